Background: an optimization exercise with open tools, aiming at small area, a short achievable clock period and few clock cycles per item. Do not read the settings as production practice.
The RTL was checked by simulation tests, not by an equivalence proof against the original design.
The runs stand in the order in which they began. Some may have run side by side, so a run need not build on the results above it, and the first need not be the original design.
Some runs may be left out. An edit can pass the tests and still lose a function that they never use.

File: config.mk
export PLATFORM = sky130hd
export DESIGN_NAME = civil_datetime_to_ajd_fraction
export DESIGN_NICKNAME = civil_datetime_to_ajd_fraction
export VERILOG_FILES = /design/flow/design.v
export SDC_FILE = /design/flow/constraint.sdc
export NUM_CORES = 4
export LEC_CHECK = 0
export CAP_MARGIN = 20
export CORE_MARGIN = 2
export CORE_UTILIZATION = 40
export SLEW_MARGIN = 20
File: constraint.sdc
create_clock -name core_clock -period 10.0 [get_ports {clk}]
set_input_delay 2.0000 -clock core_clock [delete_from_list [all_inputs] [get_ports {clk}]]
set_output_delay 2.0000 -clock core_clock [all_outputs]
set_load 0.01 [all_outputs]
File: design.v
package cdajd_pkg;
    localparam int NUM_W    = 57;
    localparam int JD_W     = 23;
    localparam int NUMOUT_W = 40;
    localparam int DEN_W    = 18;
    typedef enum logic [4:0] {
        S_IDLE,
        S_JD1,
        S_JD2,
        S_SPLIT,
        S_GINIT,
        S_GTEST,
        S_GWAIT,
        S_QN,
        S_QNWAIT,
        S_QD,
        S_QDWAIT,
        S_T2A,
        S_T2B,
        S_T3A,
        S_T3B,
        S_OUT
    } state_t;
    typedef enum logic [4:0] {
        OP_NONE,
        OP_LOAD,
        OP_JD1,
        OP_JD2,
        OP_DATE,
        OP_T1,
        OP_T2A,
        OP_T2B,
        OP_T3A,
        OP_T3B,
        OP_GINIT,
        OP_GDIV,
        OP_GSTEP,
        OP_QN,
        OP_QNTAKE,
        OP_QD,
        OP_QDTAKE,
        OP_OUT
    } op_t;
    typedef struct packed {
        op_t op;
    } cmd_t;
    typedef struct packed {
        logic mode;
        logic a_zero;
        logic div_done;
        logic out_busy;
    } status_t;
    function automatic logic [8:0] month_term(input logic [3:0] m);
        logic [8:0] t;
        begin
            case (m)
                4'd3:    t = 9'd122;
                4'd4:    t = 9'd153;
                4'd5:    t = 9'd183;
                4'd6:    t = 9'd214;
                4'd7:    t = 9'd244;
                4'd8:    t = 9'd275;
                4'd9:    t = 9'd306;
                4'd10:   t = 9'd336;
                4'd11:   t = 9'd367;
                4'd12:   t = 9'd397;
                4'd13:   t = 9'd428;
                4'd14:   t = 9'd459;
                4'd15:   t = 9'd489;
                default: t = 9'd0;
            endcase
            month_term = t;
        end
    endfunction
endpackage
module cdajd_div #(
    parameter int WIDTH = cdajd_pkg::NUM_W
) (
    input  logic             clk,
    input  logic             rst_n,
    input  logic             start,
    input  logic [WIDTH-1:0] dividend,
    input  logic [WIDTH-1:0] divisor,
    output logic             done,
    output logic [WIDTH-1:0] quotient,
    output logic [WIDTH-1:0] remainder
);
    localparam int CNT_W = $clog2(WIDTH);
    logic             busy_reg, busy_next;
    logic             done_reg, done_next;
    logic [CNT_W-1:0] cnt_reg, cnt_next;
    logic [WIDTH-1:0] quo_reg, quo_next;
    logic [WIDTH-1:0] rem_reg, rem_next;
    logic [WIDTH-1:0] dvsr_reg, dvsr_next;
    logic [WIDTH:0]   shifted;
    logic [WIDTH:0]   diff;
    assign shifted = {rem_reg, quo_reg[WIDTH-1]};
    assign diff    = shifted - {1'b0, dvsr_reg};
    always_comb
    begin
        busy_next = busy_reg;
        done_next = done_reg;
        cnt_next  = cnt_reg;
        quo_next  = quo_reg;
        rem_next  = rem_reg;
        dvsr_next = dvsr_reg;
        if (start)
        begin
            busy_next = 1'b1;
            done_next = 1'b0;
            cnt_next  = CNT_W'(WIDTH - 1);
            quo_next  = dividend;
            rem_next  = '0;
            dvsr_next = divisor;
        end
        else if (busy_reg)
        begin
            if (!diff[WIDTH])
            begin
                rem_next = diff[WIDTH-1:0];
                quo_next = {quo_reg[WIDTH-2:0], 1'b1};
            end
            else
            begin
                rem_next = shifted[WIDTH-1:0];
                quo_next = {quo_reg[WIDTH-2:0], 1'b0};
            end
            if (cnt_reg == '0)
            begin
                busy_next = 1'b0;
                done_next = 1'b1;
            end
            else
            begin
                cnt_next = cnt_reg - CNT_W'(1);
            end
        end
    end
    always_ff @(posedge clk or negedge rst_n)
    begin
        if (!rst_n)
        begin
            busy_reg <= 1'b0;
            done_reg <= 1'b0;
            cnt_reg  <= '0;
        end
        else
        begin
            busy_reg <= busy_next;
            done_reg <= done_next;
            cnt_reg  <= cnt_next;
        end
    end
    always_ff @(posedge clk)
    begin
        quo_reg  <= quo_next;
        rem_reg  <= rem_next;
        dvsr_reg <= dvsr_next;
    end
    assign done      = done_reg;
    assign quotient  = quo_reg;
    assign remainder = rem_reg;
endmodule
module cdajd_ctrl (
    input  logic                clk,
    input  logic                rst_n,
    input  logic                in_valid,
    output logic                in_ready,
    input  cdajd_pkg::status_t  status,
    output cdajd_pkg::cmd_t     cmd
);
    cdajd_pkg::state_t state_reg, state_next;
    logic [1:0]        stage_reg, stage_next;
    always_comb
    begin
        state_next = state_reg;
        stage_next = stage_reg;
        case (state_reg)
            cdajd_pkg::S_IDLE:
            begin
                if (in_valid)
                begin
                    state_next = cdajd_pkg::S_JD1;
                end
            end
            cdajd_pkg::S_JD1:
            begin
                state_next = cdajd_pkg::S_JD2;
            end
            cdajd_pkg::S_JD2:
            begin
                state_next = cdajd_pkg::S_SPLIT;
            end
            cdajd_pkg::S_SPLIT:
            begin
                stage_next = 2'd0;
                state_next = status.mode ? cdajd_pkg::S_GINIT : cdajd_pkg::S_OUT;
            end
            cdajd_pkg::S_GINIT:
            begin
                state_next = cdajd_pkg::S_GTEST;
            end
            cdajd_pkg::S_GTEST:
            begin
                state_next = status.a_zero ? cdajd_pkg::S_QN : cdajd_pkg::S_GWAIT;
            end
            cdajd_pkg::S_GWAIT:
            begin
                if (status.div_done)
                begin
                    state_next = cdajd_pkg::S_GTEST;
                end
            end
            cdajd_pkg::S_QN:
            begin
                state_next = cdajd_pkg::S_QNWAIT;
            end
            cdajd_pkg::S_QNWAIT:
            begin
                if (status.div_done)
                begin
                    state_next = cdajd_pkg::S_QD;
                end
            end
            cdajd_pkg::S_QD:
            begin
                state_next = cdajd_pkg::S_QDWAIT;
            end
            cdajd_pkg::S_QDWAIT:
            begin
                if (status.div_done)
                begin
                    case (stage_reg)
                        2'd0:    state_next = cdajd_pkg::S_T2A;
                        2'd1:    state_next = cdajd_pkg::S_T3A;
                        default: state_next = cdajd_pkg::S_OUT;
                    endcase
                end
            end
            cdajd_pkg::S_T2A:
            begin
                state_next = cdajd_pkg::S_T2B;
            end
            cdajd_pkg::S_T2B:
            begin
                stage_next = 2'd1;
                state_next = cdajd_pkg::S_GINIT;
            end
            cdajd_pkg::S_T3A:
            begin
                state_next = cdajd_pkg::S_T3B;
            end
            cdajd_pkg::S_T3B:
            begin
                stage_next = 2'd2;
                state_next = cdajd_pkg::S_GINIT;
            end
            cdajd_pkg::S_OUT:
            begin
                if (!status.out_busy)
                begin
                    state_next = cdajd_pkg::S_IDLE;
                end
            end
            default:
            begin
                state_next = cdajd_pkg::S_IDLE;
            end
        endcase
    end
    always_comb
    begin
        cmd.op   = cdajd_pkg::OP_NONE;
        in_ready = 1'b0;
        case (state_reg)
            cdajd_pkg::S_IDLE:
            begin
                in_ready = 1'b1;
                if (in_valid)
                begin
                    cmd.op = cdajd_pkg::OP_LOAD;
                end
            end
            cdajd_pkg::S_JD1:    cmd.op = cdajd_pkg::OP_JD1;
            cdajd_pkg::S_JD2:    cmd.op = cdajd_pkg::OP_JD2;
            cdajd_pkg::S_SPLIT:  cmd.op = status.mode ? cdajd_pkg::OP_T1 : cdajd_pkg::OP_DATE;
            cdajd_pkg::S_GINIT:  cmd.op = cdajd_pkg::OP_GINIT;
            cdajd_pkg::S_GTEST:
            begin
                if (!status.a_zero)
                begin
                    cmd.op = cdajd_pkg::OP_GDIV;
                end
            end
            cdajd_pkg::S_GWAIT:
            begin
                if (status.div_done)
                begin
                    cmd.op = cdajd_pkg::OP_GSTEP;
                end
            end
            cdajd_pkg::S_QN:     cmd.op = cdajd_pkg::OP_QN;
            cdajd_pkg::S_QNWAIT:
            begin
                if (status.div_done)
                begin
                    cmd.op = cdajd_pkg::OP_QNTAKE;
                end
            end
            cdajd_pkg::S_QD:     cmd.op = cdajd_pkg::OP_QD;
            cdajd_pkg::S_QDWAIT:
            begin
                if (status.div_done)
                begin
                    cmd.op = cdajd_pkg::OP_QDTAKE;
                end
            end
            cdajd_pkg::S_T2A:    cmd.op = cdajd_pkg::OP_T2A;
            cdajd_pkg::S_T2B:    cmd.op = cdajd_pkg::OP_T2B;
            cdajd_pkg::S_T3A:    cmd.op = cdajd_pkg::OP_T3A;
            cdajd_pkg::S_T3B:    cmd.op = cdajd_pkg::OP_T3B;
            cdajd_pkg::S_OUT:
            begin
                if (!status.out_busy)
                begin
                    cmd.op = cdajd_pkg::OP_OUT;
                end
            end
            default:
            begin
                cmd.op = cdajd_pkg::OP_NONE;
            end
        endcase
    end
    always_ff @(posedge clk or negedge rst_n)
    begin
        if (!rst_n)
        begin
            state_reg <= cdajd_pkg::S_IDLE;
            stage_reg <= 2'd0;
        end
        else
        begin
            state_reg <= state_next;
            stage_reg <= stage_next;
        end
    end
endmodule
module cdajd_datapath (
    input  logic                clk,
    input  logic                rst_n,
    input  cdajd_pkg::cmd_t     cmd,
    output cdajd_pkg::status_t  status,
    input  logic                mode,
    input  logic [13:0]         year,
    input  logic [3:0]          month,
    input  logic [4:0]          day,
    input  logic [4:0]          hour,
    input  logic [5:0]          minute,
    input  logic [5:0]          second,
    input  logic                out_ready,
    output logic                out_valid,
    output logic [22:0]         julian_day,
    output logic [39:0]         ajd_numerator,
    output logic [17:0]         ajd_denominator
);
    localparam int W = cdajd_pkg::NUM_W;
    logic        mode_reg, mode_next;
    logic [13:0] year_reg, year_next;
    logic [3:0]  month_reg, month_next;
    logic [4:0]  day_reg, day_next;
    logic [4:0]  hour_reg, hour_next;
    logic [5:0]  minute_reg, minute_next;
    logic [5:0]  second_reg, second_next;
    logic [25:0] yprod_reg, yprod_next;
    logic [7:0]  cent_reg, cent_next;
    logic [8:0]  mterm_reg, mterm_next;
    logic [22:0] jd_reg, jd_next;
    logic [W-1:0] num_reg, num_next;
    logic [W-1:0] den_reg, den_next;
    logic [W-1:0] a_reg, a_next;
    logic [W-1:0] b_reg, b_next;
    logic [W-1:0] tmp_reg, tmp_next;
    logic [W-1:0] tmp2_reg, tmp2_next;
    logic        out_valid_reg, out_valid_next;
    logic [22:0] res_jd_reg, res_jd_next;
    logic [39:0] res_num_reg, res_num_next;
    logic [17:0] res_den_reg, res_den_next;
    logic         early;
    logic [13:0]  yadj;
    logic [14:0]  yplus;
    logic [3:0]   madj;
    logic [27:0]  cent_prod;
    logic [25:0]  jd_sum;
    logic [54:0]  jd_den_prod;
    logic         div_start;
    logic [W-1:0] div_dividend;
    logic [W-1:0] div_divisor;
    logic         div_done;
    logic [W-1:0] div_quo;
    logic [W-1:0] div_rem;
    cdajd_div #(
        .WIDTH(W)
    ) u_div (
        .clk      (clk),
        .rst_n    (rst_n),
        .start    (div_start),
        .dividend (div_dividend),
        .divisor  (div_divisor),
        .done     (div_done),
        .quotient (div_quo),
        .remainder(div_rem)
    );
    assign early     = (month_reg <= 4'd2);
    assign yadj      = year_reg - 14'(early);
    assign yplus     = 15'(year_reg) + 15'd4716 - 15'(early);
    assign madj      = early ? month_reg + 4'd12 : month_reg;
    assign cent_prod = 28'(yadj) * 28'd5243;
    assign jd_sum    = 26'(yprod_reg >> 2) + 26'(mterm_reg) + 26'(day_reg) + 26'd2
                     + 26'(cent_reg >> 2) - 26'(cent_reg) - 26'd1524;
    assign jd_den_prod = jd_reg * den_reg[31:0];
    always_comb
    begin
        div_start    = 1'b0;
        div_dividend = b_reg;
        div_divisor  = a_reg;
        case (cmd.op)
            cdajd_pkg::OP_GDIV:
            begin
                div_start = 1'b1;
            end
            cdajd_pkg::OP_QN:
            begin
                div_start    = 1'b1;
                div_dividend = num_reg;
                div_divisor  = b_reg;
            end
            cdajd_pkg::OP_QD:
            begin
                div_start    = 1'b1;
                div_dividend = den_reg;
                div_divisor  = b_reg;
            end
            default:
            begin
                div_start = 1'b0;
            end
        endcase
    end
    always_comb
    begin
        mode_next   = mode_reg;
        year_next   = year_reg;
        month_next  = month_reg;
        day_next    = day_reg;
        hour_next   = hour_reg;
        minute_next = minute_reg;
        second_next = second_reg;
        yprod_next  = yprod_reg;
        cent_next   = cent_reg;
        mterm_next  = mterm_reg;
        jd_next     = jd_reg;
        num_next    = num_reg;
        den_next    = den_reg;
        a_next      = a_reg;
        b_next      = b_reg;
        tmp_next    = tmp_reg;
        tmp2_next   = tmp2_reg;
        res_jd_next  = res_jd_reg;
        res_num_next = res_num_reg;
        res_den_next = res_den_reg;
        out_valid_next = out_valid_reg && !out_ready;
        case (cmd.op)
            cdajd_pkg::OP_LOAD:
            begin
                mode_next   = mode;
                year_next   = year;
                month_next  = month;
                day_next    = day;
                hour_next   = hour;
                minute_next = minute;
                second_next = second;
            end
            cdajd_pkg::OP_JD1:
            begin
                yprod_next = 26'(yplus) * 26'd1461;
                cent_next  = (early && year_reg == 14'd0) ? 8'd0 : cent_prod[26:19];
                mterm_next = cdajd_pkg::month_term(madj);
            end
            cdajd_pkg::OP_JD2:
            begin
                jd_next = jd_sum[22:0];
            end
            cdajd_pkg::OP_DATE:
            begin
                num_next = W'({jd_reg, 1'b0}) - W'(1);
                den_next = W'(2);
            end
            cdajd_pkg::OP_T1:
            begin
                num_next = W'(hour_reg) * W'(1440) + W'(minute_reg) * W'(24);
                den_next = W'(34560);
            end
            cdajd_pkg::OP_T2A:
            begin
                tmp_next  = W'(34'(num_reg[15:0]) * 34'd86400);
                tmp2_next = W'(22'(second_reg) * 22'(den_reg[15:0]));
                den_next  = W'(34'(den_reg[15:0]) * 34'd86400);
            end
            cdajd_pkg::OP_T2B:
            begin
                num_next = tmp_reg + tmp2_reg;
            end
            cdajd_pkg::OP_T3A:
            begin
                tmp_next = W'(jd_den_prod);
            end
            cdajd_pkg::OP_T3B:
            begin
                num_next = {tmp_reg[W-2:0], 1'b0} + {num_reg[W-2:0], 1'b0} - den_reg;
                den_next = {den_reg[W-2:0], 1'b0};
            end
            cdajd_pkg::OP_GINIT:
            begin
                a_next = num_reg;
                b_next = den_reg;
            end
            cdajd_pkg::OP_GSTEP:
            begin
                a_next = div_rem;
                b_next = a_reg;
            end
            cdajd_pkg::OP_QNTAKE:
            begin
                num_next = div_quo;
            end
            cdajd_pkg::OP_QDTAKE:
            begin
                den_next = div_quo;
            end
            cdajd_pkg::OP_OUT:
            begin
                res_jd_next    = jd_reg;
                res_num_next   = num_reg[39:0];
                res_den_next   = den_reg[17:0];
                out_valid_next = 1'b1;
            end
            default:
            begin
                mode_next = mode_reg;
            end
        endcase
    end
    always_ff @(posedge clk or negedge rst_n)
    begin
        if (!rst_n)
        begin
            out_valid_reg <= 1'b0;
        end
        else
        begin
            out_valid_reg <= out_valid_next;
        end
    end
    always_ff @(posedge clk)
    begin
        mode_reg    <= mode_next;
        year_reg    <= year_next;
        month_reg   <= month_next;
        day_reg     <= day_next;
        hour_reg    <= hour_next;
        minute_reg  <= minute_next;
        second_reg  <= second_next;
        yprod_reg   <= yprod_next;
        cent_reg    <= cent_next;
        mterm_reg   <= mterm_next;
        jd_reg      <= jd_next;
        num_reg     <= num_next;
        den_reg     <= den_next;
        a_reg       <= a_next;
        b_reg       <= b_next;
        tmp_reg     <= tmp_next;
        tmp2_reg    <= tmp2_next;
        res_jd_reg  <= res_jd_next;
        res_num_reg <= res_num_next;
        res_den_reg <= res_den_next;
    end
    assign status.mode     = mode_reg;
    assign status.a_zero   = (a_reg == '0);
    assign status.div_done = div_done;
    assign status.out_busy = out_valid_reg && !out_ready;
    assign out_valid       = out_valid_reg;
    assign julian_day      = res_jd_reg;
    assign ajd_numerator   = res_num_reg;
    assign ajd_denominator = res_den_reg;
endmodule
module civil_datetime_to_ajd_fraction (
    input  logic        clk,
    input  logic        rst_n,
    input  logic        in_valid,
    output logic        in_ready,
    input  logic        in_mode,
    input  logic [13:0] in_year,
    input  logic [3:0]  in_month,
    input  logic [4:0]  in_day,
    input  logic [4:0]  in_hour,
    input  logic [5:0]  in_minute,
    input  logic [5:0]  in_second,
    output logic        out_valid,
    input  logic        out_ready,
    output logic [22:0] out_julian_day,
    output logic [39:0] out_ajd_numerator,
    output logic [17:0] out_ajd_denominator
);
    cdajd_pkg::cmd_t    cmd;
    cdajd_pkg::status_t status;
    logic               ready;
    cdajd_ctrl u_ctrl (
        .clk     (clk),
        .rst_n   (rst_n),
        .in_valid(in_valid),
        .in_ready(ready),
        .status  (status),
        .cmd     (cmd)
    );
    cdajd_datapath u_datapath (
        .clk            (clk),
        .rst_n          (rst_n),
        .cmd            (cmd),
        .status         (status),
        .mode           (in_mode),
        .year           (in_year),
        .month          (in_month),
        .day            (in_day),
        .hour           (in_hour),
        .minute         (in_minute),
        .second         (in_second),
        .out_ready      (out_ready),
        .out_valid      (out_valid),
        .julian_day     (out_julian_day),
        .ajd_numerator  (out_ajd_numerator),
        .ajd_denominator(out_ajd_denominator)
    );
    assign in_ready = ready;
endmodule
File: run.sh
#!/bin/bash
# synth_recipe.tcl (not shown) runs the flow's synth.tcl, then flattens the netlist and writes it again
# the make line also repeats each setting of config.mk as NAME=value (left out here)
make -C /OpenROAD-flow-scripts/flow DESIGN_CONFIG=/design/flow/config.mk WORK_HOME=/design/flow/orfs CLKGATE_MAP_FILE= SYNTH_SCRIPT=/design/flow/synth_recipe.tcl finish
==> Implementation_results.wiki, run 1 <==
{| class="wikitable"
! Metric !! Value
|-
| Status || complete, no violations
|-
| Clock-pin slew on the worst setup and hold paths || 0.06 ns
|-
| Number of setup buffers added after CTS || 0
|-
| Synth Flop Type || sky130_fd_sc_hd__edfxtp_1
|-
| Clk sinks || 676
|-
| Synth cell types || 86
|-
| Synth Area per Inst || 9.57 um2
|-
| Finished Layout Cells || 11000
|-
| Number of top-level pins || 128
|-
| Count of final setup violators || 0
|-
| Initial Utilization || 40.2%
|-
| Post-Route Skew || 0.0379 ns
|-
| Number of antenna violations at the first check in global routing || 13
|-
| Number of clock buffers inserted by TritonCTS || 90
|-
| Final routed wire length divided by cell count || 21.9 um
|-
| Number of nets in the layout || 10000
|-
| CTS tree || done
|-
| Number of max-cap violations || 0
|-
| Number of warnings reported in the yosys synthesis log || 3
|-
| CTS Hold Bufs || 0
|-
| Register bit total from synthesis || 676
|-
| Initial DRT Pass Iterations || 6
|-
| Highest net fanout along the worst path || 19
|-
| Area of the core region || 197000 um2
|-
| Global routing usage summed across all routing layers || 23.9%
|-
| Number of enable-type register cells in the synthesized netlist || 604
|-
| Resized Gates After CTS || 0
|-
| Setup Total Neg Slack || 0 ns
|-
| Share of the yosys chip area belonging to registers || 24.9%
|-
| Post-synthesis net count || 10000
|-
| Number of global-route vias before repair || 61900
|-
| Core Rows || 163
|-
| Most common cell after layout, fill and taps aside || sky130_fd_sc_hd__inv_1
|-
| Clock root buffer || sky130_fd_sc_hd__clkbuf_16
|-
| Post-route fraction of the period consumed by the critical path || 88.0%
|-
| Hold violation total from the final report || 0
|-
| Area growth from synthesis to layout || 9.07%
|-
| H-tree Lvls || 3
|-
| Pre-CTS worst setup slack || 1.31 ns
|-
| RSZ-0062 raised after global routing || false
|-
| Worst Setup End Kind || register
|-
| Share of post-route cells with drive strength above 1 || 5.18%
|-
| Maximum number of pins on one net before global-route repair || 84
|-
| Buffers on Ports || 127
|-
| Post-DRT Antenna Nets || 0
|-
| Final RePlAce weighted congestion || 0.961
|-
| Syn Std Cell Area || 79100 um2
|-
| Mapped Cells || 8258
|-
| Clock latency (worst-skew pair) || 0.75 ns
|-
| X dimension of the die || 449 um
|-
| Utilization after layout || 43.8%
|-
| Half-perimeter wire length of the detailed placement result || 186000 um
|-
| Vertical extent of the die || 449 um
|-
| Worst setup path class || reg -> reg
|-
| Area of the die || 201000 um2
|-
| Bufs on Longest Clock Path || 3
|-
| Total length of routed wires || 240000 um
|-
| Data arrival time of the critical path || 9.24 ns
|-
| Peak clock frequency supported by timing || 114 MHz
|-
| Starting DRC count in detailed routing || 5156
|-
| Required @ worst endpoint || 10.45 ns
|-
| Synth async-reset ratio || 2.22%
|-
| Overall overflow remaining after global route || 0
|-
| Remaining DRCs || 0
|-
| Number of placed instances, taps included || 10800
|-
| HP Class || reg -> reg
|-
| Crit path time final || 8.80 ns
|-
| Vias per inst || 5.44
|-
| Fill cell count || 19000
|-
| Setup ws final || 1.20 ns
|-
| Global-route wire length before repair || 372000 um
|-
| Commonest non-fill, non-tap cells in the layout || sky130_fd_sc_hd__inv_1 (1565), sky130_fd_sc_hd__fa_1 (948), sky130_fd_sc_hd__ha_1 (795)
|-
| Crit start category || register
|-
| Tightest Pin Transition || 1.20 ns
|-
| Count of final max-slew check failures || 0
|-
| Headroom to the max-slew limit || 19.8%
|-
| Total vias in the final route || 59500
|}
==> cells by family after synthesis <==
group | synth area share, %
xor gates and xnor gates | 4.01
muxes | 1.77
and+or+nand+nor | 11.5
adders and majority gates | 36.6
buffers and inverters | 9.15
DFF | 24.9
AOI/OAI and AO/OA | 12.1
==> final cells by class <==
type	count	area (um2)	area share [%]
multi-input cells	5660	52300	60.7
flip-flops and latches	676	19700	22.8
inverters	1569	5890	6.83
well taps	2640	3300	3.83
clock buffers	122	2480	2.88
repair buffers	238	2120	2.46
clock inverters	42	459	0.532
diodes	6	15.0	0.0174
==> worst paths after layout <==
check                                        startpoint                           end  slack (ns)  depth (start not counted)
min                        u_datapath.u_div.rem_reg[30]  u_datapath.u_div.rem_reg[30]        0.53                          2
max                                u_datapath.jd_reg[3]        u_datapath.tmp_reg[51]        1.20                         23
max in group asynchronous                         rst_n     u_datapath.u_div.busy_reg        7.77                          1
min reg2reg                u_datapath.u_div.rem_reg[30]  u_datapath.u_div.rem_reg[30]        0.53                          2
min in group asynchronous                         rst_n           u_ctrl.state_reg[3]        1.70                          1
max reg2reg                        u_datapath.jd_reg[3]        u_datapath.tmp_reg[51]        1.20                         23
==> layer usage <==
metal / vias up / share of wire, % / wire, um / GRT usage (%)
met2: 2262 / 45 / 108000 / 37.9
li1: 27100 / - / - / -
met4: 2 / 3.4 / 8120 / 8.09
met3: 396 / 8.0 / 19200 / 4.17
met5: - / 0.0050 / 12 / 0
met1: 29800 / 44 / 105000 / 32.9
==> critical path, cell delays in order (launching register included) <==
cell and delay [ns]:
sky130_fd_sc_hd__edfxtp_1 0.98, sky130_fd_sc_hd__buf_4 0.40, sky130_fd_sc_hd__nand2_1 0.11, sky130_fd_sc_hd__fa_1 0.54, sky130_fd_sc_hd__fa_1 0.48, sky130_fd_sc_hd__fa_1 0.52, sky130_fd_sc_hd__fa_1 0.52, sky130_fd_sc_hd__inv_1 0.05
sky130_fd_sc_hd__fa_1 0.49, sky130_fd_sc_hd__fa_1 0.50, sky130_fd_sc_hd__inv_1 0.06, sky130_fd_sc_hd__fa_1 0.48, sky130_fd_sc_hd__inv_1 0.04, sky130_fd_sc_hd__ha_1 0.36, sky130_fd_sc_hd__a21oi_1 0.26, sky130_fd_sc_hd__o221ai_1 0.17
sky130_fd_sc_hd__a221oi_1 0.45, sky130_fd_sc_hd__o311ai_0 0.32, sky130_fd_sc_hd__a21oi_1 0.63, sky130_fd_sc_hd__o21ba_2 0.33, sky130_fd_sc_hd__o31ai_1 0.15, sky130_fd_sc_hd__a221oi_1 0.37, sky130_fd_sc_hd__xor2_1 0.20, sky130_fd_sc_hd__nor2_1 0.05
==> synth_stat cells, types with 9 or more instances <==
cell | instances | share of area (%)
sky130_fd_sc_hd__edfxtp_1 | 604 | 23
sky130_fd_sc_hd__o211ai_1 | 19 | 0.18
sky130_fd_sc_hd__o31ai_1 | 20 | 0.19
sky130_fd_sc_hd__a221oi_1 | 33 | 0.37
sky130_fd_sc_hd__fa_1 | 948 | 24
sky130_fd_sc_hd__a211oi_1 | 32 | 0.30
sky130_fd_sc_hd__nand2b_1 | 37 | 0.29
sky130_fd_sc_hd__o21bai_1 | 59 | 0.56
sky130_fd_sc_hd__a31oi_1 | 32 | 0.25
sky130_fd_sc_hd__a311oi_1 | 9 | 0.10
sky130_fd_sc_hd__a222oi_1 | 15 | 0.19
sky130_fd_sc_hd__nand3_1 | 89 | 0.56
sky130_fd_sc_hd__and3_1 | 44 | 0.35
sky130_fd_sc_hd__ha_1 | 795 | 13
sky130_fd_sc_hd__dfrtp_1 | 15 | 0.47
sky130_fd_sc_hd__o41ai_1 | 9 | 0.10
sky130_fd_sc_hd__a31o_2 | 18 | 0.20
sky130_fd_sc_hd__and2_1 | 359 | 2.8
sky130_fd_sc_hd__nand4_1 | 41 | 0.32
sky130_fd_sc_hd__nor4_1 | 27 | 0.21
sky130_fd_sc_hd__a21oi_1 | 447 | 2.8
sky130_fd_sc_hd__dfxtp_1 | 57 | 1.4
sky130_fd_sc_hd__buf_1 | 30 | 0.14
sky130_fd_sc_hd__o22ai_1 | 11 | 0.087
sky130_fd_sc_hd__clkbuf_1 | 315 | 1.5
sky130_fd_sc_hd__o21ai_0 | 391 | 2.5
sky130_fd_sc_hd__nor2b_1 | 34 | 0.27
sky130_fd_sc_hd__o21a_1 | 33 | 0.31
sky130_fd_sc_hd__o221ai_1 | 11 | 0.12
sky130_fd_sc_hd__nand2_1 | 784 | 3.7
sky130_fd_sc_hd__nor2_1 | 330 | 1.6
sky130_fd_sc_hd__or2_2 | 12 | 0.095
sky130_fd_sc_hd__xor2_1 | 123 | 1.4
sky130_fd_sc_hd__nor3_1 | 86 | 0.54
sky130_fd_sc_hd__a22oi_1 | 83 | 0.79
sky130_fd_sc_hd__a21o_1 | 163 | 1.5
sky130_fd_sc_hd__xnor2_1 | 236 | 2.6
sky130_fd_sc_hd__mux2_2 | 110 | 1.6
sky130_fd_sc_hd__or3_1 | 29 | 0.23
sky130_fd_sc_hd__and4_1 | 9 | 0.10
sky130_fd_sc_hd__a22o_1 | 32 | 0.35
sky130_fd_sc_hd__a221o_1 | 16 | 0.20
sky130_fd_sc_hd__inv_1 | 1565 | 7.4
sky130_fd_sc_hd__a41oi_1 | 11 | 0.12
sky130_fd_sc_hd__mux2i_1 | 16 | 0.20
==> through the flow <==
| step | hold WS (ns) | area, um2 |
|---|---|---|
| detailed placement | 0.522 | 83200 |
| global route | 0.561 | 86200 |
| CTS | 0.532 | 86200 |
| global placement | 0.511 | 83200 |
| floorplan | 0.421 | 79100 |
| finish | 0.531 | 86200 |
Testbench counts, summed over its fixed seeds: cycles 1,033,718, items 768.
Power of run 1 is left out: the tool's default activity adds up to more than one toggle a clock period on the data nets, which glitch-free logic cannot reach.
## Run 2: large edit since run 1, in outline
design.v: 645 -> 1647 lines; modules unchanged: 0
  cdajd_gcd: new, 56 lines
  cdajd_zinv: new, 232 lines, not shown
  cdajd_cent: new, 140 lines
  cdajd_jdn: new, 369 lines, not shown
  cdajd_qlane: new, 183 lines
  cdajd_mult: new, 488 lines, shown in part
  civil_datetime_to_ajd_fraction: edited, 49 -> 113 lines
  removed: cdajd_div, cdajd_ctrl, cdajd_datapath
  code outside the modules changed too, not shown
==> module cdajd_gcd as of run 2 <==
module cdajd_gcd (
    input  logic [4:0] hh,
    input  logic [5:0] mi,
    input  logic [5:0] ss,
    output logic [2:0] a,
    output logic [1:0] b,
    output logic [1:0] c
);
    logic [6:0] w;
    logic [4:0] sr3;
    logic [3:0] sr5;
    logic [6:0] mr;
    logic [3:0] hr;
    logic [4:0] x9;
    logic [3:0] x5;
    assign w = {hh[2:0], 4'd0} + {mi[0], 6'd0} - {mi[4:0], 2'd0} + {1'b0, ss} + 7'd64;
    always_comb
    begin
        if      (w[0]) a = 3'd0;
        else if (w[1]) a = 3'd1;
        else if (w[2]) a = 3'd2;
        else if (w[3]) a = 3'd3;
        else if (w[4]) a = 3'd4;
        else if (w[5]) a = 3'd5;
        else if (w[6]) a = 3'd6;
        else           a = 3'd7;
    end
    assign sr3 = cdajd_pkg::s_res3(ss);
    assign mr  = cdajd_pkg::m_res(mi);
    assign hr  = cdajd_pkg::h_res(hh);
    assign x9  = 5'(hr) + 5'(mr[6:3]) + 5'(sr3[3:0]);
    always_comb
    begin
        if (!sr3[4])
            b = 2'd0;
        else
        begin
            case (x9)
                5'd0, 5'd9, 5'd18:                 b = 2'd3;
                5'd3, 5'd6, 5'd12, 5'd15, 5'd21:   b = 2'd2;
                default:                           b = 2'd1;
            endcase
        end
    end
    assign sr5 = cdajd_pkg::s_res5(ss);
    assign x5  = 4'(mr[2:0]) + 4'(sr5[2:0]);
    always_comb
    begin
        if (!sr5[3])
            c = 2'd0;
        else if (x5 == 4'd0 || x5 == 4'd5)
            c = 2'd2;
        else
            c = 2'd1;
    end
endmodule
==> module cdajd_cent as of run 2 <==
module cdajd_cent (
    input  logic [13:0] year,
    input  logic [3:0]  month,
    output logic [7:0]  cent
);
    logic        e, d;
    logic [22:0] cp;
    assign e = (month <= 4'd2);
    assign d = e && (year[1:0] == 2'd0);
    logic ce_w1, ce_w2;
    logic ce_w3, ce_w4;
    logic ce_w5, ce_w6;
    logic ce_w7, ce_w8;
    logic ce_w9, ce_w10;
    logic ce_w11, ce_w12;
    logic ce_w13, ce_w14;
    logic ce_w15, ce_w16;
    logic ce_w17, ce_w18;
    logic ce_w19, ce_w20;
    logic ce_w21, ce_w22;
    logic ce_w23, ce_w24;
    logic ce_w25, ce_w26;
    logic ce_w27, ce_w28;
    logic ce_w29, ce_w30;
    logic ce_w31, ce_w32;
    logic ce_w33, ce_w34;
    logic ce_w35, ce_w36;
    logic ce_w37, ce_w38;
    logic ce_w39, ce_w40;
    logic ce_w41, ce_w42;
    logic ce_w43, ce_w44;
    logic ce_w45, ce_w46;
    logic ce_w47, ce_w48;
    logic ce_w49, ce_w50;
    logic ce_w51, ce_w52;
    logic ce_w53, ce_w54;
    logic ce_w55, ce_w56;
    logic ce_w57, ce_w58;
    logic ce_w59, ce_w60;
    logic ce_w61, ce_w62;
    logic ce_w63, ce_w64;
    logic ce_w65, ce_w66;
    logic ce_w67, ce_w68;
    logic ce_w69, ce_w70;
    logic ce_w71, ce_w72;
    logic ce_w73, ce_w74;
    logic ce_w75, ce_w76;
    logic ce_w77, ce_w78;
    logic ce_w79, ce_w80;
    logic ce_w81, ce_w82;
    logic [39:0] ce_ra, ce_rb;
    logic [39:0] ce_sum;
    assign ce_w1 = year[3] ^ year[5];
    assign ce_w2 = year[3] & year[5];
    assign ce_w3 = year[4] ^ year[6] ^ year[9];
    assign ce_w4 = (year[4] & year[6]) | (year[4] & year[9]) | (year[6] & year[9]);
    assign ce_w5 = year[5] ^ year[7] ^ year[10];
    assign ce_w6 = (year[5] & year[7]) | (year[5] & year[10]) | (year[7] & year[10]);
    assign ce_w7 = year[6] ^ year[8] ^ year[11];
    assign ce_w8 = (year[6] & year[8]) | (year[6] & year[11]) | (year[8] & year[11]);
    assign ce_w9 = year[7] ^ year[9] ^ year[12];
    assign ce_w10 = (year[7] & year[9]) | (year[7] & year[12]) | (year[9] & year[12]);
    assign ce_w11 = year[8] ^ year[10] ^ year[13];
    assign ce_w12 = (year[8] & year[10]) | (year[8] & year[13]) | (year[10] & year[13]);
    assign ce_w13 = year[9] ^ year[11];
    assign ce_w14 = year[9] & year[11];
    assign ce_w15 = year[10] ^ year[12];
    assign ce_w16 = year[10] & year[12];
    assign ce_w17 = year[11] ^ year[13];
    assign ce_w18 = year[11] & year[13];
    assign ce_w19 = year[3] ^ year[6];
    assign ce_w20 = year[3] & year[6];
    assign ce_w21 = year[2] ^ year[4] ^ year[7];
    assign ce_w22 = (year[2] & year[4]) | (year[2] & year[7]) | (year[4] & year[7]);
    assign ce_w23 = year[8] ^ ~year[13] ^ d;
    assign ce_w24 = (year[8] & ~year[13]) | (year[8] & d) | (~year[13] & d);
    assign ce_w25 = ce_w2 ^ d ^ ce_w3;
    assign ce_w26 = (ce_w2 & d) | (ce_w2 & ce_w3) | (d & ce_w3);
    assign ce_w27 = ce_w4 ^ d ^ ce_w5;
    assign ce_w28 = (ce_w4 & d) | (ce_w4 & ce_w5) | (d & ce_w5);
    assign ce_w29 = ce_w6 ^ d ^ ce_w7;
    assign ce_w30 = (ce_w6 & d) | (ce_w6 & ce_w7) | (d & ce_w7);
    assign ce_w31 = ce_w8 ^ d ^ ce_w9;
    assign ce_w32 = (ce_w8 & d) | (ce_w8 & ce_w9) | (d & ce_w9);
    assign ce_w33 = ce_w10 ^ d ^ ce_w11;
    assign ce_w34 = (ce_w10 & d) | (ce_w10 & ce_w11) | (d & ce_w11);
    assign ce_w35 = ce_w12 ^ d ^ ce_w13;
    assign ce_w36 = (ce_w12 & d) | (ce_w12 & ce_w13) | (d & ce_w13);
    assign ce_w37 = ce_w14 ^ d ^ ce_w15;
    assign ce_w38 = (ce_w14 & d) | (ce_w14 & ce_w15) | (d & ce_w15);
    assign ce_w39 = ce_w16 ^ d ^ ce_w17;
    assign ce_w40 = (ce_w16 & d) | (ce_w16 & ce_w17) | (d & ce_w17);
    assign ce_w41 = ce_w18 ^ year[12] ^ d;
    assign ce_w42 = (ce_w18 & year[12]) | (ce_w18 & d) | (year[12] & d);
    assign ce_w43 = year[13] ^ d;
    assign ce_w44 = year[13] & d;
    assign ce_w45 = ~year[2] ^ d;
    assign ce_w46 = ~year[2] & d;
    assign ce_w47 = year[2] ^ ~year[7];
    assign ce_w48 = year[2] & ~year[7];
    assign ce_w49 = year[3] ^ ~year[8] ^ d;
    assign ce_w50 = (year[3] & ~year[8]) | (year[3] & d) | (~year[8] & d);
    assign ce_w51 = year[4] ^ ~year[9] ^ d;
    assign ce_w52 = (year[4] & ~year[9]) | (year[4] & d) | (~year[9] & d);
    assign ce_w53 = year[2] ^ year[5] ^ ~year[10];
    assign ce_w54 = (year[2] & year[5]) | (year[2] & ~year[10]) | (year[5] & ~year[10]);
    assign ce_w55 = ~year[11] ^ d ^ ce_w19;
    assign ce_w56 = (~year[11] & d) | (~year[11] & ce_w19) | (d & ce_w19);
    assign ce_w57 = ce_w20 ^ ~year[12] ^ ce_w21;
    assign ce_w58 = (ce_w20 & ~year[12]) | (ce_w20 & ce_w21) | (~year[12] & ce_w21);
    assign ce_w59 = ce_w22 ^ ce_w1 ^ ce_w23;
    assign ce_w60 = (ce_w22 & ce_w1) | (ce_w22 & ce_w23) | (ce_w1 & ce_w23);
    assign ce_w61 = ce_w24 ^ ce_w25 ^ 1'b1;
    assign ce_w62 = (ce_w24 & ce_w25) | (ce_w24 & 1'b1) | (ce_w25 & 1'b1);
    assign ce_w63 = ce_w26 ^ ce_w27 ^ 1'b1;
    assign ce_w64 = (ce_w26 & ce_w27) | (ce_w26 & 1'b1) | (ce_w27 & 1'b1);
    assign ce_w65 = ce_w28 ^ ce_w29 ^ 1'b1;
    assign ce_w66 = (ce_w28 & ce_w29) | (ce_w28 & 1'b1) | (ce_w29 & 1'b1);
    assign ce_w67 = ce_w30 ^ ce_w31 ^ 1'b1;
    assign ce_w68 = (ce_w30 & ce_w31) | (ce_w30 & 1'b1) | (ce_w31 & 1'b1);
    assign ce_w69 = ce_w32 ^ ce_w33 ^ 1'b1;
    assign ce_w70 = (ce_w32 & ce_w33) | (ce_w32 & 1'b1) | (ce_w33 & 1'b1);
    assign ce_w71 = ce_w34 ^ ce_w35 ^ 1'b1;
    assign ce_w72 = (ce_w34 & ce_w35) | (ce_w34 & 1'b1) | (ce_w35 & 1'b1);
    assign ce_w73 = ce_w36 ^ ce_w37 ^ 1'b1;
    assign ce_w74 = (ce_w36 & ce_w37) | (ce_w36 & 1'b1) | (ce_w37 & 1'b1);
    assign ce_w75 = ce_w38 ^ ce_w39 ^ 1'b1;
    assign ce_w76 = (ce_w38 & ce_w39) | (ce_w38 & 1'b1) | (ce_w39 & 1'b1);
    assign ce_w77 = ce_w40 ^ ce_w41 ^ 1'b1;
    assign ce_w78 = (ce_w40 & ce_w41) | (ce_w40 & 1'b1) | (ce_w41 & 1'b1);
    assign ce_w79 = ce_w42 ^ ce_w43 ^ 1'b1;
    assign ce_w80 = (ce_w42 & ce_w43) | (ce_w42 & 1'b1) | (ce_w43 & 1'b1);
    assign ce_w81 = ce_w44 ^ d ^ 1'b1;
    assign ce_w82 = (ce_w44 & d) | (ce_w44 & 1'b1) | (d & 1'b1);
    assign ce_ra = {17'd0, ce_w80, ce_w78, ce_w76, ce_w74, ce_w72, ce_w70, ce_w68, ce_w66, ce_w64, ce_w62, ce_w60, ce_w58, ce_w56, ce_w54, ce_w52, ce_w50, ce_w48, d, ~year[6], ~year[5], ~year[4], ce_w46, 1'b1};
    assign ce_rb = {17'd0, ce_w81, ce_w79, ce_w77, ce_w75, ce_w73, ce_w71, ce_w69, ce_w67, ce_w65, ce_w63, ce_w61, ce_w59, ce_w57, ce_w55, ce_w53, ce_w51, ce_w49, ce_w47, 1'b0, 1'b0, 1'b0, ~year[3], ce_w45};
    assign ce_sum = cdajd_pkg::bk_add(ce_ra, ce_rb);
    assign cp = ce_sum[22:0];
    assign cent = (e && year == 14'd0) ? 8'd0 : cp[22:15];
endmodule
==> module cdajd_qlane as of run 2 <==
module cdajd_qlane (
    input  logic [17:0] zi,
    input  logic [2:0]  a,
    input  logic [1:0]  b,
    input  logic [1:0]  c,
    output logic [17:0] q
);
    logic [8:0]  pl;
    logic        n0, n1, n2;
    logic [1:0]  s2, s3, s4;
    logic [17:0] r0, r1, r2, r3, r4;
    logic [17:0] qu;
    logic signed [17:0] qs;
    assign pl = cdajd_pkg::row_plan({b, c});
    assign n0 = pl[8];
    assign n1 = pl[7];
    assign s2 = pl[6:5];
    assign n2 = pl[4];
    assign s3 = pl[3:2];
    assign s4 = pl[1:0];
    assign r0 = zi ^ {18{n0}};
    assign r1 = {zi[16:0] ^ {17{n1}}, 1'b0};
    always_comb
    begin
        case (s2)
            2'd0:    r2 = {zi[15:0] ^ {16{n2}}, 2'd0};
            2'd1:    r2 = {zi[14:0], 3'd0};
            2'd2:    r2 = {zi[13:0], 4'd0};
            default: r2 = {zi[12:0], 5'd0};
        endcase
        case (s3)
            2'd0:    r3 = 18'd0;
            2'd1:    r3 = {zi[12:0], 5'd0};
            2'd2:    r3 = {zi[11:0], 6'd0};
            default: r3 = {zi[10:0], 7'd0};
        endcase
        case (s4)
            2'd0:    r4 = 18'd0;
            2'd1:    r4 = {zi[10:0], 7'd0};
            default: r4 = {zi[8:0], 9'd0};
        endcase
    end
    logic ql_w1, ql_w2;
    logic ql_w3, ql_w4;
    logic ql_w5, ql_w6;
    logic ql_w7, ql_w8;
    logic ql_w9, ql_w10;
    logic ql_w11, ql_w12;
    logic ql_w13, ql_w14;
    logic ql_w15, ql_w16;
    logic ql_w17, ql_w18;
    logic ql_w19, ql_w20;
    logic ql_w21, ql_w22;
    logic ql_w23, ql_w24;
    logic ql_w25, ql_w26;
    logic ql_w27, ql_w28;
    logic ql_w29, ql_w30;
    logic ql_w31, ql_w32;
    logic ql_w33, ql_w34;
    logic ql_w35, ql_w36;
    logic ql_w37, ql_w38;
    logic ql_w39, ql_w40;
    logic ql_w41, ql_w42;
    logic ql_w43, ql_w44;
    logic ql_w45, ql_w46;
    logic ql_w47, ql_w48;
    logic ql_w49, ql_w50;
    logic ql_w51, ql_w52;
    logic ql_w53, ql_w54;
    logic ql_w55, ql_w56;
    logic ql_w57, ql_w58;
    logic ql_w59, ql_w60;
    logic ql_w61, ql_w62;
    logic ql_w63, ql_w64;
    logic ql_w65, ql_w66;
    logic ql_w67, ql_w68;
    logic ql_w69, ql_w70;
    logic ql_w71, ql_w72;
    logic ql_w73, ql_w74;
    logic ql_w75, ql_w76;
    logic ql_w77, ql_w78;
    logic ql_w79, ql_w80;
    logic ql_w81, ql_w82;
    logic ql_w83, ql_w84;
    logic ql_w85, ql_w86;
    logic ql_w87, ql_w88;
    logic [39:0] ql_ra, ql_rb;
    logic [39:0] ql_sum;
    assign ql_w1 = r0[7] ^ r1[7];
    assign ql_w2 = r0[7] & r1[7];
    assign ql_w3 = r0[8] ^ r1[8] ^ r2[8];
    assign ql_w4 = (r0[8] & r1[8]) | (r0[8] & r2[8]) | (r1[8] & r2[8]);
    assign ql_w5 = r0[9] ^ r1[9] ^ r2[9];
    assign ql_w6 = (r0[9] & r1[9]) | (r0[9] & r2[9]) | (r1[9] & r2[9]);
    assign ql_w7 = r0[10] ^ r1[10] ^ r2[10];
    assign ql_w8 = (r0[10] & r1[10]) | (r0[10] & r2[10]) | (r1[10] & r2[10]);
    assign ql_w9 = r0[11] ^ r1[11] ^ r2[11];
    assign ql_w10 = (r0[11] & r1[11]) | (r0[11] & r2[11]) | (r1[11] & r2[11]);
    assign ql_w11 = r0[12] ^ r1[12] ^ r2[12];
    assign ql_w12 = (r0[12] & r1[12]) | (r0[12] & r2[12]) | (r1[12] & r2[12]);
    assign ql_w13 = r0[13] ^ r1[13] ^ r2[13];
    assign ql_w14 = (r0[13] & r1[13]) | (r0[13] & r2[13]) | (r1[13] & r2[13]);
    assign ql_w15 = r0[14] ^ r1[14] ^ r2[14];
    assign ql_w16 = (r0[14] & r1[14]) | (r0[14] & r2[14]) | (r1[14] & r2[14]);
    assign ql_w17 = r0[15] ^ r1[15] ^ r2[15];
    assign ql_w18 = (r0[15] & r1[15]) | (r0[15] & r2[15]) | (r1[15] & r2[15]);
    assign ql_w19 = r0[16] ^ r1[16] ^ r2[16];
    assign ql_w20 = (r0[16] & r1[16]) | (r0[16] & r2[16]) | (r1[16] & r2[16]);
    assign ql_w21 = r0[17] ^ r1[17] ^ r2[17];
    assign ql_w22 = (r0[17] & r1[17]) | (r0[17] & r2[17]) | (r1[17] & r2[17]);
    assign ql_w23 = r0[2] ^ r1[2];
    assign ql_w24 = r0[2] & r1[2];
    assign ql_w25 = r0[3] ^ r1[3];
    assign ql_w26 = r0[3] & r1[3];
    assign ql_w27 = r0[4] ^ r1[4];
    assign ql_w28 = r0[4] & r1[4];
    assign ql_w29 = r0[5] ^ r1[5] ^ r2[5];
    assign ql_w30 = (r0[5] & r1[5]) | (r0[5] & r2[5]) | (r1[5] & r2[5]);
    assign ql_w31 = r0[6] ^ r1[6] ^ r2[6];
    assign ql_w32 = (r0[6] & r1[6]) | (r0[6] & r2[6]) | (r1[6] & r2[6]);
    assign ql_w33 = r2[7] ^ r3[7] ^ r4[7];
    assign ql_w34 = (r2[7] & r3[7]) | (r2[7] & r4[7]) | (r3[7] & r4[7]);
    assign ql_w35 = ql_w2 ^ r3[8] ^ r4[8];
    assign ql_w36 = (ql_w2 & r3[8]) | (ql_w2 & r4[8]) | (r3[8] & r4[8]);
    assign ql_w37 = ql_w4 ^ r3[9] ^ r4[9];
    assign ql_w38 = (ql_w4 & r3[9]) | (ql_w4 & r4[9]) | (r3[9] & r4[9]);
    assign ql_w39 = ql_w6 ^ r3[10] ^ r4[10];
    assign ql_w40 = (ql_w6 & r3[10]) | (ql_w6 & r4[10]) | (r3[10] & r4[10]);
    assign ql_w41 = ql_w8 ^ r3[11] ^ r4[11];
    assign ql_w42 = (ql_w8 & r3[11]) | (ql_w8 & r4[11]) | (r3[11] & r4[11]);
    assign ql_w43 = ql_w10 ^ r3[12] ^ r4[12];
    assign ql_w44 = (ql_w10 & r3[12]) | (ql_w10 & r4[12]) | (r3[12] & r4[12]);
    assign ql_w45 = ql_w12 ^ r3[13] ^ r4[13];
    assign ql_w46 = (ql_w12 & r3[13]) | (ql_w12 & r4[13]) | (r3[13] & r4[13]);
    assign ql_w47 = ql_w14 ^ r3[14] ^ r4[14];
    assign ql_w48 = (ql_w14 & r3[14]) | (ql_w14 & r4[14]) | (r3[14] & r4[14]);
    assign ql_w49 = ql_w16 ^ r3[15] ^ r4[15];
    assign ql_w50 = (ql_w16 & r3[15]) | (ql_w16 & r4[15]) | (r3[15] & r4[15]);
    assign ql_w51 = ql_w18 ^ r3[16] ^ r4[16];
    assign ql_w52 = (ql_w18 & r3[16]) | (ql_w18 & r4[16]) | (r3[16] & r4[16]);
    assign ql_w53 = ql_w20 ^ r3[17] ^ r4[17];
    assign ql_w54 = (ql_w20 & r3[17]) | (ql_w20 & r4[17]) | (r3[17] & r4[17]);
    assign ql_w55 = r0[1] ^ r1[1];
    assign ql_w56 = r0[1] & r1[1];
    assign ql_w57 = r2[2] ^ n2 ^ ql_w23;
    assign ql_w58 = (r2[2] & n2) | (r2[2] & ql_w23) | (n2 & ql_w23);
    assign ql_w59 = ql_w24 ^ r2[3] ^ ql_w25;
    assign ql_w60 = (ql_w24 & r2[3]) | (ql_w24 & ql_w25) | (r2[3] & ql_w25);
    assign ql_w61 = ql_w26 ^ r2[4] ^ ql_w27;
    assign ql_w62 = (ql_w26 & r2[4]) | (ql_w26 & ql_w27) | (r2[4] & ql_w27);
    assign ql_w63 = ql_w28 ^ r3[5] ^ ql_w29;
    assign ql_w64 = (ql_w28 & r3[5]) | (ql_w28 & ql_w29) | (r3[5] & ql_w29);
    assign ql_w65 = ql_w30 ^ r3[6] ^ ql_w31;
    assign ql_w66 = (ql_w30 & r3[6]) | (ql_w30 & ql_w31) | (r3[6] & ql_w31);
    assign ql_w67 = ql_w32 ^ ql_w1 ^ ql_w33;
    assign ql_w68 = (ql_w32 & ql_w1) | (ql_w32 & ql_w33) | (ql_w1 & ql_w33);
    assign ql_w69 = ql_w34 ^ ql_w3 ^ ql_w35;
    assign ql_w70 = (ql_w34 & ql_w3) | (ql_w34 & ql_w35) | (ql_w3 & ql_w35);
    assign ql_w71 = ql_w36 ^ ql_w5 ^ ql_w37;
    assign ql_w72 = (ql_w36 & ql_w5) | (ql_w36 & ql_w37) | (ql_w5 & ql_w37);
    assign ql_w73 = ql_w38 ^ ql_w7 ^ ql_w39;
    assign ql_w74 = (ql_w38 & ql_w7) | (ql_w38 & ql_w39) | (ql_w7 & ql_w39);
    assign ql_w75 = ql_w40 ^ ql_w9 ^ ql_w41;
    assign ql_w76 = (ql_w40 & ql_w9) | (ql_w40 & ql_w41) | (ql_w9 & ql_w41);
    assign ql_w77 = ql_w42 ^ ql_w11 ^ ql_w43;
    assign ql_w78 = (ql_w42 & ql_w11) | (ql_w42 & ql_w43) | (ql_w11 & ql_w43);
    assign ql_w79 = ql_w44 ^ ql_w13 ^ ql_w45;
    assign ql_w80 = (ql_w44 & ql_w13) | (ql_w44 & ql_w45) | (ql_w13 & ql_w45);
    assign ql_w81 = ql_w46 ^ ql_w15 ^ ql_w47;
    assign ql_w82 = (ql_w46 & ql_w15) | (ql_w46 & ql_w47) | (ql_w15 & ql_w47);
    assign ql_w83 = ql_w48 ^ ql_w17 ^ ql_w49;
    assign ql_w84 = (ql_w48 & ql_w17) | (ql_w48 & ql_w49) | (ql_w17 & ql_w49);
    assign ql_w85 = ql_w50 ^ ql_w19 ^ ql_w51;
    assign ql_w86 = (ql_w50 & ql_w19) | (ql_w50 & ql_w51) | (ql_w19 & ql_w51);
    assign ql_w87 = ql_w52 ^ ql_w21 ^ ql_w53;
    assign ql_w88 = (ql_w52 & ql_w21) | (ql_w52 & ql_w53) | (ql_w21 & ql_w53);
    assign ql_ra = {22'd0, ql_w86, ql_w84, ql_w82, ql_w80, ql_w78, ql_w76, ql_w74, ql_w72, ql_w70, ql_w68, ql_w66, ql_w64, ql_w62, ql_w60, ql_w58, ql_w56, n1, r0[0]};
    assign ql_rb = {22'd0, ql_w87, ql_w85, ql_w83, ql_w81, ql_w79, ql_w77, ql_w75, ql_w73, ql_w71, ql_w69, ql_w67, ql_w65, ql_w63, ql_w61, ql_w59, ql_w57, ql_w55, n0};
    assign ql_sum = cdajd_pkg::bk_add(ql_ra, ql_rb);
    assign qu = ql_sum[17:0];
    assign qs = qu;
    assign q  = qs >>> a;
endmodule
==> module cdajd_mult as of run 2, first 63 of 488 lines <==
module cdajd_mult (
    input  logic [22:0] jd,
    input  logic [17:0] q,
    input  logic [2:0]  a,
    input  logic [1:0]  b,
    input  logic [1:0]  c,
    output logic [39:0] num
);
    logic [29:0] jj;
    logic [8:0]  pl;
    logic        n0, n1, n2, k2;
    logic [1:0]  s2, s3, s4;
    logic [39:0] r0, r1, r2, r3, r4;
    logic [17:0] rq;
    assign jj = {7'd0, jd} << (3'd7 - a);
    assign pl = cdajd_pkg::row_plan({b, c});
    assign n0 = pl[8];
    assign n1 = pl[7];
    assign s2 = pl[6:5];
    assign n2 = pl[4];
    assign s3 = pl[3:2];
    assign s4 = pl[1:0];
    assign r0 = {9'd0, ~n0, jj ^ {30{n0}}};
    assign r1 = {8'd0, ~n1, jj ^ {30{n1}}, 1'b0};
    assign k2 = ~n2 | (s2 != 2'd0);
    always_comb
    begin
        case (s2)
            2'd0:    r2 = {8'd0, jj ^ {30{n2}}, 2'd0};
            2'd1:    r2 = {7'd0, jj, 3'd0};
            2'd2:    r2 = {6'd0, jj, 4'd0};
            default: r2 = {5'd0, jj, 5'd0};
        endcase
        case (s3)
            2'd0:    r3 = 40'd0;
            2'd1:    r3 = {5'd0, jj, 5'd0};
            2'd2:    r3 = {4'd0, jj, 6'd0};
            default: r3 = {3'd0, jj, 7'd0};
        endcase
        case (s4)
            2'd0:    r4 = 40'd0;
            2'd1:    r4 = {3'd0, jj, 7'd0};
            default: r4 = {1'd0, jj, 9'd0};
        endcase
    end
    assign rq = {~q[17], q[16:0]};
    logic nm_w1, nm_w2;
    logic nm_w3, nm_w4;
    logic nm_w5, nm_w6;
    logic nm_w7, nm_w8;
    logic nm_w9, nm_w10;
    logic nm_w11, nm_w12;
    logic nm_w13, nm_w14;
    logic nm_w15, nm_w16;
    logic nm_w17, nm_w18;
    logic nm_w19, nm_w20;
    logic nm_w21, nm_w22;
    logic nm_w23, nm_w24;
    logic nm_w25, nm_w26;
    logic nm_w27, nm_w28;
    logic nm_w29, nm_w30;
    logic nm_w31, nm_w32;
    logic nm_w33, nm_w34;
==> module civil_datetime_to_ajd_fraction as of run 2 <==
module civil_datetime_to_ajd_fraction (
    input  logic        clk,
    input  logic        rst_n,
    input  logic        in_valid,
    output logic        in_ready,
    input  logic        in_mode,
    input  logic [13:0] in_year,
    input  logic [3:0]  in_month,
    input  logic [4:0]  in_day,
    input  logic [4:0]  in_hour,
    input  logic [5:0]  in_minute,
    input  logic [5:0]  in_second,
    output logic        out_valid,
    input  logic        out_ready,
    output logic [22:0] out_julian_day,
    output logic [39:0] out_ajd_numerator,
    output logic [17:0] out_ajd_denominator
);
    logic v1, v2, ov;
    logic adv_o, adv_2, adv_1;
    assign adv_o    = !ov || out_ready;
    assign adv_2    = !v2 || adv_o;
    assign adv_1    = !v1 || adv_2;
    logic full_r;
    assign in_ready = !full_r || out_ready;
    always_ff @(posedge clk or negedge rst_n)
    begin
        if (!rst_n)
        begin
            v1 <= 1'b0;
            v2 <= 1'b0;
            ov <= 1'b0;
            full_r <= 1'b0;
        end
        else
        begin
            if (adv_1) v1 <= in_valid;
            if (adv_2) v2 <= v1;
            if (adv_o) ov <= v2;
            full_r <= (adv_1 ? in_valid : v1) && (adv_2 ? v1 : v2) && (adv_o ? v2 : ov);
        end
    end
    logic [4:0]  hh;
    logic [5:0]  mi, ss;
    logic [2:0]  aa;
    logic [1:0]  ba, ca;
    logic [17:0] za;     
    assign hh = in_mode ? in_hour   : 5'd0;
    assign mi = in_mode ? in_minute : 6'd0;
    assign ss = in_mode ? in_second : 6'd0;
    logic [7:0]  centa;
    cdajd_gcd  u_gcd  (.hh(hh), .mi(mi), .ss(ss), .a(aa), .b(ba), .c(ca));
    cdajd_zinv u_zi   (.hh(hh), .mi(mi), .ss(ss), .zi(za));
    cdajd_cent u_cent (.year(in_year), .month(in_month), .cent(centa));
    logic [13:0] year1;
    logic [3:0]  month1;
    logic [4:0]  day1;
    logic [7:0]  cent1;
    logic [17:0] z1;
    logic [2:0]  a1;
    logic [1:0]  b1, c1;
    always_ff @(posedge clk)
    begin
        if (adv_1)
        begin
            year1  <= in_year;
            month1 <= in_month;
            day1   <= in_day;
            cent1  <= centa;
            z1     <= za;
            a1     <= aa;
            b1     <= ba;
            c1     <= ca;
        end
    end
    logic [22:0] jdb;
    logic [17:0] qb;
    cdajd_jdn  u_jd (.year(year1), .month(month1), .day(day1), .cent(cent1), .jd(jdb));
    cdajd_qlane u_q (.zi(z1), .a(a1), .b(b1), .c(c1), .q(qb));
    logic [22:0] jd2;
    logic [17:0] q2;
    logic [2:0]  a2;
    logic [1:0]  b2, c2;
    always_ff @(posedge clk)
    begin
        if (adv_2)
        begin
            jd2 <= jdb;
            q2  <= qb;
            a2  <= a1;
            b2  <= b1;
            c2  <= c1;
        end
    end
    logic [39:0] numc;
    cdajd_mult u_mul (.jd(jd2), .q(q2), .a(a2), .b(b2), .c(c2), .num(numc));
    logic [22:0] rjd;
    logic [39:0] rnum;
    logic [16:0] rden;
    always_ff @(posedge clk)
    begin
        if (adv_o)
        begin
            rjd  <= jd2;
            rnum <= numc;
            rden <= cdajd_pkg::den_of({a2, b2, c2});
        end
    end
    assign out_valid           = ov;
    assign out_julian_day      = rjd;
    assign out_ajd_numerator   = rnum;
    assign out_ajd_denominator = {1'b0, rden};
endmodule
--- a/config.mk
+++ b/config.mk
@@ -5,6 +5,7 @@
 export SDC_FILE = /design/flow/constraint.sdc
 export NUM_CORES = 4
 export LEC_CHECK = 0
+export ABC_AREA = 1
 export CAP_MARGIN = 20
 export CORE_MARGIN = 2
 export CORE_UTILIZATION = 40
==> Implementation_results.wiki, run 2 <==
{| class="wikitable"
! Metric !! Value
|-
| Status || complete, no violations (unchanged)
|-
| Hold violation total from the final report || 0 (unchanged)
|-
| Most numerous cell in the Yosys netlist || sky130_fd_sc_hd__inv_1 (unchanged)
|-
| Worst Min Path Start || jd2[3] (was u_datapath.u_div.rem_reg[30])
|-
| Count of final setup violators || 0 (unchanged)
|-
| CTS Hold Bufs || 0 (unchanged)
|-
| Bufs on Longest Clock Path || 2 (was 3)
|-
| Area growth from synthesis to layout || 9.69% (was 9.07%)
|-
| Antenna cell count || 0 (was 6)
|-
| Headroom to the max-slew limit || 35.4% (was 19.8%)
|-
| Worst setup path class || in -> reg (was reg -> reg)
|-
| Register bit total from synthesis || 188 (was 676)
|-
| Mapped Cells || 3089 (was 8258)
|-
| Worst Setup End Kind || register (unchanged)
|-
| Final RePlAce weighted congestion || 0.953 (was 0.961)
|-
| Maximum number of pins on one net before global-route repair || 58 (was 84)
|-
| Tightest Pin Transition || 0.968 ns (was 1.20 ns)
|-
| Flip-flop count of the largest register, all copies and words added || 40
|-
| Post-route fraction of the period consumed by the critical path || 78.5% (was 88.0%)
|-
| Number of placed instances, taps included || 4004 (was 10800)
|-
| Global routing usage summed across all routing layers || 19.6% (was 23.9%)
|-
| Core Rows || 95 (was 163)
|-
| Synth Area per Inst || 8.82 um2 (was 9.57 um2)
|-
| Number of max-cap violations || 0 (unchanged)
|-
| Crit start category || input port (was register)
|-
| Share of the yosys chip area belonging to registers || 20.6% (was 24.9%)
|-
| Crit path time final || 7.85 ns (was 8.80 ns)
|-
| Count of final max-slew check failures || 0 (unchanged)
|-
| HP Class || reg -> reg (unchanged)
|-
| Clock-pin slew on the worst setup and hold paths || 0.08 ns (was 0.06 ns)
|-
| Number of enable-type register cells in the synthesized netlist || 184 (was 604)
|-
| H-tree Lvls || 4 (was 3)
|-
| Number of antenna violations at the first check in global routing || 0 (was 13)
|-
| Starting DRC count in detailed routing || 1481 (was 5156)
|-
| Highest net fanout along the worst path || 17 (was 19)
|-
| Area of the core region || 67300 um2 (was 197000 um2)
|-
| Number of setup buffers added after CTS || 0 (unchanged)
|-
| Share of post-route cells with drive strength above 1 || 4.84% (was 5.18%)
|-
| Resized Gates After CTS || 0 (unchanged)
|-
| Required @ worst endpoint || 10.26 ns (was 10.45 ns)
|-
| Final routed wire length divided by cell count || 16.6 um (was 21.9 um)
|-
| Initial Utilization || 40.5% (was 40.2%)
|-
| Buffers on Ports || 126 (was 127)
|-
| Critical Path Start || in_mode (was u_datapath.jd_reg[3])
|-
| CTS tree || done (unchanged)
|-
| Syn Std Cell Area || 27300 um2 (was 79100 um2)
|-
| Crit Reg-Reg Startpoint || c2[1] (was u_datapath.jd_reg[3])
|-
| Top area cells in the synthesized netlist || sky130_fd_sc_hd__fa_1 (26%), sky130_fd_sc_hd__edfxtp_1 (20%), sky130_fd_sc_hd__ha_1 (12%) (was sky130_fd_sc_hd__fa_1 (24%), sky130_fd_sc_hd__edfxtp_1 (23%), sky130_fd_sc_hd__ha_1 (13%))
|-
| Largest registers || rnum x40, jd2 x23, rjd x23
|-
| Area of the die || 70200 um2 (was 201000 um2)
|-
| Number of clock buffers inserted by TritonCTS || 17 (was 90)
|-
| Remaining DRCs || 0 (unchanged)
|-
| Post-Route Skew || 0.0131 ns (was 0.0379 ns)
|-
| Initial DRT Pass Iterations || 6 (unchanged)
|-
| Number of top-level pins || 128 (unchanged)
|-
| Post-DRT Antenna Nets || 0 (unchanged)
|-
| Most common cell after layout, fill and taps aside || sky130_fd_sc_hd__inv_1 (unchanged)
|-
| Overall overflow remaining after global route || 0 (unchanged)
|-
| X dimension of the die || 265 um (was 449 um)
|-
| Number of nets in the layout || 3801 (was 10000)
|-
| Clock latency (worst-skew pair) || 0.50 ns (was 0.75 ns)
|-
| Post-synthesis cell type with the largest combined area || sky130_fd_sc_hd__fa_1 (unchanged)
|-
| Synth cell types || 61 (was 86)
|-
| Most frequent cells after synthesis || sky130_fd_sc_hd__inv_1 (704), sky130_fd_sc_hd__nand2_1 (396), sky130_fd_sc_hd__fa_1 (352) (was sky130_fd_sc_hd__inv_1 (1565), sky130_fd_sc_hd__fa_1 (948), sky130_fd_sc_hd__ha_1 (795))
|-
| Most flops, register || rnum
|-
| Number of global-route vias before repair || 20300 (was 61900)
|-
| Post-synthesis net count || 3740 (was 10000)
|-
| Number of warnings reported in the yosys synthesis log || 7 (was 3)
|-
| RSZ-0062 raised after global routing || false (unchanged)
|-
| Synth async-reset ratio || 2.13% (was 2.22%)
|-
| Total vias in the final route || 20600 (was 59500)
|-
| Vertical extent of the die || 265 um (was 449 um)
|-
| Global-route wire length before repair || 109000 um (was 372000 um)
|-
| Vias per inst || 5.10 (was 5.44)
|-
| Total length of routed wires || 66800 um (was 240000 um)
|-
| Peak clock frequency supported by timing || 127 MHz (was 114 MHz)
|-
| Clock root buffer || sky130_fd_sc_hd__clkbuf_16 (unchanged)
|-
| Data arrival time of the critical path || 8.11 ns (was 9.24 ns)
|-
| Half-perimeter wire length of the detailed placement result || 54600 um (was 186000 um)
|-
| Synth Flop Type || sky130_fd_sc_hd__edfxtp_1 (unchanged)
|-
| Setup Total Neg Slack || 0 ns (unchanged)
|-
| Commonest non-fill, non-tap cells in the layout || sky130_fd_sc_hd__inv_1 (704), sky130_fd_sc_hd__nand2_1 (394), sky130_fd_sc_hd__fa_1 (352) (was sky130_fd_sc_hd__inv_1 (1565), sky130_fd_sc_hd__fa_1 (948), sky130_fd_sc_hd__ha_1 (795))
|-
| Finished Layout Cells || 4036 (was 11000)
|-
| Fraction of synthesized cell area taken by the top area cell type || 25.9% (was 24.0%)
|-
| Clk sinks || 188 (was 676)
|}
## run 2: routing by layer
layer,up-vias,part of all wire (%),track usage (%)
met4,0,2.1,5.44
li1,10000,-,-
met1,9898,44,25.7
met2,562,49,33.8
met5,-,0,0
met3,93,4.7,2.72
## run 2: worst max-delay path: stages
cell	delay [ns]
sky130_fd_sc_hd__clkdlybuf4s50_1	0.74
sky130_fd_sc_hd__nand2_1	0.63
sky130_fd_sc_hd__inv_1	0.44
sky130_fd_sc_hd__fa_1	0.52
sky130_fd_sc_hd__inv_1	0.08
sky130_fd_sc_hd__fa_1	0.42
sky130_fd_sc_hd__fa_1	0.49
sky130_fd_sc_hd__inv_1	0.05
sky130_fd_sc_hd__fa_1	0.43
sky130_fd_sc_hd__ha_1	0.33
sky130_fd_sc_hd__a21oi_1	0.21
sky130_fd_sc_hd__nor2_1	0.06
sky130_fd_sc_hd__a211oi_1	0.16
sky130_fd_sc_hd__nand2_1	0.11
sky130_fd_sc_hd__nand3_1	0.08
sky130_fd_sc_hd__nand2_1	0.09
sky130_fd_sc_hd__nand2_1	0.07
sky130_fd_sc_hd__nand2_1	0.06
sky130_fd_sc_hd__fa_1	0.38
sky130_fd_sc_hd__xnor2_1	0.19
sky130_fd_sc_hd__xor2_1	0.18
sky130_fd_sc_hd__xor2_1	0.19
sky130_fd_sc_hd__xnor2_1	0.13
sky130_fd_sc_hd__inv_1	0.05
## run 2: path summary, 6_finish.rpt
| path | to | depth (start not counted) | slack (ns) |
|---|---|---|---|
| max in group asynchronous | v1 | 1 | 8.13 |
| max reg2reg | rnum[39] | 31 | 2.62 |
| min in group asynchronous | full_r | 1 | 1.70 |
| min reg2reg | rjd[3] | 0 | 0.48 |
| min | rjd[3] | 0 | 0.48 |
| max | z1[17] | 24 | 2.15 |
## run 2: stage by stage
stage | instance area (um2) | utilization (%) | setup slack (ns) | hold slack [ns]
after floorplan | 27300 | - | 3.01 | 0.424
after global placement | 29200 | 43.5 | 1.70 | 0.462
after detailed placement | 29200 | 43.5 | 1.66 | 0.463
after CTS | 29900 | 44.4 | 2.20 | 0.483
after global routing | 29900 | 44.4 | 1.66 | 0.485
final | 29900 | 44.4 | 2.15 | 0.482
## run 2: logic make-up (layout without fill, tap and decap cells)
logic type / after synthesis / in the layout / share of synthesized area, %
AOI/OAI and AO/OA: 582 / 582 / 13.1
xor gates and xnor gates: 169 / 169 / 5.43
adders and majority gates: 606 / 606 / 37.5
buffers and inverters: 837 / 911 / 12.0
DFF: 188 / 188 / 20.6
muxes: 11 / 11 / 0.404
other: 1 / 1 / 0.0138
and+or+nand+nor: 695 / 695 / 10.9
## run 2: cell type report
class | count | area, um2
well taps | 873 | 1090
repair buffers | 138 | 1350
flip-flops and latches | 188 | 5630
multi-input cells | 2064 | 18400
inverters | 741 | 2790
fillers | 6628 | 37400
clock inverters | 15 | 220
clock buffers | 17 | 425
Testbench counts for the RTL of run 2, summed over its fixed seeds: cycles 792, items 768.
Power of run 2 is left out for the same reason.
==> run 3, diff against run 2 <==
--- a/design.v
+++ b/design.v
@@ -27,22 +27,13 @@
     function automatic logic [8:0] row_plan(input logic [3:0] x);
         row_plan = ROW_PLAN_T[x * 9 +: 9];
     endfunction
-    function automatic logic [79:0] csa(input logic [39:0] x, input logic [39:0] y, input logic [39:0] z);
-        logic [39:0] s;
-        logic [39:0] c;
-        begin
-            s   = x ^ y ^ z;
-            c   = (x & y) | (x & z) | (y & z);
-            csa = {c[38:0], 1'b0, s};
-        end
-    endfunction
-    function automatic logic [39:0] bk_add(input logic [39:0] x, input logic [39:0] y);
+    function automatic logic [47:0] bk_add(input logic [47:0] x, input logic [47:0] y);
         logic [63:0] g;
         logic [63:0] p;
-        logic [39:0] pp;
+        logic [47:0] pp;
         begin
-            g  = {24'd0, x & y};
-            p  = {24'd0, x ^ y};
+            g  = {16'd0, x & y};
+            p  = {16'd0, x ^ y};
             pp = x ^ y;
             for (int d = 0; d < 6; d++)
             begin
@@ -60,7 +51,7 @@
                     p[i] = p[i] & p[i - (1 << d)];
                 end
             end
-            bk_add = pp ^ {g[38:0], 1'b0};
+            bk_add = pp ^ {g[46:0], 1'b0};
         end
     endfunction
 endpackage
@@ -199,8 +190,8 @@
     logic zi_w141, zi_w142;
     logic zi_w143, zi_w144;
     logic zi_w145, zi_w146;
-    logic [39:0] zi_ra, zi_rb;
-    logic [39:0] zi_sum;
+    logic [47:0] zi_ra, zi_rb;
+    logic [47:0] zi_sum;
     assign zi_w1 = ~hh[0] ^ mi[2];
     assign zi_w2 = ~hh[0] & mi[2];
     assign zi_w3 = ~hh[1] ^ mi[3];
@@ -347,8 +338,8 @@
     assign zi_w144 = (zi_w110 & zi_w77) | (zi_w110 & zi_w111) | (zi_w77 & zi_w111);
     assign zi_w145 = zi_w112 ^ zi_w81 ^ zi_w113;
     assign zi_w146 = (zi_w112 & zi_w81) | (zi_w112 & zi_w113) | (zi_w81 & zi_w113);
-    assign zi_ra = {22'd0, zi_w144, zi_w142, zi_w140, zi_w138, zi_w136, zi_w134, zi_w132, zi_w130, zi_w128, zi_w126, zi_w124, zi_w122, zi_w120, zi_w118, zi_w116, 1'b1, ~ss[1], ~ss[0]};
-    assign zi_rb = {22'd0, zi_w145, zi_w143, zi_w141, zi_w139, zi_w137, zi_w135, zi_w133, zi_w131, zi_w129, zi_w127, zi_w125, zi_w123, zi_w121, zi_w119, zi_w117, zi_w115, 1'b0, 1'b1};
+    assign zi_ra = {30'd0, zi_w144, zi_w142, zi_w140, zi_w138, zi_w136, zi_w134, zi_w132, zi_w130, zi_w128, zi_w126, zi_w124, zi_w122, zi_w120, zi_w118, zi_w116, 1'b1, ~ss[1], ~ss[0]};
+    assign zi_rb = {30'd0, zi_w145, zi_w143, zi_w141, zi_w139, zi_w137, zi_w135, zi_w133, zi_w131, zi_w129, zi_w127, zi_w125, zi_w123, zi_w121, zi_w119, zi_w117, zi_w115, 1'b0, 1'b1};
     assign zi_sum = cdajd_pkg::bk_add(zi_ra, zi_rb);
     assign zi = zi_sum[17:0];
 endmodule
@@ -402,8 +393,8 @@
     logic ce_w77, ce_w78;
     logic ce_w79, ce_w80;
     logic ce_w81, ce_w82;
-    logic [39:0] ce_ra, ce_rb;
-    logic [39:0] ce_sum;
+    logic [47:0] ce_ra, ce_rb;
+    logic [47:0] ce_sum;
     assign ce_w1 = year[3] ^ year[5];
     assign ce_w2 = year[3] & year[5];
     assign ce_w3 = year[4] ^ year[6] ^ year[9];
@@ -486,8 +477,8 @@
     assign ce_w80 = (ce_w42 & ce_w43) | (ce_w42 & 1'b1) | (ce_w43 & 1'b1);
     assign ce_w81 = ce_w44 ^ d ^ 1'b1;
     assign ce_w82 = (ce_w44 & d) | (ce_w44 & 1'b1) | (d & 1'b1);
-    assign ce_ra = {17'd0, ce_w80, ce_w78, ce_w76, ce_w74, ce_w72, ce_w70, ce_w68, ce_w66, ce_w64, ce_w62, ce_w60, ce_w58, ce_w56, ce_w54, ce_w52, ce_w50, ce_w48, d, ~year[6], ~year[5], ~year[4], ce_w46, 1'b1};
-    assign ce_rb = {17'd0, ce_w81, ce_w79, ce_w77, ce_w75, ce_w73, ce_w71, ce_w69, ce_w67, ce_w65, ce_w63, ce_w61, ce_w59, ce_w57, ce_w55, ce_w53, ce_w51, ce_w49, ce_w47, 1'b0, 1'b0, 1'b0, ~year[3], ce_w45};
+    assign ce_ra = {25'd0, ce_w80, ce_w78, ce_w76, ce_w74, ce_w72, ce_w70, ce_w68, ce_w66, ce_w64, ce_w62, ce_w60, ce_w58, ce_w56, ce_w54, ce_w52, ce_w50, ce_w48, d, ~year[6], ~year[5], ~year[4], ce_w46, 1'b1};
+    assign ce_rb = {25'd0, ce_w81, ce_w79, ce_w77, ce_w75, ce_w73, ce_w71, ce_w69, ce_w67, ce_w65, ce_w63, ce_w61, ce_w59, ce_w57, ce_w55, ce_w53, ce_w51, ce_w49, ce_w47, 1'b0, 1'b0, 1'b0, ~year[3], ce_w45};
     assign ce_sum = cdajd_pkg::bk_add(ce_ra, ce_rb);
     assign cp = ce_sum[22:0];
     assign cent = (e && year == 14'd0) ? 8'd0 : cp[22:15];
@@ -622,8 +613,8 @@
     logic jd_w227, jd_w228;
     logic jd_w229, jd_w230;
     logic jd_w231, jd_w232;
-    logic [39:0] jd_ra, jd_rb;
-    logic [39:0] jd_sum;
+    logic [47:0] jd_ra, jd_rb;
+    logic [47:0] jd_sum;
     assign jd_w1 = year[0] ^ year[2];
     assign jd_w2 = year[0] & year[2];
     assign jd_w3 = year[0] ^ year[1];
@@ -856,14 +847,13 @@
     assign jd_w230 = (jd_w188 & jd_w189) | (jd_w188 & 1'b1) | (jd_w189 & 1'b1);
     assign jd_w231 = jd_w190 ^ year[12] ^ 1'b1;
     assign jd_w232 = (jd_w190 & year[12]) | (jd_w190 & 1'b1) | (year[12] & 1'b1);
-    assign jd_ra = {17'd0, 1'b0, jd_w232, jd_w230, jd_w228, jd_w226, jd_w224, jd_w222, jd_w220, jd_w218, jd_w216, jd_w214, jd_w212, jd_w210, jd_w208, jd_w206, jd_w204, jd_w202, jd_w200, jd_w198, jd_w196, jd_w194, jd_w192, 1'b1};
-    assign jd_rb = {17'd0, 1'b0, year[13], jd_w231, jd_w229, jd_w227, jd_w225, jd_w223, jd_w221, jd_w219, jd_w217, jd_w215, jd_w213, jd_w211, jd_w209, jd_w207, jd_w205, jd_w203, jd_w201, jd_w199, jd_w197, jd_w195, jd_w193, jd_w191};
+    assign jd_ra = {25'd0, 1'b0, jd_w232, jd_w230, jd_w228, jd_w226, jd_w224, jd_w222, jd_w220, jd_w218, jd_w216, jd_w214, jd_w212, jd_w210, jd_w208, jd_w206, jd_w204, jd_w202, jd_w200, jd_w198, jd_w196, jd_w194, jd_w192, 1'b1};
+    assign jd_rb = {25'd0, 1'b0, year[13], jd_w231, jd_w229, jd_w227, jd_w225, jd_w223, jd_w221, jd_w219, jd_w217, jd_w215, jd_w213, jd_w211, jd_w209, jd_w207, jd_w205, jd_w203, jd_w201, jd_w199, jd_w197, jd_w195, jd_w193, jd_w191};
     assign jd_sum = cdajd_pkg::bk_add(jd_ra, jd_rb);
     assign jd = jd_sum[22:0];
 endmodule
 module cdajd_qlane (
     input  logic [17:0] zi,
-    input  logic [2:0]  a,
     input  logic [1:0]  b,
     input  logic [1:0]  c,
     output logic [17:0] q
@@ -872,8 +862,6 @@
     logic        n0, n1, n2;
     logic [1:0]  s2, s3, s4;
     logic [17:0] r0, r1, r2, r3, r4;
-    logic [17:0] qu;
-    logic signed [17:0] qs;
     assign pl = cdajd_pkg::row_plan({b, c});
     assign n0 = pl[8];
     assign n1 = pl[7];
@@ -947,8 +935,8 @@
     logic ql_w83, ql_w84;
     logic ql_w85, ql_w86;
     logic ql_w87, ql_w88;
-    logic [39:0] ql_ra, ql_rb;
-    logic [39:0] ql_sum;
+    logic [47:0] ql_ra, ql_rb;
+    logic [47:0] ql_sum;
     assign ql_w1 = r0[7] ^ r1[7];
     assign ql_w2 = r0[7] & r1[7];
     assign ql_w3 = r0[8] ^ r1[8] ^ r2[8];
@@ -1037,28 +1025,27 @@
     assign ql_w86 = (ql_w50 & ql_w19) | (ql_w50 & ql_w51) | (ql_w19 & ql_w51);
     assign ql_w87 = ql_w52 ^ ql_w21 ^ ql_w53;
     assign ql_w88 = (ql_w52 & ql_w21) | (ql_w52 & ql_w53) | (ql_w21 & ql_w53);
-    assign ql_ra = {22'd0, ql_w86, ql_w84, ql_w82, ql_w80, ql_w78, ql_w76, ql_w74, ql_w72, ql_w70, ql_w68, ql_w66, ql_w64, ql_w62, ql_w60, ql_w58, ql_w56, n1, r0[0]};
-    assign ql_rb = {22'd0, ql_w87, ql_w85, ql_w83, ql_w81, ql_w79, ql_w77, ql_w75, ql_w73, ql_w71, ql_w69, ql_w67, ql_w65, ql_w63, ql_w61, ql_w59, ql_w57, ql_w55, n0};
+    assign ql_ra = {30'd0, ql_w86, ql_w84, ql_w82, ql_w80, ql_w78, ql_w76, ql_w74, ql_w72, ql_w70, ql_w68, ql_w66, ql_w64, ql_w62, ql_w60, ql_w58, ql_w56, n1, r0[0]};
+    assign ql_rb = {30'd0, ql_w87, ql_w85, ql_w83, ql_w81, ql_w79, ql_w77, ql_w75, ql_w73, ql_w71, ql_w69, ql_w67, ql_w65, ql_w63, ql_w61, ql_w59, ql_w57, ql_w55, n0};
     assign ql_sum = cdajd_pkg::bk_add(ql_ra, ql_rb);
-    assign qu = ql_sum[17:0];
-    assign qs = qu;
-    assign q  = qs >>> a;
+    assign q = ql_sum[17:0];
 endmodule
 module cdajd_mult (
     input  logic [22:0] jd,
-    input  logic [17:0] q,
+    input  logic [17:0] qp,
     input  logic [2:0]  a,
     input  logic [1:0]  b,
     input  logic [1:0]  c,
     output logic [39:0] num
 );
-    logic [29:0] jj;
     logic [8:0]  pl;
-    logic        n0, n1, n2, k2;
+    logic        n0, n1, n2, k0, k1, k2;
     logic [1:0]  s2, s3, s4;
-    logic [39:0] r0, r1, r2, r3, r4;
+    logic [22:0] r0, r1;
+    logic [25:0] r2;
+    logic [24:0] r3, r4;
     logic [17:0] rq;
-    assign jj = {7'd0, jd} << (3'd7 - a);
+    logic [46:0] w;
     assign pl = cdajd_pkg::row_plan({b, c});
     assign n0 = pl[8];
     assign n1 = pl[7];
@@ -1066,30 +1053,32 @@
     assign n2 = pl[4];
     assign s3 = pl[3:2];
     assign s4 = pl[1:0];
-    assign r0 = {9'd0, ~n0, jj ^ {30{n0}}};
-    assign r1 = {8'd0, ~n1, jj ^ {30{n1}}, 1'b0};
+    assign k0 = ~n0;
+    assign k1 = ~n1;
     assign k2 = ~n2 | (s2 != 2'd0);
+    assign r0 = jd ^ {23{n0}};
+    assign r1 = jd ^ {23{n1}};
     always_comb
     begin
         case (s2)
-            2'd0:    r2 = {8'd0, jj ^ {30{n2}}, 2'd0};
-            2'd1:    r2 = {7'd0, jj, 3'd0};
-            2'd2:    r2 = {6'd0, jj, 4'd0};
-            default: r2 = {5'd0, jj, 5'd0};
+            2'd0:    r2 = {3'd0, jd ^ {23{n2}}};
+            2'd1:    r2 = {2'd0, jd, 1'd0};
+            2'd2:    r2 = {1'd0, jd, 2'd0};
+            default: r2 = {jd, 3'd0};
         endcase
         case (s3)
-            2'd0:    r3 = 40'd0;
-            2'd1:    r3 = {5'd0, jj, 5'd0};
-            2'd2:    r3 = {4'd0, jj, 6'd0};
-            default: r3 = {3'd0, jj, 7'd0};
+            2'd0:    r3 = 25'd0;
+            2'd1:    r3 = {2'd0, jd};
+            2'd2:    r3 = {1'd0, jd, 1'd0};
+            default: r3 = {jd, 2'd0};
         endcase
         case (s4)
-            2'd0:    r4 = 40'd0;
-            2'd1:    r4 = {3'd0, jj, 7'd0};
-            default: r4 = {1'd0, jj, 9'd0};
+            2'd0:    r4 = 25'd0;
+            2'd1:    r4 = {2'd0, jd};
+            default: r4 = {jd, 2'd0};
         endcase
     end
-    assign rq = {~q[17], q[16:0]};
+    assign rq = {~qp[17], qp[16:0]};
     logic nm_w1, nm_w2;
     logic nm_w3, nm_w4;
     logic nm_w5, nm_w6;
@@ -1207,330 +1196,247 @@
     logic nm_w229, nm_w230;
     logic nm_w231, nm_w232;
     logic nm_w233, nm_w234;
-    logic nm_w235, nm_w236;
-    logic nm_w237, nm_w238;
-    logic nm_w239, nm_w240;
-    logic nm_w241, nm_w242;
-    logic nm_w243, nm_w244;
-    logic nm_w245, nm_w246;
-    logic nm_w247, nm_w248;
-    logic nm_w249, nm_w250;
-    logic nm_w251, nm_w252;
-    logic nm_w253, nm_w254;
-    logic nm_w255, nm_w256;
-    logic nm_w257, nm_w258;
-    logic nm_w259, nm_w260;
-    logic nm_w261, nm_w262;
-    logic nm_w263, nm_w264;
-    logic nm_w265, nm_w266;
-    logic nm_w267, nm_w268;
-    logic nm_w269, nm_w270;
-    logic nm_w271, nm_w272;
-    logic nm_w273, nm_w274;
-    logic nm_w275, nm_w276;
-    logic nm_w277, nm_w278;
-    logic nm_w279, nm_w280;
-    logic nm_w281, nm_w282;
-    logic nm_w283, nm_w284;
-    logic nm_w285, nm_w286;
-    logic nm_w287, nm_w288;
-    logic nm_w289, nm_w290;
-    logic [39:0] nm_ra, nm_rb;
-    logic [39:0] nm_sum;
-    assign nm_w1 = r0[17] ^ r1[17];
-    assign nm_w2 = r0[17] & r1[17];
-    assign nm_w3 = r0[18] ^ r1[18];
-    assign nm_w4 = r0[18] & r1[18];
-    assign nm_w5 = r0[19] ^ r1[19];
-    assign nm_w6 = r0[19] & r1[19];
-    assign nm_w7 = r0[20] ^ r1[20];
-    assign nm_w8 = r0[20] & r1[20];
-    assign nm_w9 = r0[21] ^ r1[21];
-    assign nm_w10 = r0[21] & r1[21];
-    assign nm_w11 = r0[22] ^ r1[22];
-    assign nm_w12 = r0[22] & r1[22];
-    assign nm_w13 = r0[23] ^ r1[23];
-    assign nm_w14 = r0[23] & r1[23];
-    assign nm_w15 = r0[24] ^ r1[24];
-    assign nm_w16 = r0[24] & r1[24];
-    assign nm_w17 = r0[25] ^ r1[25];
-    assign nm_w18 = r0[25] & r1[25];
-    assign nm_w19 = r0[26] ^ r1[26];
-    assign nm_w20 = r0[26] & r1[26];
-    assign nm_w21 = r0[27] ^ r1[27];
-    assign nm_w22 = r0[27] & r1[27];
-    assign nm_w23 = r0[28] ^ r1[28];
-    assign nm_w24 = r0[28] & r1[28];
-    assign nm_w25 = r0[29] ^ r1[29];
-    assign nm_w26 = r0[29] & r1[29];
-    assign nm_w27 = r0[2] ^ r1[2];
-    assign nm_w28 = r0[2] & r1[2];
-    assign nm_w29 = r0[3] ^ r1[3];
-    assign nm_w30 = r0[3] & r1[3];
-    assign nm_w31 = r0[4] ^ r1[4];
-    assign nm_w32 = r0[4] & r1[4];
-    assign nm_w33 = r0[5] ^ r1[5] ^ r2[5];
-    assign nm_w34 = (r0[5] & r1[5]) | (r0[5] & r2[5]) | (r1[5] & r2[5]);
-    assign nm_w35 = r0[6] ^ r1[6] ^ r2[6];
-    assign nm_w36 = (r0[6] & r1[6]) | (r0[6] & r2[6]) | (r1[6] & r2[6]);
-    assign nm_w37 = r0[7] ^ r1[7] ^ r2[7];
-    assign nm_w38 = (r0[7] & r1[7]) | (r0[7] & r2[7]) | (r1[7] & r2[7]);
-    assign nm_w39 = r3[7] ^ r4[7];
-    assign nm_w40 = r3[7] & r4[7];
-    assign nm_w41 = r0[8] ^ r1[8] ^ r2[8];
-    assign nm_w42 = (r0[8] & r1[8]) | (r0[8] & r2[8]) | (r1[8] & r2[8]);
-    assign nm_w43 = r3[8] ^ r4[8] ^ rq[8];
-    assign nm_w44 = (r3[8] & r4[8]) | (r3[8] & rq[8]) | (r4[8] & rq[8]);
-    assign nm_w45 = r0[9] ^ r1[9] ^ r2[9];
-    assign nm_w46 = (r0[9] & r1[9]) | (r0[9] & r2[9]) | (r1[9] & r2[9]);
-    assign nm_w47 = r3[9] ^ r4[9] ^ rq[9];
-    assign nm_w48 = (r3[9] & r4[9]) | (r3[9] & rq[9]) | (r4[9] & rq[9]);
-    assign nm_w49 = r0[10] ^ r1[10] ^ r2[10];
-    assign nm_w50 = (r0[10] & r1[10]) | (r0[10] & r2[10]) | (r1[10] & r2[10]);
-    assign nm_w51 = r3[10] ^ r4[10] ^ rq[10];
-    assign nm_w52 = (r3[10] & r4[10]) | (r3[10] & rq[10]) | (r4[10] & rq[10]);
-    assign nm_w53 = r0[11] ^ r1[11] ^ r2[11];
-    assign nm_w54 = (r0[11] & r1[11]) | (r0[11] & r2[11]) | (r1[11] & r2[11]);
-    assign nm_w55 = r3[11] ^ r4[11] ^ rq[11];
-    assign nm_w56 = (r3[11] & r4[11]) | (r3[11] & rq[11]) | (r4[11] & rq[11]);
-    assign nm_w57 = r0[12] ^ r1[12] ^ r2[12];
-    assign nm_w58 = (r0[12] & r1[12]) | (r0[12] & r2[12]) | (r1[12] & r2[12]);
-    assign nm_w59 = r3[12] ^ r4[12] ^ rq[12];
-    assign nm_w60 = (r3[12] & r4[12]) | (r3[12] & rq[12]) | (r4[12] & rq[12]);
-    assign nm_w61 = r0[13] ^ r1[13] ^ r2[13];
-    assign nm_w62 = (r0[13] & r1[13]) | (r0[13] & r2[13]) | (r1[13] & r2[13]);
-    assign nm_w63 = r3[13] ^ r4[13] ^ rq[13];
-    assign nm_w64 = (r3[13] & r4[13]) | (r3[13] & rq[13]) | (r4[13] & rq[13]);
-    assign nm_w65 = r0[14] ^ r1[14] ^ r2[14];
-    assign nm_w66 = (r0[14] & r1[14]) | (r0[14] & r2[14]) | (r1[14] & r2[14]);
-    assign nm_w67 = r3[14] ^ r4[14] ^ rq[14];
-    assign nm_w68 = (r3[14] & r4[14]) | (r3[14] & rq[14]) | (r4[14] & rq[14]);
-    assign nm_w69 = r0[15] ^ r1[15] ^ r2[15];
-    assign nm_w70 = (r0[15] & r1[15]) | (r0[15] & r2[15]) | (r1[15] & r2[15]);
-    assign nm_w71 = r3[15] ^ r4[15] ^ rq[15];
-    assign nm_w72 = (r3[15] & r4[15]) | (r3[15] & rq[15]) | (r4[15] & rq[15]);
-    assign nm_w73 = r0[16] ^ r1[16] ^ r2[16];
-    assign nm_w74 = (r0[16] & r1[16]) | (r0[16] & r2[16]) | (r1[16] & r2[16]);
-    assign nm_w75 = r3[16] ^ r4[16] ^ rq[16];
-    assign nm_w76 = (r3[16] & r4[16]) | (r3[16] & rq[16]) | (r4[16] & rq[16]);
-    assign nm_w77 = r2[17] ^ r3[17] ^ r4[17];
-    assign nm_w78 = (r2[17] & r3[17]) | (r2[17] & r4[17]) | (r3[17] & r4[17]);
-    assign nm_w79 = rq[17] ^ nm_w1 ^ 1'b1;
-    assign nm_w80 = (rq[17] & nm_w1) | (rq[17] & 1'b1) | (nm_w1 & 1'b1);
-    assign nm_w81 = nm_w2 ^ r2[18] ^ r3[18];
-    assign nm_w82 = (nm_w2 & r2[18]) | (nm_w2 & r3[18]) | (r2[18] & r3[18]);
-    assign nm_w83 = r4[18] ^ nm_w3 ^ 1'b1;
-    assign nm_w84 = (r4[18] & nm_w3) | (r4[18] & 1'b1) | (nm_w3 & 1'b1);
-    assign nm_w85 = nm_w4 ^ r2[19] ^ r3[19];
-    assign nm_w86 = (nm_w4 & r2[19]) | (nm_w4 & r3[19]) | (r2[19] & r3[19]);
-    assign nm_w87 = r4[19] ^ nm_w5 ^ 1'b1;
-    assign nm_w88 = (r4[19] & nm_w5) | (r4[19] & 1'b1) | (nm_w5 & 1'b1);
-    assign nm_w89 = nm_w6 ^ r2[20] ^ r3[20];
-    assign nm_w90 = (nm_w6 & r2[20]) | (nm_w6 & r3[20]) | (r2[20] & r3[20]);
-    assign nm_w91 = r4[20] ^ nm_w7 ^ 1'b1;
-    assign nm_w92 = (r4[20] & nm_w7) | (r4[20] & 1'b1) | (nm_w7 & 1'b1);
-    assign nm_w93 = nm_w8 ^ r2[21] ^ r3[21];
-    assign nm_w94 = (nm_w8 & r2[21]) | (nm_w8 & r3[21]) | (r2[21] & r3[21]);
-    assign nm_w95 = r4[21] ^ nm_w9 ^ 1'b1;
-    assign nm_w96 = (r4[21] & nm_w9) | (r4[21] & 1'b1) | (nm_w9 & 1'b1);
-    assign nm_w97 = nm_w10 ^ r2[22] ^ r3[22];
-    assign nm_w98 = (nm_w10 & r2[22]) | (nm_w10 & r3[22]) | (r2[22] & r3[22]);
-    assign nm_w99 = r4[22] ^ nm_w11 ^ 1'b1;
-    assign nm_w100 = (r4[22] & nm_w11) | (r4[22] & 1'b1) | (nm_w11 & 1'b1);
-    assign nm_w101 = nm_w12 ^ r2[23] ^ r3[23];
-    assign nm_w102 = (nm_w12 & r2[23]) | (nm_w12 & r3[23]) | (r2[23] & r3[23]);
-    assign nm_w103 = r4[23] ^ nm_w13 ^ 1'b1;
-    assign nm_w104 = (r4[23] & nm_w13) | (r4[23] & 1'b1) | (nm_w13 & 1'b1);
-    assign nm_w105 = nm_w14 ^ r2[24] ^ r3[24];
-    assign nm_w106 = (nm_w14 & r2[24]) | (nm_w14 & r3[24]) | (r2[24] & r3[24]);
-    assign nm_w107 = r4[24] ^ nm_w15 ^ 1'b1;
-    assign nm_w108 = (r4[24] & nm_w15) | (r4[24] & 1'b1) | (nm_w15 & 1'b1);
-    assign nm_w109 = nm_w16 ^ r2[25] ^ r3[25];
-    assign nm_w110 = (nm_w16 & r2[25]) | (nm_w16 & r3[25]) | (r2[25] & r3[25]);
-    assign nm_w111 = r4[25] ^ nm_w17 ^ 1'b1;
-    assign nm_w112 = (r4[25] & nm_w17) | (r4[25] & 1'b1) | (nm_w17 & 1'b1);
-    assign nm_w113 = nm_w18 ^ r2[26] ^ r3[26];
-    assign nm_w114 = (nm_w18 & r2[26]) | (nm_w18 & r3[26]) | (r2[26] & r3[26]);
-    assign nm_w115 = r4[26] ^ nm_w19 ^ 1'b1;
-    assign nm_w116 = (r4[26] & nm_w19) | (r4[26] & 1'b1) | (nm_w19 & 1'b1);
-    assign nm_w117 = nm_w20 ^ r2[27] ^ r3[27];
-    assign nm_w118 = (nm_w20 & r2[27]) | (nm_w20 & r3[27]) | (r2[27] & r3[27]);
-    assign nm_w119 = r4[27] ^ nm_w21 ^ 1'b1;
-    assign nm_w120 = (r4[27] & nm_w21) | (r4[27] & 1'b1) | (nm_w21 & 1'b1);
-    assign nm_w121 = nm_w22 ^ r2[28] ^ r3[28];
-    assign nm_w122 = (nm_w22 & r2[28]) | (nm_w22 & r3[28]) | (r2[28] & r3[28]);
-    assign nm_w123 = r4[28] ^ nm_w23 ^ 1'b1;
-    assign nm_w124 = (r4[28] & nm_w23) | (r4[28] & 1'b1) | (nm_w23 & 1'b1);
-    assign nm_w125 = nm_w24 ^ r2[29] ^ r3[29];
-    assign nm_w126 = (nm_w24 & r2[29]) | (nm_w24 & r3[29]) | (r2[29] & r3[29]);
-    assign nm_w127 = r4[29] ^ nm_w25 ^ 1'b1;
-    assign nm_w128 = (r4[29] & nm_w25) | (r4[29] & 1'b1) | (nm_w25 & 1'b1);
-    assign nm_w129 = nm_w26 ^ r0[30] ^ r1[30];
-    assign nm_w130 = (nm_w26 & r0[30]) | (nm_w26 & r1[30]) | (r0[30] & r1[30]);
-    assign nm_w131 = r2[30] ^ r3[30] ^ r4[30];
-    assign nm_w132 = (r2[30] & r3[30]) | (r2[30] & r4[30]) | (r3[30] & r4[30]);
-    assign nm_w133 = r1[31] ^ r2[31] ^ r3[31];
-    assign nm_w134 = (r1[31] & r2[31]) | (r1[31] & r3[31]) | (r2[31] & r3[31]);
-    assign nm_w135 = r2[32] ^ r3[32];
-    assign nm_w136 = r2[32] & r3[32];
-    assign nm_w137 = r2[33] ^ r3[33];
-    assign nm_w138 = r2[33] & r3[33];
-    assign nm_w139 = r2[34] ^ r3[34];
-    assign nm_w140 = r2[34] & r3[34];
-    assign nm_w141 = r0[1] ^ r1[1];
-    assign nm_w142 = r0[1] & r1[1];
-    assign nm_w143 = r2[2] ^ rq[2] ^ n2;
-    assign nm_w144 = (r2[2] & rq[2]) | (r2[2] & n2) | (rq[2] & n2);
-    assign nm_w145 = nm_w28 ^ r2[3] ^ rq[3];
-    assign nm_w146 = (nm_w28 & r2[3]) | (nm_w28 & rq[3]) | (r2[3] & rq[3]);
-    assign nm_w147 = nm_w30 ^ r2[4] ^ rq[4];
-    assign nm_w148 = (nm_w30 & r2[4]) | (nm_w30 & rq[4]) | (r2[4] & rq[4]);
-    assign nm_w149 = nm_w32 ^ r3[5] ^ rq[5];
-    assign nm_w150 = (nm_w32 & r3[5]) | (nm_w32 & rq[5]) | (r3[5] & rq[5]);
-    assign nm_w151 = nm_w34 ^ r3[6] ^ rq[6];
-    assign nm_w152 = (nm_w34 & r3[6]) | (nm_w34 & rq[6]) | (r3[6] & rq[6]);
-    assign nm_w153 = nm_w36 ^ rq[7] ^ nm_w37;
-    assign nm_w154 = (nm_w36 & rq[7]) | (nm_w36 & nm_w37) | (rq[7] & nm_w37);
-    assign nm_w155 = nm_w38 ^ nm_w40 ^ nm_w41;
-    assign nm_w156 = (nm_w38 & nm_w40) | (nm_w38 & nm_w41) | (nm_w40 & nm_w41);
-    assign nm_w157 = nm_w42 ^ nm_w44 ^ nm_w45;
-    assign nm_w158 = (nm_w42 & nm_w44) | (nm_w42 & nm_w45) | (nm_w44 & nm_w45);
-    assign nm_w159 = nm_w46 ^ nm_w48 ^ nm_w49;
-    assign nm_w160 = (nm_w46 & nm_w48) | (nm_w46 & nm_w49) | (nm_w48 & nm_w49);
-    assign nm_w161 = nm_w50 ^ nm_w52 ^ nm_w53;
-    assign nm_w162 = (nm_w50 & nm_w52) | (nm_w50 & nm_w53) | (nm_w52 & nm_w53);
-    assign nm_w163 = nm_w54 ^ nm_w56 ^ nm_w57;
-    assign nm_w164 = (nm_w54 & nm_w56) | (nm_w54 & nm_w57) | (nm_w56 & nm_w57);
-    assign nm_w165 = nm_w58 ^ nm_w60 ^ nm_w61;
-    assign nm_w166 = (nm_w58 & nm_w60) | (nm_w58 & nm_w61) | (nm_w60 & nm_w61);
-    assign nm_w167 = nm_w62 ^ nm_w64 ^ nm_w65;
-    assign nm_w168 = (nm_w62 & nm_w64) | (nm_w62 & nm_w65) | (nm_w64 & nm_w65);
-    assign nm_w169 = nm_w66 ^ nm_w68 ^ nm_w69;
-    assign nm_w170 = (nm_w66 & nm_w68) | (nm_w66 & nm_w69) | (nm_w68 & nm_w69);
-    assign nm_w171 = nm_w70 ^ nm_w72 ^ nm_w73;
-    assign nm_w172 = (nm_w70 & nm_w72) | (nm_w70 & nm_w73) | (nm_w72 & nm_w73);
-    assign nm_w173 = nm_w74 ^ nm_w76 ^ nm_w77;
-    assign nm_w174 = (nm_w74 & nm_w76) | (nm_w74 & nm_w77) | (nm_w76 & nm_w77);
-    assign nm_w175 = nm_w78 ^ nm_w80 ^ nm_w81;
-    assign nm_w176 = (nm_w78 & nm_w80) | (nm_w78 & nm_w81) | (nm_w80 & nm_w81);
-    assign nm_w177 = nm_w82 ^ nm_w84 ^ nm_w85;
-    assign nm_w178 = (nm_w82 & nm_w84) | (nm_w82 & nm_w85) | (nm_w84 & nm_w85);
-    assign nm_w179 = nm_w86 ^ nm_w88 ^ nm_w89;
-    assign nm_w180 = (nm_w86 & nm_w88) | (nm_w86 & nm_w89) | (nm_w88 & nm_w89);
-    assign nm_w181 = nm_w90 ^ nm_w92 ^ nm_w93;
-    assign nm_w182 = (nm_w90 & nm_w92) | (nm_w90 & nm_w93) | (nm_w92 & nm_w93);
-    assign nm_w183 = nm_w94 ^ nm_w96 ^ nm_w97;
-    assign nm_w184 = (nm_w94 & nm_w96) | (nm_w94 & nm_w97) | (nm_w96 & nm_w97);
-    assign nm_w185 = nm_w98 ^ nm_w100 ^ nm_w101;
-    assign nm_w186 = (nm_w98 & nm_w100) | (nm_w98 & nm_w101) | (nm_w100 & nm_w101);
-    assign nm_w187 = nm_w102 ^ nm_w104 ^ nm_w105;
-    assign nm_w188 = (nm_w102 & nm_w104) | (nm_w102 & nm_w105) | (nm_w104 & nm_w105);
-    assign nm_w189 = nm_w106 ^ nm_w108 ^ nm_w109;
-    assign nm_w190 = (nm_w106 & nm_w108) | (nm_w106 & nm_w109) | (nm_w108 & nm_w109);
-    assign nm_w191 = nm_w110 ^ nm_w112 ^ nm_w113;
-    assign nm_w192 = (nm_w110 & nm_w112) | (nm_w110 & nm_w113) | (nm_w112 & nm_w113);
-    assign nm_w193 = nm_w114 ^ nm_w116 ^ nm_w117;
-    assign nm_w194 = (nm_w114 & nm_w116) | (nm_w114 & nm_w117) | (nm_w116 & nm_w117);
-    assign nm_w195 = nm_w118 ^ nm_w120 ^ nm_w121;
-    assign nm_w196 = (nm_w118 & nm_w120) | (nm_w118 & nm_w121) | (nm_w120 & nm_w121);
-    assign nm_w197 = nm_w122 ^ nm_w124 ^ nm_w125;
-    assign nm_w198 = (nm_w122 & nm_w124) | (nm_w122 & nm_w125) | (nm_w124 & nm_w125);
-    assign nm_w199 = nm_w126 ^ nm_w128 ^ nm_w129;
-    assign nm_w200 = (nm_w126 & nm_w128) | (nm_w126 & nm_w129) | (nm_w128 & nm_w129);
-    assign nm_w201 = nm_w130 ^ nm_w132 ^ r4[31];
-    assign nm_w202 = (nm_w130 & nm_w132) | (nm_w130 & r4[31]) | (nm_w132 & r4[31]);
-    assign nm_w203 = nm_w134 ^ r4[32] ^ k2;
-    assign nm_w204 = (nm_w134 & r4[32]) | (nm_w134 & k2) | (r4[32] & k2);
-    assign nm_w205 = nm_w136 ^ r4[33] ^ nm_w137;
-    assign nm_w206 = (nm_w136 & r4[33]) | (nm_w136 & nm_w137) | (r4[33] & nm_w137);
-    assign nm_w207 = nm_w138 ^ r4[34] ^ nm_w139;
-    assign nm_w208 = (nm_w138 & r4[34]) | (nm_w138 & nm_w139) | (r4[34] & nm_w139);
-    assign nm_w209 = nm_w140 ^ r3[35] ^ r4[35];
-    assign nm_w210 = (nm_w140 & r3[35]) | (nm_w140 & r4[35]) | (r3[35] & r4[35]);
-    assign nm_w211 = r3[36] ^ r4[36];
-    assign nm_w212 = r3[36] & r4[36];
-    assign nm_w213 = r0[0] ^ rq[0];
-    assign nm_w214 = r0[0] & rq[0];
-    assign nm_w215 = rq[1] ^ n1 ^ nm_w141;
-    assign nm_w216 = (rq[1] & n1) | (rq[1] & nm_w141) | (n1 & nm_w141);
-    assign nm_w217 = nm_w142 ^ nm_w27 ^ nm_w143;
-    assign nm_w218 = (nm_w142 & nm_w27) | (nm_w142 & nm_w143) | (nm_w27 & nm_w143);
-    assign nm_w219 = nm_w144 ^ nm_w29 ^ nm_w145;
-    assign nm_w220 = (nm_w144 & nm_w29) | (nm_w144 & nm_w145) | (nm_w29 & nm_w145);
-    assign nm_w221 = nm_w146 ^ nm_w31 ^ nm_w147;
-    assign nm_w222 = (nm_w146 & nm_w31) | (nm_w146 & nm_w147) | (nm_w31 & nm_w147);
-    assign nm_w223 = nm_w148 ^ nm_w33 ^ nm_w149;
-    assign nm_w224 = (nm_w148 & nm_w33) | (nm_w148 & nm_w149) | (nm_w33 & nm_w149);
-    assign nm_w225 = nm_w150 ^ nm_w35 ^ nm_w151;
-    assign nm_w226 = (nm_w150 & nm_w35) | (nm_w150 & nm_w151) | (nm_w35 & nm_w151);
-    assign nm_w227 = nm_w152 ^ nm_w39 ^ nm_w153;
-    assign nm_w228 = (nm_w152 & nm_w39) | (nm_w152 & nm_w153) | (nm_w39 & nm_w153);
-    assign nm_w229 = nm_w154 ^ nm_w43 ^ nm_w155;
-    assign nm_w230 = (nm_w154 & nm_w43) | (nm_w154 & nm_w155) | (nm_w43 & nm_w155);
-    assign nm_w231 = nm_w156 ^ nm_w47 ^ nm_w157;
-    assign nm_w232 = (nm_w156 & nm_w47) | (nm_w156 & nm_w157) | (nm_w47 & nm_w157);
-    assign nm_w233 = nm_w158 ^ nm_w51 ^ nm_w159;
-    assign nm_w234 = (nm_w158 & nm_w51) | (nm_w158 & nm_w159) | (nm_w51 & nm_w159);
-    assign nm_w235 = nm_w160 ^ nm_w55 ^ nm_w161;
-    assign nm_w236 = (nm_w160 & nm_w55) | (nm_w160 & nm_w161) | (nm_w55 & nm_w161);
-    assign nm_w237 = nm_w162 ^ nm_w59 ^ nm_w163;
-    assign nm_w238 = (nm_w162 & nm_w59) | (nm_w162 & nm_w163) | (nm_w59 & nm_w163);
-    assign nm_w239 = nm_w164 ^ nm_w63 ^ nm_w165;
-    assign nm_w240 = (nm_w164 & nm_w63) | (nm_w164 & nm_w165) | (nm_w63 & nm_w165);
-    assign nm_w241 = nm_w166 ^ nm_w67 ^ nm_w167;
-    assign nm_w242 = (nm_w166 & nm_w67) | (nm_w166 & nm_w167) | (nm_w67 & nm_w167);
-    assign nm_w243 = nm_w168 ^ nm_w71 ^ nm_w169;
-    assign nm_w244 = (nm_w168 & nm_w71) | (nm_w168 & nm_w169) | (nm_w71 & nm_w169);
-    assign nm_w245 = nm_w170 ^ nm_w75 ^ nm_w171;
-    assign nm_w246 = (nm_w170 & nm_w75) | (nm_w170 & nm_w171) | (nm_w75 & nm_w171);
-    assign nm_w247 = nm_w172 ^ nm_w79 ^ nm_w173;
-    assign nm_w248 = (nm_w172 & nm_w79) | (nm_w172 & nm_w173) | (nm_w79 & nm_w173);
-    assign nm_w249 = nm_w174 ^ nm_w83 ^ nm_w175;
-    assign nm_w250 = (nm_w174 & nm_w83) | (nm_w174 & nm_w175) | (nm_w83 & nm_w175);
-    assign nm_w251 = nm_w176 ^ nm_w87 ^ nm_w177;
-    assign nm_w252 = (nm_w176 & nm_w87) | (nm_w176 & nm_w177) | (nm_w87 & nm_w177);
-    assign nm_w253 = nm_w178 ^ nm_w91 ^ nm_w179;
-    assign nm_w254 = (nm_w178 & nm_w91) | (nm_w178 & nm_w179) | (nm_w91 & nm_w179);
-    assign nm_w255 = nm_w180 ^ nm_w95 ^ nm_w181;
-    assign nm_w256 = (nm_w180 & nm_w95) | (nm_w180 & nm_w181) | (nm_w95 & nm_w181);
-    assign nm_w257 = nm_w182 ^ nm_w99 ^ nm_w183;
-    assign nm_w258 = (nm_w182 & nm_w99) | (nm_w182 & nm_w183) | (nm_w99 & nm_w183);
-    assign nm_w259 = nm_w184 ^ nm_w103 ^ nm_w185;
-    assign nm_w260 = (nm_w184 & nm_w103) | (nm_w184 & nm_w185) | (nm_w103 & nm_w185);
-    assign nm_w261 = nm_w186 ^ nm_w107 ^ nm_w187;
-    assign nm_w262 = (nm_w186 & nm_w107) | (nm_w186 & nm_w187) | (nm_w107 & nm_w187);
-    assign nm_w263 = nm_w188 ^ nm_w111 ^ nm_w189;
-    assign nm_w264 = (nm_w188 & nm_w111) | (nm_w188 & nm_w189) | (nm_w111 & nm_w189);
-    assign nm_w265 = nm_w190 ^ nm_w115 ^ nm_w191;
-    assign nm_w266 = (nm_w190 & nm_w115) | (nm_w190 & nm_w191) | (nm_w115 & nm_w191);
-    assign nm_w267 = nm_w192 ^ nm_w119 ^ nm_w193;
-    assign nm_w268 = (nm_w192 & nm_w119) | (nm_w192 & nm_w193) | (nm_w119 & nm_w193);
-    assign nm_w269 = nm_w194 ^ nm_w123 ^ nm_w195;
-    assign nm_w270 = (nm_w194 & nm_w123) | (nm_w194 & nm_w195) | (nm_w123 & nm_w195);
-    assign nm_w271 = nm_w196 ^ nm_w127 ^ nm_w197;
-    assign nm_w272 = (nm_w196 & nm_w127) | (nm_w196 & nm_w197) | (nm_w127 & nm_w197);
-    assign nm_w273 = nm_w198 ^ nm_w131 ^ nm_w199;
-    assign nm_w274 = (nm_w198 & nm_w131) | (nm_w198 & nm_w199) | (nm_w131 & nm_w199);
-    assign nm_w275 = nm_w200 ^ nm_w133 ^ nm_w201;
-    assign nm_w276 = (nm_w200 & nm_w133) | (nm_w200 & nm_w201) | (nm_w133 & nm_w201);
-    assign nm_w277 = nm_w202 ^ nm_w135 ^ nm_w203;
-    assign nm_w278 = (nm_w202 & nm_w135) | (nm_w202 & nm_w203) | (nm_w135 & nm_w203);
-    assign nm_w279 = nm_w204 ^ nm_w205 ^ 1'b1;
-    assign nm_w280 = (nm_w204 & nm_w205) | (nm_w204 & 1'b1) | (nm_w205 & 1'b1);
-    assign nm_w281 = nm_w206 ^ nm_w207 ^ 1'b1;
-    assign nm_w282 = (nm_w206 & nm_w207) | (nm_w206 & 1'b1) | (nm_w207 & 1'b1);
-    assign nm_w283 = nm_w208 ^ nm_w209 ^ 1'b1;
-    assign nm_w284 = (nm_w208 & nm_w209) | (nm_w208 & 1'b1) | (nm_w209 & 1'b1);
-    assign nm_w285 = nm_w210 ^ nm_w211 ^ 1'b1;
-    assign nm_w286 = (nm_w210 & nm_w211) | (nm_w210 & 1'b1) | (nm_w211 & 1'b1);
-    assign nm_w287 = nm_w212 ^ r4[37] ^ 1'b1;
-    assign nm_w288 = (nm_w212 & r4[37]) | (nm_w212 & 1'b1) | (r4[37] & 1'b1);
-    assign nm_w289 = r4[38] ^ 1'b1;
-    assign nm_w290 = r4[38] & 1'b1;
-    assign nm_ra = {nm_w290, nm_w288, nm_w286, nm_w284, nm_w282, nm_w280, nm_w278, nm_w276, nm_w274, nm_w272, nm_w270, nm_w268, nm_w266, nm_w264, nm_w262, nm_w260, nm_w258, nm_w256, nm_w254, nm_w252, nm_w250, nm_w248, nm_w246, nm_w244, nm_w242, nm_w240, nm_w238, nm_w236, nm_w234, nm_w232, nm_w230, nm_w228, nm_w226, nm_w224, nm_w222, nm_w220, nm_w218, nm_w216, nm_w214, n0};
-    assign nm_rb = {1'b1, nm_w289, nm_w287, nm_w285, nm_w283, nm_w281, nm_w279, nm_w277, nm_w275, nm_w273, nm_w271, nm_w269, nm_w267, nm_w265, nm_w263, nm_w261, nm_w259, nm_w257, nm_w255, nm_w253, nm_w251, nm_w249, nm_w247, nm_w245, nm_w243, nm_w241, nm_w239, nm_w237, nm_w235, nm_w233, nm_w231, nm_w229, nm_w227, nm_w225, nm_w223, nm_w221, nm_w219, nm_w217, nm_w215, nm_w213};
+    logic [47:0] nm_ra, nm_rb;
+    logic [47:0] nm_sum;
+    assign nm_w1 = r0[10] ^ r1[9];
+    assign nm_w2 = r0[10] & r1[9];
+    assign nm_w3 = r0[11] ^ r1[10];
+    assign nm_w4 = r0[11] & r1[10];
+    assign nm_w5 = r0[12] ^ r1[11];
+    assign nm_w6 = r0[12] & r1[11];
+    assign nm_w7 = r0[13] ^ r1[12];
+    assign nm_w8 = r0[13] & r1[12];
+    assign nm_w9 = r0[14] ^ r1[13];
+    assign nm_w10 = r0[14] & r1[13];
+    assign nm_w11 = r0[15] ^ r1[14];
+    assign nm_w12 = r0[15] & r1[14];
+    assign nm_w13 = r0[16] ^ r1[15];
+    assign nm_w14 = r0[16] & r1[15];
+    assign nm_w15 = r0[17] ^ r1[16];
+    assign nm_w16 = r0[17] & r1[16];
+    assign nm_w17 = r0[18] ^ r1[17];
+    assign nm_w18 = r0[18] & r1[17];
+    assign nm_w19 = r0[19] ^ r1[18];
+    assign nm_w20 = r0[19] & r1[18];
+    assign nm_w21 = r0[20] ^ r1[19];
+    assign nm_w22 = r0[20] & r1[19];
+    assign nm_w23 = r0[21] ^ r1[20];
+    assign nm_w24 = r0[21] & r1[20];
+    assign nm_w25 = r0[22] ^ r1[21];
+    assign nm_w26 = r0[22] & r1[21];
+    assign nm_w27 = r0[2] ^ r1[1];
+    assign nm_w28 = r0[2] & r1[1];
+    assign nm_w29 = r0[3] ^ r1[2];
+    assign nm_w30 = r0[3] & r1[2];
+    assign nm_w31 = r0[4] ^ r1[3];
+    assign nm_w32 = r0[4] & r1[3];
+    assign nm_w33 = r0[5] ^ r1[4] ^ r2[3];
+    assign nm_w34 = (r0[5] & r1[4]) | (r0[5] & r2[3]) | (r1[4] & r2[3]);
+    assign nm_w35 = r0[6] ^ r1[5] ^ r2[4];
+    assign nm_w36 = (r0[6] & r1[5]) | (r0[6] & r2[4]) | (r1[5] & r2[4]);
+    assign nm_w37 = r0[7] ^ r1[6] ^ r2[5];
+    assign nm_w38 = (r0[7] & r1[6]) | (r0[7] & r2[5]) | (r1[6] & r2[5]);
+    assign nm_w39 = r3[2] ^ r4[0];
+    assign nm_w40 = r3[2] & r4[0];
+    assign nm_w41 = r0[8] ^ r1[7] ^ r2[6];
+    assign nm_w42 = (r0[8] & r1[7]) | (r0[8] & r2[6]) | (r1[7] & r2[6]);
+    assign nm_w43 = r3[3] ^ r4[1] ^ rq[15];
+    assign nm_w44 = (r3[3] & r4[1]) | (r3[3] & rq[15]) | (r4[1] & rq[15]);
+    assign nm_w45 = r0[9] ^ r1[8] ^ r2[7];
+    assign nm_w46 = (r0[9] & r1[8]) | (r0[9] & r2[7]) | (r1[8] & r2[7]);
+    assign nm_w47 = r3[4] ^ r4[2] ^ rq[16];
+    assign nm_w48 = (r3[4] & r4[2]) | (r3[4] & rq[16]) | (r4[2] & rq[16]);
+    assign nm_w49 = r2[8] ^ r3[5] ^ r4[3];
+    assign nm_w50 = (r2[8] & r3[5]) | (r2[8] & r4[3]) | (r3[5] & r4[3]);
+    assign nm_w51 = rq[17] ^ nm_w1 ^ 1'b1;
+    assign nm_w52 = (rq[17] & nm_w1) | (rq[17] & 1'b1) | (nm_w1 & 1'b1);
+    assign nm_w53 = nm_w2 ^ r2[9] ^ r3[6];
+    assign nm_w54 = (nm_w2 & r2[9]) | (nm_w2 & r3[6]) | (r2[9] & r3[6]);
+    assign nm_w55 = r4[4] ^ nm_w3 ^ 1'b1;
+    assign nm_w56 = (r4[4] & nm_w3) | (r4[4] & 1'b1) | (nm_w3 & 1'b1);
+    assign nm_w57 = nm_w4 ^ r2[10] ^ r3[7];
+    assign nm_w58 = (nm_w4 & r2[10]) | (nm_w4 & r3[7]) | (r2[10] & r3[7]);
+    assign nm_w59 = r4[5] ^ nm_w5 ^ 1'b1;
+    assign nm_w60 = (r4[5] & nm_w5) | (r4[5] & 1'b1) | (nm_w5 & 1'b1);
+    assign nm_w61 = nm_w6 ^ r2[11] ^ r3[8];
+    assign nm_w62 = (nm_w6 & r2[11]) | (nm_w6 & r3[8]) | (r2[11] & r3[8]);
+    assign nm_w63 = r4[6] ^ nm_w7 ^ 1'b1;
+    assign nm_w64 = (r4[6] & nm_w7) | (r4[6] & 1'b1) | (nm_w7 & 1'b1);
+    assign nm_w65 = nm_w8 ^ r2[12] ^ r3[9];
+    assign nm_w66 = (nm_w8 & r2[12]) | (nm_w8 & r3[9]) | (r2[12] & r3[9]);
+    assign nm_w67 = r4[7] ^ nm_w9 ^ 1'b1;
+    assign nm_w68 = (r4[7] & nm_w9) | (r4[7] & 1'b1) | (nm_w9 & 1'b1);
+    assign nm_w69 = nm_w10 ^ r2[13] ^ r3[10];
+    assign nm_w70 = (nm_w10 & r2[13]) | (nm_w10 & r3[10]) | (r2[13] & r3[10]);
+    assign nm_w71 = r4[8] ^ nm_w11 ^ 1'b1;
+    assign nm_w72 = (r4[8] & nm_w11) | (r4[8] & 1'b1) | (nm_w11 & 1'b1);
+    assign nm_w73 = nm_w12 ^ r2[14] ^ r3[11];
+    assign nm_w74 = (nm_w12 & r2[14]) | (nm_w12 & r3[11]) | (r2[14] & r3[11]);
+    assign nm_w75 = r4[9] ^ nm_w13 ^ 1'b1;
+    assign nm_w76 = (r4[9] & nm_w13) | (r4[9] & 1'b1) | (nm_w13 & 1'b1);
+    assign nm_w77 = nm_w14 ^ r2[15] ^ r3[12];
+    assign nm_w78 = (nm_w14 & r2[15]) | (nm_w14 & r3[12]) | (r2[15] & r3[12]);
+    assign nm_w79 = r4[10] ^ nm_w15 ^ 1'b1;
+    assign nm_w80 = (r4[10] & nm_w15) | (r4[10] & 1'b1) | (nm_w15 & 1'b1);
+    assign nm_w81 = nm_w16 ^ r2[16] ^ r3[13];
+    assign nm_w82 = (nm_w16 & r2[16]) | (nm_w16 & r3[13]) | (r2[16] & r3[13]);
+    assign nm_w83 = r4[11] ^ nm_w17 ^ 1'b1;
+    assign nm_w84 = (r4[11] & nm_w17) | (r4[11] & 1'b1) | (nm_w17 & 1'b1);
+    assign nm_w85 = nm_w18 ^ r2[17] ^ r3[14];
+    assign nm_w86 = (nm_w18 & r2[17]) | (nm_w18 & r3[14]) | (r2[17] & r3[14]);
+    assign nm_w87 = r4[12] ^ nm_w19 ^ 1'b1;
+    assign nm_w88 = (r4[12] & nm_w19) | (r4[12] & 1'b1) | (nm_w19 & 1'b1);
+    assign nm_w89 = nm_w20 ^ r2[18] ^ r3[15];
+    assign nm_w90 = (nm_w20 & r2[18]) | (nm_w20 & r3[15]) | (r2[18] & r3[15]);
+    assign nm_w91 = r4[13] ^ nm_w21 ^ 1'b1;
+    assign nm_w92 = (r4[13] & nm_w21) | (r4[13] & 1'b1) | (nm_w21 & 1'b1);
+    assign nm_w93 = nm_w22 ^ r2[19] ^ r3[16];
+    assign nm_w94 = (nm_w22 & r2[19]) | (nm_w22 & r3[16]) | (r2[19] & r3[16]);
+    assign nm_w95 = r4[14] ^ nm_w23 ^ 1'b1;
+    assign nm_w96 = (r4[14] & nm_w23) | (r4[14] & 1'b1) | (nm_w23 & 1'b1);
+    assign nm_w97 = nm_w24 ^ r2[20] ^ r3[17];
+    assign nm_w98 = (nm_w24 & r2[20]) | (nm_w24 & r3[17]) | (r2[20] & r3[17]);
+    assign nm_w99 = r4[15] ^ nm_w25 ^ 1'b1;
+    assign nm_w100 = (r4[15] & nm_w25) | (r4[15] & 1'b1) | (nm_w25 & 1'b1);
+    assign nm_w101 = nm_w26 ^ r1[22] ^ r2[21];
+    assign nm_w102 = (nm_w26 & r1[22]) | (nm_w26 & r2[21]) | (r1[22] & r2[21]);
+    assign nm_w103 = r3[18] ^ r4[16] ^ k0;
+    assign nm_w104 = (r3[18] & r4[16]) | (r3[18] & k0) | (r4[16] & k0);
+    assign nm_w105 = r2[22] ^ r3[19] ^ r4[17];
+    assign nm_w106 = (r2[22] & r3[19]) | (r2[22] & r4[17]) | (r3[19] & r4[17]);
+    assign nm_w107 = r2[23] ^ r3[20];
+    assign nm_w108 = r2[23] & r3[20];
+    assign nm_w109 = r2[24] ^ r3[21];
+    assign nm_w110 = r2[24] & r3[21];
+    assign nm_w111 = r2[25] ^ r3[22];
+    assign nm_w112 = r2[25] & r3[22];
+    assign nm_w113 = r0[1] ^ r1[0];
+    assign nm_w114 = r0[1] & r1[0];
+    assign nm_w115 = r2[0] ^ rq[9] ^ n2;
+    assign nm_w116 = (r2[0] & rq[9]) | (r2[0] & n2) | (rq[9] & n2);
+    assign nm_w117 = nm_w28 ^ r2[1] ^ rq[10];
+    assign nm_w118 = (nm_w28 & r2[1]) | (nm_w28 & rq[10]) | (r2[1] & rq[10]);
+    assign nm_w119 = nm_w30 ^ r2[2] ^ rq[11];
+    assign nm_w120 = (nm_w30 & r2[2]) | (nm_w30 & rq[11]) | (r2[2] & rq[11]);
+    assign nm_w121 = nm_w32 ^ r3[0] ^ rq[12];
+    assign nm_w122 = (nm_w32 & r3[0]) | (nm_w32 & rq[12]) | (r3[0] & rq[12]);
+    assign nm_w123 = nm_w34 ^ r3[1] ^ rq[13];
+    assign nm_w124 = (nm_w34 & r3[1]) | (nm_w34 & rq[13]) | (r3[1] & rq[13]);
+    assign nm_w125 = nm_w36 ^ rq[14] ^ nm_w37;
+    assign nm_w126 = (nm_w36 & rq[14]) | (nm_w36 & nm_w37) | (rq[14] & nm_w37);
+    assign nm_w127 = nm_w38 ^ nm_w40 ^ nm_w41;
+    assign nm_w128 = (nm_w38 & nm_w40) | (nm_w38 & nm_w41) | (nm_w40 & nm_w41);
+    assign nm_w129 = nm_w42 ^ nm_w44 ^ nm_w45;
+    assign nm_w130 = (nm_w42 & nm_w44) | (nm_w42 & nm_w45) | (nm_w44 & nm_w45);
+    assign nm_w131 = nm_w46 ^ nm_w48 ^ nm_w49;
+    assign nm_w132 = (nm_w46 & nm_w48) | (nm_w46 & nm_w49) | (nm_w48 & nm_w49);
+    assign nm_w133 = nm_w50 ^ nm_w52 ^ nm_w53;
+    assign nm_w134 = (nm_w50 & nm_w52) | (nm_w50 & nm_w53) | (nm_w52 & nm_w53);
+    assign nm_w135 = nm_w54 ^ nm_w56 ^ nm_w57;
+    assign nm_w136 = (nm_w54 & nm_w56) | (nm_w54 & nm_w57) | (nm_w56 & nm_w57);
+    assign nm_w137 = nm_w58 ^ nm_w60 ^ nm_w61;
+    assign nm_w138 = (nm_w58 & nm_w60) | (nm_w58 & nm_w61) | (nm_w60 & nm_w61);
+    assign nm_w139 = nm_w62 ^ nm_w64 ^ nm_w65;
+    assign nm_w140 = (nm_w62 & nm_w64) | (nm_w62 & nm_w65) | (nm_w64 & nm_w65);
+    assign nm_w141 = nm_w66 ^ nm_w68 ^ nm_w69;
+    assign nm_w142 = (nm_w66 & nm_w68) | (nm_w66 & nm_w69) | (nm_w68 & nm_w69);
+    assign nm_w143 = nm_w70 ^ nm_w72 ^ nm_w73;
+    assign nm_w144 = (nm_w70 & nm_w72) | (nm_w70 & nm_w73) | (nm_w72 & nm_w73);
+    assign nm_w145 = nm_w74 ^ nm_w76 ^ nm_w77;
+    assign nm_w146 = (nm_w74 & nm_w76) | (nm_w74 & nm_w77) | (nm_w76 & nm_w77);
+    assign nm_w147 = nm_w78 ^ nm_w80 ^ nm_w81;
+    assign nm_w148 = (nm_w78 & nm_w80) | (nm_w78 & nm_w81) | (nm_w80 & nm_w81);
+    assign nm_w149 = nm_w82 ^ nm_w84 ^ nm_w85;
+    assign nm_w150 = (nm_w82 & nm_w84) | (nm_w82 & nm_w85) | (nm_w84 & nm_w85);
+    assign nm_w151 = nm_w86 ^ nm_w88 ^ nm_w89;
+    assign nm_w152 = (nm_w86 & nm_w88) | (nm_w86 & nm_w89) | (nm_w88 & nm_w89);
+    assign nm_w153 = nm_w90 ^ nm_w92 ^ nm_w93;
+    assign nm_w154 = (nm_w90 & nm_w92) | (nm_w90 & nm_w93) | (nm_w92 & nm_w93);
+    assign nm_w155 = nm_w94 ^ nm_w96 ^ nm_w97;
+    assign nm_w156 = (nm_w94 & nm_w96) | (nm_w94 & nm_w97) | (nm_w96 & nm_w97);
+    assign nm_w157 = nm_w98 ^ nm_w100 ^ nm_w101;
+    assign nm_w158 = (nm_w98 & nm_w100) | (nm_w98 & nm_w101) | (nm_w100 & nm_w101);
+    assign nm_w159 = nm_w102 ^ nm_w104 ^ k1;
+    assign nm_w160 = (nm_w102 & nm_w104) | (nm_w102 & k1) | (nm_w104 & k1);
+    assign nm_w161 = nm_w106 ^ r4[18] ^ k2;
+    assign nm_w162 = (nm_w106 & r4[18]) | (nm_w106 & k2) | (r4[18] & k2);
+    assign nm_w163 = nm_w108 ^ r4[19] ^ nm_w109;
+    assign nm_w164 = (nm_w108 & r4[19]) | (nm_w108 & nm_w109) | (r4[19] & nm_w109);
+    assign nm_w165 = nm_w110 ^ r4[20] ^ nm_w111;
+    assign nm_w166 = (nm_w110 & r4[20]) | (nm_w110 & nm_w111) | (r4[20] & nm_w111);
+    assign nm_w167 = nm_w112 ^ r3[23] ^ r4[21];
+    assign nm_w168 = (nm_w112 & r3[23]) | (nm_w112 & r4[21]) | (r3[23] & r4[21]);
+    assign nm_w169 = r3[24] ^ r4[22];
+    assign nm_w170 = r3[24] & r4[22];
+    assign nm_w171 = r0[0] ^ rq[7];
+    assign nm_w172 = r0[0] & rq[7];
+    assign nm_w173 = rq[8] ^ n1 ^ nm_w113;
+    assign nm_w174 = (rq[8] & n1) | (rq[8] & nm_w113) | (n1 & nm_w113);
+    assign nm_w175 = nm_w114 ^ nm_w27 ^ nm_w115;
+    assign nm_w176 = (nm_w114 & nm_w27) | (nm_w114 & nm_w115) | (nm_w27 & nm_w115);
+    assign nm_w177 = nm_w116 ^ nm_w29 ^ nm_w117;
+    assign nm_w178 = (nm_w116 & nm_w29) | (nm_w116 & nm_w117) | (nm_w29 & nm_w117);
+    assign nm_w179 = nm_w118 ^ nm_w31 ^ nm_w119;
+    assign nm_w180 = (nm_w118 & nm_w31) | (nm_w118 & nm_w119) | (nm_w31 & nm_w119);
+    assign nm_w181 = nm_w120 ^ nm_w33 ^ nm_w121;
+    assign nm_w182 = (nm_w120 & nm_w33) | (nm_w120 & nm_w121) | (nm_w33 & nm_w121);
+    assign nm_w183 = nm_w122 ^ nm_w35 ^ nm_w123;
+    assign nm_w184 = (nm_w122 & nm_w35) | (nm_w122 & nm_w123) | (nm_w35 & nm_w123);
+    assign nm_w185 = nm_w124 ^ nm_w39 ^ nm_w125;
+    assign nm_w186 = (nm_w124 & nm_w39) | (nm_w124 & nm_w125) | (nm_w39 & nm_w125);
+    assign nm_w187 = nm_w126 ^ nm_w43 ^ nm_w127;
+    assign nm_w188 = (nm_w126 & nm_w43) | (nm_w126 & nm_w127) | (nm_w43 & nm_w127);
+    assign nm_w189 = nm_w128 ^ nm_w47 ^ nm_w129;
+    assign nm_w190 = (nm_w128 & nm_w47) | (nm_w128 & nm_w129) | (nm_w47 & nm_w129);
+    assign nm_w191 = nm_w130 ^ nm_w51 ^ nm_w131;
+    assign nm_w192 = (nm_w130 & nm_w51) | (nm_w130 & nm_w131) | (nm_w51 & nm_w131);
+    assign nm_w193 = nm_w132 ^ nm_w55 ^ nm_w133;
+    assign nm_w194 = (nm_w132 & nm_w55) | (nm_w132 & nm_w133) | (nm_w55 & nm_w133);
+    assign nm_w195 = nm_w134 ^ nm_w59 ^ nm_w135;
+    assign nm_w196 = (nm_w134 & nm_w59) | (nm_w134 & nm_w135) | (nm_w59 & nm_w135);
+    assign nm_w197 = nm_w136 ^ nm_w63 ^ nm_w137;
+    assign nm_w198 = (nm_w136 & nm_w63) | (nm_w136 & nm_w137) | (nm_w63 & nm_w137);
+    assign nm_w199 = nm_w138 ^ nm_w67 ^ nm_w139;
+    assign nm_w200 = (nm_w138 & nm_w67) | (nm_w138 & nm_w139) | (nm_w67 & nm_w139);
+    assign nm_w201 = nm_w140 ^ nm_w71 ^ nm_w141;
+    assign nm_w202 = (nm_w140 & nm_w71) | (nm_w140 & nm_w141) | (nm_w71 & nm_w141);
+    assign nm_w203 = nm_w142 ^ nm_w75 ^ nm_w143;
+    assign nm_w204 = (nm_w142 & nm_w75) | (nm_w142 & nm_w143) | (nm_w75 & nm_w143);
+    assign nm_w205 = nm_w144 ^ nm_w79 ^ nm_w145;
+    assign nm_w206 = (nm_w144 & nm_w79) | (nm_w144 & nm_w145) | (nm_w79 & nm_w145);
+    assign nm_w207 = nm_w146 ^ nm_w83 ^ nm_w147;
+    assign nm_w208 = (nm_w146 & nm_w83) | (nm_w146 & nm_w147) | (nm_w83 & nm_w147);
+    assign nm_w209 = nm_w148 ^ nm_w87 ^ nm_w149;
+    assign nm_w210 = (nm_w148 & nm_w87) | (nm_w148 & nm_w149) | (nm_w87 & nm_w149);
+    assign nm_w211 = nm_w150 ^ nm_w91 ^ nm_w151;
+    assign nm_w212 = (nm_w150 & nm_w91) | (nm_w150 & nm_w151) | (nm_w91 & nm_w151);
+    assign nm_w213 = nm_w152 ^ nm_w95 ^ nm_w153;
+    assign nm_w214 = (nm_w152 & nm_w95) | (nm_w152 & nm_w153) | (nm_w95 & nm_w153);
+    assign nm_w215 = nm_w154 ^ nm_w99 ^ nm_w155;
+    assign nm_w216 = (nm_w154 & nm_w99) | (nm_w154 & nm_w155) | (nm_w99 & nm_w155);
+    assign nm_w217 = nm_w156 ^ nm_w103 ^ nm_w157;
+    assign nm_w218 = (nm_w156 & nm_w103) | (nm_w156 & nm_w157) | (nm_w103 & nm_w157);
+    assign nm_w219 = nm_w158 ^ nm_w105 ^ nm_w159;
+    assign nm_w220 = (nm_w158 & nm_w105) | (nm_w158 & nm_w159) | (nm_w105 & nm_w159);
+    assign nm_w221 = nm_w160 ^ nm_w107 ^ nm_w161;
+    assign nm_w222 = (nm_w160 & nm_w107) | (nm_w160 & nm_w161) | (nm_w107 & nm_w161);
+    assign nm_w223 = nm_w162 ^ nm_w163 ^ 1'b1;
+    assign nm_w224 = (nm_w162 & nm_w163) | (nm_w162 & 1'b1) | (nm_w163 & 1'b1);
+    assign nm_w225 = nm_w164 ^ nm_w165 ^ 1'b1;
+    assign nm_w226 = (nm_w164 & nm_w165) | (nm_w164 & 1'b1) | (nm_w165 & 1'b1);
+    assign nm_w227 = nm_w166 ^ nm_w167 ^ 1'b1;
+    assign nm_w228 = (nm_w166 & nm_w167) | (nm_w166 & 1'b1) | (nm_w167 & 1'b1);
+    assign nm_w229 = nm_w168 ^ nm_w169 ^ 1'b1;
+    assign nm_w230 = (nm_w168 & nm_w169) | (nm_w168 & 1'b1) | (nm_w169 & 1'b1);
+    assign nm_w231 = nm_w170 ^ r4[23] ^ 1'b1;
+    assign nm_w232 = (nm_w170 & r4[23]) | (nm_w170 & 1'b1) | (r4[23] & 1'b1);
+    assign nm_w233 = r4[24] ^ 1'b1;
+    assign nm_w234 = r4[24] & 1'b1;
+    assign nm_ra = {1'd0, 1'b1, 1'b1, 1'b1, 1'b1, 1'b1, 1'b1, 1'b1, nm_w234, nm_w232, nm_w230, nm_w228, nm_w226, nm_w224, nm_w222, nm_w220, nm_w218, nm_w216, nm_w214, nm_w212, nm_w210, nm_w208, nm_w206, nm_w204, nm_w202, nm_w200, nm_w198, nm_w196, nm_w194, nm_w192, nm_w190, nm_w188, nm_w186, nm_w184, nm_w182, nm_w180, nm_w178, nm_w176, nm_w174, nm_w172, n0, rq[6], rq[5], rq[4], rq[3], rq[2], rq[1], rq[0]};
+    assign nm_rb = {1'd0, 1'b0, 1'b0, 1'b0, 1'b0, 1'b0, 1'b0, 1'b0, 1'b1, nm_w233, nm_w231, nm_w229, nm_w227, nm_w225, nm_w223, nm_w221, nm_w219, nm_w217, nm_w215, nm_w213, nm_w211, nm_w209, nm_w207, nm_w205, nm_w203, nm_w201, nm_w199, nm_w197, nm_w195, nm_w193, nm_w191, nm_w189, nm_w187, nm_w185, nm_w183, nm_w181, nm_w179, nm_w177, nm_w175, nm_w173, nm_w171, 1'b0, 1'b0, 1'b0, 1'b0, 1'b0, 1'b0, 1'b0};
     assign nm_sum = cdajd_pkg::bk_add(nm_ra, nm_rb);
-    assign num = nm_sum[39:0];
+    assign w = nm_sum[46:0];
+    assign num = 40'(w >> a);
 endmodule
 module civil_datetime_to_ajd_fraction (
     input  logic        clk,
@@ -1550,47 +1456,50 @@
     output logic [39:0] out_ajd_numerator,
     output logic [17:0] out_ajd_denominator
 );
-    logic v1, v2, ov;
-    logic adv_o, adv_2, adv_1;
+    logic v1, v2, v3, ov;
+    logic adv_o, adv_3, adv_2, adv_1;
+    logic full_r;
     assign adv_o    = !ov || out_ready;
-    assign adv_2    = !v2 || adv_o;
+    assign adv_3    = !v3 || adv_o;
+    assign adv_2    = !v2 || adv_3;
     assign adv_1    = !v1 || adv_2;
-    logic full_r;
     assign in_ready = !full_r || out_ready;
     always_ff @(posedge clk or negedge rst_n)
     begin
         if (!rst_n)
         begin
-            v1 <= 1'b0;
-            v2 <= 1'b0;
-            ov <= 1'b0;
+            v1     <= 1'b0;
+            v2     <= 1'b0;
+            v3     <= 1'b0;
+            ov     <= 1'b0;
             full_r <= 1'b0;
         end
         else
         begin
             if (adv_1) v1 <= in_valid;
             if (adv_2) v2 <= v1;
-            if (adv_o) ov <= v2;
-            full_r <= (adv_1 ? in_valid : v1) && (adv_2 ? v1 : v2) && (adv_o ? v2 : ov);
+            if (adv_3) v3 <= v2;
+            if (adv_o) ov <= v3;
+            full_r <= (adv_1 ? in_valid : v1) && (adv_2 ? v1 : v2)
+                   && (adv_3 ? v2 : v3) && (adv_o ? v3 : ov);
         end
     end
     logic [4:0]  hh;
     logic [5:0]  mi, ss;
     logic [2:0]  aa;
     logic [1:0]  ba, ca;
-    logic [17:0] za;     
+    logic [7:0]  centa;
     assign hh = in_mode ? in_hour   : 5'd0;
     assign mi = in_mode ? in_minute : 6'd0;
     assign ss = in_mode ? in_second : 6'd0;
-    logic [7:0]  centa;
     cdajd_gcd  u_gcd  (.hh(hh), .mi(mi), .ss(ss), .a(aa), .b(ba), .c(ca));
-    cdajd_zinv u_zi   (.hh(hh), .mi(mi), .ss(ss), .zi(za));
     cdajd_cent u_cent (.year(in_year), .month(in_month), .cent(centa));
     logic [13:0] year1;
     logic [3:0]  month1;
     logic [4:0]  day1;
     logic [7:0]  cent1;
-    logic [17:0] z1;
+    logic [4:0]  hh1;
+    logic [5:0]  mi1, ss1;
     logic [2:0]  a1;
     logic [1:0]  b1, c1;
     always_ff @(posedge clk)
@@ -1601,18 +1510,20 @@
             month1 <= in_month;
             day1   <= in_day;
             cent1  <= centa;
-            z1     <= za;
+            hh1    <= hh;
+            mi1    <= mi;
+            ss1    <= ss;
             a1     <= aa;
             b1     <= ba;
             c1     <= ca;
         end
     end
     logic [22:0] jdb;
-    logic [17:0] qb;
+    logic [17:0] zib;     
     cdajd_jdn  u_jd (.year(year1), .month(month1), .day(day1), .cent(cent1), .jd(jdb));
-    cdajd_qlane u_q (.zi(z1), .a(a1), .b(b1), .c(c1), .q(qb));
+    cdajd_zinv u_zi (.hh(hh1), .mi(mi1), .ss(ss1), .zi(zib));
     logic [22:0] jd2;
-    logic [17:0] q2;
+    logic [17:0] zi2;
     logic [2:0]  a2;
     logic [1:0]  b2, c2;
     always_ff @(posedge clk)
@@ -1620,14 +1531,31 @@
         if (adv_2)
         begin
             jd2 <= jdb;
-            q2  <= qb;
+            zi2 <= zib;
             a2  <= a1;
             b2  <= b1;
             c2  <= c1;
         end
     end
+    logic [17:0] qpc;     
+    cdajd_qlane u_q (.zi(zi2), .b(b2), .c(c2), .q(qpc));
+    logic [22:0] jd3;
+    logic [17:0] qp3;
+    logic [2:0]  a3;
+    logic [1:0]  b3, c3;
+    always_ff @(posedge clk)
+    begin
+        if (adv_3)
+        begin
+            jd3 <= jd2;
+            qp3 <= qpc;
+            a3  <= a2;
+            b3  <= b2;
+            c3  <= c2;
+        end
+    end
     logic [39:0] numc;
-    cdajd_mult u_mul (.jd(jd2), .q(q2), .a(a2), .b(b2), .c(c2), .num(numc));
+    cdajd_mult u_mul (.jd(jd3), .qp(qp3), .a(a3), .b(b3), .c(c3), .num(numc));
     logic [22:0] rjd;
     logic [39:0] rnum;
     logic [16:0] rden;
@@ -1635,9 +1563,9 @@
     begin
         if (adv_o)
         begin
-            rjd  <= jd2;
+            rjd  <= jd3;
             rnum <= numc;
-            rden <= cdajd_pkg::den_of({a2, b2, c2});
+            rden <= cdajd_pkg::den_of({a3, b3, c3});
         end
     end
     assign out_valid           = ov;
==> Implementation_results.wiki, run 3 <==
{| class="wikitable"
! Metric !! Value
|-
| Busiest layer in global routing || met2 (unchanged)
|-
| Worst path top cell family by delay || adder cells (unchanged)
|-
| Flip-flop count of the largest register, all copies and words added || 40 (unchanged)
|-
| Commonest non-fill, non-tap cells in the layout || sky130_fd_sc_hd__inv_1 (619), sky130_fd_sc_hd__nand2_1 (387), sky130_fd_sc_hd__fa_1 (321) (was sky130_fd_sc_hd__inv_1 (704), sky130_fd_sc_hd__nand2_1 (394), sky130_fd_sc_hd__fa_1 (352))
|-
| Resized Gates After CTS || 0 (unchanged)
|-
| Buffers on Ports || 126 (unchanged)
|-
| Post-synthesis cell type with the largest combined area || sky130_fd_sc_hd__edfxtp_1 (was sky130_fd_sc_hd__fa_1)
|-
| Number of top-level pins || 128 (unchanged)
|-
| Highest net fanout along the worst path || 23 (was 17)
|-
| Crit Reg-Reg Startpoint || c3[1] (was c2[1])
|-
| Core Rows || 95 (unchanged)
|-
| Most numerous cell in the Yosys netlist || sky130_fd_sc_hd__inv_1 (unchanged)
|-
| Initial Utilization || 40.4% (was 40.5%)
|-
| Post-synthesis net count || 3528 (was 3740)
|-
| Post-Route Skew || 0.0125 ns (was 0.0131 ns)
|-
| Number of setup buffers added after CTS || 0 (unchanged)
|-
| Number of max-cap violations || 0 (unchanged)
|-
| Mapped Cells || 2911 (was 3089)
|-
| Register bit total from synthesis || 236 (was 188)
|-
| CP max-delay cell || sky130_fd_sc_hd__nor2_4 (was sky130_fd_sc_hd__clkdlybuf4s50_1)
|-
| H-tree Lvls || 1 (was 4)
|-
| Clock-pin slew on the worst setup and hold paths || 0.06 ns (was 0.08 ns)
|-
| Reg-to-reg endpoint || rnum[30] (was rnum[39])
|-
| Remaining DRCs || 0 (unchanged)
|-
| Global-route track usage on met2 || 28.3% (was 33.8%)
|-
| Cell count of the worst reg-to-reg path || 29 (was 31)
|-
| Final RePlAce weighted congestion || 0.922 (was 0.953)
|-
| X dimension of the die || 265 um (about the same)
|-
| Global routing usage on met3 || 2.59% (was 2.72%)
|-
| Headroom to the max-slew limit || 28.1% (was 35.4%)
|-
| Fraction of synthesized cell area taken by the top area cell type || 25.5% (was 25.9%)
|-
| Worst Setup End Kind || register (unchanged)
|-
| Met1 Usage GRT || 26.1% (was 25.7%)
|-
| Synth cell types || 63 (was 61)
|-
| Status || complete, no violations (unchanged)
|-
| Most common cell after layout, fill and taps aside || sky130_fd_sc_hd__inv_1 (unchanged)
|-
| Vias per inst || 5.05 (was 5.10)
|-
| Area of the die || 70100 um2 (was 70200 um2)
|-
| Count of final setup violators || 0 (unchanged)
|-
| Worst Min Path Start || jd2[3] (unchanged)
|-
| Clk sinks || 236 (was 188)
|-
| Hold path endpoint || jd3[3] (was rjd[3])
|-
| Worst setup path class || reg -> reg (was in -> reg)
|-
| Number of clock buffers inserted by TritonCTS || 29 (was 17)
|-
| CTS tree || done (unchanged)
|-
| Post-route fraction of the period consumed by the critical path || 71.3% (was 78.5%)
|-
| Largest incremental delay on the critical path || 0.58 ns (was 0.74 ns)
|-
| Required @ worst endpoint || 10.30 ns (was 10.26 ns)
|-
| Bufs on Longest Clock Path || 3 (was 2)
|-
| Area growth from synthesis to layout || 10.6% (was 9.69%)
|-
| Starting DRC count in detailed routing || 1381 (was 1481)
|-
| Crit path time final || 7.13 ns (was 7.85 ns)
|-
| Synth Flop Type || sky130_fd_sc_hd__edfxtp_1 (unchanged)
|-
| Count of final max-slew check failures || 0 (unchanged)
|-
| Share of the yosys chip area belonging to registers || 26.0% (was 20.6%)
|-
| Syn Std Cell Area || 27200 um2 (was 27300 um2)
|-
| Setup Total Neg Slack || 0 ns (unchanged)
|-
| Most flops, register || rnum (unchanged)
|-
| Total vias in the final route || 19500 (was 20600)
|-
| Most frequent cells after synthesis || sky130_fd_sc_hd__inv_1 (620), sky130_fd_sc_hd__nand2_1 (389), sky130_fd_sc_hd__fa_1 (321) (was sky130_fd_sc_hd__inv_1 (704), sky130_fd_sc_hd__nand2_1 (396), sky130_fd_sc_hd__fa_1 (352))
|-
| RSZ-0062 raised after global routing || false (unchanged)
|-
| Peak clock frequency supported by timing || 140 MHz (was 127 MHz)
|-
| Number of enable-type register cells in the synthesized netlist || 231 (was 184)
|-
| Data arrival time of the critical path || 7.43 ns (was 8.11 ns)
|-
| Maximum number of pins on one net before global-route repair || 78 (was 58)
|-
| Vertical extent of the die || 265 um (about the same)
|-
| Count of buffer and inverter cells on the critical path || 4 (was 5)
|-
| Area of the core region || 67300 um2 (unchanged)
|-
| Number of antenna violations at the first check in global routing || 2 (was 0)
|-
| Global-route wire length before repair || 102000 um (was 109000 um)
|-
| Tightest Pin Transition || 1.08 ns (was 0.968 ns)
|-
| Initial DRT Pass Iterations || 7 (was 6)
|-
| Total length of routed wires || 61200 um (was 66800 um)
|-
| Crit start category || register (was input port)
|-
| Half-perimeter wire length of the detailed placement result || 49200 um (was 54600 um)
|-
| Share of post-route cells with drive strength above 1 || 4.07% (was 4.84%)
|-
| Post-DRT Antenna Nets || 0 (unchanged)
|-
| Synth async-reset ratio || 2.12% (was 2.13%)
|-
| Critical Path Start || c3[1] (was in_mode)
|-
| Number of nets in the layout || 3593 (was 3801)
|-
| Top area cells in the synthesized netlist || sky130_fd_sc_hd__edfxtp_1 (26%), sky130_fd_sc_hd__fa_1 (24%), sky130_fd_sc_hd__ha_1 (12%) (was sky130_fd_sc_hd__fa_1 (26%), sky130_fd_sc_hd__edfxtp_1 (20%), sky130_fd_sc_hd__ha_1 (12%))
|-
| Worst R2R Setup Slack || 2.87 ns (was 2.62 ns)
|-
| Worst hold slack after final layout || 0.414 ns (was 0.482 ns)
|-
| Number of global-route vias before repair || 19500 (was 20300)
|-
| Clock latency (worst-skew pair) || 0.58 ns (was 0.50 ns)
|-
| CTS Hold Bufs || 0 (unchanged)
|-
| Synth Area per Inst || 9.34 um2 (was 8.82 um2)
|-
| Final routed wire length divided by cell count || 15.8 um (was 16.6 um)
|-
| Overall overflow remaining after global route || 0 (unchanged)
|-
| Hold violation total from the final report || 0 (unchanged)
|-
| Global routing usage summed across all routing layers || 17.8% (was 19.6%)
|-
| HP Class || reg -> reg (unchanged)
|-
| Clock root buffer || sky130_fd_sc_hd__clkbuf_16 (unchanged)
|-
| Number of cells on the worst hold path || 0 (unchanged)
|-
| Number of warnings reported in the yosys synthesis log || 7 (unchanged)
|-
| Antenna cell count || 0 (unchanged)
|}
-- run 3: changes by cell type in the layout (fill, tap and decap cells not counted), sizes merged, moves of 11 or more --
cell    before  now
o21ai      235  223
xor2       130  150
nand2      417  406
a21oi      132   94
inv        741  639
clkbuf      17   35
a22oi       16   29
fa         352  321
nor2       140  124
edfxtp     184  231
-- run 3: per-stage QoR --
stage          setup slack, ns  cell area, um2  util [%]  cells
2_1_floorplan             3.07           27200         -   2911
4_1_cts                   2.90           30100      44.7   3870
3_3_place_gp              2.94           29200      43.3   3818
3_5_place_dp              2.92           29200      43.3   3818
5_1_grt                   2.38           30100      44.7   3870
6_report                  2.87           30100      44.7   3870
-- run 3: worst max-delay path by stage --
stage                to  slack (ns)  depth (start not counted)
3_5_place_dp   rnum[30]        2.92                         29
5_1_grt        rnum[30]        2.38                         29
6_report       rnum[30]        2.87                         29
3_3_place_gp      b1[1]        2.94                         18
4_1_cts        rnum[30]        2.90                         29
2_1_floorplan     a1[0]        3.07                          6
-- run 3: cell type report --
type | instances | area [um2]
multi-input cells | 1927 | 17200
inverters | 646 | 2440
well taps | 873 | 1090
flip-flops and latches | 236 | 7060
clock inverters | 17 | 171
fillers | 6577 | 37200
clock buffers | 35 | 748
repair buffers | 136 | 1340
-- run 3: worst reg2reg max path: cells and delay by family (launching register included) --
| kind | cells | cell delay, ns |
|---|---|---|
| flops | 1 | 0.43 |
| xor+xnor | 1 | 0.15 |
| compound gates | 8 | 1.33 |
| fa+ha+maj | 6 | 2.44 |
| simple gates | 10 | 1.84 |
| buf+inv | 4 | 0.67 |
-- run 3: per-layer routing --
layer	wire (um)	vias to the layer above
met1	29700	9384
met2	27200	553
met4	1010	0
met5	0	-
met3	3310	72
li1	-	9540
-- run 3: logic make-up after synthesis --
logic type / Yosys count / share of synthesized area [%]
XOR/XNOR: 180 / 5.80
adder cells (fa/ha/maj): 572 / 35.2
AO/OA/AOI/OAI: 505 / 11.4
buffers and inverters: 748 / 10.7
multiplexers: 18 / 0.663
flip-flops: 236 / 26.0
AND/OR/NAND/NOR: 651 / 10.3
other: 1 / 0.0138
Testbench counts for the RTL of run 3, summed over its fixed seeds: cycles 800, items 768.
Power of run 3 is left out for the same reason.
==> run 4, diff against run 3 <==
--- a/design.v
+++ b/design.v
@@ -1034,11 +1034,9 @@
     input  logic [22:0] jd,
     input  logic [17:0] qp,
     input  logic [2:0]  a,
-    input  logic [1:0]  b,
-    input  logic [1:0]  c,
+    input  logic [8:0]  pl,
     output logic [39:0] num
 );
-    logic [8:0]  pl;
     logic        n0, n1, n2, k0, k1, k2;
     logic [1:0]  s2, s3, s4;
     logic [22:0] r0, r1;
@@ -1046,7 +1044,6 @@
     logic [24:0] r3, r4;
     logic [17:0] rq;
     logic [46:0] w;
-    assign pl = cdajd_pkg::row_plan({b, c});
     assign n0 = pl[8];
     assign n1 = pl[7];
     assign s2 = pl[6:5];
@@ -1543,6 +1540,7 @@
     logic [17:0] qp3;
     logic [2:0]  a3;
     logic [1:0]  b3, c3;
+    logic [8:0]  pl3;
     always_ff @(posedge clk)
     begin
         if (adv_3)
@@ -1552,24 +1550,28 @@
             a3  <= a2;
             b3  <= b2;
             c3  <= c2;
+            pl3 <= cdajd_pkg::row_plan({b2, c2});
         end
     end
     logic [39:0] numc;
-    cdajd_mult u_mul (.jd(jd3), .qp(qp3), .a(a3), .b(b3), .c(c3), .num(numc));
+    cdajd_mult u_mul (.jd(jd3), .qp(qp3), .a(a3), .pl(pl3), .num(numc));
     logic [22:0] rjd;
     logic [39:0] rnum;
-    logic [16:0] rden;
+    logic [2:0]  ra;
+    logic [1:0]  rb, rc;
     always_ff @(posedge clk)
     begin
         if (adv_o)
         begin
             rjd  <= jd3;
             rnum <= numc;
-            rden <= cdajd_pkg::den_of({a3, b3, c3});
+            ra   <= a3;
+            rb   <= b3;
+            rc   <= c3;
         end
     end
     assign out_valid           = ov;
     assign out_julian_day      = rjd;
     assign out_ajd_numerator   = rnum;
-    assign out_ajd_denominator = {1'b0, rden};
+    assign out_ajd_denominator = {1'b0, cdajd_pkg::den_of({ra, rb, rc})};
 endmodule
--- a/config.mk
+++ b/config.mk
@@ -8,5 +8,5 @@
 export ABC_AREA = 1
 export CAP_MARGIN = 20
 export CORE_MARGIN = 2
-export CORE_UTILIZATION = 40
+export CORE_UTILIZATION = 55
 export SLEW_MARGIN = 20
==> Implementation_results.wiki, run 4 <==
{| class="wikitable"
! Metric !! Value
|-
| Status || complete, no violations (unchanged)
|-
| Area of the die || 50800 um2 (was 70100 um2)
|-
| Clock-pin slew on the worst setup and hold paths || 0.06 ns (about the same)
|-
| Number of setup buffers added after CTS || 0 (unchanged)
|-
| Most frequent cells after synthesis || sky130_fd_sc_hd__inv_1 (647), sky130_fd_sc_hd__nand2_1 (426), sky130_fd_sc_hd__fa_1 (320) (was sky130_fd_sc_hd__inv_1 (620), sky130_fd_sc_hd__nand2_1 (389), sky130_fd_sc_hd__fa_1 (321))
|-
| RSZ-0062 raised after global routing || false (unchanged)
|-
| X dimension of the die || 225 um (was 265 um)
|-
| Synth Flop Type || sky130_fd_sc_hd__edfxtp_1 (unchanged)
|-
| Area of the core region || 48600 um2 (was 67300 um2)
|-
| Clk sinks || 235 (was 236)
|-
| Clock latency (worst-skew pair) || 0.57 ns (was 0.58 ns)
|-
| Peak clock frequency supported by timing || 146 MHz (was 140 MHz)
|-
| Share of the yosys chip area belonging to registers || 26.1% (was 26.0%)
|-
| Count of final setup violators || 0 (unchanged)
|-
| Area occupied by multi-input gates || 17000 um2 (was 17200 um2)
|-
| Highest net fanout along the worst path || 34 (was 23)
|-
| Synth async-reset ratio || 2.13% (was 2.12%)
|-
| CTS Hold Bufs || 0 (unchanged)
|-
| Overall overflow remaining after global route || 0 (unchanged)
|-
| Number of enable-type register cells in the synthesized netlist || 230 (was 231)
|-
| Share of post-route cells with drive strength above 1 || 3.06% (was 4.07%)
|-
| Busiest layer in global routing || met2 (unchanged)
|-
| Starting DRC count in detailed routing || 1745 (was 1381)
|-
| Register area || 7030 um2 (was 7060 um2)
|-
| Total length of routed wires || 65100 um (was 61200 um)
|-
| Maximum number of pins on one net before global-route repair || 72 (was 78)
|-
| Initial Utilization || 55.4% (was 40.4%)
|-
| Flip-flop count of the largest register, all copies and words added || 40 (unchanged)
|-
| Met1 Usage GRT || 33.6% (was 26.1%)
|-
| Antenna cell count || 0 (unchanged)
|-
| Cell count of the worst reg-to-reg path || 23 (was 29)
|-
| Number of warnings reported in the yosys synthesis log || 7 (unchanged)
|-
| Register bit total from synthesis || 235 (was 236)
|-
| Most common cell after layout, fill and taps aside || sky130_fd_sc_hd__inv_1 (unchanged)
|-
| Syn Std Cell Area || 27000 um2 (was 27200 um2)
|-
| Crit start category || register (unchanged)
|-
| Global-route track usage on met2 || 46.9% (was 28.3%)
|-
| Mapped Cells || 2941 (was 2911)
|-
| Setup Total Neg Slack || 0 ns (unchanged)
|-
| Post-route fraction of the period consumed by the critical path || 68.3% (was 71.3%)
|-
| Vertical extent of the die || 225 um (was 265 um)
|-
| Number of antenna violations at the first check in global routing || 1 (was 2)
|-
| Remaining DRCs || 0 (unchanged)
|-
| Number of top-level pins || 128 (unchanged)
|-
| Post-synthesis cell type with the largest combined area || sky130_fd_sc_hd__edfxtp_1 (unchanged)
|-
| Total vias in the final route || 20200 (was 19500)
|-
| Vias per inst || 5.53 (was 5.05)
|-
| Resized Gates After CTS || 0 (unchanged)
|-
| Number of nets in the layout || 3632 (was 3593)
|-
| Hold violation total from the final report || 0 (unchanged)
|-
| Initial DRT Pass Iterations || 6 (was 7)
|-
| Fill cell count || 4274 (was 6577)
|-
| Bufs on Longest Clock Path || 3 (unchanged)
|-
| Final routed wire length divided by cell count || 17.8 um (was 15.8 um)
|-
| Buffers on Ports || 126 (unchanged)
|-
| Half-perimeter wire length of the detailed placement result || 53300 um (was 49200 um)
|-
| Number of clock buffers inserted by TritonCTS || 27 (was 29)
|-
| CTS tree || done (unchanged)
|-
| Final RePlAce weighted congestion || 0.941 (was 0.922)
|-
| Post-synthesis net count || 3558 (was 3528)
|-
| H-tree Lvls || 1 (unchanged)
|-
| Global-route wire length before repair || 106000 um (was 102000 um)
|-
| Global routing usage on met3 || 3.22% (was 2.59%)
|-
| Core Rows || 81 (was 95)
|-
| Most numerous cell in the Yosys netlist || sky130_fd_sc_hd__inv_1 (unchanged)
|-
| Data arrival time of the critical path || 7.21 ns (was 7.43 ns)
|-
| Post-Route Skew || 0.0184 ns (was 0.0125 ns)
|-
| HP Class || reg -> reg (unchanged)
|-
| Most flops, register || rnum (unchanged)
|-
| Number of max-cap violations || 0 (unchanged)
|-
| Global routing usage summed across all routing layers || 26.2% (was 17.8%)
|-
| Headroom to the max-slew limit || 28.0% (was 28.1%)
|-
| Tightest Pin Transition || 1.08 ns (about the same)
|-
| Required @ worst endpoint || 10.38 ns (was 10.30 ns)
|-
| Post-DRT Antenna Nets || 0 (unchanged)
|-
| Area growth from synthesis to layout || 9.78% (was 10.6%)
|-
| Worst Setup End Kind || register (unchanged)
|-
| Synth cell types || 58 (was 63)
|-
| Count of final max-slew check failures || 0 (unchanged)
|-
| Commonest non-fill, non-tap cells in the layout || sky130_fd_sc_hd__inv_1 (645), sky130_fd_sc_hd__nand2_1 (424), sky130_fd_sc_hd__fa_1 (320) (was sky130_fd_sc_hd__inv_1 (619), sky130_fd_sc_hd__nand2_1 (387), sky130_fd_sc_hd__fa_1 (321))
|-
| Crit path time final || 6.83 ns (was 7.13 ns)
|-
| Number of global-route vias before repair || 20800 (was 19500)
|-
| Clock root buffer || sky130_fd_sc_hd__clkbuf_16 (unchanged)
|-
| Synth Area per Inst || 9.17 um2 (was 9.34 um2)
|-
| Top area cells in the synthesized netlist || sky130_fd_sc_hd__edfxtp_1 (26%), sky130_fd_sc_hd__fa_1 (24%), sky130_fd_sc_hd__ha_1 (12%) (unchanged)
|-
| Number of cells on the worst hold path || 0 (unchanged)
|-
| Worst setup path class || reg -> reg (unchanged)
|-
| Fraction of synthesized cell area taken by the top area cell type || 25.6% (was 25.5%)
|}
run 4: cell types whose count changed after synthesis, sizes merged, moves of 5 or more:
cell     change
nand2       +30
xor2        -30
a22oi       -25
inv         +21
o21ai       +19
o2111ai     +13
buf         -11
a31oi        +6
nor2         +6
nor4         -5
run 4: kinds of logic after synthesis:
family / Yosys count / share of synthesized area (%)
XOR/XNOR: 153 / 5.00
buffers and inverters: 761 / 10.8
other: 1 / 0.0139
AND/OR/NAND/NOR: 684 / 10.5
adder cells (fa/ha/maj): 572 / 35.4
flip-flops: 235 / 26.1
AO/OA/AOI/OAI: 513 / 11.3
multiplexers: 22 / 0.816
run 4: area by class of cell:
type	count	area share, %
timing repair buffer	137	4.56
clock inverter	17	0.680
sequential	235	23.7
tap	622	2.63
inverter	669	8.53
clock buffer	32	2.35
multi-input combinational	1945	57.5
run 4: path summary, 6_finish.rpt:
| kind | startpoint | to | slack, ns |
|---|---|---|---|
| max in group asynchronous | rst_n | v2 | 8.16 |
| min | jd2[2] | jd3[2] | 0.42 |
| max reg2reg | pl3[4] | rnum[29] | 3.17 |
| min reg2reg | jd2[2] | jd3[2] | 0.42 |
| min in group asynchronous | rst_n | ov | 1.65 |
| max | pl3[4] | rnum[29] | 3.17 |
run 4: stage by stage:
step	util [%]	hold WS, ns	worst slack [ns]	instances	area [um2]
2_1_floorplan	-	0.400	3.31	2941	27000
3_5_place_dp	59.0	0.406	3.20	3607	28700
3_3_place_gp	59.0	0.402	3.27	3607	28700
6_report	60.9	0.418	3.17	3657	29600
5_1_grt	60.9	0.423	2.61	3657	29600
4_1_cts	60.8	0.420	3.27	3656	29600
run 4: per-layer routing:
| metal | wire length [um] | vias up |
|---|---|---|
| met4 | 1770 | 0 |
| met1 | 27100 | 9878 |
| met3 | 3370 | 118 |
| met5 | 0 | - |
| li1 | - | 9625 |
| met2 | 32900 | 618 |
run 4: worst max-delay path, stage by stage (launching register included):
cell and delay [ns]:
sky130_fd_sc_hd__edfxtp_1 0.70, sky130_fd_sc_hd__clkinv_1 0.91, sky130_fd_sc_hd__a21oi_1 0.34, sky130_fd_sc_hd__o21ai_0 0.12, sky130_fd_sc_hd__a22oi_1 0.24, sky130_fd_sc_hd__fa_1 0.46, sky130_fd_sc_hd__inv_1 0.08, sky130_fd_sc_hd__fa_1 0.43
sky130_fd_sc_hd__fa_1 0.49, sky130_fd_sc_hd__inv_1 0.04, sky130_fd_sc_hd__ha_1 0.32, sky130_fd_sc_hd__nand2_1 0.09, sky130_fd_sc_hd__nor2_1 0.15, sky130_fd_sc_hd__nand3_1 0.09, sky130_fd_sc_hd__nand3_1 0.21, sky130_fd_sc_hd__a31oi_1 0.22
sky130_fd_sc_hd__o21bai_1 0.26, sky130_fd_sc_hd__a31oi_1 0.14, sky130_fd_sc_hd__fa_1 0.40, sky130_fd_sc_hd__xnor2_1 0.21, sky130_fd_sc_hd__mux2i_1 0.14, sky130_fd_sc_hd__o21ai_0 0.42, sky130_fd_sc_hd__nand2_1 0.09, sky130_fd_sc_hd__o21ai_0 0.09
Testbench counts for the RTL of run 4, summed over its fixed seeds: cycles 800, items 768.
Power of run 4 is left out for the same reason.
==> run 5, diff against run 4 <==
--- a/design.v
+++ b/design.v
@@ -346,12 +346,10 @@
 module cdajd_cent (
     input  logic [13:0] year,
     input  logic [3:0]  month,
-    output logic [7:0]  cent
+    output logic [7:0]  cy,
+    output logic        f
 );
-    logic        e, d;
     logic [22:0] cp;
-    assign e = (month <= 4'd2);
-    assign d = e && (year[1:0] == 2'd0);
     logic ce_w1, ce_w2;
     logic ce_w3, ce_w4;
     logic ce_w5, ce_w6;
@@ -376,127 +374,79 @@
     logic ce_w43, ce_w44;
     logic ce_w45, ce_w46;
     logic ce_w47, ce_w48;
-    logic ce_w49, ce_w50;
-    logic ce_w51, ce_w52;
-    logic ce_w53, ce_w54;
-    logic ce_w55, ce_w56;
-    logic ce_w57, ce_w58;
-    logic ce_w59, ce_w60;
-    logic ce_w61, ce_w62;
-    logic ce_w63, ce_w64;
-    logic ce_w65, ce_w66;
-    logic ce_w67, ce_w68;
-    logic ce_w69, ce_w70;
-    logic ce_w71, ce_w72;
-    logic ce_w73, ce_w74;
-    logic ce_w75, ce_w76;
-    logic ce_w77, ce_w78;
-    logic ce_w79, ce_w80;
-    logic ce_w81, ce_w82;
     logic [47:0] ce_ra, ce_rb;
     logic [47:0] ce_sum;
-    assign ce_w1 = year[3] ^ year[5];
-    assign ce_w2 = year[3] & year[5];
-    assign ce_w3 = year[4] ^ year[6] ^ year[9];
-    assign ce_w4 = (year[4] & year[6]) | (year[4] & year[9]) | (year[6] & year[9]);
-    assign ce_w5 = year[5] ^ year[7] ^ year[10];
-    assign ce_w6 = (year[5] & year[7]) | (year[5] & year[10]) | (year[7] & year[10]);
-    assign ce_w7 = year[6] ^ year[8] ^ year[11];
-    assign ce_w8 = (year[6] & year[8]) | (year[6] & year[11]) | (year[8] & year[11]);
-    assign ce_w9 = year[7] ^ year[9] ^ year[12];
-    assign ce_w10 = (year[7] & year[9]) | (year[7] & year[12]) | (year[9] & year[12]);
-    assign ce_w11 = year[8] ^ year[10] ^ year[13];
-    assign ce_w12 = (year[8] & year[10]) | (year[8] & year[13]) | (year[10] & year[13]);
-    assign ce_w13 = year[9] ^ year[11];
-    assign ce_w14 = year[9] & year[11];
-    assign ce_w15 = year[10] ^ year[12];
-    assign ce_w16 = year[10] & year[12];
-    assign ce_w17 = year[11] ^ year[13];
-    assign ce_w18 = year[11] & year[13];
-    assign ce_w19 = year[3] ^ year[6];
-    assign ce_w20 = year[3] & year[6];
-    assign ce_w21 = year[2] ^ year[4] ^ year[7];
-    assign ce_w22 = (year[2] & year[4]) | (year[2] & year[7]) | (year[4] & year[7]);
-    assign ce_w23 = year[8] ^ ~year[13] ^ d;
-    assign ce_w24 = (year[8] & ~year[13]) | (year[8] & d) | (~year[13] & d);
-    assign ce_w25 = ce_w2 ^ d ^ ce_w3;
-    assign ce_w26 = (ce_w2 & d) | (ce_w2 & ce_w3) | (d & ce_w3);
-    assign ce_w27 = ce_w4 ^ d ^ ce_w5;
-    assign ce_w28 = (ce_w4 & d) | (ce_w4 & ce_w5) | (d & ce_w5);
-    assign ce_w29 = ce_w6 ^ d ^ ce_w7;
-    assign ce_w30 = (ce_w6 & d) | (ce_w6 & ce_w7) | (d & ce_w7);
-    assign ce_w31 = ce_w8 ^ d ^ ce_w9;
-    assign ce_w32 = (ce_w8 & d) | (ce_w8 & ce_w9) | (d & ce_w9);
-    assign ce_w33 = ce_w10 ^ d ^ ce_w11;
-    assign ce_w34 = (ce_w10 & d) | (ce_w10 & ce_w11) | (d & ce_w11);
-    assign ce_w35 = ce_w12 ^ d ^ ce_w13;
-    assign ce_w36 = (ce_w12 & d) | (ce_w12 & ce_w13) | (d & ce_w13);
-    assign ce_w37 = ce_w14 ^ d ^ ce_w15;
-    assign ce_w38 = (ce_w14 & d) | (ce_w14 & ce_w15) | (d & ce_w15);
-    assign ce_w39 = ce_w16 ^ d ^ ce_w17;
-    assign ce_w40 = (ce_w16 & d) | (ce_w16 & ce_w17) | (d & ce_w17);
-    assign ce_w41 = ce_w18 ^ year[12] ^ d;
-    assign ce_w42 = (ce_w18 & year[12]) | (ce_w18 & d) | (year[12] & d);
-    assign ce_w43 = year[13] ^ d;
-    assign ce_w44 = year[13] & d;
-    assign ce_w45 = ~year[2] ^ d;
-    assign ce_w46 = ~year[2] & d;
-    assign ce_w47 = year[2] ^ ~year[7];
-    assign ce_w48 = year[2] & ~year[7];
-    assign ce_w49 = year[3] ^ ~year[8] ^ d;
-    assign ce_w50 = (year[3] & ~year[8]) | (year[3] & d) | (~year[8] & d);
-    assign ce_w51 = year[4] ^ ~year[9] ^ d;
-    assign ce_w52 = (year[4] & ~year[9]) | (year[4] & d) | (~year[9] & d);
-    assign ce_w53 = year[2] ^ year[5] ^ ~year[10];
-    assign ce_w54 = (year[2] & year[5]) | (year[2] & ~year[10]) | (year[5] & ~year[10]);
-    assign ce_w55 = ~year[11] ^ d ^ ce_w19;
-    assign ce_w56 = (~year[11] & d) | (~year[11] & ce_w19) | (d & ce_w19);
-    assign ce_w57 = ce_w20 ^ ~year[12] ^ ce_w21;
-    assign ce_w58 = (ce_w20 & ~year[12]) | (ce_w20 & ce_w21) | (~year[12] & ce_w21);
-    assign ce_w59 = ce_w22 ^ ce_w1 ^ ce_w23;
-    assign ce_w60 = (ce_w22 & ce_w1) | (ce_w22 & ce_w23) | (ce_w1 & ce_w23);
-    assign ce_w61 = ce_w24 ^ ce_w25 ^ 1'b1;
-    assign ce_w62 = (ce_w24 & ce_w25) | (ce_w24 & 1'b1) | (ce_w25 & 1'b1);
-    assign ce_w63 = ce_w26 ^ ce_w27 ^ 1'b1;
-    assign ce_w64 = (ce_w26 & ce_w27) | (ce_w26 & 1'b1) | (ce_w27 & 1'b1);
-    assign ce_w65 = ce_w28 ^ ce_w29 ^ 1'b1;
-    assign ce_w66 = (ce_w28 & ce_w29) | (ce_w28 & 1'b1) | (ce_w29 & 1'b1);
-    assign ce_w67 = ce_w30 ^ ce_w31 ^ 1'b1;
-    assign ce_w68 = (ce_w30 & ce_w31) | (ce_w30 & 1'b1) | (ce_w31 & 1'b1);
-    assign ce_w69 = ce_w32 ^ ce_w33 ^ 1'b1;
-    assign ce_w70 = (ce_w32 & ce_w33) | (ce_w32 & 1'b1) | (ce_w33 & 1'b1);
-    assign ce_w71 = ce_w34 ^ ce_w35 ^ 1'b1;
-    assign ce_w72 = (ce_w34 & ce_w35) | (ce_w34 & 1'b1) | (ce_w35 & 1'b1);
-    assign ce_w73 = ce_w36 ^ ce_w37 ^ 1'b1;
-    assign ce_w74 = (ce_w36 & ce_w37) | (ce_w36 & 1'b1) | (ce_w37 & 1'b1);
-    assign ce_w75 = ce_w38 ^ ce_w39 ^ 1'b1;
-    assign ce_w76 = (ce_w38 & ce_w39) | (ce_w38 & 1'b1) | (ce_w39 & 1'b1);
-    assign ce_w77 = ce_w40 ^ ce_w41 ^ 1'b1;
-    assign ce_w78 = (ce_w40 & ce_w41) | (ce_w40 & 1'b1) | (ce_w41 & 1'b1);
-    assign ce_w79 = ce_w42 ^ ce_w43 ^ 1'b1;
-    assign ce_w80 = (ce_w42 & ce_w43) | (ce_w42 & 1'b1) | (ce_w43 & 1'b1);
-    assign ce_w81 = ce_w44 ^ d ^ 1'b1;
-    assign ce_w82 = (ce_w44 & d) | (ce_w44 & 1'b1) | (d & 1'b1);
-    assign ce_ra = {25'd0, ce_w80, ce_w78, ce_w76, ce_w74, ce_w72, ce_w70, ce_w68, ce_w66, ce_w64, ce_w62, ce_w60, ce_w58, ce_w56, ce_w54, ce_w52, ce_w50, ce_w48, d, ~year[6], ~year[5], ~year[4], ce_w46, 1'b1};
-    assign ce_rb = {25'd0, ce_w81, ce_w79, ce_w77, ce_w75, ce_w73, ce_w71, ce_w69, ce_w67, ce_w65, ce_w63, ce_w61, ce_w59, ce_w57, ce_w55, ce_w53, ce_w51, ce_w49, ce_w47, 1'b0, 1'b0, 1'b0, ~year[3], ce_w45};
+    assign ce_w1 = year[2] ^ year[4];
+    assign ce_w2 = year[2] & year[4];
+    assign ce_w3 = year[3] ^ year[5] ^ year[8];
+    assign ce_w4 = (year[3] & year[5]) | (year[3] & year[8]) | (year[5] & year[8]);
+    assign ce_w5 = year[4] ^ year[6] ^ year[9];
+    assign ce_w6 = (year[4] & year[6]) | (year[4] & year[9]) | (year[6] & year[9]);
+    assign ce_w7 = year[5] ^ year[7] ^ year[10];
+    assign ce_w8 = (year[5] & year[7]) | (year[5] & year[10]) | (year[7] & year[10]);
+    assign ce_w9 = year[6] ^ year[8] ^ year[11];
+    assign ce_w10 = (year[6] & year[8]) | (year[6] & year[11]) | (year[8] & year[11]);
+    assign ce_w11 = year[7] ^ year[9] ^ year[12];
+    assign ce_w12 = (year[7] & year[9]) | (year[7] & year[12]) | (year[9] & year[12]);
+    assign ce_w13 = year[8] ^ year[10] ^ year[13];
+    assign ce_w14 = (year[8] & year[10]) | (year[8] & year[13]) | (year[10] & year[13]);
+    assign ce_w15 = year[9] ^ year[11];
+    assign ce_w16 = year[9] & year[11];
+    assign ce_w17 = year[10] ^ year[12];
+    assign ce_w18 = year[10] & year[12];
+    assign ce_w19 = year[11] ^ year[13];
+    assign ce_w20 = year[11] & year[13];
+    assign ce_w21 = year[2] ^ year[5];
+    assign ce_w22 = year[2] & year[5];
+    assign ce_w23 = year[3] ^ year[6] ^ ~year[11];
+    assign ce_w24 = (year[3] & year[6]) | (year[3] & ~year[11]) | (year[6] & ~year[11]);
+    assign ce_w25 = year[7] ^ ~year[12] ^ ce_w1;
+    assign ce_w26 = (year[7] & ~year[12]) | (year[7] & ce_w1) | (~year[12] & ce_w1);
+    assign ce_w27 = ce_w2 ^ ~year[13] ^ ce_w3;
+    assign ce_w28 = (ce_w2 & ~year[13]) | (ce_w2 & ce_w3) | (~year[13] & ce_w3);
+    assign ce_w29 = ce_w4 ^ ce_w5 ^ 1'b1;
+    assign ce_w30 = (ce_w4 & ce_w5) | (ce_w4 & 1'b1) | (ce_w5 & 1'b1);
+    assign ce_w31 = ce_w6 ^ ce_w7 ^ 1'b1;
+    assign ce_w32 = (ce_w6 & ce_w7) | (ce_w6 & 1'b1) | (ce_w7 & 1'b1);
+    assign ce_w33 = ce_w8 ^ ce_w9 ^ 1'b1;
+    assign ce_w34 = (ce_w8 & ce_w9) | (ce_w8 & 1'b1) | (ce_w9 & 1'b1);
+    assign ce_w35 = ce_w10 ^ ce_w11 ^ 1'b1;
+    assign ce_w36 = (ce_w10 & ce_w11) | (ce_w10 & 1'b1) | (ce_w11 & 1'b1);
+    assign ce_w37 = ce_w12 ^ ce_w13 ^ 1'b1;
+    assign ce_w38 = (ce_w12 & ce_w13) | (ce_w12 & 1'b1) | (ce_w13 & 1'b1);
+    assign ce_w39 = ce_w14 ^ ce_w15 ^ 1'b1;
+    assign ce_w40 = (ce_w14 & ce_w15) | (ce_w14 & 1'b1) | (ce_w15 & 1'b1);
+    assign ce_w41 = ce_w16 ^ ce_w17 ^ 1'b1;
+    assign ce_w42 = (ce_w16 & ce_w17) | (ce_w16 & 1'b1) | (ce_w17 & 1'b1);
+    assign ce_w43 = ce_w18 ^ ce_w19 ^ 1'b1;
+    assign ce_w44 = (ce_w18 & ce_w19) | (ce_w18 & 1'b1) | (ce_w19 & 1'b1);
+    assign ce_w45 = ce_w20 ^ year[12] ^ 1'b1;
+    assign ce_w46 = (ce_w20 & year[12]) | (ce_w20 & 1'b1) | (year[12] & 1'b1);
+    assign ce_w47 = year[13] ^ 1'b1;
+    assign ce_w48 = year[13] & 1'b1;
+    assign ce_ra = {25'd0, ce_w48, ce_w46, ce_w44, ce_w42, ce_w40, ce_w38, ce_w36, ce_w34, ce_w32, ce_w30, ce_w28, ce_w26, ce_w24, ce_w22, ~year[10], year[4], year[3], year[2], ~year[6], ~year[5], ~year[4], ~year[3], ~year[2]};
+    assign ce_rb = {25'd0, 1'b1, ce_w47, ce_w45, ce_w43, ce_w41, ce_w39, ce_w37, ce_w35, ce_w33, ce_w31, ce_w29, ce_w27, ce_w25, ce_w23, ce_w21, ~year[9], ~year[8], ~year[7], 1'b0, 1'b0, 1'b0, 1'b0, 1'b1};
     assign ce_sum = cdajd_pkg::bk_add(ce_ra, ce_rb);
     assign cp = ce_sum[22:0];
-    assign cent = (e && year == 14'd0) ? 8'd0 : cp[22:15];
+    assign cy = cp[22:15];
+    assign f  = (month <= 4'd2) && (year[1:0] == 2'd0) && (cp[14:0] < 15'd1311) && (year != 14'd0);
 endmodule
 module cdajd_jdn (
     input  logic [13:0] year,
     input  logic [3:0]  month,
     input  logic [4:0]  day,
-    input  logic [7:0]  cent,
+    input  logic [7:0]  cy,
+    input  logic        f,
     output logic [22:0] jd
 );
-    logic       e, d;
+    logic       e, d, g;
     logic [8:0] mt;
     logic [8:0] ev;
     assign e  = (month <= 4'd2);
     assign d  = e && (year[1:0] == 2'd0);
     assign mt = cdajd_pkg::month_term(month);
     assign ev = e ? (d ? 9'd366 : 9'd365) : 9'd0;
+    assign g  = f && (cy[1:0] == 2'd0);
     logic jd_w1, jd_w2;
     logic jd_w3, jd_w4;
     logic jd_w5, jd_w6;
@@ -613,6 +563,7 @@
     logic jd_w227, jd_w228;
     logic jd_w229, jd_w230;
     logic jd_w231, jd_w232;
+    logic jd_w233, jd_w234;
     logic [47:0] jd_ra, jd_rb;
     logic [47:0] jd_sum;
     assign jd_w1 = year[0] ^ year[2];
@@ -623,246 +574,245 @@
     assign jd_w6 = (year[1] & year[2]) | (year[1] & year[4]) | (year[2] & year[4]);
     assign jd_w7 = year[0] ^ year[2] ^ year[3];
     assign jd_w8 = (year[0] & year[2]) | (year[0] & year[3]) | (year[2] & year[3]);
-    assign jd_w9 = year[0] ^ year[2] ^ ~cent[0];
-    assign jd_w10 = (year[0] & year[2]) | (year[0] & ~cent[0]) | (year[2] & ~cent[0]);
-    assign jd_w11 = year[1] ^ year[3] ^ ~cent[1];
-    assign jd_w12 = (year[1] & year[3]) | (year[1] & ~cent[1]) | (year[3] & ~cent[1]);
-    assign jd_w13 = cent[3] ^ mt[1];
-    assign jd_w14 = cent[3] & mt[1];
-    assign jd_w15 = year[0] ^ year[2] ^ year[4];
-    assign jd_w16 = (year[0] & year[2]) | (year[0] & year[4]) | (year[2] & year[4]);
-    assign jd_w17 = ~cent[2] ^ cent[4] ^ mt[2];
-    assign jd_w18 = (~cent[2] & cent[4]) | (~cent[2] & mt[2]) | (cent[4] & mt[2]);
-    assign jd_w19 = day[2] ^ ~ev[2];
-    assign jd_w20 = day[2] & ~ev[2];
-    assign jd_w21 = year[0] ^ year[1] ^ year[3];
-    assign jd_w22 = (year[0] & year[1]) | (year[0] & year[3]) | (year[1] & year[3]);
-    assign jd_w23 = year[5] ^ ~cent[3] ^ cent[5];
-    assign jd_w24 = (year[5] & ~cent[3]) | (year[5] & cent[5]) | (~cent[3] & cent[5]);
-    assign jd_w25 = mt[3] ^ day[3] ^ ~ev[3];
-    assign jd_w26 = (mt[3] & day[3]) | (mt[3] & ~ev[3]) | (day[3] & ~ev[3]);
-    assign jd_w27 = year[1] ^ year[2] ^ year[4];
-    assign jd_w28 = (year[1] & year[2]) | (year[1] & year[4]) | (year[2] & year[4]);
-    assign jd_w29 = year[6] ^ ~cent[4] ^ cent[6];
-    assign jd_w30 = (year[6] & ~cent[4]) | (year[6] & cent[6]) | (~cent[4] & cent[6]);
-    assign jd_w31 = mt[4] ^ day[4] ^ ~ev[4];
-    assign jd_w32 = (mt[4] & day[4]) | (mt[4] & ~ev[4]) | (day[4] & ~ev[4]);
-    assign jd_w33 = year[3] ^ year[5] ^ year[7];
-    assign jd_w34 = (year[3] & year[5]) | (year[3] & year[7]) | (year[5] & year[7]);
-    assign jd_w35 = ~cent[5] ^ cent[7] ^ mt[5];
-    assign jd_w36 = (~cent[5] & cent[7]) | (~cent[5] & mt[5]) | (cent[7] & mt[5]);
-    assign jd_w37 = ~ev[5] ^ jd_w1 ^ 1'b1;
-    assign jd_w38 = (~ev[5] & jd_w1) | (~ev[5] & 1'b1) | (jd_w1 & 1'b1);
-    assign jd_w39 = jd_w2 ^ year[3] ^ year[4];
-    assign jd_w40 = (jd_w2 & year[3]) | (jd_w2 & year[4]) | (year[3] & year[4]);
-    assign jd_w41 = year[6] ^ year[8] ^ ~cent[6];
-    assign jd_w42 = (year[6] & year[8]) | (year[6] & ~cent[6]) | (year[8] & ~cent[6]);
-    assign jd_w43 = mt[6] ^ ~ev[6] ^ jd_w3;
-    assign jd_w44 = (mt[6] & ~ev[6]) | (mt[6] & jd_w3) | (~ev[6] & jd_w3);
-    assign jd_w45 = jd_w4 ^ year[5] ^ year[7];
-    assign jd_w46 = (jd_w4 & year[5]) | (jd_w4 & year[7]) | (year[5] & year[7]);
-    assign jd_w47 = year[9] ^ ~cent[7] ^ mt[7];
-    assign jd_w48 = (year[9] & ~cent[7]) | (year[9] & mt[7]) | (~cent[7] & mt[7]);
-    assign jd_w49 = ~ev[7] ^ jd_w5 ^ 1'b1;
-    assign jd_w50 = (~ev[7] & jd_w5) | (~ev[7] & 1'b1) | (jd_w5 & 1'b1);
-    assign jd_w51 = jd_w6 ^ year[5] ^ year[6];
-    assign jd_w52 = (jd_w6 & year[5]) | (jd_w6 & year[6]) | (year[5] & year[6]);
-    assign jd_w53 = year[8] ^ year[10] ^ mt[8];
-    assign jd_w54 = (year[8] & year[10]) | (year[8] & mt[8]) | (year[10] & mt[8]);
-    assign jd_w55 = ~ev[8] ^ jd_w7 ^ 1'b1;
-    assign jd_w56 = (~ev[8] & jd_w7) | (~ev[8] & 1'b1) | (jd_w7 & 1'b1);
-    assign jd_w57 = jd_w8 ^ year[1] ^ year[3];
-    assign jd_w58 = (jd_w8 & year[1]) | (jd_w8 & year[3]) | (year[1] & year[3]);
-    assign jd_w59 = year[4] ^ year[6] ^ year[7];
-    assign jd_w60 = (year[4] & year[6]) | (year[4] & year[7]) | (year[6] & year[7]);
-    assign jd_w61 = year[9] ^ year[11] ^ 1'b1;
-    assign jd_w62 = (year[9] & year[11]) | (year[9] & 1'b1) | (year[11] & 1'b1);
-    assign jd_w63 = year[2] ^ year[4] ^ year[5];
-    assign jd_w64 = (year[2] & year[4]) | (year[2] & year[5]) | (year[4] & year[5]);
-    assign jd_w65 = year[7] ^ year[8] ^ year[10];
-    assign jd_w66 = (year[7] & year[8]) | (year[7] & year[10]) | (year[8] & year[10]);
-    assign jd_w67 = year[12] ^ 1'b1;
-    assign jd_w68 = year[12] & 1'b1;
-    assign jd_w69 = year[3] ^ year[5] ^ year[6];
-    assign jd_w70 = (year[3] & year[5]) | (year[3] & year[6]) | (year[5] & year[6]);
-    assign jd_w71 = year[8] ^ year[9] ^ year[11];
-    assign jd_w72 = (year[8] & year[9]) | (year[8] & year[11]) | (year[9] & year[11]);
-    assign jd_w73 = year[13] ^ 1'b1;
-    assign jd_w74 = year[13] & 1'b1;
-    assign jd_w75 = year[4] ^ year[6] ^ year[7];
-    assign jd_w76 = (year[4] & year[6]) | (year[4] & year[7]) | (year[6] & year[7]);
-    assign jd_w77 = year[9] ^ year[10] ^ year[12];
-    assign jd_w78 = (year[9] & year[10]) | (year[9] & year[12]) | (year[10] & year[12]);
-    assign jd_w79 = year[5] ^ year[7] ^ year[8];
-    assign jd_w80 = (year[5] & year[7]) | (year[5] & year[8]) | (year[7] & year[8]);
-    assign jd_w81 = year[10] ^ year[11];
-    assign jd_w82 = year[10] & year[11];
-    assign jd_w83 = year[6] ^ year[8];
-    assign jd_w84 = year[6] & year[8];
-    assign jd_w85 = cent[2] ^ mt[0] ^ day[0];
-    assign jd_w86 = (cent[2] & mt[0]) | (cent[2] & day[0]) | (mt[0] & day[0]);
-    assign jd_w87 = jd_w10 ^ day[1] ^ ~ev[1];
-    assign jd_w88 = (jd_w10 & day[1]) | (jd_w10 & ~ev[1]) | (day[1] & ~ev[1]);
-    assign jd_w89 = jd_w11 ^ jd_w13;
-    assign jd_w90 = jd_w11 & jd_w13;
-    assign jd_w91 = jd_w12 ^ jd_w14 ^ jd_w15;
-    assign jd_w92 = (jd_w12 & jd_w14) | (jd_w12 & jd_w15) | (jd_w14 & jd_w15);
-    assign jd_w93 = jd_w17 ^ jd_w19 ^ 1'b1;
-    assign jd_w94 = (jd_w17 & jd_w19) | (jd_w17 & 1'b1) | (jd_w19 & 1'b1);
-    assign jd_w95 = jd_w16 ^ jd_w18 ^ jd_w20;
-    assign jd_w96 = (jd_w16 & jd_w18) | (jd_w16 & jd_w20) | (jd_w18 & jd_w20);
-    assign jd_w97 = jd_w21 ^ jd_w23 ^ jd_w25;
-    assign jd_w98 = (jd_w21 & jd_w23) | (jd_w21 & jd_w25) | (jd_w23 & jd_w25);
-    assign jd_w99 = jd_w22 ^ jd_w24 ^ jd_w26;
-    assign jd_w100 = (jd_w22 & jd_w24) | (jd_w22 & jd_w26) | (jd_w24 & jd_w26);
-    assign jd_w101 = jd_w27 ^ jd_w29 ^ jd_w31;
-    assign jd_w102 = (jd_w27 & jd_w29) | (jd_w27 & jd_w31) | (jd_w29 & jd_w31);
-    assign jd_w103 = jd_w28 ^ jd_w30 ^ jd_w32;
-    assign jd_w104 = (jd_w28 & jd_w30) | (jd_w28 & jd_w32) | (jd_w30 & jd_w32);
-    assign jd_w105 = jd_w33 ^ jd_w35 ^ jd_w37;
-    assign jd_w106 = (jd_w33 & jd_w35) | (jd_w33 & jd_w37) | (jd_w35 & jd_w37);
-    assign jd_w107 = jd_w34 ^ jd_w36 ^ jd_w38;
-    assign jd_w108 = (jd_w34 & jd_w36) | (jd_w34 & jd_w38) | (jd_w36 & jd_w38);
-    assign jd_w109 = jd_w39 ^ jd_w41 ^ jd_w43;
-    assign jd_w110 = (jd_w39 & jd_w41) | (jd_w39 & jd_w43) | (jd_w41 & jd_w43);
-    assign jd_w111 = jd_w40 ^ jd_w42 ^ jd_w44;
-    assign jd_w112 = (jd_w40 & jd_w42) | (jd_w40 & jd_w44) | (jd_w42 & jd_w44);
-    assign jd_w113 = jd_w45 ^ jd_w47 ^ jd_w49;
-    assign jd_w114 = (jd_w45 & jd_w47) | (jd_w45 & jd_w49) | (jd_w47 & jd_w49);
-    assign jd_w115 = jd_w46 ^ jd_w48 ^ jd_w50;
-    assign jd_w116 = (jd_w46 & jd_w48) | (jd_w46 & jd_w50) | (jd_w48 & jd_w50);
-    assign jd_w117 = jd_w51 ^ jd_w53 ^ jd_w55;
-    assign jd_w118 = (jd_w51 & jd_w53) | (jd_w51 & jd_w55) | (jd_w53 & jd_w55);
-    assign jd_w119 = jd_w52 ^ jd_w54 ^ jd_w56;
-    assign jd_w120 = (jd_w52 & jd_w54) | (jd_w52 & jd_w56) | (jd_w54 & jd_w56);
-    assign jd_w121 = jd_w57 ^ jd_w59 ^ jd_w61;
-    assign jd_w122 = (jd_w57 & jd_w59) | (jd_w57 & jd_w61) | (jd_w59 & jd_w61);
-    assign jd_w123 = jd_w58 ^ jd_w60 ^ jd_w62;
-    assign jd_w124 = (jd_w58 & jd_w60) | (jd_w58 & jd_w62) | (jd_w60 & jd_w62);
-    assign jd_w125 = jd_w63 ^ jd_w65 ^ jd_w67;
-    assign jd_w126 = (jd_w63 & jd_w65) | (jd_w63 & jd_w67) | (jd_w65 & jd_w67);
-    assign jd_w127 = jd_w64 ^ jd_w66 ^ jd_w68;
-    assign jd_w128 = (jd_w64 & jd_w66) | (jd_w64 & jd_w68) | (jd_w66 & jd_w68);
-    assign jd_w129 = jd_w69 ^ jd_w71 ^ jd_w73;
-    assign jd_w130 = (jd_w69 & jd_w71) | (jd_w69 & jd_w73) | (jd_w71 & jd_w73);
-    assign jd_w131 = jd_w70 ^ jd_w72 ^ jd_w74;
-    assign jd_w132 = (jd_w70 & jd_w72) | (jd_w70 & jd_w74) | (jd_w72 & jd_w74);
-    assign jd_w133 = jd_w75 ^ jd_w77 ^ 1'b1;
-    assign jd_w134 = (jd_w75 & jd_w77) | (jd_w75 & 1'b1) | (jd_w77 & 1'b1);
-    assign jd_w135 = jd_w76 ^ jd_w78 ^ year[13];
-    assign jd_w136 = (jd_w76 & jd_w78) | (jd_w76 & year[13]) | (jd_w78 & year[13]);
-    assign jd_w137 = jd_w79 ^ jd_w81 ^ 1'b1;
-    assign jd_w138 = (jd_w79 & jd_w81) | (jd_w79 & 1'b1) | (jd_w81 & 1'b1);
-    assign jd_w139 = jd_w80 ^ jd_w82 ^ year[9];
-    assign jd_w140 = (jd_w80 & jd_w82) | (jd_w80 & year[9]) | (jd_w82 & year[9]);
-    assign jd_w141 = year[11] ^ year[12] ^ jd_w83;
-    assign jd_w142 = (year[11] & year[12]) | (year[11] & jd_w83) | (year[12] & jd_w83);
-    assign jd_w143 = jd_w84 ^ year[7] ^ year[9];
-    assign jd_w144 = (jd_w84 & year[7]) | (jd_w84 & year[9]) | (year[7] & year[9]);
-    assign jd_w145 = year[10] ^ year[12] ^ year[13];
-    assign jd_w146 = (year[10] & year[12]) | (year[10] & year[13]) | (year[12] & year[13]);
-    assign jd_w147 = year[8] ^ year[10] ^ year[11];
-    assign jd_w148 = (year[8] & year[10]) | (year[8] & year[11]) | (year[10] & year[11]);
-    assign jd_w149 = year[9] ^ year[11];
-    assign jd_w150 = year[9] & year[11];
-    assign jd_w151 = ~ev[0] ^ jd_w9;
-    assign jd_w152 = ~ev[0] & jd_w9;
-    assign jd_w153 = jd_w86 ^ jd_w87 ^ jd_w89;
-    assign jd_w154 = (jd_w86 & jd_w87) | (jd_w86 & jd_w89) | (jd_w87 & jd_w89);
-    assign jd_w155 = jd_w88 ^ jd_w90 ^ jd_w91;
-    assign jd_w156 = (jd_w88 & jd_w90) | (jd_w88 & jd_w91) | (jd_w90 & jd_w91);
-    assign jd_w157 = jd_w92 ^ jd_w94 ^ jd_w95;
-    assign jd_w158 = (jd_w92 & jd_w94) | (jd_w92 & jd_w95) | (jd_w94 & jd_w95);
-    assign jd_w159 = jd_w96 ^ jd_w98 ^ jd_w99;
-    assign jd_w160 = (jd_w96 & jd_w98) | (jd_w96 & jd_w99) | (jd_w98 & jd_w99);
-    assign jd_w161 = jd_w100 ^ jd_w102 ^ jd_w103;
-    assign jd_w162 = (jd_w100 & jd_w102) | (jd_w100 & jd_w103) | (jd_w102 & jd_w103);
-    assign jd_w163 = jd_w104 ^ jd_w106 ^ jd_w107;
-    assign jd_w164 = (jd_w104 & jd_w106) | (jd_w104 & jd_w107) | (jd_w106 & jd_w107);
-    assign jd_w165 = jd_w108 ^ jd_w110 ^ jd_w111;
-    assign jd_w166 = (jd_w108 & jd_w110) | (jd_w108 & jd_w111) | (jd_w110 & jd_w111);
-    assign jd_w167 = jd_w112 ^ jd_w114 ^ jd_w115;
-    assign jd_w168 = (jd_w112 & jd_w114) | (jd_w112 & jd_w115) | (jd_w114 & jd_w115);
-    assign jd_w169 = jd_w116 ^ jd_w118 ^ jd_w119;
-    assign jd_w170 = (jd_w116 & jd_w118) | (jd_w116 & jd_w119) | (jd_w118 & jd_w119);
-    assign jd_w171 = jd_w120 ^ jd_w122 ^ jd_w123;
-    assign jd_w172 = (jd_w120 & jd_w122) | (jd_w120 & jd_w123) | (jd_w122 & jd_w123);
-    assign jd_w173 = jd_w124 ^ jd_w126 ^ jd_w127;
-    assign jd_w174 = (jd_w124 & jd_w126) | (jd_w124 & jd_w127) | (jd_w126 & jd_w127);
-    assign jd_w175 = jd_w128 ^ jd_w130 ^ jd_w131;
-    assign jd_w176 = (jd_w128 & jd_w130) | (jd_w128 & jd_w131) | (jd_w130 & jd_w131);
-    assign jd_w177 = jd_w132 ^ jd_w134 ^ jd_w135;
-    assign jd_w178 = (jd_w132 & jd_w134) | (jd_w132 & jd_w135) | (jd_w134 & jd_w135);
-    assign jd_w179 = jd_w136 ^ jd_w138 ^ jd_w139;
-    assign jd_w180 = (jd_w136 & jd_w138) | (jd_w136 & jd_w139) | (jd_w138 & jd_w139);
-    assign jd_w181 = jd_w140 ^ jd_w142 ^ jd_w143;
-    assign jd_w182 = (jd_w140 & jd_w142) | (jd_w140 & jd_w143) | (jd_w142 & jd_w143);
-    assign jd_w183 = jd_w144 ^ jd_w146 ^ year[13];
-    assign jd_w184 = (jd_w144 & jd_w146) | (jd_w144 & year[13]) | (jd_w146 & year[13]);
-    assign jd_w185 = jd_w148 ^ year[12] ^ jd_w149;
-    assign jd_w186 = (jd_w148 & year[12]) | (jd_w148 & jd_w149) | (year[12] & jd_w149);
-    assign jd_w187 = jd_w150 ^ year[10] ^ year[12];
-    assign jd_w188 = (jd_w150 & year[10]) | (jd_w150 & year[12]) | (year[10] & year[12]);
-    assign jd_w189 = year[11] ^ year[13];
-    assign jd_w190 = year[11] & year[13];
-    assign jd_w191 = jd_w85 ^ jd_w151;
-    assign jd_w192 = jd_w85 & jd_w151;
-    assign jd_w193 = jd_w152 ^ jd_w153 ^ 1'b1;
-    assign jd_w194 = (jd_w152 & jd_w153) | (jd_w152 & 1'b1) | (jd_w153 & 1'b1);
-    assign jd_w195 = jd_w154 ^ jd_w93 ^ jd_w155;
-    assign jd_w196 = (jd_w154 & jd_w93) | (jd_w154 & jd_w155) | (jd_w93 & jd_w155);
-    assign jd_w197 = jd_w156 ^ jd_w97 ^ jd_w157;
-    assign jd_w198 = (jd_w156 & jd_w97) | (jd_w156 & jd_w157) | (jd_w97 & jd_w157);
-    assign jd_w199 = jd_w158 ^ jd_w101 ^ jd_w159;
-    assign jd_w200 = (jd_w158 & jd_w101) | (jd_w158 & jd_w159) | (jd_w101 & jd_w159);
-    assign jd_w201 = jd_w160 ^ jd_w105 ^ jd_w161;
-    assign jd_w202 = (jd_w160 & jd_w105) | (jd_w160 & jd_w161) | (jd_w105 & jd_w161);
-    assign jd_w203 = jd_w162 ^ jd_w109 ^ jd_w163;
-    assign jd_w204 = (jd_w162 & jd_w109) | (jd_w162 & jd_w163) | (jd_w109 & jd_w163);
-    assign jd_w205 = jd_w164 ^ jd_w113 ^ jd_w165;
-    assign jd_w206 = (jd_w164 & jd_w113) | (jd_w164 & jd_w165) | (jd_w113 & jd_w165);
-    assign jd_w207 = jd_w166 ^ jd_w117 ^ jd_w167;
-    assign jd_w208 = (jd_w166 & jd_w117) | (jd_w166 & jd_w167) | (jd_w117 & jd_w167);
-    assign jd_w209 = jd_w168 ^ jd_w121 ^ jd_w169;
-    assign jd_w210 = (jd_w168 & jd_w121) | (jd_w168 & jd_w169) | (jd_w121 & jd_w169);
-    assign jd_w211 = jd_w170 ^ jd_w125 ^ jd_w171;
-    assign jd_w212 = (jd_w170 & jd_w125) | (jd_w170 & jd_w171) | (jd_w125 & jd_w171);
-    assign jd_w213 = jd_w172 ^ jd_w129 ^ jd_w173;
-    assign jd_w214 = (jd_w172 & jd_w129) | (jd_w172 & jd_w173) | (jd_w129 & jd_w173);
-    assign jd_w215 = jd_w174 ^ jd_w133 ^ jd_w175;
-    assign jd_w216 = (jd_w174 & jd_w133) | (jd_w174 & jd_w175) | (jd_w133 & jd_w175);
-    assign jd_w217 = jd_w176 ^ jd_w137 ^ jd_w177;
-    assign jd_w218 = (jd_w176 & jd_w137) | (jd_w176 & jd_w177) | (jd_w137 & jd_w177);
-    assign jd_w219 = jd_w178 ^ jd_w141 ^ jd_w179;
-    assign jd_w220 = (jd_w178 & jd_w141) | (jd_w178 & jd_w179) | (jd_w141 & jd_w179);
-    assign jd_w221 = jd_w180 ^ jd_w145 ^ jd_w181;
-    assign jd_w222 = (jd_w180 & jd_w145) | (jd_w180 & jd_w181) | (jd_w145 & jd_w181);
+    assign jd_w9 = year[0] ^ year[2] ^ ~cy[0];
+    assign jd_w10 = (year[0] & year[2]) | (year[0] & ~cy[0]) | (year[2] & ~cy[0]);
+    assign jd_w11 = cy[2] ^ f;
+    assign jd_w12 = cy[2] & f;
+    assign jd_w13 = year[1] ^ year[3] ^ ~cy[1];
+    assign jd_w14 = (year[1] & year[3]) | (year[1] & ~cy[1]) | (year[3] & ~cy[1]);
+    assign jd_w15 = cy[3] ^ mt[1] ^ day[1];
+    assign jd_w16 = (cy[3] & mt[1]) | (cy[3] & day[1]) | (mt[1] & day[1]);
+    assign jd_w17 = year[0] ^ year[2] ^ year[4];
+    assign jd_w18 = (year[0] & year[2]) | (year[0] & year[4]) | (year[2] & year[4]);
+    assign jd_w19 = ~cy[2] ^ cy[4] ^ mt[2];
+    assign jd_w20 = (~cy[2] & cy[4]) | (~cy[2] & mt[2]) | (cy[4] & mt[2]);
+    assign jd_w21 = day[2] ^ ~ev[2];
+    assign jd_w22 = day[2] & ~ev[2];
+    assign jd_w23 = year[0] ^ year[1] ^ year[3];
+    assign jd_w24 = (year[0] & year[1]) | (year[0] & year[3]) | (year[1] & year[3]);
+    assign jd_w25 = year[5] ^ ~cy[3] ^ cy[5];
+    assign jd_w26 = (year[5] & ~cy[3]) | (year[5] & cy[5]) | (~cy[3] & cy[5]);
+    assign jd_w27 = mt[3] ^ day[3] ^ ~ev[3];
+    assign jd_w28 = (mt[3] & day[3]) | (mt[3] & ~ev[3]) | (day[3] & ~ev[3]);
+    assign jd_w29 = year[1] ^ year[2] ^ year[4];
+    assign jd_w30 = (year[1] & year[2]) | (year[1] & year[4]) | (year[2] & year[4]);
+    assign jd_w31 = year[6] ^ ~cy[4] ^ cy[6];
+    assign jd_w32 = (year[6] & ~cy[4]) | (year[6] & cy[6]) | (~cy[4] & cy[6]);
+    assign jd_w33 = mt[4] ^ day[4] ^ ~ev[4];
+    assign jd_w34 = (mt[4] & day[4]) | (mt[4] & ~ev[4]) | (day[4] & ~ev[4]);
+    assign jd_w35 = year[3] ^ year[5] ^ year[7];
+    assign jd_w36 = (year[3] & year[5]) | (year[3] & year[7]) | (year[5] & year[7]);
+    assign jd_w37 = ~cy[5] ^ cy[7] ^ mt[5];
+    assign jd_w38 = (~cy[5] & cy[7]) | (~cy[5] & mt[5]) | (cy[7] & mt[5]);
+    assign jd_w39 = ~ev[5] ^ jd_w1 ^ 1'b1;
+    assign jd_w40 = (~ev[5] & jd_w1) | (~ev[5] & 1'b1) | (jd_w1 & 1'b1);
+    assign jd_w41 = jd_w2 ^ year[3] ^ year[4];
+    assign jd_w42 = (jd_w2 & year[3]) | (jd_w2 & year[4]) | (year[3] & year[4]);
+    assign jd_w43 = year[6] ^ year[8] ^ ~cy[6];
+    assign jd_w44 = (year[6] & year[8]) | (year[6] & ~cy[6]) | (year[8] & ~cy[6]);
+    assign jd_w45 = mt[6] ^ ~ev[6] ^ jd_w3;
+    assign jd_w46 = (mt[6] & ~ev[6]) | (mt[6] & jd_w3) | (~ev[6] & jd_w3);
+    assign jd_w47 = jd_w4 ^ year[5] ^ year[7];
+    assign jd_w48 = (jd_w4 & year[5]) | (jd_w4 & year[7]) | (year[5] & year[7]);
+    assign jd_w49 = year[9] ^ ~cy[7] ^ mt[7];
+    assign jd_w50 = (year[9] & ~cy[7]) | (year[9] & mt[7]) | (~cy[7] & mt[7]);
+    assign jd_w51 = ~ev[7] ^ jd_w5 ^ 1'b1;
+    assign jd_w52 = (~ev[7] & jd_w5) | (~ev[7] & 1'b1) | (jd_w5 & 1'b1);
+    assign jd_w53 = jd_w6 ^ year[5] ^ year[6];
+    assign jd_w54 = (jd_w6 & year[5]) | (jd_w6 & year[6]) | (year[5] & year[6]);
+    assign jd_w55 = year[8] ^ year[10] ^ mt[8];
+    assign jd_w56 = (year[8] & year[10]) | (year[8] & mt[8]) | (year[10] & mt[8]);
+    assign jd_w57 = ~ev[8] ^ jd_w7 ^ 1'b1;
+    assign jd_w58 = (~ev[8] & jd_w7) | (~ev[8] & 1'b1) | (jd_w7 & 1'b1);
+    assign jd_w59 = jd_w8 ^ year[1] ^ year[3];
+    assign jd_w60 = (jd_w8 & year[1]) | (jd_w8 & year[3]) | (year[1] & year[3]);
+    assign jd_w61 = year[4] ^ year[6] ^ year[7];
+    assign jd_w62 = (year[4] & year[6]) | (year[4] & year[7]) | (year[6] & year[7]);
+    assign jd_w63 = year[9] ^ year[11] ^ 1'b1;
+    assign jd_w64 = (year[9] & year[11]) | (year[9] & 1'b1) | (year[11] & 1'b1);
+    assign jd_w65 = year[2] ^ year[4] ^ year[5];
+    assign jd_w66 = (year[2] & year[4]) | (year[2] & year[5]) | (year[4] & year[5]);
+    assign jd_w67 = year[7] ^ year[8] ^ year[10];
+    assign jd_w68 = (year[7] & year[8]) | (year[7] & year[10]) | (year[8] & year[10]);
+    assign jd_w69 = year[12] ^ 1'b1;
+    assign jd_w70 = year[12] & 1'b1;
+    assign jd_w71 = year[3] ^ year[5] ^ year[6];
+    assign jd_w72 = (year[3] & year[5]) | (year[3] & year[6]) | (year[5] & year[6]);
+    assign jd_w73 = year[8] ^ year[9] ^ year[11];
+    assign jd_w74 = (year[8] & year[9]) | (year[8] & year[11]) | (year[9] & year[11]);
+    assign jd_w75 = year[13] ^ 1'b1;
+    assign jd_w76 = year[13] & 1'b1;
+    assign jd_w77 = year[4] ^ year[6] ^ year[7];
+    assign jd_w78 = (year[4] & year[6]) | (year[4] & year[7]) | (year[6] & year[7]);
+    assign jd_w79 = year[9] ^ year[10] ^ year[12];
+    assign jd_w80 = (year[9] & year[10]) | (year[9] & year[12]) | (year[10] & year[12]);
+    assign jd_w81 = year[5] ^ year[7] ^ year[8];
+    assign jd_w82 = (year[5] & year[7]) | (year[5] & year[8]) | (year[7] & year[8]);
+    assign jd_w83 = year[10] ^ year[11];
+    assign jd_w84 = year[10] & year[11];
+    assign jd_w85 = year[6] ^ year[8];
+    assign jd_w86 = year[6] & year[8];
+    assign jd_w87 = ~g ^ mt[0] ^ day[0];
+    assign jd_w88 = (~g & mt[0]) | (~g & day[0]) | (mt[0] & day[0]);
+    assign jd_w89 = jd_w10 ^ jd_w12 ^ ~ev[1];
+    assign jd_w90 = (jd_w10 & jd_w12) | (jd_w10 & ~ev[1]) | (jd_w12 & ~ev[1]);
+    assign jd_w91 = jd_w13 ^ jd_w15;
+    assign jd_w92 = jd_w13 & jd_w15;
+    assign jd_w93 = jd_w14 ^ jd_w16 ^ jd_w17;
+    assign jd_w94 = (jd_w14 & jd_w16) | (jd_w14 & jd_w17) | (jd_w16 & jd_w17);
+    assign jd_w95 = jd_w19 ^ jd_w21 ^ 1'b1;
+    assign jd_w96 = (jd_w19 & jd_w21) | (jd_w19 & 1'b1) | (jd_w21 & 1'b1);
+    assign jd_w97 = jd_w18 ^ jd_w20 ^ jd_w22;
+    assign jd_w98 = (jd_w18 & jd_w20) | (jd_w18 & jd_w22) | (jd_w20 & jd_w22);
+    assign jd_w99 = jd_w23 ^ jd_w25 ^ jd_w27;
+    assign jd_w100 = (jd_w23 & jd_w25) | (jd_w23 & jd_w27) | (jd_w25 & jd_w27);
+    assign jd_w101 = jd_w24 ^ jd_w26 ^ jd_w28;
+    assign jd_w102 = (jd_w24 & jd_w26) | (jd_w24 & jd_w28) | (jd_w26 & jd_w28);
+    assign jd_w103 = jd_w29 ^ jd_w31 ^ jd_w33;
+    assign jd_w104 = (jd_w29 & jd_w31) | (jd_w29 & jd_w33) | (jd_w31 & jd_w33);
+    assign jd_w105 = jd_w30 ^ jd_w32 ^ jd_w34;
+    assign jd_w106 = (jd_w30 & jd_w32) | (jd_w30 & jd_w34) | (jd_w32 & jd_w34);
+    assign jd_w107 = jd_w35 ^ jd_w37 ^ jd_w39;
+    assign jd_w108 = (jd_w35 & jd_w37) | (jd_w35 & jd_w39) | (jd_w37 & jd_w39);
+    assign jd_w109 = jd_w36 ^ jd_w38 ^ jd_w40;
+    assign jd_w110 = (jd_w36 & jd_w38) | (jd_w36 & jd_w40) | (jd_w38 & jd_w40);
+    assign jd_w111 = jd_w41 ^ jd_w43 ^ jd_w45;
+    assign jd_w112 = (jd_w41 & jd_w43) | (jd_w41 & jd_w45) | (jd_w43 & jd_w45);
+    assign jd_w113 = jd_w42 ^ jd_w44 ^ jd_w46;
+    assign jd_w114 = (jd_w42 & jd_w44) | (jd_w42 & jd_w46) | (jd_w44 & jd_w46);
+    assign jd_w115 = jd_w47 ^ jd_w49 ^ jd_w51;
+    assign jd_w116 = (jd_w47 & jd_w49) | (jd_w47 & jd_w51) | (jd_w49 & jd_w51);
+    assign jd_w117 = jd_w48 ^ jd_w50 ^ jd_w52;
+    assign jd_w118 = (jd_w48 & jd_w50) | (jd_w48 & jd_w52) | (jd_w50 & jd_w52);
+    assign jd_w119 = jd_w53 ^ jd_w55 ^ jd_w57;
+    assign jd_w120 = (jd_w53 & jd_w55) | (jd_w53 & jd_w57) | (jd_w55 & jd_w57);
+    assign jd_w121 = jd_w54 ^ jd_w56 ^ jd_w58;
+    assign jd_w122 = (jd_w54 & jd_w56) | (jd_w54 & jd_w58) | (jd_w56 & jd_w58);
+    assign jd_w123 = jd_w59 ^ jd_w61 ^ jd_w63;
+    assign jd_w124 = (jd_w59 & jd_w61) | (jd_w59 & jd_w63) | (jd_w61 & jd_w63);
+    assign jd_w125 = jd_w60 ^ jd_w62 ^ jd_w64;
+    assign jd_w126 = (jd_w60 & jd_w62) | (jd_w60 & jd_w64) | (jd_w62 & jd_w64);
+    assign jd_w127 = jd_w65 ^ jd_w67 ^ jd_w69;
+    assign jd_w128 = (jd_w65 & jd_w67) | (jd_w65 & jd_w69) | (jd_w67 & jd_w69);
+    assign jd_w129 = jd_w66 ^ jd_w68 ^ jd_w70;
+    assign jd_w130 = (jd_w66 & jd_w68) | (jd_w66 & jd_w70) | (jd_w68 & jd_w70);
+    assign jd_w131 = jd_w71 ^ jd_w73 ^ jd_w75;
+    assign jd_w132 = (jd_w71 & jd_w73) | (jd_w71 & jd_w75) | (jd_w73 & jd_w75);
+    assign jd_w133 = jd_w72 ^ jd_w74 ^ jd_w76;
+    assign jd_w134 = (jd_w72 & jd_w74) | (jd_w72 & jd_w76) | (jd_w74 & jd_w76);
+    assign jd_w135 = jd_w77 ^ jd_w79 ^ 1'b1;
+    assign jd_w136 = (jd_w77 & jd_w79) | (jd_w77 & 1'b1) | (jd_w79 & 1'b1);
+    assign jd_w137 = jd_w78 ^ jd_w80 ^ year[13];
+    assign jd_w138 = (jd_w78 & jd_w80) | (jd_w78 & year[13]) | (jd_w80 & year[13]);
+    assign jd_w139 = jd_w81 ^ jd_w83 ^ 1'b1;
+    assign jd_w140 = (jd_w81 & jd_w83) | (jd_w81 & 1'b1) | (jd_w83 & 1'b1);
+    assign jd_w141 = jd_w82 ^ jd_w84 ^ year[9];
+    assign jd_w142 = (jd_w82 & jd_w84) | (jd_w82 & year[9]) | (jd_w84 & year[9]);
+    assign jd_w143 = year[11] ^ year[12] ^ jd_w85;
+    assign jd_w144 = (year[11] & year[12]) | (year[11] & jd_w85) | (year[12] & jd_w85);
+    assign jd_w145 = jd_w86 ^ year[7] ^ year[9];
+    assign jd_w146 = (jd_w86 & year[7]) | (jd_w86 & year[9]) | (year[7] & year[9]);
+    assign jd_w147 = year[10] ^ year[12] ^ year[13];
+    assign jd_w148 = (year[10] & year[12]) | (year[10] & year[13]) | (year[12] & year[13]);
+    assign jd_w149 = year[8] ^ year[10] ^ year[11];
+    assign jd_w150 = (year[8] & year[10]) | (year[8] & year[11]) | (year[10] & year[11]);
+    assign jd_w151 = year[9] ^ year[11];
+    assign jd_w152 = year[9] & year[11];
+    assign jd_w153 = ~ev[0] ^ jd_w9;
+    assign jd_w154 = ~ev[0] & jd_w9;
+    assign jd_w155 = jd_w88 ^ jd_w89 ^ jd_w91;
+    assign jd_w156 = (jd_w88 & jd_w89) | (jd_w88 & jd_w91) | (jd_w89 & jd_w91);
+    assign jd_w157 = jd_w90 ^ jd_w92 ^ jd_w93;
+    assign jd_w158 = (jd_w90 & jd_w92) | (jd_w90 & jd_w93) | (jd_w92 & jd_w93);
+    assign jd_w159 = jd_w94 ^ jd_w96 ^ jd_w97;
+    assign jd_w160 = (jd_w94 & jd_w96) | (jd_w94 & jd_w97) | (jd_w96 & jd_w97);
+    assign jd_w161 = jd_w98 ^ jd_w100 ^ jd_w101;
+    assign jd_w162 = (jd_w98 & jd_w100) | (jd_w98 & jd_w101) | (jd_w100 & jd_w101);
+    assign jd_w163 = jd_w102 ^ jd_w104 ^ jd_w105;
+    assign jd_w164 = (jd_w102 & jd_w104) | (jd_w102 & jd_w105) | (jd_w104 & jd_w105);
+    assign jd_w165 = jd_w106 ^ jd_w108 ^ jd_w109;
+    assign jd_w166 = (jd_w106 & jd_w108) | (jd_w106 & jd_w109) | (jd_w108 & jd_w109);
+    assign jd_w167 = jd_w110 ^ jd_w112 ^ jd_w113;
+    assign jd_w168 = (jd_w110 & jd_w112) | (jd_w110 & jd_w113) | (jd_w112 & jd_w113);
+    assign jd_w169 = jd_w114 ^ jd_w116 ^ jd_w117;
+    assign jd_w170 = (jd_w114 & jd_w116) | (jd_w114 & jd_w117) | (jd_w116 & jd_w117);
+    assign jd_w171 = jd_w118 ^ jd_w120 ^ jd_w121;
+    assign jd_w172 = (jd_w118 & jd_w120) | (jd_w118 & jd_w121) | (jd_w120 & jd_w121);
+    assign jd_w173 = jd_w122 ^ jd_w124 ^ jd_w125;
+    assign jd_w174 = (jd_w122 & jd_w124) | (jd_w122 & jd_w125) | (jd_w124 & jd_w125);
+    assign jd_w175 = jd_w126 ^ jd_w128 ^ jd_w129;
+    assign jd_w176 = (jd_w126 & jd_w128) | (jd_w126 & jd_w129) | (jd_w128 & jd_w129);
+    assign jd_w177 = jd_w130 ^ jd_w132 ^ jd_w133;
+    assign jd_w178 = (jd_w130 & jd_w132) | (jd_w130 & jd_w133) | (jd_w132 & jd_w133);
+    assign jd_w179 = jd_w134 ^ jd_w136 ^ jd_w137;
+    assign jd_w180 = (jd_w134 & jd_w136) | (jd_w134 & jd_w137) | (jd_w136 & jd_w137);
+    assign jd_w181 = jd_w138 ^ jd_w140 ^ jd_w141;
+    assign jd_w182 = (jd_w138 & jd_w140) | (jd_w138 & jd_w141) | (jd_w140 & jd_w141);
+    assign jd_w183 = jd_w142 ^ jd_w144 ^ jd_w145;
+    assign jd_w184 = (jd_w142 & jd_w144) | (jd_w142 & jd_w145) | (jd_w144 & jd_w145);
+    assign jd_w185 = jd_w146 ^ jd_w148 ^ year[13];
+    assign jd_w186 = (jd_w146 & jd_w148) | (jd_w146 & year[13]) | (jd_w148 & year[13]);
+    assign jd_w187 = jd_w150 ^ year[12] ^ jd_w151;
+    assign jd_w188 = (jd_w150 & year[12]) | (jd_w150 & jd_w151) | (year[12] & jd_w151);
+    assign jd_w189 = jd_w152 ^ year[10] ^ year[12];
+    assign jd_w190 = (jd_w152 & year[10]) | (jd_w152 & year[12]) | (year[10] & year[12]);
+    assign jd_w191 = year[11] ^ year[13];
+    assign jd_w192 = year[11] & year[13];
+    assign jd_w193 = jd_w11 ^ jd_w87;
+    assign jd_w194 = jd_w11 & jd_w87;
+    assign jd_w195 = jd_w154 ^ jd_w155 ^ 1'b1;
+    assign jd_w196 = (jd_w154 & jd_w155) | (jd_w154 & 1'b1) | (jd_w155 & 1'b1);
+    assign jd_w197 = jd_w156 ^ jd_w95 ^ jd_w157;
+    assign jd_w198 = (jd_w156 & jd_w95) | (jd_w156 & jd_w157) | (jd_w95 & jd_w157);
+    assign jd_w199 = jd_w158 ^ jd_w99 ^ jd_w159;
+    assign jd_w200 = (jd_w158 & jd_w99) | (jd_w158 & jd_w159) | (jd_w99 & jd_w159);
+    assign jd_w201 = jd_w160 ^ jd_w103 ^ jd_w161;
+    assign jd_w202 = (jd_w160 & jd_w103) | (jd_w160 & jd_w161) | (jd_w103 & jd_w161);
+    assign jd_w203 = jd_w162 ^ jd_w107 ^ jd_w163;
+    assign jd_w204 = (jd_w162 & jd_w107) | (jd_w162 & jd_w163) | (jd_w107 & jd_w163);
+    assign jd_w205 = jd_w164 ^ jd_w111 ^ jd_w165;
+    assign jd_w206 = (jd_w164 & jd_w111) | (jd_w164 & jd_w165) | (jd_w111 & jd_w165);
+    assign jd_w207 = jd_w166 ^ jd_w115 ^ jd_w167;
+    assign jd_w208 = (jd_w166 & jd_w115) | (jd_w166 & jd_w167) | (jd_w115 & jd_w167);
+    assign jd_w209 = jd_w168 ^ jd_w119 ^ jd_w169;
+    assign jd_w210 = (jd_w168 & jd_w119) | (jd_w168 & jd_w169) | (jd_w119 & jd_w169);
+    assign jd_w211 = jd_w170 ^ jd_w123 ^ jd_w171;
+    assign jd_w212 = (jd_w170 & jd_w123) | (jd_w170 & jd_w171) | (jd_w123 & jd_w171);
+    assign jd_w213 = jd_w172 ^ jd_w127 ^ jd_w173;
+    assign jd_w214 = (jd_w172 & jd_w127) | (jd_w172 & jd_w173) | (jd_w127 & jd_w173);
+    assign jd_w215 = jd_w174 ^ jd_w131 ^ jd_w175;
+    assign jd_w216 = (jd_w174 & jd_w131) | (jd_w174 & jd_w175) | (jd_w131 & jd_w175);
+    assign jd_w217 = jd_w176 ^ jd_w135 ^ jd_w177;
+    assign jd_w218 = (jd_w176 & jd_w135) | (jd_w176 & jd_w177) | (jd_w135 & jd_w177);
+    assign jd_w219 = jd_w178 ^ jd_w139 ^ jd_w179;
+    assign jd_w220 = (jd_w178 & jd_w139) | (jd_w178 & jd_w179) | (jd_w139 & jd_w179);
+    assign jd_w221 = jd_w180 ^ jd_w143 ^ jd_w181;
+    assign jd_w222 = (jd_w180 & jd_w143) | (jd_w180 & jd_w181) | (jd_w143 & jd_w181);
     assign jd_w223 = jd_w182 ^ jd_w147 ^ jd_w183;
     assign jd_w224 = (jd_w182 & jd_w147) | (jd_w182 & jd_w183) | (jd_w147 & jd_w183);
-    assign jd_w225 = jd_w184 ^ jd_w185 ^ 1'b1;
-    assign jd_w226 = (jd_w184 & jd_w185) | (jd_w184 & 1'b1) | (jd_w185 & 1'b1);
-    assign jd_w227 = jd_w186 ^ year[13] ^ jd_w187;
-    assign jd_w228 = (jd_w186 & year[13]) | (jd_w186 & jd_w187) | (year[13] & jd_w187);
-    assign jd_w229 = jd_w188 ^ jd_w189 ^ 1'b1;
-    assign jd_w230 = (jd_w188 & jd_w189) | (jd_w188 & 1'b1) | (jd_w189 & 1'b1);
-    assign jd_w231 = jd_w190 ^ year[12] ^ 1'b1;
-    assign jd_w232 = (jd_w190 & year[12]) | (jd_w190 & 1'b1) | (year[12] & 1'b1);
-    assign jd_ra = {25'd0, 1'b0, jd_w232, jd_w230, jd_w228, jd_w226, jd_w224, jd_w222, jd_w220, jd_w218, jd_w216, jd_w214, jd_w212, jd_w210, jd_w208, jd_w206, jd_w204, jd_w202, jd_w200, jd_w198, jd_w196, jd_w194, jd_w192, 1'b1};
-    assign jd_rb = {25'd0, 1'b0, year[13], jd_w231, jd_w229, jd_w227, jd_w225, jd_w223, jd_w221, jd_w219, jd_w217, jd_w215, jd_w213, jd_w211, jd_w209, jd_w207, jd_w205, jd_w203, jd_w201, jd_w199, jd_w197, jd_w195, jd_w193, jd_w191};
+    assign jd_w225 = jd_w184 ^ jd_w149 ^ jd_w185;
+    assign jd_w226 = (jd_w184 & jd_w149) | (jd_w184 & jd_w185) | (jd_w149 & jd_w185);
+    assign jd_w227 = jd_w186 ^ jd_w187 ^ 1'b1;
+    assign jd_w228 = (jd_w186 & jd_w187) | (jd_w186 & 1'b1) | (jd_w187 & 1'b1);
+    assign jd_w229 = jd_w188 ^ year[13] ^ jd_w189;
+    assign jd_w230 = (jd_w188 & year[13]) | (jd_w188 & jd_w189) | (year[13] & jd_w189);
+    assign jd_w231 = jd_w190 ^ jd_w191 ^ 1'b1;
+    assign jd_w232 = (jd_w190 & jd_w191) | (jd_w190 & 1'b1) | (jd_w191 & 1'b1);
+    assign jd_w233 = jd_w192 ^ year[12] ^ 1'b1;
+    assign jd_w234 = (jd_w192 & year[12]) | (jd_w192 & 1'b1) | (year[12] & 1'b1);
+    assign jd_ra = {25'd0, 1'b0, jd_w234, jd_w232, jd_w230, jd_w228, jd_w226, jd_w224, jd_w222, jd_w220, jd_w218, jd_w216, jd_w214, jd_w212, jd_w210, jd_w208, jd_w206, jd_w204, jd_w202, jd_w200, jd_w198, jd_w196, jd_w194, jd_w153};
+    assign jd_rb = {25'd0, 1'b0, year[13], jd_w233, jd_w231, jd_w229, jd_w227, jd_w225, jd_w223, jd_w221, jd_w219, jd_w217, jd_w215, jd_w213, jd_w211, jd_w209, jd_w207, jd_w205, jd_w203, jd_w201, jd_w199, jd_w197, jd_w195, jd_w193};
     assign jd_sum = cdajd_pkg::bk_add(jd_ra, jd_rb);
     assign jd = jd_sum[22:0];
 endmodule
 module cdajd_qlane (
     input  logic [17:0] zi,
-    input  logic [1:0]  b,
-    input  logic [1:0]  c,
+    input  logic [8:0]  pl,     
     output logic [17:0] q
 );
-    logic [8:0]  pl;
     logic        n0, n1, n2;
     logic [1:0]  s2, s3, s4;
     logic [17:0] r0, r1, r2, r3, r4;
-    assign pl = cdajd_pkg::row_plan({b, c});
     assign n0 = pl[8];
     assign n1 = pl[7];
     assign s2 = pl[6:5];
@@ -1483,22 +1433,19 @@
     end
     logic [4:0]  hh;
     logic [5:0]  mi, ss;
-    logic [2:0]  aa;
-    logic [1:0]  ba, ca;
-    logic [7:0]  centa;
+    logic [7:0]  cya;
+    logic        fa;
     assign hh = in_mode ? in_hour   : 5'd0;
     assign mi = in_mode ? in_minute : 6'd0;
     assign ss = in_mode ? in_second : 6'd0;
-    cdajd_gcd  u_gcd  (.hh(hh), .mi(mi), .ss(ss), .a(aa), .b(ba), .c(ca));
-    cdajd_cent u_cent (.year(in_year), .month(in_month), .cent(centa));
+    cdajd_cent u_cent (.year(in_year), .month(in_month), .cy(cya), .f(fa));
     logic [13:0] year1;
     logic [3:0]  month1;
     logic [4:0]  day1;
-    logic [7:0]  cent1;
+    logic [7:0]  cy1;
+    logic        f1;
     logic [4:0]  hh1;
     logic [5:0]  mi1, ss1;
-    logic [2:0]  a1;
-    logic [1:0]  b1, c1;
     always_ff @(posedge clk)
     begin
         if (adv_1)
@@ -1506,23 +1453,25 @@
             year1  <= in_year;
             month1 <= in_month;
             day1   <= in_day;
-            cent1  <= centa;
+            cy1    <= cya;
+            f1     <= fa;
             hh1    <= hh;
             mi1    <= mi;
             ss1    <= ss;
-            a1     <= aa;
-            b1     <= ba;
-            c1     <= ca;
         end
     end
     logic [22:0] jdb;
     logic [17:0] zib;     
-    cdajd_jdn  u_jd (.year(year1), .month(month1), .day(day1), .cent(cent1), .jd(jdb));
+    logic [2:0]  a1;
+    logic [1:0]  b1, c1;
+    cdajd_gcd  u_gcd (.hh(hh1), .mi(mi1), .ss(ss1), .a(a1), .b(b1), .c(c1));
+    cdajd_jdn  u_jd (.year(year1), .month(month1), .day(day1), .cy(cy1), .f(f1), .jd(jdb));
     cdajd_zinv u_zi (.hh(hh1), .mi(mi1), .ss(ss1), .zi(zib));
     logic [22:0] jd2;
     logic [17:0] zi2;
     logic [2:0]  a2;
     logic [1:0]  b2, c2;
+    logic [8:0]  pl2;
     always_ff @(posedge clk)
     begin
         if (adv_2)
@@ -1532,10 +1481,11 @@
             a2  <= a1;
             b2  <= b1;
             c2  <= c1;
+            pl2 <= cdajd_pkg::row_plan({b1, c1});
         end
     end
     logic [17:0] qpc;     
-    cdajd_qlane u_q (.zi(zi2), .b(b2), .c(c2), .q(qpc));
+    cdajd_qlane u_q (.zi(zi2), .pl(pl2), .q(qpc));
     logic [22:0] jd3;
     logic [17:0] qp3;
     logic [2:0]  a3;
@@ -1550,7 +1500,7 @@
             a3  <= a2;
             b3  <= b2;
             c3  <= c2;
-            pl3 <= cdajd_pkg::row_plan({b2, c2});
+            pl3 <= pl2;
         end
     end
     logic [39:0] numc;
==> Implementation_results.wiki, run 5 <==
{| class="wikitable"
! Metric !! Value
|-
| Status || complete, no violations (unchanged)
|-
| RSZ-0062 raised after global routing || false (unchanged)
|-
| Highest net fanout along the worst path || 11 (was 34)
|-
| Maximum number of pins on one net before global-route repair || 72 (unchanged)
|-
| Share of post-route cells with drive strength above 1 || 2.82% (was 3.06%)
|-
| Half-perimeter wire length of the detailed placement result || 52500 um (was 53300 um)
|-
| Area growth from synthesis to layout || 9.50% (was 9.78%)
|-
| Fraction of synthesized cell area taken by the top area cell type || 26.1% (was 25.6%)
|-
| Headroom to the max-slew limit || 26.1% (was 28.0%)
|-
| Area of the die || 50600 um2 (was 50800 um2)
|-
| Worst setup path class || reg -> reg (unchanged)
|-
| HP Class || reg -> reg (unchanged)
|-
| Flip-flop count of the largest register, all copies and words added || 40 (unchanged)
|-
| Commonest non-fill, non-tap cells in the layout || sky130_fd_sc_hd__inv_1 (649), sky130_fd_sc_hd__nand2_1 (420), sky130_fd_sc_hd__fa_1 (312) (was sky130_fd_sc_hd__inv_1 (645), sky130_fd_sc_hd__nand2_1 (424), sky130_fd_sc_hd__fa_1 (320))
|-
| Clock-pin slew on the worst setup and hold paths || 0.07 ns (was 0.06 ns)
|-
| Number of max-cap violations || 0 (unchanged)
|-
| Worst Setup End Kind || register (unchanged)
|-
| Most flops, register || rnum (unchanged)
|-
| Vertical extent of the die || 225 um (about the same)
|-
| Post-synthesis net count || 3549 (was 3558)
|-
| Final RePlAce weighted congestion || 0.940 (was 0.941)
|-
| Bufs on Longest Clock Path || 3 (unchanged)
|-
| Post-DRT Antenna Nets || 0 (unchanged)
|-
| Number of placed instances, taps included || 3583 (was 3607)
|-
| Largest incremental delay on the critical path || 0.83 ns (was 0.91 ns)
|-
| CTS Hold Bufs || 0 (unchanged)
|-
| Vias per inst || 5.52 (was 5.53)
|-
| Remaining DRCs || 0 (unchanged)
|-
| Post-synthesis cell type with the largest combined area || sky130_fd_sc_hd__edfxtp_1 (unchanged)
|-
| Number of nets in the layout || 3605 (was 3632)
|-
| Clk sinks || 238 (was 235)
|-
| Critical Path Start || pl3[6] (was pl3[4])
|-
| Hold violation total from the final report || 0 (unchanged)
|-
| Crit Reg-Reg Startpoint || pl3[6] (was pl3[4])
|-
| Number of setup buffers added after CTS || 0 (unchanged)
|-
| Total vias in the final route || 20000 (was 20200)
|-
| Antenna cell count || 0 (unchanged)
|-
| Top area cells in the synthesized netlist || sky130_fd_sc_hd__edfxtp_1 (26%), sky130_fd_sc_hd__fa_1 (23%), sky130_fd_sc_hd__ha_1 (12%) (was sky130_fd_sc_hd__edfxtp_1 (26%), sky130_fd_sc_hd__fa_1 (24%), sky130_fd_sc_hd__ha_1 (12%))
|-
| Setup ws final || 2.80 ns (was 3.17 ns)
|-
| Mapped Cells || 2942 (was 2941)
|-
| Synth Flop Type || sky130_fd_sc_hd__edfxtp_1 (unchanged)
|-
| Number of enable-type register cells in the synthesized netlist || 233 (was 230)
|-
| Post-Route Skew || 0.0194 ns (was 0.0184 ns)
|-
| Initial DRT Pass Iterations || 6 (unchanged)
|-
| Core Rows || 80 (was 81)
|-
| Most repeated library cell on the critical path || sky130_fd_sc_hd__inv_1 (was sky130_fd_sc_hd__fa_1)
|-
| Setup Total Neg Slack || 0 ns (unchanged)
|-
| Crit start category || register (unchanged)
|-
| Register bit total from synthesis || 238 (was 235)
|-
| Initial Utilization || 56.0% (was 55.4%)
|-
| Pre-CTS worst setup slack || 3.03 ns (was 3.20 ns)
|-
| Synth Area per Inst || 9.12 um2 (was 9.17 um2)
|-
| Count of final max-slew check failures || 0 (unchanged)
|-
| Synth cell types || 56 (was 58)
|-
| Number of top-level pins || 128 (unchanged)
|-
| Post-route fraction of the period consumed by the critical path || 72.0% (was 68.3%)
|-
| Worst R2R Setup Slack || 2.80 ns (was 3.17 ns)
|-
| Number of antenna violations at the first check in global routing || 1 (unchanged)
|-
| Final routed wire length divided by cell count || 18.0 um (was 17.8 um)
|-
| Fill cell count || 4107 (was 4274)
|-
| Clock latency (worst-skew pair) || 0.57 ns (about the same)
|-
| X dimension of the die || 225 um (about the same)
|-
| Number of global-route vias before repair || 20200 (was 20800)
|-
| Most frequent cells after synthesis || sky130_fd_sc_hd__inv_1 (650), sky130_fd_sc_hd__nand2_1 (422), sky130_fd_sc_hd__fa_1 (312) (was sky130_fd_sc_hd__inv_1 (647), sky130_fd_sc_hd__nand2_1 (426), sky130_fd_sc_hd__fa_1 (320))
|-
| CP max-delay cell || sky130_fd_sc_hd__nor2_1 (was sky130_fd_sc_hd__clkinv_1)
|-
| Buffers on Ports || 126 (unchanged)
|-
| Share of the yosys chip area belonging to registers || 26.5% (was 26.1%)
|-
| Area of the core region || 47900 um2 (was 48600 um2)
|-
| Resized Gates After CTS || 0 (unchanged)
|-
| Synth async-reset ratio || 2.10% (was 2.13%)
|-
| Total length of routed wires || 65500 um (was 65100 um)
|-
| Count of final setup violators || 0 (unchanged)
|-
| Most common cell after layout, fill and taps aside || sky130_fd_sc_hd__inv_1 (unchanged)
|-
| Data arrival time of the critical path || 7.50 ns (was 7.21 ns)
|-
| Worst Min Path Start || a2[0] (was jd2[2])
|-
| Finished Layout Cells || 3631 (was 3657)
|-
| Overall overflow remaining after global route || 0 (unchanged)
|-
| Peak clock frequency supported by timing || 139 MHz (was 146 MHz)
|-
| Tightest Pin Transition || 1.11 ns (was 1.08 ns)
|-
| Crit path time final || 7.20 ns (was 6.83 ns)
|-
| Number of warnings reported in the yosys synthesis log || 7 (unchanged)
|-
| Starting DRC count in detailed routing || 1558 (was 1745)
|-
| Number of clock buffers inserted by TritonCTS || 28 (was 27)
|-
| Most numerous cell in the Yosys netlist || sky130_fd_sc_hd__inv_1 (unchanged)
|-
| Global routing usage summed across all routing layers || 26.3% (was 26.2%)
|-
| Clock root buffer || sky130_fd_sc_hd__clkbuf_16 (unchanged)
|-
| H-tree Lvls || 1 (unchanged)
|-
| Required @ worst endpoint || 10.30 ns (was 10.38 ns)
|-
| CTS tree || done (unchanged)
|-
| Global-route wire length before repair || 106000 um (about the same)
|-
| Syn Std Cell Area || 26800 um2 (was 27000 um2)
|}
-- run 5: stage by stage --
| step | utilization (%) | hold slack [ns] | instance area, um2 |
|---|---|---|---|
| floorplan | - | 0.400 | 26800 |
| global placement | 59.5 | 0.401 | 28500 |
| detailed placement | 59.5 | 0.407 | 28500 |
| CTS | 61.3 | 0.422 | 29400 |
| global route | 61.3 | 0.430 | 29400 |
| finish | 61.3 | 0.418 | 29400 |
-- run 5: worst max-delay path, delay by kind of cell, from the launching register on --
kind                     cells  cell delay (ns)
AO/OA/AOI/OAI                8             1.59
XOR/XNOR                     1             0.15
adder cells (fa/ha/maj)      5             2.14
buffers and inverters        6             1.05
flip-flops                   1             0.44
multiplexers                 1             0.15
AND/OR/NAND/NOR              6             1.40
-- run 5: per-layer routing --
layer,part of all wire [%],wire (um),GRT usage (%),vias to the layer above
met5,0,0,0,-
met4,3.0,1990,8.74,0
met3,4.9,3180,2.54,124
met2,50,32600,45.6,625
met1,42,27800,34.7,9688
li1,-,-,-,9592
-- run 5: worst paths after layout --
kind / to / cells after the start
setup / recovery: rnum[26] / 27
hold / removal: a3[0] / 0
setup reg to reg: rnum[26] / 27
hold reg to reg: a3[0] / 0
max in group asynchronous: ov / 1
min in group asynchronous: v3 / 1
-- run 5: final cells by class --
cell class / count / area (um2) / share of cell area [%]
Clock buffer: 32 / 737 / 2.51
Inverter: 664 / 2500 / 8.50
Clock inverter: 16 / 150 / 0.511
Timing Repair Buffer: 138 / 1350 / 4.60
Multi-Input combinational cell: 1928 / 16800 / 57.0
Tap cell: 615 / 769 / 2.62
Sequential cell: 238 / 7120 / 24.2
-- run 5: kinds of logic after synthesis --
group           synth area share (%)
simple gates                    9.84
fa+ha+maj                       34.9
mux                            0.746
other cells                   0.0140
compound gates                  11.7
buf+inv                         11.1
xor+xnor                        5.16
flops                           26.5
Testbench counts for the RTL of run 5, summed over its fixed seeds: cycles 800, items 768.
Power of run 5 is left out for the same reason.
==> run 6, diff against run 5 <==
--- a/config.mk
+++ b/config.mk
@@ -9,4 +9,5 @@
 export CAP_MARGIN = 20
 export CORE_MARGIN = 2
 export CORE_UTILIZATION = 55
+export SETUP_SLACK_MARGIN = 4.5
 export SLEW_MARGIN = 20
==> Implementation_results.wiki, run 6 <==
{| class="wikitable"
! Metric !! Value
|-
| Number of cells on the worst hold path || 0 (unchanged)
|-
| Buffers on Ports || 126 (unchanged)
|-
| CP max-delay cell || sky130_fd_sc_hd__fa_2 (was sky130_fd_sc_hd__nor2_1)
|-
| Most frequent cells after synthesis || sky130_fd_sc_hd__inv_1 (650), sky130_fd_sc_hd__nand2_1 (422), sky130_fd_sc_hd__fa_1 (312) (unchanged)
|-
| Area of the die || 50600 um2 (unchanged)
|-
| Tightest Pin Transition || 1.19 ns (was 1.11 ns)
|-
| Cell count of the worst reg-to-reg path || 23 (was 27)
|-
| Crit path time final || 5.68 ns (was 7.20 ns)
|-
| H-tree Lvls || 1 (unchanged)
|-
| Area of the core region || 47900 um2 (unchanged)
|-
| Post-Route Skew || 0.0122 ns (was 0.0194 ns)
|-
| Count of buffer and inverter cells on the critical path || 5 (was 6)
|-
| Total length of routed wires || 67800 um (was 65500 um)
|-
| Data arrival time of the critical path || 5.99 ns (was 7.50 ns)
|-
| Crit start category || register (unchanged)
|-
| Maximum number of pins on one net before global-route repair || 72 (unchanged)
|-
| X dimension of the die || 225 um (unchanged)
|-
| Setup Total Neg Slack || 0 ns (unchanged)
|-
| Share of the yosys chip area belonging to registers || 26.5% (unchanged)
|-
| Number of placed instances, taps included || 3585 (was 3583)
|-
| Post-detailed-placement cell area || 28500 um2 (about the same)
|-
| CTS tree || done (unchanged)
|-
| Area growth from synthesis to layout || 15.8% (was 9.50%)
|-
| Most flops, register || rnum (unchanged)
|-
| Largest incremental delay on the critical path || 0.56 ns (was 0.83 ns)
|-
| Commonest non-fill, non-tap cells in the layout || sky130_fd_sc_hd__inv_1 (624), sky130_fd_sc_hd__nand2_1 (398), sky130_fd_sc_hd__fa_1 (290) (was sky130_fd_sc_hd__inv_1 (649), sky130_fd_sc_hd__nand2_1 (420), sky130_fd_sc_hd__fa_1 (312))
|-
| Most numerous cell in the Yosys netlist || sky130_fd_sc_hd__inv_1 (unchanged)
|-
| Vias per inst || 5.50 (was 5.52)
|-
| Number of nets in the layout || 3701 (was 3605)
|-
| Status || complete, no violations (unchanged)
|-
| Final routed wire length divided by cell count || 18.2 um (was 18.0 um)
|-
| Synth Flop Type || sky130_fd_sc_hd__edfxtp_1 (unchanged)
|-
| Post-route fraction of the period consumed by the critical path || 56.8% (was 72.0%)
|-
| Total vias in the final route || 20500 (was 20000)
|-
| Synth async-reset ratio || 2.10% (unchanged)
|-
| Core Rows || 80 (unchanged)
|-
| Initial DRT Pass Iterations || 6 (unchanged)
|-
| Starting DRC count in detailed routing || 1720 (was 1558)
|-
| Worst setup path class || reg -> reg (unchanged)
|-
| Number of max-cap violations || 0 (unchanged)
|-
| Flip-flop count of the largest register, all copies and words added || 40 (unchanged)
|-
| Vertical extent of the die || 225 um (unchanged)
|-
| Highest net fanout along the worst path || 8 (was 11)
|-
| Count of final setup violators || 0 (unchanged)
|-
| Global-route wire length before repair || 107000 um (was 106000 um)
|-
| Number of enable-type register cells in the synthesized netlist || 233 (unchanged)
|-
| Count of final max-slew check failures || 0 (unchanged)
|-
| Bufs on Longest Clock Path || 3 (unchanged)
|-
| Fill cell count || 4024 (was 4107)
|-
| Antenna cell count || 0 (unchanged)
|-
| Initial Utilization || 56.0% (unchanged)
|-
| Headroom to the max-slew limit || 20.8% (was 26.1%)
|-
| Clock root buffer || sky130_fd_sc_hd__clkbuf_16 (unchanged)
|-
| Most common cell after layout, fill and taps aside || sky130_fd_sc_hd__inv_1 (unchanged)
|-
| Chain of cells forming the critical path || buf_6 -> nor2_4 -> clkinvlp_4 -> buf_6 -> o2111ai_4 -> o21ai_2 -> fa_1 -> inv_1 -> fa_1 -> fa_2 -> ha_4 -> nand4_1 -> nor3_4 -> nand2_4 -> nand3_4 -> a21oi_4 -> buf_4 -> fa_2 -> o21ai_2 -> nand2_1 -> o21ai_2 -> nand2_1 -> o21ai_0
|-
| Synth cell types || 56 (unchanged)
|-
| Post-DRT Antenna Nets || 0 (unchanged)
|-
| Most repeated library cell on the critical path || sky130_fd_sc_hd__o21ai_2 (was sky130_fd_sc_hd__inv_1)
|-
| Register area || 7120 um2 (unchanged)
|-
| Mapped Cells || 2942 (unchanged)
|-
| RSZ-0062 raised after global routing || true (was false)
|-
| Number of clock buffers inserted by TritonCTS || 29 (was 28)
|-
| Clock-pin slew on the worst setup and hold paths || 0.06 ns (was 0.07 ns)
|-
| Required @ worst endpoint || 10.30 ns (about the same)
|-
| Area occupied by multi-input gates || 17700 um2 (was 16800 um2)
|-
| Number of antenna violations at the first check in global routing || 0 (was 1)
|-
| Overall overflow remaining after global route || 0 (unchanged)
|-
| Synth Area per Inst || 9.12 um2 (unchanged)
|-
| Syn Std Cell Area || 26800 um2 (unchanged)
|-
| Register bit total from synthesis || 238 (unchanged)
|-
| Post-synthesis net count || 3549 (unchanged)
|-
| Fraction of synthesized cell area taken by the top area cell type || 26.1% (unchanged)
|-
| Share of post-route cells with drive strength above 1 || 11.5% (was 2.82%)
|-
| Number of cells on the critical path || 23 (was 27)
|-
| Number of top-level pins || 128 (unchanged)
|-
| Peak clock frequency supported by timing || 176 MHz (was 139 MHz)
|-
| Finished Layout Cells || 3729 (was 3631)
|-
| Half-perimeter wire length of the detailed placement result || 52900 um (was 52500 um)
|-
| Final RePlAce weighted congestion || 0.969 (was 0.940)
|-
| Number of warnings reported in the yosys synthesis log || 7 (unchanged)
|-
| Hold violation total from the final report || 0 (unchanged)
|-
| Worst hold slack after final layout || 0.415 ns (was 0.418 ns)
|-
| Post-synthesis cell type with the largest combined area || sky130_fd_sc_hd__edfxtp_1 (unchanged)
|-
| Worst path top cell family by delay || adder cells (unchanged)
|-
| Remaining DRCs || 0 (unchanged)
|-
| HP Class || reg -> reg (unchanged)
|-
| Clock latency (worst-skew pair) || 0.57 ns (about the same)
|-
| Clk sinks || 238 (unchanged)
|-
| Worst Setup End Kind || register (unchanged)
|-
| Global routing usage summed across all routing layers || 26.7% (was 26.3%)
|-
| Cell area after layout || 31100 um2 (was 29400 um2)
|-
| Number of global-route vias before repair || 20700 (was 20200)
|-
| Top area cells in the synthesized netlist || sky130_fd_sc_hd__edfxtp_1 (26%), sky130_fd_sc_hd__fa_1 (23%), sky130_fd_sc_hd__ha_1 (12%) (unchanged)
|}
==> run 6: logic make-up after synthesis <==
logic type                 synth area share, %
DFF                                       26.5
other                                   0.0140
xor gates and xnor gates                  5.16
buffers and inverters                     11.1
and+or+nand+nor                           9.84
AOI/OAI and AO/OA                         11.7
muxes                                    0.746
adders and majority gates                 34.9
==> run 6: path summary, 6_finish.rpt <==
check,start,slack [ns],end
max,pl3[6],4.32,rnum[31]
min,a2[0],0.42,a3[0]
max reg2reg,pl3[6],4.32,rnum[31]
min reg2reg,a2[0],0.42,a3[0]
max in group asynchronous,rst_n,8.16,v2
min in group asynchronous,rst_n,1.65,v1
==> run 6: layer usage <==
metal	part of all wire, %	routed length [um]	track usage [%]
met1	41	28000	34.8
met2	50	33900	46.4
met3	5.4	3680	3.13
met4	3.2	2180	8.65
met5	0	0	0
==> run 6: repair_timing <==
action,in CTS,in global routing
hold buffers,0,0
endpoints found under the setup margin,40,49
gates resized for setup,93,202
cloned,1,0
setup buffers,35,57
hold endpoints to repair,0,0
pin swaps,16,59
==> run 6: area by class of cell <==
| type | count | share of cell area [%] |
|---|---|---|
| inverter | 664 | 8.16 |
| multi-input combinational | 1928 | 56.8 |
| tap | 615 | 2.48 |
| sequential | 238 | 22.9 |
| clock buffer | 34 | 2.39 |
| timing repair buffer | 232 | 6.79 |
| clock inverter | 17 | 0.435 |
| timing repair inverter | 1 | 0.0241 |
==> run 6: metrics by stage <==
stage               worst slack, ns  utilization (%)
floorplan                      4.58                -
global placement               3.34             59.5
detailed placement             3.20             59.5
CTS                            4.44             62.4
global route                   4.08             64.8
finish                         4.32             64.8
==> run 6: worst reg2reg max path, cell delays in order, from the launching register on <==
cell and delay, ns:
sky130_fd_sc_hd__edfxtp_1 0.42, sky130_fd_sc_hd__buf_6 0.15, sky130_fd_sc_hd__nor2_4 0.22, sky130_fd_sc_hd__clkinvlp_4 0.31, sky130_fd_sc_hd__buf_6 0.21, sky130_fd_sc_hd__o2111ai_4 0.17, sky130_fd_sc_hd__o21ai_2 0.09, sky130_fd_sc_hd__fa_1 0.55
sky130_fd_sc_hd__inv_1 0.05, sky130_fd_sc_hd__fa_1 0.52, sky130_fd_sc_hd__fa_2 0.47, sky130_fd_sc_hd__ha_4 0.31, sky130_fd_sc_hd__nand4_1 0.25, sky130_fd_sc_hd__nor3_4 0.27, sky130_fd_sc_hd__nand2_4 0.07, sky130_fd_sc_hd__nand3_4 0.10
sky130_fd_sc_hd__a21oi_4 0.08, sky130_fd_sc_hd__buf_4 0.14, sky130_fd_sc_hd__fa_2 0.56, sky130_fd_sc_hd__o21ai_2 0.07, sky130_fd_sc_hd__nand2_1 0.13, sky130_fd_sc_hd__o21ai_2 0.09, sky130_fd_sc_hd__nand2_1 0.11, sky130_fd_sc_hd__o21ai_0 0.08
Power of run 6 is left out for the same reason.
==> run 7, diff against run 6 <==
--- a/design.v
+++ b/design.v
@@ -54,6 +54,12 @@
             bk_add = pp ^ {g[46:0], 1'b0};
         end
     endfunction
+    function automatic logic [11:0] row_sel(input logic [8:0] pl);
+        row_sel = {pl[8], pl[7], pl[4],
+                   pl[6:5] == 2'd3, pl[6:5] == 2'd2, pl[6:5] == 2'd1, pl[6:5] == 2'd0,
+                   pl[3:2] == 2'd3, pl[3:2] == 2'd2, pl[3:2] == 2'd1,
+                   pl[1:0] == 2'd2, pl[1:0] == 2'd1};
+    endfunction
 endpackage
 module cdajd_gcd (
     input  logic [4:0] hh,
@@ -807,40 +813,22 @@
 endmodule
 module cdajd_qlane (
     input  logic [17:0] zi,
-    input  logic [8:0]  pl,     
+    input  logic [11:0] sel,    
     output logic [17:0] q
 );
     logic        n0, n1, n2;
-    logic [1:0]  s2, s3, s4;
+    logic [3:0]  e2;
+    logic [2:0]  e3;
+    logic [1:0]  e4;
     logic [17:0] r0, r1, r2, r3, r4;
-    assign n0 = pl[8];
-    assign n1 = pl[7];
-    assign s2 = pl[6:5];
-    assign n2 = pl[4];
-    assign s3 = pl[3:2];
-    assign s4 = pl[1:0];
+    assign {n0, n1, n2, e2, e3, e4} = sel;
     assign r0 = zi ^ {18{n0}};
     assign r1 = {zi[16:0] ^ {17{n1}}, 1'b0};
-    always_comb
-    begin
-        case (s2)
-            2'd0:    r2 = {zi[15:0] ^ {16{n2}}, 2'd0};
-            2'd1:    r2 = {zi[14:0], 3'd0};
-            2'd2:    r2 = {zi[13:0], 4'd0};
-            default: r2 = {zi[12:0], 5'd0};
-        endcase
-        case (s3)
-            2'd0:    r3 = 18'd0;
-            2'd1:    r3 = {zi[12:0], 5'd0};
-            2'd2:    r3 = {zi[11:0], 6'd0};
-            default: r3 = {zi[10:0], 7'd0};
-        endcase
-        case (s4)
-            2'd0:    r4 = 18'd0;
-            2'd1:    r4 = {zi[10:0], 7'd0};
-            default: r4 = {zi[8:0], 9'd0};
-        endcase
-    end
+    assign r2 = ({18{e2[0]}} & {zi[15:0] ^ {16{n2}}, 2'd0}) | ({18{e2[1]}} & {zi[14:0], 3'd0})
+              | ({18{e2[2]}} & {zi[13:0], 4'd0}) | ({18{e2[3]}} & {zi[12:0], 5'd0});
+    assign r3 = ({18{e3[0]}} & {zi[12:0], 5'd0}) | ({18{e3[1]}} & {zi[11:0], 6'd0})
+              | ({18{e3[2]}} & {zi[10:0], 7'd0});
+    assign r4 = ({18{e4[0]}} & {zi[10:0], 7'd0}) | ({18{e4[1]}} & {zi[8:0], 9'd0});
     logic ql_w1, ql_w2;
     logic ql_w3, ql_w4;
     logic ql_w5, ql_w6;
@@ -984,47 +972,28 @@
     input  logic [22:0] jd,
     input  logic [17:0] qp,
     input  logic [2:0]  a,
-    input  logic [8:0]  pl,
+    input  logic [11:0] sel,    
     output logic [39:0] num
 );
     logic        n0, n1, n2, k0, k1, k2;
-    logic [1:0]  s2, s3, s4;
+    logic [3:0]  e2;
+    logic [2:0]  e3;
+    logic [1:0]  e4;
     logic [22:0] r0, r1;
     logic [25:0] r2;
     logic [24:0] r3, r4;
     logic [17:0] rq;
     logic [46:0] w;
-    assign n0 = pl[8];
-    assign n1 = pl[7];
-    assign s2 = pl[6:5];
-    assign n2 = pl[4];
-    assign s3 = pl[3:2];
-    assign s4 = pl[1:0];
+    assign {n0, n1, n2, e2, e3, e4} = sel;
     assign k0 = ~n0;
     assign k1 = ~n1;
-    assign k2 = ~n2 | (s2 != 2'd0);
+    assign k2 = ~n2 | ~e2[0];
     assign r0 = jd ^ {23{n0}};
     assign r1 = jd ^ {23{n1}};
-    always_comb
-    begin
-        case (s2)
-            2'd0:    r2 = {3'd0, jd ^ {23{n2}}};
-            2'd1:    r2 = {2'd0, jd, 1'd0};
-            2'd2:    r2 = {1'd0, jd, 2'd0};
-            default: r2 = {jd, 3'd0};
-        endcase
-        case (s3)
-            2'd0:    r3 = 25'd0;
-            2'd1:    r3 = {2'd0, jd};
-            2'd2:    r3 = {1'd0, jd, 1'd0};
-            default: r3 = {jd, 2'd0};
-        endcase
-        case (s4)
-            2'd0:    r4 = 25'd0;
-            2'd1:    r4 = {2'd0, jd};
-            default: r4 = {jd, 2'd0};
-        endcase
-    end
+    assign r2 = ({26{e2[0]}} & {3'd0, jd ^ {23{n2}}}) | ({26{e2[1]}} & {2'd0, jd, 1'd0})
+              | ({26{e2[2]}} & {1'd0, jd, 2'd0}) | ({26{e2[3]}} & {jd, 3'd0});
+    assign r3 = ({25{e3[0]}} & {2'd0, jd}) | ({25{e3[1]}} & {1'd0, jd, 1'd0}) | ({25{e3[2]}} & {jd, 2'd0});
+    assign r4 = ({25{e4[0]}} & {2'd0, jd}) | ({25{e4[1]}} & {jd, 2'd0});
     assign rq = {~qp[17], qp[16:0]};
     logic nm_w1, nm_w2;
     logic nm_w3, nm_w4;
@@ -1471,7 +1440,7 @@
     logic [17:0] zi2;
     logic [2:0]  a2;
     logic [1:0]  b2, c2;
-    logic [8:0]  pl2;
+    logic [11:0] sel2;
     always_ff @(posedge clk)
     begin
         if (adv_2)
@@ -1481,16 +1450,16 @@
             a2  <= a1;
             b2  <= b1;
             c2  <= c1;
-            pl2 <= cdajd_pkg::row_plan({b1, c1});
+            sel2 <= cdajd_pkg::row_sel(cdajd_pkg::row_plan({b1, c1}));
         end
     end
     logic [17:0] qpc;     
-    cdajd_qlane u_q (.zi(zi2), .pl(pl2), .q(qpc));
+    cdajd_qlane u_q (.zi(zi2), .sel(sel2), .q(qpc));
     logic [22:0] jd3;
     logic [17:0] qp3;
     logic [2:0]  a3;
     logic [1:0]  b3, c3;
-    logic [8:0]  pl3;
+    logic [11:0] sel3;
     always_ff @(posedge clk)
     begin
         if (adv_3)
@@ -1500,11 +1469,11 @@
             a3  <= a2;
             b3  <= b2;
             c3  <= c2;
-            pl3 <= pl2;
+            sel3 <= sel2;
         end
     end
     logic [39:0] numc;
-    cdajd_mult u_mul (.jd(jd3), .qp(qp3), .a(a3), .pl(pl3), .num(numc));
+    cdajd_mult u_mul (.jd(jd3), .qp(qp3), .a(a3), .sel(sel3), .num(numc));
     logic [22:0] rjd;
     logic [39:0] rnum;
     logic [2:0]  ra;
--- a/config.mk
+++ b/config.mk
@@ -9,5 +9,5 @@
 export CAP_MARGIN = 20
 export CORE_MARGIN = 2
 export CORE_UTILIZATION = 55
-export SETUP_SLACK_MARGIN = 4.5
+export SETUP_SLACK_MARGIN = 5
 export SLEW_MARGIN = 20
==> Implementation_results.wiki, run 7 <==
{| class="wikitable"
! Metric !! Value
|-
| Number of max-cap violations || 0 (unchanged)
|-
| CTS tree || done (unchanged)
|-
| Global-route wire length before repair || 110000 um (was 107000 um)
|-
| Hold violation total from the final report || 0 (unchanged)
|-
| Overall overflow remaining after global route || 0 (unchanged)
|-
| Vias per inst || 5.39 (was 5.50)
|-
| Headroom to the max-slew limit || 31.7% (was 20.8%)
|-
| Area of the die || 51100 um2 (was 50600 um2)
|-
| Synth Area per Inst || 9.03 um2 (was 9.12 um2)
|-
| Share of the yosys chip area belonging to registers || 26.7% (was 26.5%)
|-
| Core Rows || 81 (was 80)
|-
| Synth cell types || 58 (was 56)
|-
| Top area cells in the synthesized netlist || sky130_fd_sc_hd__edfxtp_1 (26%), sky130_fd_sc_hd__fa_1 (23%), sky130_fd_sc_hd__ha_1 (11%) (was sky130_fd_sc_hd__edfxtp_1 (26%), sky130_fd_sc_hd__fa_1 (23%), sky130_fd_sc_hd__ha_1 (12%))
|-
| X dimension of the die || 226 um (was 225 um)
|-
| Post-synthesis net count || 3613 (was 3549)
|-
| Starting DRC count in detailed routing || 1611 (was 1720)
|-
| Clk sinks || 242 (was 238)
|-
| Bufs on Longest Clock Path || 3 (unchanged)
|-
| Post-Route Skew || 0.0189 ns (was 0.0122 ns)
|-
| Crit start category || register (unchanged)
|-
| Most flops, register || rnum (unchanged)
|-
| HP Class || reg -> reg (unchanged)
|-
| Flip-flop count of the largest register, all copies and words added || 40 (unchanged)
|-
| Half-perimeter wire length of the detailed placement result || 50000 um (was 52900 um)
|-
| Syn Std Cell Area || 27100 um2 (was 26800 um2)
|-
| Number of enable-type register cells in the synthesized netlist || 237 (was 233)
|-
| Xor-xnor portion of the synthesized cell area || 5.06% (was 5.16%)
|-
| Highest net fanout along the worst path || 6 (was 8)
|-
| Clock-pin slew on the worst setup and hold paths || 0.06 ns (about the same)
|-
| Clock latency (worst-skew pair) || 0.55 ns (was 0.57 ns)
|-
| Most numerous cell in the Yosys netlist || sky130_fd_sc_hd__inv_1 (unchanged)
|-
| Commonest non-fill, non-tap cells in the layout || sky130_fd_sc_hd__inv_1 (631), sky130_fd_sc_hd__nand2_1 (501), sky130_fd_sc_hd__fa_1 (277) (was sky130_fd_sc_hd__inv_1 (624), sky130_fd_sc_hd__nand2_1 (398), sky130_fd_sc_hd__fa_1 (290))
|-
| Initial Utilization || 55.6% (was 56.0%)
|-
| Remaining DRCs || 0 (unchanged)
|-
| Vertical extent of the die || 226 um (was 225 um)
|-
| Most common cell after layout, fill and taps aside || sky130_fd_sc_hd__inv_1 (unchanged)
|-
| Number of clock buffers inserted by TritonCTS || 27 (was 29)
|-
| Count of final setup violators || 0 (unchanged)
|-
| Share of post-route cells with drive strength above 1 || 16.6% (was 11.5%)
|-
| Fraction of synthesized cell area taken by the top area cell type || 26.2% (was 26.1%)
|-
| Number of top-level pins || 128 (unchanged)
|-
| Multiplexer share of the synthesized area || 0.774% (was 0.746%)
|-
| Area of the core region || 48800 um2 (was 47900 um2)
|-
| Total vias in the final route || 21200 (was 20500)
|-
| Final routed wire length divided by cell count || 17.6 um (was 18.2 um)
|-
| Fill cell count || 3926 (was 4024)
|-
| Peak clock frequency supported by timing || 191 MHz (was 176 MHz)
|-
| Initial DRT Pass Iterations || 6 (unchanged)
|-
| Global routing usage summed across all routing layers || 27.1% (was 26.7%)
|-
| Post-DRT Antenna Nets || 0 (unchanged)
|-
| Synth Flop Type || sky130_fd_sc_hd__edfxtp_1 (unchanged)
|-
| H-tree Lvls || 1 (unchanged)
|-
| Worst Setup End Kind || register (unchanged)
|-
| Fraction of the mapped netlist area in compound gates || 9.55% (was 11.7%)
|-
| Crit path time final || 5.25 ns (was 5.68 ns)
|-
| Buffers on Ports || 126 (unchanged)
|-
| Status || complete, no violations (unchanged)
|-
| Setup Total Neg Slack || 0 ns (unchanged)
|-
| Tightest Pin Transition || 1.02 ns (was 1.19 ns)
|-
| Mapped Cells || 3007 (was 2942)
|-
| Most frequent cells after synthesis || sky130_fd_sc_hd__inv_1 (675), sky130_fd_sc_hd__nand2_1 (529), sky130_fd_sc_hd__fa_1 (312) (was sky130_fd_sc_hd__inv_1 (650), sky130_fd_sc_hd__nand2_1 (422), sky130_fd_sc_hd__fa_1 (312))
|-
| Total length of routed wires || 69400 um (was 67800 um)
|-
| Share of synthesized cell area in and, or, nand and nor gates || 11.9% (was 9.84%)
|-
| Number of antenna violations at the first check in global routing || 0 (unchanged)
|-
| Register bit total from synthesis || 242 (was 238)
|-
| Dominant combinational cell family by area after synthesis || adder cells (unchanged)
|-
| Synth async-reset ratio || 2.07% (was 2.10%)
|-
| Clock root buffer || sky130_fd_sc_hd__clkbuf_16 (unchanged)
|-
| Required @ worst endpoint || 10.27 ns (was 10.30 ns)
|-
| Number of nets in the layout || 3863 (was 3701)
|-
| Post-route fraction of the period consumed by the critical path || 52.5% (was 56.8%)
|-
| Maximum number of pins on one net before global-route repair || 72 (unchanged)
|-
| Final RePlAce weighted congestion || 0.920 (was 0.969)
|-
| Antenna cell count || 0 (unchanged)
|-
| Data arrival time of the critical path || 5.52 ns (was 5.99 ns)
|-
| Arithmetic-cell share of the synthesized area counting full adders, half adders and majority gates || 34.5% (was 34.9%)
|-
| Post-synthesis cell type with the largest combined area || sky130_fd_sc_hd__edfxtp_1 (unchanged)
|-
| Number of warnings reported in the yosys synthesis log || 7 (unchanged)
|-
| RSZ-0062 raised after global routing || true (unchanged)
|-
| Area growth from synthesis to layout || 20.1% (was 15.8%)
|-
| Worst setup path class || reg -> reg (unchanged)
|-
| Count of final max-slew check failures || 0 (unchanged)
|-
| Number of global-route vias before repair || 21300 (was 20700)
|}
[run 7: worst max-delay path, stage by stage (launching register included)]
cell	delay, ns
sky130_fd_sc_hd__edfxtp_1	0.49
sky130_fd_sc_hd__buf_4	0.18
sky130_fd_sc_hd__clkinvlp_4	0.21
sky130_fd_sc_hd__o22ai_2	0.23
sky130_fd_sc_hd__a21oi_1	0.09
sky130_fd_sc_hd__fa_1	0.42
sky130_fd_sc_hd__inv_1	0.10
sky130_fd_sc_hd__fa_1	0.42
sky130_fd_sc_hd__inv_1	0.08
sky130_fd_sc_hd__fa_1	0.41
sky130_fd_sc_hd__inv_1	0.10
sky130_fd_sc_hd__ha_4	0.22
sky130_fd_sc_hd__nand2_1	0.06
sky130_fd_sc_hd__nand2_1	0.06
sky130_fd_sc_hd__nand2_1	0.10
sky130_fd_sc_hd__nand2_1	0.06
sky130_fd_sc_hd__nand2_1	0.05
sky130_fd_sc_hd__nand2_1	0.07
sky130_fd_sc_hd__o21bai_4	0.20
sky130_fd_sc_hd__a31o_4	0.25
sky130_fd_sc_hd__fa_2	0.39
sky130_fd_sc_hd__xor2_2	0.17
sky130_fd_sc_hd__nand2_1	0.09
sky130_fd_sc_hd__o21ai_2	0.09
sky130_fd_sc_hd__o21ai_2	0.20
sky130_fd_sc_hd__inv_1	0.09
sky130_fd_sc_hd__nand2_1	0.06
sky130_fd_sc_hd__o21ai_0	0.09
[run 7: per-layer routing]
metal | share of wire (%) | up-vias | track usage, %
met3 | 5.2 | 209 | 3.12
li1 | - | 10100 | -
met5 | 0 | - | 0
met4 | 4.1 | 0 | 10.5
met1 | 40 | 10200 | 34.1
met2 | 50 | 750 | 47.9
[run 7: worst paths after layout]
check	start	end	slack, ns	depth (start not counted)
setup reg to reg	sel3[3]	rnum[24]	4.75	27
max in group asynchronous	rst_n	full_r	8.13	1
setup / recovery	sel3[3]	rnum[24]	4.75	27
hold / removal	b3[1]	rb[1]	0.41	0
hold reg to reg	b3[1]	rb[1]	0.41	0
min in group asynchronous	rst_n	v1	1.68	1
[run 7: what timing repair did]
item,CTS,global route
setup endpoints to repair,117,110
hold buffers,0,0
hold endpoints to repair,0,0
resized for setup,203,160
pin swaps,58,62
cloned,10,2
setup buffers,125,78
[run 7: kinds of logic (layout without fill, tap and decap cells)]
kind of cell / count (synthesis) / count (layout)
AO/OA/AOI/OAI: 427 / 427
AND/OR/NAND/NOR: 784 / 785
other: 1 / 1
multiplexers: 21 / 21
adder cells (fa/ha/maj): 561 / 561
flip-flops: 242 / 242
XOR/XNOR: 156 / 156
buffers and inverters: 815 / 1084
[run 7: area by class of cell]
| cell class | count | area [um2] | area share (%) |
|---|---|---|---|
| Clock buffer | 35 | 746 | 2.29 |
| Clock inverter | 14 | 160 | 0.491 |
| Timing Repair Buffer | 338 | 3030 | 9.31 |
| Sequential cell | 242 | 7240 | 22.2 |
| Inverter | 687 | 2640 | 8.10 |
| Tap cell | 664 | 831 | 2.55 |
| Timing Repair inverter | 10 | 70.1 | 0.215 |
| Multi-Input combinational cell | 1951 | 17900 | 54.8 |
[run 7: per-stage QoR]
| step | instances | instance area (um2) | hold slack (ns) | utilization, % | setup slack (ns) |
|---|---|---|---|---|---|
| after floorplan | 3007 | 27200 | 0.400 | - | 5.01 |
| after global placement | 3676 | 28800 | 0.403 | 58.9 | 3.57 |
| after detailed placement | 3676 | 28800 | 0.405 | 58.9 | 3.34 |
| after CTS | 3860 | 31400 | 0.411 | 64.4 | 4.85 |
| after global routing | 3941 | 32600 | 0.417 | 66.7 | 4.57 |
| final | 3941 | 32600 | 0.412 | 66.7 | 4.75 |
Testbench counts for the RTL of run 7, summed over its fixed seeds: cycles 800, items 768.
Power of run 7 is left out for the same reason.
==> run 8, diff against run 7 <==
--- a/config.mk
+++ b/config.mk
@@ -9,5 +9,5 @@
 export CAP_MARGIN = 20
 export CORE_MARGIN = 2
 export CORE_UTILIZATION = 55
-export SETUP_SLACK_MARGIN = 5
+export SETUP_SLACK_MARGIN = 4
 export SLEW_MARGIN = 20
==> Implementation_results.wiki, run 8 <==
{| class="wikitable"
! Metric !! Value
|-
| Status || complete, no violations (unchanged)
|-
| Area of the core region || 48800 um2 (unchanged)
|-
| Number of global-route vias before repair || 20100 (was 21300)
|-
| Mapped Cells || 3007 (unchanged)
|-
| Number of clock buffers inserted by TritonCTS || 29 (was 27)
|-
| Maximum number of pins on one net before global-route repair || 72 (unchanged)
|-
| Final routed wire length divided by cell count || 17.0 um (was 17.6 um)
|-
| Number of antenna violations at the first check in global routing || 0 (unchanged)
|-
| Number of top-level pins || 128 (unchanged)
|-
| Worst setup path class || reg -> reg (unchanged)
|-
| Top area cells in the synthesized netlist || sky130_fd_sc_hd__edfxtp_1 (26%), sky130_fd_sc_hd__fa_1 (23%), sky130_fd_sc_hd__ha_1 (11%) (unchanged)
|-
| Most repeated library cell on the critical path || sky130_fd_sc_hd__fa_1 (was sky130_fd_sc_hd__nand2_1)
|-
| Cell count of the worst reg-to-reg path || 23 (was 27)
|-
| CP max-delay cell || sky130_fd_sc_hd__edfxtp_1 (unchanged)
|-
| Worst Min Path Start || b3[1] (unchanged)
|-
| Core Rows || 81 (unchanged)
|-
| Synth cell types || 58 (unchanged)
|-
| Post-DRT Antenna Nets || 0 (unchanged)
|-
| Clock-pin slew on the worst setup and hold paths || 0.08 ns (was 0.06 ns)
|-
| Vertical extent of the die || 226 um (unchanged)
|-
| Required @ worst endpoint || 10.30 ns (was 10.27 ns)
|-
| Starting DRC count in detailed routing || 1301 (was 1611)
|-
| Clock root buffer || sky130_fd_sc_hd__clkbuf_16 (unchanged)
|-
| Most frequent cells after synthesis || sky130_fd_sc_hd__inv_1 (675), sky130_fd_sc_hd__nand2_1 (529), sky130_fd_sc_hd__fa_1 (312) (unchanged)
|-
| Clock latency (worst-skew pair) || 0.58 ns (was 0.55 ns)
|-
| Overall overflow remaining after global route || 0 (unchanged)
|-
| Clk sinks || 242 (unchanged)
|-
| Post-synthesis cell type with the largest combined area || sky130_fd_sc_hd__edfxtp_1 (unchanged)
|-
| Crit path time final || 5.73 ns (was 5.25 ns)
|-
| Remaining DRCs || 0 (unchanged)
|-
| Most common cell after layout, fill and taps aside || sky130_fd_sc_hd__inv_1 (unchanged)
|-
| Most flops, register || rnum (unchanged)
|-
| Peak clock frequency supported by timing || 175 MHz (was 191 MHz)
|-
| Share of the yosys chip area belonging to registers || 26.7% (unchanged)
|-
| Crit start category || register (unchanged)
|-
| Number of warnings reported in the yosys synthesis log || 7 (unchanged)
|-
| Antenna cell count || 0 (unchanged)
|-
| Synth Flop Type || sky130_fd_sc_hd__edfxtp_1 (unchanged)
|-
| Total vias in the final route || 20200 (was 21200)
|-
| Half-perimeter wire length of the detailed placement result || 50300 um (was 50000 um)
|-
| Worst Setup End Kind || register (unchanged)
|-
| Global-route wire length before repair || 103000 um (was 110000 um)
|-
| Area growth from synthesis to layout || 10.3% (was 20.1%)
|-
| Number of cells on the worst hold path || 0 (unchanged)
|-
| Global routing usage summed across all routing layers || 25.1% (was 27.1%)
|-
| Most numerous cell in the Yosys netlist || sky130_fd_sc_hd__inv_1 (unchanged)
|-
| Number of nets in the layout || 3671 (was 3863)
|-
| Chain of cells forming the critical path || clkinvlp_4 -> buf_12 -> buf_4 -> o2111ai_1 -> inv_1 -> fa_1 -> inv_1 -> fa_1 -> fa_1 -> ha_1 -> nand2_1 -> nor2_1 -> inv_1 -> nor3_1 -> nand2_1 -> nand3_1 -> a31oi_1 -> fa_1 -> xnor2_1 -> o21ai_0 -> o21ai_0 -> nand2_1 -> o21ai_0
|-
| Fraction of synthesized cell area taken by the top area cell type || 26.2% (unchanged)
|-
| Hold violation total from the final report || 0 (unchanged)
|-
| Initial DRT Pass Iterations || 6 (unchanged)
|-
| Synth async-reset ratio || 2.07% (unchanged)
|-
| Post-synthesis net count || 3613 (unchanged)
|-
| Synth Area per Inst || 9.03 um2 (unchanged)
|-
| Flip-flop count of the largest register, all copies and words added || 40 (unchanged)
|-
| Setup Total Neg Slack || 0 ns (unchanged)
|-
| Data arrival time of the critical path || 6.03 ns (was 5.52 ns)
|-
| Share of post-route cells with drive strength above 1 || 4.15% (was 16.6%)
|-
| HP Class || reg -> reg (unchanged)
|-
| Reg-to-reg endpoint || rnum[30] (was rnum[24])
|-
| Largest incremental delay on the critical path || 0.56 ns (was 0.49 ns)
|-
| Register area || 7240 um2 (unchanged)
|-
| Count of final setup violators || 0 (unchanged)
|-
| Buffers on Ports || 126 (unchanged)
|-
| H-tree Lvls || 1 (unchanged)
|-
| X dimension of the die || 226 um (unchanged)
|-
| Register bit total from synthesis || 242 (unchanged)
|-
| Count of final max-slew check failures || 0 (unchanged)
|-
| Post-route fraction of the period consumed by the critical path || 57.3% (was 52.5%)
|-
| Vias per inst || 5.38 (was 5.39)
|-
| Bufs on Longest Clock Path || 3 (unchanged)
|-
| Final RePlAce weighted congestion || 0.923 (was 0.920)
|-
| Number of enable-type register cells in the synthesized netlist || 237 (unchanged)
|-
| Area of the die || 51100 um2 (unchanged)
|-
| Syn Std Cell Area || 27100 um2 (unchanged)
|-
| Post-Route Skew || 0.0223 ns (was 0.0189 ns)
|-
| Commonest non-fill, non-tap cells in the layout || sky130_fd_sc_hd__inv_1 (669), sky130_fd_sc_hd__nand2_1 (527), sky130_fd_sc_hd__fa_1 (312) (was sky130_fd_sc_hd__inv_1 (631), sky130_fd_sc_hd__nand2_1 (501), sky130_fd_sc_hd__fa_1 (277))
|-
| Total length of routed wires || 63700 um (was 69400 um)
|-
| Highest net fanout along the worst path || 8 (was 6)
|-
| Crit Reg-Reg Startpoint || sel3[8] (was sel3[3])
|-
| Headroom to the max-slew limit || 29.0% (was 31.7%)
|-
| Worst R2R Setup Slack || 4.27 ns (was 4.75 ns)
|-
| RSZ-0062 raised after global routing || false (was true)
|-
| Area occupied by multi-input gates || 16800 um2 (was 17900 um2)
|-
| Hold path endpoint || rb[1] (unchanged)
|-
| Initial Utilization || 55.6% (unchanged)
|-
| Fill cell count || 4304 (was 3926)
|-
| CTS tree || done (unchanged)
|-
| Number of max-cap violations || 0 (unchanged)
|-
| Tightest Pin Transition || 1.06 ns (was 1.02 ns)
|}
run 8: cell counts after synthesis:
Identical to the previous run, type by type.
run 8: repair_timing:
item | CTS | global route
hold buffers | 0 | 0
setup buffers | 4 | 13
endpoints found under the setup margin | 27 | 20
gates resized for setup | 2 | 11
gates cloned | 1 | 3
run 8: worst max-delay path: cells and delay by family (launching register included):
family / cells / cell delay, ns
buffers and inverters: 6 / 0.81
xor gates and xnor gates: 1 / 0.15
AOI/OAI and AO/OA: 5 / 0.97
adders and majority gates: 5 / 2.16
DFF: 1 / 0.56
and+or+nand+nor: 6 / 0.79
run 8: worst max-delay path by stage:
stage / start / end / cells past startpoint / slack, ns
after floorplan: out_ready / cy1[0] / 6 / 4.55
after global placement: sel3[9] / rnum[26] / 25 / 3.61
after detailed placement: sel3[9] / rnum[24] / 25 / 3.42
after CTS: sel3[8] / rnum[24] / 23 / 4.05
after global routing: sel3[8] / rnum[30] / 23 / 3.97
final: sel3[8] / rnum[30] / 23 / 4.27
run 8: cell type report:
type                       instances  area share (%)
clock buffer                      34            2.49
multi-input combinational       1950            56.2
inverter                         687            8.69
tap                              664            2.78
clock inverter                    15           0.581
timing repair inverter             4           0.100
sequential                       242            24.2
timing repair buffer             151            4.99
run 8: metal layers:
metal / global-route usage (%) / share of wire, % / vias to the layer above / wire, um
li1: - / - / 9668 / -
met1: 32.4 / 42 / 9715 / 26600
met2: 45.0 / 50 / 629 / 32200
met3: 2.51 / 4.7 / 143 / 2990
met4: 7.07 / 3.0 / 0 / 1930
met5: 0 / 0 / - / 0
run 8: logic make-up after synthesis:
| kind of cell | synth area share, % |
|---|---|
| buffers and inverters | 11.5 |
| and+or+nand+nor | 11.9 |
| adders and majority gates | 34.5 |
| AOI/OAI and AO/OA | 9.55 |
| DFF | 26.7 |
| xor gates and xnor gates | 5.06 |
| muxes | 0.774 |
| other | 0.0138 |
run 8: through the flow:
stage | util (%) | worst slack [ns] | std cells | instance area (um2) | hold WS, ns
after floorplan | - | 4.55 | 3007 | 27100 | 0.400
after global placement | 58.9 | 3.61 | 3677 | 28800 | 0.402
after detailed placement | 58.9 | 3.42 | 3677 | 28800 | 0.405
after CTS | 60.9 | 4.05 | 3731 | 29800 | 0.416
after global routing | 61.3 | 3.97 | 3747 | 29900 | 0.425
final | 61.3 | 4.27 | 3747 | 29900 | 0.415
Power of run 8 is left out for the same reason.
==> run 9, diff against run 8 <==
--- a/design.v
+++ b/design.v
@@ -65,29 +65,15 @@
     input  logic [4:0] hh,
     input  logic [5:0] mi,
     input  logic [5:0] ss,
-    output logic [2:0] a,
     output logic [1:0] b,
     output logic [1:0] c
 );
-    logic [6:0] w;
     logic [4:0] sr3;
     logic [3:0] sr5;
     logic [6:0] mr;
     logic [3:0] hr;
     logic [4:0] x9;
     logic [3:0] x5;
-    assign w = {hh[2:0], 4'd0} + {mi[0], 6'd0} - {mi[4:0], 2'd0} + {1'b0, ss} + 7'd64;
-    always_comb
-    begin
-        if      (w[0]) a = 3'd0;
-        else if (w[1]) a = 3'd1;
-        else if (w[2]) a = 3'd2;
-        else if (w[3]) a = 3'd3;
-        else if (w[4]) a = 3'd4;
-        else if (w[5]) a = 3'd5;
-        else if (w[6]) a = 3'd6;
-        else           a = 3'd7;
-    end
     assign sr3 = cdajd_pkg::s_res3(ss);
     assign mr  = cdajd_pkg::m_res(mi);
     assign hr  = cdajd_pkg::h_res(hh);
@@ -554,260 +540,212 @@
     logic jd_w197, jd_w198;
     logic jd_w199, jd_w200;
     logic jd_w201, jd_w202;
-    logic jd_w203, jd_w204;
-    logic jd_w205, jd_w206;
-    logic jd_w207, jd_w208;
-    logic jd_w209, jd_w210;
-    logic jd_w211, jd_w212;
-    logic jd_w213, jd_w214;
-    logic jd_w215, jd_w216;
-    logic jd_w217, jd_w218;
-    logic jd_w219, jd_w220;
-    logic jd_w221, jd_w222;
-    logic jd_w223, jd_w224;
-    logic jd_w225, jd_w226;
-    logic jd_w227, jd_w228;
-    logic jd_w229, jd_w230;
-    logic jd_w231, jd_w232;
-    logic jd_w233, jd_w234;
     logic [47:0] jd_ra, jd_rb;
     logic [47:0] jd_sum;
-    assign jd_w1 = year[0] ^ year[2];
-    assign jd_w2 = year[0] & year[2];
-    assign jd_w3 = year[0] ^ year[1];
-    assign jd_w4 = year[0] & year[1];
-    assign jd_w5 = year[1] ^ year[2] ^ year[4];
-    assign jd_w6 = (year[1] & year[2]) | (year[1] & year[4]) | (year[2] & year[4]);
-    assign jd_w7 = year[0] ^ year[2] ^ year[3];
-    assign jd_w8 = (year[0] & year[2]) | (year[0] & year[3]) | (year[2] & year[3]);
-    assign jd_w9 = year[0] ^ year[2] ^ ~cy[0];
-    assign jd_w10 = (year[0] & year[2]) | (year[0] & ~cy[0]) | (year[2] & ~cy[0]);
-    assign jd_w11 = cy[2] ^ f;
-    assign jd_w12 = cy[2] & f;
-    assign jd_w13 = year[1] ^ year[3] ^ ~cy[1];
-    assign jd_w14 = (year[1] & year[3]) | (year[1] & ~cy[1]) | (year[3] & ~cy[1]);
-    assign jd_w15 = cy[3] ^ mt[1] ^ day[1];
-    assign jd_w16 = (cy[3] & mt[1]) | (cy[3] & day[1]) | (mt[1] & day[1]);
-    assign jd_w17 = year[0] ^ year[2] ^ year[4];
-    assign jd_w18 = (year[0] & year[2]) | (year[0] & year[4]) | (year[2] & year[4]);
-    assign jd_w19 = ~cy[2] ^ cy[4] ^ mt[2];
-    assign jd_w20 = (~cy[2] & cy[4]) | (~cy[2] & mt[2]) | (cy[4] & mt[2]);
-    assign jd_w21 = day[2] ^ ~ev[2];
-    assign jd_w22 = day[2] & ~ev[2];
-    assign jd_w23 = year[0] ^ year[1] ^ year[3];
-    assign jd_w24 = (year[0] & year[1]) | (year[0] & year[3]) | (year[1] & year[3]);
-    assign jd_w25 = year[5] ^ ~cy[3] ^ cy[5];
-    assign jd_w26 = (year[5] & ~cy[3]) | (year[5] & cy[5]) | (~cy[3] & cy[5]);
-    assign jd_w27 = mt[3] ^ day[3] ^ ~ev[3];
-    assign jd_w28 = (mt[3] & day[3]) | (mt[3] & ~ev[3]) | (day[3] & ~ev[3]);
-    assign jd_w29 = year[1] ^ year[2] ^ year[4];
-    assign jd_w30 = (year[1] & year[2]) | (year[1] & year[4]) | (year[2] & year[4]);
-    assign jd_w31 = year[6] ^ ~cy[4] ^ cy[6];
-    assign jd_w32 = (year[6] & ~cy[4]) | (year[6] & cy[6]) | (~cy[4] & cy[6]);
-    assign jd_w33 = mt[4] ^ day[4] ^ ~ev[4];
-    assign jd_w34 = (mt[4] & day[4]) | (mt[4] & ~ev[4]) | (day[4] & ~ev[4]);
-    assign jd_w35 = year[3] ^ year[5] ^ year[7];
-    assign jd_w36 = (year[3] & year[5]) | (year[3] & year[7]) | (year[5] & year[7]);
-    assign jd_w37 = ~cy[5] ^ cy[7] ^ mt[5];
-    assign jd_w38 = (~cy[5] & cy[7]) | (~cy[5] & mt[5]) | (cy[7] & mt[5]);
-    assign jd_w39 = ~ev[5] ^ jd_w1 ^ 1'b1;
-    assign jd_w40 = (~ev[5] & jd_w1) | (~ev[5] & 1'b1) | (jd_w1 & 1'b1);
-    assign jd_w41 = jd_w2 ^ year[3] ^ year[4];
-    assign jd_w42 = (jd_w2 & year[3]) | (jd_w2 & year[4]) | (year[3] & year[4]);
-    assign jd_w43 = year[6] ^ year[8] ^ ~cy[6];
-    assign jd_w44 = (year[6] & year[8]) | (year[6] & ~cy[6]) | (year[8] & ~cy[6]);
-    assign jd_w45 = mt[6] ^ ~ev[6] ^ jd_w3;
-    assign jd_w46 = (mt[6] & ~ev[6]) | (mt[6] & jd_w3) | (~ev[6] & jd_w3);
-    assign jd_w47 = jd_w4 ^ year[5] ^ year[7];
-    assign jd_w48 = (jd_w4 & year[5]) | (jd_w4 & year[7]) | (year[5] & year[7]);
-    assign jd_w49 = year[9] ^ ~cy[7] ^ mt[7];
-    assign jd_w50 = (year[9] & ~cy[7]) | (year[9] & mt[7]) | (~cy[7] & mt[7]);
-    assign jd_w51 = ~ev[7] ^ jd_w5 ^ 1'b1;
-    assign jd_w52 = (~ev[7] & jd_w5) | (~ev[7] & 1'b1) | (jd_w5 & 1'b1);
-    assign jd_w53 = jd_w6 ^ year[5] ^ year[6];
-    assign jd_w54 = (jd_w6 & year[5]) | (jd_w6 & year[6]) | (year[5] & year[6]);
-    assign jd_w55 = year[8] ^ year[10] ^ mt[8];
-    assign jd_w56 = (year[8] & year[10]) | (year[8] & mt[8]) | (year[10] & mt[8]);
-    assign jd_w57 = ~ev[8] ^ jd_w7 ^ 1'b1;
-    assign jd_w58 = (~ev[8] & jd_w7) | (~ev[8] & 1'b1) | (jd_w7 & 1'b1);
-    assign jd_w59 = jd_w8 ^ year[1] ^ year[3];
-    assign jd_w60 = (jd_w8 & year[1]) | (jd_w8 & year[3]) | (year[1] & year[3]);
-    assign jd_w61 = year[4] ^ year[6] ^ year[7];
-    assign jd_w62 = (year[4] & year[6]) | (year[4] & year[7]) | (year[6] & year[7]);
-    assign jd_w63 = year[9] ^ year[11] ^ 1'b1;
-    assign jd_w64 = (year[9] & year[11]) | (year[9] & 1'b1) | (year[11] & 1'b1);
-    assign jd_w65 = year[2] ^ year[4] ^ year[5];
-    assign jd_w66 = (year[2] & year[4]) | (year[2] & year[5]) | (year[4] & year[5]);
-    assign jd_w67 = year[7] ^ year[8] ^ year[10];
-    assign jd_w68 = (year[7] & year[8]) | (year[7] & year[10]) | (year[8] & year[10]);
-    assign jd_w69 = year[12] ^ 1'b1;
-    assign jd_w70 = year[12] & 1'b1;
-    assign jd_w71 = year[3] ^ year[5] ^ year[6];
-    assign jd_w72 = (year[3] & year[5]) | (year[3] & year[6]) | (year[5] & year[6]);
-    assign jd_w73 = year[8] ^ year[9] ^ year[11];
-    assign jd_w74 = (year[8] & year[9]) | (year[8] & year[11]) | (year[9] & year[11]);
-    assign jd_w75 = year[13] ^ 1'b1;
-    assign jd_w76 = year[13] & 1'b1;
-    assign jd_w77 = year[4] ^ year[6] ^ year[7];
-    assign jd_w78 = (year[4] & year[6]) | (year[4] & year[7]) | (year[6] & year[7]);
-    assign jd_w79 = year[9] ^ year[10] ^ year[12];
-    assign jd_w80 = (year[9] & year[10]) | (year[9] & year[12]) | (year[10] & year[12]);
-    assign jd_w81 = year[5] ^ year[7] ^ year[8];
-    assign jd_w82 = (year[5] & year[7]) | (year[5] & year[8]) | (year[7] & year[8]);
-    assign jd_w83 = year[10] ^ year[11];
-    assign jd_w84 = year[10] & year[11];
-    assign jd_w85 = year[6] ^ year[8];
-    assign jd_w86 = year[6] & year[8];
-    assign jd_w87 = ~g ^ mt[0] ^ day[0];
-    assign jd_w88 = (~g & mt[0]) | (~g & day[0]) | (mt[0] & day[0]);
-    assign jd_w89 = jd_w10 ^ jd_w12 ^ ~ev[1];
-    assign jd_w90 = (jd_w10 & jd_w12) | (jd_w10 & ~ev[1]) | (jd_w12 & ~ev[1]);
-    assign jd_w91 = jd_w13 ^ jd_w15;
-    assign jd_w92 = jd_w13 & jd_w15;
-    assign jd_w93 = jd_w14 ^ jd_w16 ^ jd_w17;
-    assign jd_w94 = (jd_w14 & jd_w16) | (jd_w14 & jd_w17) | (jd_w16 & jd_w17);
-    assign jd_w95 = jd_w19 ^ jd_w21 ^ 1'b1;
-    assign jd_w96 = (jd_w19 & jd_w21) | (jd_w19 & 1'b1) | (jd_w21 & 1'b1);
-    assign jd_w97 = jd_w18 ^ jd_w20 ^ jd_w22;
-    assign jd_w98 = (jd_w18 & jd_w20) | (jd_w18 & jd_w22) | (jd_w20 & jd_w22);
-    assign jd_w99 = jd_w23 ^ jd_w25 ^ jd_w27;
-    assign jd_w100 = (jd_w23 & jd_w25) | (jd_w23 & jd_w27) | (jd_w25 & jd_w27);
-    assign jd_w101 = jd_w24 ^ jd_w26 ^ jd_w28;
-    assign jd_w102 = (jd_w24 & jd_w26) | (jd_w24 & jd_w28) | (jd_w26 & jd_w28);
-    assign jd_w103 = jd_w29 ^ jd_w31 ^ jd_w33;
-    assign jd_w104 = (jd_w29 & jd_w31) | (jd_w29 & jd_w33) | (jd_w31 & jd_w33);
-    assign jd_w105 = jd_w30 ^ jd_w32 ^ jd_w34;
-    assign jd_w106 = (jd_w30 & jd_w32) | (jd_w30 & jd_w34) | (jd_w32 & jd_w34);
-    assign jd_w107 = jd_w35 ^ jd_w37 ^ jd_w39;
-    assign jd_w108 = (jd_w35 & jd_w37) | (jd_w35 & jd_w39) | (jd_w37 & jd_w39);
-    assign jd_w109 = jd_w36 ^ jd_w38 ^ jd_w40;
-    assign jd_w110 = (jd_w36 & jd_w38) | (jd_w36 & jd_w40) | (jd_w38 & jd_w40);
-    assign jd_w111 = jd_w41 ^ jd_w43 ^ jd_w45;
-    assign jd_w112 = (jd_w41 & jd_w43) | (jd_w41 & jd_w45) | (jd_w43 & jd_w45);
-    assign jd_w113 = jd_w42 ^ jd_w44 ^ jd_w46;
-    assign jd_w114 = (jd_w42 & jd_w44) | (jd_w42 & jd_w46) | (jd_w44 & jd_w46);
-    assign jd_w115 = jd_w47 ^ jd_w49 ^ jd_w51;
-    assign jd_w116 = (jd_w47 & jd_w49) | (jd_w47 & jd_w51) | (jd_w49 & jd_w51);
-    assign jd_w117 = jd_w48 ^ jd_w50 ^ jd_w52;
-    assign jd_w118 = (jd_w48 & jd_w50) | (jd_w48 & jd_w52) | (jd_w50 & jd_w52);
-    assign jd_w119 = jd_w53 ^ jd_w55 ^ jd_w57;
-    assign jd_w120 = (jd_w53 & jd_w55) | (jd_w53 & jd_w57) | (jd_w55 & jd_w57);
-    assign jd_w121 = jd_w54 ^ jd_w56 ^ jd_w58;
-    assign jd_w122 = (jd_w54 & jd_w56) | (jd_w54 & jd_w58) | (jd_w56 & jd_w58);
-    assign jd_w123 = jd_w59 ^ jd_w61 ^ jd_w63;
-    assign jd_w124 = (jd_w59 & jd_w61) | (jd_w59 & jd_w63) | (jd_w61 & jd_w63);
-    assign jd_w125 = jd_w60 ^ jd_w62 ^ jd_w64;
-    assign jd_w126 = (jd_w60 & jd_w62) | (jd_w60 & jd_w64) | (jd_w62 & jd_w64);
-    assign jd_w127 = jd_w65 ^ jd_w67 ^ jd_w69;
-    assign jd_w128 = (jd_w65 & jd_w67) | (jd_w65 & jd_w69) | (jd_w67 & jd_w69);
-    assign jd_w129 = jd_w66 ^ jd_w68 ^ jd_w70;
-    assign jd_w130 = (jd_w66 & jd_w68) | (jd_w66 & jd_w70) | (jd_w68 & jd_w70);
-    assign jd_w131 = jd_w71 ^ jd_w73 ^ jd_w75;
-    assign jd_w132 = (jd_w71 & jd_w73) | (jd_w71 & jd_w75) | (jd_w73 & jd_w75);
-    assign jd_w133 = jd_w72 ^ jd_w74 ^ jd_w76;
-    assign jd_w134 = (jd_w72 & jd_w74) | (jd_w72 & jd_w76) | (jd_w74 & jd_w76);
-    assign jd_w135 = jd_w77 ^ jd_w79 ^ 1'b1;
-    assign jd_w136 = (jd_w77 & jd_w79) | (jd_w77 & 1'b1) | (jd_w79 & 1'b1);
-    assign jd_w137 = jd_w78 ^ jd_w80 ^ year[13];
-    assign jd_w138 = (jd_w78 & jd_w80) | (jd_w78 & year[13]) | (jd_w80 & year[13]);
-    assign jd_w139 = jd_w81 ^ jd_w83 ^ 1'b1;
-    assign jd_w140 = (jd_w81 & jd_w83) | (jd_w81 & 1'b1) | (jd_w83 & 1'b1);
-    assign jd_w141 = jd_w82 ^ jd_w84 ^ year[9];
-    assign jd_w142 = (jd_w82 & jd_w84) | (jd_w82 & year[9]) | (jd_w84 & year[9]);
-    assign jd_w143 = year[11] ^ year[12] ^ jd_w85;
-    assign jd_w144 = (year[11] & year[12]) | (year[11] & jd_w85) | (year[12] & jd_w85);
-    assign jd_w145 = jd_w86 ^ year[7] ^ year[9];
-    assign jd_w146 = (jd_w86 & year[7]) | (jd_w86 & year[9]) | (year[7] & year[9]);
-    assign jd_w147 = year[10] ^ year[12] ^ year[13];
-    assign jd_w148 = (year[10] & year[12]) | (year[10] & year[13]) | (year[12] & year[13]);
-    assign jd_w149 = year[8] ^ year[10] ^ year[11];
-    assign jd_w150 = (year[8] & year[10]) | (year[8] & year[11]) | (year[10] & year[11]);
-    assign jd_w151 = year[9] ^ year[11];
-    assign jd_w152 = year[9] & year[11];
-    assign jd_w153 = ~ev[0] ^ jd_w9;
-    assign jd_w154 = ~ev[0] & jd_w9;
-    assign jd_w155 = jd_w88 ^ jd_w89 ^ jd_w91;
-    assign jd_w156 = (jd_w88 & jd_w89) | (jd_w88 & jd_w91) | (jd_w89 & jd_w91);
-    assign jd_w157 = jd_w90 ^ jd_w92 ^ jd_w93;
-    assign jd_w158 = (jd_w90 & jd_w92) | (jd_w90 & jd_w93) | (jd_w92 & jd_w93);
-    assign jd_w159 = jd_w94 ^ jd_w96 ^ jd_w97;
-    assign jd_w160 = (jd_w94 & jd_w96) | (jd_w94 & jd_w97) | (jd_w96 & jd_w97);
-    assign jd_w161 = jd_w98 ^ jd_w100 ^ jd_w101;
-    assign jd_w162 = (jd_w98 & jd_w100) | (jd_w98 & jd_w101) | (jd_w100 & jd_w101);
-    assign jd_w163 = jd_w102 ^ jd_w104 ^ jd_w105;
-    assign jd_w164 = (jd_w102 & jd_w104) | (jd_w102 & jd_w105) | (jd_w104 & jd_w105);
-    assign jd_w165 = jd_w106 ^ jd_w108 ^ jd_w109;
-    assign jd_w166 = (jd_w106 & jd_w108) | (jd_w106 & jd_w109) | (jd_w108 & jd_w109);
-    assign jd_w167 = jd_w110 ^ jd_w112 ^ jd_w113;
-    assign jd_w168 = (jd_w110 & jd_w112) | (jd_w110 & jd_w113) | (jd_w112 & jd_w113);
-    assign jd_w169 = jd_w114 ^ jd_w116 ^ jd_w117;
-    assign jd_w170 = (jd_w114 & jd_w116) | (jd_w114 & jd_w117) | (jd_w116 & jd_w117);
-    assign jd_w171 = jd_w118 ^ jd_w120 ^ jd_w121;
-    assign jd_w172 = (jd_w118 & jd_w120) | (jd_w118 & jd_w121) | (jd_w120 & jd_w121);
-    assign jd_w173 = jd_w122 ^ jd_w124 ^ jd_w125;
-    assign jd_w174 = (jd_w122 & jd_w124) | (jd_w122 & jd_w125) | (jd_w124 & jd_w125);
-    assign jd_w175 = jd_w126 ^ jd_w128 ^ jd_w129;
-    assign jd_w176 = (jd_w126 & jd_w128) | (jd_w126 & jd_w129) | (jd_w128 & jd_w129);
-    assign jd_w177 = jd_w130 ^ jd_w132 ^ jd_w133;
-    assign jd_w178 = (jd_w130 & jd_w132) | (jd_w130 & jd_w133) | (jd_w132 & jd_w133);
-    assign jd_w179 = jd_w134 ^ jd_w136 ^ jd_w137;
-    assign jd_w180 = (jd_w134 & jd_w136) | (jd_w134 & jd_w137) | (jd_w136 & jd_w137);
-    assign jd_w181 = jd_w138 ^ jd_w140 ^ jd_w141;
-    assign jd_w182 = (jd_w138 & jd_w140) | (jd_w138 & jd_w141) | (jd_w140 & jd_w141);
-    assign jd_w183 = jd_w142 ^ jd_w144 ^ jd_w145;
-    assign jd_w184 = (jd_w142 & jd_w144) | (jd_w142 & jd_w145) | (jd_w144 & jd_w145);
-    assign jd_w185 = jd_w146 ^ jd_w148 ^ year[13];
-    assign jd_w186 = (jd_w146 & jd_w148) | (jd_w146 & year[13]) | (jd_w148 & year[13]);
-    assign jd_w187 = jd_w150 ^ year[12] ^ jd_w151;
-    assign jd_w188 = (jd_w150 & year[12]) | (jd_w150 & jd_w151) | (year[12] & jd_w151);
-    assign jd_w189 = jd_w152 ^ year[10] ^ year[12];
-    assign jd_w190 = (jd_w152 & year[10]) | (jd_w152 & year[12]) | (year[10] & year[12]);
-    assign jd_w191 = year[11] ^ year[13];
-    assign jd_w192 = year[11] & year[13];
-    assign jd_w193 = jd_w11 ^ jd_w87;
-    assign jd_w194 = jd_w11 & jd_w87;
-    assign jd_w195 = jd_w154 ^ jd_w155 ^ 1'b1;
-    assign jd_w196 = (jd_w154 & jd_w155) | (jd_w154 & 1'b1) | (jd_w155 & 1'b1);
-    assign jd_w197 = jd_w156 ^ jd_w95 ^ jd_w157;
-    assign jd_w198 = (jd_w156 & jd_w95) | (jd_w156 & jd_w157) | (jd_w95 & jd_w157);
-    assign jd_w199 = jd_w158 ^ jd_w99 ^ jd_w159;
-    assign jd_w200 = (jd_w158 & jd_w99) | (jd_w158 & jd_w159) | (jd_w99 & jd_w159);
-    assign jd_w201 = jd_w160 ^ jd_w103 ^ jd_w161;
-    assign jd_w202 = (jd_w160 & jd_w103) | (jd_w160 & jd_w161) | (jd_w103 & jd_w161);
-    assign jd_w203 = jd_w162 ^ jd_w107 ^ jd_w163;
-    assign jd_w204 = (jd_w162 & jd_w107) | (jd_w162 & jd_w163) | (jd_w107 & jd_w163);
-    assign jd_w205 = jd_w164 ^ jd_w111 ^ jd_w165;
-    assign jd_w206 = (jd_w164 & jd_w111) | (jd_w164 & jd_w165) | (jd_w111 & jd_w165);
-    assign jd_w207 = jd_w166 ^ jd_w115 ^ jd_w167;
-    assign jd_w208 = (jd_w166 & jd_w115) | (jd_w166 & jd_w167) | (jd_w115 & jd_w167);
-    assign jd_w209 = jd_w168 ^ jd_w119 ^ jd_w169;
-    assign jd_w210 = (jd_w168 & jd_w119) | (jd_w168 & jd_w169) | (jd_w119 & jd_w169);
-    assign jd_w211 = jd_w170 ^ jd_w123 ^ jd_w171;
-    assign jd_w212 = (jd_w170 & jd_w123) | (jd_w170 & jd_w171) | (jd_w123 & jd_w171);
-    assign jd_w213 = jd_w172 ^ jd_w127 ^ jd_w173;
-    assign jd_w214 = (jd_w172 & jd_w127) | (jd_w172 & jd_w173) | (jd_w127 & jd_w173);
-    assign jd_w215 = jd_w174 ^ jd_w131 ^ jd_w175;
-    assign jd_w216 = (jd_w174 & jd_w131) | (jd_w174 & jd_w175) | (jd_w131 & jd_w175);
-    assign jd_w217 = jd_w176 ^ jd_w135 ^ jd_w177;
-    assign jd_w218 = (jd_w176 & jd_w135) | (jd_w176 & jd_w177) | (jd_w135 & jd_w177);
-    assign jd_w219 = jd_w178 ^ jd_w139 ^ jd_w179;
-    assign jd_w220 = (jd_w178 & jd_w139) | (jd_w178 & jd_w179) | (jd_w139 & jd_w179);
-    assign jd_w221 = jd_w180 ^ jd_w143 ^ jd_w181;
-    assign jd_w222 = (jd_w180 & jd_w143) | (jd_w180 & jd_w181) | (jd_w143 & jd_w181);
-    assign jd_w223 = jd_w182 ^ jd_w147 ^ jd_w183;
-    assign jd_w224 = (jd_w182 & jd_w147) | (jd_w182 & jd_w183) | (jd_w147 & jd_w183);
-    assign jd_w225 = jd_w184 ^ jd_w149 ^ jd_w185;
-    assign jd_w226 = (jd_w184 & jd_w149) | (jd_w184 & jd_w185) | (jd_w149 & jd_w185);
-    assign jd_w227 = jd_w186 ^ jd_w187 ^ 1'b1;
-    assign jd_w228 = (jd_w186 & jd_w187) | (jd_w186 & 1'b1) | (jd_w187 & 1'b1);
-    assign jd_w229 = jd_w188 ^ year[13] ^ jd_w189;
-    assign jd_w230 = (jd_w188 & year[13]) | (jd_w188 & jd_w189) | (year[13] & jd_w189);
-    assign jd_w231 = jd_w190 ^ jd_w191 ^ 1'b1;
-    assign jd_w232 = (jd_w190 & jd_w191) | (jd_w190 & 1'b1) | (jd_w191 & 1'b1);
-    assign jd_w233 = jd_w192 ^ year[12] ^ 1'b1;
-    assign jd_w234 = (jd_w192 & year[12]) | (jd_w192 & 1'b1) | (year[12] & 1'b1);
-    assign jd_ra = {25'd0, 1'b0, jd_w234, jd_w232, jd_w230, jd_w228, jd_w226, jd_w224, jd_w222, jd_w220, jd_w218, jd_w216, jd_w214, jd_w212, jd_w210, jd_w208, jd_w206, jd_w204, jd_w202, jd_w200, jd_w198, jd_w196, jd_w194, jd_w153};
-    assign jd_rb = {25'd0, 1'b0, year[13], jd_w233, jd_w231, jd_w229, jd_w227, jd_w225, jd_w223, jd_w221, jd_w219, jd_w217, jd_w215, jd_w213, jd_w211, jd_w209, jd_w207, jd_w205, jd_w203, jd_w201, jd_w199, jd_w197, jd_w195, jd_w193};
+    assign jd_w1 = ~year[0] ^ ~year[2];
+    assign jd_w2 = ~year[0] & ~year[2];
+    assign jd_w3 = ~year[1] ^ ~year[3];
+    assign jd_w4 = ~year[1] & ~year[3];
+    assign jd_w5 = year[0] ^ year[2] ^ ~cy[0];
+    assign jd_w6 = (year[0] & year[2]) | (year[0] & ~cy[0]) | (year[2] & ~cy[0]);
+    assign jd_w7 = cy[2] ^ f;
+    assign jd_w8 = cy[2] & f;
+    assign jd_w9 = year[1] ^ year[3] ^ ~cy[1];
+    assign jd_w10 = (year[1] & year[3]) | (year[1] & ~cy[1]) | (year[3] & ~cy[1]);
+    assign jd_w11 = cy[3] ^ mt[1] ^ day[1];
+    assign jd_w12 = (cy[3] & mt[1]) | (cy[3] & day[1]) | (mt[1] & day[1]);
+    assign jd_w13 = ~year[0] ^ year[2] ^ year[4];
+    assign jd_w14 = (~year[0] & year[2]) | (~year[0] & year[4]) | (year[2] & year[4]);
+    assign jd_w15 = ~cy[2] ^ cy[4] ^ mt[2];
+    assign jd_w16 = (~cy[2] & cy[4]) | (~cy[2] & mt[2]) | (cy[4] & mt[2]);
+    assign jd_w17 = ~year[1] ^ year[3] ^ year[5];
+    assign jd_w18 = (~year[1] & year[3]) | (~year[1] & year[5]) | (year[3] & year[5]);
+    assign jd_w19 = ~cy[3] ^ cy[5] ^ mt[3];
+    assign jd_w20 = (~cy[3] & cy[5]) | (~cy[3] & mt[3]) | (cy[5] & mt[3]);
+    assign jd_w21 = day[3] ^ ~ev[3];
+    assign jd_w22 = day[3] & ~ev[3];
+    assign jd_w23 = year[4] ^ year[6] ^ ~cy[4];
+    assign jd_w24 = (year[4] & year[6]) | (year[4] & ~cy[4]) | (year[6] & ~cy[4]);
+    assign jd_w25 = cy[6] ^ mt[4] ^ day[4];
+    assign jd_w26 = (cy[6] & mt[4]) | (cy[6] & day[4]) | (mt[4] & day[4]);
+    assign jd_w27 = ~ev[4] ^ jd_w1 ^ 1'b1;
+    assign jd_w28 = (~ev[4] & jd_w1) | (~ev[4] & 1'b1) | (jd_w1 & 1'b1);
+    assign jd_w29 = jd_w2 ^ year[5] ^ year[7];
+    assign jd_w30 = (jd_w2 & year[5]) | (jd_w2 & year[7]) | (year[5] & year[7]);
+    assign jd_w31 = ~cy[5] ^ cy[7] ^ mt[5];
+    assign jd_w32 = (~cy[5] & cy[7]) | (~cy[5] & mt[5]) | (cy[7] & mt[5]);
+    assign jd_w33 = ~ev[5] ^ jd_w3 ^ 1'b1;
+    assign jd_w34 = (~ev[5] & jd_w3) | (~ev[5] & 1'b1) | (jd_w3 & 1'b1);
+    assign jd_w35 = jd_w4 ^ ~year[2] ^ ~year[4];
+    assign jd_w36 = (jd_w4 & ~year[2]) | (jd_w4 & ~year[4]) | (~year[2] & ~year[4]);
+    assign jd_w37 = year[6] ^ year[8] ^ ~cy[6];
+    assign jd_w38 = (year[6] & year[8]) | (year[6] & ~cy[6]) | (year[8] & ~cy[6]);
+    assign jd_w39 = mt[6] ^ ~ev[6];
+    assign jd_w40 = mt[6] & ~ev[6];
+    assign jd_w41 = ~year[0] ^ ~year[3] ^ ~year[5];
+    assign jd_w42 = (~year[0] & ~year[3]) | (~year[0] & ~year[5]) | (~year[3] & ~year[5]);
+    assign jd_w43 = year[7] ^ year[9] ^ ~cy[7];
+    assign jd_w44 = (year[7] & year[9]) | (year[7] & ~cy[7]) | (year[9] & ~cy[7]);
+    assign jd_w45 = mt[7] ^ ~ev[7];
+    assign jd_w46 = mt[7] & ~ev[7];
+    assign jd_w47 = ~year[1] ^ ~year[4] ^ ~year[6];
+    assign jd_w48 = (~year[1] & ~year[4]) | (~year[1] & ~year[6]) | (~year[4] & ~year[6]);
+    assign jd_w49 = year[8] ^ year[10] ^ mt[8];
+    assign jd_w50 = (year[8] & year[10]) | (year[8] & mt[8]) | (year[10] & mt[8]);
+    assign jd_w51 = year[0] ^ ~year[2] ^ ~year[5];
+    assign jd_w52 = (year[0] & ~year[2]) | (year[0] & ~year[5]) | (~year[2] & ~year[5]);
+    assign jd_w53 = year[1] ^ ~year[3];
+    assign jd_w54 = year[1] & ~year[3];
+    assign jd_w55 = year[2] ^ ~year[4];
+    assign jd_w56 = year[2] & ~year[4];
+    assign jd_w57 = ~g ^ mt[0] ^ day[0];
+    assign jd_w58 = (~g & mt[0]) | (~g & day[0]) | (mt[0] & day[0]);
+    assign jd_w59 = jd_w6 ^ jd_w8 ^ ~ev[1];
+    assign jd_w60 = (jd_w6 & jd_w8) | (jd_w6 & ~ev[1]) | (jd_w8 & ~ev[1]);
+    assign jd_w61 = jd_w9 ^ jd_w11;
+    assign jd_w62 = jd_w9 & jd_w11;
+    assign jd_w63 = jd_w10 ^ jd_w12 ^ day[2];
+    assign jd_w64 = (jd_w10 & jd_w12) | (jd_w10 & day[2]) | (jd_w12 & day[2]);
+    assign jd_w65 = ~ev[2] ^ jd_w13 ^ jd_w15;
+    assign jd_w66 = (~ev[2] & jd_w13) | (~ev[2] & jd_w15) | (jd_w13 & jd_w15);
+    assign jd_w67 = jd_w14 ^ jd_w16 ^ jd_w17;
+    assign jd_w68 = (jd_w14 & jd_w16) | (jd_w14 & jd_w17) | (jd_w16 & jd_w17);
+    assign jd_w69 = jd_w19 ^ jd_w21 ^ 1'b1;
+    assign jd_w70 = (jd_w19 & jd_w21) | (jd_w19 & 1'b1) | (jd_w21 & 1'b1);
+    assign jd_w71 = jd_w18 ^ jd_w20 ^ jd_w22;
+    assign jd_w72 = (jd_w18 & jd_w20) | (jd_w18 & jd_w22) | (jd_w20 & jd_w22);
+    assign jd_w73 = jd_w23 ^ jd_w25 ^ jd_w27;
+    assign jd_w74 = (jd_w23 & jd_w25) | (jd_w23 & jd_w27) | (jd_w25 & jd_w27);
+    assign jd_w75 = jd_w24 ^ jd_w26 ^ jd_w28;
+    assign jd_w76 = (jd_w24 & jd_w26) | (jd_w24 & jd_w28) | (jd_w26 & jd_w28);
+    assign jd_w77 = jd_w29 ^ jd_w31 ^ jd_w33;
+    assign jd_w78 = (jd_w29 & jd_w31) | (jd_w29 & jd_w33) | (jd_w31 & jd_w33);
+    assign jd_w79 = jd_w30 ^ jd_w32 ^ jd_w34;
+    assign jd_w80 = (jd_w30 & jd_w32) | (jd_w30 & jd_w34) | (jd_w32 & jd_w34);
+    assign jd_w81 = jd_w35 ^ jd_w37 ^ jd_w39;
+    assign jd_w82 = (jd_w35 & jd_w37) | (jd_w35 & jd_w39) | (jd_w37 & jd_w39);
+    assign jd_w83 = jd_w36 ^ jd_w38 ^ jd_w40;
+    assign jd_w84 = (jd_w36 & jd_w38) | (jd_w36 & jd_w40) | (jd_w38 & jd_w40);
+    assign jd_w85 = jd_w41 ^ jd_w43 ^ jd_w45;
+    assign jd_w86 = (jd_w41 & jd_w43) | (jd_w41 & jd_w45) | (jd_w43 & jd_w45);
+    assign jd_w87 = jd_w42 ^ jd_w44 ^ jd_w46;
+    assign jd_w88 = (jd_w42 & jd_w44) | (jd_w42 & jd_w46) | (jd_w44 & jd_w46);
+    assign jd_w89 = ~ev[8] ^ jd_w47 ^ jd_w49;
+    assign jd_w90 = (~ev[8] & jd_w47) | (~ev[8] & jd_w49) | (jd_w47 & jd_w49);
+    assign jd_w91 = jd_w48 ^ jd_w50 ^ ~year[7];
+    assign jd_w92 = (jd_w48 & jd_w50) | (jd_w48 & ~year[7]) | (jd_w50 & ~year[7]);
+    assign jd_w93 = year[9] ^ year[11] ^ jd_w51;
+    assign jd_w94 = (year[9] & year[11]) | (year[9] & jd_w51) | (year[11] & jd_w51);
+    assign jd_w95 = jd_w52 ^ ~year[6] ^ ~year[8];
+    assign jd_w96 = (jd_w52 & ~year[6]) | (jd_w52 & ~year[8]) | (~year[6] & ~year[8]);
+    assign jd_w97 = year[10] ^ year[12] ^ jd_w53;
+    assign jd_w98 = (year[10] & year[12]) | (year[10] & jd_w53) | (year[12] & jd_w53);
+    assign jd_w99 = jd_w54 ^ ~year[7] ^ ~year[9];
+    assign jd_w100 = (jd_w54 & ~year[7]) | (jd_w54 & ~year[9]) | (~year[7] & ~year[9]);
+    assign jd_w101 = year[11] ^ year[13] ^ jd_w55;
+    assign jd_w102 = (year[11] & year[13]) | (year[11] & jd_w55) | (year[13] & jd_w55);
+    assign jd_w103 = jd_w56 ^ year[3] ^ ~year[5];
+    assign jd_w104 = (jd_w56 & year[3]) | (jd_w56 & ~year[5]) | (year[3] & ~year[5]);
+    assign jd_w105 = ~year[8] ^ ~year[10] ^ year[12];
+    assign jd_w106 = (~year[8] & ~year[10]) | (~year[8] & year[12]) | (~year[10] & year[12]);
+    assign jd_w107 = year[4] ^ ~year[6] ^ ~year[9];
+    assign jd_w108 = (year[4] & ~year[6]) | (year[4] & ~year[9]) | (~year[6] & ~year[9]);
+    assign jd_w109 = ~year[11] ^ year[13];
+    assign jd_w110 = ~year[11] & year[13];
+    assign jd_w111 = year[5] ^ ~year[7] ^ ~year[10];
+    assign jd_w112 = (year[5] & ~year[7]) | (year[5] & ~year[10]) | (~year[7] & ~year[10]);
+    assign jd_w113 = ~year[12] ^ 1'b1;
+    assign jd_w114 = ~year[12] & 1'b1;
+    assign jd_w115 = year[6] ^ ~year[8] ^ ~year[11];
+    assign jd_w116 = (year[6] & ~year[8]) | (year[6] & ~year[11]) | (~year[8] & ~year[11]);
+    assign jd_w117 = year[7] ^ ~year[9];
+    assign jd_w118 = year[7] & ~year[9];
+    assign jd_w119 = ~ev[0] ^ jd_w5;
+    assign jd_w120 = ~ev[0] & jd_w5;
+    assign jd_w121 = jd_w58 ^ jd_w59 ^ jd_w61;
+    assign jd_w122 = (jd_w58 & jd_w59) | (jd_w58 & jd_w61) | (jd_w59 & jd_w61);
+    assign jd_w123 = jd_w60 ^ jd_w62 ^ jd_w63;
+    assign jd_w124 = (jd_w60 & jd_w62) | (jd_w60 & jd_w63) | (jd_w62 & jd_w63);
+    assign jd_w125 = jd_w64 ^ jd_w66 ^ jd_w67;
+    assign jd_w126 = (jd_w64 & jd_w66) | (jd_w64 & jd_w67) | (jd_w66 & jd_w67);
+    assign jd_w127 = jd_w68 ^ jd_w70 ^ jd_w71;
+    assign jd_w128 = (jd_w68 & jd_w70) | (jd_w68 & jd_w71) | (jd_w70 & jd_w71);
+    assign jd_w129 = jd_w72 ^ jd_w74 ^ jd_w75;
+    assign jd_w130 = (jd_w72 & jd_w74) | (jd_w72 & jd_w75) | (jd_w74 & jd_w75);
+    assign jd_w131 = jd_w76 ^ jd_w78 ^ jd_w79;
+    assign jd_w132 = (jd_w76 & jd_w78) | (jd_w76 & jd_w79) | (jd_w78 & jd_w79);
+    assign jd_w133 = jd_w80 ^ jd_w82 ^ jd_w83;
+    assign jd_w134 = (jd_w80 & jd_w82) | (jd_w80 & jd_w83) | (jd_w82 & jd_w83);
+    assign jd_w135 = jd_w84 ^ jd_w86 ^ jd_w87;
+    assign jd_w136 = (jd_w84 & jd_w86) | (jd_w84 & jd_w87) | (jd_w86 & jd_w87);
+    assign jd_w137 = jd_w88 ^ jd_w90 ^ jd_w91;
+    assign jd_w138 = (jd_w88 & jd_w90) | (jd_w88 & jd_w91) | (jd_w90 & jd_w91);
+    assign jd_w139 = jd_w92 ^ jd_w94 ^ jd_w95;
+    assign jd_w140 = (jd_w92 & jd_w94) | (jd_w92 & jd_w95) | (jd_w94 & jd_w95);
+    assign jd_w141 = jd_w96 ^ jd_w98 ^ jd_w99;
+    assign jd_w142 = (jd_w96 & jd_w98) | (jd_w96 & jd_w99) | (jd_w98 & jd_w99);
+    assign jd_w143 = jd_w100 ^ jd_w102 ^ jd_w103;
+    assign jd_w144 = (jd_w100 & jd_w102) | (jd_w100 & jd_w103) | (jd_w102 & jd_w103);
+    assign jd_w145 = jd_w104 ^ jd_w106 ^ jd_w107;
+    assign jd_w146 = (jd_w104 & jd_w106) | (jd_w104 & jd_w107) | (jd_w106 & jd_w107);
+    assign jd_w147 = jd_w108 ^ jd_w110 ^ jd_w111;
+    assign jd_w148 = (jd_w108 & jd_w110) | (jd_w108 & jd_w111) | (jd_w110 & jd_w111);
+    assign jd_w149 = jd_w112 ^ jd_w114 ^ ~year[13];
+    assign jd_w150 = (jd_w112 & jd_w114) | (jd_w112 & ~year[13]) | (jd_w114 & ~year[13]);
+    assign jd_w151 = jd_w116 ^ ~year[12] ^ jd_w117;
+    assign jd_w152 = (jd_w116 & ~year[12]) | (jd_w116 & jd_w117) | (~year[12] & jd_w117);
+    assign jd_w153 = jd_w118 ^ year[8] ^ ~year[10];
+    assign jd_w154 = (jd_w118 & year[8]) | (jd_w118 & ~year[10]) | (year[8] & ~year[10]);
+    assign jd_w155 = year[9] ^ ~year[11];
+    assign jd_w156 = year[9] & ~year[11];
+    assign jd_w157 = jd_w7 ^ jd_w57;
+    assign jd_w158 = jd_w7 & jd_w57;
+    assign jd_w159 = jd_w120 ^ jd_w121 ^ 1'b1;
+    assign jd_w160 = (jd_w120 & jd_w121) | (jd_w120 & 1'b1) | (jd_w121 & 1'b1);
+    assign jd_w161 = jd_w122 ^ jd_w65 ^ jd_w123;
+    assign jd_w162 = (jd_w122 & jd_w65) | (jd_w122 & jd_w123) | (jd_w65 & jd_w123);
+    assign jd_w163 = jd_w124 ^ jd_w69 ^ jd_w125;
+    assign jd_w164 = (jd_w124 & jd_w69) | (jd_w124 & jd_w125) | (jd_w69 & jd_w125);
+    assign jd_w165 = jd_w126 ^ jd_w73 ^ jd_w127;
+    assign jd_w166 = (jd_w126 & jd_w73) | (jd_w126 & jd_w127) | (jd_w73 & jd_w127);
+    assign jd_w167 = jd_w128 ^ jd_w77 ^ jd_w129;
+    assign jd_w168 = (jd_w128 & jd_w77) | (jd_w128 & jd_w129) | (jd_w77 & jd_w129);
+    assign jd_w169 = jd_w130 ^ jd_w81 ^ jd_w131;
+    assign jd_w170 = (jd_w130 & jd_w81) | (jd_w130 & jd_w131) | (jd_w81 & jd_w131);
+    assign jd_w171 = jd_w132 ^ jd_w85 ^ jd_w133;
+    assign jd_w172 = (jd_w132 & jd_w85) | (jd_w132 & jd_w133) | (jd_w85 & jd_w133);
+    assign jd_w173 = jd_w134 ^ jd_w89 ^ jd_w135;
+    assign jd_w174 = (jd_w134 & jd_w89) | (jd_w134 & jd_w135) | (jd_w89 & jd_w135);
+    assign jd_w175 = jd_w136 ^ jd_w93 ^ jd_w137;
+    assign jd_w176 = (jd_w136 & jd_w93) | (jd_w136 & jd_w137) | (jd_w93 & jd_w137);
+    assign jd_w177 = jd_w138 ^ jd_w97 ^ jd_w139;
+    assign jd_w178 = (jd_w138 & jd_w97) | (jd_w138 & jd_w139) | (jd_w97 & jd_w139);
+    assign jd_w179 = jd_w140 ^ jd_w101 ^ jd_w141;
+    assign jd_w180 = (jd_w140 & jd_w101) | (jd_w140 & jd_w141) | (jd_w101 & jd_w141);
+    assign jd_w181 = jd_w142 ^ jd_w105 ^ jd_w143;
+    assign jd_w182 = (jd_w142 & jd_w105) | (jd_w142 & jd_w143) | (jd_w105 & jd_w143);
+    assign jd_w183 = jd_w144 ^ jd_w109 ^ jd_w145;
+    assign jd_w184 = (jd_w144 & jd_w109) | (jd_w144 & jd_w145) | (jd_w109 & jd_w145);
+    assign jd_w185 = jd_w146 ^ jd_w113 ^ jd_w147;
+    assign jd_w186 = (jd_w146 & jd_w113) | (jd_w146 & jd_w147) | (jd_w113 & jd_w147);
+    assign jd_w187 = jd_w148 ^ jd_w115 ^ jd_w149;
+    assign jd_w188 = (jd_w148 & jd_w115) | (jd_w148 & jd_w149) | (jd_w115 & jd_w149);
+    assign jd_w189 = jd_w150 ^ jd_w151 ^ 1'b1;
+    assign jd_w190 = (jd_w150 & jd_w151) | (jd_w150 & 1'b1) | (jd_w151 & 1'b1);
+    assign jd_w191 = jd_w152 ^ ~year[13] ^ jd_w153;
+    assign jd_w192 = (jd_w152 & ~year[13]) | (jd_w152 & jd_w153) | (~year[13] & jd_w153);
+    assign jd_w193 = jd_w154 ^ jd_w155 ^ 1'b1;
+    assign jd_w194 = (jd_w154 & jd_w155) | (jd_w154 & 1'b1) | (jd_w155 & 1'b1);
+    assign jd_w195 = jd_w156 ^ year[10] ^ ~year[12];
+    assign jd_w196 = (jd_w156 & year[10]) | (jd_w156 & ~year[12]) | (year[10] & ~year[12]);
+    assign jd_w197 = year[11] ^ ~year[13] ^ 1'b1;
+    assign jd_w198 = (year[11] & ~year[13]) | (year[11] & 1'b1) | (~year[13] & 1'b1);
+    assign jd_w199 = year[12] ^ 1'b1;
+    assign jd_w200 = year[12] & 1'b1;
+    assign jd_w201 = year[13] ^ 1'b1;
+    assign jd_w202 = year[13] & 1'b1;
+    assign jd_ra = {25'd0, jd_w200, jd_w198, jd_w196, jd_w194, jd_w192, jd_w190, jd_w188, jd_w186, jd_w184, jd_w182, jd_w180, jd_w178, jd_w176, jd_w174, jd_w172, jd_w170, jd_w168, jd_w166, jd_w164, jd_w162, jd_w160, jd_w158, jd_w119};
+    assign jd_rb = {25'd0, jd_w201, jd_w199, jd_w197, jd_w195, jd_w193, jd_w191, jd_w189, jd_w187, jd_w185, jd_w183, jd_w181, jd_w179, jd_w177, jd_w175, jd_w173, jd_w171, jd_w169, jd_w167, jd_w165, jd_w163, jd_w161, jd_w159, jd_w157};
     assign jd_sum = cdajd_pkg::bk_add(jd_ra, jd_rb);
     assign jd = jd_sum[22:0];
 endmodule
@@ -1431,14 +1369,12 @@
     end
     logic [22:0] jdb;
     logic [17:0] zib;     
-    logic [2:0]  a1;
     logic [1:0]  b1, c1;
-    cdajd_gcd  u_gcd (.hh(hh1), .mi(mi1), .ss(ss1), .a(a1), .b(b1), .c(c1));
+    cdajd_gcd  u_gcd (.hh(hh1), .mi(mi1), .ss(ss1), .b(b1), .c(c1));
     cdajd_jdn  u_jd (.year(year1), .month(month1), .day(day1), .cy(cy1), .f(f1), .jd(jdb));
     cdajd_zinv u_zi (.hh(hh1), .mi(mi1), .ss(ss1), .zi(zib));
     logic [22:0] jd2;
     logic [17:0] zi2;
-    logic [2:0]  a2;
     logic [1:0]  b2, c2;
     logic [11:0] sel2;
     always_ff @(posedge clk)
@@ -1447,7 +1383,6 @@
         begin
             jd2 <= jdb;
             zi2 <= zib;
-            a2  <= a1;
             b2  <= b1;
             c2  <= c1;
             sel2 <= cdajd_pkg::row_sel(cdajd_pkg::row_plan({b1, c1}));
@@ -1466,7 +1401,8 @@
         begin
             jd3 <= jd2;
             qp3 <= qpc;
-            a3  <= a2;
+            a3  <= zi2[0] ? 3'd0 : zi2[1] ? 3'd1 : zi2[2] ? 3'd2 : zi2[3] ? 3'd3 :
+                   zi2[4] ? 3'd4 : zi2[5] ? 3'd5 : zi2[6] ? 3'd6 : 3'd7;
             b3  <= b2;
             c3  <= c2;
             sel3 <= sel2;
--- a/config.mk
+++ b/config.mk
@@ -9,5 +9,5 @@
 export CAP_MARGIN = 20
 export CORE_MARGIN = 2
 export CORE_UTILIZATION = 55
-export SETUP_SLACK_MARGIN = 4
+export SETUP_SLACK_MARGIN = 5
 export SLEW_MARGIN = 20
==> Implementation_results.wiki, run 9 <==
{| class="wikitable"
! Metric !! Value
|-
| Count of final max-slew check failures || 0 (unchanged)
|-
| Number of top-level pins || 128 (unchanged)
|-
| Commonest non-fill, non-tap cells in the layout || sky130_fd_sc_hd__inv_1 (611), sky130_fd_sc_hd__nand2_1 (482), sky130_fd_sc_hd__fa_1 (257) (was sky130_fd_sc_hd__inv_1 (669), sky130_fd_sc_hd__nand2_1 (527), sky130_fd_sc_hd__fa_1 (312))
|-
| Register bit total from synthesis || 241 (was 242)
|-
| Highest net fanout along the worst path || 5 (was 8)
|-
| Fraction of synthesized cell area taken by the top area cell type || 26.7% (was 26.2%)
|-
| Post-route fraction of the period consumed by the critical path || 53.0% (was 57.3%)
|-
| Number of clock buffers inserted by TritonCTS || 28 (was 29)
|-
| Clock root buffer || sky130_fd_sc_hd__clkbuf_16 (unchanged)
|-
| Synth async-reset ratio || 2.07% (about the same)
|-
| Post-DRT Antenna Nets || 0 (unchanged)
|-
| Clk sinks || 241 (was 242)
|-
| Final routed wire length divided by cell count || 18.1 um (was 17.0 um)
|-
| Status || complete, no violations (unchanged)
|-
| Final RePlAce weighted congestion || 0.907 (was 0.923)
|-
| Remaining DRCs || 0 (unchanged)
|-
| Reg-to-reg endpoint || rnum[27] (was rnum[30])
|-
| Area of the die || 50100 um2 (was 51100 um2)
|-
| Mapped Cells || 2940 (was 3007)
|-
| Total length of routed wires || 68900 um (was 63700 um)
|-
| Synth Flop Type || sky130_fd_sc_hd__edfxtp_1 (unchanged)
|-
| Crit start category || register (unchanged)
|-
| Tightest Pin Transition || 0.809 ns (was 1.06 ns)
|-
| Hold path endpoint || jd3[7] (was rb[1])
|-
| Peak clock frequency supported by timing || 189 MHz (was 175 MHz)
|-
| Number of max-cap violations || 0 (unchanged)
|-
| Syn Std Cell Area || 26600 um2 (was 27100 um2)
|-
| Post-Route Skew || 0.0462 ns (was 0.0223 ns)
|-
| Global-route wire length before repair || 109000 um (was 103000 um)
|-
| Number of enable-type register cells in the synthesized netlist || 236 (was 237)
|-
| Most common cell after layout, fill and taps aside || sky130_fd_sc_hd__inv_1 (unchanged)
|-
| Number of cells on the worst hold path || 0 (unchanged)
|-
| CP max-delay cell || sky130_fd_sc_hd__fa_2 (was sky130_fd_sc_hd__edfxtp_1)
|-
| Most numerous cell in the Yosys netlist || sky130_fd_sc_hd__inv_1 (unchanged)
|-
| Worst R2R Setup Slack || 4.70 ns (was 4.27 ns)
|-
| Number of nets in the layout || 3744 (was 3671)
|-
| Antenna cell count || 0 (unchanged)
|-
| Hold violation total from the final report || 0 (unchanged)
|-
| Number of antenna violations at the first check in global routing || 0 (unchanged)
|-
| Count of buffer and inverter cells on the critical path || 6 (unchanged)
|-
| Clock-pin slew on the worst setup and hold paths || 0.06 ns (was 0.08 ns)
|-
| Vias per inst || 5.45 (was 5.38)
|-
| Initial DRT Pass Iterations || 9 (was 6)
|-
| Initial Utilization || 55.6% (about the same)
|-
| Total vias in the final route || 20700 (was 20200)
|-
| Flip-flop count of the largest register, all copies and words added || 40 (unchanged)
|-
| Post-synthesis net count || 3520 (was 3613)
|-
| Data arrival time of the critical path || 5.62 ns (was 6.03 ns)
|-
| Synth cell types || 60 (was 58)
|-
| Global routing usage summed across all routing layers || 27.3% (was 25.1%)
|-
| Vertical extent of the die || 224 um (was 226 um)
|-
| Headroom to the max-slew limit || 46.0% (was 29.0%)
|-
| Top area cells in the synthesized netlist || sky130_fd_sc_hd__edfxtp_1 (27%), sky130_fd_sc_hd__fa_1 (22%), sky130_fd_sc_hd__ha_1 (11%) (was sky130_fd_sc_hd__edfxtp_1 (26%), sky130_fd_sc_hd__fa_1 (23%), sky130_fd_sc_hd__ha_1 (11%))
|-
| Most flops, register || rnum (unchanged)
|-
| Setup Total Neg Slack || 0 ns (unchanged)
|-
| H-tree Lvls || 1 (unchanged)
|-
| CTS tree || done (unchanged)
|-
| Share of the yosys chip area belonging to registers || 27.2% (was 26.7%)
|-
| RSZ-0062 raised after global routing || true (was false)
|-
| Number of global-route vias before repair || 21100 (was 20100)
|-
| Starting DRC count in detailed routing || 1479 (was 1301)
|-
| Fill cell count || 3877 (was 4304)
|-
| Clock latency (worst-skew pair) || 0.60 ns (was 0.58 ns)
|-
| Worst hold slack after final layout || 0.374 ns (was 0.415 ns)
|-
| Cell count of the worst reg-to-reg path || 23 (unchanged)
|-
| Maximum number of pins on one net before global-route repair || 72 (unchanged)
|-
| Worst Setup End Kind || register (unchanged)
|-
| Share of post-route cells with drive strength above 1 || 16.2% (was 4.15%)
|-
| Worst setup path class || reg -> reg (unchanged)
|-
| X dimension of the die || 224 um (was 226 um)
|-
| Crit Reg-Reg Startpoint || sel3[9] (was sel3[8])
|-
| Area of the core region || 47700 um2 (was 48800 um2)
|-
| Most frequent cells after synthesis || sky130_fd_sc_hd__inv_1 (650), sky130_fd_sc_hd__nand2_1 (514), sky130_fd_sc_hd__fa_1 (296) (was sky130_fd_sc_hd__inv_1 (675), sky130_fd_sc_hd__nand2_1 (529), sky130_fd_sc_hd__fa_1 (312))
|-
| Worst path top cell family by delay || adder cells (unchanged)
|-
| Core Rows || 80 (was 81)
|-
| HP Class || reg -> reg (unchanged)
|-
| Synth Area per Inst || 9.03 um2 (about the same)
|-
| Largest incremental delay on the critical path || 0.60 ns (was 0.56 ns)
|-
| Bufs on Longest Clock Path || 3 (unchanged)
|-
| Count of final setup violators || 0 (unchanged)
|-
| Worst Min Path Start || jd2[7] (was b3[1])
|-
| Required @ worst endpoint || 10.32 ns (was 10.30 ns)
|-
| Number of warnings reported in the yosys synthesis log || 7 (unchanged)
|-
| Chain of cells forming the critical path || clkinvlp_4 -> buf_12 -> nand2_2 -> nand3_2 -> o2111ai_1 -> inv_1 -> fa_1 -> inv_2 -> fa_1 -> fa_2 -> ha_4 -> a21oi_4 -> nand2_4 -> a21oi_4 -> nand3_4 -> buf_6 -> buf_6 -> fa_2 -> xor2_2 -> nand2_1 -> o21ai_2 -> o21ai_2 -> mux2i_1 (was clkinvlp_4 -> buf_12 -> buf_4 -> o2111ai_1 -> inv_1 -> fa_1 -> inv_1 -> fa_1 -> fa_1 -> ha_1 -> nand2_1 -> nor2_1 -> inv_1 -> nor3_1 -> nand2_1 -> nand3_1 -> a31oi_1 -> fa_1 -> xnor2_1 -> o21ai_0 -> o21ai_0 -> nand2_1 -> o21ai_0)
|-
| Area growth from synthesis to layout || 19.1% (was 10.3%)
|-
| Post-synthesis cell type with the largest combined area || sky130_fd_sc_hd__edfxtp_1 (unchanged)
|-
| Half-perimeter wire length of the detailed placement result || 49600 um (was 50300 um)
|-
| Buffers on Ports || 126 (unchanged)
|-
| Overall overflow remaining after global route || 0 (unchanged)
|-
| Crit path time final || 5.30 ns (was 5.73 ns)
|}
-- run 9: kinds of logic after synthesis --
family | after synthesis | share of synthesized area (%)
other cells | 1 | 0.0141
compound gates | 447 | 10.2
flops | 241 | 27.2
simple gates | 754 | 11.8
xor+xnor | 150 | 4.98
mux | 23 | 0.867
buf+inv | 789 | 11.3
fa+ha+maj | 535 | 33.6
-- run 9: final cells by class --
class	count	area, um2	share of cell area [%]
multi-input combinational	1911	17400	54.9
tap	615	769	2.43
clock buffer	34	723	2.29
inverter	665	2540	8.04
timing repair buffer	308	2800	8.85
clock inverter	16	161	0.510
timing repair inverter	9	57.6	0.182
sequential	241	7210	22.8
-- run 9: per-layer routing --
metal / track usage (%) / part of all wire (%) / up-vias
met3: 3.10 / 5.0 / 214
li1: - / - / 9835
met4: 10.6 / 4.6 / 0
met5: 0 / 0 / -
met1: 33.8 / 40 / 9896
met2: 49.1 / 50 / 745
-- run 9: what timing repair did --
item	in CTS	in global routing
cloned	9	2
setup endpoints to repair	112	114
gates resized for setup	203	132
hold buffers	0	0
pin swaps	47	62
setup buffers	130	42
hold endpoints to repair	0	0
-- run 9: worst max-delay path by stage --
stage / from / to / slack (ns) / depth (start not counted)
after floorplan: sel2[11] / qp3[17] / 5.00 / 21
after global placement: out_ready / year1[3] / 3.71 / 7
after detailed placement: sel3[9] / rnum[31] / 3.53 / 25
after CTS: sel3[9] / rnum[31] / 4.80 / 25
after global routing: sel3[9] / rnum[31] / 4.54 / 27
final: sel3[9] / rnum[27] / 4.70 / 23
-- run 9: metrics by stage --
step | area, um2 | std cells | util, % | setup slack [ns]
2_1_floorplan | 26600 | 2940 | - | 5.00
3_3_place_gp | 28200 | 3565 | 59.0 | 3.71
3_5_place_dp | 28200 | 3565 | 59.0 | 3.53
4_1_cts | 30800 | 3754 | 64.6 | 4.80
5_1_grt | 31600 | 3799 | 66.3 | 4.54
6_report | 31600 | 3799 | 66.3 | 4.70
Testbench counts for the RTL of run 9, summed over its fixed seeds: cycles 800, items 768.
Power of run 9 is left out for the same reason.
==> run 10, diff against run 9 <==
--- a/config.mk
+++ b/config.mk
@@ -8,6 +8,6 @@
 export ABC_AREA = 1
 export CAP_MARGIN = 20
 export CORE_MARGIN = 2
-export CORE_UTILIZATION = 55
+export CORE_UTILIZATION = 65
 export SETUP_SLACK_MARGIN = 5
 export SLEW_MARGIN = 20
==> Implementation_results.wiki, run 10 <==
{| class="wikitable"
! Metric !! Value
|-
| Status || complete, no violations (unchanged)
|-
| Half-perimeter wire length of the detailed placement result || 48100 um (was 49600 um)
|-
| Required @ worst endpoint || 10.40 ns (was 10.32 ns)
|-
| Worst hold slack after final layout || 0.415 ns (was 0.374 ns)
|-
| Synth async-reset ratio || 2.07% (unchanged)
|-
| Worst Setup End Kind || register (unchanged)
|-
| Post-DRT Antenna Nets || 0 (unchanged)
|-
| Uppermost layer routed || met4 (unchanged)
|-
| Total length of routed wires || 71600 um (was 68900 um)
|-
| Headroom to the max-slew limit || 29.4% (was 46.0%)
|-
| Area of the core region || 40600 um2 (was 47700 um2)
|-
| Commonest non-fill, non-tap cells in the layout || sky130_fd_sc_hd__inv_1 (603), sky130_fd_sc_hd__nand2_1 (488), sky130_fd_sc_hd__fa_1 (262) (was sky130_fd_sc_hd__inv_1 (611), sky130_fd_sc_hd__nand2_1 (482), sky130_fd_sc_hd__fa_1 (257))
|-
| Initial Utilization || 65.5% (was 55.6%)
|-
| Number of antenna violations at the first check in global routing || 0 (unchanged)
|-
| Synth Flop Type || sky130_fd_sc_hd__edfxtp_1 (unchanged)
|-
| Number of top-level pins || 128 (unchanged)
|-
| Worst setup path class || reg -> reg (unchanged)
|-
| Crit start category || register (unchanged)
|-
| Fill cell count || 2645 (was 3877)
|-
| Number of clock buffers inserted by TritonCTS || 27 (was 28)
|-
| Flip-flop count of the largest register, all copies and words added || 40 (unchanged)
|-
| Vias per inst || 5.80 (was 5.45)
|-
| Clock-pin slew on the worst setup and hold paths || 0.07 ns (was 0.06 ns)
|-
| Synth cell types || 60 (unchanged)
|-
| Area of the die || 42500 um2 (was 50100 um2)
|-
| Initial DRT Pass Iterations || 9 (unchanged)
|-
| Finished Layout Cells || 3737 (was 3799)
|-
| Count of final setup violators || 0 (unchanged)
|-
| Most common cell after layout, fill and taps aside || sky130_fd_sc_hd__inv_1 (unchanged)
|-
| Vertical extent of the die || 206 um (was 224 um)
|-
| Most frequent cells after synthesis || sky130_fd_sc_hd__inv_1 (650), sky130_fd_sc_hd__nand2_1 (514), sky130_fd_sc_hd__fa_1 (296) (unchanged)
|-
| Area occupied by multi-input gates || 17400 um2 (about the same)
|-
| Clock root buffer || sky130_fd_sc_hd__clkbuf_16 (unchanged)
|-
| Data arrival time of the critical path || 5.75 ns (was 5.62 ns)
|-
| Number of global-route vias before repair || 21800 (was 21100)
|-
| Highest net fanout along the worst path || 5 (unchanged)
|-
| Setup Total Neg Slack || 0 ns (unchanged)
|-
| Count of final max-slew check failures || 0 (unchanged)
|-
| H-tree Lvls || 1 (unchanged)
|-
| Global-route wire length before repair || 110000 um (was 109000 um)
|-
| Maximum number of pins on one net before global-route repair || 72 (unchanged)
|-
| Post-synthesis net count || 3520 (unchanged)
|-
| Global routing usage summed across all routing layers || 33.2% (was 27.3%)
|-
| Number of enable-type register cells in the synthesized netlist || 236 (unchanged)
|-
| RSZ-0062 raised after global routing || true (unchanged)
|-
| Number of nets in the layout || 3764 (was 3744)
|-
| Met3 wire length || 5330 um (was 3430 um)
|-
| Hold violation total from the final report || 0 (unchanged)
|-
| Most flops, register || rnum (unchanged)
|-
| Number of placed instances, taps included || 3479 (was 3565)
|-
| Post-synthesis cell type with the largest combined area || sky130_fd_sc_hd__edfxtp_1 (unchanged)
|-
| Syn Std Cell Area || 26600 um2 (unchanged)
|-
| Register bit total from synthesis || 241 (unchanged)
|-
| Overall overflow remaining after global route || 0 (unchanged)
|-
| Fraction of synthesized cell area taken by the top area cell type || 26.7% (unchanged)
|-
| Antenna cell count || 0 (unchanged)
|-
| Clk sinks || 241 (unchanged)
|-
| Buffers on Ports || 126 (unchanged)
|-
| Mapped Cells || 2940 (unchanged)
|-
| Crit path time final || 5.35 ns (was 5.30 ns)
|-
| Number of warnings reported in the yosys synthesis log || 7 (unchanged)
|-
| Post-route fraction of the period consumed by the critical path || 53.5% (was 53.0%)
|-
| Bufs on Longest Clock Path || 3 (unchanged)
|-
| Met2 wire length || 35400 um (was 34600 um)
|-
| Top area cells in the synthesized netlist || sky130_fd_sc_hd__edfxtp_1 (27%), sky130_fd_sc_hd__fa_1 (22%), sky130_fd_sc_hd__ha_1 (11%) (unchanged)
|-
| Final routed wire length divided by cell count || 19.2 um (was 18.1 um)
|-
| Tightest Pin Transition || 1.05 ns (was 0.809 ns)
|-
| CTS tree || done (unchanged)
|-
| Most numerous cell in the Yosys netlist || sky130_fd_sc_hd__inv_1 (unchanged)
|-
| Utilization after layout || 78.6% (was 66.3%)
|-
| Register area || 7210 um2 (unchanged)
|-
| Number of max-cap violations || 0 (unchanged)
|-
| Total vias in the final route || 21700 (was 20700)
|-
| Final RePlAce weighted congestion || 0.921 (was 0.907)
|-
| Post-Route M1 WL || 26700 um (was 27700 um)
|-
| Share of post-route cells with drive strength above 1 || 17.2% (was 16.2%)
|-
| Peak clock frequency supported by timing || 187 MHz (was 189 MHz)
|-
| Remaining DRCs || 0 (unchanged)
|-
| Share of the yosys chip area belonging to registers || 27.2% (unchanged)
|-
| Starting DRC count in detailed routing || 1797 (was 1479)
|-
| Post-Route Skew || 0.0338 ns (was 0.0462 ns)
|-
| Clock latency (worst-skew pair) || 0.57 ns (was 0.60 ns)
|-
| HP Class || reg -> reg (unchanged)
|-
| X dimension of the die || 206 um (was 224 um)
|-
| Synth Area per Inst || 9.03 um2 (unchanged)
|-
| Area growth from synthesis to layout || 20.0% (was 19.1%)
|-
| Core Rows || 74 (was 80)
|}
run 10: path summary, 6_finish.rpt:
kind	start	to	slack, ns	cells after the start
max in group asynchronous	rst_n	v2	8.14	1
hold / removal	jd2[5]	jd3[5]	0.42	0
setup reg to reg	sel3[8]	rnum[18]	4.65	22
hold reg to reg	jd2[5]	jd3[5]	0.42	0
setup / recovery	sel3[8]	rnum[18]	4.65	22
min in group asynchronous	rst_n	ov	1.67	1
run 10: logic make-up after synthesis:
| logic type | count (synthesis) | share of synthesized area [%] |
|---|---|---|
| XOR/XNOR | 150 | 4.98 |
| AO/OA/AOI/OAI | 447 | 10.2 |
| flip-flops | 241 | 27.2 |
| multiplexers | 23 | 0.867 |
| other | 1 | 0.0141 |
| buffers and inverters | 789 | 11.3 |
| adder cells (fa/ha/maj) | 535 | 33.6 |
| AND/OR/NAND/NOR | 754 | 11.8 |
run 10: repair_timing:
action | CTS | global route
pin swaps | 61 | 54
hold buffers | 0 | 0
resized for setup | 240 | 132
cloned | 11 | 2
setup buffers | 130 | 63
setup endpoints to repair | 114 | 83
run 10: critical path, stage by stage, from the launching register on:
cell,delay (ns)
sky130_fd_sc_hd__edfxtp_1,0.48
sky130_fd_sc_hd__buf_4,0.19
sky130_fd_sc_hd__buf_6,0.11
sky130_fd_sc_hd__clkinvlp_4,0.08
sky130_fd_sc_hd__buf_12,0.12
sky130_fd_sc_hd__o2111ai_1,0.18
sky130_fd_sc_hd__fa_1,0.48
sky130_fd_sc_hd__fa_1,0.56
sky130_fd_sc_hd__fa_1,0.45
sky130_fd_sc_hd__ha_1,0.32
sky130_fd_sc_hd__nand2_1,0.11
sky130_fd_sc_hd__inv_1,0.09
sky130_fd_sc_hd__a21oi_2,0.15
sky130_fd_sc_hd__nand3_2,0.14
sky130_fd_sc_hd__nand2_2,0.09
sky130_fd_sc_hd__nand3_2,0.08
sky130_fd_sc_hd__fa_1,0.43
sky130_fd_sc_hd__xor2_2,0.36
sky130_fd_sc_hd__nand2_1,0.10
sky130_fd_sc_hd__o21ai_0,0.14
sky130_fd_sc_hd__mux2i_1,0.15
sky130_fd_sc_hd__buf_4,0.19
sky130_fd_sc_hd__o21ai_0,0.18
run 10: per-stage QoR:
step                cell area [um2]  setup slack, ns
CTS                           30900             4.87
floorplan                     26600             5.00
global placement              28000             3.72
finish                        31900             4.65
detailed placement            28000             3.58
global route                  31900             4.51
run 10: cell type report:
cell class | instances | share of cell area [%]
clock buffers | 29 | 2.14
clock inverters | 21 | 0.593
inverters | 665 | 8.01
multi-input cells | 1911 | 54.7
flip-flops and latches | 241 | 22.6
well taps | 532 | 2.09
repair buffers | 329 | 9.66
repair inverters | 9 | 0.196
run 10: per-layer routing:
| layer | GRT usage, % | vias up |
|---|---|---|
| met5 | 0 | - |
| met4 | 16.3 | 0 |
| met3 | 6.05 | 367 |
| met2 | 57.6 | 1086 |
| met1 | 39.9 | 10300 |
| li1 | - | 9892 |
Power of run 10 is left out for the same reason.
==> run 11, diff against run 10 <==
--- a/design.v
+++ b/design.v
@@ -909,9 +909,8 @@
 module cdajd_mult (
     input  logic [22:0] jd,
     input  logic [17:0] qp,
-    input  logic [2:0]  a,
     input  logic [11:0] sel,    
-    output logic [39:0] num
+    output logic [46:0] w
 );
     logic        n0, n1, n2, k0, k1, k2;
     logic [3:0]  e2;
@@ -921,7 +920,6 @@
     logic [25:0] r2;
     logic [24:0] r3, r4;
     logic [17:0] rq;
-    logic [46:0] w;
     assign {n0, n1, n2, e2, e3, e4} = sel;
     assign k0 = ~n0;
     assign k1 = ~n1;
@@ -1290,7 +1288,6 @@
     assign nm_rb = {1'd0, 1'b0, 1'b0, 1'b0, 1'b0, 1'b0, 1'b0, 1'b0, 1'b1, nm_w233, nm_w231, nm_w229, nm_w227, nm_w225, nm_w223, nm_w221, nm_w219, nm_w217, nm_w215, nm_w213, nm_w211, nm_w209, nm_w207, nm_w205, nm_w203, nm_w201, nm_w199, nm_w197, nm_w195, nm_w193, nm_w191, nm_w189, nm_w187, nm_w185, nm_w183, nm_w181, nm_w179, nm_w177, nm_w175, nm_w173, nm_w171, 1'b0, 1'b0, 1'b0, 1'b0, 1'b0, 1'b0, 1'b0};
     assign nm_sum = cdajd_pkg::bk_add(nm_ra, nm_rb);
     assign w = nm_sum[46:0];
-    assign num = 40'(w >> a);
 endmodule
 module civil_datetime_to_ajd_fraction (
     input  logic        clk,
@@ -1408,10 +1405,10 @@
             sel3 <= sel2;
         end
     end
-    logic [39:0] numc;
-    cdajd_mult u_mul (.jd(jd3), .qp(qp3), .a(a3), .sel(sel3), .num(numc));
+    logic [46:0] wc;
+    cdajd_mult u_mul (.jd(jd3), .qp(qp3), .sel(sel3), .w(wc));
     logic [22:0] rjd;
-    logic [39:0] rnum;
+    logic [46:0] rw;
     logic [2:0]  ra;
     logic [1:0]  rb, rc;
     always_ff @(posedge clk)
@@ -1419,7 +1416,7 @@
         if (adv_o)
         begin
             rjd  <= jd3;
-            rnum <= numc;
+            rw   <= wc;
             ra   <= a3;
             rb   <= b3;
             rc   <= c3;
@@ -1427,6 +1424,6 @@
     end
     assign out_valid           = ov;
     assign out_julian_day      = rjd;
-    assign out_ajd_numerator   = rnum;
+    assign out_ajd_numerator   = 40'(rw >> ra);
     assign out_ajd_denominator = {1'b0, cdajd_pkg::den_of({ra, rb, rc})};
 endmodule
--- a/config.mk
+++ b/config.mk
@@ -8,6 +8,6 @@
 export ABC_AREA = 1
 export CAP_MARGIN = 20
 export CORE_MARGIN = 2
-export CORE_UTILIZATION = 65
+export CORE_UTILIZATION = 55
 export SETUP_SLACK_MARGIN = 5
 export SLEW_MARGIN = 20
==> Implementation_results.wiki, run 11 <==
{| class="wikitable"
! Metric !! Value
|-
| Status || complete, no violations (unchanged)
|-
| Mapped Cells || 2983 (was 2940)
|-
| Peak clock frequency supported by timing || 201 MHz (was 187 MHz)
|-
| Post-route fraction of the period consumed by the critical path || 49.9% (was 53.5%)
|-
| Post-Route Skew || 0.0138 ns (was 0.0338 ns)
|-
| Maximum number of pins on one net before global-route repair || 73 (was 72)
|-
| Top area cells in the synthesized netlist || sky130_fd_sc_hd__edfxtp_1 (27%), sky130_fd_sc_hd__fa_1 (22%), sky130_fd_sc_hd__ha_1 (11%) (unchanged)
|-
| Share of post-route cells with drive strength above 1 || 10.4% (was 17.2%)
|-
| Clock root buffer || sky130_fd_sc_hd__clkbuf_16 (unchanged)
|-
| Fill cell count || 4121 (was 2645)
|-
| Final routed wire length divided by cell count || 16.9 um (was 19.2 um)
|-
| Post-synthesis net count || 3560 (was 3520)
|-
| Count of buffer and inverter cells on the critical path || 3 (was 6)
|-
| Worst R2R Setup Slack || 5.02 ns (was 4.65 ns)
|-
| CTS tree || done (unchanged)
|-
| Register bit total from synthesis || 240 (was 241)
|-
| Number of nets in the layout || 3736 (was 3764)
|-
| Vertical extent of the die || 224 um (was 206 um)
|-
| Number of warnings reported in the yosys synthesis log || 7 (unchanged)
|-
| Initial Utilization || 55.7% (was 65.5%)
|-
| Remaining DRCs || 0 (unchanged)
|-
| HP Class || reg -> reg (unchanged)
|-
| Xor-xnor portion of the synthesized cell area || 4.84% (was 4.98%)
|-
| Area occupied by multi-input gates || 16700 um2 (was 17400 um2)
|-
| Global-route wire length before repair || 102000 um (was 110000 um)
|-
| Clk sinks || 240 (was 241)
|-
| Critical Path Start || out_ready (was sel3[8])
|-
| Share of the yosys chip area belonging to registers || 27.0% (was 27.2%)
|-
| Number of enable-type register cells in the synthesized netlist || 235 (was 236)
|-
| Register area || 7180 um2 (was 7210 um2)
|-
| Hold violation total from the final report || 0 (unchanged)
|-
| Reg-to-reg endpoint || jd2[15] (was rnum[18])
|-
| Most common cell after layout, fill and taps aside || sky130_fd_sc_hd__inv_1 (unchanged)
|-
| Half-perimeter wire length of the detailed placement result || 48400 um (was 48100 um)
|-
| Headroom to the max-slew limit || 34.8% (was 29.4%)
|-
| Most numerous cell in the Yosys netlist || sky130_fd_sc_hd__inv_1 (unchanged)
|-
| Area of the core region || 47700 um2 (was 40600 um2)
|-
| H-tree Lvls || 1 (unchanged)
|-
| Data arrival time of the critical path || 2.99 ns (was 5.75 ns)
|-
| Highest net fanout along the worst path || 2 (was 5)
|-
| Flip-flop count of the largest register, all copies and words added || 41 (was 40)
|-
| CP max-delay cell || sky130_fd_sc_hd__clkdlybuf4s50_1 (was sky130_fd_sc_hd__fa_1)
|-
| Synth Flop Type || sky130_fd_sc_hd__edfxtp_1 (unchanged)
|-
| Buffers on Ports || 126 (unchanged)
|-
| Arithmetic-cell share of the synthesized area counting full adders, half adders and majority gates || 33.4% (was 33.6%)
|-
| Crit start category || input port (was register)
|-
| Starting DRC count in detailed routing || 1197 (was 1797)
|-
| Most flops, register || rw (was rnum)
|-
| Chain of cells forming the critical path || clkdlybuf4s50_1 -> inv_2 -> nand2_2 -> clkdlybuf4s15_2 (was buf_4 -> buf_6 -> clkinvlp_4 -> buf_12 -> o2111ai_1 -> fa_1 -> fa_1 -> fa_1 -> ha_1 -> nand2_1 -> inv_1 -> a21oi_2 -> nand3_2 -> nand2_2 -> nand3_2 -> fa_1 -> xor2_2 -> nand2_1 -> o21ai_0 -> mux2i_1 -> buf_4 -> o21ai_0)
|-
| Commonest non-fill, non-tap cells in the layout || sky130_fd_sc_hd__inv_1 (627), sky130_fd_sc_hd__nand2_1 (536), sky130_fd_sc_hd__fa_1 (284) (was sky130_fd_sc_hd__inv_1 (603), sky130_fd_sc_hd__nand2_1 (488), sky130_fd_sc_hd__fa_1 (262))
|-
| Synth Area per Inst || 8.91 um2 (was 9.03 um2)
|-
| Number of clock buffers inserted by TritonCTS || 29 (was 27)
|-
| CTS Hold Bufs || 0 (unchanged)
|-
| Largest incremental delay on the critical path || 0.57 ns (was 0.56 ns)
|-
| Worst path top cell family by delay || buffers and inverters (was adder cells)
|-
| Cell count of the worst reg-to-reg path || 20 (was 22)
|-
| Synth cell types || 56 (was 60)
|-
| Global routing usage summed across all routing layers || 25.1% (was 33.2%)
|-
| Syn Std Cell Area || 26600 um2 (about the same)
|-
| Count of final max-slew check failures || 0 (unchanged)
|-
| Number of top-level pins || 128 (unchanged)
|-
| Setup ws final || 5.01 ns (was 4.65 ns)
|-
| Clock-pin slew on the worst setup and hold paths || 0.06 ns (was 0.07 ns)
|-
| Tightest Pin Transition || 0.977 ns (was 1.05 ns)
|-
| Post-synthesis cell type with the largest combined area || sky130_fd_sc_hd__edfxtp_1 (unchanged)
|-
| Initial DRT Pass Iterations || 8 (was 9)
|-
| Fraction of synthesized cell area taken by the top area cell type || 26.5% (was 26.7%)
|-
| Crit Reg-Reg Startpoint || month1[0] (was sel3[8])
|-
| Vias per inst || 5.39 (was 5.80)
|-
| Synth async-reset ratio || 2.08% (was 2.07%)
|-
| Number of max-cap violations || 0 (unchanged)
|-
| Post-DRT Antenna Nets || 0 (unchanged)
|-
| Number of antenna violations at the first check in global routing || 1 (was 0)
|-
| Most frequent cells after synthesis || sky130_fd_sc_hd__inv_1 (652), sky130_fd_sc_hd__nand2_1 (545), sky130_fd_sc_hd__fa_1 (296) (was sky130_fd_sc_hd__inv_1 (650), sky130_fd_sc_hd__nand2_1 (514), sky130_fd_sc_hd__fa_1 (296))
|-
| Capturing element of the worst setup path || in_ready (was rnum[18])
|-
| Worst setup path class || in -> out (was reg -> reg)
|-
| RSZ-0062 raised after global routing || true (unchanged)
|-
| Clock latency (worst-skew pair) || 0.57 ns (about the same)
|-
| Pre-CTS worst setup slack || 3.78 ns (was 3.58 ns)
|-
| Count of final setup violators || 0 (unchanged)
|-
| Dominant combinational cell family by area after synthesis || adder cells (unchanged)
|-
| Bufs on Longest Clock Path || 3 (unchanged)
|-
| X dimension of the die || 224 um (was 206 um)
|-
| Area growth from synthesis to layout || 14.7% (was 20.0%)
|-
| Multiplexer share of the synthesized area || 0.377% (was 0.867%)
|-
| Number of cells on the critical path || 4 (was 22)
|-
| Total vias in the final route || 20500 (was 21700)
|-
| Fraction of the mapped netlist area in compound gates || 9.62% (was 10.2%)
|-
| Crit path time final || 4.99 ns (was 5.35 ns)
|-
| Share of synthesized cell area in and, or, nand and nor gates || 13.2% (was 11.8%)
|-
| Total length of routed wires || 64000 um (was 71600 um)
|-
| Overall overflow remaining after global route || 0 (unchanged)
|-
| Number of global-route vias before repair || 20700 (was 21800)
|-
| Final RePlAce weighted congestion || 0.902 (was 0.921)
|-
| Worst Setup End Kind || output port (was register)
|-
| Setup Total Neg Slack || 0 ns (unchanged)
|-
| Area of the die || 50100 um2 (was 42500 um2)
|-
| Core Rows || 80 (was 74)
|-
| Required @ worst endpoint || 8.00 ns (was 10.40 ns)
|}
## run 11: changes by cell type in the layout (fill, tap and decap cells not counted), sizes merged, moves of 7 or more
| cell | previous run | this run |
|---|---|---|
| nor2 | 79 | 102 |
| mux2i | 23 | 10 |
| nand3 | 116 | 138 |
| a21oi | 98 | 86 |
| buf | 202 | 135 |
| o221ai | 11 | 18 |
| nand2 | 525 | 560 |
| o21ai | 181 | 163 |
## run 11: stage by stage
stage	hold WS, ns	cell area [um2]	utilization (%)	std cells
after floorplan	0.400	26600	-	2983
after global placement	0.400	28200	59.0	3609
after detailed placement	0.405	28200	59.0	3609
after CTS	0.418	29300	61.4	3687
after global routing	0.422	30500	63.8	3796
final	0.416	30500	63.8	3797
## run 11: routing by layer
| metal | vias to the layer above | track usage, % | routed length, um |
|---|---|---|---|
| met3 | 178 | 3.03 | 3260 |
| met4 | 0 | 8.49 | 2360 |
| met1 | 9773 | 31.3 | 26500 |
| met5 | - | 0 | 0 |
| li1 | 9857 | - | - |
| met2 | 656 | 45.4 | 31900 |
## run 11: how the worst min path moves through the flow
stage / end / slack [ns] / cells past startpoint / start
3_5_place_dp: jd3[5] / 0.40 / 0 / jd2[5]
4_1_cts: jd3[5] / 0.42 / 0 / jd2[5]
3_3_place_gp: jd3[12] / 0.40 / 0 / jd2[12]
2_1_floorplan: b3[1] / 0.40 / 0 / b2[1]
6_report: jd3[8] / 0.42 / 0 / jd2[8]
5_1_grt: jd3[4] / 0.42 / 0 / jd2[4]
## run 11: logic make-up after synthesis
kind of cell / Yosys count
AO/OA/AOI/OAI: 420
XOR/XNOR: 147
adder cells (fa/ha/maj): 532
buffers and inverters: 795
flip-flops: 240
multiplexers: 10
other: 1
AND/OR/NAND/NOR: 838
## run 11: area by class of cell
cell class                 instances  share of cell area (%)
antenna                            1                 0.00821
clock buffer                      29                    2.38
timing repair buffer             262                    7.66
inverter                         670                    8.46
timing repair inverter             7                   0.156
tap                              615                    2.52
multi-input combinational       1949                    54.7
sequential                       240                    23.6
clock inverter                    24                   0.558
## run 11: what timing repair did
item,4_1_cts,5_1_grt
gates cloned,5,3
pin swaps,4,24
endpoints found under the setup margin,126,111
gates resized for setup,28,101
setup buffers,20,106
Testbench counts for the RTL of run 11, summed over its fixed seeds: cycles 800, items 768.
Power of run 11 is left out for the same reason.
==> run 12, diff against run 11 <==
--- a/config.mk
+++ b/config.mk
@@ -6,8 +6,8 @@
 export NUM_CORES = 4
 export LEC_CHECK = 0
 export ABC_AREA = 1
-export CAP_MARGIN = 20
+export CAP_MARGIN = 10
 export CORE_MARGIN = 2
 export CORE_UTILIZATION = 55
 export SETUP_SLACK_MARGIN = 5
-export SLEW_MARGIN = 20
+export SLEW_MARGIN = 10
==> Implementation_results.wiki, run 12 <==
{| class="wikitable"
! Metric !! Value
|-
| Area of the die || 50100 um2 (unchanged)
|-
| Chain of cells forming the critical path || clkdlybuf4s50_1 -> inv_2 -> nand2_2 -> clkdlybuf4s15_2 (unchanged)
|-
| Buffers on Ports || 126 (unchanged)
|-
| Most flops, register || rw (unchanged)
|-
| Tightest Pin Transition || 0.977 ns (unchanged)
|-
| Data arrival time of the critical path || 2.99 ns (about the same)
|-
| Synth Flop Type || sky130_fd_sc_hd__edfxtp_1 (unchanged)
|-
| X dimension of the die || 224 um (unchanged)
|-
| Hold violation total from the final report || 0 (unchanged)
|-
| Area of the core region || 47700 um2 (unchanged)
|-
| Setup Total Neg Slack || 0 ns (unchanged)
|-
| Half-perimeter wire length of the detailed placement result || 48400 um (unchanged)
|-
| Count of final max-slew check failures || 0 (unchanged)
|-
| Finished Layout Cells || 3797 (unchanged)
|-
| Starting DRC count in detailed routing || 1197 (unchanged)
|-
| Commonest non-fill, non-tap cells in the layout || sky130_fd_sc_hd__inv_1 (627), sky130_fd_sc_hd__nand2_1 (536), sky130_fd_sc_hd__fa_1 (284) (unchanged)
|-
| RSZ-0062 raised after global routing || true (unchanged)
|-
| Share of the yosys chip area belonging to registers || 27.0% (unchanged)
|-
| Initial DRT Pass Iterations || 8 (unchanged)
|-
| Required @ worst endpoint || 8.00 ns (about the same)
|-
| Number of top-level pins || 128 (unchanged)
|-
| Remaining DRCs || 0 (unchanged)
|-
| HP Class || reg -> reg (unchanged)
|-
| Post-Route Skew || 0.0138 ns (unchanged)
|-
| Synth async-reset ratio || 2.08% (unchanged)
|-
| Count of final setup violators || 0 (unchanged)
|-
| Initial Utilization || 55.7% (unchanged)
|-
| Cell area after layout || 30500 um2 (unchanged)
|-
| Number of nets in the layout || 3736 (unchanged)
|-
| Headroom to the max-slew limit || 34.8% (unchanged)
|-
| Number of warnings reported in the yosys synthesis log || 7 (unchanged)
|-
| Post-synthesis net count || 3560 (unchanged)
|-
| Total length of routed wires || 64000 um (unchanged)
|-
| Vertical extent of the die || 224 um (unchanged)
|-
| Number of antenna violations at the first check in global routing || 1 (unchanged)
|-
| Count of buffer and inverter cells on the critical path || 3 (unchanged)
|-
| Utilization after layout || 63.8% (unchanged)
|-
| Final routed wire length divided by cell count || 16.9 um (unchanged)
|-
| Post-synthesis cell type with the largest combined area || sky130_fd_sc_hd__edfxtp_1 (unchanged)
|-
| Vias per inst || 5.39 (unchanged)
|-
| Peak clock frequency supported by timing || 201 MHz (unchanged)
|-
| Highest net fanout along the worst path || 2 (unchanged)
|-
| CTS tree || done (unchanged)
|-
| Worst setup path class || in -> out (unchanged)
|-
| Clock-pin slew on the worst setup and hold paths || 0.06 ns (about the same)
|-
| Global routing usage summed across all routing layers || 25.1% (unchanged)
|-
| Final RePlAce weighted congestion || 0.902 (unchanged)
|-
| H-tree Lvls || 1 (unchanged)
|-
| Crit start category || input port (unchanged)
|-
| Bufs on Longest Clock Path || 3 (unchanged)
|-
| Worst Setup End Kind || output port (unchanged)
|-
| Maximum number of pins on one net before global-route repair || 73 (unchanged)
|-
| Fraction of synthesized cell area taken by the top area cell type || 26.5% (unchanged)
|-
| Crit path time final || 4.99 ns (unchanged)
|-
| Post-route fraction of the period consumed by the critical path || 49.9% (unchanged)
|-
| Number of global-route vias before repair || 20700 (unchanged)
|-
| Number of enable-type register cells in the synthesized netlist || 235 (unchanged)
|-
| Total vias in the final route || 20500 (unchanged)
|-
| Post-detailed-placement cell area || 28200 um2 (unchanged)
|-
| Overall overflow remaining after global route || 0 (unchanged)
|-
| Worst path top cell family by delay || buffers and inverters (unchanged)
|-
| Area growth from synthesis to layout || 14.7% (unchanged)
|-
| Mapped Cells || 2983 (unchanged)
|-
| Most frequent cells after synthesis || sky130_fd_sc_hd__inv_1 (652), sky130_fd_sc_hd__nand2_1 (545), sky130_fd_sc_hd__fa_1 (296) (unchanged)
|-
| Clk sinks || 240 (unchanged)
|-
| Share of post-route cells with drive strength above 1 || 10.4% (unchanged)
|-
| Number of max-cap violations || 0 (unchanged)
|-
| Number of placed instances, taps included || 3609 (unchanged)
|-
| Global-route wire length before repair || 102000 um (unchanged)
|-
| Clock latency (worst-skew pair) || 0.57 ns (about the same)
|-
| Flip-flop count of the largest register, all copies and words added || 41 (unchanged)
|-
| Post-DRT Antenna Nets || 0 (unchanged)
|-
| Top area cells in the synthesized netlist || sky130_fd_sc_hd__edfxtp_1 (27%), sky130_fd_sc_hd__fa_1 (22%), sky130_fd_sc_hd__ha_1 (11%) (unchanged)
|-
| Largest incremental delay on the critical path || 0.57 ns (about the same)
|-
| CP max-delay cell || sky130_fd_sc_hd__clkdlybuf4s50_1 (unchanged)
|-
| Number of clock buffers inserted by TritonCTS || 29 (unchanged)
|-
| Most common cell after layout, fill and taps aside || sky130_fd_sc_hd__inv_1 (unchanged)
|-
| Synth Area per Inst || 8.91 um2 (unchanged)
|-
| Synth cell types || 56 (unchanged)
|-
| Clock root buffer || sky130_fd_sc_hd__clkbuf_16 (unchanged)
|-
| Core Rows || 80 (unchanged)
|-
| Status || complete, no violations (unchanged)
|-
| Syn Std Cell Area || 26600 um2 (unchanged)
|-
| Register bit total from synthesis || 240 (unchanged)
|-
| Most numerous cell in the Yosys netlist || sky130_fd_sc_hd__inv_1 (unchanged)
|}
run 12: final timing paths:
kind,start,endpoint,slack (ns),cells after the start
hold / removal,jd2[8],jd3[8],0.42,0
max in group asynchronous,rst_n,full_r,8.16,1
setup / recovery,out_ready,in_ready,5.01,4
min in group asynchronous,rst_n,v1,1.65,1
setup reg to reg,month1[0],jd2[15],5.02,20
hold reg to reg,jd2[8],jd3[8],0.42,0
run 12: final cells by class:
cell class	instances	area, um2
diodes	1	2.50
clock buffers	29	726
clock inverters	24	170
fillers	4121	17300
inverters	670	2580
multi-input cells	1949	16700
flip-flops and latches	240	7180
well taps	615	769
repair buffers	262	2330
repair inverters	7	47.5
run 12: through the flow:
stage / setup WS, ns / hold WS, ns
6_report: 5.01 / 0.416
2_1_floorplan: 5.14 / 0.400
5_1_grt: 4.79 / 0.422
4_1_cts: 5.00 / 0.418
3_5_place_dp: 3.78 / 0.405
3_3_place_gp: 3.82 / 0.400
run 12: cells by family (layout without fill, tap and decap cells):
| logic type | Yosys count | in the layout | share of synthesized area (%) |
|---|---|---|---|
| DFF | 240 | 240 | 27.0 |
| adders and majority gates | 532 | 532 | 33.4 |
| other | 1 | 2 | 0.0141 |
| xor gates and xnor gates | 147 | 147 | 4.84 |
| buffers and inverters | 795 | 992 | 11.5 |
| AOI/OAI and AO/OA | 420 | 420 | 9.62 |
| muxes | 10 | 10 | 0.377 |
| and+or+nand+nor | 838 | 839 | 13.2 |
run 12: layer usage:
layer | vias to the layer above | GRT usage (%) | share of wire, %
li1 | 9857 | - | -
met1 | 9773 | 31.3 | 41
met2 | 656 | 45.4 | 50
met3 | 178 | 3.03 | 5.1
met4 | 0 | 8.49 | 3.7
met5 | - | 0 | 0
run 12: repair_timing:
action                                  CTS  global route
pin swaps                                 4            24
endpoints found under the setup margin  126           111
gates resized for setup                  28           101
setup buffers                            20           106
hold buffers                              0             0
cloned                                    5             3
Power of run 12 is left out for the same reason.

-- separate check: timing with driven ports --
How much do the figures lean on ideal ports? The routed layouts below were timed once more, with nothing changed but the port constraints. Step 1 assumes that a clkbuf_16 drives the clock port and a buf_2 every other input. Step 2 moves the port delays by t, midway between the first and last clock arrival at a register: inputs arrive t later, outputs are due t later. That takes back most of the time a late clock gives input paths. Slacks: ideal / step 1 / step 2; pairs: ideal / step 1.
| run | shift t [ns] | slack for setup (ns) | worst setup path after step 2 | slew at the worst register clock pin (ns) | cell pins on the clock port's net |
|---|---|---|---|---|---|
| run 1 | 0.817 | 1.204 / 1.204 / 1.204 | register to register | 0.06 / 0.06 | 1 |
| run 2 | 0.548 | 2.150 / 2.185 / 1.637 | input to register | 0.08 / 0.08 | 1 |
| run 3 | 0.635 | 2.870 / 2.870 / 2.870 | register to register | 0.06 / 0.06 | 1 |
| run 4 | 0.616 | 3.171 / 3.171 / 3.126 | input to register | 0.06 / 0.06 | 1 |
| run 5 | 0.611 | 2.803 / 2.803 / 2.803 | register to register | 0.07 / 0.07 | 1 |
| run 6 | 0.617 | 4.315 / 4.315 / 4.226 | input to register | 0.06 / 0.06 | 1 |
| run 7 | 0.595 | 4.753 / 4.753 / 4.602 | input to register | 0.07 / 0.07 | 1 |
| run 8 | 0.628 | 4.275 / 4.275 / 4.023 | input to register | 0.08 / 0.08 | 1 |
| run 9 | 0.631 | 4.704 / 4.704 / 4.593 | input to register | 0.07 / 0.07 | 1 |
| run 10 | 0.605 | 4.649 / 4.649 / 4.446 | input to register | 0.07 / 0.07 | 1 |
| run 11 | 0.625 | 5.014 / 4.990 / 4.511 | input to register | 0.06 / 0.06 | 1 |
| run 12 | 0.625 | 5.014 / 4.990 / 4.511 | input to register | 0.06 / 0.06 | 1 |
After both steps setup and hold are still met in every run listed. For run 2, which loses most, drivers alone change the setup slack by +0.035 ns; drivers and shift together by -0.513 ns.
